What follows belongs to an exercise in optimizing a design on an open flow for a short achievable clock period and few clock cycles; a production flow would make more cautious choices.
At most, simulation tests tie the RTL to the original design; equivalence was not proved.
Order is by start time. A run may have started before the one above it ended, and the first run may already hold edits.
Some runs may be left out. An edit can pass the tests and still lose a function that they never use.
For runs 2 to 4, 6 to 11, 13 to 15, 18 to 20, 22 and 23, only the layout was checked, not whether the RTL still works.
Power figures rest on the tool's default switching activity, not on a simulated workload.

==> flow/run.sh <==
#!/bin/bash
# synth_recipe.tcl (not shown) runs the flow's synth.tcl, then flattens the netlist and writes it again
# the make line also repeats each setting of config.mk as NAME=value (left out here)
make -C /OpenROAD-flow-scripts/flow DESIGN_CONFIG=/design/flow/config.mk WORK_HOME=/design/flow/orfs CLKGATE_MAP_FILE= SYNTH_SCRIPT=/design/flow/synth_recipe.tcl finish
==> flow/config.mk <==
export PLATFORM = sky130hd
export DESIGN_NAME = mips_core
export DESIGN_NICKNAME = mips_core
export VERILOG_FILES = /design/flow/design.v
export SDC_FILE = /design/flow/constraint.sdc
export NUM_CORES = 4
export LEC_CHECK = 0
export CAP_MARGIN = 20
export CORE_MARGIN = 2
export CORE_UTILIZATION = 40
export SLEW_MARGIN = 20
==> flow/constraint.sdc <==
create_clock -name core_clock -period 6.5 [get_ports {clk}]
set_input_delay 1.3000 -clock core_clock [delete_from_list [all_inputs] [get_ports {clk}]]
set_output_delay 1.3000 -clock core_clock [all_outputs]
set_load 0.01 [all_outputs]
==> flow/design.v <==
package mips_pkg;
    typedef logic [32-1:0]       word_t;
    typedef logic [5-1:0] reg_addr_t;
    typedef enum logic [5:0] {
        OP_SPECIAL = 6'h00,
        OP_BEQ     = 6'h04,
        OP_BNE     = 6'h05,
        OP_ADDIU   = 6'h09,
        OP_ORI     = 6'h0d,
        OP_LW      = 6'h23,
        OP_SW      = 6'h2b
    } opcode_e;
    typedef enum logic [5:0] {
        F_ADDU = 6'h21,
        F_SUBU = 6'h23,
        F_AND  = 6'h24,
        F_OR   = 6'h25,
        F_XOR  = 6'h26,
        F_SLT  = 6'h2a
    } funct_e;
    typedef struct packed {
        logic [5:0] opcode;
        reg_addr_t  rs;
        reg_addr_t  rt;
        reg_addr_t  rd;
        logic [4:0] shamt;
        logic [5:0] funct;
    } instr_t;
    typedef enum logic [2:0] {
        ALU_ADD,
        ALU_SUB,
        ALU_AND,
        ALU_OR,
        ALU_XOR,
        ALU_SLT
    } alu_op_e;
    typedef struct packed {
        alu_op_e alu_op;
        logic    use_imm;        
        logic    imm_zero_ext;
        logic    gpr_we;
        logic    wa_is_rd;       
        logic    mem_read;
        logic    mem_write;
        logic    branch;
        logic    branch_ne;
    } ctrl_t;
    typedef enum logic [1:0] {
        FWD_REG,
        FWD_MEM,
        FWD_WB
    } fwd_sel_e;
    function automatic word_t fwd_select(fwd_sel_e sel, word_t reg_val, word_t mem_val,
                                         word_t wb_val);
        word_t val;
        case (sel)
            mips_pkg::FWD_MEM: val = mem_val;
            mips_pkg::FWD_WB:  val = wb_val;
            default: val = reg_val;
        endcase
        fwd_select = val;
    endfunction
endpackage
`timescale 1ns/1ns
module fetch_stage (
    input  logic             clk,
    input  logic             rst,
    input  logic             stall_i,
    input  logic             branch_taken_i,
    input  mips_pkg::word_t  branch_target_i,
    output mips_pkg::word_t  iport_addr_o,
    input  mips_pkg::word_t  iport_data_i,
    output mips_pkg::instr_t id_instr_o,
    output mips_pkg::word_t  id_pc4_o
);
    mips_pkg::word_t pc;
    mips_pkg::word_t pc4;
    mips_pkg::word_t pc_next;
    assign pc4          = pc + mips_pkg::word_t'(4);
    assign pc_next      = branch_taken_i ? branch_target_i : pc4;
    assign iport_addr_o = pc;
    always_ff @(posedge clk) begin
        if (rst) begin
            pc         <= 32'h0000_0000;
            id_instr_o <= '0;                
        end else if (!stall_i) begin
            pc         <= pc_next;
            id_instr_o <= iport_data_i;
            id_pc4_o   <= pc4;
        end
    end
endmodule
`timescale 1ns/1ns
module control_decoder (
    input  mips_pkg::instr_t instr_i,
    output mips_pkg::ctrl_t  ctrl_o
);
    always_comb begin
        ctrl_o = '0;
        case (instr_i.opcode)
            mips_pkg::OP_SPECIAL: begin
                ctrl_o.gpr_we   = 1'b1;
                ctrl_o.wa_is_rd = 1'b1;
                case (instr_i.funct)
                    mips_pkg::F_ADDU:  ctrl_o.alu_op = mips_pkg::ALU_ADD;
                    mips_pkg::F_SUBU:  ctrl_o.alu_op = mips_pkg::ALU_SUB;
                    mips_pkg::F_AND:   ctrl_o.alu_op = mips_pkg::ALU_AND;
                    mips_pkg::F_OR:    ctrl_o.alu_op = mips_pkg::ALU_OR;
                    mips_pkg::F_XOR:   ctrl_o.alu_op = mips_pkg::ALU_XOR;
                    mips_pkg::F_SLT:   ctrl_o.alu_op = mips_pkg::ALU_SLT;
                    default: ctrl_o = '0;            
                endcase
            end
            mips_pkg::OP_ADDIU: begin
                ctrl_o.use_imm = 1'b1;
                ctrl_o.gpr_we  = 1'b1;
            end
            mips_pkg::OP_ORI: begin
                ctrl_o.alu_op       = mips_pkg::ALU_OR;
                ctrl_o.use_imm      = 1'b1;
                ctrl_o.imm_zero_ext = 1'b1;
                ctrl_o.gpr_we       = 1'b1;
            end
            mips_pkg::OP_LW: begin
                ctrl_o.use_imm  = 1'b1;
                ctrl_o.gpr_we   = 1'b1;
                ctrl_o.mem_read = 1'b1;
            end
            mips_pkg::OP_SW: begin
                ctrl_o.use_imm   = 1'b1;
                ctrl_o.mem_write = 1'b1;
            end
            mips_pkg::OP_BEQ:  ctrl_o.branch = 1'b1;
            mips_pkg::OP_BNE: begin
                ctrl_o.branch    = 1'b1;
                ctrl_o.branch_ne = 1'b1;
            end
            default: ctrl_o = '0;
        endcase
    end
endmodule
`timescale 1ns/1ns
module gpr_file (
    input  logic                clk,
    input  mips_pkg::reg_addr_t ra_a_i,
    input  mips_pkg::reg_addr_t ra_b_i,
    output mips_pkg::word_t     rd_a_o,
    output mips_pkg::word_t     rd_b_o,
    input  mips_pkg::reg_addr_t wa_i,
    input  logic                we_i,
    input  mips_pkg::word_t     wd_i
);
    mips_pkg::word_t regs [32];
    always_ff @(posedge clk) begin
        if (we_i && wa_i != '0) begin
            regs[wa_i] <= wd_i;
        end
    end
    assign rd_a_o = (ra_a_i == '0) ? '0 : (we_i && wa_i == ra_a_i) ? wd_i : regs[ra_a_i];
    assign rd_b_o = (ra_b_i == '0) ? '0 : (we_i && wa_i == ra_b_i) ? wd_i : regs[ra_b_i];
endmodule
`timescale 1ns/1ns
module decode_stage (
    input  logic                clk,
    input  logic                rst,
    input  mips_pkg::instr_t    instr_i,
    input  mips_pkg::word_t     pc4_i,
    input  logic                stall_i,
    input  mips_pkg::fwd_sel_e  fwd_rs_i,
    input  mips_pkg::fwd_sel_e  fwd_rt_i,
    input  mips_pkg::word_t     mem_result_i,
    input  mips_pkg::reg_addr_t wb_wa_i,
    input  logic                wb_we_i,
    input  mips_pkg::word_t     wb_data_i,
    output mips_pkg::reg_addr_t rs_o,
    output mips_pkg::reg_addr_t rt_o,
    output logic                branch_o,
    output logic                branch_taken_o,
    output mips_pkg::word_t     branch_target_o,
    output mips_pkg::ctrl_t     ex_ctrl_o,
    output mips_pkg::word_t     ex_rs_val_o,
    output mips_pkg::word_t     ex_rt_val_o,
    output mips_pkg::reg_addr_t ex_rs_o,
    output mips_pkg::reg_addr_t ex_rt_o,
    output mips_pkg::reg_addr_t ex_rd_o,
    output logic [15:0]         ex_imm_o
);
    mips_pkg::ctrl_t       ctrl;
    mips_pkg::word_t       gpr_rs;
    mips_pkg::word_t       gpr_rt;
    mips_pkg::word_t       rs_val;
    mips_pkg::word_t       rt_val;
    logic [15:0] imm;
    assign rs_o = instr_i.rs;
    assign rt_o = instr_i.rt;
    assign imm  = instr_i[15:0];
    control_decoder i_control_decoder (
        .instr_i (instr_i),
        .ctrl_o  (ctrl)
    );
    gpr_file i_gpr_file (
        .clk    (clk),
        .ra_a_i (instr_i.rs),
        .ra_b_i (instr_i.rt),
        .rd_a_o (gpr_rs),
        .rd_b_o (gpr_rt),
        .wa_i   (wb_wa_i),
        .we_i   (wb_we_i),
        .wd_i   (wb_data_i)
    );
    assign rs_val = mips_pkg::fwd_select(fwd_rs_i, gpr_rs, mem_result_i, wb_data_i);
    assign rt_val = mips_pkg::fwd_select(fwd_rt_i, gpr_rt, mem_result_i, wb_data_i);
    assign branch_o        = ctrl.branch;
    assign branch_taken_o  = ctrl.branch && ((rs_val == rt_val) != ctrl.branch_ne);
    assign branch_target_o = pc4_i + {{(32-18){imm[15]}}, imm, 2'b00};
    always_ff @(posedge clk) begin
        ex_rs_val_o <= rs_val;
        ex_rt_val_o <= rt_val;
        ex_rd_o     <= instr_i.rd;
        ex_imm_o    <= imm;
        if (rst || stall_i) begin
            ex_ctrl_o <= '0;         
            ex_rs_o   <= '0;
            ex_rt_o   <= '0;
        end else begin
            ex_ctrl_o <= ctrl;
            ex_rs_o   <= instr_i.rs;
            ex_rt_o   <= instr_i.rt;
        end
    end
endmodule
`timescale 1ns/1ns
module execute_stage (
    input  logic                clk,
    input  logic                rst,
    input  mips_pkg::ctrl_t     ctrl_i,
    input  mips_pkg::word_t     rs_val_i,
    input  mips_pkg::word_t     rt_val_i,
    input  mips_pkg::reg_addr_t rs_i,
    input  mips_pkg::reg_addr_t rt_i,
    input  mips_pkg::reg_addr_t rd_i,
    input  logic [15:0]         imm_i,
    input  mips_pkg::fwd_sel_e  fwd_rs_i,
    input  mips_pkg::fwd_sel_e  fwd_rt_i,
    input  mips_pkg::word_t     mem_fwd_i,       
    input  mips_pkg::word_t     wb_fwd_i,        
    output mips_pkg::reg_addr_t ex_wa_o,         
    output logic                ex_we_o,
    output logic                ex_mem_read_o,
    output mips_pkg::ctrl_t     mem_ctrl_o,
    output mips_pkg::word_t     mem_result_o,
    output mips_pkg::word_t     mem_store_o
);
    mips_pkg::word_t op_a;
    mips_pkg::word_t rt_fwd;        
    mips_pkg::word_t op_b;
    mips_pkg::word_t imm_ext;
    mips_pkg::word_t alu_out;
    assign op_a   = mips_pkg::fwd_select(fwd_rs_i, rs_val_i, mem_fwd_i, wb_fwd_i);
    assign rt_fwd = mips_pkg::fwd_select(fwd_rt_i, rt_val_i, mem_fwd_i, wb_fwd_i);
    assign imm_ext = ctrl_i.imm_zero_ext ? {{(32-16){1'b0}}, imm_i}
                                         : {{(32-16){imm_i[15]}}, imm_i};
    assign op_b    = ctrl_i.use_imm ? imm_ext : rt_fwd;
    always_comb begin
        case (ctrl_i.alu_op)
            mips_pkg::ALU_SUB: alu_out = op_a - op_b;
            mips_pkg::ALU_AND: alu_out = op_a & op_b;
            mips_pkg::ALU_OR:  alu_out = op_a | op_b;
            mips_pkg::ALU_XOR: alu_out = op_a ^ op_b;
            mips_pkg::ALU_SLT: alu_out = mips_pkg::word_t'($signed(op_a) < $signed(op_b));
            default: alu_out = op_a + op_b;          
        endcase
    end
    assign ex_wa_o = ctrl_i.wa_is_rd ? rd_i : rt_i;
    assign ex_we_o = ctrl_i.gpr_we;
    assign ex_mem_read_o = ctrl_i.mem_read;
    always_ff @(posedge clk) begin
        mem_result_o <= alu_out;
        mem_store_o  <= rt_fwd;
        if (rst) begin
            mem_ctrl_o <= '0;
        end else begin
            mem_ctrl_o <= ctrl_i;
        end
    end
endmodule
`timescale 1ns/1ns
module memory_stage (
    input  logic            clk,
    input  logic            rst,
    input  mips_pkg::ctrl_t ctrl_i,
    input  mips_pkg::word_t result_i,
    input  mips_pkg::word_t store_i,
    output mips_pkg::word_t dport_addr_o,
    output mips_pkg::word_t dport_wdata_o,
    output logic            dport_we_o,
    output logic            dport_re_o,
    input  mips_pkg::word_t dport_rdata_i,
    input  mips_pkg::reg_addr_t ex_wa_i,
    output mips_pkg::reg_addr_t mem_wa_o,
    output logic            mem_we_o,
    output logic            mem_mem_read_o,
    output mips_pkg::word_t mem_result_o,      
    output mips_pkg::reg_addr_t wb_wa_o,
    output logic            wb_we_o,
    output mips_pkg::word_t wb_data_o
);
    mips_pkg::reg_addr_t mem_wa;       
    mips_pkg::reg_addr_t wb_wa;
    logic      wb_we;
    mips_pkg::word_t     wb_data;
    assign dport_addr_o  = result_i;
    assign dport_wdata_o = store_i;
    assign dport_we_o    = ctrl_i.mem_write;
    assign dport_re_o    = ctrl_i.mem_read;
    assign mem_wa_o = mem_wa;
    assign mem_we_o = ctrl_i.gpr_we;
    assign mem_mem_read_o = ctrl_i.mem_read;
    assign mem_result_o = result_i;
    always_ff @(posedge clk) begin
        mem_wa  <= ex_wa_i;
        wb_wa   <= mem_wa;
        wb_data <= ctrl_i.mem_read ? dport_rdata_i : result_i;
        wb_we   <= rst ? 1'b0 : ctrl_i.gpr_we;
    end
    assign wb_wa_o = wb_wa;
    assign wb_we_o = wb_we;
    assign wb_data_o = wb_data;
endmodule
`timescale 1ns/1ns
module hazard_unit (
    input  mips_pkg::reg_addr_t ex_wa_i,
    input  logic                ex_we_i,
    input  logic                ex_mem_read_i,
    input  mips_pkg::reg_addr_t mem_wa_i,
    input  logic                mem_we_i,
    input  logic                mem_mem_read_i,
    input  mips_pkg::reg_addr_t wb_wa_i,
    input  logic                wb_we_i,
    input  mips_pkg::reg_addr_t id_rs_i,
    input  mips_pkg::reg_addr_t id_rt_i,
    input  logic                id_branch_i,
    input  mips_pkg::reg_addr_t ex_rs_i,
    input  mips_pkg::reg_addr_t ex_rt_i,
    output mips_pkg::fwd_sel_e  fwd_id_rs_o,
    output mips_pkg::fwd_sel_e  fwd_id_rt_o,
    output mips_pkg::fwd_sel_e  fwd_ex_rs_o,
    output mips_pkg::fwd_sel_e  fwd_ex_rt_o,
    output logic                stall_o
);
    logic mem_id_en;
    logic load_use;
    logic branch_ex;
    logic branch_ld;
    function automatic mips_pkg::fwd_sel_e pick(mips_pkg::reg_addr_t src, logic mem_en,
                                                mips_pkg::reg_addr_t mem_wa, logic wb_we,
                                                mips_pkg::reg_addr_t wb_wa);
        mips_pkg::fwd_sel_e sel;
        sel = mips_pkg::FWD_REG;
        if (src != '0 && wb_we && wb_wa == src) sel = mips_pkg::FWD_WB;
        if (src != '0 && mem_en && mem_wa == src) sel = mips_pkg::FWD_MEM;
        pick = sel;
    endfunction
    function automatic logic id_reads(mips_pkg::reg_addr_t wa, mips_pkg::reg_addr_t rs,
                                      mips_pkg::reg_addr_t rt);
        id_reads = wa != '0 && (wa == rs || wa == rt);
    endfunction
    assign mem_id_en = mem_we_i && !mem_mem_read_i;
    assign fwd_id_rs_o = pick(id_rs_i, mem_id_en, mem_wa_i, wb_we_i, wb_wa_i);
    assign fwd_id_rt_o = pick(id_rt_i, mem_id_en, mem_wa_i, wb_we_i, wb_wa_i);
    assign fwd_ex_rs_o = pick(ex_rs_i, mem_we_i, mem_wa_i, wb_we_i, wb_wa_i);
    assign fwd_ex_rt_o = pick(ex_rt_i, mem_we_i, mem_wa_i, wb_we_i, wb_wa_i);
    assign load_use  = ex_mem_read_i && id_reads(ex_wa_i, id_rs_i, id_rt_i);
    assign branch_ex = id_branch_i && ex_we_i && id_reads(ex_wa_i, id_rs_i, id_rt_i);
    assign branch_ld = id_branch_i && mem_mem_read_i && id_reads(mem_wa_i, id_rs_i, id_rt_i);
    assign stall_o   = load_use || branch_ex || branch_ld;
endmodule
`timescale 1ns/1ns
module mips_core (
    input  logic            clk,
    input  logic            rst,
    output mips_pkg::word_t iport_addr_o,
    input  mips_pkg::word_t iport_data_i,
    output mips_pkg::word_t dport_addr_o,
    output mips_pkg::word_t dport_wdata_o,
    output logic            dport_we_o,
    output logic            dport_re_o,
    input  mips_pkg::word_t dport_rdata_i
);
    mips_pkg::instr_t    id_instr;
    mips_pkg::word_t     id_pc4;
    logic      stall;
    logic      branch_taken;
    mips_pkg::word_t     branch_target;
    mips_pkg::reg_addr_t id_rs;
    mips_pkg::reg_addr_t id_rt;
    logic      id_branch;
    mips_pkg::fwd_sel_e  fwd_id_rs;
    mips_pkg::fwd_sel_e  fwd_id_rt;
    mips_pkg::fwd_sel_e  fwd_ex_rs;
    mips_pkg::fwd_sel_e  fwd_ex_rt;
    mips_pkg::ctrl_t     ex_ctrl;
    mips_pkg::word_t     ex_rs_val;
    mips_pkg::word_t     ex_rt_val;
    mips_pkg::reg_addr_t ex_rs;
    mips_pkg::reg_addr_t ex_rt;
    mips_pkg::reg_addr_t ex_rd;
    logic [15:0] ex_imm;
    mips_pkg::ctrl_t     mem_ctrl;
    mips_pkg::word_t     mem_result;
    mips_pkg::word_t     mem_store;
    mips_pkg::reg_addr_t ex_wa;
    logic      ex_we;
    logic      ex_mem_read;
    mips_pkg::reg_addr_t mem_wa;
    logic      mem_we;
    logic      mem_mem_read;
    mips_pkg::word_t     mem_fwd;
    mips_pkg::reg_addr_t wb_wa;
    logic      wb_we;
    mips_pkg::word_t     wb_data;
    fetch_stage i_fetch_stage (
        .clk             (clk),
        .rst             (rst),
        .stall_i         (stall),
        .branch_taken_i  (branch_taken),
        .branch_target_i (branch_target),
        .iport_addr_o    (iport_addr_o),
        .iport_data_i    (iport_data_i),
        .id_instr_o      (id_instr),
        .id_pc4_o        (id_pc4)
    );
    decode_stage i_decode_stage (
        .clk             (clk),
        .rst             (rst),
        .instr_i         (id_instr),
        .pc4_i           (id_pc4),
        .stall_i         (stall),
        .fwd_rs_i        (fwd_id_rs),
        .fwd_rt_i        (fwd_id_rt),
        .mem_result_i    (mem_fwd),
        .wb_wa_i         (wb_wa),
        .wb_we_i         (wb_we),
        .wb_data_i       (wb_data),
        .rs_o            (id_rs),
        .rt_o            (id_rt),
        .branch_o        (id_branch),
        .branch_taken_o  (branch_taken),
        .branch_target_o (branch_target),
        .ex_ctrl_o       (ex_ctrl),
        .ex_rs_val_o     (ex_rs_val),
        .ex_rt_val_o     (ex_rt_val),
        .ex_rs_o         (ex_rs),
        .ex_rt_o         (ex_rt),
        .ex_rd_o         (ex_rd),
        .ex_imm_o        (ex_imm)
    );
    execute_stage i_execute_stage (
        .clk          (clk),
        .rst          (rst),
        .ctrl_i       (ex_ctrl),
        .rs_val_i     (ex_rs_val),
        .rt_val_i     (ex_rt_val),
        .rs_i         (ex_rs),
        .rt_i         (ex_rt),
        .rd_i         (ex_rd),
        .imm_i        (ex_imm),
        .fwd_rs_i     (fwd_ex_rs),
        .fwd_rt_i     (fwd_ex_rt),
        .mem_fwd_i    (mem_fwd),
        .wb_fwd_i     (wb_data),
        .ex_wa_o      (ex_wa),
        .ex_we_o      (ex_we),
        .ex_mem_read_o(ex_mem_read),
        .mem_ctrl_o   (mem_ctrl),
        .mem_result_o (mem_result),
        .mem_store_o  (mem_store)
    );
    memory_stage i_memory_stage (
        .clk           (clk),
        .rst           (rst),
        .ctrl_i        (mem_ctrl),
        .result_i      (mem_result),
        .store_i       (mem_store),
        .dport_addr_o  (dport_addr_o),
        .dport_wdata_o (dport_wdata_o),
        .dport_we_o    (dport_we_o),
        .dport_re_o    (dport_re_o),
        .dport_rdata_i (dport_rdata_i),
        .ex_wa_i       (ex_wa),
        .mem_wa_o      (mem_wa),
        .mem_we_o      (mem_we),
        .mem_mem_read_o(mem_mem_read),
        .mem_result_o  (mem_fwd),
        .wb_wa_o       (wb_wa),
        .wb_we_o       (wb_we),
        .wb_data_o     (wb_data)
    );
    hazard_unit i_hazard_unit (
        .ex_wa_i        (ex_wa),
        .ex_we_i        (ex_we),
        .ex_mem_read_i  (ex_mem_read),
        .mem_wa_i       (mem_wa),
        .mem_we_i       (mem_we),
        .mem_mem_read_i (mem_mem_read),
        .wb_wa_i        (wb_wa),
        .wb_we_i        (wb_we),
        .id_rs_i     (id_rs),
        .id_rt_i     (id_rt),
        .id_branch_i (id_branch),
        .ex_rs_i     (ex_rs),
        .ex_rt_i     (ex_rt),
        .fwd_id_rs_o (fwd_id_rs),
        .fwd_id_rt_o (fwd_id_rt),
        .fwd_ex_rs_o (fwd_ex_rs),
        .fwd_ex_rt_o (fwd_ex_rt),
        .stall_o     (stall)
    );
endmodule
==> reports/results.txt, run 1 <==
worst r2r src -> i_fetch_stage.id_instr_o[17]
DIE HEIGHT -> 414 um
Comb pwr share -> 0.200
R2R cell count -> 16
max FFs per register -> 1,024
DIE WIDTH -> 414 um
Setup Skew -> 52.2 ps
Core Footprint -> 167,000 um2
CTS Buffer Depth -> 3
HP Class -> reg -> reg
RSZ-0062 raised after global routing -> false
Int Pwr -> 17.2 mW
Starting DRT DRC Count -> 6,301
final setup TNS -> 0 ps
Worst EP required -> 7180 ps
reg2reg setup slack -> 610 ps
slew margin rel. -> 0.240
maxcap violations -> 0
Buffers on Ports -> 163
drt wl/cell -> 31.5 um
Initial Utilization -> 0.403
CTS sink count -> 1,339
I/O pin count -> 164
Synth cell types -> 92
crit path time final -> 5890 ps
Worst Setup SP -> i_fetch_stage.id_instr_o[17]
Synth warnings -> 7
Remaining Overflow, GRT -> 0
final hold vios -> 0
Worst-Skew Late Latency -> 800 ps
CP max FO -> 20
VDD IR-drop max -> 0.259 mV
first-pass GRT wire length -> 329 mm
NetSw -> 7.47 mW
CTS hold repair buffers -> 0
Seq pwr share -> 0.457
Vias -> 46,200
Hold Path End -> i_decode_stage.ex_rd_o[0]
asr flop ratio synth -> 0
initial antenna violation count -> 7
Synth Cell Area -> 67,300 um2
GRT Total Usage -> 0.265
clock slew at reported path FFs -> 60 ps
Hold Crit Start -> i_fetch_stage.id_instr_o[11]
Site Rows -> 150
die area -> 172,000 um2
EDFF count, synth -> 1,056
hpwl dp -> 152 mm
Sw Share -> 0.303
largest register by flop count -> i_decode_stage.i_gpr_file.regs
Root Driver -> clkbuf_16
H-tree level count -> 4
vias in the first global route -> 45,300
Area Growth Syn to Fin -> 14.5%
Crit Path Class -> reg -> reg
# Post-CTS Setup Buffers -> 0
pwr/cell area -> 320 nW/um2
Avg Cell Area, Syn -> 14.0 um2
Slew Viols, Final -> 0
Core Util, Final -> 0.461
DR vias/cell -> 6.29
period utilization -> 0.905
Worst R2R End -> i_fetch_stage.pc[25]
number of synthesized register bits -> 1,339
PostCTS Resize Cnt -> 0
largest net degree at the start of global routing -> 73
Slew @ Worst Pin -> 1140 ps
Max Freq -> 170 MHz
share of Yosys cell area claimed by the top area cell type -> 0.471
outcome -> no timing/DRC/antenna violations
CTS tree -> built
Post-DRT Antenna Nets -> 0
register area share after synthesis -> 0.555
Post-Route WL -> 231 mm
Leakage Power -> 25.8 nW
final RePlAce weighted congestion -> 0.947
clock power share -> 0.344
Synth area leader -> edfxtp_1
prevailing post-synth register cell -> edfxtp_1
Layout Nets -> 5,208
TritonRoute pass-1 iters -> 6
final setup violation count -> 0
Min-Delay Path Depth -> 0
instance count of the mapped netlist -> 4,794
CTS buffer count -> 147
drt drc -> 0
Critical Path AT -> 6560 ps
CP Capture Type -> register
Area contributors post-synth -> edfxtp_1 47%, mux4_2 16%, dfxtp_1 8.4%
Startpoint Class -> register
share of cells above drive strength 1 -> 0.204
[layout make-up]
cell class                 instances  area (um2)
antenna                            5        12.5
clock buffer                     200        4080
clock inverter                    70         783
fill                           14600       90100
inverter                         150         563
multi-input combinational       2995       28000
sequential                      1339       37400
tap                             2204        2760
timing repair buffer             380        3520
[kinds of logic (layout without fill, tap and decap cells)]
group	count (synthesis)	after routing	synth area share
adders and majority gates	129	129	0.0243
buffers and inverters	491	800	0.0356
and+or+nand+nor	940	940	0.0660
AOI/OAI and AO/OA	984	984	0.0960
other	1	37	0.0000557
muxes	780	780	0.206
DFF	1339	1339	0.555
xor gates and xnor gates	130	130	0.0169
[power by group through the flow]
| stage | Clock [mW] | Sequential, mW | Combinational (mW) |
|---|---|---|---|
| 2_1_floorplan | 0 | 11.6 | 2.22 |
| 3_3_place_gp | 0 | 11.4 | 4.77 |
| 3_5_place_dp | 0 | 11.4 | 4.82 |
| 4_1_cts | 8.57 | 11.3 | 4.84 |
| 5_1_grt | 8.90 | 11.3 | 5.20 |
| 6_report | 8.47 | 11.3 | 4.92 |
[layout by cell type, fill, tap and decap left out, drive strengths merged, types with 26 or more instances in the layout]
| master | n |
|---|---|
| inv | 157 |
| nand4 | 26 |
| nor2 | 238 |
| nand2 | 305 |
| xor2 | 45 |
| o21ai | 169 |
| o221ai | 33 |
| a21oi | 286 |
| clkinv | 51 |
| or3 | 27 |
| a21o | 34 |
| clkbuf | 200 |
| conb | 32 |
| dfxtp | 283 |
| nor3 | 75 |
| nand3 | 75 |
| nor4 | 29 |
| xnor2 | 85 |
| mux2 | 40 |
| mux4 | 479 |
| buf | 218 |
| a22oi | 96 |
| nor2b | 46 |
| clkdlybuf4s50 | 162 |
| ha | 126 |
| o22ai | 74 |
| a221oi | 38 |
| edfxtp | 1056 |
| o22a | 29 |
| mux2i | 261 |
[metal layers]
metal  share of wire  track usage
met4           0.048        0.115
met5         0.00015            0
met3           0.088       0.0451
met1            0.40        0.361
met2            0.46        0.418
[metrics by stage]
step	worst slack, ps	cell area (um2)	hold slack, ps	std cells	total power [mW]
after floorplan	794	67400	329	4825	13.8
after global placement	780	72200	368	7067	16.2
after detailed placement	815	72200	372	7068	16.2
after CTS	818	77100	380	7338	24.7
after global routing	247	77100	394	7339	25.4
final	614	77100	380	7343	24.7
[how the worst max path moves through the flow]
| stage | depth (start not counted) | endpoint |
|---|---|---|
| 2_1_floorplan | 25 | i_execute_stage.mem_result_o[26] |
| 3_5_place_dp | 25 | i_execute_stage.mem_result_o[26] |
| 6_report | 16 | i_fetch_stage.pc[25] |
| 3_3_place_gp | 24 | i_execute_stage.mem_result_o[26] |
| 5_1_grt | 24 | i_execute_stage.mem_result_o[26] |
| 4_1_cts | 25 | i_execute_stage.mem_result_o[26] |
[synthesized netlist by cell type, types with 29 or more instances]
| cell type | instances |
|---|---|
| nor3_1 | 74 |
| mux2_2 | 39 |
| ha_1 | 126 |
| o22a_1 | 29 |
| xor2_1 | 45 |
| a22oi_1 | 96 |
| o22ai_1 | 74 |
| a21o_1 | 34 |
| a21oi_1 | 285 |
| o21ai_0 | 159 |
| nor2b_1 | 46 |
| buf_2 | 50 |
| dfxtp_1 | 283 |
| nand2_1 | 305 |
| a221oi_1 | 37 |
| mux4_2 | 479 |
| edfxtp_1 | 1056 |
| o221ai_1 | 33 |
| buf_6 | 41 |
| clkbuf_1 | 190 |
| inv_1 | 145 |
| xnor2_1 | 85 |
| nor2_1 | 238 |
| nand3_1 | 75 |
| mux2i_1 | 261 |
[worst max-delay path, cell delays in order, from the launching register on]
cell and delay (ps):
dfxtp_1 600, xor2_1 150, nor4_2 890, o211ai_1 600
buf_4 380, o221ai_1 190, a21oi_1 110, xor2_1 210
nor4_1 530, nand4_1 240, nor4_1 470, buf_4 230
a21oi_1 70, o21a_2 310, buf_12 190, and2_1 220
o311a_1 340
Testbench counts, summed over its fixed seeds: cycles 78,012.
==> run 2, diff against run 1 <==
==> flow/design.v (replaced) <==
package mips_pkg;
    typedef logic [32-1:0]       word_t;
    typedef logic [5-1:0] reg_addr_t;
    typedef enum logic [5:0] {
        OP_SPECIAL = 6'h00,
        OP_BEQ     = 6'h04,
        OP_BNE     = 6'h05,
        OP_ADDIU   = 6'h09,
        OP_ORI     = 6'h0d,
        OP_LW      = 6'h23,
        OP_SW      = 6'h2b
    } opcode_e;
    typedef enum logic [5:0] {
        F_ADDU = 6'h21,
        F_SUBU = 6'h23,
        F_AND  = 6'h24,
        F_OR   = 6'h25,
        F_XOR  = 6'h26,
        F_SLT  = 6'h2a
    } funct_e;
    typedef struct packed {
        logic [5:0] opcode;
        reg_addr_t  rs;
        reg_addr_t  rt;
        reg_addr_t  rd;
        logic [4:0] shamt;
        logic [5:0] funct;
    } instr_t;
    typedef enum logic [2:0] {
        ALU_ADD,
        ALU_SUB,
        ALU_AND,
        ALU_OR,
        ALU_XOR,
        ALU_SLT
    } alu_op_e;
    typedef struct packed {
        alu_op_e alu_op;
        logic    use_imm;        
        logic    imm_zero_ext;
        logic    gpr_we;
        logic    wa_is_rd;       
        logic    mem_read;
        logic    mem_write;
        logic    branch;
        logic    branch_ne;
    } ctrl_t;
    typedef enum logic [1:0] {
        FWD_REG,
        FWD_MEM,
        FWD_WB
    } fwd_sel_e;
    function automatic word_t fwd_select(fwd_sel_e sel, word_t reg_val, word_t mem_val,
                                         word_t wb_val);
        word_t val;
        case (sel)
            mips_pkg::FWD_MEM: val = mem_val;
            mips_pkg::FWD_WB:  val = wb_val;
            default: val = reg_val;
        endcase
        fwd_select = val;
    endfunction
endpackage
`timescale 1ns/1ns
module mips_core (
    input  logic            clk,
    input  logic            rst,
    output mips_pkg::word_t iport_addr_o,
    input  mips_pkg::word_t iport_data_i,
    output mips_pkg::word_t dport_addr_o,
    output mips_pkg::word_t dport_wdata_o,
    output logic            dport_we_o,
    output logic            dport_re_o,
    input  mips_pkg::word_t dport_rdata_i
);
    typedef logic [31:0] word_t;
    typedef logic [4:0]  ra_t;
    word_t pc;
    word_t id_instr;
    word_t id_pc4;
    word_t ex_a, ex_b, ex_t;         
    logic  ex_fwd_a, ex_fwd_b, ex_fwd_t;
    logic  ex_sub, ex_add, ex_and, ex_or, ex_xor, ex_slt;
    logic  ex_br, ex_bne;
    logic  ex_ld, ex_st, ex_we;
    ra_t   ex_wa;
    word_t mem_res;
    word_t mem_wdata;
    logic  mem_ld, mem_st, mem_we;
    ra_t   mem_wa;
    word_t wb_data;
    logic  wb_we;
    ra_t   wb_wa;
    word_t regs [1:31];
    logic [5:0]  op, fn;
    ra_t         rs, rt, rd;
    logic [15:0] imm;
    logic        d_r, d_addu, d_subu, d_and, d_or, d_xor, d_slt;
    logic        d_addiu, d_ori, d_lw, d_sw, d_beq, d_bne, d_br;
    logic        d_use_rs, d_use_rt, d_we;
    ra_t         d_wa;
    assign op  = id_instr[31:26];
    assign rs  = id_instr[25:21];
    assign rt  = id_instr[20:16];
    assign rd  = id_instr[15:11];
    assign fn  = id_instr[5:0];
    assign imm = id_instr[15:0];
    assign d_addu  = op == 6'h00 && fn == 6'h21;
    assign d_subu  = op == 6'h00 && fn == 6'h23;
    assign d_and   = op == 6'h00 && fn == 6'h24;
    assign d_or    = op == 6'h00 && fn == 6'h25;
    assign d_xor   = op == 6'h00 && fn == 6'h26;
    assign d_slt   = op == 6'h00 && fn == 6'h2a;
    assign d_r     = d_addu | d_subu | d_and | d_or | d_xor | d_slt;
    assign d_addiu = op == 6'h09;
    assign d_ori   = op == 6'h0d;
    assign d_lw    = op == 6'h23;
    assign d_sw    = op == 6'h2b;
    assign d_beq   = op == 6'h04;
    assign d_bne   = op == 6'h05;
    assign d_br    = d_beq | d_bne;
    assign d_use_rs = d_r | d_addiu | d_ori | d_lw | d_sw | d_br;
    assign d_use_rt = d_r | d_sw | d_br;
    assign d_wa     = d_r ? rd : rt;
    assign d_we     = (d_r | d_addiu | d_ori | d_lw) && d_wa != 5'd0;
    word_t rf_a, rf_b;
    assign rf_a = (rs == 5'd0) ? 32'd0 : regs[rs];
    assign rf_b = (rt == 5'd0) ? 32'd0 : regs[rt];
    logic  ex_hit_a, ex_hit_b, mem_hit_a, mem_hit_b, wb_hit_a, wb_hit_b;
    word_t mem_val;
    word_t val_a, val_b;
    assign ex_hit_a  = ex_we  && ex_wa  == rs;
    assign ex_hit_b  = ex_we  && ex_wa  == rt;
    assign mem_hit_a = mem_we && mem_wa == rs;
    assign mem_hit_b = mem_we && mem_wa == rt;
    assign wb_hit_a  = wb_we  && wb_wa  == rs;
    assign wb_hit_b  = wb_we  && wb_wa  == rt;
    assign mem_val = mem_ld ? dport_rdata_i : mem_res;
    assign val_a = mem_hit_a ? mem_val : wb_hit_a ? wb_data : rf_a;
    assign val_b = mem_hit_b ? mem_val : wb_hit_b ? wb_data : rf_b;
    logic stall;
    assign stall = ex_ld && ((d_use_rs && ex_hit_a) || (d_use_rt && ex_hit_b));
    word_t imm_ext;
    logic  d_use_imm;
    assign imm_ext   = d_ori ? {16'h0, imm} : {{16{imm[15]}}, imm};
    assign d_use_imm = d_addiu | d_ori | d_lw | d_sw;
    word_t id_target;
    logic  id_pred;
    assign id_target = id_pc4 + {{14{imm[15]}}, imm, 2'b00};
    assign id_pred   = d_br;
    word_t a, b, t;
    word_t sum;
    word_t alu;
    logic  slt;
    logic  ex_taken, mispredict;
    assign a = ex_fwd_a ? mem_res : ex_a;
    assign b = ex_fwd_b ? (mem_res ^ {32{ex_sub}}) : ex_b;
    assign t = ex_fwd_t ? mem_res : ex_t;
    assign sum = a + b + {31'd0, ex_sub};
    assign slt = (a[31] ^ ~b[31]) ? a[31] : sum[31];
    assign alu = ({32{ex_add}} & sum)
               | ({32{ex_and}} & (a & b))
               | ({32{ex_or}}  & (a | b))
               | ({32{ex_xor}} & (a ^ b))
               | {31'd0, ex_slt & slt};
    assign ex_taken   = (a == t) ^ ex_bne;
    assign mispredict = ex_br && !ex_taken;
    word_t pc4;
    assign pc4          = pc + 32'd4;
    assign iport_addr_o = pc;
    always_ff @(posedge clk) begin
        if (rst) begin
            pc <= 32'h0000_0000;
        end else if (mispredict) begin
            pc <= id_pc4;
        end else if (!stall) begin
            pc <= id_pred ? id_target : pc4;
        end
    end
    always_ff @(posedge clk) begin
        if (rst || mispredict) begin
            id_instr <= 32'd0;               
        end else if (!stall) begin
            id_instr <= iport_data_i;
        end
        if (!stall) id_pc4 <= pc4;
    end
    always_ff @(posedge clk) begin
        ex_a      <= val_a;
        ex_b      <= d_use_imm ? imm_ext : ((d_subu | d_slt) ? ~val_b : val_b);
        ex_t      <= val_b;
        ex_fwd_a  <= ex_hit_a;
        ex_fwd_b  <= ex_hit_b && !d_use_imm;
        ex_fwd_t  <= ex_hit_b;
        ex_wa     <= d_wa;
        ex_bne    <= d_bne;
        ex_sub    <= d_subu | d_slt;
        ex_add    <= d_addu | d_subu | d_addiu | d_lw | d_sw;
        ex_and    <= d_and;
        ex_or     <= d_or | d_ori;
        ex_xor    <= d_xor;
        ex_slt    <= d_slt;
        if (rst || stall) begin
            ex_br <= 1'b0;
            ex_ld <= 1'b0;
            ex_st <= 1'b0;
            ex_we <= 1'b0;
        end else begin
            ex_br <= d_br;
            ex_ld <= d_lw;
            ex_st <= d_sw;
            ex_we <= d_we;
        end
    end
    always_ff @(posedge clk) begin
        mem_res   <= alu;
        mem_wdata <= t;
        mem_wa    <= ex_wa;
        if (rst) begin
            mem_ld <= 1'b0;
            mem_st <= 1'b0;
            mem_we <= 1'b0;
        end else begin
            mem_ld <= ex_ld;
            mem_st <= ex_st;
            mem_we <= ex_we;
        end
    end
    assign dport_addr_o  = mem_res;
    assign dport_wdata_o = mem_wdata;
    assign dport_we_o    = mem_st;
    assign dport_re_o    = mem_ld;
    always_ff @(posedge clk) begin
        wb_data <= mem_val;
        wb_wa   <= mem_wa;
        wb_we   <= rst ? 1'b0 : mem_we;
    end
    always_ff @(posedge clk) begin
        if (wb_we) regs[wb_wa] <= wb_data;
    end
endmodule
--- a/flow/config.mk
+++ b/flow/config.mk
@@ -5,7 +5,9 @@
 export SDC_FILE = /design/flow/constraint.sdc
 export NUM_CORES = 4
 export LEC_CHECK = 0
+export ABC_CLOCK_PERIOD_IN_PS = 2500
 export CAP_MARGIN = 20
 export CORE_MARGIN = 2
 export CORE_UTILIZATION = 40
+export SETUP_SLACK_MARGIN = 3.8
 export SLEW_MARGIN = 20
==> reports/results.txt, run 2 <==
outcome -> no timing/DRC/antenna violations
post-place setup slack -> 2030 ps
RSZ-0062 raised after global routing -> true
most frequent cells in the layout -> 1,024 x edfxtp_1, 555 x mux4_2, 261 x buf_4
Leakage Power -> 28.1 nW
Buffers on Ports -> 163
Layout Nets -> 4,893
CTS tree -> built
HP Class -> reg -> reg
initial antenna violation count -> 3
share of Yosys cell area claimed by the top area cell type -> 0.480
final RePlAce weighted congestion -> 0.933
Critical Path AT -> 4420 ps
final setup violation count -> 0
Worst R2R End -> mem_res[31]
max FFs per register -> 992
Post-DRT Antenna Nets -> 0
largest register by flop count -> regs
largest net degree at the start of global routing -> 74
worst r2r src -> ex_sub
Synth warnings -> 1
VDD IR-drop max -> 0.298 mV
slew margin rel. -> 0.206
placed cell area -> 68,400 um2
xor-xnor portion of the synthesized cell area -> 0.0310
number of synthesized register bits -> 1,323
Initial Utilization -> 0.403
Setup Skew -> 29.0 ps
EDFF count, synth -> 1,024
Crit Path Class -> reg -> reg
CP Capture Type -> register
asr flop ratio synth -> 0
Post-Route WL -> 220 mm
crit path time final -> 3750 ps
I/O pin count -> 164
n_diodes -> 0
Slew Viols, Final -> 0
die area -> 163,000 um2
CTS buffer count -> 141
Post-Place Cells -> 6,219
reg2reg setup slack -> 2750 ps
Root Driver -> clkbuf_16
Remaining Overflow, GRT -> 0
Avg Cell Area, Syn -> 15.3 um2
clock slew at reported path FFs -> 70 ps
commonest non-fill, non-tap cell in the layout -> edfxtp_1
Core Footprint -> 159,000 um2
simple-gate share of the synthesized area -> 0.0424
final worst slack -> 2750 ps
Adder-Cell Fraction of Synth Area -> 0.0196
maxcap violations -> 0
pwr/cell area -> 259 nW/um2
register area share after synthesis -> 0.574
CP max FO -> 4
Core Util, Final -> 0.511
share of cells above drive strength 1 -> 0.388
Area contributors post-synth -> edfxtp_1 48%, mux4_2 20%, dfxtp_1 9.3%
period utilization -> 0.577
fraction of synthesized area in multiplexers -> 0.235
H-tree level count -> 4
DR vias/cell -> 6.20
CTS Buffer Depth -> 3
count leader, synth -> edfxtp_1
TritonRoute pass-1 iters -> 8
Starting DRT DRC Count -> 5,708
finished layout cell area -> 81,000 um2
Synth Cell Area -> 64,000 um2
Site Rows -> 146
DIE WIDTH -> 404 um
Startpoint Class -> register
final hold vios -> 0
CTS sink count -> 1,323
Max Freq -> 267 MHz
Synth area leader -> edfxtp_1
Min-Delay Path Depth -> 0
Synth cell types -> 81
fin cells -> 6,914
first-pass GRT wire length -> 307 mm
drt wl/cell -> 31.9 um
GRT Total Usage -> 0.264
instance count of the mapped netlist -> 4,198
prevailing post-synth register cell -> edfxtp_1
Vias -> 42,900
Worst-Skew Late Latency -> 800 ps
DIE HEIGHT -> 404 um
top post-synthesis cells by count -> 1,024 x edfxtp_1, 555 x mux4_2, 299 x dfxtp_1
drt drc -> 0
Worst EP required -> 7170 ps
Hold Crit Start -> mem_wa[2]
Area Growth Syn to Fin -> 26.5%
Compound-Gate Fraction of Synth Area -> 0.0703
R2R cell count -> 17
vias in the first global route -> 41,800
largest family of logic cells by synthesized area -> multiplexers
final setup TNS -> 0 ps
hpwl dp -> 121 mm
Slew @ Worst Pin -> 1190 ps
Hold Path End -> wb_wa[2]
run 2: cell count changes after synthesis, sizes merged, moves of 41 or more:
| cell | previous run | this run |
|---|---|---|
| nand2 | 305 | 194 |
| a22oi | 96 | 28 |
| mux2i | 261 | 149 |
| mux4 | 479 | 555 |
| mux2 | 40 | 91 |
| xor2 | 45 | 97 |
| a21oi | 286 | 243 |
| o22ai | 74 | 8 |
| xnor2 | 85 | 130 |
| nor3 | 75 | 28 |
| buf | 151 | 110 |
| a211oi | 25 | 76 |
run 2: area by class of cell:
class	instances	area, um2
tap	2072	2590
fill	12900	77700
clock buffer	168	3780
sequential	1323	37000
clock inverter	88	826
inverter	139	522
timing repair buffer	696	8740
multi-input combinational	2428	27500
run 2: worst max-delay path by stage:
stage	from	to	slack, ps	depth (start not counted)
after floorplan	ex_sub	mem_res[31]	2830	18
after global placement	ex_fwd_a	pc[24]	2110	12
after detailed placement	ex_fwd_a	pc[24]	2030	12
after CTS	ex_sub	mem_res[31]	2800	17
after global routing	ex_sub	mem_res[31]	2660	17
final	ex_sub	mem_res[31]	2750	17
run 2: cells by family after synthesis:
| kind of cell | after synthesis |
|---|---|
| DFF | 1323 |
| muxes | 795 |
| AOI/OAI and AO/OA | 699 |
| and+or+nand+nor | 607 |
| buffers and inverters | 449 |
| xor gates and xnor gates | 227 |
| adders and majority gates | 98 |
run 2: worst max-delay path, cell delays in order (launching register included):
cell and delay [ps]:
dfxtp_4 350, buf_12 140, xnor2_4 140, a21oi_4 140, inv_2 60, fa_2 380, nor2b_2 180, o31a_1 270
a2bb2oi_4 180, a21oi_2 90, or3b_4 400, nand2_4 90, a21oi_4 70, o31ai_4 200, nand3_1 120, nand2_2 90
fa_2 410, a221o_1 310
run 2: metal layers:
metal  global-route usage  wire length, um  up-vias
met1                0.359            85500    22300
met2                0.420           103000     2378
li1                     -                -    17800
met3               0.0524            21900      451
met5                    0                0        -
met4               0.0998             9700        0
run 2: power breakdown:
group | leakage (nW) | switching [mW] | internal (mW)
clock network | 2.26 | 3.46 | 4.71
registers | 12.2 | 0.354 | 9.32
logic | 13.6 | 1.58 | 1.58
total | 28.1 | 5.39 | 15.6
run 2: stage by stage:
| step | hold slack [ps] | total power, mW |
|---|---|---|
| finish | 393 | 21.0 |
| global route | 393 | 21.6 |
| CTS | 393 | 20.8 |
| detailed placement | 381 | 12.2 |
| global placement | 379 | 12.2 |
| floorplan | 373 | 11.3 |
run 2: what timing repair did:
action                     4_1_cts  5_1_grt
gates cloned                    61        8
hold buffers                     0        0
pin swaps                      104      120
setup endpoints to repair      938      217
gates resized for setup        903      201
setup buffers                  285       84
==> run 3, diff against run 2 <==
==> flow/config.mk (replaced) <==
export PLATFORM = sky130hd
export DESIGN_NAME = mips_core
export DESIGN_NICKNAME = mips_core
export VERILOG_FILES = /design/flow/design.v
export SDC_FILE = /design/flow/constraint.sdc
export NUM_CORES = 4
export LEC_CHECK = 0
export ABC_CLOCK_PERIOD_IN_PS = 2000
export CAP_MARGIN = 20
export CORE_MARGIN = 2
export CORE_UTILIZATION = 55
export SETUP_SLACK_MARGIN = 4.2
export SLEW_MARGIN = 20
==> reports/results.txt, run 3 <==
Slew Viols, Final -> 0
CTS hold repair buffers -> 0
drt wl/cell -> 34.9 um
Max Freq -> 264 MHz
Post-Place Cells -> 5,672
Synth area leader -> edfxtp_1
Post-DRT Antenna Nets -> 0
DIE HEIGHT -> 345 um
Startpoint Class -> register
slew margin rel. -> 0.263
CP Capture Type -> register
die area -> 119,000 um2
Slew @ Worst Pin -> 1100 ps
crit path time final -> 3790 ps
vias in the first global route -> 42,400
EDFF count, synth -> 1,024
Buffers on Ports -> 163
CTS sink count -> 1,323
period utilization -> 0.583
CTS Buffer Depth -> 3
placed cell area -> 68,200 um2
Core Util, Final -> 0.699
Fin Hold WS -> 392 ps
number of synthesized register bits -> 1,323
initial antenna violation count -> 2
Vias -> 43,600
largest register by flop count -> regs
first-pass GRT wire length -> 312 mm
TritonRoute pass-1 iters -> 7
Synth warnings -> 1
Setup Skew -> 24.9 ps
Synth Cell Area -> 64,000 um2
DR vias/cell -> 6.82
final hold vios -> 0
outcome -> no timing/DRC/antenna violations
top post-synthesis cells by count -> 1,024 x edfxtp_1, 555 x mux4_2, 299 x dfxtp_1
commonest non-fill, non-tap cell in the layout -> edfxtp_1
VDD IR-drop max -> 0.266 mV
share of cells above drive strength 1 -> 0.402
Site Rows -> 125
hpwl dp -> 117 mm
DIE WIDTH -> 345 um
Core Footprint -> 116,000 um2
Area Growth Syn to Fin -> 26.4%
final worst slack -> 2710 ps
final RePlAce weighted congestion -> 0.920
post-place setup slack -> 1880 ps
CTS tree -> built
GRT Total Usage -> 0.370
Worst EP required -> 7160 ps
crit path cell chain -> buf_12 > xnor2_2 > a21oi_2 > inv_2 > fa_2 > nor2b_2 > o31a_1 > a2bb2oi_4 > a21oi_2 > or3b_4 > nand2_4 > a21oi_4 > o31ai_4 > nand3_1 > nand2_2 > fa_2 > a221o_1
Worst-Skew Late Latency -> 780 ps
Layout Nets -> 4,910
Critical-path top delay cell -> fa_2
Starting DRT DRC Count -> 5,806
Crit Path Class -> reg -> reg
Initial Utilization -> 0.553
CTS buffer count -> 146
HP Class -> reg -> reg
drt drc -> 0
clock slew at reported path FFs -> 60 ps
prevailing post-synth register cell -> edfxtp_1
Critical Path AT -> 4450 ps
share of Yosys cell area claimed by the top area cell type -> 0.480
finished layout cell area -> 81,000 um2
CP max FO -> 2
most frequent cells in the layout -> 1,024 x edfxtp_1, 555 x mux4_2, 251 x buf_4
I/O pin count -> 164
final setup TNS -> 0 ps
largest net degree at the start of global routing -> 74
asr flop ratio synth -> 0
Post-Route WL -> 223 mm
Remaining Overflow, GRT -> 0
H-tree level count -> 4
Leakage Power -> 28.2 nW
fin cells -> 6,387
Critical Path Max Stage Delay -> 420 ps
Root Driver -> clkbuf_16
instance count of the mapped netlist -> 4,198
Total Power -> 21.2 mW
Synth cell types -> 81
final setup violation count -> 0
register area share after synthesis -> 0.574
Avg Cell Area, Syn -> 15.3 um2
RSZ-0062 raised after global routing -> true
count leader, synth -> edfxtp_1
max FFs per register -> 992
pwr/cell area -> 261 nW/um2
maxcap violations -> 0
Area contributors post-synth -> edfxtp_1 48%, mux4_2 20%, dfxtp_1 9.3%
run 3: final cells by class:
class | count | area (um2)
diodes | 1 | 2.50
multi-input cells | 2432 | 27800
clock buffers | 189 | 3980
repair buffers | 704 | 8950
clock inverters | 75 | 764
flip-flops and latches | 1323 | 37100
inverters | 139 | 522
fillers | 7622 | 34900
well taps | 1524 | 1910
run 3: what timing repair did:
| item | CTS | global route |
|---|---|---|
| gates resized for setup | 1018 | 178 |
| gates cloned | 65 | 8 |
| setup endpoints to repair | 1278 | 617 |
| setup buffers | 309 | 68 |
| pin swaps | 86 | 93 |
run 3: per-layer routing:
metal  vias up  wire length [um]  global-route usage
met5         -                12                   0
met4         2             10400               0.151
met3       567             23600              0.0735
met2      2659            104000               0.584
met1     22500             84300               0.509
li1      17800                 -                   -
run 3: worst paths after layout:
| check | start | end | slack [ps] | cells after the start |
|---|---|---|---|---|
| setup / recovery | ex_sub | mem_res[31] | 2710 | 17 |
| setup reg to reg | ex_sub | mem_res[31] | 2710 | 17 |
| hold / removal | ex_wa[2] | mem_wa[2] | 390 | 0 |
| hold reg to reg | ex_wa[2] | mem_wa[2] | 390 | 0 |
run 3: cell families after synthesis:
family / Yosys count / synth area share
buffers and inverters: 449 / 0.0283
AND/OR/NAND/NOR: 607 / 0.0424
XOR/XNOR: 227 / 0.0310
multiplexers: 795 / 0.235
AO/OA/AOI/OAI: 699 / 0.0703
flip-flops: 1323 / 0.574
adder cells (fa/ha/maj): 98 / 0.0196
run 3: worst max-delay path: cells and delay by family, from the launching register on:
| family | cells | cell delay, ps |
|---|---|---|
| AO/OA/AOI/OAI | 7 | 1300 |
| AND/OR/NAND/NOR | 5 | 880 |
| adder cells (fa/ha/maj) | 2 | 790 |
| flip-flops | 1 | 370 |
| buffers and inverters | 2 | 200 |
| XOR/XNOR | 1 | 130 |
run 3: power breakdown:
group	internal [mW]	switching, mW
clock	4.72	3.55
combinational	1.60	1.63
sequential	9.32	0.344
==> run 4, diff against run 3 <==
--- a/flow/design.v
+++ b/flow/design.v
@@ -75,9 +75,24 @@
 );
     typedef logic [31:0] word_t;
     typedef logic [4:0]  ra_t;
+    function automatic word_t add32(word_t x, word_t y);
+        word_t p, g, pp;
+        p  = x ^ y;
+        g  = x;
+        g[0] = x[0] & y[0];
+        pp = p;
+        for (int l = 1; l < 32; l = l * 2) begin
+            for (int i = 31; i >= l; i--) begin
+                g[i]  = pp[i] ? g[i - l] : g[i];
+                pp[i] = pp[i] & pp[i - l];
+            end
+        end
+        add32 = p ^ {g[30:0], 1'b0};
+    endfunction
     word_t pc;
     word_t id_instr;
     word_t id_pc4;
+    word_t id_ra, id_rb;             
     word_t ex_a, ex_b, ex_t;         
     logic  ex_fwd_a, ex_fwd_b, ex_fwd_t;
     logic  ex_sub, ex_add, ex_and, ex_or, ex_xor, ex_slt;
@@ -92,12 +107,18 @@
     logic  wb_we;
     ra_t   wb_wa;
     word_t regs [1:31];
+    ra_t   f_rs, f_rt;
+    word_t f_ra, f_rb;
+    assign f_rs = iport_data_i[25:21];
+    assign f_rt = iport_data_i[20:16];
+    assign f_ra = (f_rs == 5'd0) ? 32'd0 : (wb_we && wb_wa == f_rs) ? wb_data : regs[f_rs];
+    assign f_rb = (f_rt == 5'd0) ? 32'd0 : (wb_we && wb_wa == f_rt) ? wb_data : regs[f_rt];
     logic [5:0]  op, fn;
     ra_t         rs, rt, rd;
     logic [15:0] imm;
     logic        d_r, d_addu, d_subu, d_and, d_or, d_xor, d_slt;
     logic        d_addiu, d_ori, d_lw, d_sw, d_beq, d_bne, d_br;
-    logic        d_use_rs, d_use_rt, d_we;
+    logic        d_we;
     ra_t         d_wa;
     assign op  = id_instr[31:26];
     assign rs  = id_instr[25:21];
@@ -119,13 +140,8 @@
     assign d_beq   = op == 6'h04;
     assign d_bne   = op == 6'h05;
     assign d_br    = d_beq | d_bne;
-    assign d_use_rs = d_r | d_addiu | d_ori | d_lw | d_sw | d_br;
-    assign d_use_rt = d_r | d_sw | d_br;
-    assign d_wa     = d_r ? rd : rt;
-    assign d_we     = (d_r | d_addiu | d_ori | d_lw) && d_wa != 5'd0;
-    word_t rf_a, rf_b;
-    assign rf_a = (rs == 5'd0) ? 32'd0 : regs[rs];
-    assign rf_b = (rt == 5'd0) ? 32'd0 : regs[rt];
+    assign d_wa = d_r ? rd : rt;
+    assign d_we = (d_r | d_addiu | d_ori | d_lw) && d_wa != 5'd0;
     logic  ex_hit_a, ex_hit_b, mem_hit_a, mem_hit_b, wb_hit_a, wb_hit_b;
     word_t mem_val;
     word_t val_a, val_b;
@@ -136,58 +152,57 @@
     assign wb_hit_a  = wb_we  && wb_wa  == rs;
     assign wb_hit_b  = wb_we  && wb_wa  == rt;
     assign mem_val = mem_ld ? dport_rdata_i : mem_res;
-    assign val_a = mem_hit_a ? mem_val : wb_hit_a ? wb_data : rf_a;
-    assign val_b = mem_hit_b ? mem_val : wb_hit_b ? wb_data : rf_b;
-    logic stall;
-    assign stall = ex_ld && ((d_use_rs && ex_hit_a) || (d_use_rt && ex_hit_b));
+    assign val_a = mem_hit_a ? mem_val : wb_hit_a ? wb_data : id_ra;
+    assign val_b = mem_hit_b ? mem_val : wb_hit_b ? wb_data : id_rb;
     word_t imm_ext;
     logic  d_use_imm;
     assign imm_ext   = d_ori ? {16'h0, imm} : {{16{imm[15]}}, imm};
     assign d_use_imm = d_addiu | d_ori | d_lw | d_sw;
     word_t id_target;
-    logic  id_pred;
-    assign id_target = id_pc4 + {{14{imm[15]}}, imm, 2'b00};
-    assign id_pred   = d_br;
+    logic  id_late, id_redirect;
+    assign id_target   = add32(id_pc4, {{14{imm[15]}}, imm, 2'b00});
+    assign id_late     = ex_hit_a || ex_hit_b;
+    assign id_redirect = d_br && (id_late || ((val_a == val_b) != d_bne));
     word_t a, b, t;
     word_t sum;
     word_t alu;
     logic  slt;
     logic  ex_taken, mispredict;
-    assign a = ex_fwd_a ? mem_res : ex_a;
-    assign b = ex_fwd_b ? (mem_res ^ {32{ex_sub}}) : ex_b;
-    assign t = ex_fwd_t ? mem_res : ex_t;
-    assign sum = a + b + {31'd0, ex_sub};
-    assign slt = (a[31] ^ ~b[31]) ? a[31] : sum[31];
-    assign alu = ({32{ex_add}} & sum)
-               | ({32{ex_and}} & (a & b))
-               | ({32{ex_or}}  & (a | b))
-               | ({32{ex_xor}} & (a ^ b))
-               | {31'd0, ex_slt & slt};
-    assign ex_taken   = (a == t) ^ ex_bne;
+    assign a = ex_fwd_a ? (mem_val ^ {32{ex_sub}}) : ex_a;
+    assign b = ex_fwd_b ? mem_val : ex_b;
+    assign t = ex_fwd_t ? mem_val : ex_t;
+    assign sum = add32(a, b) ^ {32{ex_sub}};
+    assign slt = (a[31] == b[31]) ? ~b[31] : sum[31];
+    word_t logic_res;
+    assign logic_res = ((a ^ b) & {32{ex_or | ex_xor}}) | (~(a ^ b) & a & {32{ex_and | ex_or}});
+    assign alu = ({32{ex_add}} & sum) | logic_res | {31'd0, ex_slt & slt};
+    assign ex_taken   = (a == t) != ex_bne;
     assign mispredict = ex_br && !ex_taken;
     word_t pc4;
-    assign pc4          = pc + 32'd4;
+    assign pc4          = add32(pc, 32'd4);
     assign iport_addr_o = pc;
     always_ff @(posedge clk) begin
         if (rst) begin
             pc <= 32'h0000_0000;
         end else if (mispredict) begin
             pc <= id_pc4;
-        end else if (!stall) begin
-            pc <= id_pred ? id_target : pc4;
+        end else begin
+            pc <= id_redirect ? id_target : pc4;
         end
     end
     always_ff @(posedge clk) begin
         if (rst || mispredict) begin
             id_instr <= 32'd0;               
-        end else if (!stall) begin
+        end else begin
             id_instr <= iport_data_i;
         end
-        if (!stall) id_pc4 <= pc4;
-    end
-    always_ff @(posedge clk) begin
-        ex_a      <= val_a;
-        ex_b      <= d_use_imm ? imm_ext : ((d_subu | d_slt) ? ~val_b : val_b);
+        id_pc4 <= pc4;
+        id_ra  <= f_ra;
+        id_rb  <= f_rb;
+    end
+    always_ff @(posedge clk) begin
+        ex_a      <= (d_subu | d_slt) ? ~val_a : val_a;
+        ex_b      <= d_use_imm ? imm_ext : val_b;
         ex_t      <= val_b;
         ex_fwd_a  <= ex_hit_a;
         ex_fwd_b  <= ex_hit_b && !d_use_imm;
@@ -200,13 +215,13 @@
         ex_or     <= d_or | d_ori;
         ex_xor    <= d_xor;
         ex_slt    <= d_slt;
-        if (rst || stall) begin
+        if (rst) begin
             ex_br <= 1'b0;
             ex_ld <= 1'b0;
             ex_st <= 1'b0;
             ex_we <= 1'b0;
         end else begin
-            ex_br <= d_br;
+            ex_br <= d_br && id_late;
             ex_ld <= d_lw;
             ex_st <= d_sw;
             ex_we <= d_we;
==> flow/config.mk (replaced) <==
export PLATFORM = sky130hd
export DESIGN_NAME = mips_core
export DESIGN_NICKNAME = mips_core
export VERILOG_FILES = /design/flow/design.v
export SDC_FILE = /design/flow/constraint.sdc
export NUM_CORES = 4
export LEC_CHECK = 0
export ABC_CLOCK_PERIOD_IN_PS = 2500
export CAP_MARGIN = 20
export CORE_MARGIN = 2
export CORE_UTILIZATION = 40
export SETUP_SLACK_MARGIN = 3.8
export SLEW_MARGIN = 20
==> reports/results.txt, run 4 <==
register area share after synthesis -> 0.563
Comb pwr share -> 0.156
Post-Route WL -> 230 mm
largest register by flop count -> regs
asr flop ratio synth -> 0
Avg Cell Area, Syn -> 13.9 um2
fin cells -> 7,490
die area -> 170,000 um2
final RePlAce weighted congestion -> 0.888
count leader, synth -> edfxtp_1
Min-Delay Path Depth -> 0
top post-synthesis cells by count -> 992 x edfxtp_1, 442 x mux4_2, 385 x dfxtp_1
R2R cell count -> 14
fraction of synthesized area in multiplexers -> 0.211
Synth cell types -> 87
met3 wire len -> 18.5 mm
share of cells above drive strength 1 -> 0.373
VDD IR-drop max -> 0.299 mV
Synth warnings -> 1
CTS buffer count -> 148
Max Freq -> 243 MHz
Worst R2R End -> pc[26]
CTS tree -> built
max FFs per register -> 992
drt drc -> 0
Leakage Power -> 29.3 nW
Hold Path End -> id_pc4[0]
simple-gate share of the synthesized area -> 0.0665
Slew Viols, Final -> 0
n_diodes -> 0
slew margin rel. -> 0.296
share of Yosys cell area claimed by the top area cell type -> 0.447
Worst EP required -> 7240 ps
Root Driver -> clkbuf_16
Buffers on Ports -> 163
number of synthesized register bits -> 1,377
GRT Total Usage -> 0.264
Synth area leader -> edfxtp_1
Highest Signal Layer -> met5
H-tree level count -> 4
Area contributors post-synth -> edfxtp_1 45%, mux4_2 15%, dfxtp_1 12%
TritonRoute pass-1 iters -> 8
Setup Skew -> 23.9 ps
Post-DRT Antenna Nets -> 0
EDFF count, synth -> 992
Synth Cell Area -> 66,600 um2
Adder-Cell Fraction of Synth Area -> 0.00710
Total Power -> 21.9 mW
DR vias/cell -> 6.24
pwr/cell area -> 263 nW/um2
Layout Nets -> 5,276
RSZ-0062 raised after global routing -> true
reg2reg setup slack -> 2380 ps
Seq pwr share -> 0.453
Hold Crit Start -> pc[0]
final hold vios -> 0
vias in the first global route -> 46,100
Critical Path AT -> 4860 ps
period utilization -> 0.634
Vias -> 46,700
hpwl dp -> 131 mm
Startpoint Class -> register
worst r2r src -> id_instr[19]
NetSw -> 5.75 mW
Area Growth Syn to Fin -> 24.8%
first-pass GRT wire length -> 326 mm
Core Footprint -> 165,000 um2
Worst-Skew Late Latency -> 810 ps
instance count of the mapped netlist -> 4,790
Initial Utilization -> 0.403
Int Pwr -> 16.1 mW
largest family of logic cells by synthesized area -> multiplexers
Compound-Gate Fraction of Synth Area -> 0.0844
Sw Share -> 0.263
xor-xnor portion of the synthesized cell area -> 0.0406
maxcap violations -> 0
Post-Place Cells -> 6,912
most frequent cells in the layout -> 992 x edfxtp_1, 442 x mux4_2, 326 x a21oi_1
clock slew at reported path FFs -> 60 ps
Fillers -> 13,800
final setup violation count -> 0
clock power share -> 0.392
outcome -> no timing/DRC/antenna violations
I/O pin count -> 164
CTS Buffer Depth -> 3
CP Capture Type -> register
largest net degree at the start of global routing -> 73
met1 WL -> 92.6 mm
DIE HEIGHT -> 412 um
CTS sink count -> 1,377
drt wl/cell -> 30.7 um
final setup TNS -> 0 ps
Starting DRT DRC Count -> 5,553
finished layout cell area -> 83,200 um2
Crit Path Class -> reg -> reg
initial antenna violation count -> 3
DIE WIDTH -> 412 um
commonest non-fill, non-tap cell in the layout -> edfxtp_1
CTS hold repair buffers -> 0
prevailing post-synth register cell -> edfxtp_1
placed cell area -> 72,200 um2
Site Rows -> 149
crit path time final -> 4120 ps
Remaining Overflow, GRT -> 0
wire length on met2 -> 109 mm
CP max FO -> 8
Slew @ Worst Pin -> 1050 ps
HP Class -> reg -> reg
run 4: cell types whose count changed after synthesis, moves of 62 or more:
cell and change:
a211oi_1 -67, a21oi_1 +127, dfxtp_1 +86, clkbuf_1 +63
nor2_1 +111, mux4_2 -113, mux2i_1 +163, a221oi_1 +62
nor3_1 +73
run 4: kinds of logic after synthesis:
| group | count (synthesis) |
|---|---|
| XOR/XNOR | 307 |
| flip-flops | 1377 |
| AO/OA/AOI/OAI | 849 |
| multiplexers | 840 |
| buffers and inverters | 452 |
| adder cells (fa/ha/maj) | 39 |
| AND/OR/NAND/NOR | 926 |
run 4: worst max path at each step:
| stage | end | start |
|---|---|---|
| floorplan | mem_res[24] | dport_rdata_i[5] |
| global placement | mem_res[31] | dport_rdata_i[5] |
| detailed placement | pc[21] | dport_rdata_i[3] |
| CTS | pc[12] | id_instr[18] |
| global route | pc[31] | id_instr[19] |
| finish | pc[26] | id_instr[19] |
run 4: critical path, cell delays in order, from the launching register on:
cell and delay (ps):
dfxtp_4 360, xor2_1 160, nor4_1 290, and3_4 270, buf_12 140, buf_16 170, mux2i_4 340, xor2_1 120
o221ai_2 210, nand4_1 350, nor4_4 440, a2111oi_4 160, or3_4 440, or4b_4 500, nand3_1 90
run 4: through the flow:
stage                     utilization  worst slack [ps]  hold slack, ps
after floorplan                     -              2390             352
after global placement          0.437              1060             357
after detailed placement        0.437               996             366
after CTS                       0.492              2360             365
after global routing            0.503              2290             384
final                           0.503              2380             376
run 4: layout make-up:
class                           count  area, um2  area share
Sequential cell                  1377      37700       0.454
Inverter                           78        317     0.00381
Clock buffer                      199       4140      0.0497
Tap cell                         2189       2740      0.0329
Clock inverter                     75        744     0.00895
Multi-Input combinational cell   2975      31400       0.378
Timing Repair Buffer              597       6090      0.0732
run 4: what timing repair did:
item | CTS | global route
gates cloned | 28 | 10
gates resized for setup | 911 | 216
pin swaps | 133 | 107
setup endpoints to repair | 691 | 371
setup buffers | 201 | 65
run 4: layer usage:
| layer | vias to the layer above | GRT usage |
|---|---|---|
| met1 | 24200 | 0.356 |
| met4 | 2 | 0.105 |
| met5 | - | 0 |
| met3 | 491 | 0.0435 |
| li1 | 19600 | - |
| met2 | 2399 | 0.425 |
run 4: power groups by stage:
| stage | clock (mW) | sequential [mW] | combinational (mW) |
|---|---|---|---|
| after CTS | 8.67 | 9.89 | 3.16 |
| after detailed placement | 0 | 10.1 | 2.72 |
| after floorplan | 0 | 10.0 | 1.89 |
| after global routing | 9.00 | 9.92 | 3.59 |
| after global placement | 0 | 10.1 | 2.71 |
| final | 8.57 | 9.91 | 3.41 |
==> run 5, diff against run 4 <==
--- a/flow/design.v
+++ b/flow/design.v
@@ -93,35 +93,32 @@
     word_t id_instr;
     word_t id_pc4;
     word_t id_ra, id_rb;             
+    logic  id_a_ex, id_a_ld, id_a_res, id_a_wb, id_a_rf;
+    logic  id_b_ex, id_b_ld, id_b_res, id_b_wb, id_b_rf;
     word_t ex_a, ex_b, ex_t;         
-    logic  ex_fwd_a, ex_fwd_b, ex_fwd_t;
+    logic  ex_a_ld, ex_a_res, ex_b_ld, ex_b_res, ex_t_ld, ex_t_res;
     logic  ex_sub, ex_add, ex_and, ex_or, ex_xor, ex_slt;
     logic  ex_br, ex_bne;
     logic  ex_ld, ex_st, ex_we;
     ra_t   ex_wa;
     word_t mem_res;
+    word_t mem_addr;                 
     word_t mem_wdata;
     logic  mem_ld, mem_st, mem_we;
+    logic  mem_ldv;                  
     ra_t   mem_wa;
     word_t wb_data;
     logic  wb_we;
     ra_t   wb_wa;
     word_t regs [1:31];
-    ra_t   f_rs, f_rt;
-    word_t f_ra, f_rb;
-    assign f_rs = iport_data_i[25:21];
-    assign f_rt = iport_data_i[20:16];
-    assign f_ra = (f_rs == 5'd0) ? 32'd0 : (wb_we && wb_wa == f_rs) ? wb_data : regs[f_rs];
-    assign f_rb = (f_rt == 5'd0) ? 32'd0 : (wb_we && wb_wa == f_rt) ? wb_data : regs[f_rt];
     logic [5:0]  op, fn;
-    ra_t         rs, rt, rd;
+    ra_t         rd, rt;
     logic [15:0] imm;
     logic        d_r, d_addu, d_subu, d_and, d_or, d_xor, d_slt;
     logic        d_addiu, d_ori, d_lw, d_sw, d_beq, d_bne, d_br;
     logic        d_we;
     ra_t         d_wa;
     assign op  = id_instr[31:26];
-    assign rs  = id_instr[25:21];
     assign rt  = id_instr[20:16];
     assign rd  = id_instr[15:11];
     assign fn  = id_instr[5:0];
@@ -142,18 +139,28 @@
     assign d_br    = d_beq | d_bne;
     assign d_wa = d_r ? rd : rt;
     assign d_we = (d_r | d_addiu | d_ori | d_lw) && d_wa != 5'd0;
-    logic  ex_hit_a, ex_hit_b, mem_hit_a, mem_hit_b, wb_hit_a, wb_hit_b;
-    word_t mem_val;
+    ra_t   f_rs, f_rt;
+    word_t f_ra, f_rb;
+    assign f_rs = iport_data_i[25:21];
+    assign f_rt = iport_data_i[20:16];
+    assign f_ra = (f_rs == 5'd0) ? 32'd0 : (wb_we && wb_wa == f_rs) ? wb_data : regs[f_rs];
+    assign f_rb = (f_rt == 5'd0) ? 32'd0 : (wb_we && wb_wa == f_rt) ? wb_data : regs[f_rt];
+    logic f_a_ex, f_a_mem, f_a_wb, f_b_ex, f_b_mem, f_b_wb;
+    assign f_a_ex  = d_we   && d_wa   == f_rs;
+    assign f_a_mem = ex_we  && ex_wa  == f_rs;
+    assign f_a_wb  = mem_we && mem_wa == f_rs;
+    assign f_b_ex  = d_we   && d_wa   == f_rt;
+    assign f_b_mem = ex_we  && ex_wa  == f_rt;
+    assign f_b_wb  = mem_we && mem_wa == f_rt;
     word_t val_a, val_b;
-    assign ex_hit_a  = ex_we  && ex_wa  == rs;
-    assign ex_hit_b  = ex_we  && ex_wa  == rt;
-    assign mem_hit_a = mem_we && mem_wa == rs;
-    assign mem_hit_b = mem_we && mem_wa == rt;
-    assign wb_hit_a  = wb_we  && wb_wa  == rs;
-    assign wb_hit_b  = wb_we  && wb_wa  == rt;
-    assign mem_val = mem_ld ? dport_rdata_i : mem_res;
-    assign val_a = mem_hit_a ? mem_val : wb_hit_a ? wb_data : id_ra;
-    assign val_b = mem_hit_b ? mem_val : wb_hit_b ? wb_data : id_rb;
+    assign val_a = ({32{id_a_ld}}  & dport_rdata_i)
+                 | ({32{id_a_res}} & mem_res)
+                 | ({32{id_a_wb}}  & wb_data)
+                 | ({32{id_a_rf}}  & id_ra);
+    assign val_b = ({32{id_b_ld}}  & dport_rdata_i)
+                 | ({32{id_b_res}} & mem_res)
+                 | ({32{id_b_wb}}  & wb_data)
+                 | ({32{id_b_rf}}  & id_rb);
     word_t imm_ext;
     logic  d_use_imm;
     assign imm_ext   = d_ori ? {16'h0, imm} : {{16{imm[15]}}, imm};
@@ -161,16 +168,22 @@
     word_t id_target;
     logic  id_late, id_redirect;
     assign id_target   = add32(id_pc4, {{14{imm[15]}}, imm, 2'b00});
-    assign id_late     = ex_hit_a || ex_hit_b;
+    assign id_late     = id_a_ex || id_b_ex;
     assign id_redirect = d_br && (id_late || ((val_a == val_b) != d_bne));
     word_t a, b, t;
     word_t sum;
     word_t alu;
     logic  slt;
     logic  ex_taken, mispredict;
-    assign a = ex_fwd_a ? (mem_val ^ {32{ex_sub}}) : ex_a;
-    assign b = ex_fwd_b ? mem_val : ex_b;
-    assign t = ex_fwd_t ? mem_val : ex_t;
+    assign a = ({32{ex_a_ld}}  & (dport_rdata_i ^ {32{ex_sub}}))
+             | ({32{ex_a_res}} & (mem_res ^ {32{ex_sub}}))
+             | ex_a;
+    assign b = ({32{ex_b_ld}}  & dport_rdata_i)
+             | ({32{ex_b_res}} & mem_res)
+             | ex_b;
+    assign t = ({32{ex_t_ld}}  & dport_rdata_i)
+             | ({32{ex_t_res}} & mem_res)
+             | ex_t;
     assign sum = add32(a, b) ^ {32{ex_sub}};
     assign slt = (a[31] == b[31]) ? ~b[31] : sum[31];
     word_t logic_res;
@@ -196,17 +209,30 @@
         end else begin
             id_instr <= iport_data_i;
         end
-        id_pc4 <= pc4;
-        id_ra  <= f_ra;
-        id_rb  <= f_rb;
-    end
-    always_ff @(posedge clk) begin
-        ex_a      <= (d_subu | d_slt) ? ~val_a : val_a;
-        ex_b      <= d_use_imm ? imm_ext : val_b;
-        ex_t      <= val_b;
-        ex_fwd_a  <= ex_hit_a;
-        ex_fwd_b  <= ex_hit_b && !d_use_imm;
-        ex_fwd_t  <= ex_hit_b;
+        id_pc4   <= pc4;
+        id_ra    <= f_ra;
+        id_rb    <= f_rb;
+        id_a_ex  <= f_a_ex;
+        id_a_ld  <= !f_a_ex && f_a_mem && ex_ld;
+        id_a_res <= !f_a_ex && f_a_mem && !ex_ld;
+        id_a_wb  <= !f_a_ex && !f_a_mem && f_a_wb;
+        id_a_rf  <= !f_a_ex && !f_a_mem && !f_a_wb;
+        id_b_ex  <= f_b_ex;
+        id_b_ld  <= !f_b_ex && f_b_mem && ex_ld;
+        id_b_res <= !f_b_ex && f_b_mem && !ex_ld;
+        id_b_wb  <= !f_b_ex && !f_b_mem && f_b_wb;
+        id_b_rf  <= !f_b_ex && !f_b_mem && !f_b_wb;
+    end
+    always_ff @(posedge clk) begin
+        ex_a      <= id_a_ex ? 32'd0 : ((d_subu | d_slt) ? ~val_a : val_a);
+        ex_b      <= d_use_imm ? imm_ext : (id_b_ex ? 32'd0 : val_b);
+        ex_t      <= id_b_ex ? 32'd0 : val_b;
+        ex_a_ld   <= id_a_ex && ex_ld;
+        ex_a_res  <= id_a_ex && !ex_ld;
+        ex_b_ld   <= id_b_ex && ex_ld && !d_use_imm;
+        ex_b_res  <= id_b_ex && !ex_ld && !d_use_imm;
+        ex_t_ld   <= id_b_ex && ex_ld;
+        ex_t_res  <= id_b_ex && !ex_ld;
         ex_wa     <= d_wa;
         ex_bne    <= d_bne;
         ex_sub    <= d_subu | d_slt;
@@ -229,24 +255,27 @@
     end
     always_ff @(posedge clk) begin
         mem_res   <= alu;
+        mem_addr  <= sum;
         mem_wdata <= t;
         mem_wa    <= ex_wa;
         if (rst) begin
-            mem_ld <= 1'b0;
-            mem_st <= 1'b0;
-            mem_we <= 1'b0;
-        end else begin
-            mem_ld <= ex_ld;
-            mem_st <= ex_st;
-            mem_we <= ex_we;
-        end
-    end
-    assign dport_addr_o  = mem_res;
+            mem_ld  <= 1'b0;
+            mem_ldv <= 1'b0;
+            mem_st  <= 1'b0;
+            mem_we  <= 1'b0;
+        end else begin
+            mem_ld  <= ex_ld;
+            mem_ldv <= ex_ld && ex_we;
+            mem_st  <= ex_st;
+            mem_we  <= ex_we;
+        end
+    end
+    assign dport_addr_o  = mem_addr;
     assign dport_wdata_o = mem_wdata;
     assign dport_we_o    = mem_st;
     assign dport_re_o    = mem_ld;
     always_ff @(posedge clk) begin
-        wb_data <= mem_val;
+        wb_data <= mem_ldv ? dport_rdata_i : mem_res;
         wb_wa   <= mem_wa;
         wb_we   <= rst ? 1'b0 : mem_we;
     end
==> reports/results.txt, run 5 <==
Buffers on Ports -> 163
die area -> 174,000 um2
Worst Setup SP -> dport_rdata_i[7]
Synth warnings -> 1
final hold vios -> 0
CTS Buffer Depth -> 3
H-tree level count -> 4
Synth area leader -> edfxtp_1
initial antenna violation count -> 11
maxcap violations -> 0
Initial Utilization -> 0.403
Area contributors post-synth -> edfxtp_1 44%, mux4_2 14%, dfxtp_1 13%
RSZ-0062 raised after global routing -> true
Comb pwr share -> 0.173
Remaining Overflow, GRT -> 0
Area Growth Syn to Fin -> 24.7%
DIE HEIGHT -> 417 um
DIE WIDTH -> 417 um
Hold Crit Start -> pc[1]
CP max FO -> 4
TritonRoute pass-1 iters -> 8
GRT Total Usage -> 0.273
Setup Skew -> 36.3 ps
CTS buffer count -> 155
vias in the first global route -> 48,000
I/O pin count -> 164
asr flop ratio synth -> 0
Max Freq -> 258 MHz
CP Capture Type -> register
period utilization -> 0.596
Int Pwr -> 16.8 mW
final RePlAce weighted congestion -> 0.952
final setup violation count -> 0
Post-Route WL -> 244 mm
Leakage Power -> 29.6 nW
number of synthesized register bits -> 1,418
pwr/cell area -> 271 nW/um2
drt drc -> 0
final setup TNS -> 0 ps
first-pass GRT wire length -> 345 mm
drt wl/cell -> 31.7 um
Sw Share -> 0.270
slew margin rel. -> 0.312
Starting DRT DRC Count -> 6,246
Critical Path AT -> 4560 ps
Layout Nets -> 5,436
CTS sink count -> 1,418
Core Util, Final -> 0.502
share of Yosys cell area claimed by the top area cell type -> 0.437
Worst EP required -> 7190 ps
share of cells above drive strength 1 -> 0.345
most frequent cells in the layout -> 992 x edfxtp_1, 439 x mux4_2, 363 x dfxtp_1
CTS tree -> built
register area share after synthesis -> 0.562
Post-DRT Antenna Nets -> 0
Slew Viols, Final -> 0
count leader, synth -> edfxtp_1
largest register by flop count -> regs
clock power share -> 0.385
Synth Cell Area -> 68,200 um2
EDFF count, synth -> 992
Seq pwr share -> 0.442
NetSw -> 6.21 mW
instance count of the mapped netlist -> 4,953
Synth cell types -> 94
Slew @ Worst Pin -> 1030 ps
Total Power -> 23.0 mW
outcome -> no timing/DRC/antenna violations
Fin Hold WS -> 371 ps
DR vias/cell -> 6.45
worst r2r src -> ex_t_ld
Worst-Skew Late Latency -> 810 ps
Site Rows -> 151
clock slew at reported path FFs -> 60 ps
Startpoint Class -> input port
hpwl dp -> 141 mm
Core Footprint -> 169,000 um2
crit path time final -> 3870 ps
Crit Path Class -> in -> reg
commonest non-fill, non-tap cell in the layout -> edfxtp_1
VDD IR-drop max -> 0.280 mV
HP Class -> reg -> reg
largest net degree at the start of global routing -> 60
top post-synthesis cells by count -> 992 x edfxtp_1, 439 x mux4_2, 426 x dfxtp_1
prevailing post-synth register cell -> edfxtp_1
Vias -> 49,600
Avg Cell Area, Syn -> 13.8 um2
Root Driver -> clkbuf_16
max FFs per register -> 992
==> run 5: cell types whose count changed in the layout (fill, tap and decap cells not counted), moves of 57 or more <==
cell,previous run,this run
a21oi_1,326,123
a211oi_1,3,114
a22o_1,5,73
mux2i_4,69,10
xor2_1,121,58
o22ai_1,5,81
a22oi_1,3,60
dfxtp_1,277,363
a221o_1,18,78
==> run 5: final cells by class <==
cell class                      count  area, um2
Fill cell                       14000      84400
Antenna cell                        7       17.5
Sequential cell                  1418      38500
Clock inverter                     92       1030
Inverter                           77        303
Multi-Input combinational cell   3076      31700
Clock buffer                      188       4030
Timing Repair Buffer              610       6770
Tap cell                         2218       2780
==> run 5: worst max-delay path, stage by stage <==
cell and delay (ps):
buf_12 110, a221o_1 410, nor3_4 440, o22ai_2 160, nor4b_4 400, nand4_1 470, xor2_2 320, buf_6 160
and2_4 160, buf_6 120, or3_4 350, o2111a_1 130
==> run 5: final timing paths <==
path	endpoint	cells after the start	slack, ps
setup / recovery	pc[19]	12	2630
setup reg to reg	pc[19]	12	2670
hold / removal	id_pc4[1]	0	370
hold reg to reg	id_pc4[1]	0	370
==> run 5: kinds of logic (layout without fill, tap and decap cells) <==
logic type                 count (synthesis)  in the layout  share of synthesized area
other                                      0              7                          0
buffers and inverters                    465            967                     0.0273
adders and majority gates                 37             37                    0.00660
muxes                                    751            751                      0.192
and+or+nand+nor                         1017           1019                     0.0728
AOI/OAI and AO/OA                       1072           1076                      0.115
xor gates and xnor gates                 193            193                     0.0252
DFF                                     1418           1418                      0.562
==> run 5: repair_timing <==
action | CTS | global route
hold buffers | 0 | 0
setup buffers | 176 | 91
endpoints found under the hold margin | 0 | 0
setup endpoints to repair | 913 | 301
pin swaps | 162 | 156
gates cloned | 42 | 6
gates resized for setup | 987 | 263
==> run 5: stage by stage <==
| step | instance area [um2] | cells | setup slack (ps) |
|---|---|---|---|
| after floorplan | 69800 | 4953 | 2290 |
| after global placement | 73100 | 7082 | 457 |
| after detailed placement | 73200 | 7084 | 350 |
| after CTS | 83100 | 7582 | 2770 |
| after global routing | 85100 | 7683 | 2600 |
| final | 85100 | 7686 | 2630 |
==> run 5: power by group through the flow <==
stage	combinational, mW	sequential, mW	clock [mW]
2_1_floorplan	1.92	10.4	0
3_3_place_gp	3.00	10.4	0
3_5_place_dp	3.01	10.4	0
4_1_cts	3.48	10.2	8.96
5_1_grt	4.15	10.2	9.32
6_report	3.98	10.2	8.87
==> run 5: per-layer routing <==
metal  share of wire  up-vias  track usage
met3           0.093      714       0.0475
met1            0.38    25300        0.357
met5         0.00026        -            0
met2            0.47     2931        0.438
li1                -    20600            -
met4           0.058        8        0.135
Testbench counts for the RTL of run 5, summed over its fixed seeds: cycles 72,458.
==> run 6, diff against run 5 <==
--- a/flow/design.v
+++ b/flow/design.v
@@ -96,7 +96,7 @@
     logic  id_a_ex, id_a_ld, id_a_res, id_a_wb, id_a_rf;
     logic  id_b_ex, id_b_ld, id_b_res, id_b_wb, id_b_rf;
     word_t ex_a, ex_b, ex_t;         
-    logic  ex_a_ld, ex_a_res, ex_b_ld, ex_b_res, ex_t_ld, ex_t_res;
+    logic  ex_a_res, ex_b_res, ex_t_res;
     logic  ex_sub, ex_add, ex_and, ex_or, ex_xor, ex_slt;
     logic  ex_br, ex_bne;
     logic  ex_ld, ex_st, ex_we;
@@ -116,7 +116,7 @@
     logic [15:0] imm;
     logic        d_r, d_addu, d_subu, d_and, d_or, d_xor, d_slt;
     logic        d_addiu, d_ori, d_lw, d_sw, d_beq, d_bne, d_br;
-    logic        d_we;
+    logic        d_we, d_use_rs, d_use_rt;
     ra_t         d_wa;
     assign op  = id_instr[31:26];
     assign rt  = id_instr[20:16];
@@ -139,6 +139,10 @@
     assign d_br    = d_beq | d_bne;
     assign d_wa = d_r ? rd : rt;
     assign d_we = (d_r | d_addiu | d_ori | d_lw) && d_wa != 5'd0;
+    assign d_use_rs = d_r | d_addiu | d_ori | d_lw | d_sw | d_br;
+    assign d_use_rt = d_r | d_sw | d_br;
+    logic stall;
+    assign stall = ex_ld && ((id_a_ex && d_use_rs) || (id_b_ex && d_use_rt));
     ra_t   f_rs, f_rt;
     word_t f_ra, f_rb;
     assign f_rs = iport_data_i[25:21];
@@ -168,26 +172,24 @@
     word_t id_target;
     logic  id_late, id_redirect;
     assign id_target   = add32(id_pc4, {{14{imm[15]}}, imm, 2'b00});
-    assign id_late     = id_a_ex || id_b_ex;
+    assign id_late     = id_a_ex || id_b_ex || id_a_ld || id_b_ld;
     assign id_redirect = d_br && (id_late || ((val_a == val_b) != d_bne));
     word_t a, b, t;
     word_t sum;
     word_t alu;
     logic  slt;
     logic  ex_taken, mispredict;
-    assign a = ({32{ex_a_ld}}  & (dport_rdata_i ^ {32{ex_sub}}))
-             | ({32{ex_a_res}} & (mem_res ^ {32{ex_sub}}))
-             | ex_a;
-    assign b = ({32{ex_b_ld}}  & dport_rdata_i)
-             | ({32{ex_b_res}} & mem_res)
-             | ex_b;
-    assign t = ({32{ex_t_ld}}  & dport_rdata_i)
-             | ({32{ex_t_res}} & mem_res)
-             | ex_t;
+    assign a = ({32{ex_a_res}} & (mem_res ^ {32{ex_sub}})) | ex_a;
+    assign b = ({32{ex_b_res}} & mem_res) | ex_b;
+    assign t = ({32{ex_t_res}} & mem_res) | ex_t;
     assign sum = add32(a, b) ^ {32{ex_sub}};
     assign slt = (a[31] == b[31]) ? ~b[31] : sum[31];
     word_t logic_res;
-    assign logic_res = ((a ^ b) & {32{ex_or | ex_xor}}) | (~(a ^ b) & a & {32{ex_and | ex_or}});
+    always_comb begin
+        for (int i = 0; i < 32; i++) begin
+            logic_res[i] = (a[i] ^ b[i]) ? (ex_or | ex_xor) : (a[i] & (ex_and | ex_or));
+        end
+    end
     assign alu = ({32{ex_add}} & sum) | logic_res | {31'd0, ex_slt & slt};
     assign ex_taken   = (a == t) != ex_bne;
     assign mispredict = ex_br && !ex_taken;
@@ -199,40 +201,52 @@
             pc <= 32'h0000_0000;
         end else if (mispredict) begin
             pc <= id_pc4;
-        end else begin
+        end else if (!stall) begin
             pc <= id_redirect ? id_target : pc4;
         end
     end
     always_ff @(posedge clk) begin
         if (rst || mispredict) begin
             id_instr <= 32'd0;               
+        end else if (!stall) begin
+            id_instr <= iport_data_i;
+        end
+        if (!stall) begin
+            id_pc4   <= pc4;
+            id_ra    <= f_ra;
+            id_rb    <= f_rb;
+            id_a_ex  <= f_a_ex;
+            id_a_ld  <= !f_a_ex && f_a_mem && ex_ld;
+            id_a_res <= !f_a_ex && f_a_mem && !ex_ld;
+            id_a_wb  <= !f_a_ex && !f_a_mem && f_a_wb;
+            id_a_rf  <= !f_a_ex && !f_a_mem && !f_a_wb;
+            id_b_ex  <= f_b_ex;
+            id_b_ld  <= !f_b_ex && f_b_mem && ex_ld;
+            id_b_res <= !f_b_ex && f_b_mem && !ex_ld;
+            id_b_wb  <= !f_b_ex && !f_b_mem && f_b_wb;
+            id_b_rf  <= !f_b_ex && !f_b_mem && !f_b_wb;
         end else begin
-            id_instr <= iport_data_i;
-        end
-        id_pc4   <= pc4;
-        id_ra    <= f_ra;
-        id_rb    <= f_rb;
-        id_a_ex  <= f_a_ex;
-        id_a_ld  <= !f_a_ex && f_a_mem && ex_ld;
-        id_a_res <= !f_a_ex && f_a_mem && !ex_ld;
-        id_a_wb  <= !f_a_ex && !f_a_mem && f_a_wb;
-        id_a_rf  <= !f_a_ex && !f_a_mem && !f_a_wb;
-        id_b_ex  <= f_b_ex;
-        id_b_ld  <= !f_b_ex && f_b_mem && ex_ld;
-        id_b_res <= !f_b_ex && f_b_mem && !ex_ld;
-        id_b_wb  <= !f_b_ex && !f_b_mem && f_b_wb;
-        id_b_rf  <= !f_b_ex && !f_b_mem && !f_b_wb;
+            if (id_a_wb) id_ra <= wb_data;
+            if (id_b_wb) id_rb <= wb_data;
+            id_a_ex  <= 1'b0;
+            id_a_ld  <= id_a_ex;
+            id_a_res <= 1'b0;
+            id_a_wb  <= id_a_ld || id_a_res;
+            id_a_rf  <= id_a_wb || id_a_rf;
+            id_b_ex  <= 1'b0;
+            id_b_ld  <= id_b_ex;
+            id_b_res <= 1'b0;
+            id_b_wb  <= id_b_ld || id_b_res;
+            id_b_rf  <= id_b_wb || id_b_rf;
+        end
     end
     always_ff @(posedge clk) begin
         ex_a      <= id_a_ex ? 32'd0 : ((d_subu | d_slt) ? ~val_a : val_a);
         ex_b      <= d_use_imm ? imm_ext : (id_b_ex ? 32'd0 : val_b);
         ex_t      <= id_b_ex ? 32'd0 : val_b;
-        ex_a_ld   <= id_a_ex && ex_ld;
-        ex_a_res  <= id_a_ex && !ex_ld;
-        ex_b_ld   <= id_b_ex && ex_ld && !d_use_imm;
-        ex_b_res  <= id_b_ex && !ex_ld && !d_use_imm;
-        ex_t_ld   <= id_b_ex && ex_ld;
-        ex_t_res  <= id_b_ex && !ex_ld;
+        ex_a_res  <= id_a_ex;
+        ex_b_res  <= id_b_ex && !d_use_imm;
+        ex_t_res  <= id_b_ex;
         ex_wa     <= d_wa;
         ex_bne    <= d_bne;
         ex_sub    <= d_subu | d_slt;
@@ -241,7 +255,7 @@
         ex_or     <= d_or | d_ori;
         ex_xor    <= d_xor;
         ex_slt    <= d_slt;
-        if (rst) begin
+        if (rst || stall) begin
             ex_br <= 1'b0;
             ex_ld <= 1'b0;
             ex_st <= 1'b0;
==> reports/results.txt, run 6 <==
Critical Path AT -> 4420 ps
prevailing post-synth register cell -> edfxtp_1
outcome -> no timing/DRC/antenna violations
Layout Nets -> 5,759
Crit Path Class -> in -> reg
DIE WIDTH -> 424 um
R2R cell count -> 15
largest register by flop count -> regs
final setup TNS -> 0 ps
I/O pin count -> 164
first-pass GRT wire length -> 360 mm
CTS hold repair buffers -> 0
Setup Skew -> 58.0 ps
Register Area -> 39,400 um2
DR vias/cell -> 6.34
Comb pwr share -> 0.149
top post-synthesis cells by count -> 1,088 x edfxtp_1, 468 x mux4_2, 421 x nor2_1
commonest non-fill, non-tap cell in the layout -> edfxtp_1
Post-Route WL -> 255 mm
pwr/cell area -> 259 nW/um2
HP Class -> reg -> reg
maxcap violations -> 0
crit path cell chain -> buf_8 > a22o_1 > a221oi_2 > xnor2_1 > nor4_2 > nand4_1 > buf_6 > or3_4 > a31oi_4 > buf_6 > or2_4 > buf_4 > o22ai_1 > o21a_1 > a211oi_1
Site Rows -> 154
Core Footprint -> 176,000 um2
placed cell area -> 75,400 um2
Remaining Overflow, GRT -> 0
instance count of the mapped netlist -> 5,281
Slew Viols, Final -> 0
CP max FO -> 7
RSZ-0062 raised after global routing -> true
finished layout cell area -> 86,700 um2
Slew @ Worst Pin -> 1160 ps
final setup violation count -> 0
CP most frequent cell -> buf_6
share of Yosys cell area claimed by the top area cell type -> 0.462
EDFF count, synth -> 1,088
Seq pwr share -> 0.464
CP Capture Type -> register
Starting DRT DRC Count -> 6,924
CP Buf/Inv Count -> 4
Area Growth Syn to Fin -> 22.6%
final RePlAce weighted congestion -> 0.932
initial antenna violation count -> 23
CTS tree -> built
register area share after synthesis -> 0.555
Root Driver -> clkbuf_16
asr flop ratio synth -> 0
Area contributors post-synth -> edfxtp_1 46%, mux4_2 15%, dfxtp_1 9.3%
Vias -> 51,800
TritonRoute pass-1 iters -> 6
Max Freq -> 268 MHz
Critical-path top delay cell -> nor4_2
slew margin rel. -> 0.225
Synth warnings -> 1
period utilization -> 0.573
area of the multi-input gates -> 31,800 um2
Worst EP required -> 7190 ps
Levels on crit path -> 15
final hold vios -> 0
Worst-Skew Late Latency -> 840 ps
CTS buffer count -> 154
VDD IR-drop max -> 0.278 mV
Buffers on Ports -> 163
Synth cell types -> 100
drt wl/cell -> 31.2 um
most frequent cells in the layout -> 1,088 x edfxtp_1, 468 x mux4_2, 365 x nor2_1
clock slew at reported path FFs -> 60 ps
share of cells above drive strength 1 -> 0.324
DIE HEIGHT -> 424 um
drt drc -> 0
Startpoint Class -> input port
family with the most delay on the worst path -> compound AO/OA/AOI/OAI gates
number of synthesized register bits -> 1,415
Initial Utilization -> 0.402
Post-DRT Antenna Nets -> 0
Sw Share -> 0.269
vias in the first global route -> 50,400
Fin Hold WS -> 392 ps
max FFs per register -> 992
die area -> 180,000 um2
H-tree level count -> 4
Fillers -> 14,800
CTS Buffer Depth -> 3
CTS sink count -> 1,415
Leakage Power -> 30.5 nW
Critical Path Max Stage Delay -> 460 ps
NetSw -> 6.04 mW
Core Util, Final -> 0.493
count leader, synth -> edfxtp_1
Avg Cell Area, Syn -> 13.4 um2
Int Pwr -> 16.4 mW
hpwl dp -> 143 mm
Min-Delay Path Depth -> 0
largest net degree at the start of global routing -> 79
GRT Total Usage -> 0.274
Synth area leader -> edfxtp_1
crit path time final -> 3730 ps
Synth Cell Area -> 70,700 um2
clock power share -> 0.387
==> run 6: cell types whose count changed in the layout (fill, tap and decap cells not counted), sizes merged, moves of 96 or more <==
cell	delta
dfxtp	-99
o21ai	+173
a211oi	-108
a21oi	+120
nand2	+152
edfxtp	+96
==> run 6: routing by layer <==
metal	track usage	routed length, um	up-vias
met5	0	0	-
met4	0.152	16300	0
met3	0.0470	21800	728
met2	0.448	122000	3054
met1	0.348	95100	26400
li1	-	-	21600
==> run 6: metrics by stage <==
step	std cells	power [mW]	setup WS (ps)
after CTS	8077	22.3	2970
after detailed placement	7494	13.3	1020
final	8167	22.4	2770
after global routing	8165	23.1	2690
after global placement	7494	13.3	1070
after floorplan	5281	12.3	2330
==> run 6: area by class of cell <==
class	instances	share of cell area
timing repair inverter	4	0.000765
inverter	86	0.00408
sequential	1415	0.455
antenna	11	0.000317
clock buffer	197	0.0474
multi-input combinational	3353	0.367
tap	2340	0.0338
timing repair buffer	678	0.0824
clock inverter	83	0.00937
==> run 6: repair_timing <==
item                       in CTS  in global routing
gates cloned                   42                 13
setup buffers                 261                 66
setup endpoints to repair     556                364
gates resized for setup       836                214
pin swaps                     152                115
==> run 6: cell families (layout without fill, tap and decap cells) <==
kind of cell	Yosys count	count (layout)	synth area share
and+or+nand+nor	1089	1100	0.0710
muxes	769	770	0.193
other	0	11	0
xor gates and xnor gates	266	266	0.0332
adders and majority gates	24	24	0.00343
AOI/OAI and AO/OA	1191	1193	0.113
DFF	1415	1415	0.555
buffers and inverters	527	1048	0.0313
==> run 6: path summary, 6_finish.rpt <==
check	startpoint	slack, ps	endpoint
worst max-delay path	dport_rdata_i[28]	2770	pc[25]
worst min-delay path	ex_wa[3]	390	mem_wa[3]
worst max register to register	id_b_ld	2780	pc[25]
worst min register to register	ex_wa[3]	390	mem_wa[3]
==> run 6: power groups by stage <==
| stage | Combinational, mW | Sequential [mW] | Clock (mW) |
|---|---|---|---|
| finish | 3.35 | 10.4 | 8.67 |
| global route | 3.54 | 10.4 | 9.14 |
| CTS | 3.14 | 10.4 | 8.75 |
| detailed placement | 2.75 | 10.6 | 0 |
| global placement | 2.74 | 10.6 | 0 |
| floorplan | 1.82 | 10.5 | 0 |
==> run 7, diff against run 6 <==
--- a/flow/design.v
+++ b/flow/design.v
@@ -96,7 +96,7 @@
     logic  id_a_ex, id_a_ld, id_a_res, id_a_wb, id_a_rf;
     logic  id_b_ex, id_b_ld, id_b_res, id_b_wb, id_b_rf;
     word_t ex_a, ex_b, ex_t;         
-    logic  ex_a_res, ex_b_res, ex_t_res;
+    logic  ex_a_ld, ex_a_res, ex_b_ld, ex_b_res, ex_t_ld, ex_t_res;
     logic  ex_sub, ex_add, ex_and, ex_or, ex_xor, ex_slt;
     logic  ex_br, ex_bne;
     logic  ex_ld, ex_st, ex_we;
@@ -116,7 +116,7 @@
     logic [15:0] imm;
     logic        d_r, d_addu, d_subu, d_and, d_or, d_xor, d_slt;
     logic        d_addiu, d_ori, d_lw, d_sw, d_beq, d_bne, d_br;
-    logic        d_we, d_use_rs, d_use_rt;
+    logic        d_we;
     ra_t         d_wa;
     assign op  = id_instr[31:26];
     assign rt  = id_instr[20:16];
@@ -139,10 +139,6 @@
     assign d_br    = d_beq | d_bne;
     assign d_wa = d_r ? rd : rt;
     assign d_we = (d_r | d_addiu | d_ori | d_lw) && d_wa != 5'd0;
-    assign d_use_rs = d_r | d_addiu | d_ori | d_lw | d_sw | d_br;
-    assign d_use_rt = d_r | d_sw | d_br;
-    logic stall;
-    assign stall = ex_ld && ((id_a_ex && d_use_rs) || (id_b_ex && d_use_rt));
     ra_t   f_rs, f_rt;
     word_t f_ra, f_rb;
     assign f_rs = iport_data_i[25:21];
@@ -172,16 +168,22 @@
     word_t id_target;
     logic  id_late, id_redirect;
     assign id_target   = add32(id_pc4, {{14{imm[15]}}, imm, 2'b00});
-    assign id_late     = id_a_ex || id_b_ex || id_a_ld || id_b_ld;
+    assign id_late     = id_a_ex || id_b_ex;
     assign id_redirect = d_br && (id_late || ((val_a == val_b) != d_bne));
     word_t a, b, t;
     word_t sum;
     word_t alu;
     logic  slt;
     logic  ex_taken, mispredict;
-    assign a = ({32{ex_a_res}} & (mem_res ^ {32{ex_sub}})) | ex_a;
-    assign b = ({32{ex_b_res}} & mem_res) | ex_b;
-    assign t = ({32{ex_t_res}} & mem_res) | ex_t;
+    assign a = ({32{ex_a_ld}}  & (dport_rdata_i ^ {32{ex_sub}}))
+             | ({32{ex_a_res}} & (mem_res ^ {32{ex_sub}}))
+             | ex_a;
+    assign b = ({32{ex_b_ld}}  & dport_rdata_i)
+             | ({32{ex_b_res}} & mem_res)
+             | ex_b;
+    assign t = ({32{ex_t_ld}}  & dport_rdata_i)
+             | ({32{ex_t_res}} & mem_res)
+             | ex_t;
     assign sum = add32(a, b) ^ {32{ex_sub}};
     assign slt = (a[31] == b[31]) ? ~b[31] : sum[31];
     word_t logic_res;
@@ -201,52 +203,40 @@
             pc <= 32'h0000_0000;
         end else if (mispredict) begin
             pc <= id_pc4;
-        end else if (!stall) begin
+        end else begin
             pc <= id_redirect ? id_target : pc4;
         end
     end
     always_ff @(posedge clk) begin
         if (rst || mispredict) begin
             id_instr <= 32'd0;               
-        end else if (!stall) begin
+        end else begin
             id_instr <= iport_data_i;
         end
-        if (!stall) begin
-            id_pc4   <= pc4;
-            id_ra    <= f_ra;
-            id_rb    <= f_rb;
-            id_a_ex  <= f_a_ex;
-            id_a_ld  <= !f_a_ex && f_a_mem && ex_ld;
-            id_a_res <= !f_a_ex && f_a_mem && !ex_ld;
-            id_a_wb  <= !f_a_ex && !f_a_mem && f_a_wb;
-            id_a_rf  <= !f_a_ex && !f_a_mem && !f_a_wb;
-            id_b_ex  <= f_b_ex;
-            id_b_ld  <= !f_b_ex && f_b_mem && ex_ld;
-            id_b_res <= !f_b_ex && f_b_mem && !ex_ld;
-            id_b_wb  <= !f_b_ex && !f_b_mem && f_b_wb;
-            id_b_rf  <= !f_b_ex && !f_b_mem && !f_b_wb;
-        end else begin
-            if (id_a_wb) id_ra <= wb_data;
-            if (id_b_wb) id_rb <= wb_data;
-            id_a_ex  <= 1'b0;
-            id_a_ld  <= id_a_ex;
-            id_a_res <= 1'b0;
-            id_a_wb  <= id_a_ld || id_a_res;
-            id_a_rf  <= id_a_wb || id_a_rf;
-            id_b_ex  <= 1'b0;
-            id_b_ld  <= id_b_ex;
-            id_b_res <= 1'b0;
-            id_b_wb  <= id_b_ld || id_b_res;
-            id_b_rf  <= id_b_wb || id_b_rf;
-        end
+        id_pc4   <= pc4;
+        id_ra    <= f_ra;
+        id_rb    <= f_rb;
+        id_a_ex  <= f_a_ex;
+        id_a_ld  <= !f_a_ex && f_a_mem && ex_ld;
+        id_a_res <= !f_a_ex && f_a_mem && !ex_ld;
+        id_a_wb  <= !f_a_ex && !f_a_mem && f_a_wb;
+        id_a_rf  <= !f_a_ex && !f_a_mem && !f_a_wb;
+        id_b_ex  <= f_b_ex;
+        id_b_ld  <= !f_b_ex && f_b_mem && ex_ld;
+        id_b_res <= !f_b_ex && f_b_mem && !ex_ld;
+        id_b_wb  <= !f_b_ex && !f_b_mem && f_b_wb;
+        id_b_rf  <= !f_b_ex && !f_b_mem && !f_b_wb;
     end
     always_ff @(posedge clk) begin
         ex_a      <= id_a_ex ? 32'd0 : ((d_subu | d_slt) ? ~val_a : val_a);
         ex_b      <= d_use_imm ? imm_ext : (id_b_ex ? 32'd0 : val_b);
         ex_t      <= id_b_ex ? 32'd0 : val_b;
-        ex_a_res  <= id_a_ex;
-        ex_b_res  <= id_b_ex && !d_use_imm;
-        ex_t_res  <= id_b_ex;
+        ex_a_ld   <= id_a_ex && ex_ld;
+        ex_a_res  <= id_a_ex && !ex_ld;
+        ex_b_ld   <= id_b_ex && ex_ld && !d_use_imm;
+        ex_b_res  <= id_b_ex && !ex_ld && !d_use_imm;
+        ex_t_ld   <= id_b_ex && ex_ld;
+        ex_t_res  <= id_b_ex && !ex_ld;
         ex_wa     <= d_wa;
         ex_bne    <= d_bne;
         ex_sub    <= d_subu | d_slt;
@@ -255,7 +245,7 @@
         ex_or     <= d_or | d_ori;
         ex_xor    <= d_xor;
         ex_slt    <= d_slt;
-        if (rst || stall) begin
+        if (rst) begin
             ex_br <= 1'b0;
             ex_ld <= 1'b0;
             ex_st <= 1'b0;
==> reports/results.txt, run 7 <==
outcome -> no timing/DRC/antenna violations
Starting DRT DRC Count -> 6,187
placed cell area -> 72,100 um2
Layout Nets -> 5,231
most frequent cells in the layout -> 992 x edfxtp_1, 444 x mux4_2, 387 x nor2_1
pwr/cell area -> 273 nW/um2
R2R cell count -> 13
Post-DRT Antenna Nets -> 0
Site Rows -> 150
fin cells -> 7,497
CTS hold repair buffers -> 0
reg2reg setup slack -> 2870 ps
finished layout cell area -> 82,600 um2
Root Driver -> clkbuf_16
Avg Cell Area, Syn -> 13.9 um2
RSZ-0062 raised after global routing -> true
TritonRoute pass-1 iters -> 6
CTS buffer count -> 152
largest net degree at the start of global routing -> 93
drt drc -> 0
HP Class -> reg -> reg
drt wl/cell -> 30.7 um
Sw Share -> 0.268
post-place setup slack -> 925 ps
Synth Cell Area -> 67,500 um2
Synth cell types -> 88
Worst-Skew Late Latency -> 810 ps
DIE HEIGHT -> 415 um
CP Capture Type -> register
max FFs per register -> 992
asr flop ratio synth -> 0
VDD IR-drop max -> 0.235 mV
hpwl dp -> 129 mm
Worst EP required -> 7190 ps
Core Util, Final -> 0.494
Slew Viols, Final -> 0
GRT Total Usage -> 0.260
commonest non-fill, non-tap cell in the layout -> edfxtp_1
DIE WIDTH -> 415 um
Max Freq -> 274 MHz
H-tree level count -> 4
period utilization -> 0.561
final setup violation count -> 0
count leader, synth -> edfxtp_1
number of synthesized register bits -> 1,418
Hold Crit Start -> pc[1]
Slew @ Worst Pin -> 1010 ps
prevailing post-synth register cell -> edfxtp_1
Fin Hold WS -> 346 ps
crit path time final -> 3650 ps
largest register by flop count -> regs
Worst R2R End -> mem_res[19]
slew margin rel. -> 0.325
worst r2r src -> ex_a_res
share of Yosys cell area claimed by the top area cell type -> 0.441
register area share after synthesis -> 0.567
final setup TNS -> 0 ps
first-pass GRT wire length -> 330 mm
Initial Utilization -> 0.403
final hold vios -> 0
Post-Route WL -> 230 mm
CP max FO -> 7
Vias -> 47,600
Setup Skew -> 41.7 ps
instance count of the mapped netlist -> 4,848
Remaining Overflow, GRT -> 0
vias in the first global route -> 46,400
Core Footprint -> 167,000 um2
CTS Buffer Depth -> 3
clock slew at reported path FFs -> 60 ps
top post-synthesis cells by count -> 992 x edfxtp_1, 445 x nor2_1, 444 x mux4_2
Startpoint Class -> input port
share of cells above drive strength 1 -> 0.315
DR vias/cell -> 6.34
EDFF count, synth -> 992
Buffers on Ports -> 163
CTS sink count -> 1,418
Critical Path AT -> 4340 ps
clock power share -> 0.384
Post-Place Cells -> 6,961
Leakage Power -> 28.4 nW
die area -> 172,000 um2
maxcap violations -> 0
final worst slack -> 2850 ps
Hold Path End -> id_pc4[1]
Comb pwr share -> 0.158
Total Power -> 22.6 mW
final RePlAce weighted congestion -> 0.933
NetSw -> 6.05 mW
Crit Path Class -> in -> reg
Min-Delay Path Depth -> 0
Area Growth Syn to Fin -> 22.4%
Synth area leader -> edfxtp_1
I/O pin count -> 164
CTS tree -> built
Int Pwr -> 16.6 mW
Seq pwr share -> 0.458
Synth warnings -> 1
initial antenna violation count -> 14
Area contributors post-synth -> edfxtp_1 44%, mux4_2 15%, dfxtp_1 13%
[run 7: cell types whose count changed after synthesis, moves of 40 or more]
cell | previous run | this run
o21ai_0 | 256 | 86
o22ai_1 | 42 | 82
a211oi_1 | 25 | 142
edfxtp_1 | 1088 | 992
a21oi_1 | 313 | 212
inv_1 | 84 | 34
a221o_1 | 17 | 79
dfxtp_1 | 327 | 426
nand2_1 | 322 | 133
[run 7: worst max-delay path by stage]
stage | startpoint | endpoint | slack [ps] | depth (start not counted)
floorplan | dport_rdata_i[0] | mem_res[21] | 2740 | 13
global route | dport_rdata_i[9] | pc[24] | 2800 | 13
finish | dport_rdata_i[9] | pc[22] | 2850 | 11
global placement | dport_rdata_i[2] | pc[17] | 1140 | 11
detailed placement | dport_rdata_i[2] | pc[17] | 920 | 11
CTS | id_b_wb | pc[30] | 2950 | 13
[run 7: kinds of logic (layout without fill, tap and decap cells)]
family / count (synthesis) / after routing / share of synthesized area
xor+xnor: 250 / 250 / 0.0324
compound gates: 1039 / 1043 / 0.111
fa+ha+maj: 32 / 32 / 0.00478
mux: 748 / 748 / 0.194
buf+inv: 413 / 840 / 0.0242
flops: 1418 / 1418 / 0.567
simple gates: 948 / 952 / 0.0664
other cells: 0 / 10 / 0
[run 7: area by class of cell]
cell class | count | area, um2
fillers | 14100 | 84800
inverters | 36 | 160
clock buffers | 203 | 4190
flip-flops and latches | 1418 | 38500
repair buffers | 529 | 5770
multi-input cells | 3025 | 30500
well taps | 2204 | 2760
repair inverters | 2 | 17.5
diodes | 10 | 25.0
clock inverters | 70 | 782
[run 7: worst max-delay path: stages]
cell             delay, ps
clkdlybuf4s15_2        270
a22o_1                 310
o211ai_1               200
nand4b_1               170
nor4_1                 290
nand4_1                430
xor2_4                 340
buf_6                  160
a21o_4                 210
or4_4                  470
a31oi_1                170
[run 7: what timing repair did]
action / in CTS / in global routing
setup buffers: 151 / 59
resized for setup: 839 / 198
gates cloned: 38 / 5
setup endpoints to repair: 685 / 329
pin swaps: 177 / 98
[run 7: layer usage]
metal | track usage | wire length [um] | vias to the layer above
met5 | 0 | 54 | -
met4 | 0.113 | 10400 | 8
met3 | 0.0459 | 20700 | 510
met2 | 0.415 | 108000 | 2614
met1 | 0.351 | 91400 | 24400
li1 | - | - | 20000
[run 7: power groups by stage]
| stage | Sequential, mW | Combinational [mW] | Clock (mW) |
|---|---|---|---|
| 4_1_cts | 10.3 | 3.32 | 8.78 |
| 6_report | 10.4 | 3.58 | 8.67 |
| 3_3_place_gp | 10.5 | 2.88 | 0 |
| 5_1_grt | 10.4 | 3.74 | 9.16 |
| 2_1_floorplan | 10.6 | 1.76 | 0 |
| 3_5_place_dp | 10.5 | 2.90 | 0 |
==> run 8, diff against run 7 <==
--- a/flow/design.v
+++ b/flow/design.v
@@ -96,7 +96,7 @@
     logic  id_a_ex, id_a_ld, id_a_res, id_a_wb, id_a_rf;
     logic  id_b_ex, id_b_ld, id_b_res, id_b_wb, id_b_rf;
     word_t ex_a, ex_b, ex_t;         
-    logic  ex_a_ld, ex_a_res, ex_b_ld, ex_b_res, ex_t_ld, ex_t_res;
+    logic  ex_a_res, ex_b_res, ex_t_res;
     logic  ex_sub, ex_add, ex_and, ex_or, ex_xor, ex_slt;
     logic  ex_br, ex_bne;
     logic  ex_ld, ex_st, ex_we;
@@ -116,7 +116,7 @@
     logic [15:0] imm;
     logic        d_r, d_addu, d_subu, d_and, d_or, d_xor, d_slt;
     logic        d_addiu, d_ori, d_lw, d_sw, d_beq, d_bne, d_br;
-    logic        d_we;
+    logic        d_we, d_use_rs, d_use_rt;
     ra_t         d_wa;
     assign op  = id_instr[31:26];
     assign rt  = id_instr[20:16];
@@ -139,6 +139,10 @@
     assign d_br    = d_beq | d_bne;
     assign d_wa = d_r ? rd : rt;
     assign d_we = (d_r | d_addiu | d_ori | d_lw) && d_wa != 5'd0;
+    assign d_use_rs = d_r | d_addiu | d_ori | d_lw | d_sw | d_br;
+    assign d_use_rt = d_r | d_sw | d_br;
+    logic stall;
+    assign stall = ex_ld && ((id_a_ex && d_use_rs) || (id_b_ex && d_use_rt));
     ra_t   f_rs, f_rt;
     word_t f_ra, f_rb;
     assign f_rs = iport_data_i[25:21];
@@ -168,22 +172,19 @@
     word_t id_target;
     logic  id_late, id_redirect;
     assign id_target   = add32(id_pc4, {{14{imm[15]}}, imm, 2'b00});
-    assign id_late     = id_a_ex || id_b_ex;
-    assign id_redirect = d_br && (id_late || ((val_a == val_b) != d_bne));
+    assign id_late     = id_a_ex || id_b_ex || id_a_ld || id_b_ld;
+    word_t cmp_a, cmp_b;
+    assign cmp_a = ({32{id_a_res}} & mem_res) | ({32{id_a_wb}} & wb_data) | ({32{id_a_rf}} & id_ra);
+    assign cmp_b = ({32{id_b_res}} & mem_res) | ({32{id_b_wb}} & wb_data) | ({32{id_b_rf}} & id_rb);
+    assign id_redirect = d_br && (id_late || ((cmp_a == cmp_b) != d_bne));
     word_t a, b, t;
     word_t sum;
     word_t alu;
     logic  slt;
     logic  ex_taken, mispredict;
-    assign a = ({32{ex_a_ld}}  & (dport_rdata_i ^ {32{ex_sub}}))
-             | ({32{ex_a_res}} & (mem_res ^ {32{ex_sub}}))
-             | ex_a;
-    assign b = ({32{ex_b_ld}}  & dport_rdata_i)
-             | ({32{ex_b_res}} & mem_res)
-             | ex_b;
-    assign t = ({32{ex_t_ld}}  & dport_rdata_i)
-             | ({32{ex_t_res}} & mem_res)
-             | ex_t;
+    assign a = ({32{ex_a_res}} & (mem_res ^ {32{ex_sub}})) | ex_a;
+    assign b = ({32{ex_b_res}} & mem_res) | ex_b;
+    assign t = ({32{ex_t_res}} & mem_res) | ex_t;
     assign sum = add32(a, b) ^ {32{ex_sub}};
     assign slt = (a[31] == b[31]) ? ~b[31] : sum[31];
     word_t logic_res;
@@ -203,40 +204,52 @@
             pc <= 32'h0000_0000;
         end else if (mispredict) begin
             pc <= id_pc4;
-        end else begin
+        end else if (!stall) begin
             pc <= id_redirect ? id_target : pc4;
         end
     end
     always_ff @(posedge clk) begin
         if (rst || mispredict) begin
             id_instr <= 32'd0;               
+        end else if (!stall) begin
+            id_instr <= iport_data_i;
+        end
+        if (!stall) begin
+            id_pc4   <= pc4;
+            id_ra    <= f_ra;
+            id_rb    <= f_rb;
+            id_a_ex  <= f_a_ex;
+            id_a_ld  <= !f_a_ex && f_a_mem && ex_ld;
+            id_a_res <= !f_a_ex && f_a_mem && !ex_ld;
+            id_a_wb  <= !f_a_ex && !f_a_mem && f_a_wb;
+            id_a_rf  <= !f_a_ex && !f_a_mem && !f_a_wb;
+            id_b_ex  <= f_b_ex;
+            id_b_ld  <= !f_b_ex && f_b_mem && ex_ld;
+            id_b_res <= !f_b_ex && f_b_mem && !ex_ld;
+            id_b_wb  <= !f_b_ex && !f_b_mem && f_b_wb;
+            id_b_rf  <= !f_b_ex && !f_b_mem && !f_b_wb;
         end else begin
-            id_instr <= iport_data_i;
-        end
-        id_pc4   <= pc4;
-        id_ra    <= f_ra;
-        id_rb    <= f_rb;
-        id_a_ex  <= f_a_ex;
-        id_a_ld  <= !f_a_ex && f_a_mem && ex_ld;
-        id_a_res <= !f_a_ex && f_a_mem && !ex_ld;
-        id_a_wb  <= !f_a_ex && !f_a_mem && f_a_wb;
-        id_a_rf  <= !f_a_ex && !f_a_mem && !f_a_wb;
-        id_b_ex  <= f_b_ex;
-        id_b_ld  <= !f_b_ex && f_b_mem && ex_ld;
-        id_b_res <= !f_b_ex && f_b_mem && !ex_ld;
-        id_b_wb  <= !f_b_ex && !f_b_mem && f_b_wb;
-        id_b_rf  <= !f_b_ex && !f_b_mem && !f_b_wb;
+            if (id_a_wb) id_ra <= wb_data;
+            if (id_b_wb) id_rb <= wb_data;
+            id_a_ex  <= 1'b0;
+            id_a_ld  <= id_a_ex;
+            id_a_res <= 1'b0;
+            id_a_wb  <= id_a_ld || id_a_res;
+            id_a_rf  <= id_a_wb || id_a_rf;
+            id_b_ex  <= 1'b0;
+            id_b_ld  <= id_b_ex;
+            id_b_res <= 1'b0;
+            id_b_wb  <= id_b_ld || id_b_res;
+            id_b_rf  <= id_b_wb || id_b_rf;
+        end
     end
     always_ff @(posedge clk) begin
         ex_a      <= id_a_ex ? 32'd0 : ((d_subu | d_slt) ? ~val_a : val_a);
         ex_b      <= d_use_imm ? imm_ext : (id_b_ex ? 32'd0 : val_b);
         ex_t      <= id_b_ex ? 32'd0 : val_b;
-        ex_a_ld   <= id_a_ex && ex_ld;
-        ex_a_res  <= id_a_ex && !ex_ld;
-        ex_b_ld   <= id_b_ex && ex_ld && !d_use_imm;
-        ex_b_res  <= id_b_ex && !ex_ld && !d_use_imm;
-        ex_t_ld   <= id_b_ex && ex_ld;
-        ex_t_res  <= id_b_ex && !ex_ld;
+        ex_a_res  <= id_a_ex;
+        ex_b_res  <= id_b_ex && !d_use_imm;
+        ex_t_res  <= id_b_ex;
         ex_wa     <= d_wa;
         ex_bne    <= d_bne;
         ex_sub    <= d_subu | d_slt;
@@ -245,7 +258,7 @@
         ex_or     <= d_or | d_ori;
         ex_xor    <= d_xor;
         ex_slt    <= d_slt;
-        if (rst) begin
+        if (rst || stall) begin
             ex_br <= 1'b0;
             ex_ld <= 1'b0;
             ex_st <= 1'b0;
==> reports/results.txt, run 8 <==
outcome -> no timing/DRC/antenna violations
final setup TNS -> 0 ps
Worst EP required -> 7240 ps
instance count of the mapped netlist -> 5,233
Layout Nets -> 5,626
Int Pwr -> 16.8 mW
register area share after synthesis -> 0.559
commonest non-fill, non-tap cell in the layout -> edfxtp_1
TritonRoute pass-1 iters -> 11
HP Class -> reg -> reg
GRT met3 Usage -> 0.0437
share of cells above drive strength 1 -> 0.301
Core Footprint -> 174,000 um2
final RePlAce weighted congestion -> 0.914
largest net degree at the start of global routing -> 97
Starting DRT DRC Count -> 7,281
Seq pwr share -> 0.460
CTS tree -> built
Slew @ Worst Pin -> 1070 ps
Area Growth Syn to Fin -> 21.9%
clock power share -> 0.403
Leakage Power -> 30.3 nW
pwr/cell area -> 265 nW/um2
CTS hold repair buffers -> 0
Max Freq -> 257 MHz
Remaining Overflow, GRT -> 0
Site Rows -> 153
Setup Skew -> 44.6 ps
Critical Path AT -> 4630 ps
met1 usage -> 0.361
DIE WIDTH -> 423 um
worst r2r src -> ex_sub
Hold Crit Start -> mem_wa[4]
hpwl dp -> 143 mm
share of Yosys cell area claimed by the top area cell type -> 0.466
Worst-Skew Late Latency -> 820 ps
Crit Path Class -> reg -> reg
max FFs per register -> 992
drt drc -> 0
Initial Utilization -> 0.403
die area -> 179,000 um2
CP Capture Type -> register
Post-Route WL -> 252 mm
VDD IR-drop max -> 0.192 mV
prevailing post-synth register cell -> edfxtp_1
clock slew at reported path FFs -> 60 ps
number of synthesized register bits -> 1,415
first-pass GRT wire length -> 356 mm
RSZ-0062 raised after global routing -> true
Sw Share -> 0.260
Root Driver -> clkbuf_16
Most Crowded Layer GR -> met2
Synth area leader -> edfxtp_1
GRT Total Usage -> 0.273
top post-synthesis cells by count -> 1,088 x edfxtp_1, 463 x mux4_2, 394 x nor2_1
DR vias/cell -> 6.38
Synth warnings -> 1
Vias -> 51,100
Startpoint Class -> register
CP max FO -> 6
Synth Cell Area -> 70,200 um2
CTS Buffer Depth -> 3
final setup violation count -> 0
most frequent cells in the layout -> 1,088 x edfxtp_1, 463 x mux4_2, 348 x nor2_1
asr flop ratio synth -> 0
Core Util, Final -> 0.491
M2 GR Usage -> 0.438
crit path time final -> 3890 ps
Avg Cell Area, Syn -> 13.4 um2
Slew Viols, Final -> 0
DIE HEIGHT -> 423 um
EDFF count, synth -> 1,088
H-tree level count -> 4
initial antenna violation count -> 11
drt wl/cell -> 31.5 um
slew margin rel. -> 0.289
vias in the first global route -> 49,400
Comb pwr share -> 0.137
count leader, synth -> edfxtp_1
period utilization -> 0.599
maxcap violations -> 0
NetSw -> 5.89 mW
Synth cell types -> 94
largest register by flop count -> regs
Area contributors post-synth -> edfxtp_1 47%, mux4_2 15%, dfxtp_1 9.3%
Post-DRT Antenna Nets -> 0
Fillers -> 14,700
final hold vios -> 0
Worst Setup SP -> ex_sub
I/O pin count -> 164
CTS sink count -> 1,415
Buffers on Ports -> 163
CTS buffer count -> 152
run 8: kinds of logic (layout without fill, tap and decap cells):
kind of cell,Yosys count,count (layout),synth area share
flops,1415,1415,0.559
compound gates,1171,1172,0.111
simple gates,1062,1077,0.0696
mux,763,763,0.193
buf+inv,523,957,0.0299
xor+xnor,276,276,0.0345
fa+ha+maj,23,23,0.00332
other cells,0,3,0
run 8: per-layer routing:
layer  share of wire  routed length, um
met5        0.000040                 10
met2            0.47             119000
met1            0.38              95800
met4           0.056              14200
met3           0.092              23200
run 8: area by class of cell:
type                    count  area, um2  area share
flip-flops and latches   1415      39400       0.461
multi-input cells        3311      30800       0.361
repair buffers            590       6760      0.0790
clock buffers             199       4220      0.0494
well taps                2325       2910      0.0340
clock inverters            79        995      0.0116
inverters                  89        347     0.00405
diodes                      3       7.51   0.0000878
run 8: repair_timing:
action,in CTS,in global routing
setup buffers,191,45
endpoints found under the setup margin,665,296
pin swaps,82,54
cloned,49,13
resized for setup,793,131
run 8: worst paths after layout:
kind,endpoint,slack [ps],cells past startpoint
max reg2reg,pc[28],2610,12
min reg2reg,wb_wa[4],390,0
min,wb_wa[4],390,0
max,pc[28],2610,12
run 8: worst max-delay path: stages, from the launching register on:
cell      delay [ps]
dfxtp_4          380
buf_12           150
buf_16           140
o21ai_2          140
a221oi_2          80
or4_1            520
or4_1            420
or4b_4           550
or4_4            450
buf_6            150
and3_4           170
or4_4            500
a31oi_1          150
run 8: stage by stage:
stage / std cells / setup WS, ps / hold WS [ps] / power (mW) / area [um2]
finish: 8011 / 2610 / 387 / 22.7 / 85500
detailed placement: 7432 / 1690 / 381 / 13.3 / 74700
CTS: 7950 / 2650 / 385 / 22.6 / 84500
floorplan: 5233 / 2660 / 329 / 12.2 / 71400
global placement: 7432 / 1700 / 387 / 13.3 / 74700
global route: 8011 / 2530 / 403 / 23.3 / 85500
run 8: power groups by stage:
| stage | clock (mW) | sequential, mW | combinational [mW] |
|---|---|---|---|
| floorplan | 0 | 10.5 | 1.77 |
| global placement | 0 | 10.6 | 2.68 |
| detailed placement | 0 | 10.6 | 2.69 |
| CTS | 9.22 | 10.4 | 2.98 |
| global route | 9.59 | 10.5 | 3.27 |
| finish | 9.13 | 10.4 | 3.10 |
==> run 9, diff against run 8 <==
--- a/flow/design.v
+++ b/flow/design.v
@@ -62,6 +62,87 @@
     endfunction
 endpackage
 `timescale 1ns/1ns
+module ks_nand (input logic a, b, output logic y);
+    assign y = ~(a & b);
+endmodule
+module ks_nor (input logic a, b, output logic y);
+    assign y = ~(a | b);
+endmodule
+module ks_xor (input logic a, b, output logic y);
+    assign y = a ^ b;
+endmodule
+module ks_inv (input logic a, output logic y);
+    assign y = ~a;
+endmodule
+module ks_cell_t (input logic gh, ph, gl, pl, output logic gn, pn);
+    assign gn = ~(gh | (ph & gl));
+    assign pn = ~(ph & pl);
+endmodule
+module ks_cell_n (input logic gnh, pnh, gnl, pnl, output logic g, p);
+    assign g = ~(gnh & (pnh | gnl));
+    assign p = ~(pnh | pnl);
+endmodule
+module ks_add32 (
+    input  logic [31:0] x,
+    input  logic [31:0] y,
+    output logic [31:0] s
+);
+    logic [31:0] p;
+    logic [31:0] g [6];
+    logic [31:0] t [6];
+    for (genvar i = 0; i < 32; i++) begin : g_leaf
+        ks_xor  u_p (.a(x[i]), .b(y[i]), .y(p[i]));
+        ks_nand u_g (.a(x[i]), .b(y[i]), .y(g[0][i]));
+        ks_nor  u_t (.a(x[i]), .b(y[i]), .y(t[0][i]));
+    end
+    for (genvar l = 1; l <= 5; l++) begin : g_lvl
+        localparam int D = 1 << (l - 1);
+        for (genvar i = 0; i < 32; i++) begin : g_bit
+            if (i < D) begin : g_pass
+                ks_inv u_g (.a(g[l-1][i]), .y(g[l][i]));
+                ks_inv u_t (.a(t[l-1][i]), .y(t[l][i]));
+            end else if (l % 2 == 1) begin : g_n
+                ks_cell_n u_c (.gnh(g[l-1][i]), .pnh(t[l-1][i]), .gnl(g[l-1][i-D]),
+                               .pnl(t[l-1][i-D]), .g(g[l][i]), .p(t[l][i]));
+            end else begin : g_t
+                ks_cell_t u_c (.gh(g[l-1][i]), .ph(t[l-1][i]), .gl(g[l-1][i-D]),
+                               .pl(t[l-1][i-D]), .gn(g[l][i]), .pn(t[l][i]));
+            end
+        end
+    end
+    assign s[0] = p[0];
+    for (genvar i = 1; i < 32; i++) begin : g_sum
+        ks_xor u_s (.a(p[i]), .b(g[5][i-1]), .y(s[i]));
+    end
+endmodule
+module ks_eq32 (
+    input  logic [31:0] x,
+    input  logic [31:0] y,
+    output logic        eq
+);
+    logic [31:0] d;
+    logic [15:0] e1;     
+    logic [7:0]  n2;     
+    logic [3:0]  e3;
+    logic [1:0]  n4;
+    for (genvar i = 0; i < 32; i++) begin : g_d
+        ks_xor u_d (.a(x[i]), .b(y[i]), .y(d[i]));
+    end
+    for (genvar i = 0; i < 16; i++) begin : g_1
+        ks_nor u_e (.a(d[2*i]), .b(d[2*i+1]), .y(e1[i]));
+    end
+    for (genvar i = 0; i < 8; i++) begin : g_2
+        ks_nand u_n (.a(e1[2*i]), .b(e1[2*i+1]), .y(n2[i]));
+    end
+    for (genvar i = 0; i < 4; i++) begin : g_3
+        ks_nor u_e (.a(n2[2*i]), .b(n2[2*i+1]), .y(e3[i]));
+    end
+    for (genvar i = 0; i < 2; i++) begin : g_4
+        ks_nand u_n (.a(e3[2*i]), .b(e3[2*i+1]), .y(n4[i]));
+    end
+    ks_nor u_eq (.a(n4[0]), .b(n4[1]), .y(eq));
+endmodule
+`timescale 1ns/1ns
 module mips_core (
     input  logic            clk,
     input  logic            rst,
@@ -171,12 +252,14 @@
     assign d_use_imm = d_addiu | d_ori | d_lw | d_sw;
     word_t id_target;
     logic  id_late, id_redirect;
-    assign id_target   = add32(id_pc4, {{14{imm[15]}}, imm, 2'b00});
+    ks_add32 u_target_add (.x(id_pc4), .y({{14{imm[15]}}, imm, 2'b00}), .s(id_target));
     assign id_late     = id_a_ex || id_b_ex || id_a_ld || id_b_ld;
     word_t cmp_a, cmp_b;
     assign cmp_a = ({32{id_a_res}} & mem_res) | ({32{id_a_wb}} & wb_data) | ({32{id_a_rf}} & id_ra);
     assign cmp_b = ({32{id_b_res}} & mem_res) | ({32{id_b_wb}} & wb_data) | ({32{id_b_rf}} & id_rb);
-    assign id_redirect = d_br && (id_late || ((cmp_a == cmp_b) != d_bne));
+    logic  id_eq;
+    ks_eq32 u_id_eq (.x(cmp_a), .y(cmp_b), .eq(id_eq));
+    assign id_redirect = d_br && (id_late || (id_eq != d_bne));
     word_t a, b, t;
     word_t sum;
     word_t alu;
@@ -185,7 +268,9 @@
     assign a = ({32{ex_a_res}} & (mem_res ^ {32{ex_sub}})) | ex_a;
     assign b = ({32{ex_b_res}} & mem_res) | ex_b;
     assign t = ({32{ex_t_res}} & mem_res) | ex_t;
-    assign sum = add32(a, b) ^ {32{ex_sub}};
+    word_t raw_sum;
+    ks_add32 u_alu_add (.x(a), .y(b), .s(raw_sum));
+    assign sum = raw_sum ^ {32{ex_sub}};
     assign slt = (a[31] == b[31]) ? ~b[31] : sum[31];
     word_t logic_res;
     always_comb begin
@@ -194,7 +279,9 @@
         end
     end
     assign alu = ({32{ex_add}} & sum) | logic_res | {31'd0, ex_slt & slt};
-    assign ex_taken   = (a == t) != ex_bne;
+    logic  ex_eq;
+    ks_eq32 u_ex_eq (.x(a), .y(t), .eq(ex_eq));
+    assign ex_taken   = ex_eq != ex_bne;
     assign mispredict = ex_br && !ex_taken;
     word_t pc4;
     assign pc4          = add32(pc, 32'd4);
--- a/flow/config.mk
+++ b/flow/config.mk
@@ -11,3 +11,5 @@
 export CORE_UTILIZATION = 40
 export SETUP_SLACK_MARGIN = 3.8
 export SLEW_MARGIN = 20
+export SYNTH_HIERARCHICAL = 1
+export SYNTH_MINIMUM_KEEP_SIZE = 0
==> reports/results.txt, run 9 <==
Setup Skew -> 40.6 ps
Critical Path AT -> 4070 ps
Hold Crit Start -> ex_wa[3]
final RePlAce weighted congestion -> 0.930
GRT Total Usage -> 0.265
outcome -> no timing/DRC/antenna violations
pwr/cell area -> 270 nW/um2
met3 wire len -> 25.3 mm
Layout Nets -> 5,517
DIE HEIGHT -> 422 um
Startpoint Class -> register
drt drc -> 0
clock power share -> 0.370
worst r2r src -> id_b_res
Sw Share -> 0.276
instance count of the mapped netlist -> 5,130
CP max FO -> 8
clock slew at reported path FFs -> 70 ps
largest net degree at the start of global routing -> 65
Initial Utilization -> 0.402
max FFs per register -> 992
crit path time final -> 3400 ps
Post-DRT Antenna Nets -> 0
Worst R2R End -> pc[2]
Worst EP required -> 7170 ps
Max Freq -> 294 MHz
Synth Cell Area -> 69,900 um2
H-tree level count -> 4
wire length on met2 -> 113 mm
die area -> 178,000 um2
R2R cell count -> 17
CTS sink count -> 1,415
initial antenna violation count -> 19
Area Growth Syn to Fin -> 20.1%
I/O pin count -> 164
Int Pwr -> 16.4 mW
Highest Signal Layer -> met5
CP Capture Type -> register
VDD IR-drop max -> 0.301 mV
final setup TNS -> 0 ps
most frequent cells in the layout -> 1,088 x edfxtp_1, 442 x mux4_2, 394 x nand2_1
Seq pwr share -> 0.474
Comb pwr share -> 0.157
Starting DRT DRC Count -> 6,270
Worst-Skew Late Latency -> 830 ps
share of cells above drive strength 1 -> 0.340
slew margin rel. -> 0.265
RSZ-0062 raised after global routing -> true
Leakage Power -> 30.3 nW
Setup crit end -> pc[2]
Core Footprint -> 174,000 um2
HP Class -> reg -> reg
Worst Setup SP -> id_b_res
hpwl dp -> 141 mm
Slew @ Worst Pin -> 1100 ps
Fillers -> 15,000
post-place setup slack -> 2220 ps
DR vias/cell -> 6.15
reg2reg setup slack -> 3100 ps
drt wl/cell -> 31.0 um
final worst slack -> 3100 ps
Register Area -> 39,400 um2
Buffers on Ports -> 163
Avg Cell Area, Syn -> 13.6 um2
CTS tree -> built
CTS buffer count -> 147
TritonRoute pass-1 iters -> 9
Crit Path Class -> reg -> reg
final setup violation count -> 0
largest register by flop count -> regs
CTS hold repair buffers -> 0
Root Driver -> clkbuf_16
commonest non-fill, non-tap cell in the layout -> edfxtp_1
Slew Viols, Final -> 0
CTS Buffer Depth -> 3
NetSw -> 6.25 mW
DIE WIDTH -> 422 um
Synth warnings -> 10
period utilization -> 0.523
first-pass GRT wire length -> 343 mm
Vias -> 48,600
final hold vios -> 0
maxcap violations -> 0
Site Rows -> 153
vias in the first global route -> 47,400
area of the multi-input gates -> 30,600 um2
Post-Route WL -> 245 mm
Remaining Overflow, GRT -> 0
met1 WL -> 95.6 mm
[run 9: worst min path at each step]
stage                            to  slack, ps  cells past startpoint
after global routing      mem_wa[3]        400                      0
after detailed placement  mem_wa[3]        380                      0
after global placement    mem_wa[4]        380                      0
final                     mem_wa[3]        390                      0
after floorplan            ex_a_res        330                      0
after CTS                 mem_wa[3]        390                      0
[run 9: layout make-up]
class,count,share of cell area
inverter,141,0.00651
clock buffer,185,0.0469
antenna,7,0.000209
clock inverter,85,0.00947
tap,2325,0.0347
timing repair buffer,500,0.0683
multi-input combinational,3242,0.364
timing repair inverter,1,0.000104
sequential,1415,0.470
[run 9: timing repair]
action / in CTS / in global routing
gates resized for setup: 782 / 223
endpoints found under the setup margin: 976 / 222
setup buffers: 137 / 43
gates cloned: 26 / 19
pin swaps: 112 / 132
[run 9: metrics by stage]
stage                     total power, mW  utilization  hold WS (ps)  cells  area (um2)
after global placement               13.9        0.428           379   7396       74400
final                                22.7        0.483           391   7901       83900
after floorplan                      12.7            -           326   5134       70700
after CTS                            22.5        0.474           392   7832       82400
after global routing                 23.4        0.483           396   7899       83900
after detailed placement             13.9        0.429           383   7399       74500
[run 9: worst max-delay path, cell delays in order, from the launching register on]
cell and delay [ps]:
dfxtp_4 400, clkbuf_16 200, a222oi_1 430, inv_1 100, xor2_1 150, nor2_1 170, nand2_1 130, nor2_4 180
nand2_2 80, nor2_4 120, xor2_2 190, o211ai_4 110, buf_12 180, buf_8 140, buf_16 140, or3_1 310
o211ai_1 90, a211oi_1 80
[run 9: layer usage]
metal  GRT usage  vias up
met4       0.100       20
met2       0.419     2927
li1            -    20400
met3      0.0602      562
met1       0.358    24700
met5           0        -
[run 9: power groups by stage]
stage,registers [mW],clock network (mW),logic [mW]
after floorplan,10.8,0,1.97
after global placement,10.9,0,2.94
after detailed placement,10.9,0,2.94
after CTS,10.7,8.50,3.28
after global routing,10.8,8.84,3.77
final,10.8,8.40,3.55
==> run 10, diff against run 9 <==
--- a/flow/design.v
+++ b/flow/design.v
@@ -142,6 +142,46 @@
     end
     ks_nor u_eq (.a(n4[0]), .b(n4[1]), .y(eq));
 endmodule
+module ks_majn (input logic a, b, c, output logic y);
+    assign y = ~((a & b) | (c & (a | b)));
+endmodule
+module ks_add32c (
+    input  logic [31:0] x,
+    input  logic [31:0] y,
+    input  logic        ci,
+    output logic [31:0] s
+);
+    logic [31:0] p;
+    logic [31:0] g [6];
+    logic [31:0] t [6];
+    ks_xor  u_p0 (.a(x[0]), .b(y[0]), .y(p[0]));
+    ks_majn u_g0 (.a(x[0]), .b(y[0]), .c(ci), .y(g[0][0]));
+    assign t[0][0] = 1'b1;
+    for (genvar i = 1; i < 32; i++) begin : g_leaf
+        ks_xor  u_p (.a(x[i]), .b(y[i]), .y(p[i]));
+        ks_nand u_g (.a(x[i]), .b(y[i]), .y(g[0][i]));
+        ks_nor  u_t (.a(x[i]), .b(y[i]), .y(t[0][i]));
+    end
+    for (genvar l = 1; l <= 5; l++) begin : g_lvl
+        localparam int D = 1 << (l - 1);
+        for (genvar i = 0; i < 32; i++) begin : g_bit
+            if (i < D) begin : g_pass
+                ks_inv u_g (.a(g[l-1][i]), .y(g[l][i]));
+                ks_inv u_t (.a(t[l-1][i]), .y(t[l][i]));
+            end else if (l % 2 == 1) begin : g_n
+                ks_cell_n u_c (.gnh(g[l-1][i]), .pnh(t[l-1][i]), .gnl(g[l-1][i-D]),
+                               .pnl(t[l-1][i-D]), .g(g[l][i]), .p(t[l][i]));
+            end else begin : g_t
+                ks_cell_t u_c (.gh(g[l-1][i]), .ph(t[l-1][i]), .gl(g[l-1][i-D]),
+                               .pl(t[l-1][i-D]), .gn(g[l][i]), .pn(t[l][i]));
+            end
+        end
+    end
+    ks_xor u_s0 (.a(p[0]), .b(ci), .y(s[0]));
+    for (genvar i = 1; i < 32; i++) begin : g_sum
+        ks_xor u_s (.a(p[i]), .b(g[5][i-1]), .y(s[i]));
+    end
+endmodule
 `timescale 1ns/1ns
 module mips_core (
     input  logic            clk,
@@ -177,7 +217,7 @@
     logic  id_a_ex, id_a_ld, id_a_res, id_a_wb, id_a_rf;
     logic  id_b_ex, id_b_ld, id_b_res, id_b_wb, id_b_rf;
     word_t ex_a, ex_b, ex_t;         
-    logic  ex_a_res, ex_b_res, ex_t_res;
+    logic  ex_a_res, ex_b_pos, ex_b_neg, ex_t_res;
     logic  ex_sub, ex_add, ex_and, ex_or, ex_xor, ex_slt;
     logic  ex_br, ex_bne;
     logic  ex_ld, ex_st, ex_we;
@@ -254,24 +294,32 @@
     logic  id_late, id_redirect;
     ks_add32 u_target_add (.x(id_pc4), .y({{14{imm[15]}}, imm, 2'b00}), .s(id_target));
     assign id_late     = id_a_ex || id_b_ex || id_a_ld || id_b_ld;
-    word_t cmp_a, cmp_b;
-    assign cmp_a = ({32{id_a_res}} & mem_res) | ({32{id_a_wb}} & wb_data) | ({32{id_a_rf}} & id_ra);
-    assign cmp_b = ({32{id_b_res}} & mem_res) | ({32{id_b_wb}} & wb_data) | ({32{id_b_rf}} & id_rb);
-    logic  id_eq;
-    ks_eq32 u_id_eq (.x(cmp_a), .y(cmp_b), .eq(id_eq));
+    logic  eq_rf_rf, eq_rf_res, eq_rf_wb, eq_res_rf, eq_wb_rf, eq_res_wb, id_eq;
+    ks_eq32 u_eq_rf_rf  (.x(id_ra),   .y(id_rb),   .eq(eq_rf_rf));
+    ks_eq32 u_eq_rf_res (.x(id_ra),   .y(mem_res), .eq(eq_rf_res));
+    ks_eq32 u_eq_rf_wb  (.x(id_ra),   .y(wb_data), .eq(eq_rf_wb));
+    ks_eq32 u_eq_res_rf (.x(mem_res), .y(id_rb),   .eq(eq_res_rf));
+    ks_eq32 u_eq_wb_rf  (.x(wb_data), .y(id_rb),   .eq(eq_wb_rf));
+    ks_eq32 u_eq_res_wb (.x(mem_res), .y(wb_data), .eq(eq_res_wb));
+    assign id_eq = (id_a_rf  && id_b_rf  && eq_rf_rf)
+                || (id_a_rf  && id_b_res && eq_rf_res)
+                || (id_a_rf  && id_b_wb  && eq_rf_wb)
+                || (id_a_res && id_b_rf  && eq_res_rf)
+                || (id_a_wb  && id_b_rf  && eq_wb_rf)
+                || (((id_a_res && id_b_wb) || (id_a_wb && id_b_res)) && eq_res_wb)
+                || (id_a_res && id_b_res)
+                || (id_a_wb  && id_b_wb);
     assign id_redirect = d_br && (id_late || (id_eq != d_bne));
     word_t a, b, t;
     word_t sum;
     word_t alu;
     logic  slt;
     logic  ex_taken, mispredict;
-    assign a = ({32{ex_a_res}} & (mem_res ^ {32{ex_sub}})) | ex_a;
-    assign b = ({32{ex_b_res}} & mem_res) | ex_b;
+    assign a = ({32{ex_a_res}} & mem_res) | ex_a;
+    assign b = ({32{ex_b_pos}} & mem_res) | ({32{ex_b_neg}} & ~mem_res) | ex_b;
     assign t = ({32{ex_t_res}} & mem_res) | ex_t;
-    word_t raw_sum;
-    ks_add32 u_alu_add (.x(a), .y(b), .s(raw_sum));
-    assign sum = raw_sum ^ {32{ex_sub}};
-    assign slt = (a[31] == b[31]) ? ~b[31] : sum[31];
+    ks_add32c u_alu_add (.x(a), .y(b), .ci(ex_sub), .s(sum));
+    assign slt = (a[31] == b[31]) ? a[31] : sum[31];
     word_t logic_res;
     always_comb begin
         for (int i = 0; i < 32; i++) begin
@@ -279,8 +327,14 @@
         end
     end
     assign alu = ({32{ex_add}} & sum) | logic_res | {31'd0, ex_slt & slt};
-    logic  ex_eq;
-    ks_eq32 u_ex_eq (.x(a), .y(t), .eq(ex_eq));
+    logic  eq_at, eq_mt, eq_am, ex_eq;
+    ks_eq32 u_eq_at (.x(ex_a),    .y(ex_t),    .eq(eq_at));
+    ks_eq32 u_eq_mt (.x(mem_res), .y(ex_t),    .eq(eq_mt));
+    ks_eq32 u_eq_am (.x(ex_a),    .y(mem_res), .eq(eq_am));
+    assign ex_eq = (!ex_a_res && !ex_t_res && eq_at)
+                || ( ex_a_res && !ex_t_res && eq_mt)
+                || (!ex_a_res &&  ex_t_res && eq_am)
+                || ( ex_a_res &&  ex_t_res);
     assign ex_taken   = ex_eq != ex_bne;
     assign mispredict = ex_br && !ex_taken;
     word_t pc4;
@@ -331,11 +385,12 @@
         end
     end
     always_ff @(posedge clk) begin
-        ex_a      <= id_a_ex ? 32'd0 : ((d_subu | d_slt) ? ~val_a : val_a);
-        ex_b      <= d_use_imm ? imm_ext : (id_b_ex ? 32'd0 : val_b);
+        ex_a      <= id_a_ex ? 32'd0 : val_a;
+        ex_b      <= d_use_imm ? imm_ext : (id_b_ex ? 32'd0 : ((d_subu | d_slt) ? ~val_b : val_b));
         ex_t      <= id_b_ex ? 32'd0 : val_b;
         ex_a_res  <= id_a_ex;
-        ex_b_res  <= id_b_ex && !d_use_imm;
+        ex_b_pos  <= id_b_ex && !d_use_imm && !(d_subu | d_slt);
+        ex_b_neg  <= id_b_ex && !d_use_imm && (d_subu | d_slt);
         ex_t_res  <= id_b_ex;
         ex_wa     <= d_wa;
         ex_bne    <= d_bne;
==> reports/results.txt, run 10 <==
instance count of the mapped netlist -> 5,178
DIE HEIGHT -> 427 um
most frequent cells in the layout -> 1,088 x edfxtp_1, 566 x mux4_2, 433 x xor2_1
Setup Skew -> 59.8 ps
CP most frequent cell -> nor2_1
CP max FO -> 8
Crit Path Class -> reg -> reg
CTS hold repair buffers -> 0
final worst slack -> 2920 ps
period utilization -> 0.551
H-tree level count -> 4
reg2reg setup slack -> 2920 ps
Startpoint Class -> register
largest net degree at the start of global routing -> 71
Post-DRT Antenna Nets -> 0
Buffers on Ports -> 163
Critical Path AT -> 4270 ps
Core Footprint -> 178,000 um2
HP Class -> reg -> reg
vias in the first global route -> 48,300
hpwl dp -> 137 mm
commonest non-fill, non-tap cell in the layout -> edfxtp_1
Worst EP required -> 7180 ps
Leakage Power -> 30.8 nW
family with the most delay on the worst path -> compound AO/OA/AOI/OAI gates
n_diodes -> 0
CTS tree -> built
TritonRoute pass-1 iters -> 6
slew margin rel. -> 0.214
fin cells -> 8,019
Avg Cell Area, Syn -> 13.8 um2
pwr/cell area -> 277 nW/um2
CP Buf/Inv Count -> 3
R2R cell count -> 16
Synth warnings -> 14
Slew @ Worst Pin -> 1170 ps
finished layout cell area -> 86,400 um2
VDD IR-drop max -> 0.220 mV
Root Driver -> clkbuf_16
die area -> 182,000 um2
drt drc -> 0
Worst R2R End -> pc[21]
max FFs per register -> 992
DIE WIDTH -> 427 um
crit path time final -> 3580 ps
final setup TNS -> 0 ps
Post-Place Cells -> 7,486
GRT Total Usage -> 0.263
Post-Route WL -> 250 mm
clock slew at reported path FFs -> 60 ps
post-place setup slack -> 1890 ps
first-pass GRT wire length -> 346 mm
Remaining Overflow, GRT -> 0
Hold Crit Start -> ex_wa[0]
Critical-path top delay cell -> a222oi_1
drt wl/cell -> 31.2 um
Site Rows -> 155
largest register by flop count -> regs
I/O pin count -> 164
final hold vios -> 0
placed cell area -> 76,200 um2
DR vias/cell -> 6.19
share of cells above drive strength 1 -> 0.338
CTS buffer count -> 156
maxcap violations -> 0
outcome -> no timing/DRC/antenna violations
CTS sink count -> 1,416
Area Growth Syn to Fin -> 20.7%
Initial Utilization -> 0.402
CTS Buffer Depth -> 3
Synth Cell Area -> 71,600 um2
initial antenna violation count -> 9
final RePlAce weighted congestion -> 0.920
Fin Hold WS -> 389 ps
crit path cell chain -> xor2_1 > nor2_1 > nand2_1 > nor2_1 > nand2_1 > nor2_1 > a22o_1 > a222oi_1 > mux2i_1 > a311oi_4 > buf_6 > buf_12 > buf_12 > mux2i_1 > o21a_1 > nor3_1
Layout Nets -> 5,601
worst r2r src -> id_ra[14]
Starting DRT DRC Count -> 6,851
Max Freq -> 279 MHz
Worst-Skew Late Latency -> 850 ps
Min-Delay Path Depth -> 0
final setup violation count -> 0
CP Capture Type -> register
Critical Path Max Stage Delay -> 790 ps
Hold Path End -> mem_wa[0]
Vias -> 49,600
Slew Viols, Final -> 0
RSZ-0062 raised after global routing -> true
[run 10: cell type report]
type,count,area [um2]
fillers,15100,91800
flip-flops and latches,1416,39600
multi-input cells,3352,32200
repair buffers,500,5970
clock buffers,195,4180
well taps,2355,2950
clock inverters,95,1120
inverters,106,398
[run 10: worst max-delay path by stage]
stage	startpoint	to	slack, ps	cells past startpoint
after floorplan	iport_data_i[16]	id_rb[10]	3370	7
after global placement	iport_data_i[21]	id_ra[28]	1910	7
after detailed placement	iport_data_i[21]	id_ra[28]	1890	7
after CTS	id_ra[20]	pc[21]	2900	16
after global routing	id_ra[31]	pc[21]	2810	16
final	id_ra[14]	pc[21]	2920	16
[run 10: through the flow]
stage,power (mW),utilization
global route,24.6,0.485
floorplan,13.0,-
detailed placement,14.3,0.428
global placement,14.2,0.427
finish,23.9,0.485
CTS,23.6,0.474
[run 10: worst register-to-register path, cell delays in order (launching register included)]
cell,delay [ps]
edfxtp_1,600
xor2_1,180
nor2_1,60
nand2_1,80
nor2_1,50
nand2_1,70
nor2_1,50
a22o_1,220
a222oi_1,790
mux2i_1,250
a311oi_4,290
buf_6,160
buf_12,140
buf_12,150
mux2i_1,190
o21a_1,120
nor3_1,40
[run 10: power breakdown]
| part | internal (mW) | total [mW] | switching, mW |
|---|---|---|---|
| Sequential | 10.3 | 10.9 | 0.657 |
| Combinational | 1.65 | 3.84 | 2.19 |
| Clock | 5.26 | 9.17 | 3.90 |
| Total | 17.2 | 23.9 | 6.75 |
[run 10: layer usage]
layer,vias to the layer above,wire [um],GRT usage
met5,-,132,0
met4,6,10300,0.0937
met3,563,29500,0.0604
met2,3030,114000,0.412
met1,25400,96200,0.360
li1,20600,-,-
[run 10: repair_timing]
item | CTS | global route
setup endpoints to repair | 1053 | 338
pin swaps | 68 | 81
setup buffers | 138 | 61
gates cloned | 29 | 15
resized for setup | 626 | 235
==> run 11, diff against run 10 <==
--- a/flow/design.v
+++ b/flow/design.v
@@ -218,6 +218,7 @@
     logic  id_b_ex, id_b_ld, id_b_res, id_b_wb, id_b_rf;
     word_t ex_a, ex_b, ex_t;         
     logic  ex_a_res, ex_b_pos, ex_b_neg, ex_t_res;
+    logic  ex_a_ld, ex_b_ldp, ex_b_ldn, ex_t_ld;
     logic  ex_sub, ex_add, ex_and, ex_or, ex_xor, ex_slt;
     logic  ex_br, ex_bne;
     logic  ex_ld, ex_st, ex_we;
@@ -237,7 +238,7 @@
     logic [15:0] imm;
     logic        d_r, d_addu, d_subu, d_and, d_or, d_xor, d_slt;
     logic        d_addiu, d_ori, d_lw, d_sw, d_beq, d_bne, d_br;
-    logic        d_we, d_use_rs, d_use_rt;
+    logic        d_we;
     ra_t         d_wa;
     assign op  = id_instr[31:26];
     assign rt  = id_instr[20:16];
@@ -260,10 +261,6 @@
     assign d_br    = d_beq | d_bne;
     assign d_wa = d_r ? rd : rt;
     assign d_we = (d_r | d_addiu | d_ori | d_lw) && d_wa != 5'd0;
-    assign d_use_rs = d_r | d_addiu | d_ori | d_lw | d_sw | d_br;
-    assign d_use_rt = d_r | d_sw | d_br;
-    logic stall;
-    assign stall = ex_ld && ((id_a_ex && d_use_rs) || (id_b_ex && d_use_rt));
     ra_t   f_rs, f_rt;
     word_t f_ra, f_rb;
     assign f_rs = iport_data_i[25:21];
@@ -293,21 +290,29 @@
     word_t id_target;
     logic  id_late, id_redirect;
     ks_add32 u_target_add (.x(id_pc4), .y({{14{imm[15]}}, imm, 2'b00}), .s(id_target));
-    assign id_late     = id_a_ex || id_b_ex || id_a_ld || id_b_ld;
-    logic  eq_rf_rf, eq_rf_res, eq_rf_wb, eq_res_rf, eq_wb_rf, eq_res_wb, id_eq;
-    ks_eq32 u_eq_rf_rf  (.x(id_ra),   .y(id_rb),   .eq(eq_rf_rf));
-    ks_eq32 u_eq_rf_res (.x(id_ra),   .y(mem_res), .eq(eq_rf_res));
-    ks_eq32 u_eq_rf_wb  (.x(id_ra),   .y(wb_data), .eq(eq_rf_wb));
-    ks_eq32 u_eq_res_rf (.x(mem_res), .y(id_rb),   .eq(eq_res_rf));
-    ks_eq32 u_eq_wb_rf  (.x(wb_data), .y(id_rb),   .eq(eq_wb_rf));
-    ks_eq32 u_eq_res_wb (.x(mem_res), .y(wb_data), .eq(eq_res_wb));
+    assign id_late     = id_a_ex || id_b_ex;
+    logic  eq_rf_rf, eq_rf_res, eq_rf_wb, eq_rf_ld, eq_res_rf, eq_wb_rf, eq_ld_rf;
+    logic  eq_res_wb, eq_ld_wb, id_eq;
+    ks_eq32 u_eq_rf_rf  (.x(id_ra),         .y(id_rb),         .eq(eq_rf_rf));
+    ks_eq32 u_eq_rf_res (.x(id_ra),         .y(mem_res),       .eq(eq_rf_res));
+    ks_eq32 u_eq_rf_wb  (.x(id_ra),         .y(wb_data),       .eq(eq_rf_wb));
+    ks_eq32 u_eq_rf_ld  (.x(id_ra),         .y(dport_rdata_i), .eq(eq_rf_ld));
+    ks_eq32 u_eq_res_rf (.x(mem_res),       .y(id_rb),         .eq(eq_res_rf));
+    ks_eq32 u_eq_wb_rf  (.x(wb_data),       .y(id_rb),         .eq(eq_wb_rf));
+    ks_eq32 u_eq_ld_rf  (.x(dport_rdata_i), .y(id_rb),         .eq(eq_ld_rf));
+    ks_eq32 u_eq_res_wb (.x(mem_res),       .y(wb_data),       .eq(eq_res_wb));
+    ks_eq32 u_eq_ld_wb  (.x(dport_rdata_i), .y(wb_data),       .eq(eq_ld_wb));
     assign id_eq = (id_a_rf  && id_b_rf  && eq_rf_rf)
                 || (id_a_rf  && id_b_res && eq_rf_res)
                 || (id_a_rf  && id_b_wb  && eq_rf_wb)
+                || (id_a_rf  && id_b_ld  && eq_rf_ld)
                 || (id_a_res && id_b_rf  && eq_res_rf)
                 || (id_a_wb  && id_b_rf  && eq_wb_rf)
+                || (id_a_ld  && id_b_rf  && eq_ld_rf)
                 || (((id_a_res && id_b_wb) || (id_a_wb && id_b_res)) && eq_res_wb)
+                || (((id_a_ld  && id_b_wb) || (id_a_wb && id_b_ld))  && eq_ld_wb)
                 || (id_a_res && id_b_res)
+                || (id_a_ld  && id_b_ld)
                 || (id_a_wb  && id_b_wb);
     assign id_redirect = d_br && (id_late || (id_eq != d_bne));
     word_t a, b, t;
@@ -315,9 +320,10 @@
     word_t alu;
     logic  slt;
     logic  ex_taken, mispredict;
-    assign a = ({32{ex_a_res}} & mem_res) | ex_a;
-    assign b = ({32{ex_b_pos}} & mem_res) | ({32{ex_b_neg}} & ~mem_res) | ex_b;
-    assign t = ({32{ex_t_res}} & mem_res) | ex_t;
+    assign a = ({32{ex_a_res}} & mem_res) | ({32{ex_a_ld}} & dport_rdata_i) | ex_a;
+    assign b = ({32{ex_b_pos}} & mem_res) | ({32{ex_b_neg}} & ~mem_res)
+             | ({32{ex_b_ldp}} & dport_rdata_i) | ({32{ex_b_ldn}} & ~dport_rdata_i) | ex_b;
+    assign t = ({32{ex_t_res}} & mem_res) | ({32{ex_t_ld}} & dport_rdata_i) | ex_t;
     ks_add32c u_alu_add (.x(a), .y(b), .ci(ex_sub), .s(sum));
     assign slt = (a[31] == b[31]) ? a[31] : sum[31];
     word_t logic_res;
@@ -327,14 +333,22 @@
         end
     end
     assign alu = ({32{ex_add}} & sum) | logic_res | {31'd0, ex_slt & slt};
-    logic  eq_at, eq_mt, eq_am, ex_eq;
-    ks_eq32 u_eq_at (.x(ex_a),    .y(ex_t),    .eq(eq_at));
-    ks_eq32 u_eq_mt (.x(mem_res), .y(ex_t),    .eq(eq_mt));
-    ks_eq32 u_eq_am (.x(ex_a),    .y(mem_res), .eq(eq_am));
-    assign ex_eq = (!ex_a_res && !ex_t_res && eq_at)
-                || ( ex_a_res && !ex_t_res && eq_mt)
-                || (!ex_a_res &&  ex_t_res && eq_am)
-                || ( ex_a_res &&  ex_t_res);
+    logic  eq_at, eq_mt, eq_am, eq_lt, eq_al, ex_eq;
+    logic  ex_a_reg, ex_t_reg;
+    ks_eq32 u_eq_at (.x(ex_a),          .y(ex_t),          .eq(eq_at));
+    ks_eq32 u_eq_mt (.x(mem_res),       .y(ex_t),          .eq(eq_mt));
+    ks_eq32 u_eq_am (.x(ex_a),          .y(mem_res),       .eq(eq_am));
+    ks_eq32 u_eq_lt (.x(dport_rdata_i), .y(ex_t),          .eq(eq_lt));
+    ks_eq32 u_eq_al (.x(ex_a),          .y(dport_rdata_i), .eq(eq_al));
+    assign ex_a_reg = !ex_a_res && !ex_a_ld;
+    assign ex_t_reg = !ex_t_res && !ex_t_ld;
+    assign ex_eq = (ex_a_reg && ex_t_reg && eq_at)
+                || (ex_a_res && ex_t_reg && eq_mt)
+                || (ex_a_reg && ex_t_res && eq_am)
+                || (ex_a_ld  && ex_t_reg && eq_lt)
+                || (ex_a_reg && ex_t_ld  && eq_al)
+                || (ex_a_res && ex_t_res)
+                || (ex_a_ld  && ex_t_ld);
     assign ex_taken   = ex_eq != ex_bne;
     assign mispredict = ex_br && !ex_taken;
     word_t pc4;
@@ -345,53 +359,42 @@
             pc <= 32'h0000_0000;
         end else if (mispredict) begin
             pc <= id_pc4;
-        end else if (!stall) begin
+        end else begin
             pc <= id_redirect ? id_target : pc4;
         end
     end
     always_ff @(posedge clk) begin
         if (rst || mispredict) begin
             id_instr <= 32'd0;               
-        end else if (!stall) begin
-            id_instr <= iport_data_i;
-        end
-        if (!stall) begin
-            id_pc4   <= pc4;
-            id_ra    <= f_ra;
-            id_rb    <= f_rb;
-            id_a_ex  <= f_a_ex;
-            id_a_ld  <= !f_a_ex && f_a_mem && ex_ld;
-            id_a_res <= !f_a_ex && f_a_mem && !ex_ld;
-            id_a_wb  <= !f_a_ex && !f_a_mem && f_a_wb;
-            id_a_rf  <= !f_a_ex && !f_a_mem && !f_a_wb;
-            id_b_ex  <= f_b_ex;
-            id_b_ld  <= !f_b_ex && f_b_mem && ex_ld;
-            id_b_res <= !f_b_ex && f_b_mem && !ex_ld;
-            id_b_wb  <= !f_b_ex && !f_b_mem && f_b_wb;
-            id_b_rf  <= !f_b_ex && !f_b_mem && !f_b_wb;
         end else begin
-            if (id_a_wb) id_ra <= wb_data;
-            if (id_b_wb) id_rb <= wb_data;
-            id_a_ex  <= 1'b0;
-            id_a_ld  <= id_a_ex;
-            id_a_res <= 1'b0;
-            id_a_wb  <= id_a_ld || id_a_res;
-            id_a_rf  <= id_a_wb || id_a_rf;
-            id_b_ex  <= 1'b0;
-            id_b_ld  <= id_b_ex;
-            id_b_res <= 1'b0;
-            id_b_wb  <= id_b_ld || id_b_res;
-            id_b_rf  <= id_b_wb || id_b_rf;
+            id_instr <= iport_data_i;
         end
+        id_pc4   <= pc4;
+        id_ra    <= f_ra;
+        id_rb    <= f_rb;
+        id_a_ex  <= f_a_ex;
+        id_a_ld  <= !f_a_ex && f_a_mem && ex_ld;
+        id_a_res <= !f_a_ex && f_a_mem && !ex_ld;
+        id_a_wb  <= !f_a_ex && !f_a_mem && f_a_wb;
+        id_a_rf  <= !f_a_ex && !f_a_mem && !f_a_wb;
+        id_b_ex  <= f_b_ex;
+        id_b_ld  <= !f_b_ex && f_b_mem && ex_ld;
+        id_b_res <= !f_b_ex && f_b_mem && !ex_ld;
+        id_b_wb  <= !f_b_ex && !f_b_mem && f_b_wb;
+        id_b_rf  <= !f_b_ex && !f_b_mem && !f_b_wb;
     end
     always_ff @(posedge clk) begin
         ex_a      <= id_a_ex ? 32'd0 : val_a;
         ex_b      <= d_use_imm ? imm_ext : (id_b_ex ? 32'd0 : ((d_subu | d_slt) ? ~val_b : val_b));
         ex_t      <= id_b_ex ? 32'd0 : val_b;
-        ex_a_res  <= id_a_ex;
-        ex_b_pos  <= id_b_ex && !d_use_imm && !(d_subu | d_slt);
-        ex_b_neg  <= id_b_ex && !d_use_imm && (d_subu | d_slt);
-        ex_t_res  <= id_b_ex;
+        ex_a_res  <= id_a_ex && !ex_ld;
+        ex_a_ld   <= id_a_ex && ex_ld;
+        ex_b_pos  <= id_b_ex && !ex_ld && !d_use_imm && !(d_subu | d_slt);
+        ex_b_neg  <= id_b_ex && !ex_ld && !d_use_imm && (d_subu | d_slt);
+        ex_b_ldp  <= id_b_ex && ex_ld && !d_use_imm && !(d_subu | d_slt);
+        ex_b_ldn  <= id_b_ex && ex_ld && !d_use_imm && (d_subu | d_slt);
+        ex_t_res  <= id_b_ex && !ex_ld;
+        ex_t_ld   <= id_b_ex && ex_ld;
         ex_wa     <= d_wa;
         ex_bne    <= d_bne;
         ex_sub    <= d_subu | d_slt;
@@ -400,7 +403,7 @@
         ex_or     <= d_or | d_ori;
         ex_xor    <= d_xor;
         ex_slt    <= d_slt;
-        if (rst || stall) begin
+        if (rst) begin
             ex_br <= 1'b0;
             ex_ld <= 1'b0;
             ex_st <= 1'b0;
==> reports/results.txt, run 11 <==
Total Power -> 24.1 mW
R2R cell count -> 15
hpwl dp -> 141 mm
Critical Path AT -> 3850 ps
VDD IR-drop max -> 0.249 mV
reg2reg setup slack -> 3390 ps
period utilization -> 0.485
Synth Cell Area -> 73,000 um2
DR vias/cell -> 6.07
clock slew at reported path FFs -> 70 ps
GRT Total Usage -> 0.260
Buffers on Ports -> 163
Slew @ Worst Pin -> 1050 ps
pwr/cell area -> 271 nW/um2
RSZ-0062 raised after global routing -> true
Leakage Power -> 32.6 nW
final setup TNS -> 0 ps
CP Capture Type -> register
final setup violation count -> 0
final RePlAce weighted congestion -> 0.927
n_diodes -> 0
Site Rows -> 156
Root Driver -> clkbuf_16
Area Growth Syn to Fin -> 22.2%
Worst Setup SP -> dport_rdata_i[7]
CTS sink count -> 1,420
final worst slack -> 3350 ps
DIE HEIGHT -> 431 um
fin cells -> 8,465
Setup Skew -> 46.1 ps
Post-Place Cells -> 7,885
Hold Crit Start -> pc[0]
Slew Viols, Final -> 0
drt drc -> 0
Min-Delay Path Depth -> 0
commonest non-fill, non-tap cell in the layout -> edfxtp_1
crit path time final -> 3150 ps
most frequent cells in the layout -> 992 x edfxtp_1, 616 x xor2_1, 512 x mux4_2
Layout Nets -> 6,032
maxcap violations -> 0
instance count of the mapped netlist -> 5,529
Max Freq -> 317 MHz
CTS tree -> built
H-tree level count -> 4
first-pass GRT wire length -> 353 mm
Worst-Skew Late Latency -> 830 ps
Worst EP required -> 7200 ps
CTS Buffer Depth -> 3
final hold vios -> 0
CTS hold repair buffers -> 0
largest net degree at the start of global routing -> 72
largest register by flop count -> regs
Remaining Overflow, GRT -> 0
Initial Utilization -> 0.403
DIE WIDTH -> 431 um
TritonRoute pass-1 iters -> 5
Post-Route WL -> 246 mm
outcome -> no timing/DRC/antenna violations
Synth warnings -> 14
I/O pin count -> 164
initial antenna violation count -> 11
Avg Cell Area, Syn -> 13.2 um2
CP max FO -> 11
HP Class -> reg -> reg
share of cells above drive strength 1 -> 0.335
Starting DRT DRC Count -> 6,210
drt wl/cell -> 29.1 um
CTS buffer count -> 154
Post-DRT Antenna Nets -> 0
die area -> 186,000 um2
Crit Path Class -> in -> reg
slew margin rel. -> 0.300
vias in the first global route -> 50,400
Fin Hold WS -> 375 ps
Vias -> 51,400
max FFs per register -> 992
worst r2r src -> mem_res[25]
post-place setup slack -> 1250 ps
Core Footprint -> 181,000 um2
Startpoint Class -> input port
-- run 11: layer usage --
layer  part of all wire  up-vias  track usage
li1                   -    21900            -
met1               0.40    26300        0.356
met2               0.47     2802        0.414
met3              0.096      428       0.0494
met4              0.034        4       0.0882
met5           0.000073        -            0
-- run 11: repair_timing --
item | 4_1_cts | 5_1_grt
setup endpoints to repair | 407 | 126
cloned | 67 | 7
setup buffers | 171 | 47
pin swaps | 90 | 97
gates resized for setup | 1068 | 172
hold endpoints to repair | 0 | 0
-- run 11: where the power goes --
| group | internal [mW] | switching [mW] | total, mW |
|---|---|---|---|
| clock | 5.22 | 3.88 | 9.10 |
| combinational | 1.99 | 2.48 | 4.47 |
| sequential | 10.1 | 0.435 | 10.6 |
-- run 11: stage by stage --
step / area (um2) / util
6_report: 89100 / 0.493
5_1_grt: 89100 / 0.493
4_1_cts: 87900 / 0.486
3_5_place_dp: 78200 / 0.432
3_3_place_gp: 78200 / 0.432
2_1_floorplan: 74200 / -
-- run 11: critical path, stage by stage --
cell	delay [ps]
buf_6	140
xor2_1	160
nor2_1	120
nand2_1	80
nor2_1	230
nand2_1	80
nor2_1	110
a221oi_1	110
o211ai_1	520
xnor2_1	180
a21o_4	280
buf_12	140
clkbuf_16	150
mux2i_1	160
o21ai_1	70
-- run 11: final cells by class --
type | instances | area [um2]
Fill cell | 15300 | 91800
Sequential cell | 1420 | 38800
Multi-Input combinational cell | 3691 | 34600
Inverter | 105 | 404
Clock inverter | 85 | 961
Clock buffer | 203 | 4280
Tap cell | 2370 | 2970
Timing Repair Buffer | 591 | 7190
-- run 11: path summary, 6_finish.rpt --
kind	endpoint
max reg2reg	pc[22]
max	pc[22]
min reg2reg	id_pc4[0]
min	id_pc4[0]
==> run 12, diff against run 11 <==
--- a/flow/design.v
+++ b/flow/design.v
@@ -142,46 +142,6 @@
     end
     ks_nor u_eq (.a(n4[0]), .b(n4[1]), .y(eq));
 endmodule
-module ks_majn (input logic a, b, c, output logic y);
-    assign y = ~((a & b) | (c & (a | b)));
-endmodule
-module ks_add32c (
-    input  logic [31:0] x,
-    input  logic [31:0] y,
-    input  logic        ci,
-    output logic [31:0] s
-);
-    logic [31:0] p;
-    logic [31:0] g [6];
-    logic [31:0] t [6];
-    ks_xor  u_p0 (.a(x[0]), .b(y[0]), .y(p[0]));
-    ks_majn u_g0 (.a(x[0]), .b(y[0]), .c(ci), .y(g[0][0]));
-    assign t[0][0] = 1'b1;
-    for (genvar i = 1; i < 32; i++) begin : g_leaf
-        ks_xor  u_p (.a(x[i]), .b(y[i]), .y(p[i]));
-        ks_nand u_g (.a(x[i]), .b(y[i]), .y(g[0][i]));
-        ks_nor  u_t (.a(x[i]), .b(y[i]), .y(t[0][i]));
-    end
-    for (genvar l = 1; l <= 5; l++) begin : g_lvl
-        localparam int D = 1 << (l - 1);
-        for (genvar i = 0; i < 32; i++) begin : g_bit
-            if (i < D) begin : g_pass
-                ks_inv u_g (.a(g[l-1][i]), .y(g[l][i]));
-                ks_inv u_t (.a(t[l-1][i]), .y(t[l][i]));
-            end else if (l % 2 == 1) begin : g_n
-                ks_cell_n u_c (.gnh(g[l-1][i]), .pnh(t[l-1][i]), .gnl(g[l-1][i-D]),
-                               .pnl(t[l-1][i-D]), .g(g[l][i]), .p(t[l][i]));
-            end else begin : g_t
-                ks_cell_t u_c (.gh(g[l-1][i]), .ph(t[l-1][i]), .gl(g[l-1][i-D]),
-                               .pl(t[l-1][i-D]), .gn(g[l][i]), .pn(t[l][i]));
-            end
-        end
-    end
-    ks_xor u_s0 (.a(p[0]), .b(ci), .y(s[0]));
-    for (genvar i = 1; i < 32; i++) begin : g_sum
-        ks_xor u_s (.a(p[i]), .b(g[5][i-1]), .y(s[i]));
-    end
-endmodule
 `timescale 1ns/1ns
 module mips_core (
     input  logic            clk,
@@ -217,8 +177,7 @@
     logic  id_a_ex, id_a_ld, id_a_res, id_a_wb, id_a_rf;
     logic  id_b_ex, id_b_ld, id_b_res, id_b_wb, id_b_rf;
     word_t ex_a, ex_b, ex_t;         
-    logic  ex_a_res, ex_b_pos, ex_b_neg, ex_t_res;
-    logic  ex_a_ld, ex_b_ldp, ex_b_ldn, ex_t_ld;
+    logic  ex_a_ld, ex_a_res, ex_b_ld, ex_b_res, ex_t_ld, ex_t_res;
     logic  ex_sub, ex_add, ex_and, ex_or, ex_xor, ex_slt;
     logic  ex_br, ex_bne;
     logic  ex_ld, ex_st, ex_we;
@@ -291,41 +250,27 @@
     logic  id_late, id_redirect;
     ks_add32 u_target_add (.x(id_pc4), .y({{14{imm[15]}}, imm, 2'b00}), .s(id_target));
     assign id_late     = id_a_ex || id_b_ex;
-    logic  eq_rf_rf, eq_rf_res, eq_rf_wb, eq_rf_ld, eq_res_rf, eq_wb_rf, eq_ld_rf;
-    logic  eq_res_wb, eq_ld_wb, id_eq;
-    ks_eq32 u_eq_rf_rf  (.x(id_ra),         .y(id_rb),         .eq(eq_rf_rf));
-    ks_eq32 u_eq_rf_res (.x(id_ra),         .y(mem_res),       .eq(eq_rf_res));
-    ks_eq32 u_eq_rf_wb  (.x(id_ra),         .y(wb_data),       .eq(eq_rf_wb));
-    ks_eq32 u_eq_rf_ld  (.x(id_ra),         .y(dport_rdata_i), .eq(eq_rf_ld));
-    ks_eq32 u_eq_res_rf (.x(mem_res),       .y(id_rb),         .eq(eq_res_rf));
-    ks_eq32 u_eq_wb_rf  (.x(wb_data),       .y(id_rb),         .eq(eq_wb_rf));
-    ks_eq32 u_eq_ld_rf  (.x(dport_rdata_i), .y(id_rb),         .eq(eq_ld_rf));
-    ks_eq32 u_eq_res_wb (.x(mem_res),       .y(wb_data),       .eq(eq_res_wb));
-    ks_eq32 u_eq_ld_wb  (.x(dport_rdata_i), .y(wb_data),       .eq(eq_ld_wb));
-    assign id_eq = (id_a_rf  && id_b_rf  && eq_rf_rf)
-                || (id_a_rf  && id_b_res && eq_rf_res)
-                || (id_a_rf  && id_b_wb  && eq_rf_wb)
-                || (id_a_rf  && id_b_ld  && eq_rf_ld)
-                || (id_a_res && id_b_rf  && eq_res_rf)
-                || (id_a_wb  && id_b_rf  && eq_wb_rf)
-                || (id_a_ld  && id_b_rf  && eq_ld_rf)
-                || (((id_a_res && id_b_wb) || (id_a_wb && id_b_res)) && eq_res_wb)
-                || (((id_a_ld  && id_b_wb) || (id_a_wb && id_b_ld))  && eq_ld_wb)
-                || (id_a_res && id_b_res)
-                || (id_a_ld  && id_b_ld)
-                || (id_a_wb  && id_b_wb);
+    logic  id_eq;
+    ks_eq32 u_id_eq (.x(val_a), .y(val_b), .eq(id_eq));
     assign id_redirect = d_br && (id_late || (id_eq != d_bne));
     word_t a, b, t;
     word_t sum;
     word_t alu;
     logic  slt;
     logic  ex_taken, mispredict;
-    assign a = ({32{ex_a_res}} & mem_res) | ({32{ex_a_ld}} & dport_rdata_i) | ex_a;
-    assign b = ({32{ex_b_pos}} & mem_res) | ({32{ex_b_neg}} & ~mem_res)
-             | ({32{ex_b_ldp}} & dport_rdata_i) | ({32{ex_b_ldn}} & ~dport_rdata_i) | ex_b;
-    assign t = ({32{ex_t_res}} & mem_res) | ({32{ex_t_ld}} & dport_rdata_i) | ex_t;
-    ks_add32c u_alu_add (.x(a), .y(b), .ci(ex_sub), .s(sum));
-    assign slt = (a[31] == b[31]) ? a[31] : sum[31];
+    assign a = ({32{ex_a_ld}}  & (dport_rdata_i ^ {32{ex_sub}}))
+             | ({32{ex_a_res}} & (mem_res ^ {32{ex_sub}}))
+             | ex_a;
+    assign b = ({32{ex_b_ld}}  & dport_rdata_i)
+             | ({32{ex_b_res}} & mem_res)
+             | ex_b;
+    assign t = ({32{ex_t_ld}}  & dport_rdata_i)
+             | ({32{ex_t_res}} & mem_res)
+             | ex_t;
+    word_t raw_sum;
+    ks_add32 u_alu_add (.x(a), .y(b), .s(raw_sum));
+    assign sum = raw_sum ^ {32{ex_sub}};
+    assign slt = (a[31] == b[31]) ? ~b[31] : sum[31];
     word_t logic_res;
     always_comb begin
         for (int i = 0; i < 32; i++) begin
@@ -333,22 +278,8 @@
         end
     end
     assign alu = ({32{ex_add}} & sum) | logic_res | {31'd0, ex_slt & slt};
-    logic  eq_at, eq_mt, eq_am, eq_lt, eq_al, ex_eq;
-    logic  ex_a_reg, ex_t_reg;
-    ks_eq32 u_eq_at (.x(ex_a),          .y(ex_t),          .eq(eq_at));
-    ks_eq32 u_eq_mt (.x(mem_res),       .y(ex_t),          .eq(eq_mt));
-    ks_eq32 u_eq_am (.x(ex_a),          .y(mem_res),       .eq(eq_am));
-    ks_eq32 u_eq_lt (.x(dport_rdata_i), .y(ex_t),          .eq(eq_lt));
-    ks_eq32 u_eq_al (.x(ex_a),          .y(dport_rdata_i), .eq(eq_al));
-    assign ex_a_reg = !ex_a_res && !ex_a_ld;
-    assign ex_t_reg = !ex_t_res && !ex_t_ld;
-    assign ex_eq = (ex_a_reg && ex_t_reg && eq_at)
-                || (ex_a_res && ex_t_reg && eq_mt)
-                || (ex_a_reg && ex_t_res && eq_am)
-                || (ex_a_ld  && ex_t_reg && eq_lt)
-                || (ex_a_reg && ex_t_ld  && eq_al)
-                || (ex_a_res && ex_t_res)
-                || (ex_a_ld  && ex_t_ld);
+    logic  ex_eq;
+    ks_eq32 u_ex_eq (.x(a), .y(t), .eq(ex_eq));
     assign ex_taken   = ex_eq != ex_bne;
     assign mispredict = ex_br && !ex_taken;
     word_t pc4;
@@ -384,17 +315,15 @@
         id_b_rf  <= !f_b_ex && !f_b_mem && !f_b_wb;
     end
     always_ff @(posedge clk) begin
-        ex_a      <= id_a_ex ? 32'd0 : val_a;
-        ex_b      <= d_use_imm ? imm_ext : (id_b_ex ? 32'd0 : ((d_subu | d_slt) ? ~val_b : val_b));
+        ex_a      <= id_a_ex ? 32'd0 : ((d_subu | d_slt) ? ~val_a : val_a);
+        ex_b      <= d_use_imm ? imm_ext : (id_b_ex ? 32'd0 : val_b);
         ex_t      <= id_b_ex ? 32'd0 : val_b;
-        ex_a_res  <= id_a_ex && !ex_ld;
         ex_a_ld   <= id_a_ex && ex_ld;
-        ex_b_pos  <= id_b_ex && !ex_ld && !d_use_imm && !(d_subu | d_slt);
-        ex_b_neg  <= id_b_ex && !ex_ld && !d_use_imm && (d_subu | d_slt);
-        ex_b_ldp  <= id_b_ex && ex_ld && !d_use_imm && !(d_subu | d_slt);
-        ex_b_ldn  <= id_b_ex && ex_ld && !d_use_imm && (d_subu | d_slt);
-        ex_t_res  <= id_b_ex && !ex_ld;
+        ex_a_res  <= id_a_ex && !ex_ld;
+        ex_b_ld   <= id_b_ex && ex_ld && !d_use_imm;
+        ex_b_res  <= id_b_ex && !ex_ld && !d_use_imm;
         ex_t_ld   <= id_b_ex && ex_ld;
+        ex_t_res  <= id_b_ex && !ex_ld;
         ex_wa     <= d_wa;
         ex_bne    <= d_bne;
         ex_sub    <= d_subu | d_slt;
==> reports/results.txt, run 12 <==
placed cell area -> 73,300 um2
Crit Path Class -> in -> reg
CP Capture Type -> register
CTS buffer count -> 152
Starting DRT DRC Count -> 5,166
I/O pin count -> 164
Total Power -> 22.5 mW
commonest non-fill, non-tap cell in the layout -> edfxtp_1
CTS sink count -> 1,418
Post-DRT Antenna Nets -> 0
Initial Utilization -> 0.404
Hold Path End -> id_pc4[1]
Site Rows -> 151
hpwl dp -> 130 mm
final hold vios -> 0
CTS tree -> built
Leakage Power -> 28.9 nW
final setup TNS -> 0 ps
GRT Total Usage -> 0.248
period utilization -> 0.510
largest register by flop count -> regs
Min-Delay Path Depth -> 0
largest net degree at the start of global routing -> 70
VDD IR-drop max -> 0.284 mV
Avg Cell Area, Syn -> 14.0 um2
instance count of the mapped netlist -> 4,903
Area Growth Syn to Fin -> 20.2%
Remaining Overflow, GRT -> 0
outcome -> no timing/DRC/antenna violations
worst r2r src -> ex_a_res
pwr/cell area -> 273 nW/um2
Slew Viols, Final -> 0
CTS Buffer Depth -> 3
Worst R2R End -> pc[13]
family with the most delay on the worst path -> simple AND/OR/NAND/NOR gates
drt wl/cell -> 29.3 um
Hold Crit Start -> pc[1]
most frequent cells in the layout -> 992 x edfxtp_1, 506 x mux4_2, 370 x dfxtp_1
Worst EP required -> 7220 ps
Synth warnings -> 10
HP Class -> reg -> reg
DR vias/cell -> 6.11
crit path time final -> 3310 ps
drt drc -> 0
Synth Cell Area -> 68,500 um2
share of cells above drive strength 1 -> 0.354
Vias -> 46,500
RSZ-0062 raised after global routing -> true
Critical Path AT -> 4040 ps
Core Footprint -> 170,000 um2
slew margin rel. -> 0.377
Buffers on Ports -> 163
R2R cell count -> 20
DIE HEIGHT -> 418 um
clock slew at reported path FFs -> 60 ps
Worst-Skew Late Latency -> 810 ps
initial antenna violation count -> 12
Startpoint Class -> input port
H-tree level count -> 4
finished layout cell area -> 82,300 um2
Core Util, Final -> 0.485
Critical-path top delay cell -> or3_4
Slew @ Worst Pin -> 934 ps
Setup Skew -> 30.6 ps
CP max FO -> 7
final RePlAce weighted congestion -> 0.910
Layout Nets -> 5,339
TritonRoute pass-1 iters -> 6
first-pass GRT wire length -> 317 mm
max FFs per register -> 992
Post-Route WL -> 223 mm
die area -> 175,000 um2
maxcap violations -> 0
vias in the first global route -> 45,700
DIE WIDTH -> 418 um
final setup violation count -> 0
CTS hold repair buffers -> 0
Max Freq -> 302 MHz
reg2reg setup slack -> 3190 ps
crit path cell chain -> buf_4 > a22o_1 > a221oi_2 > inv_1 > xor2_1 > nor2_1 > nand2_1 > nor2_2 > nand2_2 > nor2_4 > xor2_4 > o31ai_4 > buf_6 > buf_6 > nor2_1 > or3_4 > a21oi_2
Root Driver -> clkbuf_16
Critical Path Max Stage Delay -> 360 ps
CP Buf/Inv Count -> 4
-- run 12: metrics by stage --
step                std cells  worst slack [ps]  hold WS [ps]
finish                   7610              3190           378
global route             7606              3120           381
CTS                      7565              3220           376
detailed placement       7086              1030           368
global placement         7086              1110           373
floorplan                4907              3050           352
-- run 12: where the power goes --
part | internal (mW) | switching (mW)
Combinational | 1.54 | 2.17
Clock | 4.75 | 3.68
Sequential | 10.1 | 0.252
Total | 16.4 | 6.10
-- run 12: layout make-up --
cell class	count	area [um2]
repair buffers	538	5520
clock buffers	209	4170
inverters	127	514
well taps	2218	2780
diodes	6	15.0
fillers	14500	87400
flip-flops and latches	1418	38400
multi-input cells	3033	30300
clock inverters	61	597
-- run 12: worst max path at each step --
stage	start	endpoint	slack, ps	cells past startpoint
3_5_place_dp	dport_rdata_i[29]	id_instr[10]	1030	15
4_1_cts	ex_a_res	mem_res[0]	3220	19
3_3_place_gp	dport_rdata_i[29]	id_instr[11]	1110	15
5_1_grt	ex_a_res	pc[13]	3120	20
6_report	dport_rdata_i[31]	pc[8]	3190	17
2_1_floorplan	dport_rdata_i[16]	pc[12]	3050	15
-- run 12: timing repair --
action                     in CTS  in global routing
setup endpoints to repair     317                192
resized for setup             788                147
setup buffers                 183                 32
pin swaps                     108                 69
gates cloned                   26                  7
-- run 12: per-layer routing --
| metal | vias to the layer above | global-route usage | wire, um |
|---|---|---|---|
| met4 | 10 | 0.0867 | 8010 |
| li1 | 19900 | - | - |
| met2 | 2272 | 0.415 | 109000 |
| met3 | 421 | 0.0460 | 18400 |
| met5 | - | 0 | 74 |
| met1 | 23800 | 0.324 | 87700 |
Testbench counts for the RTL of run 12, summed over its fixed seeds: cycles 72,458.
==> run 13, diff against run 12 <==
--- a/flow/design.v
+++ b/flow/design.v
@@ -142,6 +142,57 @@
     end
     ks_nor u_eq (.a(n4[0]), .b(n4[1]), .y(eq));
 endmodule
+module ks_majn (input logic a, b, c, output logic y);
+    assign y = ~((a & b) | (c & (a | b)));
+endmodule
+module ks_add32c (
+    input  logic [31:0] x,
+    input  logic [31:0] y,
+    input  logic        ci,
+    output logic [31:0] s,
+    output logic        c31      
+);
+    logic [31:0] p;
+    logic [31:0] g [6];
+    logic [31:0] t [6];
+    ks_xor  u_p0 (.a(x[0]), .b(y[0]), .y(p[0]));
+    ks_majn u_g0 (.a(x[0]), .b(y[0]), .c(ci), .y(g[0][0]));
+    assign t[0][0] = 1'b1;
+    for (genvar i = 1; i < 32; i++) begin : g_leaf
+        ks_xor  u_p (.a(x[i]), .b(y[i]), .y(p[i]));
+        ks_nand u_g (.a(x[i]), .b(y[i]), .y(g[0][i]));
+        ks_nor  u_t (.a(x[i]), .b(y[i]), .y(t[0][i]));
+    end
+    for (genvar l = 1; l <= 5; l++) begin : g_lvl
+        localparam int D = 1 << (l - 1);
+        for (genvar i = 0; i < 32; i++) begin : g_bit
+            if (i < D) begin : g_pass
+                ks_inv u_g (.a(g[l-1][i]), .y(g[l][i]));
+                ks_inv u_t (.a(t[l-1][i]), .y(t[l][i]));
+            end else if (l % 2 == 1) begin : g_n
+                ks_cell_n u_c (.gnh(g[l-1][i]), .pnh(t[l-1][i]), .gnl(g[l-1][i-D]),
+                               .pnl(t[l-1][i-D]), .g(g[l][i]), .p(t[l][i]));
+            end else begin : g_t
+                ks_cell_t u_c (.gh(g[l-1][i]), .ph(t[l-1][i]), .gl(g[l-1][i-D]),
+                               .pl(t[l-1][i-D]), .gn(g[l][i]), .pn(t[l][i]));
+            end
+        end
+    end
+    ks_xor u_s0 (.a(p[0]), .b(ci), .y(s[0]));
+    assign c31 = g[5][30];
+    for (genvar i = 1; i < 32; i++) begin : g_sum
+        ks_xor u_s (.a(p[i]), .b(g[5][i-1]), .y(s[i]));
+    end
+endmodule
+module ks_pick #(parameter int N = 9) (
+    input  logic         c,
+    input  logic [N-1:0] q,
+    input  logic [N-1:0] n,
+    input  logic [N-1:0] e,
+    output logic         y
+);
+    assign y = c | (|(q & e)) | (|(n & ~e));
+endmodule
 `timescale 1ns/1ns
 module mips_core (
     input  logic            clk,
@@ -156,32 +207,24 @@
 );
     typedef logic [31:0] word_t;
     typedef logic [4:0]  ra_t;
-    function automatic word_t add32(word_t x, word_t y);
-        word_t p, g, pp;
-        p  = x ^ y;
-        g  = x;
-        g[0] = x[0] & y[0];
-        pp = p;
-        for (int l = 1; l < 32; l = l * 2) begin
-            for (int i = 31; i >= l; i--) begin
-                g[i]  = pp[i] ? g[i - l] : g[i];
-                pp[i] = pp[i] & pp[i - l];
-            end
-        end
-        add32 = p ^ {g[30:0], 1'b0};
-    endfunction
+    localparam int NID = 9;
+    localparam int NEX = 5;
     word_t pc;
     word_t id_instr;
     word_t id_pc4;
     word_t id_ra, id_rb;             
     logic  id_a_ex, id_a_ld, id_a_res, id_a_wb, id_a_rf;
     logic  id_b_ex, id_b_ld, id_b_res, id_b_wb, id_b_rf;
+    logic            id_bc;
+    logic [NID-1:0]  id_bq, id_bn;
     word_t ex_a, ex_b, ex_t;         
-    logic  ex_a_ld, ex_a_res, ex_b_ld, ex_b_res, ex_t_ld, ex_t_res;
+    logic  ex_a_res, ex_b_pos, ex_b_neg, ex_t_res;
+    logic  ex_a_ld, ex_b_ldp, ex_b_ldn, ex_t_ld;
     logic  ex_sub, ex_add, ex_and, ex_or, ex_xor, ex_slt;
-    logic  ex_br, ex_bne;
     logic  ex_ld, ex_st, ex_we;
     ra_t   ex_wa;
+    logic            ex_mc;
+    logic [NEX-1:0]  ex_mq, ex_mn;
     word_t mem_res;
     word_t mem_addr;                 
     word_t mem_wdata;
@@ -233,6 +276,34 @@
     assign f_b_ex  = d_we   && d_wa   == f_rt;
     assign f_b_mem = ex_we  && ex_wa  == f_rt;
     assign f_b_wb  = mem_we && mem_wa == f_rt;
+    logic n_a_ex, n_a_ld, n_a_res, n_a_wb, n_a_rf;
+    logic n_b_ex, n_b_ld, n_b_res, n_b_wb, n_b_rf;
+    assign n_a_ex  = f_a_ex;
+    assign n_a_ld  = !f_a_ex && f_a_mem && ex_ld;
+    assign n_a_res = !f_a_ex && f_a_mem && !ex_ld;
+    assign n_a_wb  = !f_a_ex && !f_a_mem && f_a_wb;
+    assign n_a_rf  = !f_a_ex && !f_a_mem && !f_a_wb;
+    assign n_b_ex  = f_b_ex;
+    assign n_b_ld  = !f_b_ex && f_b_mem && ex_ld;
+    assign n_b_res = !f_b_ex && f_b_mem && !ex_ld;
+    assign n_b_wb  = !f_b_ex && !f_b_mem && f_b_wb;
+    assign n_b_rf  = !f_b_ex && !f_b_mem && !f_b_wb;
+    logic            f_br, f_bne, f_late, f_same, f_bc;
+    logic [NID-1:0]  f_pair;
+    assign f_br   = iport_data_i[31:27] == 5'b00010;
+    assign f_bne  = iport_data_i[26];
+    assign f_late = n_a_ex || n_b_ex;
+    assign f_same = (n_a_res && n_b_res) || (n_a_ld && n_b_ld) || (n_a_wb && n_b_wb);
+    assign f_pair = {(n_a_ld && n_b_wb) || (n_a_wb && n_b_ld),
+                     (n_a_res && n_b_wb) || (n_a_wb && n_b_res),
+                     n_a_ld && n_b_rf,
+                     n_a_wb && n_b_rf,
+                     n_a_res && n_b_rf,
+                     n_a_rf && n_b_ld,
+                     n_a_rf && n_b_wb,
+                     n_a_rf && n_b_res,
+                     n_a_rf && n_b_rf};
+    assign f_bc   = f_br && (f_late || (f_same && !f_bne));
     word_t val_a, val_b;
     assign val_a = ({32{id_a_ld}}  & dport_rdata_i)
                  | ({32{id_a_res}} & mem_res)
@@ -247,30 +318,34 @@
     assign imm_ext   = d_ori ? {16'h0, imm} : {{16{imm[15]}}, imm};
     assign d_use_imm = d_addiu | d_ori | d_lw | d_sw;
     word_t id_target;
-    logic  id_late, id_redirect;
+    logic  id_late;
     ks_add32 u_target_add (.x(id_pc4), .y({{14{imm[15]}}, imm, 2'b00}), .s(id_target));
-    assign id_late     = id_a_ex || id_b_ex;
-    logic  id_eq;
-    ks_eq32 u_id_eq (.x(val_a), .y(val_b), .eq(id_eq));
-    assign id_redirect = d_br && (id_late || (id_eq != d_bne));
+    assign id_late = id_a_ex || id_b_ex;
+    logic [NID-1:0] id_eq;
+    ks_eq32 u_eq_rf_rf  (.x(id_ra),         .y(id_rb),         .eq(id_eq[0]));
+    ks_eq32 u_eq_rf_res (.x(id_ra),         .y(mem_res),       .eq(id_eq[1]));
+    ks_eq32 u_eq_rf_wb  (.x(id_ra),         .y(wb_data),       .eq(id_eq[2]));
+    ks_eq32 u_eq_rf_ld  (.x(id_ra),         .y(dport_rdata_i), .eq(id_eq[3]));
+    ks_eq32 u_eq_res_rf (.x(mem_res),       .y(id_rb),         .eq(id_eq[4]));
+    ks_eq32 u_eq_wb_rf  (.x(wb_data),       .y(id_rb),         .eq(id_eq[5]));
+    ks_eq32 u_eq_ld_rf  (.x(dport_rdata_i), .y(id_rb),         .eq(id_eq[6]));
+    ks_eq32 u_eq_res_wb (.x(mem_res),       .y(wb_data),       .eq(id_eq[7]));
+    ks_eq32 u_eq_ld_wb  (.x(dport_rdata_i), .y(wb_data),       .eq(id_eq[8]));
+    logic [3:0] id_redirect;
+    for (genvar k = 0; k < 4; k++) begin : g_redirect
+        ks_pick #(.N(NID)) u_pick (.c(id_bc), .q(id_bq), .n(id_bn), .e(id_eq),
+                                   .y(id_redirect[k]));
+    end
     word_t a, b, t;
     word_t sum;
     word_t alu;
-    logic  slt;
-    logic  ex_taken, mispredict;
-    assign a = ({32{ex_a_ld}}  & (dport_rdata_i ^ {32{ex_sub}}))
-             | ({32{ex_a_res}} & (mem_res ^ {32{ex_sub}}))
-             | ex_a;
-    assign b = ({32{ex_b_ld}}  & dport_rdata_i)
-             | ({32{ex_b_res}} & mem_res)
-             | ex_b;
-    assign t = ({32{ex_t_ld}}  & dport_rdata_i)
-             | ({32{ex_t_res}} & mem_res)
-             | ex_t;
-    word_t raw_sum;
-    ks_add32 u_alu_add (.x(a), .y(b), .s(raw_sum));
-    assign sum = raw_sum ^ {32{ex_sub}};
-    assign slt = (a[31] == b[31]) ? ~b[31] : sum[31];
+    logic  c31, slt;
+    assign a = ({32{ex_a_res}} & mem_res) | ({32{ex_a_ld}} & dport_rdata_i) | ex_a;
+    assign b = ({32{ex_b_pos}} & mem_res) | ({32{ex_b_neg}} & ~mem_res)
+             | ({32{ex_b_ldp}} & dport_rdata_i) | ({32{ex_b_ldn}} & ~dport_rdata_i) | ex_b;
+    assign t = ({32{ex_t_res}} & mem_res) | ({32{ex_t_ld}} & dport_rdata_i) | ex_t;
+    ks_add32c u_alu_add (.x(a), .y(b), .ci(ex_sub), .s(sum), .c31(c31));
+    assign slt = (a[31] ^ b[31]) ? ~c31 : a[31];
     word_t logic_res;
     always_comb begin
         for (int i = 0; i < 32; i++) begin
@@ -278,54 +353,86 @@
         end
     end
     assign alu = ({32{ex_add}} & sum) | logic_res | {31'd0, ex_slt & slt};
-    logic  ex_eq;
-    ks_eq32 u_ex_eq (.x(a), .y(t), .eq(ex_eq));
-    assign ex_taken   = ex_eq != ex_bne;
-    assign mispredict = ex_br && !ex_taken;
+    logic [NEX-1:0] ex_eq;
+    ks_eq32 u_eq_at (.x(ex_a),          .y(ex_t),          .eq(ex_eq[0]));
+    ks_eq32 u_eq_mt (.x(mem_res),       .y(ex_t),          .eq(ex_eq[1]));
+    ks_eq32 u_eq_am (.x(ex_a),          .y(mem_res),       .eq(ex_eq[2]));
+    ks_eq32 u_eq_lt (.x(dport_rdata_i), .y(ex_t),          .eq(ex_eq[3]));
+    ks_eq32 u_eq_al (.x(ex_a),          .y(dport_rdata_i), .eq(ex_eq[4]));
+    logic [7:0] mispredict;
+    for (genvar k = 0; k < 8; k++) begin : g_mispredict
+        ks_pick #(.N(NEX)) u_pick (.c(ex_mc), .q(ex_mn), .n(ex_mq), .e(ex_eq),
+                                   .y(mispredict[k]));
+    end
     word_t pc4;
-    assign pc4          = add32(pc, 32'd4);
+    ks_add32 u_pc_inc (.x(pc), .y(32'd4), .s(pc4));
     assign iport_addr_o = pc;
     always_ff @(posedge clk) begin
-        if (rst) begin
-            pc <= 32'h0000_0000;
-        end else if (mispredict) begin
-            pc <= id_pc4;
-        end else begin
-            pc <= id_redirect ? id_target : pc4;
+        for (int i = 0; i < 32; i++) begin
+            if (rst) begin
+                pc[i] <= 1'b0;
+            end else if (mispredict[i / 8]) begin
+                pc[i] <= id_pc4[i];
+            end else begin
+                pc[i] <= id_redirect[i / 8] ? id_target[i] : pc4[i];
+            end
         end
     end
     always_ff @(posedge clk) begin
-        if (rst || mispredict) begin
-            id_instr <= 32'd0;               
+        for (int i = 0; i < 32; i++) begin
+            if (rst || mispredict[4 + i / 8]) begin
+                id_instr[i] <= 1'b0;         
+            end else begin
+                id_instr[i] <= iport_data_i[i];
+            end
+        end
+        if (rst || mispredict[7]) begin
+            id_bc <= 1'b0;
+            id_bq <= '0;
+            id_bn <= '0;
         end else begin
-            id_instr <= iport_data_i;
+            id_bc <= f_bc;
+            id_bq <= (f_br && !f_late && !f_bne) ? f_pair : '0;
+            id_bn <= (f_br && !f_late && f_bne) ? f_pair : '0;
         end
         id_pc4   <= pc4;
         id_ra    <= f_ra;
         id_rb    <= f_rb;
-        id_a_ex  <= f_a_ex;
-        id_a_ld  <= !f_a_ex && f_a_mem && ex_ld;
-        id_a_res <= !f_a_ex && f_a_mem && !ex_ld;
-        id_a_wb  <= !f_a_ex && !f_a_mem && f_a_wb;
-        id_a_rf  <= !f_a_ex && !f_a_mem && !f_a_wb;
-        id_b_ex  <= f_b_ex;
-        id_b_ld  <= !f_b_ex && f_b_mem && ex_ld;
-        id_b_res <= !f_b_ex && f_b_mem && !ex_ld;
-        id_b_wb  <= !f_b_ex && !f_b_mem && f_b_wb;
-        id_b_rf  <= !f_b_ex && !f_b_mem && !f_b_wb;
+        id_a_ex  <= n_a_ex;
+        id_a_ld  <= n_a_ld;
+        id_a_res <= n_a_res;
+        id_a_wb  <= n_a_wb;
+        id_a_rf  <= n_a_rf;
+        id_b_ex  <= n_b_ex;
+        id_b_ld  <= n_b_ld;
+        id_b_res <= n_b_res;
+        id_b_wb  <= n_b_wb;
+        id_b_rf  <= n_b_rf;
     end
+    logic           e_a_res, e_a_ld, e_a_reg, e_t_res, e_t_ld, e_t_reg, e_late_br;
+    logic [NEX-1:0] e_pair;
+    assign e_a_res   = id_a_ex && !ex_ld;
+    assign e_a_ld    = id_a_ex && ex_ld;
+    assign e_a_reg   = !id_a_ex;
+    assign e_t_res   = id_b_ex && !ex_ld;
+    assign e_t_ld    = id_b_ex && ex_ld;
+    assign e_t_reg   = !id_b_ex;
+    assign e_late_br = d_br && id_late;
+    assign e_pair    = {e_a_reg && e_t_ld, e_a_ld && e_t_reg, e_a_reg && e_t_res,
+                        e_a_res && e_t_reg, e_a_reg && e_t_reg};
     always_ff @(posedge clk) begin
-        ex_a      <= id_a_ex ? 32'd0 : ((d_subu | d_slt) ? ~val_a : val_a);
-        ex_b      <= d_use_imm ? imm_ext : (id_b_ex ? 32'd0 : val_b);
+        ex_a      <= id_a_ex ? 32'd0 : val_a;
+        ex_b      <= d_use_imm ? imm_ext : (id_b_ex ? 32'd0 : ((d_subu | d_slt) ? ~val_b : val_b));
         ex_t      <= id_b_ex ? 32'd0 : val_b;
-        ex_a_ld   <= id_a_ex && ex_ld;
-        ex_a_res  <= id_a_ex && !ex_ld;
-        ex_b_ld   <= id_b_ex && ex_ld && !d_use_imm;
-        ex_b_res  <= id_b_ex && !ex_ld && !d_use_imm;
-        ex_t_ld   <= id_b_ex && ex_ld;
-        ex_t_res  <= id_b_ex && !ex_ld;
+        ex_a_res  <= e_a_res;
+        ex_a_ld   <= e_a_ld;
+        ex_b_pos  <= id_b_ex && !ex_ld && !d_use_imm && !(d_subu | d_slt);
+        ex_b_neg  <= id_b_ex && !ex_ld && !d_use_imm && (d_subu | d_slt);
+        ex_b_ldp  <= id_b_ex && ex_ld && !d_use_imm && !(d_subu | d_slt);
+        ex_b_ldn  <= id_b_ex && ex_ld && !d_use_imm && (d_subu | d_slt);
+        ex_t_res  <= e_t_res;
+        ex_t_ld   <= e_t_ld;
         ex_wa     <= d_wa;
-        ex_bne    <= d_bne;
         ex_sub    <= d_subu | d_slt;
         ex_add    <= d_addu | d_subu | d_addiu | d_lw | d_sw;
         ex_and    <= d_and;
@@ -333,12 +440,16 @@
         ex_xor    <= d_xor;
         ex_slt    <= d_slt;
         if (rst) begin
-            ex_br <= 1'b0;
+            ex_mc <= 1'b0;
+            ex_mq <= '0;
+            ex_mn <= '0;
             ex_ld <= 1'b0;
             ex_st <= 1'b0;
             ex_we <= 1'b0;
         end else begin
-            ex_br <= d_br && id_late;
+            ex_mc <= e_late_br && d_bne && ((e_a_res && e_t_res) || (e_a_ld && e_t_ld));
+            ex_mq <= (e_late_br && !d_bne) ? e_pair : '0;
+            ex_mn <= (e_late_br && d_bne) ? e_pair : '0;
             ex_ld <= d_lw;
             ex_st <= d_sw;
             ex_we <= d_we;
==> reports/results.txt, run 13 <==
outcome -> no timing/DRC/antenna violations
Setup Skew -> 55.7 ps
period utilization -> 0.497
drt drc -> 0
Register Area -> 39,200 um2
Core Footprint -> 191,000 um2
Hold Crit Start -> mem_wa[2]
DIE WIDTH -> 442 um
Leakage Power -> 34.4 nW
largest net degree at the start of global routing -> 69
slew margin rel. -> 0.397
Core Util, Final -> 0.490
Min-Delay Path Depth -> 0
Worst R2R End -> pc[20]
instance count of the mapped netlist -> 6,384
final setup TNS -> 0 ps
Critical Path AT -> 3920 ps
DIE HEIGHT -> 442 um
post-place setup slack -> 1070 ps
Max Freq -> 309 MHz
Slew @ Worst Pin -> 904 ps
Crit Path Class -> in -> reg
TritonRoute pass-1 iters -> 6
largest register by flop count -> regs
final RePlAce weighted congestion -> 0.974
Synth warnings -> 14
I/O pin count -> 164
Slew Viols, Final -> 0
vias in the first global route -> 55,600
most frequent cells in the layout -> 992 x edfxtp_1, 687 x xor2_1, 680 x nor2_1
Fillers -> 16,500
max FFs per register -> 992
clock slew at reported path FFs -> 60 ps
Site Rows -> 160
Worst-Skew Late Latency -> 820 ps
commonest non-fill, non-tap cell in the layout -> edfxtp_1
DR vias/cell -> 6.04
Post-DRT Antenna Nets -> 0
Hold Path End -> wb_wa[2]
VDD IR-drop max -> 0.284 mV
Vias -> 57,400
area of the multi-input gates -> 39,200 um2
CTS tree -> built
final hold vios -> 0
CTS buffer count -> 158
Post-Place Cells -> 8,951
Starting DRT DRC Count -> 6,416
drt wl/cell -> 28.5 um
Worst EP required -> 7190 ps
initial antenna violation count -> 11
CP max FO -> 11
RSZ-0062 raised after global routing -> true
first-pass GRT wire length -> 383 mm
Post-Route WL -> 271 mm
final worst slack -> 3270 ps
Layout Nets -> 6,931
maxcap violations -> 0
H-tree level count -> 4
Initial Utilization -> 0.403
Buffers on Ports -> 163
crit path time final -> 3230 ps
hpwl dp -> 168 mm
Area Growth Syn to Fin -> 21.5%
R2R cell count -> 13
CTS hold repair buffers -> 0
HP Class -> reg -> reg
fin cells -> 9,514
share of cells above drive strength 1 -> 0.301
Avg Cell Area, Syn -> 12.0 um2
die area -> 196,000 um2
reg2reg setup slack -> 3340 ps
Root Driver -> clkbuf_16
worst r2r src -> id_rb[4]
CP Capture Type -> register
Remaining Overflow, GRT -> 0
Startpoint Class -> input port
CTS Buffer Depth -> 3
Synth Cell Area -> 76,800 um2
pwr/cell area -> 279 nW/um2
GRT Total Usage -> 0.264
Fin Hold WS -> 393 ps
CTS sink count -> 1,448
final setup violation count -> 0
run 13: changes by cell type in the layout (fill, tap and decap cells not counted), moves of 78 or more:
cell / previous run / this run
xor2_1: 247 / 687
o21ai_2: 119 / 197
a221o_1: 125 / 36
nor2_1: 285 / 680
mux4_2: 506 / 376
conb_1: 5 / 100
nand2_1: 310 / 498
mux2i_1: 144 / 398
a21oi_1: 121 / 200
run 13: through the flow:
stage               power, mW  area, um2
finish                   26.1      93400
global route             27.0      93300
CTS                      25.7      91100
detailed placement       16.4      83100
global placement         16.3      83100
floorplan                14.6      79200
run 13: timing repair:
item / 4_1_cts / 5_1_grt
resized for setup: 989 / 268
pin swaps: 108 / 116
endpoints found under the setup margin: 883 / 306
hold endpoints to repair: 0 / 0
cloned: 15 / 12
setup buffers: 137 / 101
run 13: layer usage:
layer,track usage,vias to the layer above,part of all wire
met5,0,-,0.000063
li1,-,24900,-
met1,0.356,29200,0.41
met4,0.0895,4,0.040
met2,0.427,2754,0.47
met3,0.0483,543,0.086
run 13: how the worst max path moves through the flow:
stage                 startpoint        end  slack, ps
2_1_floorplan  dport_rdata_i[10]     pc[15]       2970
3_3_place_gp   dport_rdata_i[24]     pc[22]       1090
3_5_place_dp   dport_rdata_i[27]     pc[20]       1070
4_1_cts         iport_data_i[23]  id_ra[10]       3380
5_1_grt        dport_rdata_i[24]     pc[31]       3200
6_report       dport_rdata_i[28]     pc[20]       3270
run 13: critical path, stage by stage:
cell	delay, ps
buf_4	180
xor2_1	160
nor2_1	90
nand2_1	100
nor2_4	140
nand2_4	100
nor2_4	200
and2b_1	190
or4_1	390
or4_4	560
mux2i_1	210
nor2_1	50
a21oi_1	150
nor2_1	70
run 13: layout make-up:
class | count | area share
multi-input combinational | 4553 | 0.420
sequential | 1448 | 0.419
timing repair buffer | 567 | 0.0644
clock buffer | 208 | 0.0473
tap | 2511 | 0.0337
clock inverter | 85 | 0.00926
inverter | 137 | 0.00575
antenna | 5 | 0.000134
run 13: where the power goes:
group	switching, mW	internal, mW
clock network	3.93	5.23
registers	0.627	10.4
logic	3.60	2.25
==> run 14, diff against run 13 <==
--- a/flow/config.mk
+++ b/flow/config.mk
@@ -8,7 +8,7 @@
 export ABC_CLOCK_PERIOD_IN_PS = 2500
 export CAP_MARGIN = 20
 export CORE_MARGIN = 2
-export CORE_UTILIZATION = 40
+export CORE_UTILIZATION = 60
 export SETUP_SLACK_MARGIN = 3.8
 export SLEW_MARGIN = 20
 export SYNTH_HIERARCHICAL = 1
==> reports/results.txt, run 14 <==
outcome -> no timing/DRC/antenna violations
CP most frequent cell -> buf_6
VDD IR-drop max -> 0.315 mV
Slew @ Worst Pin -> 1150 ps
final setup violation count -> 0
max FFs per register -> 992
vias in the first global route -> 56,800
Total Power -> 25.4 mW
DIE WIDTH -> 362 um
family with the most delay on the worst path -> simple AND/OR/NAND/NOR gates
Slew Viols, Final -> 0
Root Driver -> clkbuf_16
Starting DRT DRC Count -> 8,356
HP Class -> reg -> reg
CP max FO -> 8
RSZ-0062 raised after global routing -> true
Setup Skew -> 40.0 ps
final setup TNS -> 0 ps
CTS buffer count -> 152
Leakage Power -> 34.0 nW
Vias -> 59,000
Synth Cell Area -> 76,800 um2
CTS sink count -> 1,448
GRT Total Usage -> 0.404
Area Growth Syn to Fin -> 18.8%
Synth warnings -> 14
commonest non-fill, non-tap cell in the layout -> edfxtp_1
Layout Nets -> 6,900
period utilization -> 0.527
final RePlAce weighted congestion -> 0.958
first-pass GRT wire length -> 386 mm
I/O pin count -> 164
final hold vios -> 0
crit path time final -> 3430 ps
clock slew at reported path FFs -> 60 ps
Buffers on Ports -> 163
CTS hold repair buffers -> 0
Worst-Skew Late Latency -> 820 ps
Site Rows -> 131
H-tree level count -> 4
CTS tree -> built
Remaining Overflow, GRT -> 0
initial antenna violation count -> 4
maxcap violations -> 0
slew margin rel. -> 0.231
most frequent cells in the layout -> 992 x edfxtp_1, 698 x nor2_1, 682 x xor2_1
die area -> 131,000 um2
Avg Cell Area, Syn -> 12.0 um2
CTS Buffer Depth -> 3
Critical Path Max Stage Delay -> 550 ps
placed cell area -> 82,200 um2
pwr/cell area -> 279 nW/um2
Core Footprint -> 127,000 um2
share of cells above drive strength 1 -> 0.289
finished layout cell area -> 91,200 um2
Worst EP required -> 7160 ps
Initial Utilization -> 0.603
DR vias/cell -> 6.85
Startpoint Class -> input port
DIE HEIGHT -> 362 um
Max Freq -> 292 MHz
CP Capture Type -> register
Crit Path Class -> in -> reg
TritonRoute pass-1 iters -> 8
Critical-path top delay cell -> or4_4
Post-Route WL -> 270 mm
drt drc -> 0
CP Buf/Inv Count -> 4
crit path cell chain -> buf_6 > buf_6 > buf_6 > xor2_1 > nor2_1 > nand2_1 > nor2_2 > nand2_2 > nor2_4 > buf_6 > nor2b_1 > or4_1 > or4_4 > mux2i_1 > nor2_1 > a21oi_1 > nor2_1
largest register by flop count -> regs
instance count of the mapped netlist -> 6,384
Post-DRT Antenna Nets -> 0
largest net degree at the start of global routing -> 63
Critical Path AT -> 4090 ps
hpwl dp -> 165 mm
drt wl/cell -> 31.4 um
run 14: stage by stage:
| stage | hold WS [ps] | std cells | utilization | worst slack, ps |
|---|---|---|---|---|
| after floorplan | 373 | 6482 | - | 2970 |
| after global placement | 387 | 8122 | 0.646 | 1220 |
| after detailed placement | 388 | 8122 | 0.646 | 1190 |
| after CTS | 394 | 8560 | 0.708 | 3110 |
| after global routing | 397 | 8611 | 0.716 | 2960 |
| final | 392 | 8615 | 0.716 | 3070 |
run 14: where the power goes:
group | switching [mW] | internal, mW | total [mW]
clock | 3.80 | 4.83 | 8.63
sequential | 0.660 | 10.4 | 11.1
combinational | 3.50 | 2.24 | 5.74
run 14: path summary, 6_finish.rpt:
kind	endpoint	slack [ps]	cells past startpoint	start
worst max register to register	pc[25]	3120	13	mem_res[27]
worst max-delay path	pc[4]	3070	17	dport_rdata_i[3]
worst min register to register	wb_wa[0]	390	0	mem_wa[0]
worst min-delay path	wb_wa[0]	390	0	mem_wa[0]
run 14: timing repair:
action,4_1_cts,5_1_grt
pin swaps,112,84
gates resized for setup,881,171
setup buffers,149,43
endpoints found under the hold margin,0,0
endpoints found under the setup margin,813,321
cloned,22,6
run 14: cell type report:
| class | count | area, um2 |
|---|---|---|
| fill | 8818 | 36100 |
| multi-input combinational | 4554 | 38900 |
| timing repair buffer | 541 | 5680 |
| tap | 1662 | 2080 |
| antenna | 6 | 15.0 |
| clock inverter | 74 | 704 |
| inverter | 137 | 533 |
| sequential | 1448 | 39100 |
| clock buffer | 193 | 4160 |
run 14: layer usage:
metal,GRT usage,routed length [um]
met5,0,13
met4,0.209,15900
met3,0.0974,32800
met2,0.622,121000
met1,0.537,101000
==> run 15, diff against run 14 <==
--- a/flow/design.v
+++ b/flow/design.v
@@ -184,14 +184,33 @@
         ks_xor u_s (.a(p[i]), .b(g[5][i-1]), .y(s[i]));
     end
 endmodule
-module ks_pick #(parameter int N = 9) (
-    input  logic         c,
-    input  logic [N-1:0] q,
-    input  logic [N-1:0] n,
-    input  logic [N-1:0] e,
-    output logic         y
+module ks_nand3 (input logic a, b, c, output logic y);
+    assign y = ~(a & b & c);
+endmodule
+module ks_mux2i (input logic s, a, b, output logic y);
+    assign y = ~(s ? a : b);
+endmodule
+module ks_pick (
+    input  logic        c,
+    input  logic [10:0] q,
+    input  logic [10:0] n,
+    input  logic [10:0] e,
+    output logic        y
 );
-    assign y = c | (|(q & e)) | (|(n & ~e));
+    logic [11:0] u;      
+    logic [3:0]  v;
+    logic [1:0]  w;
+    ks_inv u_c (.a(c), .y(u[11]));
+    for (genvar k = 0; k < 11; k++) begin : g_t
+        ks_mux2i u_t (.s(e[k]), .a(q[k]), .b(n[k]), .y(u[k]));
+    end
+    for (genvar k = 0; k < 4; k++) begin : g_v
+        ks_nand3 u_v (.a(u[3*k]), .b(u[3*k+1]), .c(u[3*k+2]), .y(v[k]));
+    end
+    for (genvar k = 0; k < 2; k++) begin : g_w
+        ks_nor u_w (.a(v[2*k]), .b(v[2*k+1]), .y(w[k]));
+    end
+    ks_nand u_y (.a(w[0]), .b(w[1]), .y(y));
 endmodule
 `timescale 1ns/1ns
 module mips_core (
@@ -333,8 +352,8 @@
     ks_eq32 u_eq_ld_wb  (.x(dport_rdata_i), .y(wb_data),       .eq(id_eq[8]));
     logic [3:0] id_redirect;
     for (genvar k = 0; k < 4; k++) begin : g_redirect
-        ks_pick #(.N(NID)) u_pick (.c(id_bc), .q(id_bq), .n(id_bn), .e(id_eq),
-                                   .y(id_redirect[k]));
+        ks_pick u_pick (.c(id_bc), .q({2'b00, id_bq}), .n({2'b00, id_bn}),
+                        .e({2'b00, id_eq}), .y(id_redirect[k]));
     end
     word_t a, b, t;
     word_t sum;
@@ -359,10 +378,10 @@
     ks_eq32 u_eq_am (.x(ex_a),          .y(mem_res),       .eq(ex_eq[2]));
     ks_eq32 u_eq_lt (.x(dport_rdata_i), .y(ex_t),          .eq(ex_eq[3]));
     ks_eq32 u_eq_al (.x(ex_a),          .y(dport_rdata_i), .eq(ex_eq[4]));
-    logic [7:0] mispredict;
-    for (genvar k = 0; k < 8; k++) begin : g_mispredict
-        ks_pick #(.N(NEX)) u_pick (.c(ex_mc), .q(ex_mn), .n(ex_mq), .e(ex_eq),
-                                   .y(mispredict[k]));
+    logic [9:0] mispredict;
+    for (genvar k = 0; k < 10; k++) begin : g_mispredict
+        ks_pick u_pick (.c(ex_mc), .q({6'd0, ex_mn}), .n({6'd0, ex_mq}),
+                        .e({6'd0, ex_eq}), .y(mispredict[k]));
     end
     word_t pc4;
     ks_add32 u_pc_inc (.x(pc), .y(32'd4), .s(pc4));
@@ -386,13 +405,16 @@
                 id_instr[i] <= iport_data_i[i];
             end
         end
-        if (rst || mispredict[7]) begin
+        if (rst || mispredict[8]) begin
             id_bc <= 1'b0;
             id_bq <= '0;
-            id_bn <= '0;
         end else begin
             id_bc <= f_bc;
             id_bq <= (f_br && !f_late && !f_bne) ? f_pair : '0;
+        end
+        if (rst || mispredict[9]) begin
+            id_bn <= '0;
+        end else begin
             id_bn <= (f_br && !f_late && f_bne) ? f_pair : '0;
         end
         id_pc4   <= pc4;
--- a/flow/config.mk
+++ b/flow/config.mk
@@ -8,7 +8,7 @@
 export ABC_CLOCK_PERIOD_IN_PS = 2500
 export CAP_MARGIN = 20
 export CORE_MARGIN = 2
-export CORE_UTILIZATION = 60
+export CORE_UTILIZATION = 40
 export SETUP_SLACK_MARGIN = 3.8
 export SLEW_MARGIN = 20
 export SYNTH_HIERARCHICAL = 1
==> reports/results.txt, run 15 <==
CTS tree -> built
CTS Buffer Depth -> 3
Total Power -> 26.1 mW
Initial Utilization -> 0.404
met1 usage -> 0.362
max FFs per register -> 992
CTS hold repair buffers -> 0
largest register by flop count -> regs
M2 GR Usage -> 0.407
Slew Viols, Final -> 0
final worst slack -> 3610 ps
outcome -> no timing/DRC/antenna violations
Synth Cell Area -> 77,900 um2
Root Driver -> clkbuf_16
DIE HEIGHT -> 445 um
CTS sink count -> 1,448
Worst-Skew Late Latency -> 820 ps
GRT met3 Usage -> 0.0422
Starting DRT DRC Count -> 6,529
Startpoint Class -> input port
maxcap violations -> 0
Avg Cell Area, Syn -> 12.1 um2
final setup violation count -> 0
Most Crowded Layer GR -> met2
Buffers on Ports -> 163
slew margin rel. -> 0.269
largest net degree at the start of global routing -> 64
TritonRoute pass-1 iters -> 5
HP Class -> reg -> reg
Synth warnings -> 14
vias in the first global route -> 55,300
Worst EP required -> 7240 ps
Max Freq -> 347 MHz
Area Growth Syn to Fin -> 24.3%
clock slew at reported path FFs -> 60 ps
I/O pin count -> 164
Setup Skew -> 54.6 ps
commonest non-fill, non-tap cell in the layout -> edfxtp_1
DR vias/cell -> 5.94
fin cells -> 9,813
GRT Total Usage -> 0.258
Crit Path Class -> in -> reg
Slew @ Worst Pin -> 1090 ps
crit path time final -> 2890 ps
first-pass GRT wire length -> 378 mm
final hold vios -> 0
Remaining Overflow, GRT -> 0
H-tree level count -> 4
initial antenna violation count -> 10
CP Capture Type -> register
Post-Route WL -> 273 mm
CTS buffer count -> 155
Core Util, Final -> 0.501
Post-DRT Antenna Nets -> 0
final RePlAce weighted congestion -> 0.986
Register Area -> 39,300 um2
Leakage Power -> 35.6 nW
post-place setup slack -> 1470 ps
Fillers -> 16,700
most frequent cells in the layout -> 992 x edfxtp_1, 705 x nor2_1, 684 x xor2_1
DIE WIDTH -> 445 um
period utilization -> 0.444
drt wl/cell -> 27.8 um
Critical Path AT -> 3620 ps
instance count of the mapped netlist -> 6,445
drt drc -> 0
Post-Place Cells -> 9,241
Site Rows -> 161
die area -> 198,000 um2
VDD IR-drop max -> 0.247 mV
RSZ-0062 raised after global routing -> true
area of the multi-input gates -> 41,500 um2
pwr/cell area -> 270 nW/um2
Vias -> 58,300
Layout Nets -> 7,224
final setup TNS -> 0 ps
share of cells above drive strength 1 -> 0.315
Core Footprint -> 193,000 um2
hpwl dp -> 165 mm
CP max FO -> 8
run 15: repair_timing:
action | CTS | global route
endpoints found under the setup margin | 536 | 183
setup buffers | 98 | 126
cloned | 30 | 32
gates resized for setup | 1120 | 361
pin swaps | 99 | 131
run 15: worst paths after layout:
path,cells past startpoint,slack [ps],endpoint,start
max reg2reg,12,3670,mem_res[0],ex_b_pos
min,0,380,mem_wa[1],ex_wa[1]
min reg2reg,0,380,mem_wa[1],ex_wa[1]
max,16,3610,id_bn[0],dport_rdata_i[25]
run 15: cell type report:
cell class              instances  share of cell area
clock buffers                 188              0.0430
inverters                     149             0.00582
repair buffers                583              0.0721
multi-input cells            4821               0.429
clock inverters                96              0.0112
flip-flops and latches       1448               0.406
diodes                          2           0.0000517
well taps                    2526              0.0327
run 15: metrics by stage:
stage | hold slack, ps | cell area [um2]
after CTS | 373 | 93500
after detailed placement | 388 | 85100
after global routing | 388 | 96800
after floorplan | 373 | 81400
after global placement | 390 | 85100
final | 385 | 96800
run 15: per-layer routing:
metal,up-vias,share of wire
met1,29500,0.42
met4,4,0.037
met3,522,0.093
met2,2911,0.45
met5,-,0.00018
li1,25400,-
run 15: worst max-delay path, cell delays in order:
cell	delay (ps)
buf_12	120
xor2_1	140
nor2_1	130
nand2_1	110
nor2_4	150
nand2_4	110
nor2_4	130
buf_12	130
mux2i_1	200
nand3_1	120
nor2_2	130
nand2_2	100
nor3b_4	320
buf_4	180
nand3_2	70
nor3_2	170
run 15: report_power, final:
| part | internal [mW] | leakage [nW] | switching, mW |
|---|---|---|---|
| Combinational | 2.34 | 20.2 | 3.52 |
| Clock | 5.24 | 2.55 | 3.89 |
| Sequential | 10.4 | 12.9 | 0.704 |
| Total | 18.0 | 35.6 | 8.11 |
==> run 16, diff against run 15 <==
--- a/flow/design.v
+++ b/flow/design.v
@@ -190,7 +190,11 @@
 module ks_mux2i (input logic s, a, b, output logic y);
     assign y = ~(s ? a : b);
 endmodule
+module ks_a21oi (input logic a, b, c, output logic y);
+    assign y = ~((a & b) | c);
+endmodule
 module ks_pick (
+    input  logic        kill,
     input  logic        c,
     input  logic [10:0] q,
     input  logic [10:0] n,
@@ -210,7 +214,7 @@
     for (genvar k = 0; k < 2; k++) begin : g_w
         ks_nor u_w (.a(v[2*k]), .b(v[2*k+1]), .y(w[k]));
     end
-    ks_nand u_y (.a(w[0]), .b(w[1]), .y(y));
+    ks_a21oi u_y (.a(w[0]), .b(w[1]), .c(kill), .y(y));
 endmodule
 `timescale 1ns/1ns
 module mips_core (
@@ -236,6 +240,7 @@
     logic  id_b_ex, id_b_ld, id_b_res, id_b_wb, id_b_rf;
     logic            id_bc;
     logic [NID-1:0]  id_bq, id_bn;
+    logic            id_kill;        
     word_t ex_a, ex_b, ex_t;         
     logic  ex_a_res, ex_b_pos, ex_b_neg, ex_t_res;
     logic  ex_a_ld, ex_b_ldp, ex_b_ldn, ex_t_ld;
@@ -352,7 +357,7 @@
     ks_eq32 u_eq_ld_wb  (.x(dport_rdata_i), .y(wb_data),       .eq(id_eq[8]));
     logic [3:0] id_redirect;
     for (genvar k = 0; k < 4; k++) begin : g_redirect
-        ks_pick u_pick (.c(id_bc), .q({2'b00, id_bq}), .n({2'b00, id_bn}),
+        ks_pick u_pick (.kill(id_kill), .c(id_bc), .q({2'b00, id_bq}), .n({2'b00, id_bn}),
                         .e({2'b00, id_eq}), .y(id_redirect[k]));
     end
     word_t a, b, t;
@@ -364,7 +369,10 @@
              | ({32{ex_b_ldp}} & dport_rdata_i) | ({32{ex_b_ldn}} & ~dport_rdata_i) | ex_b;
     assign t = ({32{ex_t_res}} & mem_res) | ({32{ex_t_ld}} & dport_rdata_i) | ex_t;
     ks_add32c u_alu_add (.x(a), .y(b), .ci(ex_sub), .s(sum), .c31(c31));
-    assign slt = (a[31] ^ b[31]) ? ~c31 : a[31];
+    logic slt_and_n, slt_or_n;
+    ks_nand u_slt_and (.a(a[31]), .b(b[31]), .y(slt_and_n));
+    ks_nor  u_slt_or  (.a(a[31]), .b(b[31]), .y(slt_or_n));
+    ks_mux2i u_slt (.s(c31), .a(slt_and_n), .b(slt_or_n), .y(slt));
     word_t logic_res;
     always_comb begin
         for (int i = 0; i < 32; i++) begin
@@ -378,24 +386,24 @@
     ks_eq32 u_eq_am (.x(ex_a),          .y(mem_res),       .eq(ex_eq[2]));
     ks_eq32 u_eq_lt (.x(dport_rdata_i), .y(ex_t),          .eq(ex_eq[3]));
     ks_eq32 u_eq_al (.x(ex_a),          .y(dport_rdata_i), .eq(ex_eq[4]));
-    logic [9:0] mispredict;
-    for (genvar k = 0; k < 10; k++) begin : g_mispredict
-        ks_pick u_pick (.c(ex_mc), .q({6'd0, ex_mn}), .n({6'd0, ex_mq}),
+    logic [8:0] mispredict;
+    for (genvar k = 0; k < 9; k++) begin : g_mispredict
+        ks_pick u_pick (.kill(1'b0), .c(ex_mc), .q({6'd0, ex_mn}), .n({6'd0, ex_mq}),
                         .e({6'd0, ex_eq}), .y(mispredict[k]));
     end
     word_t pc4;
     ks_add32 u_pc_inc (.x(pc), .y(32'd4), .s(pc4));
     assign iport_addr_o = pc;
+    word_t pc_seq, pc_tgt, pc_fall_n, pc_pick_n, pc_next;
+    assign pc_seq    = rst ? 32'd0 : pc4;
+    assign pc_tgt    = rst ? 32'd0 : id_target;
+    assign pc_fall_n = rst ? 32'hffff_ffff : ~id_pc4;
+    for (genvar i = 0; i < 32; i++) begin : g_pc_next
+        ks_mux2i u_pick (.s(id_redirect[i / 8]), .a(pc_tgt[i]), .b(pc_seq[i]), .y(pc_pick_n[i]));
+        ks_mux2i u_next (.s(mispredict[i / 8]), .a(pc_fall_n[i]), .b(pc_pick_n[i]), .y(pc_next[i]));
+    end
     always_ff @(posedge clk) begin
-        for (int i = 0; i < 32; i++) begin
-            if (rst) begin
-                pc[i] <= 1'b0;
-            end else if (mispredict[i / 8]) begin
-                pc[i] <= id_pc4[i];
-            end else begin
-                pc[i] <= id_redirect[i / 8] ? id_target[i] : pc4[i];
-            end
-        end
+        pc <= pc_next;
     end
     always_ff @(posedge clk) begin
         for (int i = 0; i < 32; i++) begin
@@ -405,18 +413,10 @@
                 id_instr[i] <= iport_data_i[i];
             end
         end
-        if (rst || mispredict[8]) begin
-            id_bc <= 1'b0;
-            id_bq <= '0;
-        end else begin
-            id_bc <= f_bc;
-            id_bq <= (f_br && !f_late && !f_bne) ? f_pair : '0;
-        end
-        if (rst || mispredict[9]) begin
-            id_bn <= '0;
-        end else begin
-            id_bn <= (f_br && !f_late && f_bne) ? f_pair : '0;
-        end
+        id_kill  <= rst || mispredict[8];
+        id_bc    <= f_bc;
+        id_bq    <= (f_br && !f_late && !f_bne) ? f_pair : '0;
+        id_bn    <= (f_br && !f_late && f_bne) ? f_pair : '0;
         id_pc4   <= pc4;
         id_ra    <= f_ra;
         id_rb    <= f_rb;
==> reports/results.txt, run 16 <==
DR vias/cell -> 5.92
DIE WIDTH -> 446 um
clock slew at reported path FFs -> 60 ps
RSZ-0062 raised after global routing -> true
Buffers on Ports -> 163
CTS buffer count -> 161
Critical Path Max Stage Delay -> 360 ps
GRT Total Usage -> 0.267
Critical Path AT -> 3550 ps
vias in the first global route -> 55,900
Setup Skew -> 34.3 ps
instance count of the mapped netlist -> 6,268
Critical-path top delay cell -> a221o_1
H-tree level count -> 4
Area Growth Syn to Fin -> 22.4%
Site Rows -> 162
Synth warnings -> 15
commonest non-fill, non-tap cell in the layout -> edfxtp_1
largest net degree at the start of global routing -> 74
share of cells above drive strength 1 -> 0.310
CP max FO -> 12
Starting DRT DRC Count -> 6,683
Leakage Power -> 35.0 nW
Max Freq -> 350 MHz
CTS Buffer Depth -> 3
CTS tree -> built
Initial Utilization -> 0.402
slew margin rel. -> 0.224
Post-Route WL -> 279 mm
VDD IR-drop max -> 0.271 mV
final hold vios -> 0
drt wl/cell -> 28.9 um
Layout Nets -> 7,040
most frequent cells in the layout -> 992 x edfxtp_1, 665 x xor2_1, 600 x nor2_1
CP Capture Type -> register
crit path time final -> 2860 ps
fin cells -> 9,653
DIE HEIGHT -> 446 um
largest register by flop count -> regs
Synth Cell Area -> 78,100 um2
outcome -> no timing/DRC/antenna violations
Worst EP required -> 7190 ps
CTS sink count -> 1,449
Avg Cell Area, Syn -> 12.5 um2
Vias -> 57,200
post-place setup slack -> 1930 ps
Worst-Skew Late Latency -> 840 ps
final RePlAce weighted congestion -> 0.920
Post-DRT Antenna Nets -> 0
Fin Hold WS -> 391 ps
pwr/cell area -> 283 nW/um2
max FFs per register -> 992
die area -> 199,000 um2
final worst slack -> 3640 ps
period utilization -> 0.440
initial antenna violation count -> 5
TritonRoute pass-1 iters -> 12
first-pass GRT wire length -> 388 mm
Slew Viols, Final -> 0
HP Class -> reg -> reg
final setup violation count -> 0
Core Util, Final -> 0.491
Remaining Overflow, GRT -> 0
Core Footprint -> 195,000 um2
I/O pin count -> 164
Root Driver -> clkbuf_16
maxcap violations -> 0
final setup TNS -> 0 ps
crit path cell chain -> buf_12 > nor2b_1 > a2111oi_4 > inv_1 > a21o_1 > o21ai_4 > inv_2 > a21oi_4 > buf_6 > inv_6 > a21oi_4 > inv_2 > xor2_2 > a221o_1
Slew @ Worst Pin -> 1160 ps
drt drc -> 0
Startpoint Class -> input port
Post-Place Cells -> 9,092
hpwl dp -> 173 mm
Crit Path Class -> in -> reg
-- run 16: final cells by class --
type | instances | area [um2]
fillers | 16800 | 99000
multi-input cells | 4643 | 40800
flip-flops and latches | 1449 | 39200
repair buffers | 574 | 6540
clock buffers | 216 | 4440
well taps | 2542 | 3180
clock inverters | 81 | 857
inverters | 145 | 562
diodes | 3 | 7.51
-- run 16: power by group --
part | internal [mW] | total, mW | switching, mW
sequential | 10.5 | 11.2 | 0.740
combinational | 2.61 | 6.57 | 3.96
clock | 5.30 | 9.22 | 3.92
-- run 16: routing by layer --
layer  vias up  GRT usage  share of wire
met3       650     0.0428          0.087
li1      24800          -              -
met2      3014      0.435           0.47
met1     28700      0.351           0.39
met5         -          0       0.000047
met4         2      0.120          0.051
-- run 16: timing repair --
item	CTS	global route
cloned	19	26
hold endpoints to repair	0	0
setup buffers	102	114
hold buffers	0	0
gates resized for setup	896	335
setup endpoints to repair	907	361
pin swaps	73	163
-- run 16: metrics by stage --
stage / instance area [um2] / power, mW
6_report: 95600 / 27.0
5_1_grt: 95600 / 28.0
4_1_cts: 92800 / 26.6
3_5_place_dp: 85200 / 17.3
3_3_place_gp: 85200 / 17.2
2_1_floorplan: 81000 / 15.2
-- run 16: critical path: cells and delay by family --
family | cells | cell delay, ps
buffers and inverters | 6 | 580
and+or+nand+nor | 1 | 80
xor gates and xnor gates | 1 | 150
AOI/OAI and AO/OA | 6 | 1440
-- run 16: final timing paths --
path,from,end,slack [ps],depth (start not counted)
worst max register to register,ex_b_neg,mem_res[11],3640,14
worst min register to register,mem_wa[0],wb_wa[0],390,0
worst max-delay path,dport_rdata_i[0],mem_res[11],3640,14
worst min-delay path,mem_wa[0],wb_wa[0],390,0
Testbench counts for the RTL of run 16, summed over its fixed seeds: cycles 72,458.
==> run 17, diff against run 16 <==
--- a/flow/config.mk
+++ b/flow/config.mk
@@ -9,7 +9,7 @@
 export CAP_MARGIN = 20
 export CORE_MARGIN = 2
 export CORE_UTILIZATION = 40
-export SETUP_SLACK_MARGIN = 3.8
+export SETUP_SLACK_MARGIN = 4.3
 export SLEW_MARGIN = 20
 export SYNTH_HIERARCHICAL = 1
 export SYNTH_MINIMUM_KEEP_SIZE = 0
==> reports/results.txt, run 17 <==
outcome -> no timing/DRC/antenna violations
CP Capture Type -> register
Hold Path End -> wb_wa[3]
CTS sink count -> 1,449
vias in the first global route -> 57,400
Min-Delay Path Depth -> 0
instance count of the mapped netlist -> 6,268
initial antenna violation count -> 5
DIE HEIGHT -> 446 um
final setup TNS -> 0 ps
pwr/cell area -> 273 nW/um2
largest net degree at the start of global routing -> 97
area of the multi-input gates -> 42,200 um2
CTS tree -> built
family with the most delay on the worst path -> compound AO/OA/AOI/OAI gates
R2R cell count -> 13
Buffers on Ports -> 163
Core Footprint -> 195,000 um2
VDD IR-drop max -> 0.202 mV
Fillers -> 16,200
I/O pin count -> 164
Initial Utilization -> 0.402
DIE WIDTH -> 446 um
CTS buffer count -> 161
RSZ-0062 raised after global routing -> true
die area -> 199,000 um2
Avg Cell Area, Syn -> 12.5 um2
max FFs per register -> 992
Site Rows -> 162
final hold vios -> 0
crit path time final -> 2810 ps
reg2reg setup slack -> 3690 ps
drt drc -> 0
Setup Skew -> 34.2 ps
CP max FO -> 5
Worst R2R End -> mem_res[12]
most frequent cells in the layout -> 992 x edfxtp_1, 648 x xor2_1, 574 x nor2_1
Slew Viols, Final -> 0
post-place setup slack -> 1960 ps
Leakage Power -> 37.4 nW
Worst-Skew Late Latency -> 850 ps
final RePlAce weighted congestion -> 0.926
slew margin rel. -> 0.267
GRT Total Usage -> 0.278
final setup violation count -> 0
final worst slack -> 3690 ps
Worst EP required -> 7200 ps
Layout Nets -> 7,265
Post-Route WL -> 289 mm
Root Driver -> clkbuf_16
Crit Path Class -> reg -> reg
Vias -> 59,300
worst r2r src -> ex_b_pos
maxcap violations -> 0
period utilization -> 0.432
Post-DRT Antenna Nets -> 0
CTS Buffer Depth -> 3
Critical Path Max Stage Delay -> 360 ps
Synth warnings -> 15
Critical-path top delay cell -> dfxtp_4
Remaining Overflow, GRT -> 0
largest register by flop count -> regs
Hold Crit Start -> mem_wa[3]
commonest non-fill, non-tap cell in the layout -> edfxtp_1
drt wl/cell -> 29.3 um
Starting DRT DRC Count -> 6,835
clock slew at reported path FFs -> 60 ps
hpwl dp -> 166 mm
TritonRoute pass-1 iters -> 6
Register Area -> 39,300 um2
HP Class -> reg -> reg
Slew @ Worst Pin -> 1100 ps
Startpoint Class -> register
DR vias/cell -> 6.00
CP Buf/Inv Count -> 4
Max Freq -> 356 MHz
Synth Cell Area -> 78,100 um2
H-tree level count -> 4
crit path cell chain -> buf_12 > mux2_4 > a2111oi_4 > inv_1 > a21o_1 > o21ai_2 > o21ai_2 > a21oi_4 > inv_2 > a21oi_4 > inv_2 > xor2_2 > a221o_1
first-pass GRT wire length -> 403 mm
share of cells above drive strength 1 -> 0.363
Area Growth Syn to Fin -> 29.8%
Critical Path AT -> 3500 ps
## run 17: power by group
| group | switching (mW) | total [mW] | internal (mW) |
|---|---|---|---|
| logic | 4.12 | 7.25 | 3.13 |
| registers | 0.756 | 11.3 | 10.5 |
| clock network | 3.95 | 9.15 | 5.20 |
| total | 8.83 | 27.7 | 18.8 |
## run 17: worst register-to-register path: stages (launching register included)
cell and delay (ps):
dfxtp_4 360, buf_12 140, mux2_4 270, a2111oi_4 340
inv_1 110, a21o_1 180, o21ai_2 80, o21ai_2 120
a21oi_4 190, inv_2 80, a21oi_4 200, inv_2 70
xor2_2 180, a221o_1 360
## run 17: layout make-up
cell class                      count  share of cell area
Inverter                          145             0.00592
Timing Repair Buffer              795               0.107
Sequential cell                  1449               0.388
Clock buffer                      218              0.0436
Tap cell                         2542              0.0314
Antenna cell                        5            0.000123
Clock inverter                     78             0.00816
Multi-Input combinational cell   4647               0.417
## run 17: worst max path at each step
stage                                 start          end  slack, ps  cells after the start
after floorplan            dport_rdata_i[0]  mem_res[28]       3360                     11
after global routing               ex_b_neg   mem_res[0]       3580                     14
after global placement    dport_rdata_i[25]        pc[4]       1930                     12
after detailed placement   iport_data_i[22]    id_ra[16]       1960                      9
after CTS                          ex_b_neg  mem_res[16]       3780                     13
final                              ex_b_pos  mem_res[12]       3690                     13
## run 17: per-stage QoR
stage | std cells | power (mW) | hold slack (ps) | utilization | instance area (um2)
floorplan | 6561 | 15.2 | 373 | - | 81200
detailed placement | 9086 | 17.2 | 387 | 0.437 | 85100
global route | 9875 | 28.7 | 399 | 0.521 | 101000
global placement | 9086 | 17.2 | 391 | 0.437 | 85100
CTS | 9742 | 27.3 | 386 | 0.506 | 98400
finish | 9879 | 27.7 | 382 | 0.521 | 101000
## run 17: layer usage
| layer | routed length (um) | part of all wire | track usage |
|---|---|---|---|
| met5 | 203 | 0.00070 | 0 |
| met4 | 14900 | 0.052 | 0.127 |
| met3 | 25900 | 0.090 | 0.0428 |
| met2 | 136000 | 0.47 | 0.455 |
| met1 | 112000 | 0.39 | 0.365 |
## run 17: what timing repair did
action / in CTS / in global routing
setup buffers: 280 / 108
cloned: 80 / 24
pin swaps: 212 / 210
setup endpoints to repair: 1334 / 459
resized for setup: 1586 / 349
hold buffers: 0 / 0
endpoints found under the hold margin: 0 / 0
==> run 18, diff against run 17 <==
--- a/flow/design.v
+++ b/flow/design.v
@@ -241,6 +241,8 @@
     logic            id_bc;
     logic [NID-1:0]  id_bq, id_bn;
     logic            id_kill;        
+    logic            id_we_f;        
+    ra_t             id_wa_f;
     word_t ex_a, ex_b, ex_t;         
     logic  ex_a_res, ex_b_pos, ex_b_neg, ex_t_res;
     logic  ex_a_ld, ex_b_ldp, ex_b_ldn, ex_t_ld;
@@ -285,12 +287,21 @@
     assign d_beq   = op == 6'h04;
     assign d_bne   = op == 6'h05;
     assign d_br    = d_beq | d_bne;
-    assign d_wa = d_r ? rd : rt;
-    assign d_we = (d_r | d_addiu | d_ori | d_lw) && d_wa != 5'd0;
+    assign d_wa = id_wa_f;
+    assign d_we = id_we_f && !id_kill;
     ra_t   f_rs, f_rt;
     word_t f_ra, f_rb;
     assign f_rs = iport_data_i[25:21];
     assign f_rt = iport_data_i[20:16];
+    logic [5:0] f_op, f_fn;
+    logic       f_r, f_we;
+    ra_t        f_wa;
+    assign f_op = iport_data_i[31:26];
+    assign f_fn = iport_data_i[5:0];
+    assign f_r  = f_op == 6'h00 && (f_fn == 6'h21 || f_fn == 6'h23 || f_fn == 6'h24 ||
+                                    f_fn == 6'h25 || f_fn == 6'h26 || f_fn == 6'h2a);
+    assign f_wa = f_r ? iport_data_i[15:11] : iport_data_i[20:16];
+    assign f_we = (f_r || f_op == 6'h09 || f_op == 6'h0d || f_op == 6'h23) && f_wa != 5'd0;
     assign f_ra = (f_rs == 5'd0) ? 32'd0 : (wb_we && wb_wa == f_rs) ? wb_data : regs[f_rs];
     assign f_rb = (f_rt == 5'd0) ? 32'd0 : (wb_we && wb_wa == f_rt) ? wb_data : regs[f_rt];
     logic f_a_ex, f_a_mem, f_a_wb, f_b_ex, f_b_mem, f_b_wb;
@@ -414,6 +425,8 @@
             end
         end
         id_kill  <= rst || mispredict[8];
+        id_we_f  <= f_we;
+        id_wa_f  <= f_wa;
         id_bc    <= f_bc;
         id_bq    <= (f_br && !f_late && !f_bne) ? f_pair : '0;
         id_bn    <= (f_br && !f_late && f_bne) ? f_pair : '0;
==> reports/results.txt, run 18 <==
final hold vios -> 0
HP Class -> reg -> reg
crit path cell chain -> buf_12 > xor2_2 > nor2_1 > nand2_1 > nor2_2 > nand2_2 > nor2_4 > mux2i_1 > nand3_1 > nor2_2 > a21oi_4 > buf_12 > mux2i_4 > mux2i_1
Area Growth Syn to Fin -> 29.3%
Worst-Skew Late Latency -> 860 ps
Post-DRT Antenna Nets -> 0
Startpoint Class -> input port
Initial Utilization -> 0.401
wire length on met2 -> 139 mm
Max Freq -> 358 MHz
instance count of the mapped netlist -> 6,461
Register Area -> 39,400 um2
VDD IR-drop max -> 0.305 mV
period utilization -> 0.430
reg2reg setup slack -> 3710 ps
RSZ-0062 raised after global routing -> true
drt wl/cell -> 30.4 um
Worst R2R End -> mem_res[15]
Hold Path End -> wb_wa[2]
maxcap violations -> 0
Vias -> 60,500
met1 WL -> 114 mm
Leakage Power -> 37.6 nW
CP Capture Type -> register
I/O pin count -> 164
area of the multi-input gates -> 41,600 um2
Core Footprint -> 194,000 um2
final setup TNS -> 0 ps
Critical-path top delay cell -> nor2_4
outcome -> no timing/DRC/antenna violations
largest net degree at the start of global routing -> 108
Root Driver -> clkbuf_16
worst r2r src -> ex_b_neg
DIE HEIGHT -> 445 um
Highest Signal Layer -> met5
final setup violation count -> 0
Site Rows -> 162
pwr/cell area -> 277 nW/um2
Remaining Overflow, GRT -> 0
die area -> 198,000 um2
Buffers on Ports -> 163
CTS Buffer Depth -> 3
Critical Path Max Stage Delay -> 260 ps
Fillers -> 16,300
Synth warnings -> 15
Hold Crit Start -> mem_wa[2]
GRT Total Usage -> 0.295
final RePlAce weighted congestion -> 0.929
Avg Cell Area, Syn -> 12.1 um2
CTS buffer count -> 152
crit path time final -> 2790 ps
CP max FO -> 11
TritonRoute pass-1 iters -> 6
Starting DRT DRC Count -> 7,573
CTS tree -> built
clock slew at reported path FFs -> 60 ps
vias in the first global route -> 58,800
share of cells above drive strength 1 -> 0.344
met3 wire len -> 32.4 mm
DIE WIDTH -> 445 um
hpwl dp -> 175 mm
Critical Path AT -> 3520 ps
initial antenna violation count -> 7
drt drc -> 0
slew margin rel. -> 0.285
H-tree level count -> 4
largest register by flop count -> regs
Slew @ Worst Pin -> 1070 ps
Synth Cell Area -> 77,900 um2
first-pass GRT wire length -> 424 mm
commonest non-fill, non-tap cell in the layout -> edfxtp_1
Core Util, Final -> 0.519
CTS sink count -> 1,450
Post-Route WL -> 304 mm
DR vias/cell -> 6.05
Worst Setup SP -> dport_rdata_i[17]
Min-Delay Path Depth -> 0
Worst EP required -> 7230 ps
Setup Skew -> 58.6 ps
max FFs per register -> 992
Slew Viols, Final -> 0
R2R cell count -> 14
Crit Path Class -> in -> reg
most frequent cells in the layout -> 992 x edfxtp_1, 673 x xor2_1, 535 x nor2_1
Layout Nets -> 7,392
-- run 18: cell types whose count changed in the layout (fill, tap and decap cells not counted), moves of 29 or more --
cell	change
a211oi_1	+29
mux4_2	-144
a22oi_1	+42
nor2b_1	+31
a22o_1	-33
a32o_2	+42
mux2_2	+45
mux2_4	+31
nor2_1	-39
a21oi_1	+35
mux2i_1	+102
a21oi_2	-35
-- run 18: layer usage --
| layer | vias up | track usage |
|---|---|---|
| li1 | 25700 | - |
| met1 | 30300 | 0.376 |
| met2 | 3608 | 0.466 |
| met3 | 840 | 0.0694 |
| met4 | 2 | 0.154 |
| met5 | - | 0 |
-- run 18: how the worst max path moves through the flow --
stage / end / cells past startpoint / slack [ps]
after floorplan: mem_res[31] / 11 / 3370
after global placement: pc[2] / 12 / 1810
after detailed placement: pc[2] / 12 / 1840
after CTS: mem_res[28] / 13 / 3720
after global routing: mem_res[0] / 13 / 3630
final: pc[5] / 14 / 3710
-- run 18: worst max-delay path: cells and delay by family --
kind | cells | cell delay (ps)
simple gates | 7 | 1090
xor+xnor | 1 | 160
mux | 3 | 560
compound gates | 1 | 80
buf+inv | 2 | 310
-- run 18: final cells by class --
cell class,count,share of cell area
clock buffers,201,0.0418
clock inverters,78,0.00976
diodes,2,0.0000496
multi-input cells,4792,0.413
repair buffers,779,0.108
inverters,151,0.00575
well taps,2542,0.0316
flip-flops and latches,1450,0.391
-- run 18: stage by stage --
stage / area (um2) / hold WS, ps / power (mW) / setup slack (ps) / std cells
final: 101000 / 395 / 27.9 / 3710 / 9995
after global routing: 101000 / 407 / 28.8 / 3630 / 9994
after CTS: 98200 / 395 / 27.4 / 3720 / 9867
after detailed placement: 84500 / 386 / 17.4 / 1840 / 9230
after global placement: 84500 / 389 / 17.3 / 1810 / 9230
after floorplan: 80700 / 373 / 15.3 / 3370 / 6735
-- run 18: power breakdown --
part	switching, mW	internal, mW
combinational	4.31	3.12
clock	3.93	5.21
sequential	0.779	10.5
-- run 18: repair_timing --
| action | 4_1_cts | 5_1_grt |
|---|---|---|
| setup buffers | 277 | 110 |
| gates cloned | 81 | 16 |
| setup endpoints to repair | 1327 | 676 |
| gates resized for setup | 1651 | 332 |
| hold buffers | 0 | 0 |
| pin swaps | 290 | 214 |
==> run 19, diff against run 18 <==
--- a/flow/config.mk
+++ b/flow/config.mk
@@ -8,7 +8,8 @@
 export ABC_CLOCK_PERIOD_IN_PS = 2500
 export CAP_MARGIN = 20
 export CORE_MARGIN = 2
-export CORE_UTILIZATION = 40
+export CORE_UTILIZATION = 55
+export PLACE_DENSITY = 0.65
 export SETUP_SLACK_MARGIN = 4.3
 export SLEW_MARGIN = 20
 export SYNTH_HIERARCHICAL = 1
==> reports/results.txt, run 19 <==
worst r2r src -> ex_b_pos
Root Driver -> clkbuf_16
Initial Utilization -> 0.553
most frequent cells in the layout -> 992 x edfxtp_1, 680 x xor2_1, 545 x nor2_1
Hold Crit Start -> mem_wa[0]
CTS tree -> built
TritonRoute pass-1 iters -> 8
NetSw -> 8.75 mW
largest register by flop count -> regs
drt wl/cell -> 30.7 um
reg2reg setup slack -> 3700 ps
outcome -> no timing/DRC/antenna violations
M2 GR Usage -> 0.594
R2R cell count -> 14
vias in the first global route -> 58,800
Post-DRT Antenna Nets -> 0
Avg Cell Area, Syn -> 12.1 um2
Area Growth Syn to Fin -> 27.2%
Int Pwr -> 18.7 mW
Critical Path AT -> 3480 ps
share of cells above drive strength 1 -> 0.332
VDD IR-drop max -> 0.247 mV
CTS hold repair buffers -> 0
slew margin rel. -> 0.341
drt drc -> 0
Most Crowded Layer GR -> met2
CTS sink count -> 1,450
hpwl dp -> 161 mm
maxcap violations -> 0
Site Rows -> 138
die area -> 145,000 um2
Comb pwr share -> 0.265
initial antenna violation count -> 9
CTS Buffer Depth -> 3
Remaining Overflow, GRT -> 0
final hold vios -> 0
crit path time final -> 2830 ps
clock slew at reported path FFs -> 60 ps
commonest non-fill, non-tap cell in the layout -> edfxtp_1
met1 usage -> 0.511
Crit Path Class -> in -> reg
Leakage Power -> 37.3 nW
final setup TNS -> 0 ps
GRT Total Usage -> 0.383
final setup violation count -> 0
Slew Viols, Final -> 0
Synth warnings -> 15
H-tree level count -> 4
HP Class -> reg -> reg
DR vias/cell -> 6.53
instance count of the mapped netlist -> 6,461
final RePlAce weighted congestion -> 0.948
Layout Nets -> 7,368
CP max FO -> 12
Starting DRT DRC Count -> 8,208
period utilization -> 0.436
Post-Route WL -> 286 mm
Fin Hold WS -> 396 ps
GRT met3 Usage -> 0.0888
Core Footprint -> 141,000 um2
Startpoint Class -> input port
first-pass GRT wire length -> 405 mm
Slew @ Worst Pin -> 989 ps
Worst-Skew Late Latency -> 820 ps
Vias -> 60,800
I/O pin count -> 164
Setup Skew -> 45.0 ps
Sw Share -> 0.318
RSZ-0062 raised after global routing -> true
CP Capture Type -> register
fin cells -> 9,310
Worst Setup SP -> dport_rdata_i[0]
Worst EP required -> 7150 ps
Worst R2R End -> mem_res[0]
Seq pwr share -> 0.411
CTS buffer count -> 156
DIE WIDTH -> 380 um
Post-Place Cells -> 8,578
max FFs per register -> 992
Max Freq -> 353 MHz
Synth Cell Area -> 77,900 um2
Setup crit end -> mem_res[0]
pwr/cell area -> 277 nW/um2
DIE HEIGHT -> 380 um
clock power share -> 0.324
Buffers on Ports -> 163
largest net degree at the start of global routing -> 80
## run 19: layout make-up
| type | count | area (um2) |
|---|---|---|
| diodes | 3 | 7.51 |
| inverters | 151 | 639 |
| multi-input cells | 4793 | 41400 |
| flip-flops and latches | 1450 | 39300 |
| clock buffers | 197 | 4170 |
| fillers | 9782 | 41900 |
| repair buffers | 750 | 10400 |
| clock inverters | 76 | 825 |
| well taps | 1890 | 2360 |
## run 19: through the flow
stage	cell area (um2)	power (mW)	utilization	setup WS, ps
after detailed placement	83700	17.2	0.593	2020
after global placement	83700	17.1	0.593	2050
after floorplan	80700	15.3	-	3370
after CTS	96700	26.9	0.686	3800
after global routing	99100	28.4	0.703	3580
final	99100	27.5	0.703	3670
## run 19: critical path: stages
cell and delay [ps]:
buf_6 160, nor2b_1 90, a2111oi_4 330, inv_1 110, a21o_1 180, o21ai_2 90, inv_2 80, a21oi_4 240
o21ai_4 110, a21oi_4 210, o21ai_4 100, mux2i_4 210, a22oi_2 150, o221ai_1 120
## run 19: worst min path at each step
stage | to | slack (ps) | depth (start not counted)
floorplan | mem_wa[1] | 370 | 0
finish | wb_wa[0] | 400 | 0
CTS | mem_wa[2] | 390 | 0
global route | mem_wa[2] | 400 | 0
global placement | wb_wa[0] | 390 | 0
detailed placement | mem_wa[2] | 380 | 0
## run 19: power by group through the flow
| stage | sequential, mW | combinational, mW | clock, mW |
|---|---|---|---|
| after floorplan | 11.4 | 3.94 | 0 |
| after global placement | 11.4 | 5.73 | 0 |
| after detailed placement | 11.4 | 5.79 | 0 |
| after CTS | 11.3 | 6.71 | 8.93 |
| after global routing | 11.4 | 7.76 | 9.29 |
| final | 11.3 | 7.29 | 8.90 |
## run 19: repair_timing
item	4_1_cts	5_1_grt
setup buffers	264	97
gates resized for setup	1517	315
cloned	86	9
hold endpoints to repair	0	0
endpoints found under the setup margin	1327	771
pin swaps	260	217
## run 19: per-layer routing
| metal | up-vias | routed length, um |
|---|---|---|
| met4 | 10 | 15600 |
| met3 | 891 | 33900 |
| met2 | 4103 | 129000 |
| met5 | - | 71 |
| met1 | 30100 | 107000 |
| li1 | 25700 | - |
==> run 20, diff against run 19 <==
--- a/flow/config.mk
+++ b/flow/config.mk
@@ -8,9 +8,8 @@
 export ABC_CLOCK_PERIOD_IN_PS = 2500
 export CAP_MARGIN = 20
 export CORE_MARGIN = 2
-export CORE_UTILIZATION = 55
-export PLACE_DENSITY = 0.65
-export SETUP_SLACK_MARGIN = 4.3
+export CORE_UTILIZATION = 40
+export SETUP_SLACK_MARGIN = 4.7
 export SLEW_MARGIN = 20
 export SYNTH_HIERARCHICAL = 1
 export SYNTH_MINIMUM_KEEP_SIZE = 0
==> reports/results.txt, run 20 <==
Buffers on Ports -> 163
Layout Nets -> 7,591
TritonRoute pass-1 iters -> 6
HP Class -> reg -> reg
Startpoint Class -> input port
Leakage Power -> 39.5 nW
drt wl/cell -> 30.8 um
most frequent cells in the layout -> 992 x edfxtp_1, 662 x xor2_1, 503 x mux2i_1
crit path time final -> 2810 ps
Worst Setup SP -> dport_rdata_i[0]
Slew Viols, Final -> 0
Register Area -> 39,400 um2
Remaining Overflow, GRT -> 0
Synth Cell Area -> 77,900 um2
Vias -> 62,300
Crit Path Class -> in -> reg
family with the most delay on the worst path -> compound AO/OA/AOI/OAI gates
clock slew at reported path FFs -> 70 ps
CP most frequent cell -> o21ai_2
period utilization -> 0.432
Fillers -> 15,600
Critical Path Max Stage Delay -> 320 ps
GRT Total Usage -> 0.297
H-tree level count -> 4
Initial Utilization -> 0.401
DR vias/cell -> 6.11
Core Footprint -> 194,000 um2
vias in the first global route -> 60,200
commonest non-fill, non-tap cell in the layout -> edfxtp_1
DIE WIDTH -> 445 um
GRT met3 Usage -> 0.0612
placed cell area -> 84,800 um2
M2 GR Usage -> 0.475
Setup Skew -> 65.3 ps
Starting DRT DRC Count -> 7,755
CP Capture Type -> register
Synth warnings -> 15
CTS tree -> built
Slew @ Worst Pin -> 889 ps
Fin Hold WS -> 355 ps
Most Crowded Layer GR -> met2
outcome -> no timing/DRC/antenna violations
share of cells above drive strength 1 -> 0.377
Max Freq -> 356 MHz
DIE HEIGHT -> 445 um
die area -> 198,000 um2
final hold vios -> 0
met1 usage -> 0.371
instance count of the mapped netlist -> 6,461
CTS Buffer Depth -> 3
maxcap violations -> 0
Site Rows -> 162
largest net degree at the start of global routing -> 95
CTS buffer count -> 157
pwr/cell area -> 268 nW/um2
I/O pin count -> 164
CTS sink count -> 1,450
first-pass GRT wire length -> 428 mm
Post-DRT Antenna Nets -> 0
slew margin rel. -> 0.407
CP Buf/Inv Count -> 4
drt drc -> 0
hpwl dp -> 164 mm
Worst-Skew Late Latency -> 860 ps
worst r2r src -> ex_b_pos
VDD IR-drop max -> 0.201 mV
final RePlAce weighted congestion -> 0.913
Worst EP required -> 7220 ps
Critical-path top delay cell -> a221o_1
Root Driver -> clkbuf_16
Hold Crit Start -> mem_wa[2]
CTS hold repair buffers -> 0
RSZ-0062 raised after global routing -> true
area of the multi-input gates -> 42,100 um2
Critical Path AT -> 3520 ps
initial antenna violation count -> 5
finished layout cell area -> 105,000 um2
max FFs per register -> 992
Avg Cell Area, Syn -> 12.1 um2
final setup TNS -> 0 ps
final setup violation count -> 0
CP max FO -> 12
largest register by flop count -> regs
Area Growth Syn to Fin -> 34.9%
crit path cell chain -> buf_8 > nor2b_1 > a2111oi_4 > inv_1 > a21o_1 > o21ai_2 > buf_4 > o21ai_2 > a21oi_2 > inv_2 > a21oi_4 > o21ai_4 > xor2_2 > a221o_1
Post-Route WL -> 314 mm
run 20: changes by cell type in the layout (fill, tap and decap cells not counted), moves of 31 or more:
cell	previous run	this run
dfxtp_1	311	269
a221oi_1	46	15
o21ai_1	23	56
buf_12	98	180
o21ai_0	57	23
nor2_2	66	121
buf_4	288	332
nor2_1	545	487
buf_16	71	109
a221oi_2	19	52
run 20: stage by stage:
stage,setup WS [ps],cells,power [mW],util
after floorplan,3370,6735,15.3,-
after global placement,1890,9233,17.2,0.437
after detailed placement,1910,9233,17.3,0.437
after CTS,3730,10000,27.6,0.523
after global routing,3630,10200,29.1,0.542
final,3690,10200,28.2,0.542
run 20: worst paths after layout:
| check | end | cells after the start | slack (ps) |
|---|---|---|---|
| worst max-delay path | mem_res[28] | 14 | 3690 |
| worst min-delay path | wb_wa[2] | 0 | 360 |
| worst max register to register | mem_res[28] | 14 | 3710 |
| worst min register to register | wb_wa[2] | 0 | 360 |
run 20: power breakdown:
part	switching, mW	internal [mW]	leakage, nW
clock network	4.03	5.16	2.55
logic	4.35	3.38	23.9
registers	0.750	10.5	13.1
total	9.13	19.1	39.5
run 20: area by class of cell:
| type | instances | share of cell area |
|---|---|---|
| clock buffers | 199 | 0.0403 |
| inverters | 151 | 0.00591 |
| repair buffers | 970 | 0.139 |
| clock inverters | 92 | 0.00926 |
| multi-input cells | 4795 | 0.401 |
| flip-flops and latches | 1450 | 0.375 |
| diodes | 2 | 0.0000476 |
| well taps | 2542 | 0.0302 |
run 20: what timing repair did:
action                      CTS  global route
gates cloned                134            39
gates resized for setup    1882           387
setup endpoints to repair  1405           942
setup buffers               380           122
pin swaps                   359           225
run 20: metal layers:
metal	vias up	routed length [um]	part of all wire
li1	26200	-	-
met1	31100	114000	0.36
met2	4039	143000	0.46
met3	989	33900	0.11
met4	10	22800	0.073
met5	-	70	0.00022
==> run 21, diff against run 20 <==
--- a/flow/design.v
+++ b/flow/design.v
@@ -230,8 +230,8 @@
 );
     typedef logic [31:0] word_t;
     typedef logic [4:0]  ra_t;
-    localparam int NID = 9;
-    localparam int NEX = 5;
+    localparam int NID = 6;
+    localparam int NEX = 3;
     word_t pc;
     word_t id_instr;
     word_t id_pc4;
@@ -245,7 +245,6 @@
     ra_t             id_wa_f;
     word_t ex_a, ex_b, ex_t;         
     logic  ex_a_res, ex_b_pos, ex_b_neg, ex_t_res;
-    logic  ex_a_ld, ex_b_ldp, ex_b_ldn, ex_t_ld;
     logic  ex_sub, ex_add, ex_and, ex_or, ex_xor, ex_slt;
     logic  ex_ld, ex_st, ex_we;
     ra_t   ex_wa;
@@ -289,6 +288,10 @@
     assign d_br    = d_beq | d_bne;
     assign d_wa = id_wa_f;
     assign d_we = id_we_f && !id_kill;
+    logic d_use_rs, d_use_rt, stall;
+    assign d_use_rs = d_r | d_addiu | d_ori | d_lw | d_sw | d_br;
+    assign d_use_rt = d_r | d_sw | d_br;
+    assign stall    = ex_ld && ((id_a_ex && d_use_rs) || (id_b_ex && d_use_rt));
     ra_t   f_rs, f_rt;
     word_t f_ra, f_rb;
     assign f_rs = iport_data_i[25:21];
@@ -327,14 +330,11 @@
     logic [NID-1:0]  f_pair;
     assign f_br   = iport_data_i[31:27] == 5'b00010;
     assign f_bne  = iport_data_i[26];
-    assign f_late = n_a_ex || n_b_ex;
-    assign f_same = (n_a_res && n_b_res) || (n_a_ld && n_b_ld) || (n_a_wb && n_b_wb);
-    assign f_pair = {(n_a_ld && n_b_wb) || (n_a_wb && n_b_ld),
-                     (n_a_res && n_b_wb) || (n_a_wb && n_b_res),
-                     n_a_ld && n_b_rf,
+    assign f_late = n_a_ex || n_b_ex || n_a_ld || n_b_ld;
+    assign f_same = (n_a_res && n_b_res) || (n_a_wb && n_b_wb);
+    assign f_pair = {(n_a_res && n_b_wb) || (n_a_wb && n_b_res),
                      n_a_wb && n_b_rf,
                      n_a_res && n_b_rf,
-                     n_a_rf && n_b_ld,
                      n_a_rf && n_b_wb,
                      n_a_rf && n_b_res,
                      n_a_rf && n_b_rf};
@@ -355,30 +355,26 @@
     word_t id_target;
     logic  id_late;
     ks_add32 u_target_add (.x(id_pc4), .y({{14{imm[15]}}, imm, 2'b00}), .s(id_target));
-    assign id_late = id_a_ex || id_b_ex;
+    assign id_late = id_a_ex || id_b_ex || id_a_ld || id_b_ld;
     logic [NID-1:0] id_eq;
-    ks_eq32 u_eq_rf_rf  (.x(id_ra),         .y(id_rb),         .eq(id_eq[0]));
-    ks_eq32 u_eq_rf_res (.x(id_ra),         .y(mem_res),       .eq(id_eq[1]));
-    ks_eq32 u_eq_rf_wb  (.x(id_ra),         .y(wb_data),       .eq(id_eq[2]));
-    ks_eq32 u_eq_rf_ld  (.x(id_ra),         .y(dport_rdata_i), .eq(id_eq[3]));
-    ks_eq32 u_eq_res_rf (.x(mem_res),       .y(id_rb),         .eq(id_eq[4]));
-    ks_eq32 u_eq_wb_rf  (.x(wb_data),       .y(id_rb),         .eq(id_eq[5]));
-    ks_eq32 u_eq_ld_rf  (.x(dport_rdata_i), .y(id_rb),         .eq(id_eq[6]));
-    ks_eq32 u_eq_res_wb (.x(mem_res),       .y(wb_data),       .eq(id_eq[7]));
-    ks_eq32 u_eq_ld_wb  (.x(dport_rdata_i), .y(wb_data),       .eq(id_eq[8]));
+    ks_eq32 u_eq_rf_rf  (.x(id_ra),   .y(id_rb),   .eq(id_eq[0]));
+    ks_eq32 u_eq_rf_res (.x(id_ra),   .y(mem_res), .eq(id_eq[1]));
+    ks_eq32 u_eq_rf_wb  (.x(id_ra),   .y(wb_data), .eq(id_eq[2]));
+    ks_eq32 u_eq_res_rf (.x(mem_res), .y(id_rb),   .eq(id_eq[3]));
+    ks_eq32 u_eq_wb_rf  (.x(wb_data), .y(id_rb),   .eq(id_eq[4]));
+    ks_eq32 u_eq_res_wb (.x(mem_res), .y(wb_data), .eq(id_eq[5]));
     logic [3:0] id_redirect;
     for (genvar k = 0; k < 4; k++) begin : g_redirect
-        ks_pick u_pick (.kill(id_kill), .c(id_bc), .q({2'b00, id_bq}), .n({2'b00, id_bn}),
-                        .e({2'b00, id_eq}), .y(id_redirect[k]));
+        ks_pick u_pick (.kill(id_kill || stall), .c(id_bc), .q({5'd0, id_bq}), .n({5'd0, id_bn}),
+                        .e({5'd0, id_eq}), .y(id_redirect[k]));
     end
     word_t a, b, t;
     word_t sum;
     word_t alu;
     logic  c31, slt;
-    assign a = ({32{ex_a_res}} & mem_res) | ({32{ex_a_ld}} & dport_rdata_i) | ex_a;
-    assign b = ({32{ex_b_pos}} & mem_res) | ({32{ex_b_neg}} & ~mem_res)
-             | ({32{ex_b_ldp}} & dport_rdata_i) | ({32{ex_b_ldn}} & ~dport_rdata_i) | ex_b;
-    assign t = ({32{ex_t_res}} & mem_res) | ({32{ex_t_ld}} & dport_rdata_i) | ex_t;
+    assign a = ({32{ex_a_res}} & mem_res) | ex_a;
+    assign b = ({32{ex_b_pos}} & mem_res) | ({32{ex_b_neg}} & ~mem_res) | ex_b;
+    assign t = ({32{ex_t_res}} & mem_res) | ex_t;
     ks_add32c u_alu_add (.x(a), .y(b), .ci(ex_sub), .s(sum), .c31(c31));
     logic slt_and_n, slt_or_n;
     ks_nand u_slt_and (.a(a[31]), .b(b[31]), .y(slt_and_n));
@@ -392,21 +388,19 @@
     end
     assign alu = ({32{ex_add}} & sum) | logic_res | {31'd0, ex_slt & slt};
     logic [NEX-1:0] ex_eq;
-    ks_eq32 u_eq_at (.x(ex_a),          .y(ex_t),          .eq(ex_eq[0]));
-    ks_eq32 u_eq_mt (.x(mem_res),       .y(ex_t),          .eq(ex_eq[1]));
-    ks_eq32 u_eq_am (.x(ex_a),          .y(mem_res),       .eq(ex_eq[2]));
-    ks_eq32 u_eq_lt (.x(dport_rdata_i), .y(ex_t),          .eq(ex_eq[3]));
-    ks_eq32 u_eq_al (.x(ex_a),          .y(dport_rdata_i), .eq(ex_eq[4]));
+    ks_eq32 u_eq_at (.x(ex_a),    .y(ex_t),    .eq(ex_eq[0]));
+    ks_eq32 u_eq_mt (.x(mem_res), .y(ex_t),    .eq(ex_eq[1]));
+    ks_eq32 u_eq_am (.x(ex_a),    .y(mem_res), .eq(ex_eq[2]));
     logic [8:0] mispredict;
     for (genvar k = 0; k < 9; k++) begin : g_mispredict
-        ks_pick u_pick (.kill(1'b0), .c(ex_mc), .q({6'd0, ex_mn}), .n({6'd0, ex_mq}),
-                        .e({6'd0, ex_eq}), .y(mispredict[k]));
+        ks_pick u_pick (.kill(1'b0), .c(ex_mc), .q({8'd0, ex_mn}), .n({8'd0, ex_mq}),
+                        .e({8'd0, ex_eq}), .y(mispredict[k]));
     end
     word_t pc4;
     ks_add32 u_pc_inc (.x(pc), .y(32'd4), .s(pc4));
     assign iport_addr_o = pc;
     word_t pc_seq, pc_tgt, pc_fall_n, pc_pick_n, pc_next;
-    assign pc_seq    = rst ? 32'd0 : pc4;
+    assign pc_seq    = rst ? 32'd0 : (stall ? pc : pc4);
     assign pc_tgt    = rst ? 32'd0 : id_target;
     assign pc_fall_n = rst ? 32'hffff_ffff : ~id_pc4;
     for (genvar i = 0; i < 32; i++) begin : g_pc_next
@@ -420,53 +414,64 @@
         for (int i = 0; i < 32; i++) begin
             if (rst || mispredict[4 + i / 8]) begin
                 id_instr[i] <= 1'b0;         
-            end else begin
+            end else if (!stall) begin
                 id_instr[i] <= iport_data_i[i];
             end
         end
-        id_kill  <= rst || mispredict[8];
-        id_we_f  <= f_we;
-        id_wa_f  <= f_wa;
-        id_bc    <= f_bc;
-        id_bq    <= (f_br && !f_late && !f_bne) ? f_pair : '0;
-        id_bn    <= (f_br && !f_late && f_bne) ? f_pair : '0;
-        id_pc4   <= pc4;
-        id_ra    <= f_ra;
-        id_rb    <= f_rb;
-        id_a_ex  <= n_a_ex;
-        id_a_ld  <= n_a_ld;
-        id_a_res <= n_a_res;
-        id_a_wb  <= n_a_wb;
-        id_a_rf  <= n_a_rf;
-        id_b_ex  <= n_b_ex;
-        id_b_ld  <= n_b_ld;
-        id_b_res <= n_b_res;
-        id_b_wb  <= n_b_wb;
-        id_b_rf  <= n_b_rf;
+        id_kill <= rst || mispredict[8];
+        if (!stall) begin
+            id_we_f  <= f_we;
+            id_wa_f  <= f_wa;
+            id_bc    <= f_bc;
+            id_bq    <= (f_br && !f_late && !f_bne) ? f_pair : '0;
+            id_bn    <= (f_br && !f_late && f_bne) ? f_pair : '0;
+            id_pc4   <= pc4;
+            id_ra    <= f_ra;
+            id_rb    <= f_rb;
+            id_a_ex  <= n_a_ex;
+            id_a_ld  <= n_a_ld;
+            id_a_res <= n_a_res;
+            id_a_wb  <= n_a_wb;
+            id_a_rf  <= n_a_rf;
+            id_b_ex  <= n_b_ex;
+            id_b_ld  <= n_b_ld;
+            id_b_res <= n_b_res;
+            id_b_wb  <= n_b_wb;
+            id_b_rf  <= n_b_rf;
+        end else begin
+            id_bc    <= d_br;
+            id_bq    <= '0;
+            id_bn    <= '0;
+            if (id_a_wb) id_ra <= wb_data;
+            if (id_b_wb) id_rb <= wb_data;
+            id_a_ex  <= 1'b0;
+            id_a_ld  <= id_a_ex;
+            id_a_res <= 1'b0;
+            id_a_wb  <= id_a_ld || id_a_res;
+            id_a_rf  <= id_a_wb || id_a_rf;
+            id_b_ex  <= 1'b0;
+            id_b_ld  <= id_b_ex;
+            id_b_res <= 1'b0;
+            id_b_wb  <= id_b_ld || id_b_res;
+            id_b_rf  <= id_b_wb || id_b_rf;
+        end
     end
-    logic           e_a_res, e_a_ld, e_a_reg, e_t_res, e_t_ld, e_t_reg, e_late_br;
+    logic           e_a_res, e_a_reg, e_t_res, e_t_reg, e_late_br;
     logic [NEX-1:0] e_pair;
-    assign e_a_res   = id_a_ex && !ex_ld;
-    assign e_a_ld    = id_a_ex && ex_ld;
+    assign e_a_res   = id_a_ex;
     assign e_a_reg   = !id_a_ex;
-    assign e_t_res   = id_b_ex && !ex_ld;
-    assign e_t_ld    = id_b_ex && ex_ld;
+    assign e_t_res   = id_b_ex;
     assign e_t_reg   = !id_b_ex;
     assign e_late_br = d_br && id_late;
-    assign e_pair    = {e_a_reg && e_t_ld, e_a_ld && e_t_reg, e_a_reg && e_t_res,
-                        e_a_res && e_t_reg, e_a_reg && e_t_reg};
+    assign e_pair    = {e_a_reg && e_t_res, e_a_res && e_t_reg, e_a_reg && e_t_reg};
     always_ff @(posedge clk) begin
         ex_a      <= id_a_ex ? 32'd0 : val_a;
         ex_b      <= d_use_imm ? imm_ext : (id_b_ex ? 32'd0 : ((d_subu | d_slt) ? ~val_b : val_b));
         ex_t      <= id_b_ex ? 32'd0 : val_b;
         ex_a_res  <= e_a_res;
-        ex_a_ld   <= e_a_ld;
-        ex_b_pos  <= id_b_ex && !ex_ld && !d_use_imm && !(d_subu | d_slt);
-        ex_b_neg  <= id_b_ex && !ex_ld && !d_use_imm && (d_subu | d_slt);
-        ex_b_ldp  <= id_b_ex && ex_ld && !d_use_imm && !(d_subu | d_slt);
-        ex_b_ldn  <= id_b_ex && ex_ld && !d_use_imm && (d_subu | d_slt);
+        ex_b_pos  <= id_b_ex && !d_use_imm && !(d_subu | d_slt);
+        ex_b_neg  <= id_b_ex && !d_use_imm && (d_subu | d_slt);
         ex_t_res  <= e_t_res;
-        ex_t_ld   <= e_t_ld;
         ex_wa     <= d_wa;
         ex_sub    <= d_subu | d_slt;
         ex_add    <= d_addu | d_subu | d_addiu | d_lw | d_sw;
@@ -474,7 +479,7 @@
         ex_or     <= d_or | d_ori;
         ex_xor    <= d_xor;
         ex_slt    <= d_slt;
-        if (rst) begin
+        if (rst || stall) begin
             ex_mc <= 1'b0;
             ex_mq <= '0;
             ex_mn <= '0;
@@ -482,7 +487,7 @@
             ex_st <= 1'b0;
             ex_we <= 1'b0;
         end else begin
-            ex_mc <= e_late_br && d_bne && ((e_a_res && e_t_res) || (e_a_ld && e_t_ld));
+            ex_mc <= e_late_br && d_bne && e_a_res && e_t_res;
             ex_mq <= (e_late_br && !d_bne) ? e_pair : '0;
             ex_mn <= (e_late_br && d_bne) ? e_pair : '0;
             ex_ld <= d_lw;
--- a/flow/config.mk
+++ b/flow/config.mk
@@ -9,7 +9,7 @@
 export CAP_MARGIN = 20
 export CORE_MARGIN = 2
 export CORE_UTILIZATION = 40
-export SETUP_SLACK_MARGIN = 4.7
+export SETUP_SLACK_MARGIN = 4.3
 export SLEW_MARGIN = 20
 export SYNTH_HIERARCHICAL = 1
 export SYNTH_MINIMUM_KEEP_SIZE = 0
==> reports/results.txt, run 21 <==
CTS sink count -> 1,436
Initial Utilization -> 0.401
Startpoint Class -> register
period utilization -> 0.415
crit path cell chain -> clkbuf_16 > nor2b_4 > a211o_4 > nor2_4 > buf_6 > nor2_4 > a21oi_4 > o21ai_2 > a21oi_2 > o21ai_4 > xor2_2 > a221o_1
hpwl dp -> 156 mm
Remaining Overflow, GRT -> 0
Avg Cell Area, Syn -> 12.6 um2
VDD IR-drop max -> 0.222 mV
CP max FO -> 8
Starting DRT DRC Count -> 7,153
CTS Buffer Depth -> 3
GRT Total Usage -> 0.276
Slew Viols, Final -> 0
Fin Hold WS -> 406 ps
CTS buffer count -> 158
most frequent cells in the layout -> 1,094 x edfxtp_1, 492 x nor2_1, 469 x xor2_1
pwr/cell area -> 277 nW/um2
H-tree level count -> 4
Core Footprint -> 192,000 um2
Core Util, Final -> 0.521
DIE HEIGHT -> 443 um
commonest non-fill, non-tap cell in the layout -> edfxtp_1
Critical Path AT -> 3410 ps
largest net degree at the start of global routing -> 79
final setup TNS -> 0 ps
Root Driver -> clkbuf_16
Synth warnings -> 15
CP Capture Type -> register
Post-Place Cells -> 8,897
I/O pin count -> 164
TritonRoute pass-1 iters -> 9
final setup violation count -> 0
CTS hold repair buffers -> 0
Post-Route WL -> 284 mm
Crit Path Class -> reg -> reg
Worst EP required -> 7210 ps
Slew @ Worst Pin -> 856 ps
HP Class -> reg -> reg
crit path time final -> 2700 ps
initial antenna violation count -> 9
instance count of the mapped netlist -> 6,095
Critical-path top delay cell -> dfxtp_4
Area Growth Syn to Fin -> 29.8%
Max Freq -> 371 MHz
drt drc -> 0
die area -> 196,000 um2
Vias -> 58,000
CP Buf/Inv Count -> 2
share of cells above drive strength 1 -> 0.365
family with the most delay on the worst path -> compound AO/OA/AOI/OAI gates
DR vias/cell -> 6.02
clock slew at reported path FFs -> 60 ps
CP most frequent cell -> nor2_4
first-pass GRT wire length -> 395 mm
final worst slack -> 3800 ps
maxcap violations -> 0
CTS tree -> built
Leakage Power -> 36.8 nW
outcome -> no timing/DRC/antenna violations
max FFs per register -> 992
drt wl/cell -> 29.5 um
Buffers on Ports -> 163
Site Rows -> 161
slew margin rel. -> 0.429
final RePlAce weighted congestion -> 0.904
Post-DRT Antenna Nets -> 0
fin cells -> 9,635
Worst-Skew Late Latency -> 830 ps
final hold vios -> 0
Layout Nets -> 7,046
post-place setup slack -> 2430 ps
Critical Path Max Stage Delay -> 400 ps
Fillers -> 15,800
DIE WIDTH -> 443 um
Setup Skew -> 50.8 ps
RSZ-0062 raised after global routing -> true
vias in the first global route -> 55,100
Synth Cell Area -> 77,100 um2
largest register by flop count -> regs
## run 21: changes by cell type in the layout (fill, tap and decap cells not counted), moves of 60 or more
cell | previous run | this run
a221o_1 | 90 | 30
nand2_1 | 380 | 443
conb_1 | 276 | 358
a21oi_2 | 140 | 212
mux4_2 | 322 | 427
xor2_1 | 662 | 469
edfxtp_1 | 992 | 1094
dfxtp_1 | 269 | 194
mux2i_1 | 503 | 347
buf_12 | 180 | 71
nor2_2 | 121 | 56
buf_4 | 332 | 229
## run 21: area by class of cell
cell class              instances  area (um2)  area share
diodes                          3        7.51   0.0000750
clock buffers                 204        4220      0.0422
clock inverters                82        1160      0.0116
inverters                     146         614     0.00614
multi-input cells            4533       40800       0.408
flip-flops and latches       1436       40100       0.401
well taps                    2526        3160      0.0316
repair buffers                704        9890      0.0988
repair inverters                1        8.76   0.0000875
## run 21: metal layers
layer,vias up,track usage,share of wire
li1,24600,-,-
met1,29100,0.362,0.38
met2,3627,0.440,0.46
met3,711,0.0573,0.11
met4,2,0.127,0.053
met5,-,0,0.000067
## run 21: report_power, final
part | internal (mW) | switching, mW | total (mW) | leakage [nW]
clock network | 5.41 | 3.94 | 9.35 | 2.59
registers | 10.6 | 0.783 | 11.4 | 13.2
logic | 2.97 | 4.06 | 7.03 | 21.0
## run 21: worst paths after layout
| check | cells after the start | to | slack, ps | from |
|---|---|---|---|---|
| hold reg to reg | 0 | wb_wa[1] | 410 | mem_wa[1] |
| setup reg to reg | 12 | mem_res[24] | 3800 | ex_b_neg |
| hold / removal | 0 | wb_wa[1] | 410 | mem_wa[1] |
| setup / recovery | 12 | mem_res[24] | 3800 | ex_b_neg |
## run 21: per-stage QoR
step	cell area (um2)	total power [mW]
after floorplan	80200	15.2
after global placement	83600	16.9
after detailed placement	83600	17.0
after CTS	96900	27.2
after global routing	100000	28.7
final	100000	27.8
## run 21: repair_timing
item | CTS | global route
setup buffers | 267 | 83
pin swaps | 218 | 195
gates resized for setup | 1168 | 428
endpoints found under the setup margin | 1334 | 974
gates cloned | 85 | 14
## run 21: worst register-to-register path: cells and delay by family (launching register included)
| family | cells | cell delay (ps) |
|---|---|---|
| AOI/OAI and AO/OA | 6 | 1320 |
| xor gates and xnor gates | 1 | 190 |
| buffers and inverters | 2 | 320 |
| and+or+nand+nor | 3 | 360 |
| DFF | 1 | 400 |
Testbench counts for the RTL of run 21, summed over its fixed seeds: cycles 73,702.
==> run 22, diff against run 21 <==
--- a/flow/design.v
+++ b/flow/design.v
@@ -216,6 +216,12 @@
     end
     ks_a21oi u_y (.a(w[0]), .b(w[1]), .c(kill), .y(y));
 endmodule
+module ks_slt (input logic a, b, c, output logic y);
+    logic and_n, or_n;
+    ks_nand  u_and (.a(a), .b(b), .y(and_n));
+    ks_nor   u_or  (.a(a), .b(b), .y(or_n));
+    ks_mux2i u_y   (.s(c), .a(and_n), .b(or_n), .y(y));
+endmodule
 `timescale 1ns/1ns
 module mips_core (
     input  logic            clk,
@@ -243,8 +249,12 @@
     logic            id_kill;        
     logic            id_we_f;        
     ra_t             id_wa_f;
+    logic            id_use_rs, id_use_rt;
     word_t ex_a, ex_b, ex_t;         
     logic  ex_a_res, ex_b_pos, ex_b_neg, ex_t_res;
+    logic  ex_s_rr, ex_s_fr, ex_s_rp, ex_s_rn, ex_s_ff;
+    logic  ex_as_rr, ex_as_fr, ex_as_rp, ex_as_rn, ex_as_ff;
+    logic  ex_ss_rr, ex_ss_fr, ex_ss_rp, ex_ss_rn;
     logic  ex_sub, ex_add, ex_and, ex_or, ex_xor, ex_slt;
     logic  ex_ld, ex_st, ex_we;
     ra_t   ex_wa;
@@ -288,10 +298,8 @@
     assign d_br    = d_beq | d_bne;
     assign d_wa = id_wa_f;
     assign d_we = id_we_f && !id_kill;
-    logic d_use_rs, d_use_rt, stall;
-    assign d_use_rs = d_r | d_addiu | d_ori | d_lw | d_sw | d_br;
-    assign d_use_rt = d_r | d_sw | d_br;
-    assign stall    = ex_ld && ((id_a_ex && d_use_rs) || (id_b_ex && d_use_rt));
+    logic stall;
+    assign stall = ex_ld && !id_kill && ((id_a_ex && id_use_rs) || (id_b_ex && id_use_rt));
     ra_t   f_rs, f_rt;
     word_t f_ra, f_rb;
     assign f_rs = iport_data_i[25:21];
@@ -305,6 +313,16 @@
                                     f_fn == 6'h25 || f_fn == 6'h26 || f_fn == 6'h2a);
     assign f_wa = f_r ? iport_data_i[15:11] : iport_data_i[20:16];
     assign f_we = (f_r || f_op == 6'h09 || f_op == 6'h0d || f_op == 6'h23) && f_wa != 5'd0;
+    logic f_use_rs, f_use_rt;
+    assign f_use_rs = f_r || f_op == 6'h09 || f_op == 6'h0d || f_op == 6'h23 || f_op == 6'h2b ||
+                      f_op == 6'h04 || f_op == 6'h05;
+    assign f_use_rt = f_r || f_op == 6'h2b || f_op == 6'h04 || f_op == 6'h05;
+    ra_t   h_rs, h_rt;
+    word_t h_ra, h_rb;
+    assign h_rs = id_instr[25:21];
+    assign h_rt = id_instr[20:16];
+    assign h_ra = (h_rs == 5'd0) ? 32'd0 : (wb_we && wb_wa == h_rs) ? wb_data : regs[h_rs];
+    assign h_rb = (h_rt == 5'd0) ? 32'd0 : (wb_we && wb_wa == h_rt) ? wb_data : regs[h_rt];
     assign f_ra = (f_rs == 5'd0) ? 32'd0 : (wb_we && wb_wa == f_rs) ? wb_data : regs[f_rs];
     assign f_rb = (f_rt == 5'd0) ? 32'd0 : (wb_we && wb_wa == f_rt) ? wb_data : regs[f_rt];
     logic f_a_ex, f_a_mem, f_a_wb, f_b_ex, f_b_mem, f_b_wb;
@@ -371,22 +389,33 @@
     word_t a, b, t;
     word_t sum;
     word_t alu;
-    logic  c31, slt;
+    logic  slt;
     assign a = ({32{ex_a_res}} & mem_res) | ex_a;
     assign b = ({32{ex_b_pos}} & mem_res) | ({32{ex_b_neg}} & ~mem_res) | ex_b;
     assign t = ({32{ex_t_res}} & mem_res) | ex_t;
-    ks_add32c u_alu_add (.x(a), .y(b), .ci(ex_sub), .s(sum), .c31(c31));
-    logic slt_and_n, slt_or_n;
-    ks_nand u_slt_and (.a(a[31]), .b(b[31]), .y(slt_and_n));
-    ks_nor  u_slt_or  (.a(a[31]), .b(b[31]), .y(slt_or_n));
-    ks_mux2i u_slt (.s(c31), .a(slt_and_n), .b(slt_or_n), .y(slt));
+    word_t mem_res_n, s_rr, s_fr, s_rp, s_rn;
+    logic  c_rr, c_fr, c_rp, c_rn;
+    assign mem_res_n = ~mem_res;
+    ks_add32c u_add_rr (.x(ex_a),    .y(ex_b),      .ci(ex_sub), .s(s_rr), .c31(c_rr));
+    ks_add32c u_add_fr (.x(mem_res), .y(ex_b),      .ci(ex_sub), .s(s_fr), .c31(c_fr));
+    ks_add32c u_add_rp (.x(ex_a),    .y(mem_res),   .ci(ex_sub), .s(s_rp), .c31(c_rp));
+    ks_add32c u_add_rn (.x(ex_a),    .y(mem_res_n), .ci(ex_sub), .s(s_rn), .c31(c_rn));
+    assign sum = ({32{ex_s_rr}} & s_rr) | ({32{ex_s_fr}} & s_fr) | ({32{ex_s_rp}} & s_rp)
+               | ({32{ex_s_rn}} & s_rn) | ({32{ex_s_ff}} & {mem_res[30:0], 1'b0});
+    logic slt_rr, slt_fr, slt_rn;
+    ks_slt u_slt_rr (.a(ex_a[31]),    .b(ex_b[31]),      .c(c_rr), .y(slt_rr));
+    ks_slt u_slt_fr (.a(mem_res[31]), .b(ex_b[31]),      .c(c_fr), .y(slt_fr));
+    ks_slt u_slt_rn (.a(ex_a[31]),    .b(mem_res_n[31]), .c(c_rn), .y(slt_rn));
+    assign slt = (ex_ss_rr & slt_rr) | (ex_ss_fr & slt_fr) | (ex_ss_rn & slt_rn);
     word_t logic_res;
     always_comb begin
         for (int i = 0; i < 32; i++) begin
             logic_res[i] = (a[i] ^ b[i]) ? (ex_or | ex_xor) : (a[i] & (ex_and | ex_or));
         end
     end
-    assign alu = ({32{ex_add}} & sum) | logic_res | {31'd0, ex_slt & slt};
+    assign alu = ({32{ex_as_rr}} & s_rr) | ({32{ex_as_fr}} & s_fr) | ({32{ex_as_rp}} & s_rp)
+               | ({32{ex_as_rn}} & s_rn) | ({32{ex_as_ff}} & {mem_res[30:0], 1'b0})
+               | logic_res | {31'd0, slt};
     logic [NEX-1:0] ex_eq;
     ks_eq32 u_eq_at (.x(ex_a),    .y(ex_t),    .eq(ex_eq[0]));
     ks_eq32 u_eq_mt (.x(mem_res), .y(ex_t),    .eq(ex_eq[1]));
@@ -422,6 +451,8 @@
         if (!stall) begin
             id_we_f  <= f_we;
             id_wa_f  <= f_wa;
+            id_use_rs <= f_use_rs;
+            id_use_rt <= f_use_rt;
             id_bc    <= f_bc;
             id_bq    <= (f_br && !f_late && !f_bne) ? f_pair : '0;
             id_bn    <= (f_br && !f_late && f_bne) ? f_pair : '0;
@@ -442,8 +473,8 @@
             id_bc    <= d_br;
             id_bq    <= '0;
             id_bn    <= '0;
-            if (id_a_wb) id_ra <= wb_data;
-            if (id_b_wb) id_rb <= wb_data;
+            id_ra    <= h_ra;
+            id_rb    <= h_rb;
             id_a_ex  <= 1'b0;
             id_a_ld  <= id_a_ex;
             id_a_res <= 1'b0;
@@ -464,6 +495,10 @@
     assign e_t_reg   = !id_b_ex;
     assign e_late_br = d_br && id_late;
     assign e_pair    = {e_a_reg && e_t_res, e_a_res && e_t_reg, e_a_reg && e_t_reg};
+    logic s_af, s_bf, s_add;
+    assign s_af  = id_a_ex;
+    assign s_bf  = id_b_ex && !d_use_imm;
+    assign s_add = d_addu | d_subu | d_addiu | d_lw | d_sw;
     always_ff @(posedge clk) begin
         ex_a      <= id_a_ex ? 32'd0 : val_a;
         ex_b      <= d_use_imm ? imm_ext : (id_b_ex ? 32'd0 : ((d_subu | d_slt) ? ~val_b : val_b));
@@ -471,6 +506,19 @@
         ex_a_res  <= e_a_res;
         ex_b_pos  <= id_b_ex && !d_use_imm && !(d_subu | d_slt);
         ex_b_neg  <= id_b_ex && !d_use_imm && (d_subu | d_slt);
+        ex_s_rr   <= !s_af && !s_bf;
+        ex_s_fr   <=  s_af && !s_bf;
+        ex_s_rp   <= !s_af &&  s_bf && !(d_subu | d_slt);
+        ex_s_rn   <= !s_af &&  s_bf &&  (d_subu | d_slt);
+        ex_s_ff   <=  s_af &&  s_bf && !(d_subu | d_slt);
+        ex_as_rr  <= s_add && !s_af && !s_bf;
+        ex_as_fr  <= s_add &&  s_af && !s_bf;
+        ex_as_rp  <= s_add && !s_af &&  s_bf && !(d_subu | d_slt);
+        ex_as_rn  <= s_add && !s_af &&  s_bf &&  (d_subu | d_slt);
+        ex_as_ff  <= s_add &&  s_af &&  s_bf && !(d_subu | d_slt);
+        ex_ss_rr  <= d_slt && !s_af && !s_bf;
+        ex_ss_fr  <= d_slt &&  s_af && !s_bf;
+        ex_ss_rn  <= d_slt && !s_af &&  s_bf;
         ex_t_res  <= e_t_res;
         ex_wa     <= d_wa;
         ex_sub    <= d_subu | d_slt;
==> reports/results.txt, run 22 <==
Leakage Power -> 48.8 nW
first-pass GRT wire length -> 729 mm
Critical Path AT -> 3480 ps
Slew Viols, Final -> 0
DIE WIDTH -> 509 um
Startpoint Class -> register
Sw Share -> 0.389
share of cells above drive strength 1 -> 0.422
final hold vios -> 0
most frequent cells in the layout -> 1,032 x edfxtp_1, 760 x nand2_1, 725 x mux2i_1
Post-Place Cells -> 12,700
Synth Cell Area -> 102,000 um2
I/O pin count -> 164
CTS Buffer Depth -> 3
TritonRoute pass-1 iters -> 17
CP max FO -> 8
H-tree level count -> 4
crit path time final -> 2740 ps
pwr/cell area -> 260 nW/um2
Remaining Overflow, GRT -> 0
Max Freq -> 364 MHz
Comb pwr share -> 0.364
Core Footprint -> 254,000 um2
drt drc -> 0
drt wl/cell -> 38.9 um
DR vias/cell -> 7.03
Synth warnings -> 14
Seq pwr share -> 0.346
largest net degree at the start of global routing -> 80
Buffers on Ports -> 163
initial antenna violation count -> 46
met3 wire len -> 92.4 mm
Post-Route WL -> 548 mm
commonest non-fill, non-tap cell in the layout -> edfxtp_1
Vias -> 99,000
hpwl dp -> 290 mm
slew margin rel. -> 0.102
Setup Skew -> 98.1 ps
final RePlAce weighted congestion -> 0.981
final setup TNS -> 0 ps
RSZ-0062 raised after global routing -> true
largest register by flop count -> regs
Int Pwr -> 21.7 mW
CP Capture Type -> register
VDD IR-drop max -> 0.335 mV
Fin Hold WS -> 317 ps
NetSw -> 13.8 mW
CTS buffer count -> 169
die area -> 259,000 um2
met1 WL -> 177 mm
fin cells -> 14,100
clock power share -> 0.290
max FFs per register -> 992
Area Growth Syn to Fin -> 34.0%
DIE HEIGHT -> 509 um
outcome -> no timing/DRC/antenna violations
period utilization -> 0.422
maxcap violations -> 0
instance count of the mapped netlist -> 9,217
Layout Nets -> 10,600
Worst EP required -> 7230 ps
Initial Utilization -> 0.402
Root Driver -> clkbuf_16
Post-DRT Antenna Nets -> 0
Worst-Skew Late Latency -> 930 ps
GRT Total Usage -> 0.404
Slew @ Worst Pin -> 1350 ps
vias in the first global route -> 92,800
Total Power -> 35.5 mW
Highest Signal Layer -> met5
CTS sink count -> 1,464
HP Class -> reg -> reg
Crit Path Class -> reg -> reg
Site Rows -> 185
wire length on met2 -> 217 mm
CTS tree -> built
final setup violation count -> 0
Avg Cell Area, Syn -> 11.1 um2
clock slew at reported path FFs -> 60 ps
Starting DRT DRC Count -> 19,700
## run 22: worst paths after layout
| path | slack [ps] | endpoint | from | cells after the start |
|---|---|---|---|---|
| worst max-delay path | 3760 | pc[8] | id_rb[7] | 13 |
| worst min-delay path | 320 | mem_wa[4] | ex_wa[4] | 0 |
| worst max register to register | 3760 | pc[8] | id_rb[7] | 13 |
| worst min register to register | 320 | mem_wa[4] | ex_wa[4] | 0 |
## run 22: layout make-up
cell class | instances | area [um2]
Fill cell | 20900 | 117000
Multi-Input combinational cell | 7291 | 66900
Sequential cell | 1464 | 40400
Timing Repair Buffer | 1373 | 17900
Clock buffer | 218 | 4640
Tap cell | 3366 | 4210
Clock inverter | 97 | 1290
Inverter | 240 | 1040
Antenna cell | 37 | 92.6
Timing Repair inverter | 1 | 8.76
## run 22: routing by layer
layer	track usage	up-vias
met4	0.335	40
met3	0.206	3302
met2	0.563	9999
li1	-	37600
met5	0.0163	-
met1	0.458	48000
## run 22: metrics by stage
stage                     setup slack [ps]  utilization  cell area (um2)
after CTS                             3730        0.523           133000
final                                 3760        0.538           137000
after detailed placement              2090        0.429           109000
after floorplan                       3530            -           105000
after global routing                  3710        0.538           137000
after global placement                2040        0.429           109000
## run 22: timing repair
action                                  in CTS  in global routing
setup buffers                              794                136
hold buffers                                 0                  0
gates resized for setup                   2231                534
endpoints found under the setup margin    1393                499
cloned                                     114                 11
hold endpoints to repair                     0                  0
pin swaps                                  482                342
## run 22: worst max-delay path, stage by stage (launching register included)
cell and delay [ps]:
dfxtp_1 660, xor2_1 160, nor2_1 160, nand2_1 80, nor2_1 120, nand2_1 90, nor2_4 170, mux2i_1 260
nand3_1 130, nor2_2 160, a21oi_4 80, buf_12 160, mux2i_1 110, mux2i_1 210
## run 22: power groups by stage
stage | sequential [mW] | clock, mW | combinational [mW]
final | 12.3 | 10.3 | 12.9
after global routing | 12.3 | 10.6 | 13.3
after CTS | 12.2 | 10.2 | 11.6
after detailed placement | 12.8 | 0 | 8.41
after global placement | 12.7 | 0 | 8.35
after floorplan | 11.9 | 0 | 6.00
==> run 23, diff against run 22 <==
--- a/flow/design.v
+++ b/flow/design.v
@@ -246,11 +246,13 @@
     logic  id_b_ex, id_b_ld, id_b_res, id_b_wb, id_b_rf;
     logic            id_bc;
     logic [NID-1:0]  id_bq, id_bn;
+    logic            id_zp, id_zq_r, id_zq_f, id_zn_r, id_zn_f;
     logic            id_kill;        
     logic            id_we_f;        
     ra_t             id_wa_f;
     logic            id_use_rs, id_use_rt;
     word_t ex_a, ex_b, ex_t;         
+    word_t ex_nimm;                  
     logic  ex_a_res, ex_b_pos, ex_b_neg, ex_t_res;
     logic  ex_s_rr, ex_s_fr, ex_s_rp, ex_s_rn, ex_s_ff;
     logic  ex_as_rr, ex_as_fr, ex_as_rp, ex_as_rn, ex_as_ff;
@@ -348,7 +350,11 @@
     logic [NID-1:0]  f_pair;
     assign f_br   = iport_data_i[31:27] == 5'b00010;
     assign f_bne  = iport_data_i[26];
-    assign f_late = n_a_ex || n_b_ex || n_a_ld || n_b_ld;
+    logic f_zpat, f_z_af;
+    assign f_zpat = f_br && d_addiu && !id_kill &&
+                    ((n_a_ex && f_rt == 5'd0) || (n_b_ex && f_rs == 5'd0));
+    assign f_z_af = id_a_ex;         
+    assign f_late = (n_a_ex || n_b_ex || n_a_ld || n_b_ld) && !f_zpat;
     assign f_same = (n_a_res && n_b_res) || (n_a_wb && n_b_wb);
     assign f_pair = {(n_a_res && n_b_wb) || (n_a_wb && n_b_res),
                      n_a_wb && n_b_rf,
@@ -373,7 +379,7 @@
     word_t id_target;
     logic  id_late;
     ks_add32 u_target_add (.x(id_pc4), .y({{14{imm[15]}}, imm, 2'b00}), .s(id_target));
-    assign id_late = id_a_ex || id_b_ex || id_a_ld || id_b_ld;
+    assign id_late = (id_a_ex || id_b_ex || id_a_ld || id_b_ld) && !id_zp;
     logic [NID-1:0] id_eq;
     ks_eq32 u_eq_rf_rf  (.x(id_ra),   .y(id_rb),   .eq(id_eq[0]));
     ks_eq32 u_eq_rf_res (.x(id_ra),   .y(mem_res), .eq(id_eq[1]));
@@ -381,10 +387,16 @@
     ks_eq32 u_eq_res_rf (.x(mem_res), .y(id_rb),   .eq(id_eq[3]));
     ks_eq32 u_eq_wb_rf  (.x(wb_data), .y(id_rb),   .eq(id_eq[4]));
     ks_eq32 u_eq_res_wb (.x(mem_res), .y(wb_data), .eq(id_eq[5]));
+    logic eq_z_r, eq_z_f;
+    ks_eq32 u_eq_z_r (.x(ex_a),    .y(ex_nimm), .eq(eq_z_r));
+    ks_eq32 u_eq_z_f (.x(mem_res), .y(ex_nimm), .eq(eq_z_f));
+    word_t nimm;
+    ks_add32c u_nimm (.x(~{{16{imm[15]}}, imm}), .y(32'd0), .ci(1'b1), .s(nimm), .c31());
     logic [3:0] id_redirect;
     for (genvar k = 0; k < 4; k++) begin : g_redirect
-        ks_pick u_pick (.kill(id_kill || stall), .c(id_bc), .q({5'd0, id_bq}), .n({5'd0, id_bn}),
-                        .e({5'd0, id_eq}), .y(id_redirect[k]));
+        ks_pick u_pick (.kill(id_kill || stall), .c(id_bc),
+                        .q({3'd0, id_zq_f, id_zq_r, id_bq}), .n({3'd0, id_zn_f, id_zn_r, id_bn}),
+                        .e({3'd0, eq_z_f, eq_z_r, id_eq}), .y(id_redirect[k]));
     end
     word_t a, b, t;
     word_t sum;
@@ -454,8 +466,13 @@
             id_use_rs <= f_use_rs;
             id_use_rt <= f_use_rt;
             id_bc    <= f_bc;
-            id_bq    <= (f_br && !f_late && !f_bne) ? f_pair : '0;
-            id_bn    <= (f_br && !f_late && f_bne) ? f_pair : '0;
+            id_bq    <= (f_br && !f_late && !f_zpat && !f_bne) ? f_pair : '0;
+            id_bn    <= (f_br && !f_late && !f_zpat && f_bne) ? f_pair : '0;
+            id_zp    <= f_zpat;
+            id_zq_r  <= f_zpat && !f_bne && !f_z_af;
+            id_zq_f  <= f_zpat && !f_bne && f_z_af;
+            id_zn_r  <= f_zpat && f_bne && !f_z_af;
+            id_zn_f  <= f_zpat && f_bne && f_z_af;
             id_pc4   <= pc4;
             id_ra    <= f_ra;
             id_rb    <= f_rb;
@@ -473,6 +490,11 @@
             id_bc    <= d_br;
             id_bq    <= '0;
             id_bn    <= '0;
+            id_zp    <= 1'b0;
+            id_zq_r  <= 1'b0;
+            id_zq_f  <= 1'b0;
+            id_zn_r  <= 1'b0;
+            id_zn_f  <= 1'b0;
             id_ra    <= h_ra;
             id_rb    <= h_rb;
             id_a_ex  <= 1'b0;
@@ -503,6 +525,7 @@
         ex_a      <= id_a_ex ? 32'd0 : val_a;
         ex_b      <= d_use_imm ? imm_ext : (id_b_ex ? 32'd0 : ((d_subu | d_slt) ? ~val_b : val_b));
         ex_t      <= id_b_ex ? 32'd0 : val_b;
+        ex_nimm   <= nimm;
         ex_a_res  <= e_a_res;
         ex_b_pos  <= id_b_ex && !d_use_imm && !(d_subu | d_slt);
         ex_b_neg  <= id_b_ex && !d_use_imm && (d_subu | d_slt);
==> reports/results.txt, run 23 <==
outcome -> no timing/DRC/antenna violations
clock slew at reported path FFs -> 60 ps
Hold Path End -> wb_wa[2]
Worst R2R End -> pc[29]
CTS hold repair buffers -> 0
Initial Utilization -> 0.402
I/O pin count -> 164
HP Class -> reg -> reg
Synth warnings -> 14
final setup TNS -> 0 ps
commonest non-fill, non-tap cell in the layout -> edfxtp_1
DIE HEIGHT -> 517 um
Hold Crit Start -> mem_wa[2]
largest net degree at the start of global routing -> 99
Worst Setup SP -> mem_res[17]
Worst-Skew Late Latency -> 910 ps
Avg Cell Area, Syn -> 10.9 um2
Post-Place Cells -> 13,300
instance count of the mapped netlist -> 9,641
maxcap violations -> 0
CP max FO -> 8
Total Power -> 33.9 mW
Leakage Power -> 49.8 nW
max FFs per register -> 992
Core Util, Final -> 0.526
initial antenna violation count -> 40
largest register by flop count -> regs
reg2reg setup slack -> 3700 ps
Slew Viols, Final -> 0
Worst EP required -> 7260 ps
period utilization -> 0.431
crit path time final -> 2800 ps
final setup violation count -> 0
vias in the first global route -> 92,200
worst r2r src -> mem_res[17]
GRT Total Usage -> 0.376
pwr/cell area -> 246 nW/um2
CTS tree -> built
placed cell area -> 113,000 um2
drt wl/cell -> 36.0 um
most frequent cells in the layout -> 1,032 x edfxtp_1, 893 x nand2_1, 849 x mux4_2
Vias -> 98,000
fin cells -> 14,600
Site Rows -> 188
Min-Delay Path Depth -> 0
Startpoint Class -> register
final hold vios -> 0
Root Driver -> clkbuf_16
RSZ-0062 raised after global routing -> true
VDD IR-drop max -> 0.257 mV
CTS sink count -> 1,501
Starting DRT DRC Count -> 17,300
slew margin rel. -> 0.196
Buffers on Ports -> 163
share of cells above drive strength 1 -> 0.403
finished layout cell area -> 138,000 um2
Max Freq -> 357 MHz
TritonRoute pass-1 iters -> 13
Post-DRT Antenna Nets -> 0
DR vias/cell -> 6.71
drt drc -> 0
DIE WIDTH -> 517 um
final RePlAce weighted congestion -> 0.974
first-pass GRT wire length -> 708 mm
CTS Buffer Depth -> 3
Slew @ Worst Pin -> 1210 ps
H-tree level count -> 4
die area -> 268,000 um2
Post-Route WL -> 526 mm
R2R cell count -> 16
Setup Skew -> 81.5 ps
Crit Path Class -> reg -> reg
Synth Cell Area -> 105,000 um2
Core Footprint -> 262,000 um2
Area Growth Syn to Fin -> 30.9%
Critical Path AT -> 3560 ps
hpwl dp -> 279 mm
Layout Nets -> 11,000
CTS buffer count -> 171
Remaining Overflow, GRT -> 0
CP Capture Type -> register
==> run 23: changes by cell type in the layout (fill, tap and decap cells not counted), moves of 67 or more <==
cell / before / now
mux2_2: 133 / 66
a21oi_1: 175 / 242
xor2_1: 629 / 758
mux4_2: 692 / 849
nor2_1: 566 / 699
nand2_1: 760 / 893
o21ai_2: 317 / 420
conb_1: 383 / 455
mux2i_1: 725 / 593
buf_4: 609 / 519
==> run 23: metrics by stage <==
stage | worst slack, ps | hold WS [ps]
6_report | 3700 | 394
3_5_place_dp | 2120 | 385
4_1_cts | 3750 | 382
5_1_grt | 3660 | 402
2_1_floorplan | 3400 | 373
3_3_place_gp | 2130 | 386
==> run 23: final cells by class <==
class                           instances  area [um2]
Antenna cell                           32        80.1
Clock inverter                         94        1170
Timing Repair Buffer                 1234       16200
Clock buffer                          228        4750
Sequential cell                      1501       41200
Multi-Input combinational cell       7721       69000
Inverter                              284        1230
Fill cell                           21900      124000
Timing Repair inverter                  2        17.5
Tap cell                             3515        4400
==> run 23: critical path, cell delays in order (launching register included) <==
cell and delay (ps):
dfxtp_4 350, buf_12 140, buf_6 120, xor2_1 130
nor2_1 150, nand2_1 130, nor2_2 170, nand2_4 150
nor2_4 230, buf_4 150, mux2i_1 170, nand3_1 130
nor2_4 170, a21oi_4 80, buf_12 150, mux2i_1 160
mux2i_1 80
==> run 23: worst max path at each step <==
stage                       end  cells past startpoint  slack, ps
3_5_place_dp           id_rb[6]                      7       2120
5_1_grt                  pc[29]                     16       3660
2_1_floorplan         id_rb[13]                      8       3400
3_3_place_gp           id_rb[6]                      7       2130
6_report                 pc[29]                     16       3700
4_1_cts        iport_addr_o[13]                      1       3750
==> run 23: layer usage <==
layer,GRT usage,share of wire,wire length (um),vias to the layer above
met2,0.538,0.41,216000,8955
met1,0.439,0.33,172000,47700
met5,0.000360,0.0010,534,-
met3,0.161,0.16,83000,2714
li1,-,-,-,38700
met4,0.301,0.10,53600,32
==> run 23: repair_timing <==
action                      CTS  global route
setup buffers               634           193
setup endpoints to repair  1427           600
gates resized for setup    1985           532
gates cloned                 95            14
pin swaps                   424           284
==> run 23: power by group <==
group	total, mW	internal (mW)	switching (mW)
Sequential	12.4	11.0	1.33
Clock	10.3	5.81	4.51
Combinational	11.2	4.41	6.83
==> run 24, diff against run 23 <==
--- a/flow/design.v
+++ b/flow/design.v
@@ -216,12 +216,6 @@
     end
     ks_a21oi u_y (.a(w[0]), .b(w[1]), .c(kill), .y(y));
 endmodule
-module ks_slt (input logic a, b, c, output logic y);
-    logic and_n, or_n;
-    ks_nand  u_and (.a(a), .b(b), .y(and_n));
-    ks_nor   u_or  (.a(a), .b(b), .y(or_n));
-    ks_mux2i u_y   (.s(c), .a(and_n), .b(or_n), .y(y));
-endmodule
 `timescale 1ns/1ns
 module mips_core (
     input  logic            clk,
@@ -250,13 +244,9 @@
     logic            id_kill;        
     logic            id_we_f;        
     ra_t             id_wa_f;
-    logic            id_use_rs, id_use_rt;
     word_t ex_a, ex_b, ex_t;         
     word_t ex_nimm;                  
     logic  ex_a_res, ex_b_pos, ex_b_neg, ex_t_res;
-    logic  ex_s_rr, ex_s_fr, ex_s_rp, ex_s_rn, ex_s_ff;
-    logic  ex_as_rr, ex_as_fr, ex_as_rp, ex_as_rn, ex_as_ff;
-    logic  ex_ss_rr, ex_ss_fr, ex_ss_rp, ex_ss_rn;
     logic  ex_sub, ex_add, ex_and, ex_or, ex_xor, ex_slt;
     logic  ex_ld, ex_st, ex_we;
     ra_t   ex_wa;
@@ -300,8 +290,10 @@
     assign d_br    = d_beq | d_bne;
     assign d_wa = id_wa_f;
     assign d_we = id_we_f && !id_kill;
-    logic stall;
-    assign stall = ex_ld && !id_kill && ((id_a_ex && id_use_rs) || (id_b_ex && id_use_rt));
+    logic d_use_rs, d_use_rt, stall;
+    assign d_use_rs = d_r | d_addiu | d_ori | d_lw | d_sw | d_br;
+    assign d_use_rt = d_r | d_sw | d_br;
+    assign stall    = ex_ld && ((id_a_ex && d_use_rs) || (id_b_ex && d_use_rt));
     ra_t   f_rs, f_rt;
     word_t f_ra, f_rb;
     assign f_rs = iport_data_i[25:21];
@@ -315,16 +307,6 @@
                                     f_fn == 6'h25 || f_fn == 6'h26 || f_fn == 6'h2a);
     assign f_wa = f_r ? iport_data_i[15:11] : iport_data_i[20:16];
     assign f_we = (f_r || f_op == 6'h09 || f_op == 6'h0d || f_op == 6'h23) && f_wa != 5'd0;
-    logic f_use_rs, f_use_rt;
-    assign f_use_rs = f_r || f_op == 6'h09 || f_op == 6'h0d || f_op == 6'h23 || f_op == 6'h2b ||
-                      f_op == 6'h04 || f_op == 6'h05;
-    assign f_use_rt = f_r || f_op == 6'h2b || f_op == 6'h04 || f_op == 6'h05;
-    ra_t   h_rs, h_rt;
-    word_t h_ra, h_rb;
-    assign h_rs = id_instr[25:21];
-    assign h_rt = id_instr[20:16];
-    assign h_ra = (h_rs == 5'd0) ? 32'd0 : (wb_we && wb_wa == h_rs) ? wb_data : regs[h_rs];
-    assign h_rb = (h_rt == 5'd0) ? 32'd0 : (wb_we && wb_wa == h_rt) ? wb_data : regs[h_rt];
     assign f_ra = (f_rs == 5'd0) ? 32'd0 : (wb_we && wb_wa == f_rs) ? wb_data : regs[f_rs];
     assign f_rb = (f_rt == 5'd0) ? 32'd0 : (wb_we && wb_wa == f_rt) ? wb_data : regs[f_rt];
     logic f_a_ex, f_a_mem, f_a_wb, f_b_ex, f_b_mem, f_b_wb;
@@ -401,33 +383,22 @@
     word_t a, b, t;
     word_t sum;
     word_t alu;
-    logic  slt;
+    logic  c31, slt;
     assign a = ({32{ex_a_res}} & mem_res) | ex_a;
     assign b = ({32{ex_b_pos}} & mem_res) | ({32{ex_b_neg}} & ~mem_res) | ex_b;
     assign t = ({32{ex_t_res}} & mem_res) | ex_t;
-    word_t mem_res_n, s_rr, s_fr, s_rp, s_rn;
-    logic  c_rr, c_fr, c_rp, c_rn;
-    assign mem_res_n = ~mem_res;
-    ks_add32c u_add_rr (.x(ex_a),    .y(ex_b),      .ci(ex_sub), .s(s_rr), .c31(c_rr));
-    ks_add32c u_add_fr (.x(mem_res), .y(ex_b),      .ci(ex_sub), .s(s_fr), .c31(c_fr));
-    ks_add32c u_add_rp (.x(ex_a),    .y(mem_res),   .ci(ex_sub), .s(s_rp), .c31(c_rp));
-    ks_add32c u_add_rn (.x(ex_a),    .y(mem_res_n), .ci(ex_sub), .s(s_rn), .c31(c_rn));
-    assign sum = ({32{ex_s_rr}} & s_rr) | ({32{ex_s_fr}} & s_fr) | ({32{ex_s_rp}} & s_rp)
-               | ({32{ex_s_rn}} & s_rn) | ({32{ex_s_ff}} & {mem_res[30:0], 1'b0});
-    logic slt_rr, slt_fr, slt_rn;
-    ks_slt u_slt_rr (.a(ex_a[31]),    .b(ex_b[31]),      .c(c_rr), .y(slt_rr));
-    ks_slt u_slt_fr (.a(mem_res[31]), .b(ex_b[31]),      .c(c_fr), .y(slt_fr));
-    ks_slt u_slt_rn (.a(ex_a[31]),    .b(mem_res_n[31]), .c(c_rn), .y(slt_rn));
-    assign slt = (ex_ss_rr & slt_rr) | (ex_ss_fr & slt_fr) | (ex_ss_rn & slt_rn);
+    ks_add32c u_alu_add (.x(a), .y(b), .ci(ex_sub), .s(sum), .c31(c31));
+    logic slt_and_n, slt_or_n;
+    ks_nand u_slt_and (.a(a[31]), .b(b[31]), .y(slt_and_n));
+    ks_nor  u_slt_or  (.a(a[31]), .b(b[31]), .y(slt_or_n));
+    ks_mux2i u_slt (.s(c31), .a(slt_and_n), .b(slt_or_n), .y(slt));
     word_t logic_res;
     always_comb begin
         for (int i = 0; i < 32; i++) begin
             logic_res[i] = (a[i] ^ b[i]) ? (ex_or | ex_xor) : (a[i] & (ex_and | ex_or));
         end
     end
-    assign alu = ({32{ex_as_rr}} & s_rr) | ({32{ex_as_fr}} & s_fr) | ({32{ex_as_rp}} & s_rp)
-               | ({32{ex_as_rn}} & s_rn) | ({32{ex_as_ff}} & {mem_res[30:0], 1'b0})
-               | logic_res | {31'd0, slt};
+    assign alu = ({32{ex_add}} & sum) | logic_res | {31'd0, ex_slt & slt};
     logic [NEX-1:0] ex_eq;
     ks_eq32 u_eq_at (.x(ex_a),    .y(ex_t),    .eq(ex_eq[0]));
     ks_eq32 u_eq_mt (.x(mem_res), .y(ex_t),    .eq(ex_eq[1]));
@@ -463,8 +434,6 @@
         if (!stall) begin
             id_we_f  <= f_we;
             id_wa_f  <= f_wa;
-            id_use_rs <= f_use_rs;
-            id_use_rt <= f_use_rt;
             id_bc    <= f_bc;
             id_bq    <= (f_br && !f_late && !f_zpat && !f_bne) ? f_pair : '0;
             id_bn    <= (f_br && !f_late && !f_zpat && f_bne) ? f_pair : '0;
@@ -495,8 +464,8 @@
             id_zq_f  <= 1'b0;
             id_zn_r  <= 1'b0;
             id_zn_f  <= 1'b0;
-            id_ra    <= h_ra;
-            id_rb    <= h_rb;
+            if (id_a_wb) id_ra <= wb_data;
+            if (id_b_wb) id_rb <= wb_data;
             id_a_ex  <= 1'b0;
             id_a_ld  <= id_a_ex;
             id_a_res <= 1'b0;
@@ -517,10 +486,6 @@
     assign e_t_reg   = !id_b_ex;
     assign e_late_br = d_br && id_late;
     assign e_pair    = {e_a_reg && e_t_res, e_a_res && e_t_reg, e_a_reg && e_t_reg};
-    logic s_af, s_bf, s_add;
-    assign s_af  = id_a_ex;
-    assign s_bf  = id_b_ex && !d_use_imm;
-    assign s_add = d_addu | d_subu | d_addiu | d_lw | d_sw;
     always_ff @(posedge clk) begin
         ex_a      <= id_a_ex ? 32'd0 : val_a;
         ex_b      <= d_use_imm ? imm_ext : (id_b_ex ? 32'd0 : ((d_subu | d_slt) ? ~val_b : val_b));
@@ -529,19 +494,6 @@
         ex_a_res  <= e_a_res;
         ex_b_pos  <= id_b_ex && !d_use_imm && !(d_subu | d_slt);
         ex_b_neg  <= id_b_ex && !d_use_imm && (d_subu | d_slt);
-        ex_s_rr   <= !s_af && !s_bf;
-        ex_s_fr   <=  s_af && !s_bf;
-        ex_s_rp   <= !s_af &&  s_bf && !(d_subu | d_slt);
-        ex_s_rn   <= !s_af &&  s_bf &&  (d_subu | d_slt);
-        ex_s_ff   <=  s_af &&  s_bf && !(d_subu | d_slt);
-        ex_as_rr  <= s_add && !s_af && !s_bf;
-        ex_as_fr  <= s_add &&  s_af && !s_bf;
-        ex_as_rp  <= s_add && !s_af &&  s_bf && !(d_subu | d_slt);
-        ex_as_rn  <= s_add && !s_af &&  s_bf &&  (d_subu | d_slt);
-        ex_as_ff  <= s_add &&  s_af &&  s_bf && !(d_subu | d_slt);
-        ex_ss_rr  <= d_slt && !s_af && !s_bf;
-        ex_ss_fr  <= d_slt &&  s_af && !s_bf;
-        ex_ss_rn  <= d_slt && !s_af &&  s_bf;
         ex_t_res  <= e_t_res;
         ex_wa     <= d_wa;
         ex_sub    <= d_subu | d_slt;
==> reports/results.txt, run 24 <==
hpwl dp -> 187 mm
vias in the first global route -> 61,200
Levels on crit path -> 15
Worst Setup SP -> id_ra[21]
die area -> 206,000 um2
Initial Utilization -> 0.401
Post-Place Cells -> 9,851
Worst-Skew Late Latency -> 870 ps
Buffers on Ports -> 163
first-pass GRT wire length -> 455 mm
I/O pin count -> 164
HP Class -> reg -> reg
outcome -> no timing/DRC/antenna violations
period utilization -> 0.422
Worst R2R End -> pc[7]
CP Buf/Inv Count -> 3
RSZ-0062 raised after global routing -> true
R2R cell count -> 15
CP max FO -> 8
maxcap violations -> 0
Max Freq -> 365 MHz
max FFs per register -> 992
H-tree level count -> 4
Site Rows -> 165
Critical-path top delay cell -> edfxtp_1
initial antenna violation count -> 14
Vias -> 64,400
drt drc -> 0
Remaining Overflow, GRT -> 0
Total Power -> 29.1 mW
Post-DRT Antenna Nets -> 0
Critical Path Max Stage Delay -> 380 ps
family with the most delay on the worst path -> simple AND/OR/NAND/NOR gates
fin cells -> 10,700
final RePlAce weighted congestion -> 0.913
commonest non-fill, non-tap cell in the layout -> edfxtp_1
drt wl/cell -> 30.9 um
pwr/cell area -> 274 nW/um2
Root Driver -> clkbuf_16
CTS sink count -> 1,473
Setup crit end -> pc[7]
worst r2r src -> id_ra[21]
DIE HEIGHT -> 454 um
GRT Total Usage -> 0.310
slew margin rel. -> 0.329
CP Capture Type -> register
largest net degree at the start of global routing -> 93
placed cell area -> 87,600 um2
Startpoint Class -> register
crit path time final -> 2740 ps
Synth Cell Area -> 81,000 um2
Leakage Power -> 39.8 nW
Critical Path AT -> 3420 ps
Worst EP required -> 7180 ps
instance count of the mapped netlist -> 6,837
Avg Cell Area, Syn -> 11.8 um2
final setup violation count -> 0
Core Footprint -> 202,000 um2
Setup Skew -> 70.1 ps
Post-Route WL -> 332 mm
share of cells above drive strength 1 -> 0.351
Area Growth Syn to Fin -> 31.1%
crit path cell chain -> buf_6 > xor2_1 > nor2_1 > nand2_1 > nor2_4 > nand2_2 > nor2_4 > buf_6 > mux2i_1 > nand3_1 > nor2_4 > a21oi_4 > buf_12 > mux2i_1 > mux2i_1
Starting DRT DRC Count -> 9,495
TritonRoute pass-1 iters -> 6
CTS Buffer Depth -> 3
DIE WIDTH -> 454 um
finished layout cell area -> 106,000 um2
Slew Viols, Final -> 0
DR vias/cell -> 6.00
largest register by flop count -> regs
CTS tree -> built
VDD IR-drop max -> 0.233 mV
Synth warnings -> 15
final hold vios -> 0
most frequent cells in the layout -> 1,094 x edfxtp_1, 609 x xor2_1, 579 x nand2_1
reg2reg setup slack -> 3760 ps
CTS buffer count -> 160
Layout Nets -> 7,990
clock slew at reported path FFs -> 60 ps
Slew @ Worst Pin -> 1010 ps
final setup TNS -> 0 ps
Fillers -> 16,700
Crit Path Class -> reg -> reg
## run 24: cell type report
type | count | area [um2] | share of cell area
antenna | 9 | 22.5 | 0.000212
clock buffer | 199 | 4240 | 0.0400
clock inverter | 98 | 1070 | 0.0101
inverter | 193 | 848 | 0.00799
multi-input combinational | 5253 | 44300 | 0.417
sequential | 1473 | 41000 | 0.386
tap | 2672 | 3340 | 0.0315
timing repair buffer | 842 | 11400 | 0.107
timing repair inverter | 1 | 8.76 | 0.0000825
## run 24: worst min-delay path by stage
stage / from / to / slack [ps] / depth (start not counted)
final: mem_wa[4] / wb_wa[4] / 360 / 0
after global routing: mem_wa[4] / wb_wa[4] / 380 / 0
after CTS: mem_wa[4] / wb_wa[4] / 380 / 0
after detailed placement: ex_wa[4] / mem_wa[4] / 380 / 0
after global placement: mem_wa[2] / wb_wa[2] / 380 / 0
after floorplan: id_a_ex / ex_a_res / 330 / 0
## run 24: through the flow
step	hold slack, ps	utilization	worst slack [ps]
6_report	365	0.526	3760
5_1_grt	381	0.526	3690
4_1_cts	377	0.510	3780
3_5_place_dp	384	0.434	2210
3_3_place_gp	383	0.434	2270
2_1_floorplan	326	-	3510
## run 24: power breakdown
group / total [mW] / internal [mW] / switching, mW / leakage, nW
clock: 9.30 / 5.19 / 4.12 / 2.58
sequential: 11.8 / 10.9 / 0.934 / 13.4
combinational: 7.97 / 3.27 / 4.70 / 23.9
## run 24: worst reg2reg max path: stages (launching register included)
cell and delay, ps:
edfxtp_1 380, buf_6 170, xor2_1 160, nor2_1 120
nand2_1 90, nor2_4 140, nand2_2 140, nor2_4 250
buf_6 130, mux2i_1 170, nand3_1 140, nor2_4 170
a21oi_4 70, buf_12 150, mux2i_1 160, mux2i_1 100
## run 24: metal layers
layer | track usage | vias up | part of all wire
met5 | 0 | - | 0.00016
met2 | 0.482 | 4320 | 0.45
met3 | 0.0695 | 1012 | 0.11
li1 | - | 27300 | -
met4 | 0.179 | 8 | 0.069
met1 | 0.399 | 31800 | 0.37
## run 24: timing repair
item | 4_1_cts | 5_1_grt
hold buffers | 0 | 0
cloned | 89 | 11
pin swaps | 171 | 218
setup buffers | 366 | 117
gates resized for setup | 1516 | 482
setup endpoints to repair | 1386 | 504
Testbench counts for the RTL of run 24, summed over its fixed seeds: cycles 72,335.
==> run 25, diff against run 24 <==
--- a/flow/design.v
+++ b/flow/design.v
@@ -247,6 +247,7 @@
     word_t ex_a, ex_b, ex_t;         
     word_t ex_nimm;                  
     logic  ex_a_res, ex_b_pos, ex_b_neg, ex_t_res;
+    logic  ex_a_ld, ex_b_ld, ex_t_ld;    
     logic  ex_sub, ex_add, ex_and, ex_or, ex_xor, ex_slt;
     logic  ex_ld, ex_st, ex_we;
     ra_t   ex_wa;
@@ -290,10 +291,11 @@
     assign d_br    = d_beq | d_bne;
     assign d_wa = id_wa_f;
     assign d_we = id_we_f && !id_kill;
-    logic d_use_rs, d_use_rt, stall;
-    assign d_use_rs = d_r | d_addiu | d_ori | d_lw | d_sw | d_br;
-    assign d_use_rt = d_r | d_sw | d_br;
-    assign stall    = ex_ld && ((id_a_ex && d_use_rs) || (id_b_ex && d_use_rt));
+    logic stall;
+    logic d_add_rs, d_add_rt;
+    assign d_add_rs = d_addu | d_subu | d_slt | d_addiu | d_lw | d_sw | d_br;
+    assign d_add_rt = d_addu | d_subu | d_slt | d_br;
+    assign stall    = ex_ld && ((id_a_ex && d_add_rs) || (id_b_ex && d_add_rt));
     ra_t   f_rs, f_rt;
     word_t f_ra, f_rb;
     assign f_rs = iport_data_i[25:21];
@@ -386,7 +388,10 @@
     logic  c31, slt;
     assign a = ({32{ex_a_res}} & mem_res) | ex_a;
     assign b = ({32{ex_b_pos}} & mem_res) | ({32{ex_b_neg}} & ~mem_res) | ex_b;
-    assign t = ({32{ex_t_res}} & mem_res) | ex_t;
+    assign t = ({32{ex_t_res}} & mem_res) | ({32{ex_t_ld}} & dport_rdata_i) | ex_t;
+    word_t la, lb;
+    assign la = ({32{ex_a_res}} & mem_res) | ({32{ex_a_ld}} & dport_rdata_i) | ex_a;
+    assign lb = ({32{ex_b_pos}} & mem_res) | ({32{ex_b_ld}} & dport_rdata_i) | ex_b;
     ks_add32c u_alu_add (.x(a), .y(b), .ci(ex_sub), .s(sum), .c31(c31));
     logic slt_and_n, slt_or_n;
     ks_nand u_slt_and (.a(a[31]), .b(b[31]), .y(slt_and_n));
@@ -395,7 +400,7 @@
     word_t logic_res;
     always_comb begin
         for (int i = 0; i < 32; i++) begin
-            logic_res[i] = (a[i] ^ b[i]) ? (ex_or | ex_xor) : (a[i] & (ex_and | ex_or));
+            logic_res[i] = (la[i] ^ lb[i]) ? (ex_or | ex_xor) : (la[i] & (ex_and | ex_or));
         end
     end
     assign alu = ({32{ex_add}} & sum) | logic_res | {31'd0, ex_slt & slt};
@@ -480,9 +485,9 @@
     end
     logic           e_a_res, e_a_reg, e_t_res, e_t_reg, e_late_br;
     logic [NEX-1:0] e_pair;
-    assign e_a_res   = id_a_ex;
+    assign e_a_res   = id_a_ex && !ex_ld;
     assign e_a_reg   = !id_a_ex;
-    assign e_t_res   = id_b_ex;
+    assign e_t_res   = id_b_ex && !ex_ld;
     assign e_t_reg   = !id_b_ex;
     assign e_late_br = d_br && id_late;
     assign e_pair    = {e_a_reg && e_t_res, e_a_res && e_t_reg, e_a_reg && e_t_reg};
@@ -492,9 +497,12 @@
         ex_t      <= id_b_ex ? 32'd0 : val_b;
         ex_nimm   <= nimm;
         ex_a_res  <= e_a_res;
-        ex_b_pos  <= id_b_ex && !d_use_imm && !(d_subu | d_slt);
-        ex_b_neg  <= id_b_ex && !d_use_imm && (d_subu | d_slt);
+        ex_b_pos  <= id_b_ex && !ex_ld && !d_use_imm && !(d_subu | d_slt);
+        ex_b_neg  <= id_b_ex && !ex_ld && !d_use_imm && (d_subu | d_slt);
         ex_t_res  <= e_t_res;
+        ex_a_ld   <= id_a_ex && ex_ld;
+        ex_b_ld   <= id_b_ex && ex_ld && !d_use_imm;
+        ex_t_ld   <= id_b_ex && ex_ld;
         ex_wa     <= d_wa;
         ex_sub    <= d_subu | d_slt;
         ex_add    <= d_addu | d_subu | d_addiu | d_lw | d_sw;
==> reports/results.txt, run 25 <==
outcome -> no timing/DRC/antenna violations
largest net degree at the start of global routing -> 64
Site Rows -> 165
Setup Skew -> 75.4 ps
Synth warnings -> 15
Worst-Skew Late Latency -> 840 ps
hpwl dp -> 176 mm
Core Footprint -> 202,000 um2
final setup violation count -> 0
Fillers -> 16,800
area of the multi-input gates -> 44,200 um2
CTS sink count -> 1,476
Worst EP required -> 7170 ps
Root Driver -> clkbuf_16
DIE HEIGHT -> 454 um
most frequent cells in the layout -> 1,094 x edfxtp_1, 593 x xor2_1, 593 x nand2_1
VDD IR-drop max -> 0.249 mV
initial antenna violation count -> 18
vias in the first global route -> 60,100
maxcap violations -> 0
Startpoint Class -> register
Vias -> 63,000
reg2reg setup slack -> 3800 ps
Post-Route WL -> 313 mm
crit path time final -> 2700 ps
final setup TNS -> 0 ps
CP Buf/Inv Count -> 1
DR vias/cell -> 5.98
first-pass GRT wire length -> 431 mm
Levels on crit path -> 13
instance count of the mapped netlist -> 6,709
CTS Buffer Depth -> 3
Slew Viols, Final -> 0
CP Capture Type -> register
Layout Nets -> 7,787
Post-DRT Antenna Nets -> 0
Area Growth Syn to Fin -> 29.0%
Starting DRT DRC Count -> 8,068
CP most frequent cell -> mux2i_1
clock slew at reported path FFs -> 60 ps
CTS tree -> built
Fin Hold WS -> 400 ps
DIE WIDTH -> 454 um
Register Area -> 41,000 um2
Synth Cell Area -> 81,000 um2
Buffers on Ports -> 163
share of cells above drive strength 1 -> 0.346
drt wl/cell -> 29.7 um
Min-Delay Path Depth -> 0
R2R cell count -> 13
I/O pin count -> 164
Leakage Power -> 38.6 nW
final hold vios -> 0
H-tree level count -> 4
commonest non-fill, non-tap cell in the layout -> edfxtp_1
Critical Path Max Stage Delay -> 530 ps
CTS buffer count -> 158
drt drc -> 0
RSZ-0062 raised after global routing -> true
Critical-path top delay cell -> edfxtp_1
Slew @ Worst Pin -> 1010 ps
largest register by flop count -> regs
pwr/cell area -> 274 nW/um2
crit path cell chain -> xor2_1 > nor2_1 > nand2_1 > nor2_2 > nand2_2 > nor2_4 > mux2i_1 > nand3_1 > nor2_4 > a21oi_4 > buf_12 > mux2i_1 > mux2i_1
Avg Cell Area, Syn -> 12.1 um2
final RePlAce weighted congestion -> 0.959
CP max FO -> 8
Initial Utilization -> 0.402
Crit Path Class -> reg -> reg
family with the most delay on the worst path -> simple AND/OR/NAND/NOR gates
period utilization -> 0.415
Remaining Overflow, GRT -> 0
slew margin rel. -> 0.325
GRT Total Usage -> 0.291
HP Class -> reg -> reg
TritonRoute pass-1 iters -> 6
Critical Path AT -> 3370 ps
Max Freq -> 370 MHz
max FFs per register -> 992
die area -> 206,000 um2
==> run 25: report_power, final <==
part / internal [mW] / leakage, nW / total (mW) / switching [mW]
sequential: 10.9 / 13.5 / 11.8 / 0.904
clock: 5.14 / 2.54 / 9.20 / 4.06
combinational: 3.15 / 22.5 / 7.64 / 4.49
total: 19.2 / 38.6 / 28.6 / 9.46
==> run 25: final timing paths <==
check                  from   endpoint
setup / recovery  id_ra[27]     pc[30]
hold / removal     ex_wa[2]  mem_wa[2]
setup reg to reg  id_ra[27]     pc[30]
hold reg to reg    ex_wa[2]  mem_wa[2]
==> run 25: layout make-up <==
| type | instances | share of cell area |
|---|---|---|
| clock inverter | 89 | 0.00925 |
| timing repair inverter | 6 | 0.000634 |
| sequential | 1476 | 0.392 |
| clock buffer | 201 | 0.0408 |
| timing repair buffer | 754 | 0.0964 |
| inverter | 161 | 0.00670 |
| antenna | 9 | 0.000215 |
| tap | 2672 | 0.0320 |
| multi-input combinational | 5164 | 0.422 |
==> run 25: repair_timing <==
item / in CTS / in global routing
setup buffers: 326 / 87
hold buffers: 0 / 0
resized for setup: 1435 / 337
pin swaps: 236 / 139
gates cloned: 80 / 10
endpoints found under the setup margin: 1427 / 724
==> run 25: layer usage <==
layer,part of all wire,routed length [um],global-route usage
met5,0.00012,37,0
met4,0.063,19600,0.142
met3,0.11,34800,0.0664
met2,0.45,141000,0.461
met1,0.38,118000,0.376
==> run 25: metrics by stage <==
stage / cells / power, mW / instance area [um2] / setup slack [ps] / util
floorplan: 7137 / 15.8 / 83900 / 3420 / -
global placement: 9728 / 17.8 / 87600 / 1880 / 0.435
detailed placement: 9730 / 17.8 / 87700 / 1870 / 0.435
CTS: 10400 / 28.1 / 102000 / 3830 / 0.506
global route: 10500 / 29.6 / 105000 / 3690 / 0.518
finish: 10500 / 28.6 / 105000 / 3800 / 0.518
Testbench counts for the RTL of run 25, summed over its fixed seeds: cycles 71,881.

[what the ideal ports hide]
The results above use ideal ports. As a check the final layouts listed here were re-extracted and re-timed, cells and wires unchanged. Step 1 sets driving cells, clkbuf_16 on the clock port and buf_2 on the other inputs (assumed; they add their load-dependent delay and slew). Step 2 also shifts input and output timing later by t, the mid clock arrival at the registers, as if the neighbouring blocks saw the same clock. Three values: no drivers, after step 1, after step 2; two values: the first two.
run	shift t [ns]	setup WS [ns]	latest minus earliest clock arrival (ns)	worst data-port slew with drivers (ns)
run 1	0.856	0.614 / 0.614 / 0.614	0.053 / 0.052	0.12
run 2	0.870	2.750 / 2.750 / 2.750	0.034 / 0.034	0.07
run 3	0.851	2.710 / 2.710 / 2.710	0.025 / 0.025	0.08
run 4	0.888	2.381 / 2.381 / 1.681	0.032 / 0.032	0.36
run 5	0.879	2.626 / 2.637 / 1.757	0.041 / 0.041	0.25
run 6	0.900	2.775 / 2.778 / 1.884	0.058 / 0.058	0.37
run 7	0.881	2.853 / 2.872 / 2.023	0.043 / 0.043	0.29
run 8	0.893	2.606 / 2.606 / 2.606	0.058 / 0.058	0.28
run 9	0.905	3.099 / 3.099 / 2.627	0.045 / 0.045	0.36
run 10	0.901	2.915 / 2.915 / 2.683	0.073 / 0.073	0.36
run 11	0.893	3.349 / 3.389 / 2.507	0.051 / 0.050	0.32
run 12	0.877	3.187 / 3.190 / 2.323	0.037 / 0.038	0.31
run 13	0.891	3.267 / 3.321 / 2.430	0.067 / 0.067	0.33
run 14	0.891	3.074 / 3.117 / 2.235	0.044 / 0.044	0.29
run 15	0.889	3.614 / 3.585 / 2.696	0.068 / 0.067	0.39
run 16	0.918	3.640 / 3.525 / 2.607	0.039 / 0.039	0.40
run 17	0.931	3.694 / 3.506 / 2.575	0.042 / 0.042	0.61
run 18	0.925	3.707 / 3.482 / 2.557	0.061 / 0.060	0.64
run 19	0.881	3.667 / 3.643 / 2.762	0.046 / 0.046	0.40
run 20	0.919	3.694 / 3.537 / 2.618	0.069 / 0.070	0.53
run 21	0.889	3.803 / 3.622 / 2.734	0.051 / 0.051	0.48
run 22	0.976	3.756 / 3.500 / 2.524	0.113 / 0.113	0.70
run 23	0.958	3.697 / 3.592 / 2.634	0.093 / 0.093	0.51
run 24	0.925	3.760 / 3.733 / 2.872	0.080 / 0.080	0.44
run 25	0.896	3.800 / 3.347 / 2.451	0.086 / 0.087	0.73
After both steps setup and hold are still met in every run listed. For run 25, which loses most, drivers alone change the setup slack by -0.453 ns; drivers and shift together by -1.349 ns.
